Context: an optimization exercise on an open-source flow, tuned for small area, a short achievable clock period and few clock cycles. The choices shown serve that exercise and are no tape-out recipe.
RTL that was checked went through simulation tests only; none was proved equivalent to the original.
Order is by start time. A run may have started before the one above it ended, and the first run may already hold edits.
Not every run is shown, and edits may drop behaviour that the tests do not exercise.
No functional check of the RTL was part of runs 4, 5, 10 to 13 and 21.

**design/flow/design.v**
```verilog
package rca_pkg;
	typedef struct packed {
		logic [31:0] int_part;
		logic [31:0] frac_part;
	} rca_in_t;
	typedef struct packed {
		logic [6:0] ascii_char;
		logic       last;
	} rca_out_t;
	typedef struct packed {
		logic [4:0] radix;
		logic       int_zero;
	} rca_job_ctl_t;
	localparam logic [4:0] RADIX_RESET = 5'd10;
	localparam logic [4:0] RADIX_MIN   = 5'd2;
	localparam logic [4:0] RADIX_MAX   = 5'd16;
	localparam logic [6:0] DOT_CHAR    = 7'h2E;
	localparam logic [6:0] ZERO_CHAR   = 7'h30;
	localparam logic [6:0] ALPHA_CHAR  = 7'h41;
	function automatic logic [6:0] digit_char(input logic [3:0] d);
		logic [6:0] c;
		if (d < 4'd10) begin
			c = ZERO_CHAR + 7'(d);
		end else begin
			c = ALPHA_CHAR + 7'(d - 4'd10);
		end
		digit_char = c;
	endfunction
endpackage
module rca_front #(
	parameter int INT_BITS  = 32,
	parameter int FRAC_BITS = 32
) (
	input  logic                       clk,
	input  logic                       arst_n,
	input  logic [4:0]                 radix,
	input  logic                       item_valid,
	output logic                       item_ready,
	input  rca_pkg::rca_in_t           item_data,
	output logic                       job_valid,
	input  logic                       job_ready,
	output logic [INT_BITS-1:0]        job_m,
	output logic [FRAC_BITS-1:0]       job_f,
	output rca_pkg::rca_job_ctl_t      job_ctl
);
	logic [63:0]                 int_wide;
	logic [63:0]                 frac_wide;
	logic [INT_BITS-1:0]         m_in;
	logic [FRAC_BITS-1:0]        f_in;
	logic [4:0]                  radix_eff;
	rca_pkg::rca_job_ctl_t       ctl_in;
	logic [INT_BITS-1:0]         m_q   [2];
	logic [FRAC_BITS-1:0]        f_q   [2];
	logic [5:0]                  ctl_q [2];    
	logic                        wr_ptr_q;
	logic                        rd_ptr_q;
	logic [1:0]                  cnt_q;
	logic                        push;
	logic                        pop;
	assign int_wide  = 64'(item_data.int_part);
	assign frac_wide = 64'(item_data.frac_part);
	assign m_in      = int_wide[INT_BITS-1:0];
	assign f_in      = frac_wide[FRAC_BITS-1:0];
	always_comb begin
		if (radix < rca_pkg::RADIX_MIN) begin
			radix_eff = rca_pkg::RADIX_MIN;
		end else if (radix > rca_pkg::RADIX_MAX) begin
			radix_eff = rca_pkg::RADIX_MAX;
		end else begin
			radix_eff = radix;
		end
	end
	assign ctl_in.radix    = radix_eff;
	assign ctl_in.int_zero = (m_in == '0);
	assign item_ready = (cnt_q != 2'd2);
	assign job_valid  = (cnt_q != 2'd0);
	assign push       = item_valid && item_ready;
	assign pop        = job_valid && job_ready;
	assign job_m   = m_q[rd_ptr_q];
	assign job_f   = f_q[rd_ptr_q];
	assign job_ctl = ctl_q[rd_ptr_q];
	always_ff @(posedge clk or negedge arst_n) begin
		if (!arst_n) begin
			wr_ptr_q <= 1'b0;
			rd_ptr_q <= 1'b0;
			cnt_q    <= 2'd0;
		end else begin
			if (push) begin
				wr_ptr_q <= ~wr_ptr_q;
			end
			if (pop) begin
				rd_ptr_q <= ~rd_ptr_q;
			end
			if (push && !pop) begin
				cnt_q <= cnt_q + 2'd1;
			end else if (pop && !push) begin
				cnt_q <= cnt_q - 2'd1;
			end
		end
	end
	always_ff @(posedge clk) begin
		if (push) begin
			m_q[wr_ptr_q]   <= m_in;
			f_q[wr_ptr_q]   <= f_in;
			ctl_q[wr_ptr_q] <= ctl_in;
		end
	end
endmodule
module rca_back #(
	parameter int INT_BITS       = 32,
	parameter int FRAC_BITS      = 32,
	parameter int FRAC_DIGITS    = 10,
	parameter int MAX_INT_DIGITS = 32
) (
	input  logic                       clk,
	input  logic                       arst_n,
	input  logic                       job_valid,
	output logic                       job_ready,
	input  logic [INT_BITS-1:0]        job_m,
	input  logic [FRAC_BITS-1:0]       job_f,
	input  rca_pkg::rca_job_ctl_t      job_ctl,
	output logic                       char_valid,
	input  logic                       char_ready,
	output rca_pkg::rca_out_t          char_data
);
	localparam int DIV_STEPS = (INT_BITS + 7) / 8;
	localparam int DIV_W     = DIV_STEPS * 8;
	localparam int STEP_W    = $clog2(DIV_STEPS + 1);
	localparam int ADDR_W    = $clog2(MAX_INT_DIGITS);
	localparam int FD_W      = $clog2(FRAC_DIGITS + 1);
	localparam int PROD_W    = FRAC_BITS + 5;
	localparam logic [ADDR_W-1:0] LAST_IDX  = ADDR_W'(MAX_INT_DIGITS - 1);
	localparam logic [STEP_W-1:0] STEP_INIT = STEP_W'(DIV_STEPS - 1);
	localparam logic [FD_W-1:0]   FD_LAST   = FD_W'(FRAC_DIGITS - 1);
	typedef enum logic [2:0] {
		ST_IDLE,
		ST_DIV,
		ST_PREP,
		ST_INT,
		ST_DOT,
		ST_FRAC
	} state_t;
	state_t                 state_q;
	logic [DIV_W-1:0]       dv_q;
	logic [3:0]             rem_q;
	logic [4:0]             r_q;
	logic [FRAC_BITS-1:0]   f_q;
	logic [STEP_W-1:0]      step_q;
	logic [ADDR_W-1:0]      n_q;
	logic [FD_W-1:0]        fcnt_q;
	logic                   char_valid_q;
	rca_pkg::rca_out_t      char_data_q;
	logic [DIV_W-1:0]       dv_nx;
	logic [3:0]             rem_nx;
	logic [PROD_W-1:0]      prod;
	logic                   slot_free;
	logic                   emit_char;
	logic [3:0]             dig_mem [MAX_INT_DIGITS];
	logic [3:0]             rd_q;
	logic [ADDR_W-1:0]      rd_addr;
	logic                   mem_we;
	logic [ADDR_W-1:0]      mem_wa;
	logic [3:0]             mem_wd;
	assign job_ready  = (state_q == ST_IDLE);
	assign slot_free  = !char_valid_q || char_ready;
	assign emit_char  = slot_free && (state_q == ST_INT || state_q == ST_DOT || state_q == ST_FRAC);
	assign char_valid = char_valid_q;
	assign char_data  = char_data_q;
	always_comb begin
		logic [4:0] rem;
		logic [7:0] top;
		logic [7:0] qb;
		rem = {1'b0, rem_q};
		top = dv_q[DIV_W-1 -: 8];
		qb  = '0;
		for (int i = 7; i >= 0; i--) begin
			rem = {rem[3:0], top[i]};
			if (rem >= r_q) begin
				rem   = rem - r_q;
				qb[i] = 1'b1;
			end
		end
		rem_nx = rem[3:0];
		dv_nx  = (dv_q << 8) | DIV_W'(qb);
	end
	assign prod = PROD_W'(f_q) * PROD_W'(r_q);
	assign mem_we = (state_q == ST_DIV && step_q == '0)
		|| (state_q == ST_IDLE && job_valid && job_ctl.int_zero);
	assign mem_wa = (state_q == ST_IDLE) ? '0 : n_q;
	assign mem_wd = (state_q == ST_IDLE) ? 4'd0 : rem_nx;
	assign rd_addr = (state_q == ST_INT && slot_free && n_q != '0)
		? n_q - ADDR_W'(1) : n_q;
	always_ff @(posedge clk) begin
		if (mem_we) begin
			dig_mem[mem_wa] <= mem_wd;
		end
		rd_q <= dig_mem[rd_addr];
	end
	always_ff @(posedge clk or negedge arst_n) begin
		if (!arst_n) begin
			state_q      <= ST_IDLE;
			char_valid_q <= 1'b0;
			n_q          <= '0;
			step_q       <= '0;
			fcnt_q       <= '0;
		end else begin
			if (emit_char) begin
				char_valid_q <= 1'b1;
			end else if (char_ready) begin
				char_valid_q <= 1'b0;
			end
			case (state_q)
				ST_IDLE: begin
					if (job_valid) begin
						dv_q    <= DIV_W'(job_m);
						f_q     <= job_f;
						r_q     <= job_ctl.radix;
						rem_q   <= 4'd0;
						step_q  <= STEP_INIT;
						n_q     <= '0;
						state_q <= job_ctl.int_zero ? ST_PREP : ST_DIV;
					end
				end
				ST_DIV: begin
					if (step_q != '0) begin
						dv_q   <= dv_nx;
						rem_q  <= rem_nx;
						step_q <= step_q - STEP_W'(1);
					end else if (dv_nx != '0 && n_q != LAST_IDX) begin
						dv_q   <= dv_nx;
						rem_q  <= 4'd0;
						step_q <= STEP_INIT;
						n_q    <= n_q + ADDR_W'(1);
					end else begin
						state_q <= ST_PREP;
					end
				end
				ST_PREP: begin
					state_q <= ST_INT;
				end
				ST_INT: begin
					if (slot_free) begin
						char_data_q.ascii_char <= rca_pkg::digit_char(rd_q);
						char_data_q.last       <= 1'b0;
						if (n_q == '0) begin
							state_q <= ST_DOT;
						end else begin
							n_q <= n_q - ADDR_W'(1);
						end
					end
				end
				ST_DOT: begin
					if (slot_free) begin
						char_data_q.ascii_char <= rca_pkg::DOT_CHAR;
						char_data_q.last       <= 1'b0;
						fcnt_q                 <= '0;
						state_q                <= ST_FRAC;
					end
				end
				ST_FRAC: begin
					if (slot_free) begin
						char_data_q.ascii_char <= rca_pkg::digit_char(prod[FRAC_BITS +: 4]);
						char_data_q.last       <= (fcnt_q == FD_LAST);
						f_q                    <= prod[FRAC_BITS-1:0];
						if (fcnt_q == FD_LAST) begin
							state_q <= ST_IDLE;
						end else begin
							fcnt_q <= fcnt_q + FD_W'(1);
						end
					end
				end
				default: begin
					state_q <= ST_IDLE;
				end
			endcase
		end
	end
endmodule
module radix_conversion_to_ascii #(
	parameter int INT_BITS       = 32,
	parameter int FRAC_BITS      = 32,
	parameter int FRAC_DIGITS    = 10,
	parameter int MAX_INT_DIGITS = 32
) (
	input  logic                clk,
	input  logic                arst_n,
	input  logic                cfg_we,
	input  logic [4:0]          cfg_wdata,
	input  logic                item_valid,
	output logic                item_ready,
	input  logic [63:0]         item_data,    
	output logic                char_valid,
	input  logic                char_ready,
	output logic [7:0]          char_data     
);
	logic [4:0]                 radix_q;
	logic                       job_valid;
	logic                       job_ready;
	logic [INT_BITS-1:0]        job_m;
	logic [FRAC_BITS-1:0]       job_f;
	rca_pkg::rca_job_ctl_t      job_ctl;
	rca_pkg::rca_in_t           item_beat;
	rca_pkg::rca_out_t          char_beat;
	assign item_beat = item_data;
	assign char_data = char_beat;
	always_ff @(posedge clk or negedge arst_n) begin
		if (!arst_n) begin
			radix_q <= rca_pkg::RADIX_RESET;
		end else if (cfg_we) begin
			radix_q <= cfg_wdata;
		end
	end
	rca_front #(
		.INT_BITS  (INT_BITS),
		.FRAC_BITS (FRAC_BITS)
	) u_front (
		.clk        (clk),
		.arst_n     (arst_n),
		.radix      (radix_q),
		.item_valid (item_valid),
		.item_ready (item_ready),
		.item_data  (item_beat),
		.job_valid  (job_valid),
		.job_ready  (job_ready),
		.job_m      (job_m),
		.job_f      (job_f),
		.job_ctl    (job_ctl)
	);
	rca_back #(
		.INT_BITS       (INT_BITS),
		.FRAC_BITS      (FRAC_BITS),
		.FRAC_DIGITS    (FRAC_DIGITS),
		.MAX_INT_DIGITS (MAX_INT_DIGITS)
	) u_back (
		.clk        (clk),
		.arst_n     (arst_n),
		.job_valid  (job_valid),
		.job_ready  (job_ready),
		.job_m      (job_m),
		.job_f      (job_f),
		.job_ctl    (job_ctl),
		.char_valid (char_valid),
		.char_ready (char_ready),
		.char_data  (char_beat)
	);
endmodule
```
**design/flow/run.sh**
```bash
#!/bin/bash
# synth_recipe.tcl (not shown) runs the flow's synth.tcl, then flattens the netlist and writes it again
# the make line also repeats each setting of config.mk as NAME=value (left out here)
make -C /OpenROAD-flow-scripts/flow DESIGN_CONFIG=/design/flow/config.mk WORK_HOME=/design/flow/orfs CLKGATE_MAP_FILE= SYNTH_SCRIPT=/design/flow/synth_recipe.tcl finish
```
**design/flow/config.mk**
```make
export PLATFORM = sky130hd
export DESIGN_NAME = radix_conversion_to_ascii
export DESIGN_NICKNAME = radix_conversion_to_ascii
export VERILOG_FILES = /design/flow/design.v
export SDC_FILE = /design/flow/constraint.sdc
export NUM_CORES = 4
export LEC_CHECK = 0
export CAP_MARGIN = 20
export CORE_MARGIN = 2
export CORE_UTILIZATION = 40
export SLEW_MARGIN = 20
```
**design/flow/constraint.sdc**
```tcl
create_clock -name core_clock -period 12.0 [get_ports {clk}]
set_input_delay 2.4000 -clock core_clock [delete_from_list [all_inputs] [get_ports {clk}]]
set_output_delay 2.4000 -clock core_clock [all_outputs]
set_load 0.01 [all_outputs]
```
==> summary.txt, run 1 <==
======================================================================================================
Status                                                                                    complete, no violations
Cell variety after synth                                                                            75
Worst Hold Class                                                                            reg -> reg
Final setup margin                                                                           0.6699 ns
Final standard cell utilization of the core                                                     46.84%
Worst path depth                                                                                    53
ANT cells                                                                                            0
Mapped Area                                                                                 21990 um^2
Area Overhead vs Synth                                                                          15.31%
Number of cell instances on the worst register-to-register path                                     53
Largest stage delay, worst path                                                                0.40 ns
Number of global-route vias before repair                                                        15340
Worst-Margin Slew                                                                             1.008 ns
Startpoint of the worst-slack reg-to-reg timing path                                      u_back.r_q[0]$_DFFE_PP_
Post-synthesis net count                                                                          2251
Placed wire-length estimate                                                                   35370 um
Startpoint types                                                                             flip-flop
Slew margin rel.                                                                                32.79%
Area share of the leading cell type in the synthesized netlist                                  47.66%
Full die area                                                                               56870 um^2
Number of buffers between clock root and the deepest sink                                            3
Clock transition at the register clock pins on the worst setup and hold paths after CTS        0.06 ns
Final Hold Vio Count                                                                                 0
Number of max-capacitance violations reported                                                        0
Count of antenna-violating nets left after detailed routing                                          0
Top cell by count, worst path                                                             sky130_fd_sc_hd__ha_1
Clock latency on the worst-skew pair                                                           0.59 ns
Via count                                                                                        15020
Number of cells produced by synthesis                                                             1980
Number of buffers and inverters on the critical path                                                 5
Number of pins exceeding their max-slew limit in the final report                                    0
Synth area leader                                                                         sky130_fd_sc_hd__edfxtp_1
Remaining routing DRC violations                                                                     0
Drt initial violations                                                                            1086
Cell family with most CP delay                                                            compound AO/OA/AOI/OAI gates
Register area share after synthesis                                                             50.88%
Endpoints failing setup                                                                              0
Cell chosen for the clock root                                                            sky130_fd_sc_hd__clkbuf_16
Port buffer count                                                                                   83
Antenna violations before repair                                                                     4
Async set-or-reset flop fraction in the synthesized netlist                                     6.614%
H-tree level count                                                                                   2
Worst Setup Path Type                                                                       reg -> reg
Wire length of the first global-routing pass                                                  81580 um
Die width                                                                                     238.5 um
Primary FF master, synth                                                                  sky130_fd_sc_hd__edfxtp_1
Required time reported for the critical path endpoint                                         12.35 ns
Chip height                                                                                   238.5 um
Total length of routed wires                                                                  50840 um
Number of rows in the core area                                                                     85
Capture instance of the worst register-to-register path                                   u_back.dv_q[2]$_DFFE_PP_
Mapped Avg Cell Area                                                                        11.11 um^2
Hold buffer count at CTS                                                                             0
Highest fanout seen on the critical path                                                             8
Layout fillers                                                                                    4889
Post-layout nets                                                                                  2345
Count of warnings emitted by yosys                                                                   3
Initial standard-cell utilization of the core                                                   40.62%
Worst path slowest cell                                                                   sky130_fd_sc_hd__mux2_2
Core Footprint                                                                              54130 um^2
I/O pin total                                                                                       84
Length of the first detailed-routing pass in iterations                                              5
Share of the clock period used by the worst path after layout                                   94.42%
#FFs+latches synth                                                                                 378
Worst Setup Slack post-DPL                                                                  -0.6192 ns
Final instance count without filler cells                                                         2804
Maximum operating frequency                                                                0.08826 GHz
Remaining global-route overflow                                                                      0
Final weighted congestion of routability-driven global placement                                0.8288
Per-cell via count in the routed design                                                          5.356
Number of clock buffers inserted by TritonCTS                                                       43
Capturing element type of the critical path                                                  flip-flop
Min Hold Slack                                                                               0.4869 ns
Leading cell types by count after synthesis                                               sky130_fd_sc_hd__edfxtp_1, sky130_fd_sc_hd__nand2_1, sky130_fd_sc_hd__inv_1, sky130_fd_sc_hd__o21ai_0, sky130_fd_sc_hd__ha_1
Dominant cells by area after synthesis                                                    sky130_fd_sc_hd__edfxtp_1, sky130_fd_sc_hd__fa_1, sky130_fd_sc_hd__nand2_1
Clock tree sinks                                                                                   378
CP Data Arrival Time                                                                          11.68 ns
Maximum number of pins on one net before global-route repair                                        70
Global routing usage summed across all routing layers                                           18.13%
Number of enable flip-flop cells after synthesis                                                   349
Total placed cells including tap cells                                                            2706
Post-detailed-route wirelength per cell                                                       18.13 um
Launching instance or port of the critical path                                           u_back.r_q[0]$_DFFE_PP_
Setup slack of the worst register-to-register path                                             0.67 ns
Fraction of final layout cells sized beyond drive strength 1                                    8.918%
TritonCTS clock tree                                                                              done
CP endpoint                                                                               u_back.dv_q[2]$_DFFE_PP_
Setup Skew                                                                                  0.02525 ns
Min cycle time layout                                                                         11.33 ns
======================================================================================================
[per-layer routing]
metal | vias to the layer above | GRT usage, % | wire, um
met5 | - | 0 | 42
met4 | 8 | 5.985 | 1198
met3 | 90 | 3.413 | 2703
met2 | 362 | 29.90 | 24030
met1 | 7353 | 24.14 | 22860
li1 | 7204 | - | -
[how the worst min path moves through the flow]
stage / start / endpoint / cells past startpoint
finish: u_back.step_q[2]$_DFFE_PN0P_ / u_back.step_q[2]$_DFFE_PN0P_ / 1
detailed placement: u_back.step_q[2]$_DFFE_PN0P_ / u_back.step_q[2]$_DFFE_PN0P_ / 1
CTS: u_back.step_q[2]$_DFFE_PN0P_ / u_back.step_q[2]$_DFFE_PN0P_ / 1
global placement: u_back.step_q[2]$_DFFE_PN0P_ / u_back.step_q[2]$_DFFE_PN0P_ / 1
floorplan: u_back.step_q[2]$_DFFE_PN0P_ / u_back.step_q[2]$_DFFE_PN0P_ / 1
global route: radix_q[0]$_DFFE_PN0P_ / radix_q[0]$_DFFE_PN0P_ / 1
[flip-flops by register name (all words and copies together) (netlist names)]
signal               cells
u_back.r_q               5
u_back.rd_q              4
u_back.state_q           3
u_front.wr_ptr_q         1
u_back.step_q            3
u_front.m_q             64
u_front.ctl_q           12
u_front.f_q             64
u_back.char_valid_q      1
u_back.n_q               5
u_back.f_q              32
radix_q                  5
u_front.cnt_q            2
u_front.rd_ptr_q         1
u_back.fcnt_q            4
u_back.char_data_q       8
u_back.dig_mem         128
u_back.rem_q             4
u_back.dv_q             32
[kinds of logic after synthesis]
group,share of synthesized area (%)
adders and majority gates,14.52
xor gates and xnor gates,2.412
AOI/OAI and AO/OA,8.672
and+or+nand+nor,15.48
buffers and inverters,3.539
muxes,4.495
DFF,50.88
[cell usage in the layout (no fill, tap or decap), drive strengths merged, types with 7 or more instances in the layout]
master / instances
nor3: 20
xnor2: 36
clkinv: 16
nor2: 100
nand2b: 16
nand2: 350
dfrtp: 23
nand4: 27
fa: 97
o211ai: 7
mux2: 22
buf: 49
edfxtp: 349
nor4: 17
and3: 10
clkbuf: 56
inv: 118
ha: 100
a21o: 27
nand3: 85
o21ai: 121
a21oi: 76
xor2: 22
clkdlybuf4s50: 83
a31oi: 26
and2: 69
a211oi: 11
or3: 9
mux2i: 74
o31ai: 7
nor2b: 19
[timing repair]
| item | in CTS | in global routing |
|---|---|---|
| cloned | 1 | 1 |
| pin swaps | 4 | 9 |
| setup buffers | 6 | 11 |
| setup endpoints to repair | 44 | 179 |
| gates resized for setup | 4 | 18 |
[through the flow]
step / TNS (ns) / area (um^2)
finish: 0 / 25360
global route: -2.488 / 25360
CTS: 0 / 25190
detailed placement: -22.49 / 23680
global placement: -4.601 / 23670
floorplan: 0 / 22020
[final cells by class]
class	instances	area, um^2	share of cell area (%)
clock inverters	23	267.8	1.056
clock buffers	56	1155	4.555
flip-flops and latches	378	11190	44.14
repair buffers	132	1211	4.777
multi-input cells	1403	10220	40.32
well taps	696	870.8	3.434
inverters	116	435.4	1.717
Testbench counts, summed over its fixed seeds: cycles 137,323.
Power of run 1 is not shown: default switching activity piles up to over one toggle a cycle in this logic, so the estimate is an artifact.
==> inputs of run 2 (changes only) <==
==> design/flow/design.v (replaced) <==
package rca_pkg;
	typedef struct packed {
		logic [31:0] int_part;
		logic [31:0] frac_part;
	} rca_in_t;
	typedef struct packed {
		logic [6:0] ascii_char;
		logic       last;
	} rca_out_t;
	typedef struct packed {
		logic [4:0] radix;
		logic       int_zero;
	} rca_job_ctl_t;
	localparam logic [4:0] RADIX_RESET = 5'd10;
	localparam logic [4:0] RADIX_MIN   = 5'd2;
	localparam logic [4:0] RADIX_MAX   = 5'd16;
	localparam logic [6:0] DOT_CHAR    = 7'h2E;
	localparam logic [6:0] ZERO_CHAR   = 7'h30;
	localparam logic [6:0] ALPHA_CHAR  = 7'h41;
	function automatic logic [6:0] digit_char(input logic [3:0] d);
		logic [6:0] c;
		if (d < 4'd10) begin
			c = ZERO_CHAR + 7'(d);
		end else begin
			c = ALPHA_CHAR + 7'(d - 4'd10);
		end
		digit_char = c;
	endfunction
endpackage
module radix_conversion_to_ascii #(
	parameter int INT_BITS       = 32,
	parameter int FRAC_BITS      = 32,
	parameter int FRAC_DIGITS    = 10,
	parameter int MAX_INT_DIGITS = 32
) (
	input  logic                clk,
	input  logic                arst_n,
	input  logic                cfg_we,
	input  logic [4:0]          cfg_wdata,
	input  logic                item_valid,
	output logic                item_ready,
	input  logic [63:0]         item_data,    
	output logic                char_valid,
	input  logic                char_ready,
	output logic [7:0]          char_data     
);
	localparam int NF = 14;    
	localparam int NFF = 11;   
	logic [4:0] rb_q;
	always_ff @(posedge clk or negedge arst_n) begin
		if (!arst_n) begin
			rb_q <= 5'd10;
		end else if (cfg_we) begin
			rb_q <= (cfg_wdata < 5'd2) ? 5'd2 : (cfg_wdata > 5'd16) ? 5'd16 : cfg_wdata;
		end
	end
	logic       m10, m8, m16, fast, sub4, sub2, sub3;
	logic [3:0] gb;
	assign m10  = (rb_q == 5'd10);
	assign m8   = (rb_q == 5'd8);
	assign sub4 = (rb_q == 5'd2);
	assign sub2 = (rb_q == 5'd4);
	assign sub3 = (rb_q == 5'd3);
	assign m16  = rb_q[4] | sub4 | sub2;
	assign fast = m10 | m8 | m16;
	assign gb   = sub3 ? 4'd9 : rb_q[3:0];
	function automatic logic [4*NF-1:0] fast_step(input logic [4*NF-1:0] a, input logic bin,
			input logic f10, input logic f8);
		logic       c;
		logic [3:0] d;
		logic [3:0] t;
		fast_step = a;
		c = bin;
		for (int k = 0; k < NFF; k++) begin
			d = a[4*k +: 4];
			t = (f10 && d >= 4'd5) ? d + 4'd3 : d;
			fast_step[4*k +: 4] = f8 ? {1'b0, d[1:0], c} : {t[2:0], c};
			c = f8 ? d[2] : t[3];
		end
	endfunction
	function automatic logic [4*NF-1:0] slow_step(input logic [4*NF-1:0] a, input logic bin,
			input logic [3:0] b);
		logic       c;
		logic       g;
		logic       p;
		logic       co;
		logic [3:0] d;
		logic [4:0] v;
		c = bin;
		for (int k = 0; k < NF; k++) begin
			d  = a[4*k +: 4];
			g  = ({d, 1'b0} >= {1'b0, b});
			p  = ({d, 1'b1} == {1'b0, b});
			co = g | (p & c);
			v  = {d, c} - (co ? {1'b0, b} : 5'd0);
			slow_step[4*k +: 4] = v[3:0];
			c  = co;
		end
	endfunction
	function automatic logic [6:0] glyph(input logic [3:0] d);
		glyph = (d > 4'd9) ? 7'h37 + 7'(d) : 7'h30 + 7'(d);
	endfunction
	typedef enum logic [1:0] {C_FREE, C_RUN, C_DONE, C_BUSY} cst_t;
	typedef enum logic [1:0] {O_IDLE, O_INT, O_DOT, O_FRAC} ost_t;
	cst_t            cst_q, cst_nx;
	ost_t            ost_q, ost_nx;
	logic [4*NF-1:0] acc_q;
	logic [3:0]      j_q;     
	logic [1:0]      sp_q;    
	logic [3:0]      ci_q;    
	logic [1:0]      sb_q;    
	logic [2:0]      ch_q;    
	logic [3:0]      fc_q;    
	logic [31:0]     f_q;
	logic            cv_q;
	logic [7:0]      cd_q;
	logic            ir_q;
	logic            slot_free;
	logic            accept;
	logic            int_go;
	logic            first;
	logic [3:0]      fv;
	logic [1:0]      sp_start;
	logic [1:0]      cur_sp;
	logic [1:0]      sub_max;
	logic [3:0]      idig;
	logic            int_end;
	logic            int_fin;
	logic            start;
	logic            iter_last;
	logic [2:0]      chunk_nx;
	logic [4*NF-1:0] acc_it;
	logic            nz_up;
	logic [36:0]     prod;
	assign slot_free  = !cv_q || char_ready;
	assign accept     = item_valid && ir_q;
	assign item_ready = ir_q;
	assign char_valid = cv_q;
	assign char_data  = cd_q;
	assign first  = (ost_q == O_IDLE);
	assign int_go = (ost_q == O_INT) || (first && accept);
	assign fv     = acc_q[4*j_q +: 4];
	always_comb begin
		sp_start = 2'd0;
		if (sub4) sp_start = fv[3] ? 2'd3 : fv[2] ? 2'd2 : fv[1] ? 2'd1 : 2'd0;
		else if (sub2) sp_start = {1'b0, fv[3:2] != 2'd0};
		else if (sub3) sp_start = {1'b0, fv >= 4'd3};
	end
	assign sub_max = sub4 ? 2'd3 : (sub2 || sub3) ? 2'd1 : 2'd0;
	assign cur_sp  = first ? sp_start : sp_q;
	always_comb begin
		if (sub4) idig = {3'b000, fv[cur_sp]};
		else if (sub2) idig = cur_sp[0] ? {2'b00, fv[3:2]} : {2'b00, fv[1:0]};
		else if (sub3) idig = cur_sp[0] ? ((fv >= 4'd6) ? 4'd2 : (fv >= 4'd3) ? 4'd1 : 4'd0)
		                                : ((fv >= 4'd6) ? fv - 4'd6 : (fv >= 4'd3) ? fv - 4'd3 : fv);
		else idig = fv;
	end
	assign int_end = (cur_sp == 2'd0) && (j_q == 4'd0);
	assign int_fin = int_go && slot_free && int_end;
	always_comb begin
		chunk_nx = 3'd0;
		for (int c = 1; c <= 10; c++) begin
			if (ci_q == 4'(c)) chunk_nx = item_data[64 - 3*c -: 3];
		end
	end
	always_comb begin
		if (fast) begin
			acc_it = fast_step(fast_step(fast_step(acc_q, ch_q[2], m10, m8), ch_q[1], m10, m8),
				ch_q[0], m10, m8);
		end else begin
			acc_it = slow_step(acc_q, ch_q[2], gb);
		end
	end
	always_comb begin
		nz_up = 1'b0;
		for (int k = 1; k < NF; k++) begin
			if (j_q == 4'(k - 1)) nz_up = (acc_it[4*k +: 4] != 4'd0);
		end
	end
	assign iter_last = (ci_q == 4'd11) && (fast || sb_q == 2'd2);
	assign start = item_valid && !accept
		&& (cst_q == C_FREE || (cst_q == C_BUSY && int_fin));
	assign prod = 37'(f_q) * 37'(rb_q);
	always_comb begin
		cst_nx = cst_q;
		ost_nx = ost_q;
		case (cst_q)
			C_FREE: if (start) cst_nx = C_RUN;
			C_RUN:  if (iter_last) cst_nx = C_DONE;
			C_DONE: if (accept) cst_nx = int_fin ? C_FREE : C_BUSY;
			C_BUSY: if (int_fin) cst_nx = start ? C_RUN : C_FREE;
			default: cst_nx = C_FREE;
		endcase
		case (ost_q)
			O_IDLE: if (accept) ost_nx = int_fin ? O_DOT : O_INT;
			O_INT:  if (int_fin) ost_nx = O_DOT;
			O_DOT:  if (slot_free) ost_nx = O_FRAC;
			O_FRAC: if (slot_free && fc_q == 4'd9) ost_nx = O_IDLE;
			default: ost_nx = O_IDLE;
		endcase
	end
	always_ff @(posedge clk or negedge arst_n) begin
		if (!arst_n) begin
			cst_q <= C_FREE;
			ost_q <= O_IDLE;
			cv_q  <= 1'b0;
			ir_q  <= 1'b0;
		end else begin
			cst_q <= cst_nx;
			ost_q <= ost_nx;
			ir_q  <= (cst_nx == C_DONE) && (ost_nx == O_IDLE);
			if ((int_go || ost_q == O_DOT || ost_q == O_FRAC) && slot_free) begin
				cv_q <= 1'b1;
			end else if (char_ready) begin
				cv_q <= 1'b0;
			end
		end
	end
	always_ff @(posedge clk) begin
		if (start) begin
			acc_q <= {{(4*NF-2){1'b0}}, item_data[63:62]};
			j_q   <= 4'd0;
			ch_q  <= item_data[61:59];
			ci_q  <= 4'd2;
			sb_q  <= 2'd0;
		end else if (cst_q == C_RUN) begin
			acc_q <= acc_it;
			if (nz_up) j_q <= j_q + 4'd1;
			if (fast || sb_q == 2'd2) begin
				ch_q <= chunk_nx;
				ci_q <= ci_q + 4'd1;
				sb_q <= 2'd0;
			end else begin
				ch_q <= {ch_q[1:0], 1'b0};
				sb_q <= sb_q + 2'd1;
			end
		end
		if (int_go) begin
			if (slot_free) begin
				cd_q <= {glyph(idig), 1'b0};
				if (cur_sp != 2'd0) begin
					sp_q <= cur_sp - 2'd1;
				end else if (j_q != 4'd0) begin
					j_q  <= j_q - 4'd1;
					sp_q <= sub_max;
				end
			end else if (first) begin
				sp_q <= sp_start;
			end
		end
		if (accept) begin
			f_q <= item_data[31:0];
		end
		if (ost_q == O_DOT && slot_free) begin
			cd_q <= {7'h2E, 1'b0};
			fc_q <= 4'd0;
		end
		if (ost_q == O_FRAC && slot_free) begin
			cd_q <= {glyph(prod[35:32]), fc_q == 4'd9};
			f_q  <= prod[31:0];
			fc_q <= fc_q + 4'd1;
		end
	end
endmodule
==> run 2 against run 1 <==
Compared with the run above:
- still clean
- critical path depth is 25 lower
- final area down 11%
- routed wire length up 20%
- cell count increased by 18%
- area after synthesis shrank 6.5%
- synthesized cell count is 33% higher
- global-route usage up 5.2 points
- via count rose by 30%
- largest cell class is now multi-input combinational cells
- highest routed layer is now met4
==> summary.txt, run 2 <==
======================================================================================================
Status                                                                                    complete, no violations   unchanged
Layout fillers                                                                                    5167   was 4889
Worst Setup Path Type                                                                       reg -> reg   unchanged
Number of buffers and inverters on the critical path                                                 5   unchanged
Final Hold Vio Count                                                                                 0   unchanged
I/O pin total                                                                                       84   unchanged
Commonest non-fill, non-tap cell in the layout                                            sky130_fd_sc_hd__nand2_1   was sky130_fd_sc_hd__edfxtp_1
Capturing element type of the critical path                                                  flip-flop   unchanged
Min Hold Slack                                                                               0.5016 ns   was 0.4869 ns
Area share of the leading cell type in the synthesized netlist                                  12.96%   was 47.66%
Remaining routing DRC violations                                                                     0   unchanged
Register area share after synthesis                                                             15.03%   was 50.88%
Setup repair after global routing missed its margin                                                 no
Number of clock buffers inserted by TritonCTS                                                       17   was 43
Number of pins exceeding their max-slew limit in the final report                                    0   unchanged
Most used cells in the layout excluding fill and tap cells                                sky130_fd_sc_hd__nand2_1, sky130_fd_sc_hd__ha_1, sky130_fd_sc_hd__inv_1, sky130_fd_sc_hd__nor2_1, sky130_fd_sc_hd__o21ai_0   was sky130_fd_sc_hd__edfxtp_1, sky130_fd_sc_hd__nand2_1, sky130_fd_sc_hd__inv_1, sky130_fd_sc_hd__o21ai_0, sky130_fd_sc_hd__ha_1
Full die area                                                                               53220 um^2   was 56870 um^2
Cell family with most CP delay                                                            compound AO/OA/AOI/OAI gates   unchanged
Setup fix buffers added after clock tree synthesis                                                   0   was 6
Min cycle time layout                                                                         7.467 ns   was 11.33 ns
Clock latency on the worst-skew pair                                                           0.45 ns   was 0.59 ns
Hold buffer count at CTS                                                                             0   unchanged
Number of enable flip-flop cells after synthesis                                                    51   was 349
Worst Hold Class                                                                            reg -> reg   unchanged
Remaining global-route overflow                                                                      0   unchanged
Largest Register                                                                                 acc_q   was u_back.dig_mem
Cell chosen for the clock root                                                            sky130_fd_sc_hd__clkbuf_16   unchanged
Clock transition at the register clock pins on the worst setup and hold paths after CTS        0.06 ns   about the same
Setup slack of the worst register-to-register path                                             4.53 ns   was 0.67 ns
Via count                                                                                        19490   was 15020
Drt initial violations                                                                            1388   was 1086
ANT cells                                                                                            0   unchanged
Most numerous cell in the Yosys netlist                                                   sky130_fd_sc_hd__nand2_1
Number of global-route vias before repair                                                        19740   was 15340
Startpoint types                                                                             flip-flop   unchanged
Number of rows in the core area                                                                     83   was 85
Core Footprint                                                                              51090 um^2   was 54130 um^2
Fraction of final layout cells sized beyond drive strength 1                                    6.402%   was 8.918%
Highest fanout seen on the critical path                                                            38   was 8
H-tree level count                                                                                   4   was 2
#FFs+latches synth                                                                                 126   was 378
Leading cell types by count after synthesis                                               sky130_fd_sc_hd__nand2_1, sky130_fd_sc_hd__ha_1, sky130_fd_sc_hd__inv_1, sky130_fd_sc_hd__nor2_1, sky130_fd_sc_hd__o21ai_0   was sky130_fd_sc_hd__edfxtp_1, sky130_fd_sc_hd__nand2_1, sky130_fd_sc_hd__inv_1, sky130_fd_sc_hd__o21ai_0, sky130_fd_sc_hd__ha_1
Number of flip-flops in the largest register                                                        56   was 128
Post-layout nets                                                                                  3017   was 2345
Largest stage delay, worst path                                                                0.98 ns   was 0.40 ns
Post-detailed-route wirelength per cell                                                       18.31 um   was 18.13 um
Maximum number of pins on one net before global-route repair                                        70   unchanged
Count of warnings emitted by yosys                                                                   1   was 3
Port buffer count                                                                                   83   unchanged
Slew margin rel.                                                                                33.98%   was 32.79%
Cell variety after synth                                                                           111   was 75
Required time reported for the critical path endpoint                                         12.38 ns   was 12.35 ns
Number of max-capacitance violations reported                                                        0   unchanged
Clock tree sinks                                                                                   126   was 378
Final setup margin                                                                            4.533 ns   was 0.6699 ns
Accumulated negative setup slack                                                                  0 ns   unchanged
Setup Skew                                                                                  0.01422 ns   was 0.02525 ns
Number of buffers between clock root and the deepest sink                                            2   was 3
Worst-Margin Slew                                                                            0.9857 ns   was 1.008 ns
Count of cells along the worst hold path                                                             2   was 1
Async set-or-reset flop fraction in the synthesized netlist                                     8.730%   was 6.614%
Final standard cell utilization of the core                                                     44.04%   was 46.84%
Synth area leader                                                                         sky130_fd_sc_hd__ha_1   was sky130_fd_sc_hd__edfxtp_1
Primary FF master, synth                                                                  sky130_fd_sc_hd__dfxtp_1   was sky130_fd_sc_hd__edfxtp_1
CP Data Arrival Time                                                                           7.85 ns   was 11.68 ns
Number of cell instances on the worst register-to-register path                                     28   was 53
Dominant cells by area after synthesis                                                    sky130_fd_sc_hd__ha_1, sky130_fd_sc_hd__fa_1, sky130_fd_sc_hd__edfxtp_1   was sky130_fd_sc_hd__edfxtp_1, sky130_fd_sc_hd__fa_1, sky130_fd_sc_hd__nand2_1
Initial standard-cell utilization of the core                                                   40.23%   was 40.62%
Post-synthesis net count                                                                          3018   was 2251
Die width                                                                                     230.7 um   was 238.5 um
Worst path depth                                                                                    28   was 53
Placed wire-length estimate                                                                   45140 um   was 35370 um
Worst Setup Slack post-DPL                                                                    4.703 ns   was -0.6192 ns
Mapped Avg Cell Area                                                                        7.822 um^2   was 11.11 um^2
Resize count post-CTS                                                                                0   was 4
Final weighted congestion of routability-driven global placement                                0.9154   was 0.8288
Per-cell via count in the routed design                                                          5.869   was 5.356
Mapped Area                                                                                 20560 um^2   was 21990 um^2
Chip height                                                                                   230.7 um   was 238.5 um
Regs by FF count                                                                          acc_q: 56 flops, f_q: 32 flops, cd_q: 8 flops   was u_back.dig_mem: 128 flops, u_front.f_q: 64 flops, u_front.m_q: 64 flops
Number of cells produced by synthesis                                                             2628   was 1980
Top cell by count, worst path                                                             sky130_fd_sc_hd__inv_1   was sky130_fd_sc_hd__ha_1
Length of the first detailed-routing pass in iterations                                              5   unchanged
Endpoints failing setup                                                                              0   unchanged
Maximum operating frequency                                                                 0.1339 GHz   was 0.08826 GHz
Antenna violations before repair                                                                     0   was 4
Area Overhead vs Synth                                                                          9.477%   was 15.31%
TritonCTS clock tree                                                                              done   unchanged
Total length of routed wires                                                                  60800 um   was 50840 um
Share of the clock period used by the worst path after layout                                   62.23%   was 94.42%
Global routing usage summed across all routing layers                                           23.36%   was 18.13%
Worst path slowest cell                                                                   sky130_fd_sc_hd__dfstp_2   was sky130_fd_sc_hd__mux2_2
Count of antenna-violating nets left after detailed routing                                          0   unchanged
Wire length of the first global-routing pass                                                 101700 um   was 81580 um
======================================================================================================
==> run 2: cell types whose count changed after synthesis, moves of 38 or more <==
cell,delta
sky130_fd_sc_hd__dfxtp_1,+60
sky130_fd_sc_hd__nor2_1,+81
sky130_fd_sc_hd__nand2b_1,+38
sky130_fd_sc_hd__ha_1,+113
sky130_fd_sc_hd__a21oi_1,+75
sky130_fd_sc_hd__inv_1,+90
sky130_fd_sc_hd__edfxtp_1,-298
sky130_fd_sc_hd__o21ai_0,+56
==> run 2: through the flow <==
step / area [um^2] / instances
final: 22500 / 3320
after floorplan: 20560 / 2628
after global placement: 21940 / 3288
after global routing: 22500 / 3320
after detailed placement: 21940 / 3288
after CTS: 22500 / 3320
==> run 2: layout make-up <==
cell class | instances | area, um^2 | area share [%]
clock buffer | 20 | 479.2 | 2.129
clock inverter | 12 | 82.58 | 0.3670
inverter | 209 | 784.5 | 3.486
multi-input combinational | 2160 | 16160 | 71.80
sequential | 126 | 3093 | 13.74
tap | 680 | 850.8 | 3.781
timing repair buffer | 113 | 1056 | 4.693
==> run 2: layer usage <==
metal / vias up / global-route usage [%] / part of all wire, %
met5: - / 0 / 0
met4: 0 / 8.891 / 3.2
met3: 106 / 2.742 / 4.9
met2: 565 / 39.96 / 48
met1: 9436 / 30.12 / 44
li1: 9379 / - / -
==> run 2: logic make-up after synthesis <==
family,count (synthesis),synth area share (%)
AOI/OAI and AO/OA,706,23.03
xor gates and xnor gates,95,4.048
buffers and inverters,342,6.501
adders and majority gates,316,23.00
muxes,88,5.186
and+or+nand+nor,955,23.21
DFF,126,15.03
==> run 2: final timing paths <==
path,to,start
worst max register to register,j_q[1]$_DFF_P_,rb_q[3]$_DFFE_PN1P_
max in group asynchronous,rb_q[2]$_DFFE_PN0P_,arst_n
worst min register to register,sb_q[1]$_SDFFE_PP0P_,sb_q[1]$_SDFFE_PP0P_
min in group asynchronous,rb_q[0]$_DFFE_PN0P_,arst_n
worst max-delay path,j_q[1]$_DFF_P_,rb_q[3]$_DFFE_PN1P_
worst min-delay path,sb_q[1]$_SDFFE_PP0P_,sb_q[1]$_SDFFE_PP0P_
==> run 2: worst min-delay path: stages (launching register included) <==
cell and delay [ns]:
sky130_fd_sc_hd__dfxtp_1 0.32, sky130_fd_sc_hd__nand3_1 0.06, sky130_fd_sc_hd__o31ai_1 0.07
Testbench counts for the RTL of run 2, summed over its fixed seeds: cycles 55,307.
Power of run 2 is not shown: the default activity estimate is doubtful for this run.
==> inputs of run 3 (changes only) <==
==> design/flow/design.v (replaced) <==
package rca_pkg;
	typedef struct packed {
		logic [31:0] int_part;
		logic [31:0] frac_part;
	} rca_in_t;
	typedef struct packed {
		logic [6:0] ascii_char;
		logic       last;
	} rca_out_t;
	typedef struct packed {
		logic [4:0] radix;
		logic       int_zero;
	} rca_job_ctl_t;
	localparam logic [4:0] RADIX_RESET = 5'd10;
	localparam logic [4:0] RADIX_MIN   = 5'd2;
	localparam logic [4:0] RADIX_MAX   = 5'd16;
	localparam logic [6:0] DOT_CHAR    = 7'h2E;
	localparam logic [6:0] ZERO_CHAR   = 7'h30;
	localparam logic [6:0] ALPHA_CHAR  = 7'h41;
	function automatic logic [6:0] digit_char(input logic [3:0] d);
		logic [6:0] c;
		if (d < 4'd10) begin
			c = ZERO_CHAR + 7'(d);
		end else begin
			c = ALPHA_CHAR + 7'(d - 4'd10);
		end
		digit_char = c;
	endfunction
endpackage
module radix_conversion_to_ascii #(
	parameter int INT_BITS       = 32,
	parameter int FRAC_BITS      = 32,
	parameter int FRAC_DIGITS    = 10,
	parameter int MAX_INT_DIGITS = 32
) (
	input  logic                clk,
	input  logic                arst_n,
	input  logic                cfg_we,
	input  logic [4:0]          cfg_wdata,
	input  logic                item_valid,
	output logic                item_ready,
	input  logic [63:0]         item_data,    
	output logic                char_valid,
	input  logic                char_ready,
	output logic [7:0]          char_data     
);
	localparam int NF = 14;    
	logic [4:0] rb_q;
	always_ff @(posedge clk or negedge arst_n) begin
		if (!arst_n) begin
			rb_q <= 5'd10;
		end else if (cfg_we) begin
			rb_q <= (cfg_wdata[4:1] == 4'd0) ? 5'd2 : (cfg_wdata[4] && cfg_wdata[3:0] != 4'd0) ? 5'd16 : cfg_wdata;
		end
	end
	logic       m10, m8, m16, ifast, ff16, ff2, ffast, sub4, sub2, sub3;
	logic [3:0] gb;
	assign m10   = (rb_q == 5'd10);
	assign m8    = (rb_q == 5'd8);
	assign ff16  = rb_q[4];
	assign ff2   = (rb_q == 5'd2);
	assign sub4  = ff2;
	assign sub2  = (rb_q == 5'd4);
	assign sub3  = (rb_q == 5'd3);
	assign m16   = ff16 | sub4 | sub2;
	assign ifast = m10 | m8 | m16;
	assign ffast = m10 | m8 | ff16 | ff2;
	assign gb    = sub3 ? 4'd9 : rb_q[3:0];
	function automatic logic [6:0] glyph(input logic [3:0] d);
		case (d)
			4'd0: glyph = 7'h30;  4'd1: glyph = 7'h31;  4'd2: glyph = 7'h32;  4'd3: glyph = 7'h33;
			4'd4: glyph = 7'h34;  4'd5: glyph = 7'h35;  4'd6: glyph = 7'h36;  4'd7: glyph = 7'h37;
			4'd8: glyph = 7'h38;  4'd9: glyph = 7'h39;  4'd10: glyph = 7'h41; 4'd11: glyph = 7'h42;
			4'd12: glyph = 7'h43; 4'd13: glyph = 7'h44; 4'd14: glyph = 7'h45; default: glyph = 7'h46;
		endcase
	endfunction
	function automatic logic [3:0] add3(input logic [3:0] d);
		case (d)
			4'd5: add3 = 4'd8;
			4'd6: add3 = 4'd9;
			4'd7: add3 = 4'd10;
			4'd8: add3 = 4'd11;
			4'd9: add3 = 4'd12;
			default: add3 = d;
		endcase
	endfunction
	function automatic logic [39:0] dstep(input logic [39:0] a, input logic bin);
		logic       c;
		logic [3:0] t;
		c = bin;
		for (int k = 0; k < 10; k++) begin
			t = add3(a[4*k +: 4]);
			dstep[4*k +: 4] = {t[2:0], c};
			c = t[3];
		end
	endfunction
	typedef enum logic [1:0] {C_FREE, C_RUN, C_DONE, C_BUSY} cst_t;
	typedef enum logic [1:0] {O_IDLE, O_INT, O_DOT, O_FRAC} ost_t;
	cst_t            cst_q, cst_nx;
	ost_t            ost_q, ost_nx;
	logic [4*NF-1:0] acc_q;
	logic [3:0]      j_q;     
	logic [1:0]      sp_q;    
	logic [3:0]      ci_q;    
	logic [5:0]      bc_q;    
	logic [2:0]      ch_q;    
	logic [3:0]      fc_q;    
	logic [3:0]      r_q;     
	logic [31:0]     f_q;
	logic            cv_q;
	logic [7:0]      cd_q;
	logic            ir_q;
	logic            slot_free;
	logic            accept;
	logic            int_go;
	logic            first;
	logic [3:0]      fv;
	logic [1:0]      sp_start;
	logic [1:0]      cur_sp;
	logic [1:0]      sub_max;
	logic [3:0]      idig;
	logic [3:0]      fv3;
	logic            int_end;
	logic            int_fin;
	logic            start;
	logic            run_fast;
	logic            run_div;
	logic            iter_last;
	logic [2:0]      chunk_nx;
	logic [4*NF-1:0] acc_it;
	logic            nz_up;
	logic            bc_end;
	logic [35:0]     op_a;
	logic [35:0]     op_b;
	logic [35:0]     sum;
	logic [5:0]      dv;
	logic            dq;
	logic [3:0]      dr;
	logic [4:0]      ms;
	logic            frac_emit;
	logic [3:0]      fdig;
	assign slot_free  = !cv_q || char_ready;
	assign accept     = item_valid && ir_q;
	assign item_ready = ir_q;
	assign char_valid = cv_q;
	assign char_data  = cd_q;
	assign bc_end     = bc_q[5];
	assign first  = (ost_q == O_IDLE);
	assign int_go = (ost_q == O_INT) || (first && accept);
	always_comb begin
		fv = 4'd0;
		for (int k = 0; k < NF; k++) begin
			if (j_q == 4'(k)) fv = acc_q[4*k +: 4];
		end
	end
	always_comb begin
		sp_start = 2'd0;
		if (sub4) sp_start = fv[3] ? 2'd3 : fv[2] ? 2'd2 : fv[1] ? 2'd1 : 2'd0;
		else if (sub2) sp_start = {1'b0, fv[3:2] != 2'd0};
		else if (sub3) sp_start = {1'b0, fv[3] | fv[2] | (fv[1] & fv[0])};
	end
	assign sub_max = sub4 ? 2'd3 : (sub2 || sub3) ? 2'd1 : 2'd0;
	assign cur_sp  = first ? sp_start : sp_q;
	always_comb begin
		case ({cur_sp[0], fv})
			5'h00: fv3 = 4'd0; 5'h01: fv3 = 4'd1; 5'h02: fv3 = 4'd2;
			5'h03: fv3 = 4'd0; 5'h04: fv3 = 4'd1; 5'h05: fv3 = 4'd2;
			5'h06: fv3 = 4'd0; 5'h07: fv3 = 4'd1; 5'h08: fv3 = 4'd2;
			5'h10: fv3 = 4'd0; 5'h11: fv3 = 4'd0; 5'h12: fv3 = 4'd0;
			5'h13: fv3 = 4'd1; 5'h14: fv3 = 4'd1; 5'h15: fv3 = 4'd1;
			5'h16: fv3 = 4'd2; 5'h17: fv3 = 4'd2; 5'h18: fv3 = 4'd2;
			default: fv3 = 4'd0;
		endcase
	end
	always_comb begin
		if (sub4) idig = {3'b000, fv[cur_sp]};
		else if (sub2) idig = cur_sp[0] ? {2'b00, fv[3:2]} : {2'b00, fv[1:0]};
		else if (sub3) idig = fv3;
		else idig = fv;
	end
	assign int_end = (cur_sp == 2'd0) && (j_q == 4'd0);
	assign int_fin = int_go && slot_free && int_end;
	always_comb begin
		chunk_nx = 3'd0;
		for (int c = 1; c <= 10; c++) begin
			if (ci_q == 4'(c)) chunk_nx = item_data[64 - 3*c -: 3];
		end
	end
	always_comb begin
		if (m10) begin
			acc_it = {16'd0, dstep(dstep(dstep(acc_q[39:0], ch_q[2]), ch_q[1]), ch_q[0])};
		end else if (m8) begin
			acc_it = {acc_q[4*NF-5:0], 1'b0, ch_q};
		end else begin
			acc_it = {acc_q[4*NF-4:0], ch_q};
		end
	end
	always_comb begin
		nz_up = 1'b0;
		for (int k = 1; k <= 10; k++) begin
			if (j_q == 4'(k - 1)) nz_up = (acc_it[4*k +: 4] != 4'd0);
		end
	end
	assign run_fast  = (cst_q == C_RUN) && ifast;
	assign run_div   = (cst_q == C_RUN) && !ifast && !bc_end;
	assign iter_last = ifast ? (ci_q == 4'd11) : (bc_end && ci_q == 4'd13);
	assign start = item_valid && !accept
		&& (cst_q == C_FREE || (cst_q == C_BUSY && int_fin))
		&& (ifast || ost_q == O_IDLE);
	assign op_a = (m10 || m8) ? {1'b0, f_q, 3'b000} : ff16 ? {f_q, 4'b0000} : 36'd0;
	assign op_b = (m10 || ff2 || run_div) ? {3'b000, f_q, 1'b0} : 36'd0;
	assign sum  = op_a + op_b + {35'd0, run_div && dq};
	assign dv = {1'b0, r_q, f_q[31]} - {2'b00, gb};
	assign dq = !dv[5];
	assign dr = dq ? dv[3:0] : {r_q[2:0], f_q[31]};
	assign ms = {1'b0, r_q} + (f_q[0] ? {1'b0, rb_q[3:0]} : 5'd0);
	assign frac_emit = (ost_q == O_FRAC) && slot_free && (ffast || bc_end);
	assign fdig      = ffast ? sum[35:32] : r_q;
	always_comb begin
		cst_nx = cst_q;
		ost_nx = ost_q;
		case (cst_q)
			C_FREE: if (start) cst_nx = C_RUN;
			C_RUN:  if (iter_last) cst_nx = C_DONE;
			C_DONE: if (accept) cst_nx = int_fin ? C_FREE : C_BUSY;
			C_BUSY: if (int_fin) cst_nx = start ? C_RUN : C_FREE;
			default: cst_nx = C_FREE;
		endcase
		case (ost_q)
			O_IDLE: if (accept) ost_nx = int_fin ? O_DOT : O_INT;
			O_INT:  if (int_fin) ost_nx = O_DOT;
			O_DOT:  if (slot_free) ost_nx = O_FRAC;
			O_FRAC: if (frac_emit && fc_q == 4'd9) ost_nx = O_IDLE;
			default: ost_nx = O_IDLE;
		endcase
	end
	always_ff @(posedge clk or negedge arst_n) begin
		if (!arst_n) begin
			cst_q <= C_FREE;
			ost_q <= O_IDLE;
			cv_q  <= 1'b0;
			ir_q  <= 1'b0;
		end else begin
			cst_q <= cst_nx;
			ost_q <= ost_nx;
			ir_q  <= (cst_nx == C_DONE) && (ost_nx == O_IDLE);
			if ((int_go || ost_q == O_DOT || frac_emit) && slot_free) begin
				cv_q <= 1'b1;
			end else if (char_ready) begin
				cv_q <= 1'b0;
			end
		end
	end
	always_ff @(posedge clk) begin
		if (start) begin
			acc_q <= {{(4*NF-2){1'b0}}, item_data[63:62]};
			j_q   <= 4'd0;
			ch_q  <= item_data[61:59];
			ci_q  <= ifast ? 4'd2 : 4'd0;
			if (!ifast) begin
				bc_q <= 6'd0;
				r_q  <= 4'd0;
			end
		end else if (run_fast) begin
			acc_q <= acc_it;
			if (nz_up) j_q <= j_q + 4'd1;
			ch_q  <= chunk_nx;
			ci_q  <= ci_q + 4'd1;
		end else if (cst_q == C_RUN) begin
			if (bc_end) begin
				acc_q <= {r_q, acc_q[4*NF-1:4]};
				if (r_q != 4'd0) j_q <= ci_q;
				ci_q  <= ci_q + 4'd1;
				bc_q  <= 6'd0;
				r_q   <= 4'd0;
			end else begin
				r_q   <= dr;
				bc_q  <= bc_q + 6'd1;
			end
		end
		if (int_go) begin
			if (slot_free) begin
				cd_q <= {glyph(idig), 1'b0};
				if (cur_sp != 2'd0) begin
					sp_q <= cur_sp - 2'd1;
				end else if (j_q != 4'd0) begin
					j_q  <= j_q - 4'd1;
					sp_q <= sub_max;
				end
			end else if (first) begin
				sp_q <= sp_start;
			end
		end
		if (accept) begin
			f_q <= item_data[31:0];
		end else if (start && !ifast) begin
			f_q <= item_data[63:32];
		end else if (run_div) begin
			f_q <= sum[31:0];
		end else if (ost_q == O_FRAC && ffast && slot_free) begin
			f_q <= sum[31:0];
		end else if (ost_q == O_FRAC && !ffast && !bc_end) begin
			f_q <= {ms[0], f_q[31:1]};
		end
		if (ost_q == O_DOT && slot_free) begin
			cd_q <= {7'h2E, 1'b0};
			fc_q <= 4'd0;
			bc_q <= 6'd0;
			r_q  <= 4'd0;
		end
		if (ost_q == O_FRAC) begin
			if (frac_emit) begin
				cd_q <= {glyph(fdig), fc_q == 4'd9};
				fc_q <= fc_q + 4'd1;
				bc_q <= 6'd0;
				r_q  <= 4'd0;
			end else if (!ffast && !bc_end) begin
				r_q  <= ms[4:1];
				bc_q <= bc_q + 6'd1;
			end
		end
	end
endmodule
--- a/design/flow/config.mk
+++ b/design/flow/config.mk
@@ -5,6 +5,7 @@
 export SDC_FILE = /design/flow/constraint.sdc
 export NUM_CORES = 4
 export LEC_CHECK = 0
+export ABC_AREA = 1
 export CAP_MARGIN = 20
 export CORE_MARGIN = 2
 export CORE_UTILIZATION = 40
==> run 3 against run 2 <==
Compared with the run above:
- cell count decreased by 13%
- critical path depth rose by 8
- worst hold slack got worse by 0.019 ns
- final area is 29% lower
- area after synthesis is 31% lower
- critical endpoint is now cd_q[2]$_DFF_P_
- worst setup slack lost 1.3 ns
- clock skew increased by 0.0042 ns
- still clean
- global-route usage is 1.5 points higher
- core utilization grew 1.9 points
- critical path type unchanged
- die area down 31%
- register-to-register slack worse by 1.3 ns
==> summary.txt, run 3 <==
======================================================================================================
Status                                                                                    complete, no violations   unchanged
Async set-or-reset flop fraction in the synthesized netlist                                     8.209%   was 8.730%
Full die area                                                                               36760 um^2   was 53220 um^2
Leading cell types by count after synthesis                                               sky130_fd_sc_hd__nand2_1, sky130_fd_sc_hd__inv_1, sky130_fd_sc_hd__nor2_1, sky130_fd_sc_hd__o21ai_0, sky130_fd_sc_hd__nand3_1   was sky130_fd_sc_hd__nand2_1, sky130_fd_sc_hd__ha_1, sky130_fd_sc_hd__inv_1, sky130_fd_sc_hd__nor2_1, sky130_fd_sc_hd__o21ai_0
Remaining global-route overflow                                                                      0   unchanged
Number of max-capacitance violations reported                                                        0   unchanged
Accumulated negative setup slack                                                                  0 ns   unchanged
Via count                                                                                        15780   was 19490
Resize count post-CTS                                                                                0   unchanged
Most numerous cell in the Yosys netlist                                                   sky130_fd_sc_hd__nand2_1   unchanged
Number of enable flip-flop cells after synthesis                                                    43   was 51
Setup fix buffers added after clock tree synthesis                                                   0   unchanged
Largest Register                                                                                 acc_q   unchanged
Fraction of final layout cells sized beyond drive strength 1                                    4.701%   was 6.402%
Port buffer count                                                                                   83   unchanged
Largest stage delay, worst path                                                                0.81 ns   was 0.98 ns
Commonest non-fill, non-tap cell in the layout                                            sky130_fd_sc_hd__nand2_1   unchanged
Global routing usage summed across all routing layers                                           24.81%   was 23.36%
Worst-Margin Slew                                                                             1.028 ns   was 0.9857 ns
Clock tree sinks                                                                                   134   was 126
Worst Setup Path Type                                                                       reg -> reg   unchanged
Post-synthesis net count                                                                          2503   was 3018
Capturing element type of the critical path                                                  flip-flop   unchanged
Area share of the leading cell type in the synthesized netlist                                  15.15%   was 12.96%
Cell variety after synth                                                                            60   was 111
CP Data Arrival Time                                                                           9.13 ns   was 7.85 ns
Most used cells in the layout excluding fill and tap cells                                sky130_fd_sc_hd__nand2_1, sky130_fd_sc_hd__inv_1, sky130_fd_sc_hd__nor2_1, sky130_fd_sc_hd__o21ai_0, sky130_fd_sc_hd__nand3_1   was sky130_fd_sc_hd__nand2_1, sky130_fd_sc_hd__ha_1, sky130_fd_sc_hd__inv_1, sky130_fd_sc_hd__nor2_1, sky130_fd_sc_hd__o21ai_0
Antenna violations before repair                                                                     0   unchanged
Die width                                                                                     191.7 um   was 230.7 um
Setup Skew                                                                                  0.01841 ns   was 0.01422 ns
Placed wire-length estimate                                                                   34180 um   was 45140 um
Top cell by count, worst path                                                             sky130_fd_sc_hd__a21oi_1   was sky130_fd_sc_hd__inv_1
Min cycle time layout                                                                         8.801 ns   was 7.467 ns
Worst path slowest cell                                                                   sky130_fd_sc_hd__clkinv_1   was sky130_fd_sc_hd__dfstp_2
#FFs+latches synth                                                                                 134   was 126
Required time reported for the critical path endpoint                                         12.33 ns   was 12.38 ns
Remaining routing DRC violations                                                                     0   unchanged
Post-detailed-route wirelength per cell                                                       15.76 um   was 18.31 um
Length of the first detailed-routing pass in iterations                                              5   unchanged
Core Footprint                                                                              34630 um^2   was 51090 um^2
Startpoint types                                                                             flip-flop   unchanged
Dominant cells by area after synthesis                                                    sky130_fd_sc_hd__nand2_1, sky130_fd_sc_hd__dfxtp_1, sky130_fd_sc_hd__inv_1   was sky130_fd_sc_hd__ha_1, sky130_fd_sc_hd__fa_1, sky130_fd_sc_hd__edfxtp_1
Area Overhead vs Synth                                                                          12.98%   was 9.477%
Worst Hold Class                                                                            reg -> reg   unchanged
Number of buffers between clock root and the deepest sink                                            2   unchanged
Setup repair after global routing missed its margin                                                 no   unchanged
Hold buffer count at CTS                                                                             0   unchanged
Post-place instance area                                                                    15300 um^2   was 21940 um^2
Count of warnings emitted by yosys                                                                   1   unchanged
I/O pin total                                                                                       84   unchanged
Number of global-route vias before repair                                                        14920   was 19740
Wire length of the first global-routing pass                                                  73640 um   was 101700 um
Final weighted congestion of routability-driven global placement                                0.8984   was 0.9154
Endpoints failing setup                                                                              0   unchanged
Total length of routed wires                                                                  45400 um   was 60800 um
Clock transition at the register clock pins on the worst setup and hold paths after CTS        0.07 ns   was 0.06 ns
Count of antenna-violating nets left after detailed routing                                          0   unchanged
Share of the clock period used by the worst path after layout                                   73.34%   was 62.23%
Initial standard-cell utilization of the core                                                   40.71%   was 40.23%
Min Hold Slack                                                                               0.4822 ns   was 0.5016 ns
Synth area leader                                                                         sky130_fd_sc_hd__nand2_1   was sky130_fd_sc_hd__ha_1
Number of clock buffers inserted by TritonCTS                                                       17   unchanged
Primary FF master, synth                                                                  sky130_fd_sc_hd__dfxtp_1   unchanged
Post-route cell area                                                                        15930 um^2   was 22500 um^2
Maximum operating frequency                                                                 0.1136 GHz   was 0.1339 GHz
Final Hold Vio Count                                                                                 0   unchanged
Register area share after synthesis                                                             22.49%   was 15.03%
TritonCTS clock tree                                                                              done   unchanged
Number of rows in the core area                                                                     68   was 83
H-tree level count                                                                                   4   unchanged
Slew margin rel.                                                                                31.03%   was 33.98%
Mapped Area                                                                                 14100 um^2   was 20560 um^2
Regs by FF count                                                                          acc_q: 56 flops, f_q: 32 flops, cd_q: 8 flops   unchanged
Drt initial violations                                                                            1017   was 1388
ANT cells                                                                                            0   unchanged
Cell chosen for the clock root                                                            sky130_fd_sc_hd__clkbuf_16   unchanged
Highest fanout seen on the critical path                                                            35   was 38
Mapped Avg Cell Area                                                                        5.956 um^2   was 7.822 um^2
Clock latency on the worst-skew pair                                                           0.45 ns   about the same
Chip height                                                                                   191.7 um   was 230.7 um
Number of cells produced by synthesis                                                             2367   was 2628
Number of pins exceeding their max-slew limit in the final report                                    0   unchanged
Maximum number of pins on one net before global-route repair                                        91   was 70
Post-layout nets                                                                                  2548   was 3017
Per-cell via count in the routed design                                                          5.479   was 5.869
Number of flip-flops in the largest register                                                        56   unchanged
======================================================================================================
[run 3: final cells by class]
type | count | area, um^2
fill | 3694 | 18700
multi-input combinational | 1795 | 9240
sequential | 134 | 3171
inverter | 366 | 1378
timing repair buffer | 98 | 943.4
tap | 455 | 569.3
clock buffer | 20 | 500.5
clock inverter | 12 | 125.1
[run 3: critical path, delay by kind of cell (launching register included)]
family,cells,cell delay [ns]
AO/OA/AOI/OAI,14,2.60
flip-flops,1,0.40
AND/OR/NAND/NOR,14,3.26
buffers and inverters,6,1.92
adder cells (fa/ha/maj),2,0.46
[run 3: cells by family (layout without fill, tap and decap cells)]
kind of cell / after synthesis / in the layout / share of synthesized area [%]
simple gates: 1074 / 1074 / 31.98
fa+ha+maj: 62 / 62 / 5.663
compound gates: 628 / 628 / 25.82
xor+xnor: 31 / 31 / 1.926
buf+inv: 438 / 496 / 12.12
flops: 134 / 134 / 22.49
[run 3: worst paths after layout]
path	from	end	slack [ns]	cells after the start
min	cd_q[0]$_DFF_P_	cd_q[0]$_DFF_P_	0.48	2
min reg2reg	cd_q[0]$_DFF_P_	cd_q[0]$_DFF_P_	0.48	2
max	rb_q[4]$_DFFE_PN0P_	cd_q[2]$_DFF_P_	3.20	36
max in group asynchronous	arst_n	ost_q[1]$_DFF_PN0_	9.29	1
max reg2reg	rb_q[4]$_DFFE_PN0P_	cd_q[2]$_DFF_P_	3.20	36
min in group asynchronous	arst_n	rb_q[2]$_DFFE_PN0P_	2.33	1
[run 3: through the flow]
stage | setup slack [ns] | utilization (%) | std cells
6_report | 3.199 | 45.99 | 2880
5_1_grt | 2.272 | 45.99 | 2880
4_1_cts | 3.425 | 45.98 | 2880
3_5_place_dp | 3.419 | 44.17 | 2848
3_3_place_gp | 3.762 | 44.17 | 2848
2_1_floorplan | 6.379 | - | 2367
[run 3: layer usage]
layer  vias to the layer above  global-route usage, %  wire [um]
met5                         -                      0          0
met3                        69                  3.563       2389
met2                       404                  43.82      21980
met1                      7269                  30.93      19950
li1                       8038                      -          -
met4                         0                  7.988       1075
Testbench counts for the RTL of run 3, summed over its fixed seeds: cycles 55,307.
Power of run 3 is not shown: the default activity estimate is doubtful for this run.
==> inputs of run 4 (changes only) <==
==> design/flow/design.v (replaced) <==
package rca_pkg;
	typedef struct packed {
		logic [31:0] int_part;
		logic [31:0] frac_part;
	} rca_in_t;
	typedef struct packed {
		logic [6:0] ascii_char;
		logic       last;
	} rca_out_t;
	typedef struct packed {
		logic [4:0] radix;
		logic       int_zero;
	} rca_job_ctl_t;
	localparam logic [4:0] RADIX_RESET = 5'd10;
	localparam logic [4:0] RADIX_MIN   = 5'd2;
	localparam logic [4:0] RADIX_MAX   = 5'd16;
	localparam logic [6:0] DOT_CHAR    = 7'h2E;
	localparam logic [6:0] ZERO_CHAR   = 7'h30;
	localparam logic [6:0] ALPHA_CHAR  = 7'h41;
	function automatic logic [6:0] digit_char(input logic [3:0] d);
		logic [6:0] c;
		if (d < 4'd10) begin
			c = ZERO_CHAR + 7'(d);
		end else begin
			c = ALPHA_CHAR + 7'(d - 4'd10);
		end
		digit_char = c;
	endfunction
endpackage
module radix_conversion_to_ascii #(
	parameter int INT_BITS       = 32,
	parameter int FRAC_BITS      = 32,
	parameter int FRAC_DIGITS    = 10,
	parameter int MAX_INT_DIGITS = 32
) (
	input  logic                clk,
	input  logic                arst_n,
	input  logic                cfg_we,
	input  logic [4:0]          cfg_wdata,
	input  logic                item_valid,
	output logic                item_ready,
	input  logic [63:0]         item_data,    
	output logic                char_valid,
	input  logic                char_ready,
	output logic [7:0]          char_data     
);
	localparam int NF = 14;    
	logic [3:0] rb_q;      
	logic       m10_q;     
	logic       m8_q;      
	logic       m16_q;     
	logic       ff16_q;    
	logic       ff2_q;     
	logic       sub2_q;    
	logic       sub3_q;    
	logic [4:0] cfg_b;
	assign cfg_b = (cfg_wdata[4:1] == 4'd0) ? 5'd2
		: (cfg_wdata[4] && cfg_wdata[3:0] != 4'd0) ? 5'd16 : cfg_wdata;
	always_ff @(posedge clk or negedge arst_n) begin
		if (!arst_n) begin
			rb_q   <= 4'd10;
			m10_q  <= 1'b1;
			m8_q   <= 1'b0;
			m16_q  <= 1'b0;
			ff16_q <= 1'b0;
			ff2_q  <= 1'b0;
			sub2_q <= 1'b0;
			sub3_q <= 1'b0;
		end else if (cfg_we) begin
			rb_q   <= cfg_b[3:0];
			m10_q  <= (cfg_b == 5'd10);
			m8_q   <= (cfg_b == 5'd8);
			m16_q  <= (cfg_b == 5'd16) || (cfg_b == 5'd2) || (cfg_b == 5'd4);
			ff16_q <= (cfg_b == 5'd16);
			ff2_q  <= (cfg_b == 5'd2);
			sub2_q <= (cfg_b == 5'd4);
			sub3_q <= (cfg_b == 5'd3);
		end
	end
	logic       ifast, ffast, sub4;
	logic [3:0] gb;
	assign sub4  = ff2_q;
	assign ifast = m10_q | m8_q | m16_q;
	assign ffast = m10_q | m8_q | ff16_q | ff2_q;
	assign gb    = sub3_q ? 4'd9 : rb_q;
	function automatic logic [6:0] glyph(input logic [3:0] d);
		case (d)
			4'd0: glyph = 7'h30;  4'd1: glyph = 7'h31;  4'd2: glyph = 7'h32;  4'd3: glyph = 7'h33;
			4'd4: glyph = 7'h34;  4'd5: glyph = 7'h35;  4'd6: glyph = 7'h36;  4'd7: glyph = 7'h37;
			4'd8: glyph = 7'h38;  4'd9: glyph = 7'h39;  4'd10: glyph = 7'h41; 4'd11: glyph = 7'h42;
			4'd12: glyph = 7'h43; 4'd13: glyph = 7'h44; 4'd14: glyph = 7'h45; default: glyph = 7'h46;
		endcase
	endfunction
	function automatic logic [3:0] add3(input logic [3:0] d);
		add3[3] = d[3] | (d[2] & (d[1] | d[0]));
		add3[2] = (d[3] & d[0]) | (d[2] & !d[1] & !d[0]);
		add3[1] = (d[3] & !d[0]) | (!d[2] & d[1]) | (d[1] & d[0]);
		add3[0] = (d[3] & !d[0]) | (!d[3] & !d[2] & d[0]) | (d[2] & d[1] & !d[0]);
	endfunction
	function automatic logic [39:0] dstep(input logic [39:0] a, input logic bin);
		logic       c;
		logic [3:0] t;
		c = bin;
		for (int k = 0; k < 10; k++) begin
			t = add3(a[4*k +: 4]);
			dstep[4*k +: 4] = {t[2:0], c};
			c = t[3];
		end
	endfunction
	function automatic logic [7:0] bcd5(input logic [4:0] v);
		bcd5 = 8'h00;
		for (int n = 0; n < 32; n++) begin
			if (v == 5'(n)) bcd5 = {4'(n / 10), 4'(n % 10)};
		end
	endfunction
	typedef enum logic [2:0] {C_FREE, C_RUN, C_FIN, C_FIN2, C_DONE, C_BUSY} cst_t;
	typedef enum logic [1:0] {O_IDLE, O_INT, O_DOT, O_FRAC} ost_t;
	cst_t            cst_q, cst_nx;
	ost_t            ost_q, ost_nx;
	logic [4*NF-1:0] acc_q;
	logic [3:0]      j_q;     
	logic [1:0]      sp_q;    
	logic [3:0]      ci_q;    
	logic [5:0]      bc_q;    
	logic [2:0]      ch_q;    
	logic [3:0]      fc_q;    
	logic [3:0]      r_q;     
	logic [31:0]     f_q;
	logic            sv_q;    
	logic            ir_q;
	logic            cv_q;    
	logic [7:0]      cd_q;
	logic            sk_q;    
	logic [7:0]      sd_q;
	logic            go;
	logic            accept;
	logic            int_go;
	logic [3:0]      fv;
	logic [1:0]      sp_start;
	logic [1:0]      sub_max;
	logic [3:0]      idig;
	logic [3:0]      fv3;
	logic            int_end;
	logic            int_fin;
	logic            conv_free;
	logic            start;
	logic            start_slow;
	logic            run_dd;
	logic            run_div;
	logic            iter_last;
	logic [2:0]      chunk_nx;
	logic [4*NF-1:0] acc_ld;
	logic [3:0]      top;
	logic            bc_end;
	logic [35:0]     op_a;
	logic [35:0]     op_b;
	logic [35:0]     sum;
	logic [5:0]      dv;
	logic            dq;
	logic [3:0]      dr;
	logic [4:0]      ms;
	logic            frac_emit;
	logic [3:0]      fdig;
	logic            emit;
	logic [7:0]      ec;
	logic            out_free;
	assign go         = !sk_q;
	assign accept     = ir_q;
	assign item_ready = ir_q;
	assign char_valid = cv_q;
	assign char_data  = cd_q;
	assign bc_end     = bc_q[5];
	assign int_go = (ost_q == O_INT) || (ost_q == O_IDLE && accept);
	always_comb begin
		fv = 4'd0;
		for (int k = 0; k < NF; k++) begin
			if (j_q == 4'(k)) fv = acc_q[4*k +: 4];
		end
	end
	always_comb begin
		sp_start = 2'd0;
		if (sub4) sp_start = fv[3] ? 2'd3 : fv[2] ? 2'd2 : fv[1] ? 2'd1 : 2'd0;
		else if (sub2_q) sp_start = {1'b0, fv[3:2] != 2'd0};
		else if (sub3_q) sp_start = {1'b0, fv[3] | fv[2] | (fv[1] & fv[0])};
	end
	assign sub_max = sub4 ? 2'd3 : (sub2_q || sub3_q) ? 2'd1 : 2'd0;
	always_comb begin
		case ({sp_q[0], fv})
			5'h00: fv3 = 4'd0; 5'h01: fv3 = 4'd1; 5'h02: fv3 = 4'd2;
			5'h03: fv3 = 4'd0; 5'h04: fv3 = 4'd1; 5'h05: fv3 = 4'd2;
			5'h06: fv3 = 4'd0; 5'h07: fv3 = 4'd1; 5'h08: fv3 = 4'd2;
			5'h10: fv3 = 4'd0; 5'h11: fv3 = 4'd0; 5'h12: fv3 = 4'd0;
			5'h13: fv3 = 4'd1; 5'h14: fv3 = 4'd1; 5'h15: fv3 = 4'd1;
			5'h16: fv3 = 4'd2; 5'h17: fv3 = 4'd2; 5'h18: fv3 = 4'd2;
			default: fv3 = 4'd0;
		endcase
	end
	always_comb begin
		if (sub4) idig = {3'b000, fv[sp_q]};
		else if (sub2_q) idig = sp_q[0] ? {2'b00, fv[3:2]} : {2'b00, fv[1:0]};
		else if (sub3_q) idig = fv3;
		else idig = fv;
	end
	assign int_end = (sp_q == 2'd0) && (j_q == 4'd0);
	assign int_fin = int_go && go && int_end;
	always_comb begin
		acc_ld = '0;
		if (m16_q) begin
			acc_ld[31:0] = item_data[63:32];
		end else if (m8_q) begin
			for (int k = 0; k < 11; k++) begin
				acc_ld[4*k +: 3] = 3'({1'b0, item_data[63:32]} >> (3*k));
			end
		end else begin
			acc_ld[7:0] = bcd5(item_data[63:59]);
		end
	end
	always_comb begin
		chunk_nx = 3'd0;
		for (int c = 1; c <= 9; c++) begin
			if (ci_q == 4'(c)) chunk_nx = item_data[61 - 3*c -: 3];
		end
	end
	always_comb begin
		top = 4'd0;
		for (int k = 1; k < NF; k++) begin
			if (acc_q[4*k +: 4] != 4'd0) top = 4'(k);
		end
	end
	assign run_dd    = (cst_q == C_RUN) && m10_q;
	assign run_div   = (cst_q == C_RUN) && !ifast && !bc_end;
	assign iter_last = m10_q ? (ci_q == 4'd10) : (bc_end && ci_q == 4'd13);
	assign conv_free  = !accept && (cst_q == C_FREE || (!sv_q && cst_q != C_BUSY));
	assign start_slow = !ifast && conv_free && (ost_q == O_IDLE);
	assign start      = ifast ? (conv_free || (cst_q == C_BUSY && int_fin)) : start_slow;
	assign op_a = (m10_q || m8_q) ? {1'b0, f_q, 3'b000} : ff16_q ? {f_q, 4'b0000} : 36'd0;
	assign op_b = (m10_q || ff2_q) ? {3'b000, f_q, 1'b0} : 36'd0;
	assign sum  = op_a + op_b;
	assign dv = {1'b0, r_q, f_q[31]} - {2'b00, gb};
	assign dq = !dv[5];
	assign dr = dq ? dv[3:0] : {r_q[2:0], f_q[31]};
	assign ms = {1'b0, r_q} + (f_q[0] ? {1'b0, rb_q} : 5'd0);
	assign frac_emit = (ost_q == O_FRAC) && go && (ffast || bc_end);
	assign fdig      = ffast ? sum[35:32] : r_q;
	always_comb begin
		emit = 1'b0;
		ec   = {7'h2E, 1'b0};
		if (int_go && go) begin
			emit = 1'b1;
			ec   = {glyph(idig), 1'b0};
		end else if (ost_q == O_DOT && go) begin
			emit = 1'b1;
		end else if (frac_emit) begin
			emit = 1'b1;
			ec   = {glyph(fdig), fc_q == 4'd9};
		end
	end
	assign out_free = !cv_q || char_ready;
	always_comb begin
		cst_nx = cst_q;
		ost_nx = ost_q;
		case (cst_q)
			C_BUSY: if (int_fin) cst_nx = start ? (m10_q ? C_RUN : C_FIN) : C_FREE;
			default: begin
				if (start) cst_nx = (m10_q || !ifast) ? C_RUN : C_FIN;
				else if (cst_q == C_RUN && iter_last) cst_nx = C_FIN;
				else if (cst_q == C_FIN) cst_nx = m10_q ? C_DONE : C_FIN2;
				else if (cst_q == C_FIN2) cst_nx = C_DONE;
				else if (cst_q == C_DONE && accept) cst_nx = int_fin ? C_FREE : C_BUSY;
			end
		endcase
		case (ost_q)
			O_IDLE: if (accept) ost_nx = int_fin ? O_DOT : O_INT;
			O_INT:  if (int_fin) ost_nx = O_DOT;
			O_DOT:  if (go) ost_nx = O_FRAC;
			O_FRAC: if (frac_emit && fc_q == 4'd9) ost_nx = O_IDLE;
			default: ost_nx = O_IDLE;
		endcase
	end
	always_ff @(posedge clk or negedge arst_n) begin
		if (!arst_n) begin
			cst_q <= C_FREE;
			ost_q <= O_IDLE;
			cv_q  <= 1'b0;
			sk_q  <= 1'b0;
			ir_q  <= 1'b0;
			sv_q  <= 1'b0;
		end else begin
			cst_q <= cst_nx;
			ost_q <= ost_nx;
			ir_q  <= (cst_nx == C_DONE) && (ost_nx == O_IDLE) && sv_q;
			if (start) sv_q <= item_valid;
			if (out_free) begin
				cv_q <= sk_q || emit;
				sk_q <= 1'b0;
			end else if (emit) begin
				sk_q <= 1'b1;
			end
		end
	end
	always_ff @(posedge clk) begin
		if (emit) begin
			sd_q <= ec;
		end
		if (out_free) begin
			if (sk_q) begin
				cd_q <= sd_q;
			end else if (emit) begin
				cd_q <= ec;
			end
		end
		if (start) begin
			acc_q <= acc_ld;
			ch_q  <= item_data[58:56];
			ci_q  <= m10_q ? 4'd2 : 4'd0;
		end else if (run_dd) begin
			acc_q[39:0] <= dstep(dstep(dstep(acc_q[39:0], ch_q[2]), ch_q[1]), ch_q[0]);
			ch_q  <= chunk_nx;
			ci_q  <= ci_q + 4'd1;
		end else if (cst_q == C_RUN && !ifast && bc_end) begin
			acc_q <= {r_q, acc_q[4*NF-1:4]};
			ci_q  <= ci_q + 4'd1;
		end
		if (cst_q == C_FIN) begin
			j_q  <= top;
			sp_q <= 2'd0;
		end else if (cst_q == C_FIN2) begin
			sp_q <= sp_start;
		end else if (int_go && go) begin
			if (sp_q != 2'd0) begin
				sp_q <= sp_q - 2'd1;
			end else if (j_q != 4'd0) begin
				j_q  <= j_q - 4'd1;
				sp_q <= sub_max;
			end
		end
		if (start_slow || (ost_q == O_DOT && go) || frac_emit || (cst_q == C_RUN && !ifast && bc_end)) begin
			bc_q <= 6'd0;
			r_q  <= 4'd0;
		end else if (run_div) begin
			r_q  <= dr;
			bc_q <= bc_q + 6'd1;
		end else if (ost_q == O_FRAC && !ffast && !bc_end) begin
			r_q  <= ms[4:1];
			bc_q <= bc_q + 6'd1;
		end
		if (ost_q == O_FRAC && ffast && go) begin
			f_q <= sum[31:0];
		end else if (accept) begin
			f_q <= item_data[31:0];
		end else if (start_slow) begin
			f_q <= item_data[63:32];
		end else if (run_div) begin
			f_q <= {f_q[30:0], dq};
		end else if (ost_q == O_FRAC && !ffast && !bc_end) begin
			f_q <= {ms[0], f_q[31:1]};
		end
		if (ost_q == O_DOT && go) begin
			fc_q <= 4'd0;
		end else if (frac_emit) begin
			fc_q <= fc_q + 4'd1;
		end
	end
endmodule
==> run 4 against run 3 <==
Compared with the run above:
- worst hold slack worse by 0.015 ns
- register-to-register slack improved by 4.0 ns
- worst setup slack improved by 4.0 ns
- area after synthesis is 1.5% lower
- cell count is 7.7% lower
- count of clock-buffer cells in the layout is 1 lower
- core utilization decreased by 0.25 points
- clock skew decreased by 0.0070 ns
- critical path type unchanged
==> summary.txt, run 4 <==
======================================================================================================
Layout fillers                                                                                    3626   was 3694
Hold buffer count at CTS                                                                             0   unchanged
Final Hold Vio Count                                                                                 0   unchanged
Antenna violations before repair                                                                     0   unchanged
Slew margin rel.                                                                                26.06%   was 31.03%
Dominant cells by area after synthesis                                                    sky130_fd_sc_hd__edfxtp_1, sky130_fd_sc_hd__nand2_1, sky130_fd_sc_hd__inv_1   was sky130_fd_sc_hd__nand2_1, sky130_fd_sc_hd__dfxtp_1, sky130_fd_sc_hd__inv_1
I/O pin total                                                                                       84   unchanged
Final standard cell utilization of the core                                                     45.74%   was 45.99%
Most numerous cell in the Yosys netlist                                                   sky130_fd_sc_hd__nand2_1   unchanged
Cell chosen for the clock root                                                            sky130_fd_sc_hd__clkbuf_16   unchanged
Hold path endpoint                                                                        bc_q[4]$_SDFFE_PP0P_   was cd_q[0]$_DFF_P_
Count of cells along the worst hold path                                                             2   unchanged
Synth area leader                                                                         sky130_fd_sc_hd__edfxtp_1   was sky130_fd_sc_hd__nand2_1
Clock tree sinks                                                                                   151   was 134
Leading cell types by count after synthesis                                               sky130_fd_sc_hd__nand2_1, sky130_fd_sc_hd__inv_1, sky130_fd_sc_hd__nor2_1, sky130_fd_sc_hd__o21ai_0, sky130_fd_sc_hd__a21oi_1   was sky130_fd_sc_hd__nand2_1, sky130_fd_sc_hd__inv_1, sky130_fd_sc_hd__nor2_1, sky130_fd_sc_hd__o21ai_0, sky130_fd_sc_hd__nand3_1
Number of buffers between clock root and the deepest sink                                            2   unchanged
Final weighted congestion of routability-driven global placement                                0.9137   was 0.8984
Register area share after synthesis                                                             29.73%   was 22.49%
Accumulated negative setup slack                                                                  0 ns   unchanged
Capturing element type of the critical path                                                  flip-flop   unchanged
Min cycle time layout                                                                         4.802 ns   was 8.801 ns
Setup fix buffers added after clock tree synthesis                                                   0   unchanged
Fraction of final layout cells sized beyond drive strength 1                                    4.995%   was 4.701%
Placed wire-length estimate                                                                   36600 um   was 34180 um
#FFs+latches synth                                                                                 151   was 134
Hold wc startpoint                                                                        bc_q[4]$_SDFFE_PP0P_   was cd_q[0]$_DFF_P_
Commonest non-fill, non-tap cell in the layout                                            sky130_fd_sc_hd__nand2_1   unchanged
Number of enable flip-flop cells after synthesis                                                   100   was 43
Share of the clock period used by the worst path after layout                                   40.02%   was 73.34%
Die width                                                                                     190.3 um   was 191.7 um
Worst Hold Class                                                                            reg -> reg   unchanged
Number of max-capacitance violations reported                                                        0   unchanged
Clock transition at the register clock pins on the worst setup and hold paths after CTS        0.07 ns   about the same
Worst path slowest cell                                                                   sky130_fd_sc_hd__dfstp_2   was sky130_fd_sc_hd__clkinv_1
Largest stage delay, worst path                                                                0.61 ns   was 0.81 ns
Remaining routing DRC violations                                                                     0   unchanged
Total length of routed wires                                                                  47390 um   was 45400 um
Number of pins exceeding their max-slew limit in the final report                                    0   unchanged
Highest fanout seen on the critical path                                                            33   was 35
Worst Setup Path Type                                                                       reg -> reg   unchanged
Primary FF master, synth                                                                  sky130_fd_sc_hd__edfxtp_1   was sky130_fd_sc_hd__dfxtp_1
Mapped Avg Cell Area                                                                        6.524 um^2   was 5.956 um^2
Maximum number of pins on one net before global-route repair                                        65   was 91
Regs by FF count                                                                          acc_q: 56 flops, f_q: 32 flops   was acc_q: 56 flops, f_q: 32 flops, cd_q: 8 flops
Capture instance of the worst register-to-register path                                   sd_q[2]$_DFFE_PP_   was cd_q[2]$_DFF_P_
Resize count post-CTS                                                                                0   unchanged
Count of warnings emitted by yosys                                                                   1   unchanged
Clock latency on the worst-skew pair                                                           0.45 ns   about the same
TritonCTS clock tree                                                                              done   unchanged
Wire length of the first global-routing pass                                                  74040 um   was 73640 um
Top cell by count, worst path                                                             sky130_fd_sc_hd__nand2_1   was sky130_fd_sc_hd__a21oi_1
Worst-Margin Slew                                                                             1.105 ns   was 1.028 ns
Number of cell instances on the worst register-to-register path                                     31   was 36
Maximum operating frequency                                                                 0.2082 GHz   was 0.1136 GHz
Drt initial violations                                                                            1380   was 1017
Startpoint of the worst-slack reg-to-reg timing path                                      m10_q$_DFFE_PN1P_   was rb_q[4]$_DFFE_PN0P_
Setup repair after global routing missed its margin                                                 no   unchanged
Number of flip-flops in the largest register                                                        56   unchanged
Status                                                                                    complete, no violations   unchanged
Post-synthesis net count                                                                          2262   was 2503
Via count                                                                                        14830   was 15780
Post-detailed-route wirelength per cell                                                       17.83 um   was 15.76 um
Number of cells produced by synthesis                                                             2128   was 2367
Setup Skew                                                                                  0.01146 ns   was 0.01841 ns
Chip height                                                                                   190.3 um   was 191.7 um
Per-cell via count in the routed design                                                          5.581   was 5.479
Min Hold Slack                                                                               0.4675 ns   was 0.4822 ns
Number of rows in the core area                                                                     68   unchanged
Full die area                                                                               36210 um^2   was 36760 um^2
Endpoints failing setup                                                                              0   unchanged
Area Overhead vs Synth                                                                          13.26%   was 12.98%
Global routing usage summed across all routing layers                                           26.10%   was 24.81%
Count of antenna-violating nets left after detailed routing                                          0   unchanged
Mapped Area                                                                                 13880 um^2   was 14100 um^2
Startpoint types                                                                             flip-flop   unchanged
Port buffer count                                                                                   83   unchanged
CP Data Arrival Time                                                                           5.00 ns   was 9.13 ns
Async set-or-reset flop fraction in the synthesized netlist                                     13.25%   was 8.209%
Most used cells in the layout excluding fill and tap cells                                sky130_fd_sc_hd__nand2_1, sky130_fd_sc_hd__inv_1, sky130_fd_sc_hd__nor2_1, sky130_fd_sc_hd__o21ai_0, sky130_fd_sc_hd__a21oi_1   was sky130_fd_sc_hd__nand2_1, sky130_fd_sc_hd__inv_1, sky130_fd_sc_hd__nor2_1, sky130_fd_sc_hd__o21ai_0, sky130_fd_sc_hd__nand3_1
Length of the first detailed-routing pass in iterations                                              6   was 5
Cell variety after synth                                                                            66   was 60
Post-layout nets                                                                                  2323   was 2548
Area share of the leading cell type in the synthesized netlist                                  21.63%   was 15.15%
H-tree level count                                                                                   4   unchanged
Number of global-route vias before repair                                                        13910   was 14920
Largest Register                                                                                 acc_q   unchanged
Core Footprint                                                                              34370 um^2   was 34630 um^2
Remaining global-route overflow                                                                      0   unchanged
Setup slack of the worst register-to-register path                                             7.20 ns   was 3.20 ns
Initial standard-cell utilization of the core                                                   40.39%   was 40.71%
Required time reported for the critical path endpoint                                         12.20 ns   was 12.33 ns
Number of clock buffers inserted by TritonCTS                                                       17   unchanged
======================================================================================================
[run 4: cells by family after synthesis]
| group | count (synthesis) | share of synthesized area, % |
|---|---|---|
| simple gates | 902 | 27.10 |
| compound gates | 569 | 24.69 |
| buf+inv | 432 | 12.01 |
| flops | 151 | 29.73 |
| fa+ha+maj | 60 | 5.570 |
| xor+xnor | 13 | 0.8202 |
| mux | 1 | 0.07211 |
[run 4: per-stage QoR]
stage | cells | instance area [um^2] | worst slack [ns]
3_3_place_gp | 2625 | 15160 | 7.394
5_1_grt | 2657 | 15720 | 6.702
4_1_cts | 2657 | 15730 | 7.227
2_1_floorplan | 2128 | 13880 | 8.077
6_report | 2658 | 15720 | 7.198
3_5_place_dp | 2625 | 15160 | 7.260
[run 4: worst max path at each step]
stage | from | endpoint | slack (ns) | depth (start not counted)
after global placement | m10_q$_DFFE_PN1P_ | cd_q[1]$_DFFE_PP_ | 7.39 | 30
final | m10_q$_DFFE_PN1P_ | sd_q[2]$_DFFE_PP_ | 7.20 | 31
after CTS | m10_q$_DFFE_PN1P_ | sd_q[2]$_DFFE_PP_ | 7.23 | 31
after global routing | m10_q$_DFFE_PN1P_ | sd_q[2]$_DFFE_PP_ | 6.70 | 31
after detailed placement | m10_q$_DFFE_PN1P_ | sd_q[2]$_DFFE_PP_ | 7.26 | 31
after floorplan | m10_q$_DFFE_PN1P_ | cd_q[1]$_DFFE_PP_ | 8.08 | 23
[run 4: worst max-delay path: cells and delay by family, from the launching register on]
kind | cells | cell delay, ns
xor gates and xnor gates | 1 | 0.13
and+or+nand+nor | 16 | 1.29
DFF | 1 | 0.61
adders and majority gates | 2 | 0.71
buffers and inverters | 6 | 0.97
AOI/OAI and AO/OA | 6 | 0.80
[run 4: cell type report]
cell class	count	area, um^2	share of cell area (%)
clock buffer	19	432.9	2.753
tap	455	569.3	3.621
sequential	151	4128	26.25
multi-input combinational	1545	8107	51.56
inverter	377	1423	9.048
clock inverter	13	130.1	0.8276
timing repair buffer	97	930.9	5.921
antenna	1	2.502	0.01592
[run 4: routing by layer]
metal  GRT usage, %  vias to the layer above  part of all wire [%]
met3          4.159                       72                   7.0
met5              0                        -                     0
li1               -                     7308                     -
met2          42.38                      549                    46
met4          7.871                        0                   2.1
met1          35.67                     6904                    45
Power of run 4 is not shown: the default activity estimate is doubtful for this run.
==> inputs of run 5 (changes only) <==
--- a/design/flow/config.mk
+++ b/design/flow/config.mk
@@ -6,7 +6,7 @@
 export NUM_CORES = 4
 export LEC_CHECK = 0
 export ABC_AREA = 1
-export CAP_MARGIN = 20
+export CAP_MARGIN = 60
 export CORE_MARGIN = 2
 export CORE_UTILIZATION = 40
-export SLEW_MARGIN = 20
+export SLEW_MARGIN = 60
==> run 5 against run 4 <==
Compared with the run above:
- cell count about the same
- sequential cell count stayed put
- fmax increased by 2.7%
- first-iteration DRC count grew 3.0%
- count of clock-buffer cells in the layout down 1
- register-to-register slack improved by 0.13 ns
- area after synthesis did not move
- still clean
- critical path depth decreased by 1
- worst setup slack better by 0.13 ns
==> summary.txt, run 5 <==
======================================================================================================
Status                                                                                    complete, no violations   unchanged
Global routing usage summed across all routing layers                                           26.17%   was 26.10%
Final setup margin                                                                            7.324 ns   was 7.198 ns
Leading cell types by count after synthesis                                               sky130_fd_sc_hd__nand2_1, sky130_fd_sc_hd__inv_1, sky130_fd_sc_hd__nor2_1, sky130_fd_sc_hd__o21ai_0, sky130_fd_sc_hd__a21oi_1   unchanged
H-tree level count                                                                                   4   unchanged
Highest fanout seen on the critical path                                                            33   unchanged
Area Overhead vs Synth                                                                          13.92%   was 13.26%
Number of pins exceeding their max-slew limit in the final report                                    0   unchanged
Maximum operating frequency                                                                 0.2139 GHz   was 0.2082 GHz
Layout fillers                                                                                    3616   was 3626
Die width                                                                                     190.3 um   unchanged
Worst Hold Class                                                                            reg -> reg   unchanged
Full die area                                                                               36210 um^2   unchanged
Min cycle time layout                                                                         4.676 ns   was 4.802 ns
Final Hold Vio Count                                                                                 0   unchanged
Area share of the leading cell type in the synthesized netlist                                  21.63%   unchanged
CP Data Arrival Time                                                                           4.87 ns   was 5.00 ns
Wire length of the first global-routing pass                                                  74250 um   was 74040 um
Number of buffers between clock root and the deepest sink                                            2   unchanged
Clock latency on the worst-skew pair                                                           0.44 ns   was 0.45 ns
Commonest non-fill, non-tap cell in the layout                                            sky130_fd_sc_hd__nand2_1   unchanged
Setup fix buffers added after clock tree synthesis                                                   0   unchanged
Clock transition at the register clock pins on the worst setup and hold paths after CTS        0.07 ns   about the same
Dominant cells by area after synthesis                                                    sky130_fd_sc_hd__edfxtp_1, sky130_fd_sc_hd__nand2_1, sky130_fd_sc_hd__inv_1   unchanged
Mapped Area                                                                                 13880 um^2   unchanged
Remaining global-route overflow                                                                      0   unchanged
Number of cells produced by synthesis                                                             2128   unchanged
Length of the first detailed-routing pass in iterations                                              6   unchanged
Share of the clock period used by the worst path after layout                                   38.96%   was 40.02%
Number of rows in the core area                                                                     68   unchanged
Antenna violations before repair                                                                     0   unchanged
Startpoint types                                                                             flip-flop   unchanged
Number of max-capacitance violations reported                                                        0   unchanged
Regs by FF count                                                                          acc_q: 56 flops, f_q: 32 flops   unchanged
Initial standard-cell utilization of the core                                                   40.39%   unchanged
Drt initial violations                                                                            1422   was 1380
Via count                                                                                        14900   was 14830
Register area share after synthesis                                                             29.73%   unchanged
Total length of routed wires                                                                  47390 um   about the same
Async set-or-reset flop fraction in the synthesized netlist                                     13.25%   unchanged
Final weighted congestion of routability-driven global placement                                0.9137   unchanged
Number of global-route vias before repair                                                        13920   was 13910
Hold buffer count at CTS                                                                             0   unchanged
Number of flip-flops in the largest register                                                        56   unchanged
Per-cell via count in the routed design                                                          5.600   was 5.581
Remaining routing DRC violations                                                                     0   unchanged
Post-detailed-route wirelength per cell                                                       17.81 um   was 17.83 um
TritonCTS clock tree                                                                              done   unchanged
Count of cells along the worst hold path                                                             2   unchanged
Count of antenna-violating nets left after detailed routing                                          0   unchanged
Worst Setup Slack post-DPL                                                                    7.270 ns   was 7.260 ns
Mapped Avg Cell Area                                                                        6.524 um^2   unchanged
Top cell by count, worst path                                                             sky130_fd_sc_hd__nand2_1   unchanged
Number of cell instances on the worst register-to-register path                                     30   was 31
Worst path slowest cell                                                                   sky130_fd_sc_hd__dfrtp_1   was sky130_fd_sc_hd__dfstp_2
Post-synthesis net count                                                                          2262   unchanged
Synth area leader                                                                         sky130_fd_sc_hd__edfxtp_1   unchanged
Cell chosen for the clock root                                                            sky130_fd_sc_hd__clkbuf_16   unchanged
Resize count post-CTS                                                                                0   unchanged
Required time reported for the critical path endpoint                                         12.19 ns   was 12.20 ns
Maximum number of pins on one net before global-route repair                                        65   unchanged
Chip height                                                                                   190.3 um   unchanged
Port buffer count                                                                                   83   unchanged
Largest stage delay, worst path                                                                0.46 ns   was 0.61 ns
Setup Skew                                                                                  0.01270 ns   was 0.01146 ns
Number of clock buffers inserted by TritonCTS                                                       17   unchanged
Largest Register                                                                                 acc_q   unchanged
Most numerous cell in the Yosys netlist                                                   sky130_fd_sc_hd__nand2_1   unchanged
Setup repair after global routing missed its margin                                                 no   unchanged
Slew margin rel.                                                                                62.41%   was 26.06%
I/O pin total                                                                                       84   unchanged
Worst-Margin Slew                                                                            0.5632 ns   was 1.105 ns
Endpoints failing setup                                                                              0   unchanged
Post-layout nets                                                                                  2325   was 2323
Most used cells in the layout excluding fill and tap cells                                sky130_fd_sc_hd__nand2_1, sky130_fd_sc_hd__inv_1, sky130_fd_sc_hd__nor2_1, sky130_fd_sc_hd__o21ai_0, sky130_fd_sc_hd__a21oi_1   unchanged
Core Footprint                                                                              34370 um^2   unchanged
Clock tree sinks                                                                                   151   unchanged
Fraction of final layout cells sized beyond drive strength 1                                    5.581%   was 4.995%
Capturing element type of the critical path                                                  flip-flop   unchanged
#FFs+latches synth                                                                                 151   unchanged
Placed wire-length estimate                                                                   36650 um   was 36600 um
Cell variety after synth                                                                            66   unchanged
Count of warnings emitted by yosys                                                                   1   unchanged
Number of enable flip-flop cells after synthesis                                                   100   unchanged
Min Hold Slack                                                                               0.4680 ns   was 0.4675 ns
Worst Setup Path Type                                                                       reg -> reg   unchanged
Primary FF master, synth                                                                  sky130_fd_sc_hd__edfxtp_1   unchanged
Accumulated negative setup slack                                                                  0 ns   unchanged
======================================================================================================
==> run 5: cell counts after synthesis <==
No cell type changed its count.
==> run 5: path summary, 6_finish.rpt <==
kind                                       from                   end  slack, ns
max in group asynchronous                arst_n     m10_q$_DFFE_PN1P_       9.87
setup reg to reg               m8_q$_DFFE_PN0P_     sd_q[2]$_DFFE_PP_       7.32
setup / recovery               m8_q$_DFFE_PN0P_     sd_q[2]$_DFFE_PP_       7.32
min in group asynchronous                arst_n     ff2_q$_DFFE_PN0P_       1.84
hold reg to reg            bc_q[4]$_SDFFE_PP0P_  bc_q[4]$_SDFFE_PP0P_       0.47
hold / removal             bc_q[4]$_SDFFE_PP0P_  bc_q[4]$_SDFFE_PP0P_       0.47
==> run 5: cell families (layout without fill, tap and decap cells) <==
kind of cell             Yosys count  after routing  share of synthesized area (%)
other                              0              1                              0
AND/OR/NAND/NOR                  902            902                          27.10
AO/OA/AOI/OAI                    569            569                          24.69
adder cells (fa/ha/maj)           60             60                          5.570
multiplexers                       1              1                        0.07211
buffers and inverters            432            508                          12.01
XOR/XNOR                          13             13                         0.8202
flip-flops                       151            151                          29.73
==> run 5: worst max-delay path: cells and delay by family, from the launching register on <==
| family | cells | cell delay [ns] |
|---|---|---|
| compound gates | 6 | 0.95 |
| xor+xnor | 1 | 0.13 |
| fa+ha+maj | 2 | 0.58 |
| buf+inv | 7 | 0.95 |
| flops | 1 | 0.46 |
| simple gates | 14 | 1.31 |
==> run 5: layout make-up <==
| class | instances | area, um^2 | share of cell area, % |
|---|---|---|---|
| multi-input cells | 1545 | 8172 | 51.67 |
| flip-flops and latches | 151 | 4129 | 26.11 |
| inverters | 377 | 1423 | 8.996 |
| repair buffers | 99 | 957.2 | 6.053 |
| well taps | 455 | 569.3 | 3.600 |
| clock buffers | 18 | 429.2 | 2.714 |
| clock inverters | 14 | 132.6 | 0.8387 |
| diodes | 1 | 2.502 | 0.01582 |
==> run 5: per-stage QoR <==
step,cell area [um^2],utilization (%),std cells
floorplan,13880,-,2128
global placement,15160,44.11,2625
detailed placement,15230,44.30,2626
CTS,15790,45.93,2658
global route,15810,46.00,2659
finish,15810,46.01,2660
==> run 5: routing by layer <==
| metal | part of all wire [%] | wire length (um) | vias up | global-route usage (%) |
|---|---|---|---|---|
| met2 | 45 | 21440 | 601 | 42.20 |
| met4 | 2.4 | 1152 | 0 | 8.855 |
| met5 | 0 | 0 | - | 0 |
| li1 | - | - | 7315 | - |
| met1 | 45 | 21160 | 6908 | 35.79 |
| met3 | 7.7 | 3627 | 72 | 3.901 |
Power of run 5 is not shown: the default activity estimate is doubtful for this run.
==> inputs of run 6 (changes only) <==
--- a/design/flow/design.v
+++ b/design/flow/design.v
@@ -53,6 +53,8 @@
 	logic       ff2_q;     
 	logic       sub2_q;    
 	logic       sub3_q;    
+	logic       sela_q;    
+	logic       selb_q;    
 	logic [4:0] cfg_b;
 	assign cfg_b = (cfg_wdata[4:1] == 4'd0) ? 5'd2
 		: (cfg_wdata[4] && cfg_wdata[3:0] != 4'd0) ? 5'd16 : cfg_wdata;
@@ -66,6 +68,8 @@
 			ff2_q  <= 1'b0;
 			sub2_q <= 1'b0;
 			sub3_q <= 1'b0;
+			sela_q <= 1'b1;
+			selb_q <= 1'b1;
 		end else if (cfg_we) begin
 			rb_q   <= cfg_b[3:0];
 			m10_q  <= (cfg_b == 5'd10);
@@ -75,6 +79,8 @@
 			ff2_q  <= (cfg_b == 5'd2);
 			sub2_q <= (cfg_b == 5'd4);
 			sub3_q <= (cfg_b == 5'd3);
+			sela_q <= (cfg_b == 5'd10) || (cfg_b == 5'd8);
+			selb_q <= (cfg_b == 5'd10) || (cfg_b == 5'd2);
 		end
 	end
 	logic       ifast, ffast, sub4;
@@ -113,6 +119,9 @@
 			if (v == 5'(n)) bcd5 = {4'(n / 10), 4'(n % 10)};
 		end
 	endfunction
+	function automatic logic [31:0] rev32(input logic [31:0] v);
+		for (int n = 0; n < 32; n++) rev32[n] = v[31 - n];
+	endfunction
 	typedef enum logic [2:0] {C_FREE, C_RUN, C_FIN, C_FIN2, C_DONE, C_BUSY} cst_t;
 	typedef enum logic [1:0] {O_IDLE, O_INT, O_DOT, O_FRAC} ost_t;
 	cst_t            cst_q, cst_nx;
@@ -233,12 +242,12 @@
 	assign conv_free  = !accept && (cst_q == C_FREE || (!sv_q && cst_q != C_BUSY));
 	assign start_slow = !ifast && conv_free && (ost_q == O_IDLE);
 	assign start      = ifast ? (conv_free || (cst_q == C_BUSY && int_fin)) : start_slow;
-	assign op_a = (m10_q || m8_q) ? {1'b0, f_q, 3'b000} : ff16_q ? {f_q, 4'b0000} : 36'd0;
-	assign op_b = (m10_q || ff2_q) ? {3'b000, f_q, 1'b0} : 36'd0;
+	assign op_a = sela_q ? {1'b0, f_q, 3'b000} : ff16_q ? {f_q, 4'b0000} : 36'd0;
+	assign op_b = selb_q ? {3'b000, f_q, 1'b0} : 36'd0;
 	assign sum  = op_a + op_b;
-	assign dv = {1'b0, r_q, f_q[31]} - {2'b00, gb};
+	assign dv = {1'b0, r_q, f_q[0]} - {2'b00, gb};
 	assign dq = !dv[5];
-	assign dr = dq ? dv[3:0] : {r_q[2:0], f_q[31]};
+	assign dr = dq ? dv[3:0] : {r_q[2:0], f_q[0]};
 	assign ms = {1'b0, r_q} + (f_q[0] ? {1'b0, rb_q} : 5'd0);
 	assign frac_emit = (ost_q == O_FRAC) && go && (ffast || bc_end);
 	assign fdig      = ffast ? sum[35:32] : r_q;
@@ -264,7 +273,7 @@
 			default: begin
 				if (start) cst_nx = (m10_q || !ifast) ? C_RUN : C_FIN;
 				else if (cst_q == C_RUN && iter_last) cst_nx = C_FIN;
-				else if (cst_q == C_FIN) cst_nx = m10_q ? C_DONE : C_FIN2;
+				else if (cst_q == C_FIN) cst_nx = (sub4 || sub2_q || sub3_q) ? C_FIN2 : C_DONE;
 				else if (cst_q == C_FIN2) cst_nx = C_DONE;
 				else if (cst_q == C_DONE && accept) cst_nx = int_fin ? C_FREE : C_BUSY;
 			end
@@ -349,11 +358,9 @@
 		end else if (accept) begin
 			f_q <= item_data[31:0];
 		end else if (start_slow) begin
-			f_q <= item_data[63:32];
-		end else if (run_div) begin
-			f_q <= {f_q[30:0], dq};
-		end else if (ost_q == O_FRAC && !ffast && !bc_end) begin
-			f_q <= {ms[0], f_q[31:1]};
+			f_q <= rev32(item_data[63:32]);
+		end else if (run_div || (ost_q == O_FRAC && !ffast && !bc_end)) begin
+			f_q <= {run_div ? dq : ms[0], f_q[31:1]};
 		end
 		if (ost_q == O_DOT && go) begin
 			fc_q <= 4'd0;
==> run 6 against run 5 <==
Compared with the run above:
- via count fell by 3.5%
- worst setup slack improved by 0.18 ns
- count of clock-buffer cells in the layout fell by 1
- fmax rose by 3.9%
- core utilization rose by 0.30 points
- sequential cell count rose by 2
- register-to-register slack improved by 0.18 ns
==> summary.txt, run 6 <==
======================================================================================================
Status                                                                                    complete, no violations   unchanged
Launching instance or port of the critical path                                           sela_q$_DFFE_PN1P_   was m8_q$_DFFE_PN0P_
Area Overhead vs Synth                                                                          14.23%   was 13.92%
Maximum number of pins on one net before global-route repair                                        62   was 65
ANT cells                                                                                            0   was 1
Clock latency on the worst-skew pair                                                           0.45 ns   was 0.44 ns
Number of cell instances on the worst register-to-register path                                     23   was 30
Highest fanout seen on the critical path                                                            31   was 33
Final Hold Vio Count                                                                                 0   unchanged
Required time reported for the critical path endpoint                                         12.20 ns   was 12.19 ns
Count of warnings emitted by yosys                                                                   1   unchanged
#FFs+latches synth                                                                                 153   was 151
Number of pins exceeding their max-slew limit in the final report                                    0   unchanged
Initial standard-cell utilization of the core                                                   40.54%   was 40.39%
Primary FF master, synth                                                                  sky130_fd_sc_hd__edfxtp_1   unchanged
Largest Register                                                                                 acc_q   unchanged
Cell family with most CP delay                                                            compound AO/OA/AOI/OAI gates   was simple AND/OR/NAND/NOR gates
Length of the first detailed-routing pass in iterations                                              6   unchanged
Layout fillers                                                                                    3477   was 3616
Mapped Avg Cell Area                                                                        6.488 um^2   was 6.524 um^2
Cell variety after synth                                                                            59   was 66
Number of global-route vias before repair                                                        13370   was 13920
Post-synthesis net count                                                                          2224   was 2262
Commonest non-fill, non-tap cell in the layout                                            sky130_fd_sc_hd__nand2_1   unchanged
Post-detailed-route wirelength per cell                                                       16.98 um   was 17.81 um
Setup fix buffers added after clock tree synthesis                                                   0   unchanged
Global routing usage summed across all routing layers                                           24.88%   was 26.17%
Cell chosen for the clock root                                                            sky130_fd_sc_hd__clkbuf_16   unchanged
Worst path depth                                                                                    23   was 30
Number of buffers and inverters on the critical path                                                 3   was 7
Accumulated negative setup slack                                                                  0 ns   unchanged
Worst-Margin Slew                                                                            0.5836 ns   was 0.5632 ns
Async set-or-reset flop fraction in the synthesized netlist                                     14.38%   was 13.25%
Worst Hold Class                                                                            reg -> reg   unchanged
Number of enable flip-flop cells after synthesis                                                   100   unchanged
Remaining global-route overflow                                                                      0   unchanged
Post-layout nets                                                                                  2288   was 2325
Number of buffers between clock root and the deepest sink                                            2   unchanged
Chip height                                                                                   188.1 um   was 190.3 um
Mapped Area                                                                                 13560 um^2   was 13880 um^2
Worst path slowest cell                                                                   sky130_fd_sc_hd__dfstp_2   was sky130_fd_sc_hd__dfrtp_1
Drt initial violations                                                                            1202   was 1422
Largest stage delay, worst path                                                                0.57 ns   was 0.46 ns
Regs by FF count                                                                          acc_q: 56 flops, f_q: 32 flops   unchanged
Remaining routing DRC violations                                                                     0   unchanged
Most numerous cell in the Yosys netlist                                                   sky130_fd_sc_hd__nand2_1   unchanged
Top cell by count, worst path                                                             sky130_fd_sc_hd__nand2_1   unchanged
Final weighted congestion of routability-driven global placement                                0.9057   was 0.9137
Core Footprint                                                                              33450 um^2   was 34370 um^2
Area share of the leading cell type in the synthesized netlist                                  22.15%   was 21.63%
Min cycle time layout                                                                         4.499 ns   was 4.676 ns
Register area                                                                                4184 um^2   was 4129 um^2
Number of rows in the core area                                                                     67   was 68
Port buffer count                                                                                   83   unchanged
Register area share after synthesis                                                             30.83%   was 29.73%
H-tree level count                                                                                   4   unchanged
Wire length of the first global-routing pass                                                  70410 um   was 74250 um
Setup repair after global routing missed its margin                                                 no   unchanged
Slew margin rel.                                                                                60.74%   was 62.41%
Hold buffer count at CTS                                                                             0   unchanged
Setup Skew                                                                                  0.01378 ns   was 0.01270 ns
Full die area                                                                               35390 um^2   was 36210 um^2
Startpoint types                                                                             flip-flop   unchanged
Synth area leader                                                                         sky130_fd_sc_hd__edfxtp_1   unchanged
TritonCTS clock tree                                                                              done   unchanged
Most used cells in the layout excluding fill and tap cells                                sky130_fd_sc_hd__nand2_1, sky130_fd_sc_hd__inv_1, sky130_fd_sc_hd__o21ai_0, sky130_fd_sc_hd__nor2_1, sky130_fd_sc_hd__a21oi_1   was sky130_fd_sc_hd__nand2_1, sky130_fd_sc_hd__inv_1, sky130_fd_sc_hd__nor2_1, sky130_fd_sc_hd__o21ai_0, sky130_fd_sc_hd__a21oi_1
Number of clock buffers inserted by TritonCTS                                                       17   unchanged
Antenna violations before repair                                                                     0   unchanged
Placed wire-length estimate                                                                   34420 um   was 36650 um
CP Data Arrival Time                                                                           4.70 ns   was 4.87 ns
Die width                                                                                     188.1 um   was 190.3 um
Startpoint of the worst-slack reg-to-reg timing path                                      sela_q$_DFFE_PN1P_   was m8_q$_DFFE_PN0P_
Count of antenna-violating nets left after detailed routing                                          0   unchanged
Resize count post-CTS                                                                                0   unchanged
Total length of routed wires                                                                  44410 um   was 47390 um
Worst Setup Path Type                                                                       reg -> reg   unchanged
Maximum operating frequency                                                                 0.2223 GHz   was 0.2139 GHz
Fraction of final layout cells sized beyond drive strength 1                                    5.261%   was 5.581%
Via count                                                                                        14370   was 14900
Area of the multi-input gates                                                                7785 um^2   was 8172 um^2
Setup slack of the worst register-to-register path                                             7.50 ns   was 7.32 ns
Capturing element type of the critical path                                                  flip-flop   unchanged
Per-cell via count in the routed design                                                          5.496   was 5.600
Capture instance of the worst register-to-register path                                   cd_q[1]$_DFFE_PP_   was sd_q[2]$_DFFE_PP_
Dominant cells by area after synthesis                                                    sky130_fd_sc_hd__edfxtp_1, sky130_fd_sc_hd__nand2_1, sky130_fd_sc_hd__inv_1   unchanged
Share of the clock period used by the worst path after layout                                   37.49%   was 38.96%
Number of flip-flops in the largest register                                                        56   unchanged
Leading cell types by count after synthesis                                               sky130_fd_sc_hd__nand2_1, sky130_fd_sc_hd__inv_1, sky130_fd_sc_hd__o21ai_0, sky130_fd_sc_hd__nor2_1, sky130_fd_sc_hd__a21oi_1   was sky130_fd_sc_hd__nand2_1, sky130_fd_sc_hd__inv_1, sky130_fd_sc_hd__nor2_1, sky130_fd_sc_hd__o21ai_0, sky130_fd_sc_hd__a21oi_1
Endpoints failing setup                                                                              0   unchanged
Series of cell instances along the critical path                                          clkinv_2, o22ai_1, ha_1, a21oi_1, nand2_1, a21oi_1, inv_1, nand2_1, nand2_1, a21oi_1, inv_1, a21oi_1, o21ai_1, nand4_1, nand2_1, nand2_1, nand3_1, o21ai_1, ha_1, o21ai_0, nand2_1, nand2_1, nand3_2
Number of max-capacitance violations reported                                                        0   unchanged
Number of cells produced by synthesis                                                             2090   was 2128
Clock transition at the register clock pins on the worst setup and hold paths after CTS        0.08 ns   was 0.07 ns
Clock tree sinks                                                                                   153   was 151
CP endpoint                                                                               cd_q[1]$_DFFE_PP_   was sd_q[2]$_DFFE_PP_
I/O pin total                                                                                       84   unchanged
======================================================================================================
==> run 6: worst min path at each step <==
stage | to | slack [ns] | cells past startpoint | from
final | fc_q[3]$_SDFFE_PP0P_ | 0.47 | 2 | fc_q[3]$_SDFFE_PP0P_
after global placement | fc_q[3]$_SDFFE_PP0P_ | 0.46 | 2 | fc_q[3]$_SDFFE_PP0P_
after detailed placement | fc_q[3]$_SDFFE_PP0P_ | 0.46 | 2 | fc_q[3]$_SDFFE_PP0P_
after CTS | fc_q[3]$_SDFFE_PP0P_ | 0.47 | 2 | fc_q[3]$_SDFFE_PP0P_
after global routing | fc_q[3]$_SDFFE_PP0P_ | 0.50 | 2 | fc_q[3]$_SDFFE_PP0P_
after floorplan | fc_q[3]$_SDFFE_PP0P_ | 0.44 | 2 | fc_q[3]$_SDFFE_PP0P_
==> run 6: cell families (layout without fill, tap and decap cells) <==
kind of cell    after synthesis  in the layout  synth area share, %
simple gates                878            878                26.70
buf+inv                     442            519                12.31
fa+ha+maj                    60             60                5.703
flops                       153            153                30.83
xor+xnor                     12             12               0.7751
compound gates              545            545                23.69
==> run 6: area by class of cell <==
type | count | share of cell area, %
clock buffer | 17 | 2.747
clock inverter | 15 | 0.9694
sequential | 153 | 27.01
tap | 448 | 3.619
timing repair buffer | 92 | 5.776
multi-input combinational | 1495 | 50.26
inverter | 395 | 9.613
==> run 6: layer usage <==
metal	routed length, um	global-route usage, %
met4	1077	7.935
met5	0	0
met3	2645	3.013
met1	19740	33.04
met2	20950	42.08
==> run 6: stage by stage <==
step           hold WS [ns]  setup slack (ns)  util, %  std cells  cell area (um^2)
6_report             0.4716             7.501    46.31       2615             15490
5_1_grt              0.5035             7.123    46.31       2615             15490
4_1_cts              0.4709             7.629    46.24       2615             15470
3_5_place_dp         0.4586             7.465    44.52       2583             14890
3_3_place_gp         0.4559             7.509    44.33       2581             14830
2_1_floorplan        0.4390             8.316        -       2090             13560
==> run 6: tightest hold or removal path, stage by stage (launching register included) <==
cell,delay (ns)
sky130_fd_sc_hd__dfxtp_1,0.32
sky130_fd_sc_hd__inv_1,0.06
sky130_fd_sc_hd__a21oi_1,0.05
Testbench counts for the RTL of run 6, summed over its fixed seeds: cycles 55,027.
Power of run 6 is not shown: the default activity estimate is doubtful for this run.
==> inputs of run 7 (changes only) <==
==> design/flow/flow/run.sh (new file) <==
#!/bin/bash
# Standard layout, with the timing repair aiming well past the required slack.
set -euo pipefail
bash standard.sh SETUP_SLACK_MARGIN=8.5 finish > standard.log 2>&1
==> design/flow/standard.sh (new file) <==
#!/bin/bash
# synth_recipe.tcl (not shown) runs the flow's synth.tcl, then flattens the netlist and writes it again
# the make line also repeats each setting of config.mk as NAME=value (left out here)
make -C /OpenROAD-flow-scripts/flow DESIGN_CONFIG=/design/flow/config.mk WORK_HOME=/design/flow/orfs CLKGATE_MAP_FILE= SYNTH_SCRIPT=/design/flow/synth_recipe.tcl "${@:-finish}"
removed: design/flow/run.sh
==> run 7 against run 6 <==
Compared with the run above:
- still clean
- worst setup slack gained 0.79 ns
- via count grew 3.7%
- routed wire length grew 6.9%
- first-iteration DRC count grew 14%
- fmax grew 21%
- die area is the same
- non-clock buffer count grew 95
- largest cell class unchanged
- highest routed layer unchanged
==> summary.txt, run 7 <==
======================================================================================================
Setup Skew                                                                                  0.01422 ns   was 0.01378 ns
Worst Hold Class                                                                            reg -> reg   unchanged
Capturing element type of the critical path                                                  flip-flop   unchanged
H-tree level count                                                                                   4   unchanged
Regs by FF count                                                                          acc_q: 56 flops, f_q: 32 flops   unchanged
Count of warnings emitted by yosys                                                                   1   unchanged
Leading cell types by count after synthesis                                               sky130_fd_sc_hd__nand2_1, sky130_fd_sc_hd__inv_1, sky130_fd_sc_hd__o21ai_0, sky130_fd_sc_hd__nor2_1, sky130_fd_sc_hd__a21oi_1   unchanged
Post-layout nets                                                                                  2385   was 2288
Synth area leader                                                                         sky130_fd_sc_hd__edfxtp_1   unchanged
Area Overhead vs Synth                                                                          26.10%   was 14.23%
Startpoint types                                                                             flip-flop   unchanged
Antenna violations before repair                                                                     1   was 0
Initial standard-cell utilization of the core                                                   40.54%   unchanged
Number of max-capacitance violations reported                                                        0   unchanged
Total length of routed wires                                                                  47490 um   was 44410 um
Remaining global-route overflow                                                                      0   unchanged
Share of the clock period used by the worst path after layout                                   30.90%   was 37.49%
Area share of the leading cell type in the synthesized netlist                                  22.15%   unchanged
Largest Register                                                                                 acc_q   unchanged
Mapped Area                                                                                 13560 um^2   unchanged
Final Hold Vio Count                                                                                 0   unchanged
Status                                                                                    complete, no violations   unchanged
Remaining routing DRC violations                                                                     0   unchanged
TritonCTS clock tree                                                                              done   unchanged
Async set-or-reset flop fraction in the synthesized netlist                                     14.38%   unchanged
Via count                                                                                        14900   was 14370
Worst Setup Path Type                                                                       reg -> reg   unchanged
Number of enable flip-flop cells after synthesis                                                   100   unchanged
Fraction of final layout cells sized beyond drive strength 1                                    16.74%   was 5.261%
Min cycle time layout                                                                         3.708 ns   was 4.499 ns
Die width                                                                                     188.1 um   unchanged
Post-detailed-route wirelength per cell                                                       17.51 um   was 16.98 um
#FFs+latches synth                                                                                 153   unchanged
Clock tree sinks                                                                                   153   unchanged
Core Footprint                                                                              33450 um^2   unchanged
Maximum number of pins on one net before global-route repair                                        62   unchanged
Number of clock buffers inserted by TritonCTS                                                       17   unchanged
CP Data Arrival Time                                                                           3.90 ns   was 4.70 ns
Number of cells produced by synthesis                                                             2090   unchanged
Slew margin rel.                                                                                61.08%   was 60.74%
Highest fanout seen on the critical path                                                             5   was 31
Final weighted congestion of routability-driven global placement                                0.9273   was 0.9057
Number of global-route vias before repair                                                        13960   was 13370
Chip height                                                                                   188.1 um   unchanged
Cell chosen for the clock root                                                            sky130_fd_sc_hd__clkbuf_16   unchanged
Per-cell via count in the routed design                                                          5.494   was 5.496
Commonest non-fill, non-tap cell in the layout                                            sky130_fd_sc_hd__nand2_1   unchanged
Setup repair after global routing missed its margin                                                yes   was no
Global routing usage summed across all routing layers                                           25.86%   was 24.88%
Setup slack of the worst register-to-register path                                             8.29 ns   was 7.50 ns
ANT cells                                                                                            0   unchanged
Drt initial violations                                                                            1366   was 1202
Number of buffers between clock root and the deepest sink                                            2   unchanged
Length of the first detailed-routing pass in iterations                                              6   unchanged
Register area share after synthesis                                                             30.83%   unchanged
Number of flip-flops in the largest register                                                        56   unchanged
Primary FF master, synth                                                                  sky130_fd_sc_hd__edfxtp_1   unchanged
Most used cells in the layout excluding fill and tap cells                                sky130_fd_sc_hd__nand2_1, sky130_fd_sc_hd__inv_1, sky130_fd_sc_hd__o21ai_0, sky130_fd_sc_hd__nor2_1, sky130_fd_sc_hd__a21oi_1   unchanged
Dominant cells by area after synthesis                                                    sky130_fd_sc_hd__edfxtp_1, sky130_fd_sc_hd__nand2_1, sky130_fd_sc_hd__inv_1   unchanged
Count of antenna-violating nets left after detailed routing                                          0   unchanged
Accumulated negative setup slack                                                                  0 ns   unchanged
I/O pin total                                                                                       84   unchanged
Placed wire-length estimate                                                                   34370 um   was 34420 um
Hold buffer count at CTS                                                                             0   unchanged
Most numerous cell in the Yosys netlist                                                   sky130_fd_sc_hd__nand2_1   unchanged
Wire length of the first global-routing pass                                                  72710 um   was 70410 um
Cell variety after synth                                                                            59   unchanged
Required time reported for the critical path endpoint                                         12.19 ns   was 12.20 ns
Post-synthesis net count                                                                          2224   unchanged
Port buffer count                                                                                   83   unchanged
Clock transition at the register clock pins on the worst setup and hold paths after CTS        0.08 ns   about the same
Mapped Avg Cell Area                                                                        6.488 um^2   unchanged
Number of rows in the core area                                                                     67   unchanged
Full die area                                                                               35390 um^2   unchanged
Number of pins exceeding their max-slew limit in the final report                                    0   unchanged
Clock latency on the worst-skew pair                                                           0.44 ns   was 0.45 ns
Endpoints failing setup                                                                              0   unchanged
Worst-Margin Slew                                                                            0.5818 ns   was 0.5836 ns
Maximum operating frequency                                                                 0.2697 GHz   was 0.2223 GHz
======================================================================================================
run 7: cell counts after synthesis:
Identical to the previous run, type by type.
run 7: kinds of logic (layout without fill, tap and decap cells):
group                    Yosys count  after routing  synth area share [%]
buffers and inverters            442            616                 12.31
adder cells (fa/ha/maj)           60             60                 5.703
flip-flops                       153            153                 30.83
AND/OR/NAND/NOR                  878            878                 26.70
XOR/XNOR                          12             12                0.7751
AO/OA/AOI/OAI                    545            545                 23.69
run 7: critical path, stage by stage, from the launching register on:
cell and delay (ns):
sky130_fd_sc_hd__dfstp_2 0.58, sky130_fd_sc_hd__buf_12 0.12, sky130_fd_sc_hd__inv_8 0.05, sky130_fd_sc_hd__o22ai_2 0.23
sky130_fd_sc_hd__fa_2 0.27, sky130_fd_sc_hd__nand3_2 0.08, sky130_fd_sc_hd__nand2_2 0.10, sky130_fd_sc_hd__a21oi_2 0.07
sky130_fd_sc_hd__o21ai_2 0.18, sky130_fd_sc_hd__a21boi_4 0.09, sky130_fd_sc_hd__o21ai_2 0.18, sky130_fd_sc_hd__nand2_1 0.08
sky130_fd_sc_hd__nand2_2 0.10, sky130_fd_sc_hd__nand4_1 0.10, sky130_fd_sc_hd__nand2_2 0.17, sky130_fd_sc_hd__xor2_4 0.23
sky130_fd_sc_hd__a21oi_4 0.11, sky130_fd_sc_hd__ha_4 0.29, sky130_fd_sc_hd__nand2_1 0.05, sky130_fd_sc_hd__o211ai_1 0.11
sky130_fd_sc_hd__nand2_1 0.09, sky130_fd_sc_hd__nand2_1 0.10, sky130_fd_sc_hd__nand2_1 0.06
run 7: worst paths after layout:
| check | endpoint | depth (start not counted) | from |
|---|---|---|---|
| max | sd_q[2]$_DFFE_PP_ | 22 | sela_q$_DFFE_PN1P_ |
| min | fc_q[3]$_SDFFE_PP0P_ | 2 | fc_q[3]$_SDFFE_PP0P_ |
| max reg2reg | sd_q[2]$_DFFE_PP_ | 22 | sela_q$_DFFE_PN1P_ |
| min reg2reg | fc_q[3]$_SDFFE_PP0P_ | 2 | fc_q[3]$_SDFFE_PP0P_ |
| max in group asynchronous | rb_q[1]$_DFFE_PN1P_ | 2 | arst_n |
| min in group asynchronous | rb_q[0]$_DFFE_PN0P_ | 2 | arst_n |
run 7: cell type report:
class                   count  area [um^2]
flip-flops and latches    153         4185
repair buffers            187         1634
well taps                 448        560.5
fillers                  3235        16350
repair inverters            2        15.01
clock buffers              17        425.4
clock inverters            15        141.4
inverters                 395         1539
multi-input cells        1495         8597
run 7: routing by layer:
metal  share of wire [%]  global-route usage (%)
met3                 6.5                   3.388
met2                  48                   44.01
met4                 2.7                   7.692
met1                  43                   34.18
met5                   0                       0
run 7: per-stage QoR:
stage	cells	util (%)	setup WS (ns)	hold slack, ns	instance area, um^2
global route	2712	51.12	8.069	0.5124	17100
global placement	2582	44.41	7.562	0.4587	14850
CTS	2679	48.53	8.293	0.4805	16230
finish	2712	51.12	8.292	0.4804	17100
floorplan	2090	-	8.357	0.4390	13620
detailed placement	2583	44.55	7.503	0.4634	14900
run 7: repair_timing:
item	4_1_cts	5_1_grt
cloned	2	1
endpoints found under the setup margin	131	88
pin swaps	50	88
resized for setup	164	184
setup buffers	62	32
Power of run 7 is not shown: the default activity estimate is doubtful for this run.
==> inputs of run 8 (changes only) <==
==> design/flow/flow/run.sh (replaced) <==
#!/bin/bash
# Standard layout, with the timing repair aiming well past the required slack
# and plain buffers on the ports.
set -euo pipefail
bash standard.sh SETUP_SLACK_MARGIN=8.5 "BUFFER_PORTS_ARGS=-buffer_cell sky130_fd_sc_hd__buf_1" finish > standard.log 2>&1
==> run 8 against run 7 <==
Compared with the run above:
- critical path type unchanged
- largest cell class unchanged
- worst setup slack gained 0.064 ns
- sequential share of layout area rose by 1.4 points
- critical path depth stayed put
- core utilization down 2.7 points
- still clean
- cell count down 1.1%
==> summary.txt, run 8 <==
======================================================================================================
Register area share after synthesis                                                             30.83%   unchanged
Maximum number of pins on one net before global-route repair                                        62   unchanged
Length of the first detailed-routing pass in iterations                                              5   was 6
Global routing usage summed across all routing layers                                           25.17%   was 25.86%
Worst Hold Class                                                                            reg -> reg   unchanged
Met1 routing resource usage after global routing                                                33.11%   was 34.18%
Required time reported for the critical path endpoint                                         12.20 ns   was 12.19 ns
Met2 demand-to-capacity share in global routing                                                 42.65%   was 44.01%
Number of rows in the core area                                                                     67   unchanged
Full die area                                                                               35390 um^2   unchanged
Worst Setup Path Type                                                                       reg -> reg   unchanged
Total length of routed wires                                                                  46070 um   was 47490 um
Number of buffers between clock root and the deepest sink                                            2   unchanged
Synth area leader                                                                         sky130_fd_sc_hd__edfxtp_1   unchanged
Per-cell via count in the routed design                                                          5.501   was 5.494
Commonest non-fill, non-tap cell in the layout                                            sky130_fd_sc_hd__nand2_1   unchanged
Count of warnings emitted by yosys                                                                   1   unchanged
Via count                                                                                        14750   was 14900
Status                                                                                    complete, no violations   unchanged
Worst Setup Slack post-DPL                                                                    7.722 ns   was 7.503 ns
Number of clock buffers inserted by TritonCTS                                                       17   unchanged
Area share of the leading cell type in the synthesized netlist                                  22.15%   unchanged
Number of cell instances on the worst register-to-register path                                     22   unchanged
Final setup margin                                                                            8.357 ns   was 8.292 ns
Primary FF master, synth                                                                  sky130_fd_sc_hd__edfxtp_1   unchanged
Share of the clock period used by the worst path after layout                                   30.36%   was 30.90%
Clock transition at the register clock pins on the worst setup and hold paths after CTS        0.08 ns   about the same
Cell variety after synth                                                                            59   unchanged
Total placed cells including tap cells                                                            2582   was 2583
Post-synthesis net count                                                                          2224   unchanged
Initial standard-cell utilization of the core                                                   40.54%   unchanged
#FFs+latches synth                                                                                 153   unchanged
Remaining routing DRC violations                                                                     0   unchanged
Min cycle time layout                                                                         3.643 ns   was 3.708 ns
Worst path depth                                                                                    22   unchanged
Cell family with most CP delay                                                            compound AO/OA/AOI/OAI gates   unchanged
Mux cell area share after synthesis                                                                 0%   unchanged
Final Hold Vio Count                                                                                 0   unchanged
Die width                                                                                     188.1 um   unchanged
Setup repair after global routing missed its margin                                                yes   unchanged
Area Overhead vs Synth                                                                          19.50%   was 26.10%
Remaining global-route overflow                                                                      0   unchanged
Startpoint types                                                                             flip-flop   unchanged
Endpoints failing setup                                                                              0   unchanged
Chip height                                                                                   188.1 um   unchanged
Mapped Avg Cell Area                                                                        6.488 um^2   unchanged
Maximum operating frequency                                                                 0.2745 GHz   was 0.2697 GHz
Regs by FF count                                                                          acc_q: 56 flops, f_q: 32 flops   unchanged
Mapped Area                                                                                 13560 um^2   unchanged
ANT cells                                                                                            0   unchanged
Number of pins exceeding their max-slew limit in the final report                                    0   unchanged
Capturing element type of the critical path                                                  flip-flop   unchanged
Setup slack of the worst register-to-register path                                             8.36 ns   was 8.29 ns
Count of antenna-violating nets left after detailed routing                                          0   unchanged
Number of flip-flops in the largest register                                                        56   unchanged
Min Hold Slack                                                                               0.4630 ns   was 0.4804 ns
Launching instance or port of the critical path                                           sela_q$_DFFE_PN1P_   unchanged
Wire length of the first global-routing pass                                                  70950 um   was 72710 um
Async set-or-reset flop fraction in the synthesized netlist                                     14.38%   unchanged
Largest Register                                                                                 acc_q   unchanged
Port buffer count                                                                                   83   unchanged
Area share of fa/ha/maj cells after synthesis                                                   5.703%   unchanged
CP Data Arrival Time                                                                           3.85 ns   was 3.90 ns
Placed wire-length estimate                                                                   34130 um   was 34370 um
Xor and xnor area share after synthesis                                                        0.7751%   unchanged
Largest stage delay, worst path                                                                0.65 ns   was 0.58 ns
I/O pin total                                                                                       84   unchanged
Slew margin rel.                                                                                60.45%   was 61.08%
Number of global-route vias before repair                                                        13610   was 13960
Capture instance of the worst register-to-register path                                   sd_q[2]$_DFFE_PP_   unchanged
Most used cells in the layout excluding fill and tap cells                                sky130_fd_sc_hd__nand2_1, sky130_fd_sc_hd__inv_1, sky130_fd_sc_hd__o21ai_0, sky130_fd_sc_hd__nor2_1, sky130_fd_sc_hd__a21oi_1   unchanged
Clock latency on the worst-skew pair                                                           0.45 ns   was 0.44 ns
CP endpoint                                                                               sd_q[2]$_DFFE_PP_   unchanged
Final weighted congestion of routability-driven global placement                                0.9474   was 0.9273
Fraction of final layout cells sized beyond drive strength 1                                    14.28%   was 16.74%
Top cell by count, worst path                                                             sky130_fd_sc_hd__nand2_1   unchanged
TritonCTS clock tree                                                                              done   unchanged
Synthesized-area fraction occupied by and/or/nand/nor cells                                     26.70%   unchanged
Number of buffers and inverters on the critical path                                                 2   unchanged
Startpoint of the worst-slack reg-to-reg timing path                                      sela_q$_DFFE_PN1P_   unchanged
Accumulated negative setup slack                                                                  0 ns   unchanged
GRT Max-Usage Layer                                                                               met2   unchanged
Worst-Margin Slew                                                                            0.5870 ns   was 0.5818 ns
Series of cell instances along the critical path                                          nor2_4, inv_8, o22ai_2, ha_1, inv_2, o21ai_2, a21oi_4, o21ai_2, a21boi_2, o21ai_2, nand2_1, nand2_2, nand4_1, nand2_2, xor2_4, a21oi_4, ha_4, nand2_1, o211ai_1, nand2_1, nand2_2, nand2_1   was buf_12, inv_8, o22ai_2, fa_2, nand3_2, nand2_2, a21oi_2, o21ai_2, a21boi_4, o21ai_2, nand2_1, nand2_2, nand4_1, nand2_2, xor2_4, a21oi_4, ha_4, nand2_1, o211ai_1, nand2_1, nand2_1, nand2_1
Cell chosen for the clock root                                                            sky130_fd_sc_hd__clkbuf_16   unchanged
Combinational family with the most area after synthesis                                   simple AND/OR/NAND/NOR gates   unchanged
Most numerous cell in the Yosys netlist                                                   sky130_fd_sc_hd__nand2_1   unchanged
Global-route track usage on met3                                                                3.462%   was 3.388%
Clock tree sinks                                                                                   153   unchanged
Core Footprint                                                                              33450 um^2   unchanged
Final instance count without filler cells                                                         2682   was 2712
Number of enable flip-flop cells after synthesis                                                   100   unchanged
H-tree level count                                                                                   4   unchanged
Number of cells produced by synthesis                                                             2090   unchanged
Number of max-capacitance violations reported                                                        0   unchanged
Post-detailed-route wirelength per cell                                                       17.18 um   was 17.51 um
Fraction of the mapped netlist area in compound gates                                           23.69%   unchanged
Leading cell types by count after synthesis                                               sky130_fd_sc_hd__nand2_1, sky130_fd_sc_hd__inv_1, sky130_fd_sc_hd__o21ai_0, sky130_fd_sc_hd__nor2_1, sky130_fd_sc_hd__a21oi_1   unchanged
Drt initial violations                                                                            1430   was 1366
Worst path slowest cell                                                                   sky130_fd_sc_hd__dfstp_2   unchanged
Setup Skew                                                                                  0.01707 ns   was 0.01422 ns
Highest fanout seen on the critical path                                                             6   was 5
Post-layout nets                                                                                  2355   was 2385
Dominant cells by area after synthesis                                                    sky130_fd_sc_hd__edfxtp_1, sky130_fd_sc_hd__nand2_1, sky130_fd_sc_hd__inv_1   unchanged
Antenna violations before repair                                                                     0   was 1
======================================================================================================
run 8: cell types whose count changed in the layout (fill, tap and decap cells not counted), sizes merged:
| cell | before | now |
|---|---|---|
| clkdlybuf4s15 | 7 | 0 |
| bufinv | 0 | 1 |
| dlymetal6s2s | 4 | 0 |
| buf | 112 | 150 |
| clkdlybuf4s50 | 49 | 0 |
| clkbuf | 27 | 24 |
| clkinv | 4 | 3 |
| dlygate4sd2 | 5 | 0 |
run 8: timing repair:
item | 4_1_cts | 5_1_grt
gates resized for setup | 79 | 128
setup buffers | 45 | 20
endpoints found under the setup margin | 112 | 94
hold buffers | 0 | 0
pin swaps | 42 | 66
cloned | 3 | 0
run 8: how the worst min path moves through the flow:
| stage | startpoint | slack (ns) | cells past startpoint | to |
|---|---|---|---|---|
| final | fc_q[3]$_SDFFE_PP0P_ | 0.46 | 2 | fc_q[3]$_SDFFE_PP0P_ |
| after floorplan | fc_q[3]$_SDFFE_PP0P_ | 0.44 | 2 | fc_q[3]$_SDFFE_PP0P_ |
| after CTS | fc_q[3]$_SDFFE_PP0P_ | 0.47 | 2 | fc_q[3]$_SDFFE_PP0P_ |
| after detailed placement | fc_q[3]$_SDFFE_PP0P_ | 0.45 | 2 | fc_q[3]$_SDFFE_PP0P_ |
| after global routing | bc_q[4]$_SDFFE_PP0P_ | 0.51 | 2 | bc_q[4]$_SDFFE_PP0P_ |
| after global placement | fc_q[3]$_SDFFE_PP0P_ | 0.45 | 2 | fc_q[3]$_SDFFE_PP0P_ |
run 8: cells by family (layout without fill, tap and decap cells):
kind of cell / after synthesis / in the layout
AOI/OAI and AO/OA: 545 / 545
xor gates and xnor gates: 12 / 12
adders and majority gates: 60 / 60
buffers and inverters: 442 / 586
DFF: 153 / 153
and+or+nand+nor: 878 / 878
run 8: final cells by class:
type | instances | area (um^2)
well taps | 448 | 560.5
fillers | 3350 | 17250
clock buffers | 18 | 429.2
clock inverters | 14 | 146.4
flip-flops and latches | 153 | 4185
repair buffers | 156 | 899.6
inverters | 395 | 1521
repair inverters | 3 | 21.27
multi-input cells | 1495 | 8439
run 8: metal layers:
layer	vias up	part of all wire (%)
met3	78	6.9
met2	543	47
li1	7241	-
met1	6891	43
met5	-	0
met4	0	2.5
run 8: through the flow:
stage                     util [%]  instance area, um^2
after floorplan                  -                13620
after global placement       42.83                14330
after detailed placement     42.98                14380
after CTS                    46.51                15560
after global routing         48.44                16200
final                        48.44                16200
run 8: worst register-to-register path, delay by kind of cell (launching register included):
family	cells	cell delay, ns
DFF	1	0.65
xor gates and xnor gates	1	0.22
AOI/OAI and AO/OA	8	0.92
buffers and inverters	2	0.15
and+or+nand+nor	9	0.83
adders and majority gates	2	0.64
Power of run 8 is not shown: the default activity estimate is doubtful for this run.
==> inputs of run 9 (changes only) <==
==> design/flow/flow/run.sh (replaced) <==
#!/bin/bash
# Standard layout, with the timing repair aiming well past the required slack
# and plain buffers on the ports.
set -euo pipefail
bash standard.sh SETUP_SLACK_MARGIN=9.5 "BUFFER_PORTS_ARGS=-buffer_cell sky130_fd_sc_hd__buf_1" finish > standard.log 2>&1
--- a/design/flow/config.mk
+++ b/design/flow/config.mk
@@ -8,5 +8,5 @@
 export ABC_AREA = 1
 export CAP_MARGIN = 60
 export CORE_MARGIN = 2
-export CORE_UTILIZATION = 40
+export CORE_UTILIZATION = 55
 export SLEW_MARGIN = 60
==> run 9 against run 8 <==
Compared with the run above:
- via count up 18%
- sequential share of layout area fell by 4.3 points
- critical path depth down 2
- worst setup slack lost 0.40 ns
==> summary.txt, run 9 <==
======================================================================================================
Share of the clock period used by the worst path after layout                                   33.66%   was 30.36%
Async set-or-reset flop fraction in the synthesized netlist                                     14.38%   unchanged
Global routing usage summed across all routing layers                                           40.76%   was 25.17%
Remaining routing DRC violations                                                                     0   unchanged
Total placed cells including tap cells                                                            2458   was 2582
I/O pin total                                                                                       84   unchanged
Min Hold Slack                                                                               0.4850 ns   was 0.4630 ns
Hold path endpoint                                                                        bc_q[4]$_SDFFE_PP0P_   was fc_q[3]$_SDFFE_PP0P_
Post-layout nets                                                                                  2495   was 2355
Port buffer count                                                                                   83   unchanged
Post-place instance area                                                                    14730 um^2   was 14380 um^2
Setup slack of the worst register-to-register path                                             7.96 ns   was 8.36 ns
#FFs+latches synth                                                                                 153   unchanged
Number of cell instances on the worst register-to-register path                                     20   was 22
Clock tree sinks                                                                                   153   unchanged
Number of buffers between clock root and the deepest sink                                            2   unchanged
TritonCTS clock tree                                                                              done   unchanged
Count of antenna-violating nets left after detailed routing                                          0   unchanged
Full die area                                                                               25930 um^2   was 35390 um^2
Final weighted congestion of routability-driven global placement                                 1.014   was 0.9474
Commonest non-fill, non-tap cell in the layout                                            sky130_fd_sc_hd__nand2_1   unchanged
Area Overhead vs Synth                                                                          43.21%   was 19.50%
Clock latency on the worst-skew pair                                                           0.45 ns   about the same
Wire length of the first global-routing pass                                                  83310 um   was 70950 um
Mapped Avg Cell Area                                                                        6.488 um^2   unchanged
Post-synthesis net count                                                                          2224   unchanged
Top cell by count, worst path                                                             sky130_fd_sc_hd__nand2_1   unchanged
Slew margin rel.                                                                                57.97%   was 60.45%
Most used cells in the layout excluding fill and tap cells                                sky130_fd_sc_hd__nand2_1, sky130_fd_sc_hd__inv_1, sky130_fd_sc_hd__nor2_1, sky130_fd_sc_hd__buf_4, sky130_fd_sc_hd__o21ai_0   was sky130_fd_sc_hd__nand2_1, sky130_fd_sc_hd__inv_1, sky130_fd_sc_hd__o21ai_0, sky130_fd_sc_hd__nor2_1, sky130_fd_sc_hd__a21oi_1
Capturing element type of the critical path                                                  flip-flop   unchanged
Placed wire-length estimate                                                                   33660 um   was 34130 um
Post-route cell area                                                                        19420 um^2   was 16200 um^2
Hold wc startpoint                                                                        bc_q[4]$_SDFFE_PP0P_   was fc_q[3]$_SDFFE_PP0P_
Die width                                                                                     161.0 um   was 188.1 um
Number of flip-flops in the largest register                                                        56   unchanged
Highest fanout seen on the critical path                                                             7   was 6
Accumulated negative setup slack                                                                  0 ns   unchanged
Worst-Margin Slew                                                                            0.6252 ns   was 0.5870 ns
Most numerous cell in the Yosys netlist                                                   sky130_fd_sc_hd__nand2_1   unchanged
Count of warnings emitted by yosys                                                                   1   unchanged
Largest Register                                                                                 acc_q   unchanged
Leading cell types by count after synthesis                                               sky130_fd_sc_hd__nand2_1, sky130_fd_sc_hd__inv_1, sky130_fd_sc_hd__o21ai_0, sky130_fd_sc_hd__nor2_1, sky130_fd_sc_hd__a21oi_1   unchanged
Drt initial violations                                                                            2601   was 1430
Number of pins exceeding their max-slew limit in the final report                                    0   unchanged
Number of buffers and inverters on the critical path                                                 3   was 2
Final Hold Vio Count                                                                                 0   unchanged
Count of cells along the worst hold path                                                             2   unchanged
Chip height                                                                                   161.0 um   was 188.1 um
Register area share after synthesis                                                             30.83%   unchanged
Startpoint of the worst-slack reg-to-reg timing path                                      sela_q$_DFFE_PN1P_   unchanged
Endpoints failing setup                                                                              0   unchanged
Worst path slowest cell                                                                   sky130_fd_sc_hd__dfstp_2   unchanged
Antenna violations before repair                                                                     0   unchanged
Cell family with most CP delay                                                            compound AO/OA/AOI/OAI gates   unchanged
Remaining global-route overflow                                                                      0   unchanged
Clock transition at the register clock pins on the worst setup and hold paths after CTS        0.08 ns   about the same
Status                                                                                    complete, no violations   unchanged
Number of global-route vias before repair                                                        15850   was 13610
Maximum number of pins on one net before global-route repair                                        33   was 62
Startpoint types                                                                             flip-flop   unchanged
Regs by FF count                                                                          acc_q: 56 flops, f_q: 32 flops   unchanged
Series of cell instances along the critical path                                          nor2_4, inv_8, buf_12, buf_16, o22ai_1, ha_1, a21oi_2, o21ai_2, a21oi_1, nor2_1, nor3_2, nand2_2, xor2_2, a21oi_4, ha_4, nand2_1, o211ai_1, nand2_1, nand2_1, a21oi_2   was nor2_4, inv_8, o22ai_2, ha_1, inv_2, o21ai_2, a21oi_4, o21ai_2, a21boi_2, o21ai_2, nand2_1, nand2_2, nand4_1, nand2_2, xor2_4, a21oi_4, ha_4, nand2_1, o211ai_1, nand2_1, nand2_2, nand2_1
Primary FF master, synth                                                                  sky130_fd_sc_hd__edfxtp_1   unchanged
Capture instance of the worst register-to-register path                                   cd_q[2]$_DFFE_PP_   was sd_q[2]$_DFFE_PP_
CP Data Arrival Time                                                                           4.25 ns   was 3.85 ns
Number of enable flip-flop cells after synthesis                                                   100   unchanged
Final instance count without filler cells                                                         2698   was 2682
Initial standard-cell utilization of the core                                                   55.92%   was 40.54%
Worst Setup Path Type                                                                       reg -> reg   unchanged
Length of the first detailed-routing pass in iterations                                              9   was 5
Per-cell via count in the routed design                                                          6.438   was 5.501
Required time reported for the critical path endpoint                                         12.21 ns   was 12.20 ns
Via count                                                                                        17370   was 14750
Area share of the leading cell type in the synthesized netlist                                  22.15%   unchanged
Synth area leader                                                                         sky130_fd_sc_hd__edfxtp_1   unchanged
Largest stage delay, worst path                                                                0.66 ns   was 0.65 ns
Number of clock buffers inserted by TritonCTS                                                       17   unchanged
Setup Skew                                                                                  0.01759 ns   was 0.01707 ns
H-tree level count                                                                                   4   unchanged
Post-detailed-route wirelength per cell                                                       22.50 um   was 17.18 um
Total length of routed wires                                                                  60710 um   was 46070 um
Cell variety after synth                                                                            59   unchanged
Worst path depth                                                                                    20   was 22
Number of cells produced by synthesis                                                             2090   unchanged
Mapped Area                                                                                 13560 um^2   unchanged
Dominant cells by area after synthesis                                                    sky130_fd_sc_hd__edfxtp_1, sky130_fd_sc_hd__nand2_1, sky130_fd_sc_hd__inv_1   unchanged
Min cycle time layout                                                                         4.039 ns   was 3.643 ns
Number of max-capacitance violations reported                                                        0   unchanged
Worst Hold Class                                                                            reg -> reg   unchanged
Setup repair after global routing missed its margin                                                yes   unchanged
Number of rows in the core area                                                                     57   was 67
Cell chosen for the clock root                                                            sky130_fd_sc_hd__clkbuf_16   unchanged
Core Footprint                                                                              24250 um^2   was 33450 um^2
Maximum operating frequency                                                                 0.2476 GHz   was 0.2745 GHz
ANT cells                                                                                            0   unchanged
Fraction of final layout cells sized beyond drive strength 1                                    29.95%   was 14.28%
======================================================================================================
[run 9: cell types whose count changed in the layout (fill, tap and decap cells not counted), sizes merged]
| cell | change |
|---|---|
| buf | +125 |
| nand2 | +6 |
| bufbuf | +3 |
| bufinv | +2 |
| clkinvlp | +2 |
| nand3 | +2 |
| dlymetal6s2s | +1 |
| inv | -1 |
[run 9: worst register-to-register path: stages (launching register included)]
cell	delay, ns
sky130_fd_sc_hd__dfstp_2	0.66
sky130_fd_sc_hd__nor2_4	0.09
sky130_fd_sc_hd__inv_8	0.11
sky130_fd_sc_hd__buf_12	0.12
sky130_fd_sc_hd__buf_16	0.12
sky130_fd_sc_hd__o22ai_1	0.09
sky130_fd_sc_hd__ha_1	0.41
sky130_fd_sc_hd__a21oi_2	0.27
sky130_fd_sc_hd__o21ai_2	0.14
sky130_fd_sc_hd__a21oi_1	0.20
sky130_fd_sc_hd__nor2_1	0.10
sky130_fd_sc_hd__nor3_2	0.27
sky130_fd_sc_hd__nand2_2	0.17
sky130_fd_sc_hd__xor2_2	0.26
sky130_fd_sc_hd__a21oi_4	0.11
sky130_fd_sc_hd__ha_4	0.28
sky130_fd_sc_hd__nand2_1	0.06
sky130_fd_sc_hd__o211ai_1	0.11
sky130_fd_sc_hd__nand2_1	0.08
sky130_fd_sc_hd__nand2_1	0.10
sky130_fd_sc_hd__a21oi_2	0.06
[run 9: per-stage QoR]
stage | setup slack [ns] | util, %
5_1_grt | 7.918 | 80.08
4_1_cts | 8.355 | 74.96
3_3_place_gp | 7.647 | 60.54
3_5_place_dp | 7.763 | 60.74
6_report | 7.961 | 80.08
2_1_floorplan | 8.360 | -
[run 9: cell type report]
class	count	area (um^2)
Inverter	395	1688
Timing Repair Buffer	286	2654
Clock inverter	15	197.7
Multi-Input combinational cell	1503	9812
Tap cell	324	405.4
Fill cell	1538	4830
Clock buffer	17	425.4
Sequential cell	153	4185
Timing Repair inverter	5	51.30
[run 9: kinds of logic (layout without fill, tap and decap cells)]
logic type                 Yosys count  in the layout  share of synthesized area [%]
buffers and inverters              442            718                          12.31
DFF                                153            153                          30.83
and+or+nand+nor                    878            886                          26.70
adders and majority gates           60             60                          5.703
xor gates and xnor gates            12             12                         0.7751
AOI/OAI and AO/OA                  545            545                          23.69
[run 9: worst max path at each step]
stage / end / from
2_1_floorplan: acc_q[4]$_DFFE_PP_ / item_data[62]
4_1_cts: cd_q[1]$_DFFE_PP_ / j_q[0]$_DFFE_PP_
5_1_grt: cd_q[2]$_DFFE_PP_ / sela_q$_DFFE_PN1P_
6_report: cd_q[2]$_DFFE_PP_ / sela_q$_DFFE_PN1P_
3_3_place_gp: cd_q[1]$_DFFE_PP_ / sela_q$_DFFE_PN1P_
3_5_place_dp: cd_q[1]$_DFFE_PP_ / j_q[0]$_DFFE_PP_
[run 9: what timing repair did]
action / 4_1_cts / 5_1_grt
pin swaps: 133 / 148
setup endpoints to repair: 238 / 226
hold buffers: 0 / 0
setup buffers: 146 / 41
cloned: 18 / 2
gates resized for setup: 378 / 216
[run 9: layer usage]
| layer | vias up | GRT usage, % | routed length [um] |
|---|---|---|---|
| met5 | - | 0 | 0 |
| met4 | 0 | 21.83 | 4848 |
| met3 | 444 | 8.808 | 7792 |
| met2 | 1445 | 66.97 | 27220 |
| met1 | 7928 | 50.29 | 20840 |
| li1 | 7552 | - | - |
Power of run 9 is not shown: the default activity estimate is doubtful for this run.
==> inputs of run 10 (changes only) <==
--- a/design/flow/design.v
+++ b/design/flow/design.v
@@ -47,12 +47,9 @@
 	localparam int NF = 14;    
 	logic [3:0] rb_q;      
 	logic       m10_q;     
-	logic       m8_q;      
-	logic       m16_q;     
 	logic       ff16_q;    
-	logic       ff2_q;     
-	logic       sub2_q;    
-	logic       sub3_q;    
+	logic       ifast_q;   
+	logic       ffast_q;   
 	logic       sela_q;    
 	logic       selb_q;    
 	logic [4:0] cfg_b;
@@ -62,32 +59,32 @@
 		if (!arst_n) begin
 			rb_q   <= 4'd10;
 			m10_q  <= 1'b1;
-			m8_q   <= 1'b0;
-			m16_q  <= 1'b0;
-			ff16_q <= 1'b0;
-			ff2_q  <= 1'b0;
-			sub2_q <= 1'b0;
-			sub3_q <= 1'b0;
+			ff16_q  <= 1'b0;
+			ifast_q <= 1'b1;
+			ffast_q <= 1'b1;
 			sela_q <= 1'b1;
 			selb_q <= 1'b1;
 		end else if (cfg_we) begin
 			rb_q   <= cfg_b[3:0];
 			m10_q  <= (cfg_b == 5'd10);
-			m8_q   <= (cfg_b == 5'd8);
-			m16_q  <= (cfg_b == 5'd16) || (cfg_b == 5'd2) || (cfg_b == 5'd4);
-			ff16_q <= (cfg_b == 5'd16);
-			ff2_q  <= (cfg_b == 5'd2);
-			sub2_q <= (cfg_b == 5'd4);
-			sub3_q <= (cfg_b == 5'd3);
+			ff16_q  <= (cfg_b == 5'd16);
+			ifast_q <= (cfg_b == 5'd16) || (cfg_b == 5'd10) || (cfg_b == 5'd8) || (cfg_b == 5'd4) || (cfg_b == 5'd2);
+			ffast_q <= (cfg_b == 5'd16) || (cfg_b == 5'd10) || (cfg_b == 5'd8) || (cfg_b == 5'd2);
 			sela_q <= (cfg_b == 5'd10) || (cfg_b == 5'd8);
 			selb_q <= (cfg_b == 5'd10) || (cfg_b == 5'd2);
 		end
 	end
 	logic       ifast, ffast, sub4;
 	logic [3:0] gb;
+	logic m8_q, m16_q, ff2_q, sub2_q, sub3_q;
+	assign m8_q   = sela_q && !m10_q;
+	assign ff2_q  = selb_q && !m10_q;
+	assign m16_q  = ifast_q && !sela_q;
+	assign sub2_q = (rb_q == 4'd4);
+	assign sub3_q = (rb_q == 4'd3);
 	assign sub4  = ff2_q;
-	assign ifast = m10_q | m8_q | m16_q;
-	assign ffast = m10_q | m8_q | ff16_q | ff2_q;
+	assign ifast = ifast_q;
+	assign ffast = ffast_q;
 	assign gb    = sub3_q ? 4'd9 : rb_q;
 	function automatic logic [6:0] glyph(input logic [3:0] d);
 		case (d)
==> design/flow/flow/run.sh (replaced) <==
#!/bin/bash
# Standard layout, with the timing repair aiming well past the required slack
# and plain buffers on the ports.
set -euo pipefail
bash standard.sh SETUP_SLACK_MARGIN=8.5 "BUFFER_PORTS_ARGS=-buffer_cell sky130_fd_sc_hd__buf_1" finish > standard.log 2>&1
--- a/design/flow/config.mk
+++ b/design/flow/config.mk
@@ -8,5 +8,6 @@
 export ABC_AREA = 1
 export CAP_MARGIN = 60
 export CORE_MARGIN = 2
-export CORE_UTILIZATION = 55
+export CORE_UTILIZATION = 40
+export CTS_BUF_LIST = sky130_fd_sc_hd__clkbuf_4 sky130_fd_sc_hd__clkbuf_8
 export SLEW_MARGIN = 60
==> run 10 against run 9 <==
Compared with the run above:
- still clean on timing, DRC and antenna
- worst setup slack better by 0.37 ns
- critical path depth increased by 1
- routed wire length shrank 22%
- fmax is 10% higher
- clock skew increased by 0.0067 ns
==> summary.txt, run 10 <==
======================================================================================================
Status                                                                                    complete, no violations   unchanged
Post-detailed-route wirelength per cell                                                       17.73 um   was 22.50 um
Leading cell types by count after synthesis                                               sky130_fd_sc_hd__nand2_1, sky130_fd_sc_hd__inv_1, sky130_fd_sc_hd__o21ai_0, sky130_fd_sc_hd__nor2_1, sky130_fd_sc_hd__a21oi_1   unchanged
Endpoints failing setup                                                                              0   unchanged
Number of max-capacitance violations reported                                                        0   unchanged
Area share of the leading cell type in the synthesized netlist                                  22.00%   was 22.15%
Startpoint types                                                                             flip-flop   unchanged
Count of warnings emitted by yosys                                                                   1   unchanged
Number of buffers between clock root and the deepest sink                                            2   unchanged
Async set-or-reset flop fraction in the synthesized netlist                                     12.67%   was 14.38%
Wire length of the first global-routing pass                                                  73650 um   was 83310 um
Cell chosen for the clock root                                                            sky130_fd_sc_hd__clkbuf_8   was sky130_fd_sc_hd__clkbuf_16
Number of pins exceeding their max-slew limit in the final report                                    0   unchanged
Die width                                                                                     188.7 um   was 161.0 um
Mapped Avg Cell Area                                                                        6.588 um^2   was 6.488 um^2
CP Data Arrival Time                                                                           3.91 ns   was 4.25 ns
TritonCTS clock tree                                                                              done   unchanged
Maximum operating frequency                                                                 0.2727 GHz   was 0.2476 GHz
GRT Max-Usage Layer                                                                               met2   unchanged
Via count                                                                                        14800   was 17370
Global routing usage summed across all routing layers                                           26.10%   was 40.76%
Clock tree sinks                                                                                   150   was 153
Fraction of final layout cells sized beyond drive strength 1                                    15.10%   was 29.95%
Layout fillers                                                                                    3468   was 1538
Final weighted congestion of routability-driven global placement                                 1.045   was 1.014
Accumulated negative setup slack                                                                  0 ns   unchanged
Share of the clock period used by the worst path after layout                                   30.55%   was 33.66%
Area Overhead vs Synth                                                                          18.89%   was 43.21%
Worst path slowest cell                                                                   sky130_fd_sc_hd__dfstp_2   unchanged
Worst Hold Class                                                                            reg -> reg   unchanged
Number of global-route vias before repair                                                        14000   was 15850
Synth area leader                                                                         sky130_fd_sc_hd__edfxtp_1   unchanged
Per-cell via count in the routed design                                                          5.550   was 6.438
Slew margin rel.                                                                                63.84%   was 57.97%
Setup repair after global routing missed its margin                                                yes   unchanged
ANT cells                                                                                            0   unchanged
Worst-Margin Slew                                                                            0.5367 ns   was 0.6252 ns
Primary FF master, synth                                                                  sky130_fd_sc_hd__edfxtp_1   unchanged
Antenna violations before repair                                                                     0   unchanged
Final Hold Vio Count                                                                                 0   unchanged
Port buffer count                                                                                   83   unchanged
Remaining global-route overflow                                                                      0   unchanged
Regs by FF count                                                                          acc_q: 56 flops, f_q: 32 flops   unchanged
Number of rows in the core area                                                                     67   was 57
Initial standard-cell utilization of the core                                                   40.71%   was 55.92%
Full die area                                                                               35620 um^2   was 25930 um^2
#FFs+latches synth                                                                                 150   was 153
Total length of routed wires                                                                  47260 um   was 60710 um
Global-route track usage on met3                                                                5.122%   was 8.808%
Core Footprint                                                                              33530 um^2   was 24250 um^2
Series of cell instances along the critical path                                          inv_8, nand2_8, buf_4, o22ai_1, ha_1, a21oi_2, inv_1, nor2_1, o221ai_1, a211oi_2, nand2_2, nand2_2, nand3_2, nand2_2, inv_2, ha_4, nand2_2, nand3_2, nand2_2, a21boi_4, nand3_1   was nor2_4, inv_8, buf_12, buf_16, o22ai_1, ha_1, a21oi_2, o21ai_2, a21oi_1, nor2_1, nor3_2, nand2_2, xor2_2, a21oi_4, ha_4, nand2_1, o211ai_1, nand2_1, nand2_1, a21oi_2
Number of clock buffers inserted by TritonCTS                                                       17   unchanged
Placed wire-length estimate                                                                   34720 um   was 33660 um
Met1 routing resource usage after global routing                                                34.70%   was 50.29%
Setup Skew                                                                                  0.02425 ns   was 0.01759 ns
Met2 demand-to-capacity share in global routing                                                 43.44%   was 66.97%
Count of antenna-violating nets left after detailed routing                                          0   unchanged
Capturing element type of the critical path                                                  flip-flop   unchanged
Mapped Area                                                                                 13650 um^2   was 13560 um^2
Register area share after synthesis                                                             30.09%   was 30.83%
Required time reported for the critical path endpoint                                         12.24 ns   was 12.21 ns
H-tree level count                                                                                   4   unchanged
Most numerous cell in the Yosys netlist                                                   sky130_fd_sc_hd__nand2_1   unchanged
Cell variety after synth                                                                            66   was 59
Clock transition at the register clock pins on the worst setup and hold paths after CTS        0.09 ns   was 0.08 ns
Most used cells in the layout excluding fill and tap cells                                sky130_fd_sc_hd__nand2_1, sky130_fd_sc_hd__inv_1, sky130_fd_sc_hd__o21ai_0, sky130_fd_sc_hd__nor2_1, sky130_fd_sc_hd__a21oi_1   was sky130_fd_sc_hd__nand2_1, sky130_fd_sc_hd__inv_1, sky130_fd_sc_hd__nor2_1, sky130_fd_sc_hd__buf_4, sky130_fd_sc_hd__o21ai_0
Number of enable flip-flop cells after synthesis                                                   100   unchanged
Commonest non-fill, non-tap cell in the layout                                            sky130_fd_sc_hd__nand2_1   unchanged
Min cycle time layout                                                                         3.667 ns   was 4.039 ns
Chip height                                                                                   188.7 um   was 161.0 um
Worst Setup Path Type                                                                       reg -> reg   unchanged
Number of cells produced by synthesis                                                             2072   was 2090
Maximum number of pins on one net before global-route repair                                        43   was 33
Post-layout nets                                                                                  2339   was 2495
Dominant cells by area after synthesis                                                    sky130_fd_sc_hd__edfxtp_1, sky130_fd_sc_hd__nand2_1, sky130_fd_sc_hd__inv_1   unchanged
Largest stage delay, worst path                                                                0.62 ns   was 0.66 ns
Highest fanout seen on the critical path                                                             8   was 7
Number of flip-flops in the largest register                                                        56   unchanged
Clock latency on the worst-skew pair                                                           0.50 ns   was 0.45 ns
Remaining routing DRC violations                                                                     0   unchanged
Drt initial violations                                                                            1221   was 2601
Largest Register                                                                                 acc_q   unchanged
I/O pin total                                                                                       84   unchanged
Top cell by count, worst path                                                             sky130_fd_sc_hd__nand2_2   was sky130_fd_sc_hd__nand2_1
Length of the first detailed-routing pass in iterations                                              5   was 9
Post-synthesis net count                                                                          2206   was 2224
======================================================================================================
## run 10: changes by cell type in the layout (fill, tap and decap cells not counted), moves of 21 or more
cell / before / now
sky130_fd_sc_hd__a21oi_1: 80 / 111
sky130_fd_sc_hd__a21oi_2: 39 / 14
sky130_fd_sc_hd__buf_4: 114 / 62
sky130_fd_sc_hd__buf_6: 67 / 11
sky130_fd_sc_hd__inv_1: 335 / 357
sky130_fd_sc_hd__nand2_2: 56 / 33
sky130_fd_sc_hd__nand2_4: 35 / 12
sky130_fd_sc_hd__o21ai_0: 107 / 177
sky130_fd_sc_hd__o21ai_1: 38 / 17
sky130_fd_sc_hd__o21ai_2: 58 / 12
## run 10: per-layer routing
| layer | part of all wire, % | wire [um] |
|---|---|---|
| met1 | 44 | 20610 |
| met2 | 46 | 21940 |
| met3 | 7.4 | 3497 |
| met4 | 2.6 | 1219 |
| met5 | 0 | 0 |
## run 10: cells by family after synthesis
family / count (synthesis) / synth area share, %
adder cells (fa/ha/maj): 60 / 5.665
buffers and inverters: 444 / 12.49
AND/OR/NAND/NOR: 852 / 26.68
AO/OA/AOI/OAI: 552 / 24.15
XOR/XNOR: 13 / 0.8342
flip-flops: 150 / 30.09
multiplexers: 1 / 0.08249
## run 10: final timing paths
kind                                      start              endpoint  slack [ns]  depth (start not counted)
setup / recovery             sela_q$_DFFE_PN1P_     cd_q[1]$_DFFE_PP_        8.33                         21
hold / removal             bc_q[4]$_SDFFE_PP0P_  bc_q[4]$_SDFFE_PP0P_        0.47                          2
setup reg to reg             sela_q$_DFFE_PN1P_     cd_q[1]$_DFFE_PP_        8.33                         21
hold reg to reg            bc_q[4]$_SDFFE_PP0P_  bc_q[4]$_SDFFE_PP0P_        0.47                          2
max in group asynchronous                arst_n   rb_q[1]$_DFFE_PN1P_        9.85                          2
min in group asynchronous                arst_n      cv_q$_DFFE_PN0N_        1.87                          2
## run 10: worst max-delay path: cells and delay by family, from the launching register on
kind | cells | cell delay (ns)
buf+inv | 4 | 0.40
flops | 1 | 0.62
simple gates | 10 | 0.83
compound gates | 5 | 0.96
fa+ha+maj | 2 | 0.62
## run 10: cell type report
class,count,area (um^2),area share [%]
repair inverters,1,6.256,0.03855
flip-flops and latches,150,4115,25.36
clock buffers,19,255.2,1.573
clock inverters,13,121.4,0.7479
well taps,448,560.5,3.454
inverters,393,1519,9.360
multi-input cells,1480,8632,53.19
repair buffers,162,1018,6.276
## run 10: repair_timing
action                                  4_1_cts  5_1_grt
endpoints found under the setup margin       50       65
hold buffers                                  0        0
gates cloned                                  3        0
setup buffers                                39       27
pin swaps                                    33       80
gates resized for setup                      70      123
## run 10: through the flow
| step | worst slack (ns) | util (%) | std cells | cell area [um^2] | hold WS (ns) |
|---|---|---|---|---|---|
| floorplan | 8.430 | - | 2072 | 13740 | 0.4385 |
| global placement | 7.397 | 43.00 | 2563 | 14420 | 0.4532 |
| detailed placement | 7.678 | 43.28 | 2564 | 14510 | 0.4578 |
| CTS | 8.318 | 46.18 | 2638 | 15480 | 0.4715 |
| global route | 8.103 | 48.40 | 2666 | 16230 | 0.5122 |
| finish | 8.333 | 48.40 | 2666 | 16230 | 0.4650 |
Power of run 10 is not shown: the default activity estimate is doubtful for this run.
==> inputs of run 11 (changes only) <==
--- a/design/flow/design.v
+++ b/design/flow/design.v
@@ -136,8 +136,6 @@
 	logic            ir_q;
 	logic            cv_q;    
 	logic [7:0]      cd_q;
-	logic            sk_q;    
-	logic [7:0]      sd_q;
 	logic            go;
 	logic            accept;
 	logic            int_go;
@@ -170,7 +168,7 @@
 	logic            emit;
 	logic [7:0]      ec;
 	logic            out_free;
-	assign go         = !sk_q;
+	assign go         = !cv_q || char_ready;
 	assign accept     = ir_q;
 	assign item_ready = ir_q;
 	assign char_valid = cv_q;
@@ -288,7 +286,6 @@
 			cst_q <= C_FREE;
 			ost_q <= O_IDLE;
 			cv_q  <= 1'b0;
-			sk_q  <= 1'b0;
 			ir_q  <= 1'b0;
 			sv_q  <= 1'b0;
 		end else begin
@@ -297,23 +294,13 @@
 			ir_q  <= (cst_nx == C_DONE) && (ost_nx == O_IDLE) && sv_q;
 			if (start) sv_q <= item_valid;
 			if (out_free) begin
-				cv_q <= sk_q || emit;
-				sk_q <= 1'b0;
-			end else if (emit) begin
-				sk_q <= 1'b1;
+				cv_q <= emit;
 			end
 		end
 	end
 	always_ff @(posedge clk) begin
 		if (emit) begin
-			sd_q <= ec;
-		end
-		if (out_free) begin
-			if (sk_q) begin
-				cd_q <= sd_q;
-			end else if (emit) begin
-				cd_q <= ec;
-			end
+			cd_q <= ec;
 		end
 		if (start) begin
 			acc_q <= acc_ld;
--- a/design/flow/config.mk
+++ b/design/flow/config.mk
@@ -9,5 +9,4 @@
 export CAP_MARGIN = 60
 export CORE_MARGIN = 2
 export CORE_UTILIZATION = 40
-export CTS_BUF_LIST = sky130_fd_sc_hd__clkbuf_4 sky130_fd_sc_hd__clkbuf_8
 export SLEW_MARGIN = 60
==> run 11 against run 10 <==
Compared with the run above:
- cell count up 1.7%
- sequential share of layout area down 3.4 points
- via count up 3.5%
==> summary.txt, run 11 <==
======================================================================================================
Post-layout nets                                                                                  2388   was 2339
Primary FF master, synth                                                                  sky130_fd_sc_hd__edfxtp_1   unchanged
Launching instance or port of the critical path                                           sela_q$_DFFE_PN1P_   unchanged
Full die area                                                                               34180 um^2   was 35620 um^2
Per-cell via count in the routed design                                                          5.649   was 5.550
Hold wc startpoint                                                                        fc_q[3]$_SDFFE_PP0P_   was bc_q[4]$_SDFFE_PP0P_
Number of global-route vias before repair                                                        14060   was 14000
Wire length of the first global-routing pass                                                  74660 um   was 73650 um
Top cell by count, worst path                                                             sky130_fd_sc_hd__buf_4   was sky130_fd_sc_hd__nand2_2
Port buffer count                                                                                   83   unchanged
Startpoint types                                                                             flip-flop   unchanged
Initial standard-cell utilization of the core                                                   40.42%   was 40.71%
Mapped Area                                                                                 13090 um^2   was 13650 um^2
Via count                                                                                        15320   was 14800
Cell chosen for the clock root                                                            sky130_fd_sc_hd__clkbuf_16   was sky130_fd_sc_hd__clkbuf_8
Global routing usage summed across all routing layers                                           28.09%   was 26.10%
Area share of the leading cell type in the synthesized netlist                                  21.11%   was 22.00%
Area Overhead vs Synth                                                                          33.83%   was 18.89%
Worst Setup Path Type                                                                       reg -> reg   unchanged
Capture instance of the worst register-to-register path                                   f_q[5]$_DFFE_PP_   was cd_q[1]$_DFFE_PP_
Number of rows in the core area                                                                     66   was 67
Worst path depth                                                                                    23   was 21
Worst Setup Slack post-DPL                                                                    6.892 ns   was 7.678 ns
Capturing element type of the critical path                                                  flip-flop   unchanged
Clock transition at the register clock pins on the worst setup and hold paths after CTS        0.06 ns   was 0.09 ns
Largest Register                                                                                 acc_q   unchanged
Setup Skew                                                                                  0.01196 ns   was 0.02425 ns
Commonest non-fill, non-tap cell in the layout                                            sky130_fd_sc_hd__nand2_1   unchanged
Share of the clock period used by the worst path after layout                                   31.81%   was 30.55%
Register area share after synthesis                                                             29.37%   was 30.09%
Total length of routed wires                                                                  50610 um   was 47260 um
Synth area leader                                                                         sky130_fd_sc_hd__edfxtp_1   unchanged
Length of the first detailed-routing pass in iterations                                              7   was 5
Cell family with most CP delay                                                            buffers and inverters   was compound AO/OA/AOI/OAI gates
Post-detailed-route wirelength per cell                                                       18.66 um   was 17.73 um
Clock latency on the worst-skew pair                                                           0.45 ns   was 0.50 ns
Final Hold Vio Count                                                                                 0   unchanged
Drt initial violations                                                                            1529   was 1221
Setup slack of the worst register-to-register path                                             8.18 ns   was 8.33 ns
Accumulated negative setup slack                                                                  0 ns   unchanged
Number of max-capacitance violations reported                                                        0   unchanged
Maximum number of pins on one net before global-route repair                                        32   was 43
Die width                                                                                     184.9 um   was 188.7 um
Chip height                                                                                   184.9 um   was 188.7 um
I/O pin total                                                                                       84   unchanged
Maximum operating frequency                                                                 0.2620 GHz   was 0.2727 GHz
Min cycle time layout                                                                         3.817 ns   was 3.667 ns
Regs by FF count                                                                          acc_q: 56 flops, f_q: 32 flops, cd_q: 8 flops   was acc_q: 56 flops, f_q: 32 flops
Register area                                                                                3849 um^2   was 4115 um^2
Post-place instance area                                                                    13990 um^2   was 14510 um^2
Worst path slowest cell                                                                   sky130_fd_sc_hd__dfstp_2   unchanged
Layout fillers                                                                                    3135   was 3468
Count of antenna-violating nets left after detailed routing                                          0   unchanged
Post-route cell area                                                                        17510 um^2   was 16230 um^2
Antenna violations before repair                                                                     3   was 0
Placed wire-length estimate                                                                   33920 um   was 34720 um
Number of clock buffers inserted by TritonCTS                                                       17   unchanged
Number of buffers and inverters on the critical path                                                18   was 4
TritonCTS clock tree                                                                              done   unchanged
Post-synthesis net count                                                                          2159   was 2206
Leading cell types by count after synthesis                                               sky130_fd_sc_hd__nand2_1, sky130_fd_sc_hd__inv_1, sky130_fd_sc_hd__nor2_1, sky130_fd_sc_hd__o21ai_0, sky130_fd_sc_hd__a21oi_1   was sky130_fd_sc_hd__nand2_1, sky130_fd_sc_hd__inv_1, sky130_fd_sc_hd__o21ai_0, sky130_fd_sc_hd__nor2_1, sky130_fd_sc_hd__a21oi_1
Count of warnings emitted by yosys                                                                   1   unchanged
Startpoint of the worst-slack reg-to-reg timing path                                      sela_q$_DFFE_PN1P_   unchanged
Cell variety after synth                                                                            59   was 66
Setup repair after global routing missed its margin                                                yes   unchanged
Core Footprint                                                                              32370 um^2   was 33530 um^2
Fraction of final layout cells sized beyond drive strength 1                                    20.95%   was 15.10%
Number of cells produced by synthesis                                                             2025   was 2072
CP endpoint                                                                               f_q[5]$_DFFE_PP_   was cd_q[1]$_DFFE_PP_
Number of enable flip-flop cells after synthesis                                                    92   was 100
Remaining global-route overflow                                                                      0   unchanged
Area of the multi-input gates                                                                9099 um^2   was 8632 um^2
Final weighted congestion of routability-driven global placement                                0.9149   was 1.045
Number of pins exceeding their max-slew limit in the final report                                    0   unchanged
Number of flip-flops in the largest register                                                        56   unchanged
Mapped Avg Cell Area                                                                        6.462 um^2   was 6.588 um^2
Largest stage delay, worst path                                                                0.61 ns   was 0.62 ns
Series of cell instances along the critical path                                          inv_8, buf_4, o22ai_4, fa_2, nand2_2, buf_4, buf_4, buf_4, buf_4, buf_4, buf_4, buf_4, buf_4, buf_4, buf_4, buf_4, buf_4, buf_4, buf_4, buf_4, buf_4, nand3_2, o211ai_1   was inv_8, nand2_8, buf_4, o22ai_1, ha_1, a21oi_2, inv_1, nor2_1, o221ai_1, a211oi_2, nand2_2, nand2_2, nand3_2, nand2_2, inv_2, ha_4, nand2_2, nand3_2, nand2_2, a21boi_4, nand3_1
Worst-Margin Slew                                                                            0.6479 ns   was 0.5367 ns
Number of buffers between clock root and the deepest sink                                            2   unchanged
Status                                                                                    complete, no violations   unchanged
Highest fanout seen on the critical path                                                             6   was 8
CP Data Arrival Time                                                                           4.01 ns   was 3.91 ns
Final setup margin                                                                            8.183 ns   was 8.333 ns
H-tree level count                                                                                   4   unchanged
#FFs+latches synth                                                                                 141   was 150
Remaining routing DRC violations                                                                     0   unchanged
Worst Hold Class                                                                            reg -> reg   unchanged
Number of cell instances on the worst register-to-register path                                     23   was 21
Most numerous cell in the Yosys netlist                                                   sky130_fd_sc_hd__nand2_1   unchanged
Dominant cells by area after synthesis                                                    sky130_fd_sc_hd__edfxtp_1, sky130_fd_sc_hd__nand2_1, sky130_fd_sc_hd__inv_1   unchanged
Endpoints failing setup                                                                              0   unchanged
Clock tree sinks                                                                                   141   was 150
Min Hold Slack                                                                               0.4596 ns   was 0.4650 ns
Required time reported for the critical path endpoint                                         12.19 ns   was 12.24 ns
Most used cells in the layout excluding fill and tap cells                                sky130_fd_sc_hd__nand2_1, sky130_fd_sc_hd__inv_1, sky130_fd_sc_hd__nor2_1, sky130_fd_sc_hd__o21ai_0, sky130_fd_sc_hd__a21oi_1   was sky130_fd_sc_hd__nand2_1, sky130_fd_sc_hd__inv_1, sky130_fd_sc_hd__o21ai_0, sky130_fd_sc_hd__nor2_1, sky130_fd_sc_hd__a21oi_1
Async set-or-reset flop fraction in the synthesized netlist                                     12.77%   was 12.67%
Slew margin rel.                                                                                56.57%   was 63.84%
======================================================================================================
-- run 11: cell count changes in the layout (fill, tap and decap cells not counted), moves of 9 or more --
cell,change
sky130_fd_sc_hd__a21oi_2,+10
sky130_fd_sc_hd__buf_12,+11
sky130_fd_sc_hd__buf_4,+53
sky130_fd_sc_hd__buf_6,+11
sky130_fd_sc_hd__clkbuf_16,+18
sky130_fd_sc_hd__clkbuf_8,-17
sky130_fd_sc_hd__inv_1,-29
sky130_fd_sc_hd__nand2_1,-23
sky130_fd_sc_hd__nand3_1,+16
sky130_fd_sc_hd__nor2_1,+12
sky130_fd_sc_hd__o21ai_0,-25
sky130_fd_sc_hd__o21ai_1,+9
sky130_fd_sc_hd__o221ai_1,-12
sky130_fd_sc_hd__o221ai_2,+14
-- run 11: logic make-up (layout without fill, tap and decap cells) --
kind of cell / after synthesis / in the layout / share of synthesized area, %
other: 0 / 3 / 0
DFF: 141 / 141 / 29.37
AOI/OAI and AO/OA: 549 / 549 / 24.93
xor gates and xnor gates: 13 / 13 / 0.8702
and+or+nand+nor: 850 / 859 / 26.98
buffers and inverters: 412 / 645 / 11.94
adders and majority gates: 60 / 60 / 5.909
-- run 11: final cells by class --
class / instances / area share, %
Timing Repair inverter: 5 / 0.2644
Timing Repair Buffer: 243 / 11.03
Clock inverter: 11 / 0.6788
Antenna cell: 3 / 0.04287
Clock buffer: 21 / 2.572
Sequential cell: 141 / 21.98
Tap cell: 442 / 3.158
Inverter: 365 / 8.317
Multi-Input combinational cell: 1481 / 51.96
-- run 11: how the worst min path moves through the flow --
stage / end / cells after the start
after detailed placement: fc_q[3]$_SDFFE_PP0P_ / 1
after global placement: bc_q[4]$_SDFFE_PP0P_ / 2
after global routing: fc_q[3]$_SDFFE_PP0P_ / 1
after CTS: fc_q[3]$_SDFFE_PP0P_ / 1
after floorplan: fc_q[3]$_SDFFE_PP0P_ / 1
final: fc_q[3]$_SDFFE_PP0P_ / 1
-- run 11: metrics by stage --
step	util [%]	instances
global placement	43.03	2511
global route	54.10	2712
CTS	50.20	2659
floorplan	-	2025
finish	54.10	2712
detailed placement	43.22	2513
-- run 11: worst register-to-register path: stages (launching register included) --
cell                       delay [ns]
sky130_fd_sc_hd__dfstp_2         0.61
sky130_fd_sc_hd__inv_8           0.07
sky130_fd_sc_hd__buf_4           0.15
sky130_fd_sc_hd__o22ai_4         0.19
sky130_fd_sc_hd__fa_2            0.25
sky130_fd_sc_hd__nand2_2         0.09
sky130_fd_sc_hd__buf_4           0.15
sky130_fd_sc_hd__buf_4           0.13
sky130_fd_sc_hd__buf_4           0.12
sky130_fd_sc_hd__buf_4           0.14
sky130_fd_sc_hd__buf_4           0.14
sky130_fd_sc_hd__buf_4           0.13
sky130_fd_sc_hd__buf_4           0.12
sky130_fd_sc_hd__buf_4           0.13
sky130_fd_sc_hd__buf_4           0.13
sky130_fd_sc_hd__buf_4           0.13
sky130_fd_sc_hd__buf_4           0.12
sky130_fd_sc_hd__buf_4           0.12
sky130_fd_sc_hd__buf_4           0.12
sky130_fd_sc_hd__buf_4           0.12
sky130_fd_sc_hd__buf_4           0.13
sky130_fd_sc_hd__buf_4           0.12
sky130_fd_sc_hd__nand3_2         0.07
sky130_fd_sc_hd__o211ai_1        0.08
-- run 11: what timing repair did --
item / CTS / global route
setup buffers: 100 / 47
endpoints found under the setup margin: 177 / 123
resized for setup: 163 / 176
hold buffers: 0 / 0
endpoints found under the hold margin: 0 / 0
pin swaps: 76 / 69
cloned: 14 / 3
-- run 11: per-layer routing --
| metal | wire, um | track usage, % | up-vias | part of all wire [%] |
|---|---|---|---|---|
| met5 | 0 | 0 | - | 0 |
| met2 | 24000 | 47.66 | 691 | 47 |
| met3 | 3906 | 4.168 | 179 | 7.7 |
| met4 | 2535 | 12.41 | 0 | 5.0 |
| met1 | 20170 | 35.38 | 7123 | 40 |
| li1 | - | - | 7327 | - |
Power of run 11 is not shown: the default activity estimate is doubtful for this run.
==> inputs of run 12 (changes only) <==
--- a/design/flow/design.v
+++ b/design/flow/design.v
@@ -136,6 +136,8 @@
 	logic            ir_q;
 	logic            cv_q;    
 	logic [7:0]      cd_q;
+	logic            sk_q;    
+	logic [7:0]      sd_q;
 	logic            go;
 	logic            accept;
 	logic            int_go;
@@ -168,7 +170,7 @@
 	logic            emit;
 	logic [7:0]      ec;
 	logic            out_free;
-	assign go         = !cv_q || char_ready;
+	assign go         = !sk_q;
 	assign accept     = ir_q;
 	assign item_ready = ir_q;
 	assign char_valid = cv_q;
@@ -286,6 +288,7 @@
 			cst_q <= C_FREE;
 			ost_q <= O_IDLE;
 			cv_q  <= 1'b0;
+			sk_q  <= 1'b0;
 			ir_q  <= 1'b0;
 			sv_q  <= 1'b0;
 		end else begin
@@ -294,13 +297,23 @@
 			ir_q  <= (cst_nx == C_DONE) && (ost_nx == O_IDLE) && sv_q;
 			if (start) sv_q <= item_valid;
 			if (out_free) begin
-				cv_q <= emit;
+				cv_q <= sk_q || emit;
+				sk_q <= 1'b0;
+			end else if (emit) begin
+				sk_q <= 1'b1;
 			end
 		end
 	end
 	always_ff @(posedge clk) begin
 		if (emit) begin
-			cd_q <= ec;
+			sd_q <= ec;
+		end
+		if (out_free) begin
+			if (sk_q) begin
+				cd_q <= sd_q;
+			end else if (emit) begin
+				cd_q <= ec;
+			end
 		end
 		if (start) begin
 			acc_q <= acc_ld;
==> design/flow/flow/run.sh (replaced) <==
#!/bin/bash
# Standard layout, with the timing repair aiming well past the required slack
# and plain buffers on the ports.
set -euo pipefail
bash standard.sh SETUP_SLACK_MARGIN=8.0 "BUFFER_PORTS_ARGS=-buffer_cell sky130_fd_sc_hd__buf_1" finish > standard.log 2>&1
==> run 12 against run 11 <==
Compared with the run above:
- die area grew 4.2%
- via count fell by 4.7%
- worst hold slack gained 0.0050 ns
- sequential cell count is 9 higher
- worst setup slack better by 0.027 ns
==> summary.txt, run 12 <==
======================================================================================================
Length of the first detailed-routing pass in iterations                                              5   was 7
Largest Register                                                                                 acc_q   unchanged
Worst Setup Path Type                                                                       reg -> reg   unchanged
Endpoints failing setup                                                                              0   unchanged
Number of cells produced by synthesis                                                             2072   was 2025
Highest fanout seen on the critical path                                                            29   was 6
Port buffer count                                                                                   83   unchanged
Total length of routed wires                                                                  46280 um   was 50610 um
Post-synthesis net count                                                                          2206   was 2159
Fraction of final layout cells sized beyond drive strength 1                                    10.05%   was 20.95%
Area share of the leading cell type in the synthesized netlist                                  22.00%   was 21.11%
Initial standard-cell utilization of the core                                                   40.71%   was 40.42%
Maximum number of pins on one net before global-route repair                                        43   was 32
Count of antenna-violating nets left after detailed routing                                          0   unchanged
Placed wire-length estimate                                                                   34760 um   was 33920 um
Share of the clock period used by the worst path after layout                                   31.58%   was 31.81%
Maximum operating frequency                                                                 0.2639 GHz   was 0.2620 GHz
Accumulated negative setup slack                                                                  0 ns   unchanged
Number of clock buffers inserted by TritonCTS                                                       17   unchanged
Die width                                                                                     188.7 um   was 184.9 um
Chip height                                                                                   188.7 um   was 184.9 um
Clock latency on the worst-skew pair                                                           0.45 ns   about the same
Full die area                                                                               35620 um^2   was 34180 um^2
Met2 demand-to-capacity share in global routing                                                 41.12%   was 47.66%
Core Footprint                                                                              33530 um^2   was 32370 um^2
Number of cell instances on the worst register-to-register path                                     17   was 23
Number of global-route vias before repair                                                        13390   was 14060
Startpoint types                                                                             flip-flop   unchanged
Status                                                                                    complete, no violations   unchanged
Number of buffers between clock root and the deepest sink                                            2   unchanged
Synth area leader                                                                         sky130_fd_sc_hd__edfxtp_1   unchanged
Commonest non-fill, non-tap cell in the layout                                            sky130_fd_sc_hd__nand2_1   unchanged
Area Overhead vs Synth                                                                          14.91%   was 33.83%
ANT cells                                                                                            0   was 3
Number of enable flip-flop cells after synthesis                                                   100   was 92
Remaining global-route overflow                                                                      0   unchanged
Cell variety after synth                                                                            66   was 59
Via count                                                                                        14600   was 15320
Final weighted congestion of routability-driven global placement                                0.9902   was 0.9149
Min Hold Slack                                                                               0.4646 ns   was 0.4596 ns
Layout fillers                                                                                    3454   was 3135
Regs by FF count                                                                          acc_q: 56 flops, f_q: 32 flops   was acc_q: 56 flops, f_q: 32 flops, cd_q: 8 flops
Number of flip-flops in the largest register                                                        56   unchanged
Count of cells along the worst hold path                                                             2   was 1
Mapped Avg Cell Area                                                                        6.588 um^2   was 6.462 um^2
Slew margin rel.                                                                                65.00%   was 56.57%
Capturing element type of the critical path                                                  flip-flop   unchanged
Post-layout nets                                                                                  2310   was 2388
Number of rows in the core area                                                                     67   was 66
I/O pin total                                                                                       84   unchanged
Wire length of the first global-routing pass                                                  70950 um   was 74660 um
Clock tree sinks                                                                                   150   was 141
Global routing usage summed across all routing layers                                           25.20%   was 28.09%
CP Data Arrival Time                                                                           4.00 ns   was 4.01 ns
Clock transition at the register clock pins on the worst setup and hold paths after CTS        0.07 ns   was 0.06 ns
Required time reported for the critical path endpoint                                         12.21 ns   was 12.19 ns
Final Hold Vio Count                                                                                 0   unchanged
GRT Max-Usage Layer                                                                               met2   unchanged
Most used cells in the layout excluding fill and tap cells                                sky130_fd_sc_hd__nand2_1, sky130_fd_sc_hd__inv_1, sky130_fd_sc_hd__o21ai_0, sky130_fd_sc_hd__nor2_1, sky130_fd_sc_hd__a21oi_1   was sky130_fd_sc_hd__nand2_1, sky130_fd_sc_hd__inv_1, sky130_fd_sc_hd__nor2_1, sky130_fd_sc_hd__o21ai_0, sky130_fd_sc_hd__a21oi_1
Async set-or-reset flop fraction in the synthesized netlist                                     12.67%   was 12.77%
Remaining routing DRC violations                                                                     0   unchanged
Primary FF master, synth                                                                  sky130_fd_sc_hd__edfxtp_1   unchanged
Antenna violations before repair                                                                     0   was 3
Drt initial violations                                                                            1294   was 1529
Most numerous cell in the Yosys netlist                                                   sky130_fd_sc_hd__nand2_1   unchanged
Leading cell types by count after synthesis                                               sky130_fd_sc_hd__nand2_1, sky130_fd_sc_hd__inv_1, sky130_fd_sc_hd__o21ai_0, sky130_fd_sc_hd__nor2_1, sky130_fd_sc_hd__a21oi_1   was sky130_fd_sc_hd__nand2_1, sky130_fd_sc_hd__inv_1, sky130_fd_sc_hd__nor2_1, sky130_fd_sc_hd__o21ai_0, sky130_fd_sc_hd__a21oi_1
#FFs+latches synth                                                                                 150   was 141
Setup repair after global routing missed its margin                                                yes   unchanged
TritonCTS clock tree                                                                              done   unchanged
Number of pins exceeding their max-slew limit in the final report                                    0   unchanged
Min cycle time layout                                                                         3.790 ns   was 3.817 ns
Register area share after synthesis                                                             30.09%   was 29.37%
Met1 routing resource usage after global routing                                                34.26%   was 35.38%
Dominant cells by area after synthesis                                                    sky130_fd_sc_hd__edfxtp_1, sky130_fd_sc_hd__nand2_1, sky130_fd_sc_hd__inv_1   unchanged
Per-cell via count in the routed design                                                          5.537   was 5.649
Cell chosen for the clock root                                                            sky130_fd_sc_hd__clkbuf_16   unchanged
Mapped Area                                                                                 13650 um^2   was 13090 um^2
Setup Skew                                                                                  0.01610 ns   was 0.01196 ns
Count of warnings emitted by yosys                                                                   1   unchanged
Post-detailed-route wirelength per cell                                                       17.55 um   was 18.66 um
Worst-Margin Slew                                                                            0.5201 ns   was 0.6479 ns
Number of max-capacitance violations reported                                                        0   unchanged
Worst Hold Class                                                                            reg -> reg   unchanged
H-tree level count                                                                                   4   unchanged
Global-route track usage on met3                                                                3.557%   was 4.168%
======================================================================================================
[run 12: cell count changes in the layout (fill, tap and decap cells not counted), moves of 9 or more]
cell	change
sky130_fd_sc_hd__buf_4	-74
sky130_fd_sc_hd__inv_1	+39
sky130_fd_sc_hd__o21ai_0	+37
sky130_fd_sc_hd__nand2_1	+36
sky130_fd_sc_hd__a21oi_2	-19
sky130_fd_sc_hd__buf_6	-17
sky130_fd_sc_hd__o21ai_1	-15
sky130_fd_sc_hd__buf_12	-14
sky130_fd_sc_hd__o221ai_2	-14
sky130_fd_sc_hd__o221ai_1	+12
sky130_fd_sc_hd__buf_1	+9
sky130_fd_sc_hd__nand2_2	-9
sky130_fd_sc_hd__o22ai_1	+9
[run 12: kinds of logic (layout without fill, tap and decap cells)]
| family | count (synthesis) | count (layout) | share of synthesized area, % |
|---|---|---|---|
| and+or+nand+nor | 852 | 853 | 26.68 |
| DFF | 150 | 150 | 30.09 |
| buffers and inverters | 444 | 560 | 12.49 |
| muxes | 1 | 1 | 0.08249 |
| adders and majority gates | 60 | 60 | 5.665 |
| AOI/OAI and AO/OA | 552 | 552 | 24.15 |
| xor gates and xnor gates | 13 | 13 | 0.8342 |
[run 12: timing repair]
action                                  CTS  global route
hold buffers                              0             0
cloned                                    1             1
setup buffers                             6            30
pin swaps                                 2            28
endpoints found under the setup margin   23            21
gates resized for setup                  12            67
[run 12: worst paths after layout]
path                                 startpoint              endpoint  slack [ns]
min reg2reg                bc_q[4]$_SDFFE_PP0P_  bc_q[4]$_SDFFE_PP0P_        0.46
max in group asynchronous                arst_n     m10_q$_DFFE_PN1P_        9.80
min                        bc_q[4]$_SDFFE_PP0P_  bc_q[4]$_SDFFE_PP0P_        0.46
min in group asynchronous                arst_n      cv_q$_DFFE_PN0N_        1.91
max reg2reg                    j_q[0]$_DFFE_PP_    acc_q[7]$_DFFE_PP_        8.21
max                            j_q[0]$_DFFE_PP_    acc_q[7]$_DFFE_PP_        8.21
[run 12: area by class of cell]
type                    instances  area (um^2)  area share [%]
repair inverters                1        8.758         0.05584
inverters                     393         1505           9.597
clock inverters                15        146.4          0.9334
flip-flops and latches        150         4113           26.22
repair buffers                134        752.0           4.795
multi-input cells            1479         8173           52.11
clock buffers                  17        425.4           2.712
well taps                     448        560.5           3.574
[run 12: stage by stage]
stage               cell area (um^2)  cells  util (%)  setup slack [ns]
finish                         15680   2637     46.77             8.210
detailed placement             14490   2565     43.21             7.140
global placement               14380   2562     42.87             6.949
floorplan                      13650   2072         -             8.171
CTS                            15170   2604     45.24             8.009
global route                   15680   2637     46.77             7.927
[run 12: critical path, stage by stage, from the launching register on]
cell and delay, ns:
sky130_fd_sc_hd__edfxtp_1 0.46, sky130_fd_sc_hd__inv_2 0.15, sky130_fd_sc_hd__ha_4 0.18, sky130_fd_sc_hd__buf_4 0.12, sky130_fd_sc_hd__nand2_1 0.12, sky130_fd_sc_hd__nor3_2 0.27, sky130_fd_sc_hd__nand2_1 0.20, sky130_fd_sc_hd__nor2_1 0.23
sky130_fd_sc_hd__or2_1 0.14, sky130_fd_sc_hd__nand2_1 0.04, sky130_fd_sc_hd__buf_4 0.25, sky130_fd_sc_hd__inv_4 0.26, sky130_fd_sc_hd__nor2_4 0.11, sky130_fd_sc_hd__buf_8 0.17, sky130_fd_sc_hd__buf_8 0.15, sky130_fd_sc_hd__inv_2 0.27
sky130_fd_sc_hd__a21oi_1 0.11, sky130_fd_sc_hd__a221o_1 0.28
[run 12: metal layers]
layer | wire length (um) | vias to the layer above
li1 | - | 7174
met1 | 20570 | 6809
met2 | 21190 | 530
met3 | 3284 | 89
met4 | 1243 | 0
met5 | 0 | -
Power of run 12 is not shown: the default activity estimate is doubtful for this run.
==> inputs of run 13 (changes only) <==
==> design/flow/flow/run.sh (replaced) <==
#!/bin/bash
# Standard layout, with the timing repair aiming well past the required slack
# and plain buffers on the ports.
set -euo pipefail
bash standard.sh SETUP_SLACK_MARGIN=9.0 "BUFFER_PORTS_ARGS=-buffer_cell sky130_fd_sc_hd__buf_1" finish > standard.log 2>&1
==> run 13 against run 12 <==
Compared with the run above:
- critical path type unchanged
- synthesized cell count stayed put
- routed wire length is 7.8% higher
- final area increased by 13%
- sequential cell count did not move
- register-to-register slack better by 0.08 ns
- global-route usage up 1.8 points
==> summary.txt, run 13 <==
======================================================================================================
Status                                                                                    complete, no violations   unchanged
TritonCTS clock tree                                                                              done   unchanged
Startpoint of the worst-slack reg-to-reg timing path                                      sela_q$_DFFE_PN1P_   was j_q[0]$_DFFE_PP_
Full die area                                                                               35620 um^2   unchanged
ANT cells                                                                                            0   unchanged
H-tree level count                                                                                   4   unchanged
Number of pins exceeding their max-slew limit in the final report                                    0   unchanged
Synth area leader                                                                         sky130_fd_sc_hd__edfxtp_1   unchanged
Regs by FF count                                                                          acc_q: 56 flops, f_q: 32 flops   unchanged
Die width                                                                                     188.7 um   unchanged
#FFs+latches synth                                                                                 150   unchanged
Primary FF master, synth                                                                  sky130_fd_sc_hd__edfxtp_1   unchanged
Global routing usage summed across all routing layers                                           27.00%   was 25.20%
Placed wire-length estimate                                                                   35020 um   was 34760 um
Share of the clock period used by the worst path after layout                                   30.94%   was 31.58%
Total length of routed wires                                                                  49880 um   was 46280 um
Maximum operating frequency                                                                 0.2693 GHz   was 0.2639 GHz
Layout fillers                                                                                    3268   was 3454
Initial standard-cell utilization of the core                                                   40.71%   unchanged
Register area                                                                                4115 um^2   was 4113 um^2
Remaining routing DRC violations                                                                     0   unchanged
Fraction of final layout cells sized beyond drive strength 1                                    22.89%   was 10.05%
Count of cells along the worst hold path                                                             2   unchanged
Number of clock buffers inserted by TritonCTS                                                       17   unchanged
Leading cell types by count after synthesis                                               sky130_fd_sc_hd__nand2_1, sky130_fd_sc_hd__inv_1, sky130_fd_sc_hd__o21ai_0, sky130_fd_sc_hd__nor2_1, sky130_fd_sc_hd__a21oi_1   unchanged
Register area share after synthesis                                                             30.09%   unchanged
I/O pin total                                                                                       84   unchanged
Post-layout nets                                                                                  2406   was 2310
Capturing element type of the critical path                                                  flip-flop   unchanged
Worst-Margin Slew                                                                            0.5857 ns   was 0.5201 ns
Setup repair after global routing missed its margin                                                yes   unchanged
Slew margin rel.                                                                                60.59%   was 65.00%
Number of global-route vias before repair                                                        14460   was 13390
Worst Setup Path Type                                                                       reg -> reg   unchanged
Largest Register                                                                                 acc_q   unchanged
Clock tree sinks                                                                                   150   unchanged
Accumulated negative setup slack                                                                  0 ns   unchanged
Most used cells in the layout excluding fill and tap cells                                sky130_fd_sc_hd__nand2_1, sky130_fd_sc_hd__inv_1, sky130_fd_sc_hd__nor2_1, sky130_fd_sc_hd__o21ai_0, sky130_fd_sc_hd__buf_4   was sky130_fd_sc_hd__nand2_1, sky130_fd_sc_hd__inv_1, sky130_fd_sc_hd__o21ai_0, sky130_fd_sc_hd__nor2_1, sky130_fd_sc_hd__a21oi_1
Number of rows in the core area                                                                     67   unchanged
Number of buffers between clock root and the deepest sink                                            2   unchanged
Area Overhead vs Synth                                                                          30.25%   was 14.91%
Commonest non-fill, non-tap cell in the layout                                            sky130_fd_sc_hd__nand2_1   unchanged
CP Data Arrival Time                                                                           3.92 ns   was 4.00 ns
Most numerous cell in the Yosys netlist                                                   sky130_fd_sc_hd__nand2_1   unchanged
Mapped Area                                                                                 13650 um^2   unchanged
Clock transition at the register clock pins on the worst setup and hold paths after CTS        0.07 ns   about the same
Setup Skew                                                                                  0.01542 ns   was 0.01610 ns
Hold path endpoint                                                                        bc_q[4]$_SDFFE_PP0P_   unchanged
Per-cell via count in the routed design                                                          5.606   was 5.537
Number of cells produced by synthesis                                                             2072   unchanged
Cell variety after synth                                                                            66   unchanged
Final Hold Vio Count                                                                                 0   unchanged
Area of the multi-input gates                                                                9161 um^2   was 8173 um^2
Count of warnings emitted by yosys                                                                   1   unchanged
Area share of the leading cell type in the synthesized netlist                                  22.00%   unchanged
Chip height                                                                                   188.7 um   unchanged
Mapped Avg Cell Area                                                                        6.588 um^2   unchanged
Remaining global-route overflow                                                                      0   unchanged
Async set-or-reset flop fraction in the synthesized netlist                                     12.67%   unchanged
Required time reported for the critical path endpoint                                         12.20 ns   was 12.21 ns
Final standard cell utilization of the core                                                     53.02%   was 46.77%
Startpoint types                                                                             flip-flop   unchanged
Number of flip-flops in the largest register                                                        56   unchanged
Setup slack of the worst register-to-register path                                             8.29 ns   was 8.21 ns
Antenna violations before repair                                                                     0   unchanged
Via count                                                                                        15320   was 14600
Final weighted congestion of routability-driven global placement                                0.9619   was 0.9902
Dominant cells by area after synthesis                                                    sky130_fd_sc_hd__edfxtp_1, sky130_fd_sc_hd__nand2_1, sky130_fd_sc_hd__inv_1   unchanged
Post-detailed-route wirelength per cell                                                       18.25 um   was 17.55 um
Maximum number of pins on one net before global-route repair                                        43   unchanged
Capture instance of the worst register-to-register path                                   cd_q[2]$_DFFE_PP_   was acc_q[7]$_DFFE_PP_
Number of cell instances on the worst register-to-register path                                     26   was 17
Endpoints failing setup                                                                              0   unchanged
Cell chosen for the clock root                                                            sky130_fd_sc_hd__clkbuf_16   unchanged
Clock latency on the worst-skew pair                                                           0.46 ns   was 0.45 ns
Hold wc startpoint                                                                        bc_q[4]$_SDFFE_PP0P_   unchanged
Wire length of the first global-routing pass                                                  75720 um   was 70950 um
Worst Hold Class                                                                            reg -> reg   unchanged
Core Footprint                                                                              33530 um^2   unchanged
Final instance count without filler cells                                                         2733   was 2637
Length of the first detailed-routing pass in iterations                                              6   was 5
Highest fanout seen on the critical path                                                             5   was 29
Drt initial violations                                                                            1248   was 1294
Count of antenna-violating nets left after detailed routing                                          0   unchanged
Number of enable flip-flop cells after synthesis                                                   100   unchanged
Number of max-capacitance violations reported                                                        0   unchanged
Port buffer count                                                                                   83   unchanged
Min cycle time layout                                                                         3.713 ns   was 3.790 ns
Total placed cells including tap cells                                                            2564   was 2565
Post-synthesis net count                                                                          2206   unchanged
======================================================================================================
-- run 13: cell counts after synthesis --
Identical to the previous run, type by type.
-- run 13: worst max-delay path by stage --
stage | from | end | slack (ns) | depth (start not counted)
after floorplan | item_data[60] | acc_q[4]$_DFFE_PP_ | 8.43 | 9
after global placement | sela_q$_DFFE_PN1P_ | cd_q[1]$_DFFE_PP_ | 7.47 | 22
after detailed placement | sela_q$_DFFE_PN1P_ | cd_q[1]$_DFFE_PP_ | 7.70 | 22
after CTS | j_q[0]$_DFFE_PP_ | cd_q[2]$_DFFE_PP_ | 8.28 | 33
after global routing | j_q[1]$_DFFE_PP_ | cd_q[2]$_DFFE_PP_ | 8.07 | 33
final | sela_q$_DFFE_PN1P_ | cd_q[2]$_DFFE_PP_ | 8.29 | 26
-- run 13: per-stage QoR --
stage | hold slack (ns) | cell area, um^2 | setup slack, ns
final | 0.4638 | 17780 | 8.287
after global placement | 0.4470 | 14520 | 7.466
after detailed placement | 0.4536 | 14620 | 7.696
after global routing | 0.5085 | 17780 | 8.066
after CTS | 0.4656 | 16700 | 8.278
after floorplan | 0.4385 | 13870 | 8.430
-- run 13: cell families (layout without fill, tap and decap cells) --
logic type                 after synthesis  in the layout  share of synthesized area, %
DFF                                    150            150                         30.09
buffers and inverters                  444            655                         12.49
muxes                                    1              1                       0.08249
AOI/OAI and AO/OA                      552            552                         24.15
and+or+nand+nor                        852            854                         26.68
xor gates and xnor gates                13             13                        0.8342
adders and majority gates               60             60                         5.665
-- run 13: metal layers --
layer | GRT usage (%) | part of all wire (%) | vias to the layer above
li1 | - | - | 7372
met1 | 35.44 | 42 | 7211
met2 | 44.87 | 47 | 640
met3 | 3.595 | 7.7 | 98
met4 | 10.88 | 3.0 | 0
met5 | 0 | 0 | -
-- run 13: cell type report --
class | instances | area share [%]
clock buffers | 17 | 2.393
clock inverters | 15 | 0.9431
inverters | 393 | 8.783
multi-input cells | 1480 | 51.53
flip-flops and latches | 150 | 23.15
well taps | 448 | 3.153
repair buffers | 226 | 9.846
repair inverters | 4 | 0.2041
-- run 13: worst max-delay path, stage by stage (launching register included) --
cell and delay, ns:
sky130_fd_sc_hd__dfstp_2 0.64, sky130_fd_sc_hd__inv_8 0.08, sky130_fd_sc_hd__nand2_8 0.10, sky130_fd_sc_hd__o22ai_4 0.08, sky130_fd_sc_hd__fa_2 0.36, sky130_fd_sc_hd__nand2_2 0.08
sky130_fd_sc_hd__nand2_2 0.07, sky130_fd_sc_hd__nand2_4 0.09, sky130_fd_sc_hd__nand2_4 0.07, sky130_fd_sc_hd__a21oi_4 0.17, sky130_fd_sc_hd__o21ai_2 0.10, sky130_fd_sc_hd__a21boi_2 0.19
sky130_fd_sc_hd__o21ai_2 0.09, sky130_fd_sc_hd__nand3_1 0.08, sky130_fd_sc_hd__nand2_2 0.10, sky130_fd_sc_hd__nand3_2 0.10, sky130_fd_sc_hd__nand2_1 0.06, sky130_fd_sc_hd__nand2_1 0.07
sky130_fd_sc_hd__nand3_2 0.08, sky130_fd_sc_hd__nand2_2 0.11, sky130_fd_sc_hd__inv_2 0.05, sky130_fd_sc_hd__ha_4 0.26, sky130_fd_sc_hd__nand2_1 0.05, sky130_fd_sc_hd__o211ai_1 0.09
sky130_fd_sc_hd__o211ai_1 0.12, sky130_fd_sc_hd__nand2_1 0.11, sky130_fd_sc_hd__nor2_1 0.04
-- run 13: what timing repair did --
action,4_1_cts,5_1_grt
endpoints found under the setup margin,133,163
gates cloned,6,0
endpoints found under the hold margin,0,0
resized for setup,229,184
setup buffers,89,42
pin swaps,103,108
hold buffers,0,0
Power of run 13 is not shown: the default activity estimate is doubtful for this run.
==> inputs of run 14 (changes only) <==
--- a/design/flow/design.v
+++ b/design/flow/design.v
@@ -167,6 +167,7 @@
 	logic [4:0]      ms;
 	logic            frac_emit;
 	logic [3:0]      fdig;
+	logic [3:0]      fd_q;    
 	logic            emit;
 	logic [7:0]      ec;
 	logic            out_free;
@@ -239,15 +240,15 @@
 	assign conv_free  = !accept && (cst_q == C_FREE || (!sv_q && cst_q != C_BUSY));
 	assign start_slow = !ifast && conv_free && (ost_q == O_IDLE);
 	assign start      = ifast ? (conv_free || (cst_q == C_BUSY && int_fin)) : start_slow;
-	assign op_a = sela_q ? {1'b0, f_q, 3'b000} : ff16_q ? {f_q, 4'b0000} : 36'd0;
-	assign op_b = selb_q ? {3'b000, f_q, 1'b0} : 36'd0;
-	assign sum  = op_a + op_b;
+	assign op_a = {1'b0, f_q, 3'b000} + {3'b000, f_q, 1'b0};
+	assign op_b = ff16_q ? {f_q, 4'b0000} : sela_q ? {1'b0, f_q, 3'b000} : {3'b000, f_q, 1'b0};
+	assign sum  = m10_q ? op_a : op_b;
 	assign dv = {1'b0, r_q, f_q[0]} - {2'b00, gb};
 	assign dq = !dv[5];
 	assign dr = dq ? dv[3:0] : {r_q[2:0], f_q[0]};
 	assign ms = {1'b0, r_q} + (f_q[0] ? {1'b0, rb_q} : 5'd0);
 	assign frac_emit = (ost_q == O_FRAC) && go && (ffast || bc_end);
-	assign fdig      = ffast ? sum[35:32] : r_q;
+	assign fdig      = ffast ? fd_q : r_q;
 	always_comb begin
 		emit = 1'b0;
 		ec   = {7'h2E, 1'b0};
@@ -350,8 +351,9 @@
 			r_q  <= ms[4:1];
 			bc_q <= bc_q + 6'd1;
 		end
-		if (ost_q == O_FRAC && ffast && go) begin
-			f_q <= sum[31:0];
+		if ((ost_q == O_DOT || ost_q == O_FRAC) && ffast && go) begin
+			f_q  <= sum[31:0];
+			fd_q <= sum[35:32];
 		end else if (accept) begin
 			f_q <= item_data[31:0];
 		end else if (start_slow) begin
==> design/flow/flow/run.sh (replaced) <==
#!/bin/bash
# Standard layout, with the timing repair aiming well past the required slack
# and plain buffers on the ports.
set -euo pipefail
bash standard.sh SETUP_SLACK_MARGIN=8.0 "BUFFER_PORTS_ARGS=-buffer_cell sky130_fd_sc_hd__buf_1" finish > standard.log 2>&1
==> run 14 against run 13 <==
Compared with the run above:
- fmax decreased by 1.0%
- cell count decreased by 5.2%
- die area increased by 0.51%
- clock skew about the same
- sequential share of layout area increased by 4.5 points
- non-clock buffer count decreased by 117
- worst setup slack got worse by 0.038 ns
- routed wire length decreased by 8.7%
- count of clock-buffer cells in the layout increased by 1
- sequential cell count increased by 4
- via count decreased by 3.8%
- area after synthesis increased by 0.52%
==> summary.txt, run 14 <==
======================================================================================================
Leading cell types by count after synthesis                                               sky130_fd_sc_hd__nand2_1, sky130_fd_sc_hd__inv_1, sky130_fd_sc_hd__nor2_1, sky130_fd_sc_hd__o21ai_0, sky130_fd_sc_hd__a21oi_1   was sky130_fd_sc_hd__nand2_1, sky130_fd_sc_hd__inv_1, sky130_fd_sc_hd__o21ai_0, sky130_fd_sc_hd__nor2_1, sky130_fd_sc_hd__a21oi_1
Maximum operating frequency                                                                 0.2666 GHz   was 0.2693 GHz
Post-synthesis net count                                                                          2191   was 2206
Count of antenna-violating nets left after detailed routing                                          0   unchanged
Dominant cells by area after synthesis                                                    sky130_fd_sc_hd__edfxtp_1, sky130_fd_sc_hd__nand2_1, sky130_fd_sc_hd__inv_1   unchanged
Area share of the leading cell type in the synthesized netlist                                  22.76%   was 22.00%
Drt initial violations                                                                            1372   was 1248
Min cycle time layout                                                                         3.751 ns   was 3.713 ns
Count of warnings emitted by yosys                                                                   1   unchanged
Setup slack of the worst register-to-register path                                             8.28 ns   was 8.29 ns
Full die area                                                                               35800 um^2   was 35620 um^2
Highest fanout seen on the critical path                                                             7   was 5
Cell chosen for the clock root                                                            sky130_fd_sc_hd__clkbuf_16   unchanged
Capturing element type of the critical path                                                  flip-flop   unchanged
Worst-Margin Slew                                                                            0.5542 ns   was 0.5857 ns
Count of cells along the worst hold path                                                             2   unchanged
Cell variety after synth                                                                            59   was 66
Synth area leader                                                                         sky130_fd_sc_hd__edfxtp_1   unchanged
Layout fillers                                                                                    3470   was 3268
Fraction of final layout cells sized beyond drive strength 1                                    6.679%   was 22.89%
Area Overhead vs Synth                                                                          11.64%   was 30.25%
Total length of routed wires                                                                  45520 um   was 49880 um
Largest Register                                                                                 acc_q   unchanged
CP Data Arrival Time                                                                           3.94 ns   was 3.92 ns
Final weighted congestion of routability-driven global placement                                0.9237   was 0.9619
Most used cells in the layout excluding fill and tap cells                                sky130_fd_sc_hd__nand2_1, sky130_fd_sc_hd__inv_1, sky130_fd_sc_hd__o21ai_0, sky130_fd_sc_hd__nor2_1, sky130_fd_sc_hd__a21oi_1   was sky130_fd_sc_hd__nand2_1, sky130_fd_sc_hd__inv_1, sky130_fd_sc_hd__nor2_1, sky130_fd_sc_hd__o21ai_0, sky130_fd_sc_hd__buf_4
Maximum number of pins on one net before global-route repair                                        43   unchanged
Register area share after synthesis                                                             30.81%   was 30.09%
Capture instance of the worst register-to-register path                                   cd_q[2]$_DFFE_PP_   unchanged
Number of global-route vias before repair                                                        14090   was 14460
Antenna violations before repair                                                                     2   was 0
Number of rows in the core area                                                                     67   unchanged
Number of flip-flops in the largest register                                                        56   unchanged
Number of enable flip-flop cells after synthesis                                                   104   was 100
Number of cell instances on the worst register-to-register path                                     31   was 26
I/O pin total                                                                                       84   unchanged
Port buffer count                                                                                   83   unchanged
Share of the clock period used by the worst path after layout                                   31.26%   was 30.94%
#FFs+latches synth                                                                                 154   was 150
Via count                                                                                        14740   was 15320
Per-cell via count in the routed design                                                          5.689   was 5.606
Hold buffer count at CTS                                                                             0   unchanged
Required time reported for the critical path endpoint                                         12.19 ns   was 12.20 ns
Core Footprint                                                                              33620 um^2   was 33530 um^2
Global routing usage summed across all routing layers                                           25.30%   was 27.00%
Placed wire-length estimate                                                                   34470 um   was 35020 um
Number of max-capacitance violations reported                                                        0   unchanged
Mapped Area                                                                                 13720 um^2   was 13650 um^2
Remaining global-route overflow                                                                      0   unchanged
Wire length of the first global-routing pass                                                  72250 um   was 75720 um
Setup Skew                                                                                  0.01569 ns   was 0.01542 ns
Mapped Avg Cell Area                                                                        6.670 um^2   was 6.588 um^2
Length of the first detailed-routing pass in iterations                                              8   was 6
Clock transition at the register clock pins on the worst setup and hold paths after CTS        0.07 ns   about the same
Most numerous cell in the Yosys netlist                                                   sky130_fd_sc_hd__nand2_1   unchanged
Clock latency on the worst-skew pair                                                           0.45 ns   was 0.46 ns
Register area                                                                                4232 um^2   was 4115 um^2
Primary FF master, synth                                                                  sky130_fd_sc_hd__edfxtp_1   unchanged
Commonest non-fill, non-tap cell in the layout                                            sky130_fd_sc_hd__nand2_1   unchanged
Async set-or-reset flop fraction in the synthesized netlist                                     12.34%   was 12.67%
TritonCTS clock tree                                                                              done   unchanged
Endpoints failing setup                                                                              0   unchanged
Number of pins exceeding their max-slew limit in the final report                                    0   unchanged
Post-detailed-route wirelength per cell                                                       17.57 um   was 18.25 um
Number of clock buffers inserted by TritonCTS                                                       17   unchanged
Die width                                                                                     189.2 um   was 188.7 um
Chip height                                                                                   189.2 um   was 188.7 um
Worst Setup Path Type                                                                        in -> reg   was reg -> reg
Number of buffers between clock root and the deepest sink                                            2   unchanged
Accumulated negative setup slack                                                                  0 ns   unchanged
Final Hold Vio Count                                                                                 0   unchanged
Hold wc startpoint                                                                        bc_q[4]$_SDFFE_PP0P_   unchanged
Regs by FF count                                                                          acc_q: 56 flops, f_q: 32 flops   unchanged
Initial standard-cell utilization of the core                                                   40.82%   was 40.71%
Post-layout nets                                                                                  2262   was 2406
Startpoint types                                                                            input port   was flip-flop
Area of the multi-input gates                                                                8033 um^2   was 9161 um^2
Setup repair after global routing missed its margin                                                 no   was yes
Worst Hold Class                                                                            reg -> reg   unchanged
Slew margin rel.                                                                                62.67%   was 60.59%
H-tree level count                                                                                   4   unchanged
Clock tree sinks                                                                                   154   was 150
Status                                                                                    complete, no violations   unchanged
Number of cells produced by synthesis                                                             2057   was 2072
Remaining routing DRC violations                                                                     0   unchanged
Startpoint of the worst-slack reg-to-reg timing path                                      j_q[0]$_DFFE_PP_   was sela_q$_DFFE_PN1P_
Hold path endpoint                                                                        bc_q[4]$_SDFFE_PP0P_   unchanged
======================================================================================================
-- run 14: per-stage QoR --
| stage | instances | setup slack [ns] | util [%] | hold WS (ns) | area, um^2 |
|---|---|---|---|---|---|
| finish | 2591 | 8.249 | 45.57 | 0.4636 | 15320 |
| global route | 2591 | 7.997 | 45.57 | 0.5239 | 15320 |
| CTS | 2579 | 8.031 | 44.94 | 0.4654 | 15110 |
| detailed placement | 2547 | 7.842 | 43.31 | 0.4548 | 14560 |
| global placement | 2546 | 7.881 | 43.11 | 0.4529 | 14490 |
| floorplan | 2057 | 8.269 | - | 0.4385 | 13720 |
-- run 14: area by class of cell --
type,count,area share [%]
clock inverters,14,0.7351
inverters,380,9.401
diodes,2,0.03267
repair buffers,109,3.308
flip-flops and latches,154,27.62
clock buffers,18,2.802
well taps,448,3.659
multi-input cells,1466,52.44
-- run 14: timing repair --
action | 4_1_cts | 5_1_grt
pin swaps | 0 | 6
setup buffers | 0 | 10
setup endpoints to repair | 7 | 25
resized for setup | 1 | 25
-- run 14: how the worst max path moves through the flow --
stage                     start             endpoint  slack [ns]  cells after the start
2_1_floorplan     item_data[63]   acc_q[4]$_DFFE_PP_        8.27                      8
3_3_place_gp      item_data[61]   acc_q[4]$_DFFE_PP_        7.88                     10
3_5_place_dp      item_data[61]   acc_q[4]$_DFFE_PP_        7.84                     10
4_1_cts        j_q[0]$_DFFE_PP_  acc_q[13]$_DFFE_PP_        8.03                     18
5_1_grt        j_q[0]$_DFFE_PP_    cd_q[2]$_DFFE_PP_        8.00                     31
6_report          item_data[61]   acc_q[4]$_DFFE_PP_        8.25                     10
-- run 14: kinds of logic (layout without fill, tap and decap cells) --
kind of cell	after synthesis	in the layout	synth area share, %
AOI/OAI and AO/OA	586	586	25.93
xor gates and xnor gates	23	23	1.468
adders and majority gates	60	60	5.636
buffers and inverters	437	521	12.06
DFF	154	154	30.81
other	0	2	0
and+or+nand+nor	797	797	24.09
-- run 14: routing by layer --
layer	GRT usage, %	vias up	wire length, um	share of wire, %
met1	33.09	6911	19550	43
li1	-	7142	-	-
met3	4.541	88	3792	8.3
met2	42.04	600	21190	47
met4	8.654	0	998	2.2
met5	0	-	0	0
-- run 14: critical path: stages --
cell                       delay [ns]
sky130_fd_sc_hd__buf_1           0.38
sky130_fd_sc_hd__nor2_1          0.18
sky130_fd_sc_hd__nand3_1         0.12
sky130_fd_sc_hd__o31ai_1         0.09
sky130_fd_sc_hd__a311oi_1        0.24
sky130_fd_sc_hd__nand3_1         0.10
sky130_fd_sc_hd__o22ai_1         0.12
sky130_fd_sc_hd__nor3_1          0.06
sky130_fd_sc_hd__a21oi_1         0.14
sky130_fd_sc_hd__o211ai_1        0.10
Testbench counts for the RTL of run 14, summed over its fixed seeds: cycles 55,027.
Power of run 14 is not shown: the default activity estimate is doubtful for this run.
==> inputs of run 15 (changes only) <==
==> design/flow/flow/run.sh (replaced) <==
#!/bin/bash
# Standard layout, with the timing repair aiming well past the required slack
# and plain buffers on the ports.
set -euo pipefail
bash standard.sh SETUP_SLACK_MARGIN=8.5 "BUFFER_PORTS_ARGS=-buffer_cell sky130_fd_sc_hd__buf_1" finish > standard.log 2>&1
==> run 15 against run 14 <==
Compared with the run above:
- via count grew 1.4%
- clock skew up 0.00072 ns
- worst setup slack better by 0.18 ns
- global-route usage rose by 0.50 points
- non-clock buffer count is 39 higher
- sequential share of layout area down 1.1 points
- fmax rose by 5.1%
- die area unchanged
- core utilization up 1.9 points
- routed wire length is 2.2% higher
- cell count up 1.4%
- count of clock-buffer cells in the layout stayed put
- critical endpoint is now cd_q[2]$_DFFE_PP_
==> summary.txt, run 15 <==
======================================================================================================
Status                                                                                    complete, no violations   unchanged
Cell chosen for the clock root                                                            sky130_fd_sc_hd__clkbuf_16   unchanged
Remaining routing DRC violations                                                                     0   unchanged
Post-layout nets                                                                                  2301   was 2262
Clock transition at the register clock pins on the worst setup and hold paths after CTS        0.08 ns   was 0.07 ns
Drt initial violations                                                                            1276   was 1372
Capturing element type of the critical path                                                  flip-flop   unchanged
Number of flip-flops in the largest register                                                        56   unchanged
Mapped Area                                                                                 13720 um^2   unchanged
Global routing usage summed across all routing layers                                           25.80%   was 25.30%
Commonest non-fill, non-tap cell in the layout                                            sky130_fd_sc_hd__nand2_1   unchanged
Antenna violations before repair                                                                     0   was 2
Per-cell via count in the routed design                                                          5.686   was 5.689
Slew margin rel.                                                                                61.63%   was 62.67%
Total length of routed wires                                                                  46520 um   was 45520 um
Worst Hold Class                                                                            reg -> reg   unchanged
Wire length of the first global-routing pass                                                  73430 um   was 72250 um
Required time reported for the critical path endpoint                                         12.19 ns   about the same
Clock tree sinks                                                                                   154   unchanged
Maximum number of pins on one net before global-route repair                                        43   unchanged
Largest stage delay, worst path                                                                0.49 ns   was 0.38 ns
Area share of the leading cell type in the synthesized netlist                                  22.76%   unchanged
Cell variety after synth                                                                            59   unchanged
Number of enable flip-flop cells after synthesis                                                   104   unchanged
Most numerous cell in the Yosys netlist                                                   sky130_fd_sc_hd__nand2_1   unchanged
Count of warnings emitted by yosys                                                                   1   unchanged
Worst Setup Path Type                                                                       reg -> reg   was in -> reg
Remaining global-route overflow                                                                      0   unchanged
Regs by FF count                                                                          acc_q: 56 flops, f_q: 32 flops   unchanged
Startpoint types                                                                             flip-flop   was input port
Leading cell types by count after synthesis                                               sky130_fd_sc_hd__nand2_1, sky130_fd_sc_hd__inv_1, sky130_fd_sc_hd__nor2_1, sky130_fd_sc_hd__o21ai_0, sky130_fd_sc_hd__a21oi_1   unchanged
Full die area                                                                               35800 um^2   unchanged
Synth area leader                                                                         sky130_fd_sc_hd__edfxtp_1   unchanged
Share of the clock period used by the worst path after layout                                   29.75%   was 31.26%
Number of clock buffers inserted by TritonCTS                                                       17   unchanged
Post-synthesis net count                                                                          2191   unchanged
Endpoints failing setup                                                                              0   unchanged
Mapped Avg Cell Area                                                                        6.670 um^2   unchanged
Chip height                                                                                   189.2 um   unchanged
Number of pins exceeding their max-slew limit in the final report                                    0   unchanged
CP Data Arrival Time                                                                           3.76 ns   was 3.94 ns
Area Overhead vs Synth                                                                          16.35%   was 11.64%
Die width                                                                                     189.2 um   unchanged
Worst-Margin Slew                                                                            0.5735 ns   was 0.5542 ns
I/O pin total                                                                                       84   unchanged
Count of cells along the worst hold path                                                             2   unchanged
Number of rows in the core area                                                                     67   unchanged
Async set-or-reset flop fraction in the synthesized netlist                                     12.34%   unchanged
Core Footprint                                                                              33620 um^2   unchanged
Initial standard-cell utilization of the core                                                   40.82%   unchanged
Final weighted congestion of routability-driven global placement                                0.9230   was 0.9237
Min cycle time layout                                                                         3.570 ns   was 3.751 ns
Most used cells in the layout excluding fill and tap cells                                sky130_fd_sc_hd__nand2_1, sky130_fd_sc_hd__inv_1, sky130_fd_sc_hd__nor2_1, sky130_fd_sc_hd__o21ai_0, sky130_fd_sc_hd__a21oi_1   was sky130_fd_sc_hd__nand2_1, sky130_fd_sc_hd__inv_1, sky130_fd_sc_hd__o21ai_0, sky130_fd_sc_hd__nor2_1, sky130_fd_sc_hd__a21oi_1
Placed wire-length estimate                                                                   34370 um   was 34470 um
Fraction of final layout cells sized beyond drive strength 1                                    11.28%   was 6.679%
Maximum operating frequency                                                                 0.2801 GHz   was 0.2666 GHz
Largest Register                                                                                 acc_q   unchanged
Length of the first detailed-routing pass in iterations                                              6   was 8
H-tree level count                                                                                   4   unchanged
Setup Skew                                                                                  0.01642 ns   was 0.01569 ns
Clock latency on the worst-skew pair                                                           0.45 ns   about the same
Number of cells produced by synthesis                                                             2057   unchanged
#FFs+latches synth                                                                                 154   unchanged
Register area share after synthesis                                                             30.81%   unchanged
Count of antenna-violating nets left after detailed routing                                          0   unchanged
Primary FF master, synth                                                                  sky130_fd_sc_hd__edfxtp_1   unchanged
Dominant cells by area after synthesis                                                    sky130_fd_sc_hd__edfxtp_1, sky130_fd_sc_hd__nand2_1, sky130_fd_sc_hd__inv_1   unchanged
Number of cell instances on the worst register-to-register path                                     31   unchanged
TritonCTS clock tree                                                                              done   unchanged
Post-detailed-route wirelength per cell                                                       17.70 um   was 17.57 um
Accumulated negative setup slack                                                                  0 ns   unchanged
Via count                                                                                        14940   was 14740
Final Hold Vio Count                                                                                 0   unchanged
Highest fanout seen on the critical path                                                             5   was 7
Number of global-route vias before repair                                                        14080   was 14090
ANT cells                                                                                            0   was 2
Layout fillers                                                                                    3414   was 3470
Number of buffers between clock root and the deepest sink                                            2   unchanged
Worst path slowest cell                                                                   sky130_fd_sc_hd__edfxtp_1   was sky130_fd_sc_hd__buf_1
Hold buffer count at CTS                                                                             0   unchanged
Top cell by count, worst path                                                             sky130_fd_sc_hd__nand2_1   was sky130_fd_sc_hd__nand3_1
Setup repair after global routing missed its margin                                                yes   was no
Number of max-capacitance violations reported                                                        0   unchanged
Port buffer count                                                                                   83   unchanged
======================================================================================================
==> run 15: cell counts after synthesis <==
No cell type changed its count.
==> run 15: area by class of cell <==
cell class	instances	area (um^2)	area share, %
inverter	380	1463	9.162
clock buffer	18	429.2	2.688
sequential	154	4235	26.53
tap	448	560.5	3.511
timing repair buffer	148	873.3	5.471
clock inverter	14	146.4	0.9170
multi-input combinational	1466	8257	51.72
==> run 15: cells by family after synthesis <==
family                     count (synthesis)  synth area share (%)
AOI/OAI and AO/OA                        586                 25.93
xor gates and xnor gates                  23                 1.468
adders and majority gates                 60                 5.636
buffers and inverters                    437                 12.06
DFF                                      154                 30.81
and+or+nand+nor                          797                 24.09
==> run 15: through the flow <==
step                util (%)  hold WS, ns  setup slack [ns]  cell area, um^2  instances
global route           47.49       0.4958             8.196            15960       2628
detailed placement     43.29       0.4545             7.744            14550       2546
floorplan                  -       0.4385             8.396            13720       2057
finish                 47.49       0.4664             8.430            15960       2628
global placement       43.11       0.4548             7.738            14490       2546
CTS                    46.11       0.4666             8.466            15500       2605
==> run 15: what timing repair did <==
item	in CTS	in global routing
setup buffers	27	23
setup endpoints to repair	92	51
pin swaps	14	44
gates resized for setup	53	90
gates cloned	0	0
==> run 15: worst paths after layout <==
check / from / endpoint / slack (ns)
max in group asynchronous: arst_n / ffast_q$_DFFE_PN1P_ / 9.81
setup / recovery: j_q[0]$_DFFE_PP_ / cd_q[2]$_DFFE_PP_ / 8.43
hold reg to reg: bc_q[4]$_SDFFE_PP0P_ / bc_q[4]$_SDFFE_PP0P_ / 0.47
setup reg to reg: j_q[0]$_DFFE_PP_ / cd_q[2]$_DFFE_PP_ / 8.43
hold / removal: bc_q[4]$_SDFFE_PP0P_ / bc_q[4]$_SDFFE_PP0P_ / 0.47
min in group asynchronous: arst_n / rb_q[0]$_DFFE_PN0P_ / 1.91
==> run 15: worst max-delay path, delay by kind of cell (launching register included) <==
family / cells / cell delay, ns
AO/OA/AOI/OAI: 2 / 0.25
AND/OR/NAND/NOR: 23 / 1.58
buffers and inverters: 3 / 0.30
adder cells (fa/ha/maj): 3 / 0.64
flip-flops: 1 / 0.49
==> run 15: per-layer routing <==
metal / up-vias / routed length, um / GRT usage (%)
met5: - / 0 / 0
met4: 0 / 977 / 7.572
met3: 73 / 3434 / 3.763
met2: 592 / 22020 / 43.43
met1: 7051 / 20090 / 34.31
li1: 7226 / - / -
Power of run 15 is not shown: the default activity estimate is doubtful for this run.
==> inputs of run 16 (changes only) <==
--- a/design/flow/design.v
+++ b/design/flow/design.v
@@ -178,12 +178,9 @@
 	assign char_data  = cd_q;
 	assign bc_end     = bc_q[5];
 	assign int_go = (ost_q == O_INT) || (ost_q == O_IDLE && accept);
-	always_comb begin
-		fv = 4'd0;
-		for (int k = 0; k < NF; k++) begin
-			if (j_q == 4'(k)) fv = acc_q[4*k +: 4];
-		end
-	end
+	logic [63:0] acc_x;
+	assign acc_x = {8'd0, acc_q};
+	assign fv    = acc_x[{j_q, 2'b00} +: 4];
 	always_comb begin
 		sp_start = 2'd0;
 		if (sub4) sp_start = fv[3] ? 2'd3 : fv[2] ? 2'd2 : fv[1] ? 2'd1 : 2'd0;
==> run 16 against run 15 <==
Compared with the run above:
- sequential share of layout area rose by 0.75 points
- worst setup slack improved by 0.18 ns
- global-route usage increased by 0.84 points
- sequential cell count unchanged
- final area down 2.9%
- register-to-register slack better by 0.23 ns
- routed wire length is 4.6% higher
- area after synthesis is 2.9% higher
- core utilization down 2.7 points
- critical path depth shrank 30
- critical path type is now reg -> out
==> summary.txt, run 16 <==
======================================================================================================
Number of pins exceeding their max-slew limit in the final report                                    0   unchanged
Final Hold Vio Count                                                                                 0   unchanged
Endpoints failing setup                                                                              0   unchanged
TritonCTS clock tree                                                                              done   unchanged
Final weighted congestion of routability-driven global placement                                0.9494   was 0.9230
Commonest non-fill, non-tap cell in the layout                                            sky130_fd_sc_hd__nand2_1   unchanged
Area share of the leading cell type in the synthesized netlist                                  22.12%   was 22.76%
Chip height                                                                                   191.9 um   was 189.2 um
Post-synthesis net count                                                                          2256   was 2191
Register area share after synthesis                                                             29.94%   was 30.81%
Startpoint of the worst-slack reg-to-reg timing path                                      m10_q$_DFFE_PN1P_   was j_q[0]$_DFFE_PP_
Largest Register                                                                                 acc_q   unchanged
Number of flip-flops in the largest register                                                        56   unchanged
Via count                                                                                        15020   was 14940
Mapped Avg Cell Area                                                                        6.648 um^2   was 6.670 um^2
Number of cells produced by synthesis                                                             2124   was 2057
Remaining routing DRC violations                                                                     0   unchanged
Wire length of the first global-routing pass                                                  76110 um   was 73430 um
Worst Setup Path Type                                                                       reg -> out   was reg -> reg
Async set-or-reset flop fraction in the synthesized netlist                                     12.34%   unchanged
Count of warnings emitted by yosys                                                                   1   unchanged
Number of clock buffers inserted by TritonCTS                                                       17   unchanged
Maximum operating frequency                                                                 0.2949 GHz   was 0.2801 GHz
CP Data Arrival Time                                                                           0.99 ns   was 3.76 ns
Series of cell instances along the critical path                                                 buf_2
Number of enable flip-flop cells after synthesis                                                   104   unchanged
Worst-Margin Slew                                                                            0.5648 ns   was 0.5735 ns
H-tree level count                                                                                   4   unchanged
Number of buffers and inverters on the critical path                                                 1   was 3
Regs by FF count                                                                          acc_q: 56 flops, f_q: 32 flops   unchanged
Worst path slowest cell                                                                   sky130_fd_sc_hd__dfrtp_2   was sky130_fd_sc_hd__edfxtp_1
Launching instance or port of the critical path                                           ir_q$_DFF_PN0_   was j_q[0]$_DFFE_PP_
Largest stage delay, worst path                                                                0.41 ns   was 0.49 ns
I/O pin total                                                                                       84   unchanged
Capturing element type of the critical path                                               primary output   was flip-flop
Hold buffer count at CTS                                                                             0   unchanged
Number of buffers between clock root and the deepest sink                                            2   unchanged
Primary FF master, synth                                                                  sky130_fd_sc_hd__edfxtp_1   unchanged
Hold wc startpoint                                                                        bc_q[4]$_SDFFE_PP0P_   unchanged
Leading cell types by count after synthesis                                               sky130_fd_sc_hd__nand2_1, sky130_fd_sc_hd__inv_1, sky130_fd_sc_hd__nor2_1, sky130_fd_sc_hd__o21ai_0, sky130_fd_sc_hd__a21oi_1   unchanged
Clock tree sinks                                                                                   154   unchanged
Global routing usage summed across all routing layers                                           26.64%   was 25.80%
Count of antenna-violating nets left after detailed routing                                          0   unchanged
Mapped Area                                                                                 14120 um^2   was 13720 um^2
Most numerous cell in the Yosys netlist                                                   sky130_fd_sc_hd__nand2_1   unchanged
Die width                                                                                     191.9 um   was 189.2 um
Min cycle time layout                                                                         3.391 ns   was 3.570 ns
Required time reported for the critical path endpoint                                          9.60 ns   was 12.19 ns
Number of max-capacitance violations reported                                                        0   unchanged
Highest fanout seen on the critical path                                                             2   was 5
Number of rows in the core area                                                                     68   was 67
Per-cell via count in the routed design                                                          5.653   was 5.686
Fraction of final layout cells sized beyond drive strength 1                                    6.951%   was 11.28%
#FFs+latches synth                                                                                 154   unchanged
ANT cells                                                                                            0   unchanged
Total length of routed wires                                                                  48650 um   was 46520 um
Post-detailed-route wirelength per cell                                                       18.32 um   was 17.70 um
Cell variety after synth                                                                            70   was 59
Drt initial violations                                                                            1682   was 1276
Maximum number of pins on one net before global-route repair                                        43   unchanged
Number of global-route vias before repair                                                        14040   was 14080
Slew margin rel.                                                                                62.21%   was 61.63%
Dominant cells by area after synthesis                                                    sky130_fd_sc_hd__edfxtp_1, sky130_fd_sc_hd__nand2_1, sky130_fd_sc_hd__inv_1   unchanged
Full die area                                                                               36820 um^2   was 35800 um^2
Worst Hold Class                                                                            reg -> reg   unchanged
Synth area leader                                                                         sky130_fd_sc_hd__edfxtp_1   unchanged
Antenna violations before repair                                                                     0   unchanged
Clock transition at the register clock pins on the worst setup and hold paths after CTS        0.06 ns   was 0.08 ns
Setup repair after global routing missed its margin                                                 no   was yes
Setup Skew                                                                                  0.01318 ns   was 0.01642 ns
Placed wire-length estimate                                                                   37560 um   was 34370 um
Area Overhead vs Synth                                                                          9.800%   was 16.35%
Post-layout nets                                                                                  2320   was 2301
Initial standard-cell utilization of the core                                                   40.78%   was 40.82%
Port buffer count                                                                                   83   unchanged
Accumulated negative setup slack                                                                  0 ns   unchanged
Startpoint types                                                                             flip-flop   unchanged
Cell chosen for the clock root                                                            sky130_fd_sc_hd__clkbuf_16   unchanged
Core Footprint                                                                              34630 um^2   was 33620 um^2
Share of the clock period used by the worst path after layout                                   28.26%   was 29.75%
Remaining global-route overflow                                                                      0   unchanged
Cell family with most CP delay                                                              flip-flops   was simple AND/OR/NAND/NOR gates
Clock latency on the worst-skew pair                                                           0.44 ns   was 0.45 ns
Length of the first detailed-routing pass in iterations                                              6   unchanged
Status                                                                                    complete, no violations   unchanged
Most used cells in the layout excluding fill and tap cells                                sky130_fd_sc_hd__nand2_1, sky130_fd_sc_hd__inv_1, sky130_fd_sc_hd__nor2_1, sky130_fd_sc_hd__o21ai_0, sky130_fd_sc_hd__a21oi_1   unchanged
======================================================================================================
-- run 16: cell types whose count changed after synthesis, sizes merged, moves of 6 or more --
cell	change
a21oi	-16
a22oi	-8
buf	+13
clkbuf	-11
inv	-20
nand2	+86
nand3	+14
nor2	+15
o211ai	-13
o21ai	+10
xor2	-6
-- run 16: final cells by class --
cell class / instances / area [um^2]
tap: 455 / 569.3
fill: 3594 / 19120
sequential: 154 / 4230
clock buffer: 24 / 451.7
timing repair buffer: 104 / 480.5
clock inverter: 8 / 47.55
inverter: 361 / 1384
multi-input combinational: 1550 / 8342
-- run 16: worst paths after layout --
kind	endpoint	slack (ns)	cells past startpoint
hold / removal	bc_q[5]$_SDFFE_PP0P_	0.46	2
max in group asynchronous	rb_q[1]$_DFFE_PN1P_	9.80	2
min in group asynchronous	cv_q$_DFFE_PN0N_	1.93	2
hold reg to reg	bc_q[5]$_SDFFE_PP0P_	0.46	2
setup reg to reg	acc_q[24]$_DFFE_PP_	8.66	9
setup / recovery	item_ready	8.61	1
-- run 16: repair_timing --
item | 4_1_cts | 5_1_grt
gates resized for setup | 6 | 14
setup buffers | 2 | 6
pin swaps | 0 | 1
setup endpoints to repair | 16 | 30
-- run 16: routing by layer --
metal	GRT usage, %	routed length (um)
met3	3.928	3643
met2	42.29	21710
met5	0	0
met4	10.62	1765
met1	36.35	21520
-- run 16: kinds of logic after synthesis --
| family | after synthesis | share of synthesized area (%) |
|---|---|---|
| flops | 154 | 29.94 |
| buf+inv | 420 | 11.79 |
| mux | 2 | 0.1595 |
| xor+xnor | 14 | 0.8683 |
| compound gates | 564 | 24.36 |
| simple gates | 912 | 27.58 |
| fa+ha+maj | 58 | 5.299 |
-- run 16: metrics by stage --
| step | area, um^2 | worst slack (ns) | instances | hold WS, ns | util (%) |
|---|---|---|---|---|---|
| floorplan | 14120 | 8.509 | 2124 | 0.4385 | - |
| global placement | 14790 | 7.908 | 2614 | 0.4487 | 42.72 |
| detailed placement | 14880 | 7.960 | 2616 | 0.4528 | 42.96 |
| CTS | 15400 | 8.581 | 2650 | 0.4640 | 44.48 |
| global route | 15500 | 8.507 | 2656 | 0.4889 | 44.78 |
| finish | 15500 | 8.609 | 2656 | 0.4603 | 44.78 |
Testbench counts for the RTL of run 16, summed over its fixed seeds: cycles 55,027.
Power of run 16 is not shown: the default activity estimate is doubtful for this run.
==> inputs of run 17 (changes only) <==
==> design/flow/flow/run.sh (replaced) <==
#!/bin/bash
# Standard layout, with the timing repair aiming well past the required slack
# and plain buffers on the ports.
set -euo pipefail
bash standard.sh SETUP_SLACK_MARGIN=8.8 "BUFFER_PORTS_ARGS=-buffer_cell sky130_fd_sc_hd__buf_1" finish > standard.log 2>&1
==> run 17 against run 16 <==
Compared with the run above:
- still clean on timing, DRC and antenna
- register-to-register slack improved by 0.31 ns
- synthesized cell count stayed put
- cell count is 0.72% higher
- core utilization up 1.8 points
- area after synthesis stayed put
- worst hold slack gained 0.013 ns
- critical path type unchanged
- largest cell class unchanged
==> summary.txt, run 17 <==
======================================================================================================
Status                                                                                    complete, no violations   unchanged
Core Footprint                                                                              34630 um^2   unchanged
I/O pin total                                                                                       84   unchanged
Highest fanout seen on the critical path                                                             2   unchanged
Worst-Margin Slew                                                                            0.5536 ns   was 0.5648 ns
Primary FF master, synth                                                                  sky130_fd_sc_hd__edfxtp_1   unchanged
Post-synthesis net count                                                                          2256   unchanged
Fraction of final layout cells sized beyond drive strength 1                                    11.40%   was 6.951%
Total length of routed wires                                                                  49670 um   was 48650 um
Number of cells produced by synthesis                                                             2124   unchanged
Per-cell via count in the routed design                                                          5.723   was 5.653
Post-detailed-route wirelength per cell                                                       18.57 um   was 18.32 um
Endpoints failing setup                                                                              0   unchanged
Largest stage delay, worst path                                                                0.44 ns   was 0.41 ns
Most numerous cell in the Yosys netlist                                                   sky130_fd_sc_hd__nand2_1   unchanged
#FFs+latches synth                                                                                 154   unchanged
Area Overhead vs Synth                                                                          14.31%   was 9.800%
Die width                                                                                     191.9 um   unchanged
Clock tree sinks                                                                                   154   unchanged
Required time reported for the critical path endpoint                                          9.60 ns   about the same
TritonCTS clock tree                                                                              done   unchanged
H-tree level count                                                                                   4   unchanged
Mapped Area                                                                                 14120 um^2   unchanged
Length of the first detailed-routing pass in iterations                                              6   unchanged
Final weighted congestion of routability-driven global placement                                0.9290   was 0.9494
Number of clock buffers inserted by TritonCTS                                                       17   unchanged
ANT cells                                                                                            0   unchanged
Worst Setup Path Type                                                                       reg -> out   unchanged
Final Hold Vio Count                                                                                 0   unchanged
Port buffer count                                                                                   83   unchanged
Number of max-capacitance violations reported                                                        0   unchanged
Series of cell instances along the critical path                                                 buf_6   was buf_2
Cell chosen for the clock root                                                            sky130_fd_sc_hd__clkbuf_16   unchanged
Hold buffer count at CTS                                                                             0   unchanged
Wire length of the first global-routing pass                                                  76290 um   was 76110 um
Regs by FF count                                                                          acc_q: 56 flops, f_q: 32 flops   unchanged
Number of global-route vias before repair                                                        14160   was 14040
Placed wire-length estimate                                                                   37590 um   was 37560 um
Clock latency on the worst-skew pair                                                           0.44 ns   about the same
Async set-or-reset flop fraction in the synthesized netlist                                     12.34%   unchanged
Full die area                                                                               36820 um^2   unchanged
Maximum operating frequency                                                                 0.2936 GHz   was 0.2949 GHz
Number of pins exceeding their max-slew limit in the final report                                    0   unchanged
Accumulated negative setup slack                                                                  0 ns   unchanged
Dominant cells by area after synthesis                                                    sky130_fd_sc_hd__edfxtp_1, sky130_fd_sc_hd__nand2_1, sky130_fd_sc_hd__inv_1   unchanged
Number of buffers and inverters on the critical path                                                 1   unchanged
Commonest non-fill, non-tap cell in the layout                                            sky130_fd_sc_hd__nand2_1   unchanged
Leading cell types by count after synthesis                                               sky130_fd_sc_hd__nand2_1, sky130_fd_sc_hd__inv_1, sky130_fd_sc_hd__nor2_1, sky130_fd_sc_hd__o21ai_0, sky130_fd_sc_hd__a21oi_1   unchanged
Synth area leader                                                                         sky130_fd_sc_hd__edfxtp_1   unchanged
Clock transition at the register clock pins on the worst setup and hold paths after CTS        0.06 ns   about the same
Layout fillers                                                                                    3515   was 3594
Min cycle time layout                                                                         3.406 ns   was 3.391 ns
Global routing usage summed across all routing layers                                           26.75%   was 26.64%
Final standard cell utilization of the core                                                     46.61%   was 44.78%
Number of rows in the core area                                                                     68   unchanged
Antenna violations before repair                                                                     0   unchanged
Remaining global-route overflow                                                                      0   unchanged
Worst Hold Class                                                                            reg -> reg   unchanged
Remaining routing DRC violations                                                                     0   unchanged
Number of flip-flops in the largest register                                                        56   unchanged
Initial standard-cell utilization of the core                                                   40.78%   unchanged
Cell family with most CP delay                                                              flip-flops   unchanged
Cell variety after synth                                                                            70   unchanged
Worst path slowest cell                                                                   sky130_fd_sc_hd__dfrtp_2   unchanged
Share of the clock period used by the worst path after layout                                   28.38%   was 28.26%
Most used cells in the layout excluding fill and tap cells                                sky130_fd_sc_hd__nand2_1, sky130_fd_sc_hd__inv_1, sky130_fd_sc_hd__nor2_1, sky130_fd_sc_hd__o21ai_0, sky130_fd_sc_hd__a21oi_1   unchanged
Capturing element type of the critical path                                               primary output   unchanged
Area share of the leading cell type in the synthesized netlist                                  22.12%   unchanged
Post-layout nets                                                                                  2339   was 2320
Register area share after synthesis                                                             29.94%   unchanged
Drt initial violations                                                                            1717   was 1682
Number of buffers between clock root and the deepest sink                                            2   unchanged
Mapped Avg Cell Area                                                                        6.648 um^2   unchanged
Startpoint types                                                                             flip-flop   unchanged
Maximum number of pins on one net before global-route repair                                        43   unchanged
Largest Register                                                                                 acc_q   unchanged
Setup repair after global routing missed its margin                                                yes   was no
Count of antenna-violating nets left after detailed routing                                          0   unchanged
Setup Skew                                                                                  0.01195 ns   was 0.01318 ns
Via count                                                                                        15310   was 15020
Number of enable flip-flop cells after synthesis                                                   104   unchanged
Slew margin rel.                                                                                62.75%   was 62.21%
CP Data Arrival Time                                                                           1.01 ns   was 0.99 ns
Setup slack of the worst register-to-register path                                             8.97 ns   was 8.66 ns
Count of warnings emitted by yosys                                                                   1   unchanged
Chip height                                                                                   191.9 um   unchanged
======================================================================================================
run 17: cell types whose count changed in the layout (fill, tap and decap cells not counted), sizes merged:
cell,before,now
clkinv,8,13
clkbuf,26,34
clkinvlp,2,1
inv,359,358
buf,102,110
run 17: what timing repair did:
item / CTS / global route
cloned: 0 / 3
pin swaps: 4 / 40
setup buffers: 4 / 21
endpoints found under the setup margin: 104 / 49
resized for setup: 35 / 104
run 17: layout make-up:
type	instances	area, um^2	share of cell area [%]
repair buffers	123	798.3	4.945
well taps	455	569.3	3.527
multi-input cells	1550	8569	53.09
flip-flops and latches	154	4230	26.21
clock inverters	11	68.82	0.4263
clock buffers	21	470.5	2.915
inverters	361	1435	8.891
run 17: worst reg2reg max path, cell delays in order, from the launching register on:
cell                      delay (ns)
sky130_fd_sc_hd__dfstp_2        0.52
sky130_fd_sc_hd__buf_4          0.40
sky130_fd_sc_hd__inv_4          0.31
sky130_fd_sc_hd__nand2_1        0.37
sky130_fd_sc_hd__nand2_1        0.24
sky130_fd_sc_hd__nor2_1         0.45
sky130_fd_sc_hd__inv_1          0.17
sky130_fd_sc_hd__nand2_4        0.12
sky130_fd_sc_hd__nand2_2        0.06
sky130_fd_sc_hd__o21ai_2        0.09
sky130_fd_sc_hd__nand2_2        0.06
run 17: worst paths after layout:
check / from / end / cells past startpoint
min in group asynchronous: arst_n / cv_q$_DFFE_PN0N_ / 2
worst min register to register: bc_q[4]$_SDFFE_PP0P_ / bc_q[4]$_SDFFE_PP0P_ / 2
worst max-delay path: ir_q$_DFF_PN0_ / item_ready / 1
worst min-delay path: bc_q[4]$_SDFFE_PP0P_ / bc_q[4]$_SDFFE_PP0P_ / 2
max in group asynchronous: arst_n / rb_q[1]$_DFFE_PN1P_ / 2
worst max register to register: m10_q$_DFFE_PN1P_ / cd_q[5]$_DFFE_PP_ / 10
run 17: cells by family (layout without fill, tap and decap cells):
logic type,count (synthesis),in the layout,share of synthesized area [%]
simple gates,912,912,27.58
xor+xnor,14,14,0.8683
flops,154,154,29.94
compound gates,564,564,24.36
fa+ha+maj,58,58,5.299
buf+inv,420,516,11.79
mux,2,2,0.1595
run 17: per-layer routing:
metal  wire length [um]  up-vias  track usage, %
li1                   -     7360               -
met1              21370     7161           36.95
met2              22520      698           42.56
met3               4331       89           4.129
met4               1442        0           8.964
met5                  0        -               0
run 17: through the flow:
stage	setup slack, ns	std cells	cell area, um^2	hold WS (ns)
final	8.594	2675	16140	0.4733
after global routing	8.579	2675	16140	0.5087
after CTS	8.581	2651	15630	0.4765
after detailed placement	7.991	2615	14950	0.4651
after global placement	7.668	2614	14880	0.4483
after floorplan	8.595	2124	14210	0.4385
Power of run 17 is not shown: the default activity estimate is doubtful for this run.
==> inputs of run 18 (changes only) <==
==> design/flow/flow/run.sh (replaced) <==
#!/bin/bash
# Standard layout, with the timing repair aiming well past the required slack
# and plain buffers on the ports.
set -euo pipefail
bash standard.sh SETUP_SLACK_MARGIN=8.5 "BUFFER_PORTS_ARGS=-buffer_cell sky130_fd_sc_hd__buf_1" finish > standard.log 2>&1
--- a/design/flow/config.mk
+++ b/design/flow/config.mk
@@ -8,5 +8,5 @@
 export ABC_AREA = 1
 export CAP_MARGIN = 60
 export CORE_MARGIN = 2
-export CORE_UTILIZATION = 40
+export CORE_UTILIZATION = 50
 export SLEW_MARGIN = 60
==> run 18 against run 17 <==
Compared with the run above:
- core utilization is 9.6 points higher
- area after synthesis stayed put
- clock skew is 0.0077 ns higher
- first-iteration DRC count is 14% lower
- sequential share of layout area is 0.91 points higher
- via count is 0.85% lower
==> summary.txt, run 18 <==
======================================================================================================
Commonest non-fill, non-tap cell in the layout                                            sky130_fd_sc_hd__nand2_1   unchanged
#FFs+latches synth                                                                                 154   unchanged
Highest fanout seen on the critical path                                                             2   unchanged
Number of buffers and inverters on the critical path                                                 1   unchanged
Final Hold Vio Count                                                                                 0   unchanged
Wire length of the first global-routing pass                                                  75840 um   was 76290 um
Setup repair after global routing missed its margin                                                 no   was yes
Endpoints failing setup                                                                              0   unchanged
Die width                                                                                     172.1 um   was 191.9 um
Per-cell via count in the routed design                                                          5.881   was 5.723
Min cycle time layout                                                                         3.401 ns   was 3.406 ns
Cell chosen for the clock root                                                            sky130_fd_sc_hd__clkbuf_16   unchanged
H-tree level count                                                                                   4   unchanged
Accumulated negative setup slack                                                                  0 ns   unchanged
Number of enable flip-flop cells after synthesis                                                   104   unchanged
Core Footprint                                                                              27780 um^2   was 34630 um^2
Length of the first detailed-routing pass in iterations                                              5   was 6
Port buffer count                                                                                   83   unchanged
Placed wire-length estimate                                                                   37770 um   was 37590 um
Number of buffers between clock root and the deepest sink                                            2   unchanged
Cell variety after synth                                                                            70   unchanged
Initial standard-cell utilization of the core                                                   50.83%   was 40.78%
Required time reported for the critical path endpoint                                          9.60 ns   about the same
Area Overhead vs Synth                                                                          10.59%   was 14.31%
Number of clock buffers inserted by TritonCTS                                                       17   unchanged
Hold wc startpoint                                                                        bc_q[4]$_SDFFE_PP0P_   unchanged
Worst path slowest cell                                                                   sky130_fd_sc_hd__dfrtp_2   unchanged
Slew margin rel.                                                                                60.99%   was 62.75%
Remaining routing DRC violations                                                                     0   unchanged
Launching instance or port of the critical path                                           ir_q$_DFF_PN0_   unchanged
Full die area                                                                               29600 um^2   was 36820 um^2
Area share of the leading cell type in the synthesized netlist                                  22.12%   unchanged
Mapped Area                                                                                 14120 um^2   unchanged
Number of flip-flops in the largest register                                                        56   unchanged
Maximum number of pins on one net before global-route repair                                        43   unchanged
Remaining global-route overflow                                                                      0   unchanged
Post-layout nets                                                                                  2322   was 2339
Clock latency on the worst-skew pair                                                           0.44 ns   about the same
Number of global-route vias before repair                                                        14090   was 14160
Post-detailed-route wirelength per cell                                                       19.08 um   was 18.57 um
Largest Register                                                                                 acc_q   unchanged
Clock tree sinks                                                                                   154   unchanged
Mapped Avg Cell Area                                                                        6.648 um^2   unchanged
Number of pins exceeding their max-slew limit in the final report                                    0   unchanged
CP Data Arrival Time                                                                           1.00 ns   was 1.01 ns
Cell family with most CP delay                                                              flip-flops   unchanged
Register area share after synthesis                                                             29.94%   unchanged
Antenna violations before repair                                                                     0   unchanged
Most used cells in the layout excluding fill and tap cells                                sky130_fd_sc_hd__nand2_1, sky130_fd_sc_hd__inv_1, sky130_fd_sc_hd__o21ai_0, sky130_fd_sc_hd__nor2_1, sky130_fd_sc_hd__a21oi_1   was sky130_fd_sc_hd__nand2_1, sky130_fd_sc_hd__inv_1, sky130_fd_sc_hd__nor2_1, sky130_fd_sc_hd__o21ai_0, sky130_fd_sc_hd__a21oi_1
Number of max-capacitance violations reported                                                        0   unchanged
Async set-or-reset flop fraction in the synthesized netlist                                     12.34%   unchanged
Fraction of final layout cells sized beyond drive strength 1                                    7.535%   was 11.40%
Capturing element type of the critical path                                               primary output   unchanged
Number of rows in the core area                                                                     61   was 68
Drt initial violations                                                                            1476   was 1717
Post-synthesis net count                                                                          2256   unchanged
Dominant cells by area after synthesis                                                    sky130_fd_sc_hd__edfxtp_1, sky130_fd_sc_hd__nand2_1, sky130_fd_sc_hd__inv_1   unchanged
Number of cells produced by synthesis                                                             2124   unchanged
Via count                                                                                        15180   was 15310
Largest stage delay, worst path                                                                0.43 ns   was 0.44 ns
Count of antenna-violating nets left after detailed routing                                          0   unchanged
Worst-Margin Slew                                                                            0.5830 ns   was 0.5536 ns
Setup Skew                                                                                  0.01970 ns   was 0.01195 ns
Worst Hold Class                                                                            reg -> reg   unchanged
Startpoint of the worst-slack reg-to-reg timing path                                      j_q[0]$_DFFE_PP_   was m10_q$_DFFE_PN1P_
Area of the multi-input gates                                                                8356 um^2   was 8569 um^2
TritonCTS clock tree                                                                              done   unchanged
Worst Setup Path Type                                                                       reg -> out   unchanged
Chip height                                                                                   172.1 um   was 191.9 um
Series of cell instances along the critical path                                                 buf_1   was buf_6
Count of warnings emitted by yosys                                                                   1   unchanged
Most numerous cell in the Yosys netlist                                                   sky130_fd_sc_hd__nand2_1   unchanged
Final weighted congestion of routability-driven global placement                                0.9886   was 0.9290
Share of the clock period used by the worst path after layout                                   28.34%   was 28.38%
Status                                                                                    complete, no violations   unchanged
Leading cell types by count after synthesis                                               sky130_fd_sc_hd__nand2_1, sky130_fd_sc_hd__inv_1, sky130_fd_sc_hd__nor2_1, sky130_fd_sc_hd__o21ai_0, sky130_fd_sc_hd__a21oi_1   unchanged
I/O pin total                                                                                       84   unchanged
Setup slack of the worst register-to-register path                                             8.67 ns   was 8.97 ns
Startpoint types                                                                             flip-flop   unchanged
Layout fillers                                                                                    2818   was 3515
Global routing usage summed across all routing layers                                           33.13%   was 26.75%
Maximum operating frequency                                                                 0.2940 GHz   was 0.2936 GHz
Register area                                                                                4234 um^2   was 4230 um^2
Primary FF master, synth                                                                  sky130_fd_sc_hd__edfxtp_1   unchanged
Total length of routed wires                                                                  49240 um   was 49670 um
ANT cells                                                                                            0   unchanged
Clock transition at the register clock pins on the worst setup and hold paths after CTS        0.07 ns   was 0.06 ns
Hold buffer count at CTS                                                                             0   unchanged
Regs by FF count                                                                          acc_q: 56 flops, f_q: 32 flops   unchanged
Synth area leader                                                                         sky130_fd_sc_hd__edfxtp_1   unchanged
======================================================================================================
run 18: path summary, 6_finish.rpt:
| kind | endpoint | cells after the start |
|---|---|---|
| worst max-delay path | item_ready | 1 |
| worst min-delay path | bc_q[4]$_SDFFE_PP0P_ | 2 |
| worst max register to register | acc_q[24]$_DFFE_PP_ | 16 |
| worst min register to register | bc_q[4]$_SDFFE_PP0P_ | 2 |
| max in group asynchronous | selb_q$_DFFE_PN1P_ | 2 |
| min in group asynchronous | sk_q$_DFFE_PN0P_ | 2 |
run 18: timing repair:
| action | in CTS | in global routing |
|---|---|---|
| setup buffers | 2 | 6 |
| gates cloned | 0 | 3 |
| resized for setup | 7 | 17 |
| hold endpoints to repair | 0 | 0 |
| endpoints found under the setup margin | 22 | 60 |
run 18: layer usage:
metal  wire length [um]  global-route usage [%]  part of all wire [%]
met5                  0                       0                     0
met3               3606                   3.113                   7.3
met4               1258                   10.92                   2.6
met2              23380                   56.05                    47
met1              21000                   44.59                    43
run 18: cell type report:
type	instances	share of cell area, %
multi-input combinational	1550	53.51
tap	378	3.029
inverter	361	8.910
sequential	154	27.11
timing repair buffer	106	3.686
clock inverter	14	1.010
clock buffer	18	2.748
run 18: worst register-to-register path: stages, from the launching register on:
cell and delay [ns]:
sky130_fd_sc_hd__edfxtp_1 0.41, sky130_fd_sc_hd__buf_4 0.16, sky130_fd_sc_hd__buf_12 0.13, sky130_fd_sc_hd__clkinv_8 0.09
sky130_fd_sc_hd__ha_1 0.16, sky130_fd_sc_hd__nor3b_2 0.23, sky130_fd_sc_hd__nand2_1 0.15, sky130_fd_sc_hd__nor2_4 0.19
sky130_fd_sc_hd__nand2_2 0.10, sky130_fd_sc_hd__nand2_2 0.08, sky130_fd_sc_hd__nand2_4 0.27, sky130_fd_sc_hd__inv_6 0.29
sky130_fd_sc_hd__nor2_2 0.06, sky130_fd_sc_hd__buf_4 0.24, sky130_fd_sc_hd__inv_2 0.27, sky130_fd_sc_hd__a311o_1 0.16
sky130_fd_sc_hd__o2111ai_1 0.09
run 18: per-stage QoR:
step	cell area [um^2]	std cells	hold WS [ns]	setup WS, ns	util, %
floorplan	14120	2124	0.4385	8.509	-
finish	15620	2581	0.4701	8.599	56.21
CTS	15430	2571	0.4672	8.536	55.54
global route	15620	2581	0.5134	8.487	56.21
global placement	14690	2535	0.4485	7.886	52.86
detailed placement	14810	2537	0.4543	7.908	53.31
run 18: kinds of logic (layout without fill, tap and decap cells):
family	Yosys count	in the layout	share of synthesized area [%]
simple gates	912	912	27.58
xor+xnor	14	14	0.8683
flops	154	154	29.94
compound gates	564	564	24.36
mux	2	2	0.1595
fa+ha+maj	58	58	5.299
buf+inv	420	499	11.79
Power of run 18 is not shown: the default activity estimate is doubtful for this run.
==> inputs of run 19 (changes only) <==
--- a/design/flow/config.mk
+++ b/design/flow/config.mk
@@ -8,5 +8,6 @@
 export ABC_AREA = 1
 export CAP_MARGIN = 60
 export CORE_MARGIN = 2
-export CORE_UTILIZATION = 50
+export CORE_UTILIZATION = 40
+export GPL_TIMING_DRIVEN = 1
 export SLEW_MARGIN = 60
==> run 19 against run 18 <==
Compared with the run above:
- still clean
- clock skew down 0.0065 ns
- critical path depth unchanged
- via count shrank 1.1%
- sequential cell count did not move
==> summary.txt, run 19 <==
======================================================================================================
Slew margin rel.                                                                                62.21%   was 60.99%
Die width                                                                                     191.9 um   was 172.1 um
Mapped Area                                                                                 14120 um^2   unchanged
Maximum operating frequency                                                                 0.2949 GHz   was 0.2940 GHz
Mapped Avg Cell Area                                                                        6.648 um^2   unchanged
Cell chosen for the clock root                                                            sky130_fd_sc_hd__clkbuf_16   unchanged
Startpoint types                                                                             flip-flop   unchanged
Accumulated negative setup slack                                                                  0 ns   unchanged
Number of clock buffers inserted by TritonCTS                                                       17   unchanged
Post-detailed-route wirelength per cell                                                       18.32 um   was 19.08 um
Clock transition at the register clock pins on the worst setup and hold paths after CTS        0.06 ns   was 0.07 ns
Remaining global-route overflow                                                                      0   unchanged
Final weighted congestion of routability-driven global placement                                0.9494   was 0.9886
Number of max-capacitance violations reported                                                        0   unchanged
#FFs+latches synth                                                                                 154   unchanged
Area Overhead vs Synth                                                                          9.800%   was 10.59%
Leading cell types by count after synthesis                                               sky130_fd_sc_hd__nand2_1, sky130_fd_sc_hd__inv_1, sky130_fd_sc_hd__nor2_1, sky130_fd_sc_hd__o21ai_0, sky130_fd_sc_hd__a21oi_1   unchanged
Min cycle time layout                                                                         3.391 ns   was 3.401 ns
CP Data Arrival Time                                                                           0.99 ns   was 1.00 ns
Post-route cell area                                                                        15500 um^2   was 15620 um^2
Required time reported for the critical path endpoint                                          9.60 ns   about the same
Setup repair after global routing missed its margin                                                 no   unchanged
Number of cells produced by synthesis                                                             2124   unchanged
Dominant cells by area after synthesis                                                    sky130_fd_sc_hd__edfxtp_1, sky130_fd_sc_hd__nand2_1, sky130_fd_sc_hd__inv_1   unchanged
Highest fanout seen on the critical path                                                             2   unchanged
Remaining routing DRC violations                                                                     0   unchanged
Setup Skew                                                                                  0.01318 ns   was 0.01970 ns
Global routing usage summed across all routing layers                                           26.64%   was 33.13%
Number of flip-flops in the largest register                                                        56   unchanged
Endpoints failing setup                                                                              0   unchanged
Clock latency on the worst-skew pair                                                           0.44 ns   about the same
ANT cells                                                                                            0   unchanged
Drt initial violations                                                                            1682   was 1476
Cell variety after synth                                                                            70   unchanged
Number of buffers and inverters on the critical path                                                 1   unchanged
Clock tree sinks                                                                                   154   unchanged
Initial standard-cell utilization of the core                                                   40.78%   was 50.83%
Per-cell via count in the routed design                                                          5.653   was 5.881
H-tree level count                                                                                   4   unchanged
Series of cell instances along the critical path                                                 buf_2   was buf_1
I/O pin total                                                                                       84   unchanged
Port buffer count                                                                                   83   unchanged
Fraction of final layout cells sized beyond drive strength 1                                    6.951%   was 7.535%
Worst path slowest cell                                                                   sky130_fd_sc_hd__dfrtp_2   unchanged
Cell family with most CP delay                                                              flip-flops   unchanged
Synth area leader                                                                         sky130_fd_sc_hd__edfxtp_1   unchanged
Most used cells in the layout excluding fill and tap cells                                sky130_fd_sc_hd__nand2_1, sky130_fd_sc_hd__inv_1, sky130_fd_sc_hd__nor2_1, sky130_fd_sc_hd__o21ai_0, sky130_fd_sc_hd__a21oi_1   was sky130_fd_sc_hd__nand2_1, sky130_fd_sc_hd__inv_1, sky130_fd_sc_hd__o21ai_0, sky130_fd_sc_hd__nor2_1, sky130_fd_sc_hd__a21oi_1
Share of the clock period used by the worst path after layout                                   28.26%   was 28.34%
Largest Register                                                                                 acc_q   unchanged
Final Hold Vio Count                                                                                 0   unchanged
Final setup margin                                                                            8.609 ns   was 8.599 ns
Post-layout nets                                                                                  2320   was 2322
Register area share after synthesis                                                             29.94%   unchanged
Full die area                                                                               36820 um^2   was 29600 um^2
Async set-or-reset flop fraction in the synthesized netlist                                     12.34%   unchanged
Number of global-route vias before repair                                                        14040   was 14090
Worst Setup Slack post-DPL                                                                    7.960 ns   was 7.908 ns
TritonCTS clock tree                                                                              done   unchanged
Count of warnings emitted by yosys                                                                   1   unchanged
Status                                                                                    complete, no violations   unchanged
Antenna violations before repair                                                                     0   unchanged
Maximum number of pins on one net before global-route repair                                        43   unchanged
Layout fillers                                                                                    3594   was 2818
Primary FF master, synth                                                                  sky130_fd_sc_hd__edfxtp_1   unchanged
Most numerous cell in the Yosys netlist                                                   sky130_fd_sc_hd__nand2_1   unchanged
Hold buffer count at CTS                                                                             0   unchanged
Worst-Margin Slew                                                                            0.5648 ns   was 0.5830 ns
Number of buffers between clock root and the deepest sink                                            2   unchanged
Core Footprint                                                                              34630 um^2   was 27780 um^2
Area share of the leading cell type in the synthesized netlist                                  22.12%   unchanged
Worst Setup Path Type                                                                       reg -> out   unchanged
Largest stage delay, worst path                                                                0.41 ns   was 0.43 ns
Regs by FF count                                                                          acc_q: 56 flops, f_q: 32 flops   unchanged
Count of antenna-violating nets left after detailed routing                                          0   unchanged
Chip height                                                                                   191.9 um   was 172.1 um
Worst Hold Class                                                                            reg -> reg   unchanged
Number of rows in the core area                                                                     68   was 61
Wire length of the first global-routing pass                                                  76110 um   was 75840 um
Min Hold Slack                                                                               0.4603 ns   was 0.4701 ns
Number of pins exceeding their max-slew limit in the final report                                    0   unchanged
Via count                                                                                        15020   was 15180
Total length of routed wires                                                                  48650 um   was 49240 um
Placed wire-length estimate                                                                   37560 um   was 37770 um
Commonest non-fill, non-tap cell in the layout                                            sky130_fd_sc_hd__nand2_1   unchanged
Post-synthesis net count                                                                          2256   unchanged
Post-place instance area                                                                    14880 um^2   was 14810 um^2
Length of the first detailed-routing pass in iterations                                              6   was 5
Number of enable flip-flop cells after synthesis                                                   104   unchanged
Capturing element type of the critical path                                               primary output   unchanged
======================================================================================================
run 19: cell counts after synthesis:
No cell type changed its count.
run 19: stage by stage:
| stage | util (%) | cells |
|---|---|---|
| floorplan | - | 2124 |
| global placement | 42.72 | 2614 |
| detailed placement | 42.96 | 2616 |
| CTS | 44.48 | 2650 |
| global route | 44.78 | 2656 |
| finish | 44.78 | 2656 |
run 19: final cells by class:
class / instances / area, um^2 / area share [%]
Multi-Input combinational cell: 1550 / 8342 / 53.80
Sequential cell: 154 / 4230 / 27.28
Inverter: 361 / 1384 / 8.925
Tap cell: 455 / 569.3 / 3.672
Timing Repair Buffer: 104 / 480.5 / 3.099
Clock buffer: 24 / 451.7 / 2.913
Clock inverter: 8 / 47.55 / 0.3066
run 19: worst min-delay path, delay by kind of cell (launching register included):
kind / cells / cell delay (ns)
flip-flops: 1 / 0.31
AND/OR/NAND/NOR: 1 / 0.06
AO/OA/AOI/OAI: 1 / 0.05
run 19: routing by layer:
layer / share of wire [%] / track usage [%]
met5: 0 / 0
met2: 45 / 42.29
met4: 3.6 / 10.62
met3: 7.5 / 3.928
met1: 44 / 36.35
run 19: cell families (layout without fill, tap and decap cells):
kind of cell / Yosys count / after routing / share of synthesized area [%]
and+or+nand+nor: 912 / 912 / 27.58
AOI/OAI and AO/OA: 564 / 564 / 24.36
buffers and inverters: 420 / 497 / 11.79
DFF: 154 / 154 / 29.94
adders and majority gates: 58 / 58 / 5.299
xor gates and xnor gates: 14 / 14 / 0.8683
muxes: 2 / 2 / 0.1595
run 19: what timing repair did:
item,CTS,global route
gates resized for setup,6,14
endpoints found under the hold margin,0,0
cloned,0,0
endpoints found under the setup margin,16,30
pin swaps,0,1
setup buffers,2,6
run 19: final timing paths:
check                                     start              endpoint  slack (ns)  cells after the start
setup / recovery                 ir_q$_DFF_PN0_            item_ready        8.61                      1
hold / removal             bc_q[4]$_SDFFE_PP0P_  bc_q[5]$_SDFFE_PP0P_        0.46                      2
setup reg to reg              m10_q$_DFFE_PN1P_   acc_q[24]$_DFFE_PP_        8.66                      9
hold reg to reg            bc_q[4]$_SDFFE_PP0P_  bc_q[5]$_SDFFE_PP0P_        0.46                      2
max in group asynchronous                arst_n   rb_q[1]$_DFFE_PN1P_        9.80                      2
min in group asynchronous                arst_n      cv_q$_DFFE_PN0N_        1.93                      2
Power of run 19 is not shown: the default activity estimate is doubtful for this run.
==> inputs of run 20 (changes only) <==
==> design/flow/flow/run.sh (replaced) <==
#!/bin/bash
# Standard layout, with the timing repair aiming well past the required slack
# and plain buffers on the ports.
set -euo pipefail
bash standard.sh SETUP_SLACK_MARGIN=8.5 "BUFFER_PORTS_ARGS=-buffer_cell sky130_fd_sc_hd__buf_2" finish > standard.log 2>&1
--- a/design/flow/config.mk
+++ b/design/flow/config.mk
@@ -9,5 +9,4 @@
 export CAP_MARGIN = 60
 export CORE_MARGIN = 2
 export CORE_UTILIZATION = 40
-export GPL_TIMING_DRIVEN = 1
 export SLEW_MARGIN = 60
==> run 20 against run 19 <==
Compared with the run above:
- area after synthesis is the same
- die area unchanged
- final area up 1.2%
- synthesized cell count unchanged
- register-to-register slack improved by 0.14 ns
- cell count barely moved
- critical path type unchanged
==> summary.txt, run 20 <==
======================================================================================================
Status                                                                                    complete, no violations   unchanged
Final standard cell utilization of the core                                                     45.30%   was 44.78%
Initial standard-cell utilization of the core                                                   40.78%   unchanged
Chip height                                                                                   191.9 um   unchanged
Fraction of final layout cells sized beyond drive strength 1                                    11.08%   was 6.951%
Final instance count without filler cells                                                         2658   was 2656
Count of warnings emitted by yosys                                                                   1   unchanged
Drt initial violations                                                                            1592   was 1682
Post-synthesis net count                                                                          2256   unchanged
Total length of routed wires                                                                  48710 um   was 48650 um
Wire length of the first global-routing pass                                                  76760 um   was 76110 um
H-tree level count                                                                                   4   unchanged
Remaining global-route overflow                                                                      0   unchanged
Largest Register                                                                                 acc_q   unchanged
Antenna violations before repair                                                                     0   unchanged
Post-place instance area                                                                    14960 um^2   was 14880 um^2
Remaining routing DRC violations                                                                     0   unchanged
Setup Skew                                                                                  0.01323 ns   was 0.01318 ns
Via count                                                                                        15070   was 15020
Primary FF master, synth                                                                  sky130_fd_sc_hd__edfxtp_1   unchanged
Area Overhead vs Synth                                                                          11.09%   was 9.800%
Most used cells in the layout excluding fill and tap cells                                sky130_fd_sc_hd__nand2_1, sky130_fd_sc_hd__inv_1, sky130_fd_sc_hd__o21ai_0, sky130_fd_sc_hd__nor2_1, sky130_fd_sc_hd__a21oi_1   was sky130_fd_sc_hd__nand2_1, sky130_fd_sc_hd__inv_1, sky130_fd_sc_hd__nor2_1, sky130_fd_sc_hd__o21ai_0, sky130_fd_sc_hd__a21oi_1
Most numerous cell in the Yosys netlist                                                   sky130_fd_sc_hd__nand2_1   unchanged
Cell chosen for the clock root                                                            sky130_fd_sc_hd__clkbuf_16   unchanged
Leading cell types by count after synthesis                                               sky130_fd_sc_hd__nand2_1, sky130_fd_sc_hd__inv_1, sky130_fd_sc_hd__nor2_1, sky130_fd_sc_hd__o21ai_0, sky130_fd_sc_hd__a21oi_1   unchanged
Die width                                                                                     191.9 um   unchanged
#FFs+latches synth                                                                                 154   unchanged
Number of cells produced by synthesis                                                             2124   unchanged
Series of cell instances along the critical path                                                 buf_2   unchanged
Regs by FF count                                                                          acc_q: 56 flops, f_q: 32 flops   unchanged
Worst path slowest cell                                                                   sky130_fd_sc_hd__dfrtp_2   unchanged
Final weighted congestion of routability-driven global placement                                0.9387   was 0.9494
Post-detailed-route wirelength per cell                                                       18.32 um   about the same
Number of cell instances on the worst register-to-register path                                     20   was 9
Synth area leader                                                                         sky130_fd_sc_hd__edfxtp_1   unchanged
Number of flip-flops in the largest register                                                        56   unchanged
Maximum number of pins on one net before global-route repair                                        43   unchanged
Count of antenna-violating nets left after detailed routing                                          0   unchanged
Worst Hold Class                                                                            reg -> reg   unchanged
Required time reported for the critical path endpoint                                          9.60 ns   about the same
Launching instance or port of the critical path                                           ir_q$_DFF_PN0_   unchanged
Number of max-capacitance violations reported                                                        0   unchanged
Dominant cells by area after synthesis                                                    sky130_fd_sc_hd__edfxtp_1, sky130_fd_sc_hd__nand2_1, sky130_fd_sc_hd__inv_1   unchanged
Highest fanout seen on the critical path                                                             2   unchanged
Worst-Margin Slew                                                                            0.5466 ns   was 0.5648 ns
Clock latency on the worst-skew pair                                                           0.46 ns   was 0.44 ns
ANT cells                                                                                            0   unchanged
Mapped Area                                                                                 14120 um^2   unchanged
Number of global-route vias before repair                                                        14150   was 14040
Total placed cells including tap cells                                                            2617   was 2616
Setup repair after global routing missed its margin                                                 no   unchanged
Share of the clock period used by the worst path after layout                                   28.53%   was 28.26%
Length of the first detailed-routing pass in iterations                                              7   was 6
Layout fillers                                                                                    3647   was 3594
Area share of the leading cell type in the synthesized netlist                                  22.12%   unchanged
Startpoint types                                                                             flip-flop   unchanged
Accumulated negative setup slack                                                                  0 ns   unchanged
Per-cell via count in the routed design                                                          5.669   was 5.653
Post-route cell area                                                                        15690 um^2   was 15500 um^2
Setup slack of the worst register-to-register path                                             8.80 ns   was 8.66 ns
Number of buffers between clock root and the deepest sink                                            2   unchanged
CP endpoint                                                                                 item_ready   unchanged
Port buffer count                                                                                   83   unchanged
Number of pins exceeding their max-slew limit in the final report                                    0   unchanged
Register area share after synthesis                                                             29.94%   unchanged
Capture instance of the worst register-to-register path                                   cd_q[2]$_DFFE_PP_   was acc_q[24]$_DFFE_PP_
Largest stage delay, worst path                                                                0.43 ns   was 0.41 ns
CP Data Arrival Time                                                                           1.02 ns   was 0.99 ns
Clock tree sinks                                                                                   154   unchanged
Core Footprint                                                                              34630 um^2   unchanged
Maximum operating frequency                                                                 0.2921 GHz   was 0.2949 GHz
Number of enable flip-flop cells after synthesis                                                   104   unchanged
Post-layout nets                                                                                  2322   was 2320
Number of buffers and inverters on the critical path                                                 1   unchanged
Worst path depth                                                                                     1   unchanged
Endpoints failing setup                                                                              0   unchanged
Global routing usage summed across all routing layers                                           26.88%   was 26.64%
Startpoint of the worst-slack reg-to-reg timing path                                      j_q[2]$_DFFE_PP_   was m10_q$_DFFE_PN1P_
Commonest non-fill, non-tap cell in the layout                                            sky130_fd_sc_hd__nand2_1   unchanged
Cell variety after synth                                                                            70   unchanged
TritonCTS clock tree                                                                              done   unchanged
Slew margin rel.                                                                                63.17%   was 62.21%
Cell family with most CP delay                                                              flip-flops   unchanged
Number of rows in the core area                                                                     68   unchanged
Capturing element type of the critical path                                               primary output   unchanged
Final Hold Vio Count                                                                                 0   unchanged
Async set-or-reset flop fraction in the synthesized netlist                                     12.34%   unchanged
Min cycle time layout                                                                         3.424 ns   was 3.391 ns
Clock transition at the register clock pins on the worst setup and hold paths after CTS        0.07 ns   was 0.06 ns
Placed wire-length estimate                                                                   37900 um   was 37560 um
Worst Setup Path Type                                                                       reg -> out   unchanged
Mapped Avg Cell Area                                                                        6.648 um^2   unchanged
I/O pin total                                                                                       84   unchanged
Full die area                                                                               36820 um^2   unchanged
Number of clock buffers inserted by TritonCTS                                                       17   unchanged
======================================================================================================
## run 20: stage by stage
stage,hold slack (ns),worst slack [ns]
after detailed placement,0.4553,8.047
after floorplan,0.4385,8.509
after CTS,0.4665,8.525
after global routing,0.5043,8.494
after global placement,0.4483,7.572
final,0.4652,8.576
## run 20: worst min-delay path by stage
stage / slack [ns] / endpoint / depth (start not counted) / from
after floorplan: 0.44 / bc_q[4]$_SDFFE_PP0P_ / 2 / bc_q[4]$_SDFFE_PP0P_
after global placement: 0.45 / bc_q[4]$_SDFFE_PP0P_ / 2 / bc_q[4]$_SDFFE_PP0P_
after detailed placement: 0.46 / bc_q[4]$_SDFFE_PP0P_ / 2 / bc_q[4]$_SDFFE_PP0P_
after CTS: 0.47 / bc_q[4]$_SDFFE_PP0P_ / 2 / bc_q[4]$_SDFFE_PP0P_
after global routing: 0.50 / bc_q[5]$_SDFFE_PP0P_ / 2 / bc_q[4]$_SDFFE_PP0P_
final: 0.47 / bc_q[4]$_SDFFE_PP0P_ / 2 / bc_q[4]$_SDFFE_PP0P_
## run 20: kinds of logic after synthesis
kind of cell               share of synthesized area (%)
muxes                                             0.1595
and+or+nand+nor                                    27.58
adders and majority gates                          5.299
xor gates and xnor gates                          0.8683
buffers and inverters                              11.79
DFF                                                29.94
AOI/OAI and AO/OA                                  24.36
## run 20: per-layer routing
layer	share of wire [%]	GRT usage (%)	routed length (um)	vias to the layer above
met2	45	42.75	22050	541
met1	45	36.58	21730	7099
met4	3.5	10.27	1725	0
li1	-	-	-	7334
met3	6.6	4.312	3196	93
met5	0	0	0	-
## run 20: layout make-up
| cell class | count | area (um^2) | area share, % |
|---|---|---|---|
| clock buffer | 21 | 503.0 | 3.206 |
| clock inverter | 11 | 76.32 | 0.4865 |
| inverter | 361 | 1383 | 8.813 |
| multi-input combinational | 1550 | 8337 | 53.14 |
| sequential | 154 | 4230 | 26.97 |
| tap | 455 | 569.3 | 3.629 |
| timing repair buffer | 106 | 589.3 | 3.757 |
## run 20: what timing repair did
action	in CTS	in global routing
resized for setup	7	8
setup buffers	2	7
hold buffers	0	0
pin swaps	0	2
endpoints found under the setup margin	81	28
Power of run 20 is not shown: the default activity estimate is doubtful for this run.
==> inputs of run 21 (changes only) <==
--- a/design/flow/design.v
+++ b/design/flow/design.v
@@ -50,6 +50,8 @@
 	logic       ff16_q;    
 	logic       ifast_q;   
 	logic       ffast_q;   
+	logic       m8_q;      
+	logic       m16_q;     
 	logic       sela_q;    
 	logic       selb_q;    
 	logic [4:0] cfg_b;
@@ -62,6 +64,8 @@
 			ff16_q  <= 1'b0;
 			ifast_q <= 1'b1;
 			ffast_q <= 1'b1;
+			m8_q    <= 1'b0;
+			m16_q   <= 1'b0;
 			sela_q <= 1'b1;
 			selb_q <= 1'b1;
 		end else if (cfg_we) begin
@@ -70,16 +74,16 @@
 			ff16_q  <= (cfg_b == 5'd16);
 			ifast_q <= (cfg_b == 5'd16) || (cfg_b == 5'd10) || (cfg_b == 5'd8) || (cfg_b == 5'd4) || (cfg_b == 5'd2);
 			ffast_q <= (cfg_b == 5'd16) || (cfg_b == 5'd10) || (cfg_b == 5'd8) || (cfg_b == 5'd2);
+			m8_q    <= (cfg_b == 5'd8);
+			m16_q   <= (cfg_b == 5'd16) || (cfg_b == 5'd4) || (cfg_b == 5'd2);
 			sela_q <= (cfg_b == 5'd10) || (cfg_b == 5'd8);
 			selb_q <= (cfg_b == 5'd10) || (cfg_b == 5'd2);
 		end
 	end
 	logic       ifast, ffast, sub4;
 	logic [3:0] gb;
-	logic m8_q, m16_q, ff2_q, sub2_q, sub3_q;
-	assign m8_q   = sela_q && !m10_q;
+	logic ff2_q, sub2_q, sub3_q;
 	assign ff2_q  = selb_q && !m10_q;
-	assign m16_q  = ifast_q && !sela_q;
 	assign sub2_q = (rb_q == 4'd4);
 	assign sub3_q = (rb_q == 4'd3);
 	assign sub4  = ff2_q;
==> design/flow/flow/run.sh (replaced) <==
#!/bin/bash
# Standard layout, with the timing repair aiming well past the required slack
# and plain buffers on the ports.
set -euo pipefail
bash standard.sh SETUP_SLACK_MARGIN=8.5 "BUFFER_PORTS_ARGS=-buffer_cell sky130_fd_sc_hd__buf_1" finish > standard.log 2>&1
==> run 21 against run 20 <==
Compared with the run above:
- register-to-register slack is essentially flat
- first-iteration DRC count up 1.7%
- sequential share of layout area rose by 0.28 points
- largest cell class unchanged
- die area rose by 1.4%
- global-route usage is 0.63 points higher
- critical endpoint unchanged
- area after synthesis up 1.4%
- count of clock-buffer cells in the layout down 3
==> summary.txt, run 21 <==
======================================================================================================
Cell variety after synth                                                                            72   was 70
Share of the clock period used by the worst path after layout                                   28.62%   was 28.53%
Async set-or-reset flop fraction in the synthesized netlist                                     13.46%   was 12.34%
Launching instance or port of the critical path                                           ir_q$_DFF_PN0_   unchanged
Required time reported for the critical path endpoint                                          9.60 ns   about the same
Worst Hold Class                                                                            reg -> reg   unchanged
Drt initial violations                                                                            1619   was 1592
Final weighted congestion of routability-driven global placement                                 1.023   was 0.9387
Per-cell via count in the routed design                                                          5.742   was 5.669
Area share of the leading cell type in the synthesized netlist                                  21.81%   was 22.12%
Number of enable flip-flop cells after synthesis                                                   104   unchanged
Count of warnings emitted by yosys                                                                   1   unchanged
Highest fanout seen on the critical path                                                             2   unchanged
Leading cell types by count after synthesis                                               sky130_fd_sc_hd__nand2_1, sky130_fd_sc_hd__inv_1, sky130_fd_sc_hd__o21ai_0, sky130_fd_sc_hd__nor2_1, sky130_fd_sc_hd__a21oi_1   was sky130_fd_sc_hd__nand2_1, sky130_fd_sc_hd__inv_1, sky130_fd_sc_hd__nor2_1, sky130_fd_sc_hd__o21ai_0, sky130_fd_sc_hd__a21oi_1
H-tree level count                                                                                   4   unchanged
Hold buffer count at CTS                                                                             0   unchanged
Die width                                                                                     193.2 um   was 191.9 um
Antenna violations before repair                                                                     0   unchanged
Number of buffers and inverters on the critical path                                                 1   unchanged
Clock latency on the worst-skew pair                                                           0.46 ns   about the same
Full die area                                                                               37320 um^2   was 36820 um^2
Accumulated negative setup slack                                                                  0 ns   unchanged
Regs by FF count                                                                          acc_q: 56 flops, f_q: 32 flops   unchanged
Series of cell instances along the critical path                                                 buf_1   was buf_2
Area of the multi-input gates                                                                8473 um^2   was 8337 um^2
Fraction of final layout cells sized beyond drive strength 1                                    6.980%   was 11.08%
Number of cells produced by synthesis                                                             2162   was 2124
Largest stage delay, worst path                                                                0.44 ns   was 0.43 ns
Setup repair after global routing missed its margin                                                yes   was no
Placed wire-length estimate                                                                   38690 um   was 37900 um
Post-place instance area                                                                    15030 um^2   was 14960 um^2
Worst-Margin Slew                                                                            0.5601 ns   was 0.5466 ns
Worst Setup Path Type                                                                       reg -> out   unchanged
Number of global-route vias before repair                                                        14400   was 14150
Slew margin rel.                                                                                62.66%   was 63.17%
Primary FF master, synth                                                                  sky130_fd_sc_hd__edfxtp_1   unchanged
Number of flip-flops in the largest register                                                        56   unchanged
Min cycle time layout                                                                         3.434 ns   was 3.424 ns
I/O pin total                                                                                       84   unchanged
Dominant cells by area after synthesis                                                    sky130_fd_sc_hd__edfxtp_1, sky130_fd_sc_hd__nand2_1, sky130_fd_sc_hd__inv_1   unchanged
Count of antenna-violating nets left after detailed routing                                          0   unchanged
Register area share after synthesis                                                             29.88%   was 29.94%
Maximum number of pins on one net before global-route repair                                        49   was 43
Layout fillers                                                                                    3709   was 3647
Clock tree sinks                                                                                   156   was 154
Global routing usage summed across all routing layers                                           27.52%   was 26.88%
Chip height                                                                                   193.2 um   was 191.9 um
Number of max-capacitance violations reported                                                        0   unchanged
Post-layout nets                                                                                  2354   was 2322
Final Hold Vio Count                                                                                 0   unchanged
Total length of routed wires                                                                  50820 um   was 48710 um
Hold wc startpoint                                                                        bc_q[4]$_SDFFE_PP0P_   unchanged
Area Overhead vs Synth                                                                          9.754%   was 11.09%
Port buffer count                                                                                   83   unchanged
Startpoint of the worst-slack reg-to-reg timing path                                      j_q[1]$_DFFE_PP_   was j_q[2]$_DFFE_PP_
Number of buffers between clock root and the deepest sink                                            2   unchanged
Status                                                                                    complete, no violations   unchanged
Commonest non-fill, non-tap cell in the layout                                            sky130_fd_sc_hd__nand2_1   unchanged
Wire length of the first global-routing pass                                                  78970 um   was 76760 um
Most used cells in the layout excluding fill and tap cells                                sky130_fd_sc_hd__nand2_1, sky130_fd_sc_hd__inv_1, sky130_fd_sc_hd__o21ai_0, sky130_fd_sc_hd__nor2_1, sky130_fd_sc_hd__a21oi_1   unchanged
Endpoints failing setup                                                                              0   unchanged
Register area                                                                                4280 um^2   was 4230 um^2
Core Footprint                                                                              35400 um^2   was 34630 um^2
Worst path slowest cell                                                                   sky130_fd_sc_hd__dfrtp_2   unchanged
Most numerous cell in the Yosys netlist                                                   sky130_fd_sc_hd__nand2_1   unchanged
Mapped Area                                                                                 14320 um^2   was 14120 um^2
Number of pins exceeding their max-slew limit in the final report                                    0   unchanged
Cell family with most CP delay                                                              flip-flops   unchanged
Capturing element type of the critical path                                               primary output   unchanged
Synth area leader                                                                         sky130_fd_sc_hd__edfxtp_1   unchanged
Initial standard-cell utilization of the core                                                   40.45%   was 40.78%
ANT cells                                                                                            0   unchanged
Setup Skew                                                                                  0.01757 ns   was 0.01323 ns
Mapped Avg Cell Area                                                                        6.622 um^2   was 6.648 um^2
Clock transition at the register clock pins on the worst setup and hold paths after CTS        0.08 ns   was 0.07 ns
Maximum operating frequency                                                                 0.2912 GHz   was 0.2921 GHz
TritonCTS clock tree                                                                              done   unchanged
Number of rows in the core area                                                                     69   was 68
Via count                                                                                        15480   was 15070
Post-synthesis net count                                                                          2294   was 2256
Remaining global-route overflow                                                                      0   unchanged
CP Data Arrival Time                                                                           1.03 ns   was 1.02 ns
Remaining routing DRC violations                                                                     0   unchanged
Number of clock buffers inserted by TritonCTS                                                       17   unchanged
Startpoint types                                                                             flip-flop   unchanged
Largest Register                                                                                 acc_q   unchanged
Post-detailed-route wirelength per cell                                                       18.85 um   was 18.32 um
#FFs+latches synth                                                                                 156   was 154
Post-route cell area                                                                        15710 um^2   was 15690 um^2
Cell chosen for the clock root                                                            sky130_fd_sc_hd__clkbuf_16   unchanged
Length of the first detailed-routing pass in iterations                                              6   was 7
======================================================================================================
## run 21: cells by family after synthesis
logic type,synth area share [%]
buffers and inverters,11.39
AOI/OAI and AO/OA,24.62
xor gates and xnor gates,0.7953
muxes,0.2360
DFF,29.88
adders and majority gates,5.226
and+or+nand+nor,27.85
## run 21: layer usage
metal / track usage (%) / up-vias / part of all wire (%)
li1: - / 7448 / -
met1: 37.52 / 7327 / 45
met2: 43.65 / 610 / 45
met3: 4.688 / 95 / 7.4
met4: 10.29 / 0 / 3.2
met5: 0 / - / 0
## run 21: cell type report
| class | count | share of cell area [%] |
|---|---|---|
| multi-input cells | 1597 | 53.93 |
| flip-flops and latches | 156 | 27.24 |
| repair buffers | 101 | 2.899 |
| clock inverters | 14 | 0.9317 |
| inverters | 349 | 8.536 |
| clock buffers | 18 | 2.795 |
| well taps | 461 | 3.671 |
## run 21: worst paths after layout
| kind | endpoint | slack, ns | cells past startpoint |
|---|---|---|---|
| worst max register to register | cd_q[2]$_DFFE_PP_ | 8.79 | 20 |
| max in group asynchronous | ffast_q$_DFFE_PN1P_ | 9.78 | 2 |
| min in group asynchronous | cv_q$_DFFE_PN0N_ | 1.90 | 2 |
| worst max-delay path | item_ready | 8.57 | 1 |
| worst min-delay path | bc_q[4]$_SDFFE_PP0P_ | 0.47 | 2 |
| worst min register to register | bc_q[4]$_SDFFE_PP0P_ | 0.47 | 2 |
## run 21: what timing repair did
item                                    CTS  global route
setup buffers                             5             4
gates resized for setup                   4             4
gates cloned                              0             0
endpoints found under the setup margin    7            19
## run 21: stage by stage
| step | hold slack [ns] | instances | utilization, % | setup slack (ns) |
|---|---|---|---|---|
| after CTS | 0.4697 | 2692 | 44.23 | 8.523 |
| after global routing | 0.5072 | 2696 | 44.39 | 8.436 |
| final | 0.4684 | 2696 | 44.39 | 8.566 |
| after global placement | 0.4511 | 2654 | 42.30 | 8.022 |
| after floorplan | 0.4385 | 2162 | - | 8.517 |
| after detailed placement | 0.4577 | 2655 | 42.45 | 7.983 |
Power of run 21 is not shown: the default activity estimate is doubtful for this run.
==> inputs of run 22 (changes only) <==
--- a/design/flow/design.v
+++ b/design/flow/design.v
@@ -50,8 +50,6 @@
 	logic       ff16_q;    
 	logic       ifast_q;   
 	logic       ffast_q;   
-	logic       m8_q;      
-	logic       m16_q;     
 	logic       sela_q;    
 	logic       selb_q;    
 	logic [4:0] cfg_b;
@@ -64,8 +62,6 @@
 			ff16_q  <= 1'b0;
 			ifast_q <= 1'b1;
 			ffast_q <= 1'b1;
-			m8_q    <= 1'b0;
-			m16_q   <= 1'b0;
 			sela_q <= 1'b1;
 			selb_q <= 1'b1;
 		end else if (cfg_we) begin
@@ -74,16 +70,16 @@
 			ff16_q  <= (cfg_b == 5'd16);
 			ifast_q <= (cfg_b == 5'd16) || (cfg_b == 5'd10) || (cfg_b == 5'd8) || (cfg_b == 5'd4) || (cfg_b == 5'd2);
 			ffast_q <= (cfg_b == 5'd16) || (cfg_b == 5'd10) || (cfg_b == 5'd8) || (cfg_b == 5'd2);
-			m8_q    <= (cfg_b == 5'd8);
-			m16_q   <= (cfg_b == 5'd16) || (cfg_b == 5'd4) || (cfg_b == 5'd2);
 			sela_q <= (cfg_b == 5'd10) || (cfg_b == 5'd8);
 			selb_q <= (cfg_b == 5'd10) || (cfg_b == 5'd2);
 		end
 	end
 	logic       ifast, ffast, sub4;
 	logic [3:0] gb;
-	logic ff2_q, sub2_q, sub3_q;
+	logic m8_q, m16_q, ff2_q, sub2_q, sub3_q;
+	assign m8_q   = sela_q && !m10_q;
 	assign ff2_q  = selb_q && !m10_q;
+	assign m16_q  = ifast_q && !sela_q;
 	assign sub2_q = (rb_q == 4'd4);
 	assign sub3_q = (rb_q == 4'd3);
 	assign sub4  = ff2_q;
--- a/design/flow/config.mk
+++ b/design/flow/config.mk
@@ -6,7 +6,7 @@
 export NUM_CORES = 4
 export LEC_CHECK = 0
 export ABC_AREA = 1
-export CAP_MARGIN = 60
+export CAP_MARGIN = 80
 export CORE_MARGIN = 2
 export CORE_UTILIZATION = 40
-export SLEW_MARGIN = 60
+export SLEW_MARGIN = 80
==> run 22 against run 21 <==
Compared with the run above:
- register-to-register slack lost 0.03 ns
- still clean
- via count shrank 0.94%
- non-clock buffer count grew 38
- sequential cell count shrank 2
- largest cell class unchanged
- core utilization grew 3.1 points
- critical path type unchanged
- worst hold slack lost 0.011 ns
- clock skew shrank 0.0050 ns
- sequential share of layout area shrank 1.5 points
- global-route usage shrank 0.25 points
- die area shrank 1.3%
- final area grew 4.7%
- count of clock-buffer cells in the layout grew 9
==> summary.txt, run 22 <==
======================================================================================================
Status                                                                                    complete, no violations   unchanged
Total length of routed wires                                                                  49700 um   was 50820 um
Initial standard-cell utilization of the core                                                   40.78%   was 40.45%
Synth area leader                                                                         sky130_fd_sc_hd__edfxtp_1   unchanged
Number of buffers between clock root and the deepest sink                                            2   unchanged
Slew margin rel.                                                                                78.68%   was 62.66%
Remaining global-route overflow                                                                      0   unchanged
Setup repair after global routing missed its margin                                                yes   unchanged
Dominant cells by area after synthesis                                                    sky130_fd_sc_hd__edfxtp_1, sky130_fd_sc_hd__nand2_1, sky130_fd_sc_hd__inv_1   unchanged
Hold buffer count at CTS                                                                             0   unchanged
Final Hold Vio Count                                                                                 0   unchanged
Number of enable flip-flop cells after synthesis                                                   104   unchanged
Capturing element type of the critical path                                               primary output   unchanged
Number of pins exceeding their max-slew limit in the final report                                    0   unchanged
Largest Register                                                                                 acc_q   unchanged
Number of max-capacitance violations reported                                                        0   unchanged
Antenna violations before repair                                                                     0   unchanged
#FFs+latches synth                                                                                 154   was 156
Async set-or-reset flop fraction in the synthesized netlist                                     12.34%   was 13.46%
Full die area                                                                               36820 um^2   was 37320 um^2
Layout fillers                                                                                    3536   was 3709
Worst path slowest cell                                                                   sky130_fd_sc_hd__dfrtp_2   unchanged
Number of clock buffers inserted by TritonCTS                                                       17   unchanged
Largest stage delay, worst path                                                                0.41 ns   was 0.44 ns
Wire length of the first global-routing pass                                                  78000 um   was 78970 um
Commonest non-fill, non-tap cell in the layout                                            sky130_fd_sc_hd__nand2_1   unchanged
CP Data Arrival Time                                                                           1.00 ns   was 1.03 ns
Launching instance or port of the critical path                                           ir_q$_DFF_PN0_   unchanged
Drt initial violations                                                                            1579   was 1619
Highest fanout seen on the critical path                                                             2   unchanged
I/O pin total                                                                                       84   unchanged
Mapped Area                                                                                 14120 um^2   was 14320 um^2
Area Overhead vs Synth                                                                          16.46%   was 9.754%
Primary FF master, synth                                                                  sky130_fd_sc_hd__edfxtp_1   unchanged
Number of global-route vias before repair                                                        14470   was 14400
Maximum number of pins on one net before global-route repair                                        41   was 49
Chip height                                                                                   191.9 um   was 193.2 um
Core Footprint                                                                              34630 um^2   was 35400 um^2
Endpoints failing setup                                                                              0   unchanged
Clock transition at the register clock pins on the worst setup and hold paths after CTS        0.06 ns   was 0.08 ns
Placed wire-length estimate                                                                   38510 um   was 38690 um
Via count                                                                                        15330   was 15480
Required time reported for the critical path endpoint                                          9.60 ns   about the same
Post-layout nets                                                                                  2355   was 2354
Count of warnings emitted by yosys                                                                   1   unchanged
Series of cell instances along the critical path                                                 buf_2   was buf_1
Share of the clock period used by the worst path after layout                                   28.33%   was 28.62%
ANT cells                                                                                            0   unchanged
Leading cell types by count after synthesis                                               sky130_fd_sc_hd__nand2_1, sky130_fd_sc_hd__inv_1, sky130_fd_sc_hd__nor2_1, sky130_fd_sc_hd__o21ai_0, sky130_fd_sc_hd__a21oi_1   was sky130_fd_sc_hd__nand2_1, sky130_fd_sc_hd__inv_1, sky130_fd_sc_hd__o21ai_0, sky130_fd_sc_hd__nor2_1, sky130_fd_sc_hd__a21oi_1
Area share of the leading cell type in the synthesized netlist                                  22.12%   was 21.81%
Worst Setup Path Type                                                                       reg -> out   unchanged
Fraction of final layout cells sized beyond drive strength 1                                    13.01%   was 6.980%
Cell family with most CP delay                                                              flip-flops   unchanged
Register area share after synthesis                                                             29.94%   was 29.88%
Cell variety after synth                                                                            70   was 72
Regs by FF count                                                                          acc_q: 56 flops, f_q: 32 flops   unchanged
Maximum operating frequency                                                                 0.2942 GHz   was 0.2912 GHz
Clock latency on the worst-skew pair                                                           0.45 ns   was 0.46 ns
Worst Hold Class                                                                            reg -> reg   unchanged
Global routing usage summed across all routing layers                                           27.26%   was 27.52%
Die width                                                                                     191.9 um   was 193.2 um
Per-cell via count in the routed design                                                          5.698   was 5.742
Accumulated negative setup slack                                                                  0 ns   unchanged
Startpoint of the worst-slack reg-to-reg timing path                                      j_q[0]$_DFFE_PP_   was j_q[1]$_DFFE_PP_
H-tree level count                                                                                   4   unchanged
Clock tree sinks                                                                                   154   was 156
Min cycle time layout                                                                         3.399 ns   was 3.434 ns
TritonCTS clock tree                                                                              done   unchanged
Post-detailed-route wirelength per cell                                                       18.47 um   was 18.85 um
Cell chosen for the clock root                                                            sky130_fd_sc_hd__clkbuf_16   unchanged
Most used cells in the layout excluding fill and tap cells                                sky130_fd_sc_hd__nand2_1, sky130_fd_sc_hd__inv_1, sky130_fd_sc_hd__nor2_1, sky130_fd_sc_hd__o21ai_0, sky130_fd_sc_hd__a21oi_1   was sky130_fd_sc_hd__nand2_1, sky130_fd_sc_hd__inv_1, sky130_fd_sc_hd__o21ai_0, sky130_fd_sc_hd__nor2_1, sky130_fd_sc_hd__a21oi_1
Remaining routing DRC violations                                                                     0   unchanged
Most numerous cell in the Yosys netlist                                                   sky130_fd_sc_hd__nand2_1   unchanged
Mapped Avg Cell Area                                                                        6.648 um^2   was 6.622 um^2
Number of rows in the core area                                                                     68   was 69
Setup Skew                                                                                  0.01257 ns   was 0.01757 ns
Setup slack of the worst register-to-register path                                             8.76 ns   was 8.79 ns
Number of cells produced by synthesis                                                             2124   was 2162
Worst-Margin Slew                                                                            0.3187 ns   was 0.5601 ns
Final weighted congestion of routability-driven global placement                                0.9494   was 1.023
Number of flip-flops in the largest register                                                        56   unchanged
Number of buffers and inverters on the critical path                                                 1   unchanged
Length of the first detailed-routing pass in iterations                                              7   was 6
Hold wc startpoint                                                                        bc_q[4]$_SDFFE_PP0P_   unchanged
Count of antenna-violating nets left after detailed routing                                          0   unchanged
Port buffer count                                                                                   83   unchanged
Startpoint types                                                                             flip-flop   unchanged
Post-synthesis net count                                                                          2256   was 2294
======================================================================================================
## run 22: worst paths after layout
kind	end	depth (start not counted)
setup reg to reg	j_q[2]$_DFFE_PP_	10
hold / removal	bc_q[4]$_SDFFE_PP0P_	2
hold reg to reg	bc_q[4]$_SDFFE_PP0P_	2
min in group asynchronous	cv_q$_DFFE_PN0N_	2
setup / recovery	item_ready	1
max in group asynchronous	rb_q[1]$_DFFE_PN1P_	2
## run 22: cells by family after synthesis
family	after synthesis	share of synthesized area, %
AOI/OAI and AO/OA	564	24.36
xor gates and xnor gates	14	0.8683
adders and majority gates	58	5.299
buffers and inverters	420	11.79
DFF	154	29.94
muxes	2	0.1595
and+or+nand+nor	912	27.58
## run 22: metal layers
layer  part of all wire [%]  global-route usage (%)  vias up
li1                       -                       -     7404
met1                     44                   36.84     7206
met2                     45                   43.57      627
met3                    7.3                   4.531       97
met4                    3.3                   10.36        0
met5                      0                       0        -
## run 22: through the flow
stage               area, um^2  cells  util [%]  setup WS [ns]  hold slack [ns]
finish                   16450   2691     47.49          8.601           0.4571
global route             16450   2691     47.49          8.490           0.4988
CTS                      16070   2678     46.40          8.563           0.4611
detailed placement       15500   2645     44.77          8.104           0.4524
global placement         14790   2614     42.72          7.908           0.4487
floorplan                14120   2124         -          8.509           0.4385
## run 22: area by class of cell
cell class              count  area, um^2  area share [%]
repair buffers            139       827.0           5.029
multi-input cells        1550        8842           53.77
inverters                 361        1415           8.605
clock inverters             5       32.53          0.1978
well taps                 455       569.3           3.462
clock buffers              27       524.3           3.188
flip-flops and latches    154        4235           25.75
## run 22: worst reg2reg max path: cells and delay by family, from the launching register on
family	cells	cell delay, ns
AOI/OAI and AO/OA	1	0.27
buffers and inverters	7	2.00
and+or+nand+nor	1	0.16
adders and majority gates	1	0.19
DFF	1	0.34
## run 22: repair_timing
| action | in CTS | in global routing |
|---|---|---|
| hold endpoints to repair | 0 | 0 |
| resized for setup | 1 | 19 |
| endpoints found under the setup margin | 1 | 20 |
| pin swaps | 0 | 0 |
| setup buffers | 1 | 1 |
Testbench counts for the RTL of run 22, summed over its fixed seeds: cycles 55,027.
Power of run 22 is not shown: the default activity estimate is doubtful for this run.
==> inputs of run 23 (changes only) <==
--- a/design/flow/config.mk
+++ b/design/flow/config.mk
@@ -5,8 +5,8 @@
 export SDC_FILE = /design/flow/constraint.sdc
 export NUM_CORES = 4
 export LEC_CHECK = 0
-export ABC_AREA = 1
-export CAP_MARGIN = 80
+export ABC_AREA = 0
+export CAP_MARGIN = 60
 export CORE_MARGIN = 2
 export CORE_UTILIZATION = 40
-export SLEW_MARGIN = 80
+export SLEW_MARGIN = 60
==> run 23 against run 22 <==
Compared with the run above:
- still clean
- non-clock buffer count increased by 44
- count of clock-buffer cells in the layout decreased by 1
- worst setup slack got worse by 0.56 ns
- die area increased by 13%
- routed wire length increased by 10%
- clock skew increased by 0.0016 ns
- sequential cell count unchanged
- sequential share of layout area decreased by 2.3 points
- first-iteration DRC count increased by 13%
- critical path type is now reg -> reg
- critical endpoint is now cd_q[2]$_DFFE_PP_
==> summary.txt, run 23 <==
======================================================================================================
Setup slack of the worst register-to-register path                                             8.04 ns   was 8.76 ns
Post-synthesis net count                                                                          2252   was 2256
Endpoints failing setup                                                                              0   unchanged
Number of global-route vias before repair                                                        14990   was 14470
Setup Skew                                                                                  0.01416 ns   was 0.01257 ns
#FFs+latches synth                                                                                 154   unchanged
Number of rows in the core area                                                                     73   was 68
Worst-Margin Slew                                                                            0.6047 ns   was 0.3187 ns
Min cycle time layout                                                                         3.956 ns   was 3.399 ns
Primary FF master, synth                                                                  sky130_fd_sc_hd__edfxtp_1   unchanged
Number of pins exceeding their max-slew limit in the final report                                    0   unchanged
Hold buffer count at CTS                                                                             0   unchanged
Cell chosen for the clock root                                                            sky130_fd_sc_hd__clkbuf_16   unchanged
Number of enable flip-flop cells after synthesis                                                   104   unchanged
Post-layout nets                                                                                  2281   was 2355
Area Overhead vs Synth                                                                          12.93%   was 16.46%
Maximum number of pins on one net before global-route repair                                        66   was 41
Wire length of the first global-routing pass                                                  84700 um   was 78000 um
Share of the clock period used by the worst path after layout                                   32.97%   was 28.33%
Global routing usage summed across all routing layers                                           25.46%   was 27.26%
Per-cell via count in the routed design                                                          6.246   was 5.698
Number of clock buffers inserted by TritonCTS                                                       17   unchanged
Final instance count without filler cells                                                         2687   was 2691
Worst path slowest cell                                                                   sky130_fd_sc_hd__mux4_2   was sky130_fd_sc_hd__dfrtp_2
Maximum operating frequency                                                                 0.2528 GHz   was 0.2942 GHz
Leading cell types by count after synthesis                                               sky130_fd_sc_hd__nor2_1, sky130_fd_sc_hd__nand2_1, sky130_fd_sc_hd__a21oi_1, sky130_fd_sc_hd__o21ai_0, sky130_fd_sc_hd__clkbuf_1   was sky130_fd_sc_hd__nand2_1, sky130_fd_sc_hd__inv_1, sky130_fd_sc_hd__nor2_1, sky130_fd_sc_hd__o21ai_0, sky130_fd_sc_hd__a21oi_1
Fraction of final layout cells sized beyond drive strength 1                                    11.84%   was 13.01%
Capturing element type of the critical path                                                  flip-flop   was primary output
Largest Register                                                                                 acc_q   unchanged
TritonCTS clock tree                                                                              done   unchanged
Dominant cells by area after synthesis                                                    sky130_fd_sc_hd__edfxtp_1, sky130_fd_sc_hd__a21oi_1, sky130_fd_sc_hd__mux2i_1   was sky130_fd_sc_hd__edfxtp_1, sky130_fd_sc_hd__nand2_1, sky130_fd_sc_hd__inv_1
Final weighted congestion of routability-driven global placement                                0.9163   was 0.9494
Total length of routed wires                                                                  54790 um   was 49700 um
Core Footprint                                                                              39640 um^2   was 34630 um^2
Largest stage delay, worst path                                                                0.48 ns   was 0.41 ns
Remaining routing DRC violations                                                                     0   unchanged
Number of buffers and inverters on the critical path                                                 2   was 1
Post-detailed-route wirelength per cell                                                       20.39 um   was 18.47 um
Commonest non-fill, non-tap cell in the layout                                            sky130_fd_sc_hd__nor2_1   was sky130_fd_sc_hd__nand2_1
Worst path depth                                                                                    18   was 1
Async set-or-reset flop fraction in the synthesized netlist                                     12.34%   unchanged
CP Data Arrival Time                                                                           4.26 ns   was 1.00 ns
Initial standard-cell utilization of the core                                                   40.40%   was 40.78%
Port buffer count                                                                                   83   unchanged
Capture instance of the worst register-to-register path                                   cd_q[2]$_DFFE_PP_   was j_q[2]$_DFFE_PP_
Synth area leader                                                                         sky130_fd_sc_hd__edfxtp_1   unchanged
Cell variety after synth                                                                            95   was 70
Count of warnings emitted by yosys                                                                   1   unchanged
Setup repair after global routing missed its margin                                                yes   unchanged
Total placed cells including tap cells                                                            2599   was 2645
Final Hold Vio Count                                                                                 0   unchanged
Cell family with most CP delay                                                            compound AO/OA/AOI/OAI gates   was flip-flops
Full die area                                                                               41650 um^2   was 36820 um^2
H-tree level count                                                                                   4   unchanged
Most numerous cell in the Yosys netlist                                                   sky130_fd_sc_hd__nor2_1   was sky130_fd_sc_hd__nand2_1
Via count                                                                                        16780   was 15330
Startpoint of the worst-slack reg-to-reg timing path                                      j_q[1]$_DFFE_PP_   was j_q[0]$_DFFE_PP_
Remaining global-route overflow                                                                      0   unchanged
Register area share after synthesis                                                             26.40%   was 29.94%
Length of the first detailed-routing pass in iterations                                              6   was 7
Required time reported for the critical path endpoint                                         12.31 ns   was 9.60 ns
Most used cells in the layout excluding fill and tap cells                                sky130_fd_sc_hd__nor2_1, sky130_fd_sc_hd__nand2_1, sky130_fd_sc_hd__a21oi_1, sky130_fd_sc_hd__o21ai_0, sky130_fd_sc_hd__edfxtp_1   was sky130_fd_sc_hd__nand2_1, sky130_fd_sc_hd__inv_1, sky130_fd_sc_hd__nor2_1, sky130_fd_sc_hd__o21ai_0, sky130_fd_sc_hd__a21oi_1
Mapped Avg Cell Area                                                                        7.554 um^2   was 6.648 um^2
Count of cells along the worst hold path                                                             2   unchanged
Mapped Area                                                                                 16010 um^2   was 14120 um^2
Clock transition at the register clock pins on the worst setup and hold paths after CTS        0.07 ns   was 0.06 ns
Status                                                                                    complete, no violations   unchanged
Series of cell instances along the critical path                                          buf_6, mux4_2, and2_4, a211oi_4, or2_4, inv_4, ha_4, nor3b_2, mux2i_1, o311a_1, o311a_1, o221a_1, or2_4, ha_4, nor2_4, a21oi_2, a221oi_2, a21boi_2   was buf_2
Chip height                                                                                   204.1 um   was 191.9 um
Slew margin rel.                                                                                59.26%   was 78.68%
Count of antenna-violating nets left after detailed routing                                          0   unchanged
Regs by FF count                                                                          acc_q: 56 flops, f_q: 32 flops   unchanged
Clock tree sinks                                                                                   154   unchanged
Number of buffers between clock root and the deepest sink                                            2   unchanged
Worst Hold Class                                                                            reg -> reg   unchanged
Number of flip-flops in the largest register                                                        56   unchanged
Clock latency on the worst-skew pair                                                           0.46 ns   was 0.45 ns
Hold wc startpoint                                                                        acc_q[51]$_SDFFE_PN0P_   was bc_q[4]$_SDFFE_PP0P_
Accumulated negative setup slack                                                                  0 ns   unchanged
Hold path endpoint                                                                        acc_q[51]$_SDFFE_PN0P_   was bc_q[4]$_SDFFE_PP0P_
ANT cells                                                                                            0   unchanged
Startpoint types                                                                             flip-flop   unchanged
Highest fanout seen on the critical path                                                             4   was 2
Area share of the leading cell type in the synthesized netlist                                  19.50%   was 22.12%
Number of max-capacitance violations reported                                                        0   unchanged
Antenna violations before repair                                                                     0   unchanged
Placed wire-length estimate                                                                   37660 um   was 38510 um
Number of cells produced by synthesis                                                             2120   was 2124
Number of cell instances on the worst register-to-register path                                     18   was 10
Worst Setup Path Type                                                                       reg -> reg   was reg -> out
Drt initial violations                                                                            1783   was 1579
Die width                                                                                     204.1 um   was 191.9 um
I/O pin total                                                                                       84   unchanged
======================================================================================================
## run 23: cell count changes in the layout (fill, tap and decap cells not counted), sizes merged, moves of 54 or more
| cell | before | now |
|---|---|---|
| a21oi | 135 | 206 |
| buf | 119 | 173 |
| inv | 360 | 63 |
| mux2i | 0 | 95 |
| nand2 | 509 | 210 |
| nand3 | 115 | 58 |
## run 23: through the flow
step           worst slack (ns)  utilization [%]  area [um^2]  hold WS (ns)
6_report                  8.044            45.62        18080        0.4977
5_1_grt                   7.894            45.62        18080        0.5232
4_1_cts                   8.086            44.57        17670        0.4980
3_5_place_dp              7.741            42.33        16780        0.4911
3_3_place_gp              7.481            41.53        16460        0.4839
2_1_floorplan             8.254                -        16070        0.4499
## run 23: how the worst max path moves through the flow
stage	start	to	slack (ns)
floorplan	j_q[1]$_DFFE_PP_	cd_q[2]$_DFFE_PP_	8.25
global placement	j_q[1]$_DFFE_PP_	cd_q[2]$_DFFE_PP_	7.48
detailed placement	item_data[63]	acc_q[4]$_DFFE_PP_	7.74
CTS	j_q[1]$_DFFE_PP_	cd_q[2]$_DFFE_PP_	8.09
global route	j_q[1]$_DFFE_PP_	cd_q[2]$_DFFE_PP_	7.89
finish	j_q[1]$_DFFE_PP_	cd_q[2]$_DFFE_PP_	8.04
## run 23: kinds of logic (layout without fill, tap and decap cells)
| group | after synthesis | after routing | share of synthesized area, % |
|---|---|---|---|
| simple gates | 741 | 743 | 21.75 |
| buf+inv | 237 | 277 | 5.860 |
| fa+ha+maj | 58 | 58 | 4.672 |
| mux | 116 | 116 | 7.907 |
| xor+xnor | 46 | 46 | 2.516 |
| flops | 154 | 154 | 26.40 |
| compound gates | 768 | 768 | 30.89 |
## run 23: worst register-to-register path, cell delays in order, from the launching register on
cell and delay (ns):
sky130_fd_sc_hd__edfxtp_1 0.44, sky130_fd_sc_hd__buf_6 0.15, sky130_fd_sc_hd__mux4_2 0.48, sky130_fd_sc_hd__and2_4 0.18
sky130_fd_sc_hd__a211oi_4 0.22, sky130_fd_sc_hd__or2_4 0.19, sky130_fd_sc_hd__inv_4 0.04, sky130_fd_sc_hd__ha_4 0.21
sky130_fd_sc_hd__nor3b_2 0.16, sky130_fd_sc_hd__mux2i_1 0.09, sky130_fd_sc_hd__o311a_1 0.13, sky130_fd_sc_hd__o311a_1 0.14
sky130_fd_sc_hd__o221a_1 0.26, sky130_fd_sc_hd__or2_4 0.27, sky130_fd_sc_hd__ha_4 0.23, sky130_fd_sc_hd__nor2_4 0.08
sky130_fd_sc_hd__a21oi_2 0.04, sky130_fd_sc_hd__a221oi_2 0.29, sky130_fd_sc_hd__a21boi_2 0.20
## run 23: layout make-up
type / count / area (um^2)
clock inverters: 6 / 36.28
inverters: 62 / 237.7
repair buffers: 183 / 1267
well taps: 525 / 656.9
fillers: 4036 / 21560
multi-input cells: 1731 / 11140
clock buffers: 26 / 514.2
flip-flops and latches: 154 / 4234
## run 23: what timing repair did
action | in CTS | in global routing
gates resized for setup | 25 | 32
setup endpoints to repair | 88 | 39
pin swaps | 11 | 10
cloned | 3 | 4
setup buffers | 19 | 17
## run 23: per-layer routing
metal / part of all wire (%) / vias to the layer above / global-route usage, %
met4: 2.6 / 0 / 7.971
li1: - / 7978 / -
met5: 0 / - / 0
met1: 45 / 8019 / 35.71
met2: 45 / 692 / 40.01
met3: 7.6 / 95 / 4.066
Power of run 23 is not shown: the default activity estimate is doubtful for this run.
==> inputs of run 24 (changes only) <==
==> design/flow/flow/run.sh (replaced) <==
#!/bin/bash
# Standard layout, with the timing repair aiming well past the required slack
# and plain buffers on the ports.
set -euo pipefail
bash standard.sh SETUP_SLACK_MARGIN=8.2 "BUFFER_PORTS_ARGS=-buffer_cell sky130_fd_sc_hd__buf_1" finish > standard.log 2>&1
--- a/design/flow/config.mk
+++ b/design/flow/config.mk
@@ -5,7 +5,7 @@
 export SDC_FILE = /design/flow/constraint.sdc
 export NUM_CORES = 4
 export LEC_CHECK = 0
-export ABC_AREA = 0
+export ABC_AREA = 1
 export CAP_MARGIN = 60
 export CORE_MARGIN = 2
 export CORE_UTILIZATION = 40
==> run 24 against run 23 <==
Compared with the run above:
- core utilization decreased by 0.85 points
- die area decreased by 12%
- clock skew decreased by 0.0028 ns
- cell count decreased by 1.4%
- worst setup slack improved by 0.37 ns
- first-iteration DRC count decreased by 7.4%
- critical path depth decreased by 17
- critical path type is now reg -> out
- sequential share of layout area increased by 3.9 points
- worst hold slack got worse by 0.036 ns
==> summary.txt, run 24 <==
======================================================================================================
Area Overhead vs Synth                                                                          9.791%   was 12.93%
Highest fanout seen on the critical path                                                             7   was 4
Min cycle time layout                                                                         3.586 ns   was 3.956 ns
Chip height                                                                                   191.9 um   was 204.1 um
Xor and xnor area share after synthesis                                                        0.8683%   was 2.516%
Setup Skew                                                                                  0.01138 ns   was 0.01416 ns
Commonest non-fill, non-tap cell in the layout                                            sky130_fd_sc_hd__nand2_1   was sky130_fd_sc_hd__nor2_1
Post-layout nets                                                                                  2313   was 2281
H-tree level count                                                                                   4   unchanged
Count of warnings emitted by yosys                                                                   1   unchanged
Die width                                                                                     191.9 um   was 204.1 um
Launching instance or port of the critical path                                           ir_q$_DFF_PN0_   was j_q[1]$_DFFE_PP_
Clock tree sinks                                                                                   154   unchanged
Fraction of the mapped netlist area in compound gates                                           24.36%   was 30.89%
Status                                                                                    complete, no violations   unchanged
Wire length of the first global-routing pass                                                  75240 um   was 84700 um
Number of clock buffers inserted by TritonCTS                                                       17   unchanged
TritonCTS clock tree                                                                              done   unchanged
Full die area                                                                               36820 um^2   was 41650 um^2
Maximum number of pins on one net before global-route repair                                        43   was 66
Capture instance of the worst register-to-register path                                   acc_q[24]$_DFFE_PP_   was cd_q[2]$_DFFE_PP_
Area share of the leading cell type in the synthesized netlist                                  22.12%   was 19.50%
Post-detailed-route wirelength per cell                                                       18.06 um   was 20.39 um
Initial standard-cell utilization of the core                                                   40.78%   was 40.40%
Dominant cells by area after synthesis                                                    sky130_fd_sc_hd__edfxtp_1, sky130_fd_sc_hd__nand2_1, sky130_fd_sc_hd__inv_1   was sky130_fd_sc_hd__edfxtp_1, sky130_fd_sc_hd__a21oi_1, sky130_fd_sc_hd__mux2i_1
Leading cell types by count after synthesis                                               sky130_fd_sc_hd__nand2_1, sky130_fd_sc_hd__inv_1, sky130_fd_sc_hd__nor2_1, sky130_fd_sc_hd__o21ai_0, sky130_fd_sc_hd__a21oi_1   was sky130_fd_sc_hd__nor2_1, sky130_fd_sc_hd__nand2_1, sky130_fd_sc_hd__a21oi_1, sky130_fd_sc_hd__o21ai_0, sky130_fd_sc_hd__clkbuf_1
Final weighted congestion of routability-driven global placement                                0.9415   was 0.9163
Number of buffers between clock root and the deepest sink                                            2   unchanged
Accumulated negative setup slack                                                                  0 ns   unchanged
Cell family with most CP delay                                                              flip-flops   was compound AO/OA/AOI/OAI gates
Worst Hold Class                                                                            reg -> reg   unchanged
Remaining global-route overflow                                                                      0   unchanged
Synth area leader                                                                         sky130_fd_sc_hd__edfxtp_1   unchanged
Number of global-route vias before repair                                                        13880   was 14990
Number of buffers and inverters on the critical path                                                 1   was 2
Drt initial violations                                                                            1651   was 1783
Remaining routing DRC violations                                                                     0   unchanged
Combinational family with the most area after synthesis                                   simple AND/OR/NAND/NOR gates   was compound AO/OA/AOI/OAI gates
Hold path endpoint                                                                        bc_q[4]$_SDFFE_PP0P_   was acc_q[51]$_SDFFE_PN0P_
Antenna violations before repair                                                                     0   unchanged
Capturing element type of the critical path                                               primary output   was flip-flop
I/O pin total                                                                                       84   unchanged
Required time reported for the critical path endpoint                                          9.60 ns   was 12.31 ns
Area share of fa/ha/maj cells after synthesis                                                   5.299%   was 4.672%
Fraction of final layout cells sized beyond drive strength 1                                    6.837%   was 11.84%
Port buffer count                                                                                   83   unchanged
Synthesized-area fraction occupied by and/or/nand/nor cells                                     27.58%   was 21.75%
Via count                                                                                        14960   was 16780
Final Hold Vio Count                                                                                 0   unchanged
Number of max-capacitance violations reported                                                        0   unchanged
ANT cells                                                                                            0   unchanged
Hold wc startpoint                                                                        bc_q[4]$_SDFFE_PP0P_   was acc_q[51]$_SDFFE_PN0P_
Count of antenna-violating nets left after detailed routing                                          0   unchanged
Most numerous cell in the Yosys netlist                                                   sky130_fd_sc_hd__nand2_1   was sky130_fd_sc_hd__nor2_1
Mapped Avg Cell Area                                                                        6.648 um^2   was 7.554 um^2
Mapped Area                                                                                 14120 um^2   was 16010 um^2
Mux cell area share after synthesis                                                            0.1595%   was 7.907%
Most used cells in the layout excluding fill and tap cells                                sky130_fd_sc_hd__nand2_1, sky130_fd_sc_hd__inv_1, sky130_fd_sc_hd__nor2_1, sky130_fd_sc_hd__o21ai_0, sky130_fd_sc_hd__a21oi_1   was sky130_fd_sc_hd__nor2_1, sky130_fd_sc_hd__nand2_1, sky130_fd_sc_hd__a21oi_1, sky130_fd_sc_hd__o21ai_0, sky130_fd_sc_hd__edfxtp_1
Setup slack of the worst register-to-register path                                             8.45 ns   was 8.04 ns
Cell chosen for the clock root                                                            sky130_fd_sc_hd__clkbuf_16   unchanged
Endpoints failing setup                                                                              0   unchanged
Number of flip-flops in the largest register                                                        56   unchanged
Startpoint of the worst-slack reg-to-reg timing path                                      j_q[0]$_DFFE_PP_   was j_q[1]$_DFFE_PP_
Per-cell via count in the routed design                                                          5.646   was 6.246
Number of enable flip-flop cells after synthesis                                                   104   unchanged
Count of cells along the worst hold path                                                             2   unchanged
Worst Setup Path Type                                                                       reg -> out   was reg -> reg
Regs by FF count                                                                          acc_q: 56 flops, f_q: 32 flops   unchanged
Worst-Margin Slew                                                                            0.5813 ns   was 0.6047 ns
Number of rows in the core area                                                                     68   was 73
Global routing usage summed across all routing layers                                           26.36%   was 25.46%
Slew margin rel.                                                                                60.96%   was 59.26%
Share of the clock period used by the worst path after layout                                   29.89%   was 32.97%
CP Data Arrival Time                                                                           1.19 ns   was 4.26 ns
Async set-or-reset flop fraction in the synthesized netlist                                     12.34%   unchanged
Startpoint types                                                                             flip-flop   unchanged
Number of cells produced by synthesis                                                             2124   was 2120
Largest Register                                                                                 acc_q   unchanged
Total length of routed wires                                                                  47840 um   was 54790 um
Clock latency on the worst-skew pair                                                           0.44 ns   was 0.46 ns
Placed wire-length estimate                                                                   37370 um   was 37660 um
Series of cell instances along the critical path                                                 buf_1   was buf_6, mux4_2, and2_4, a211oi_4, or2_4, inv_4, ha_4, nor3b_2, mux2i_1, o311a_1, o311a_1, o221a_1, or2_4, ha_4, nor2_4, a21oi_2, a221oi_2, a21boi_2
Post-synthesis net count                                                                          2256   was 2252
Cell variety after synth                                                                            70   was 95
Register area share after synthesis                                                             29.94%   was 26.40%
Number of cell instances on the worst register-to-register path                                     15   was 18
Setup repair after global routing missed its margin                                                 no   was yes
Core Footprint                                                                              34630 um^2   was 39640 um^2
Number of pins exceeding their max-slew limit in the final report                                    0   unchanged
#FFs+latches synth                                                                                 154   unchanged
Primary FF master, synth                                                                  sky130_fd_sc_hd__edfxtp_1   unchanged
Length of the first detailed-routing pass in iterations                                              6   unchanged
Largest stage delay, worst path                                                                0.52 ns   was 0.48 ns
Maximum operating frequency                                                                 0.2788 GHz   was 0.2528 GHz
Clock transition at the register clock pins on the worst setup and hold paths after CTS        0.06 ns   was 0.07 ns
Worst path slowest cell                                                                   sky130_fd_sc_hd__dfrtp_1   was sky130_fd_sc_hd__mux4_2
======================================================================================================
run 24: area by class of cell:
| type | count | area (um^2) |
|---|---|---|
| clock buffer | 21 | 503.0 |
| clock inverter | 11 | 78.83 |
| fill | 3626 | 19120 |
| inverter | 361 | 1375 |
| multi-input combinational | 1550 | 8330 |
| sequential | 154 | 4228 |
| tap | 455 | 569.3 |
| timing repair buffer | 97 | 419.2 |
run 24: cell families (layout without fill, tap and decap cells):
logic type	Yosys count	count (layout)
AO/OA/AOI/OAI	564	564
XOR/XNOR	14	14
adder cells (fa/ha/maj)	58	58
buffers and inverters	420	490
flip-flops	154	154
multiplexers	2	2
AND/OR/NAND/NOR	912	912
run 24: metal layers:
metal / global-route usage (%) / up-vias / part of all wire (%)
met1: 36.58 / 6988 / 44
met2: 42.47 / 583 / 46
met4: 8.669 / 0 / 2.7
li1: - / 7322 / -
met3: 3.234 / 63 / 7.4
met5: 0 / - / 0
run 24: what timing repair did:
action / 4_1_cts / 5_1_grt
setup buffers: 0 / 1
hold buffers: 0 / 0
hold endpoints to repair: 0 / 0
endpoints found under the setup margin: 1 / 26
resized for setup: 1 / 7
run 24: worst max path at each step:
stage / to / slack [ns] / cells after the start
4_1_cts: acc_q[4]$_DFFE_PP_ / 8.32 / 10
3_3_place_gp: acc_q[4]$_DFFE_PP_ / 7.71 / 10
5_1_grt: acc_q[24]$_DFFE_PP_ / 8.21 / 15
3_5_place_dp: acc_q[4]$_DFFE_PP_ / 7.72 / 10
2_1_floorplan: acc_q[4]$_DFFE_PP_ / 8.40 / 9
6_report: item_ready / 8.41 / 1
run 24: worst reg2reg max path, delay by kind of cell, from the launching register on:
family | cells | cell delay (ns)
simple gates | 7 | 1.14
flops | 1 | 0.36
buf+inv | 5 | 1.32
compound gates | 2 | 0.29
fa+ha+maj | 1 | 0.18
run 24: metrics by stage:
| stage | std cells | hold WS, ns | cell area [um^2] | setup slack [ns] | utilization, % |
|---|---|---|---|---|---|
| 2_1_floorplan | 2124 | 0.4385 | 14120 | 8.395 | - |
| 3_3_place_gp | 2614 | 0.4477 | 14790 | 7.714 | 42.71 |
| 3_5_place_dp | 2614 | 0.4530 | 14860 | 7.717 | 42.91 |
| 4_1_cts | 2646 | 0.4651 | 15440 | 8.320 | 44.59 |
| 5_1_grt | 2649 | 0.4804 | 15500 | 8.209 | 44.77 |
| 6_report | 2649 | 0.4620 | 15500 | 8.414 | 44.77 |
Power of run 24 is not shown: the default activity estimate is doubtful for this run.
==> inputs of run 25 (changes only) <==
==> design/flow/flow/run.sh (replaced) <==
#!/bin/bash
# Standard layout, with the timing repair aiming well past the required slack
# and plain buffers on the ports.
set -euo pipefail
bash standard.sh SETUP_SLACK_MARGIN=8.5 "BUFFER_PORTS_ARGS=-buffer_cell sky130_fd_sc_hd__buf_1" finish > standard.log 2>&1
--- a/design/flow/config.mk
+++ b/design/flow/config.mk
@@ -6,7 +6,7 @@
 export NUM_CORES = 4
 export LEC_CHECK = 0
 export ABC_AREA = 1
-export CAP_MARGIN = 60
+export CAP_MARGIN = 40
 export CORE_MARGIN = 2
 export CORE_UTILIZATION = 40
-export SLEW_MARGIN = 60
+export SLEW_MARGIN = 40
==> run 25 against run 24 <==
Compared with the run above:
- non-clock buffer count grew 3
- largest cell class unchanged
- global-route usage grew 0.42 points
- worst setup slack improved by 0.14 ns
- count of clock-buffer cells in the layout grew 2
- highest routed layer unchanged
- sequential share of layout area decreased by 0.062 points
==> summary.txt, run 25 <==
======================================================================================================
Series of cell instances along the critical path                                          buf_2, inv_1, nand2_2, nor2_1, nor3_1, nand3_1, o22ai_1, nand2_1, o211ai_1, o221ai_1   was buf_1
Accumulated negative setup slack                                                                  0 ns   unchanged
Clock latency on the worst-skew pair                                                           0.44 ns   about the same
Highest fanout seen on the critical path                                                             7   unchanged
Port buffer count                                                                                   83   unchanged
Register area                                                                                4229 um^2   was 4228 um^2
Wire length of the first global-routing pass                                                  76750 um   was 75240 um
Remaining routing DRC violations                                                                     0   unchanged
Antenna violations before repair                                                                     0   unchanged
Most numerous cell in the Yosys netlist                                                   sky130_fd_sc_hd__nand2_1   unchanged
Maximum operating frequency                                                                 0.2903 GHz   was 0.2788 GHz
Number of buffers and inverters on the critical path                                                 2   was 1
Regs by FF count                                                                          acc_q: 56 flops, f_q: 32 flops   unchanged
Placed wire-length estimate                                                                   37700 um   was 37370 um
H-tree level count                                                                                   4   unchanged
Startpoint types                                                                            input port   was flip-flop
Cell variety after synth                                                                            70   unchanged
ANT cells                                                                                            0   unchanged
Largest stage delay, worst path                                                                0.20 ns   was 0.52 ns
Number of buffers between clock root and the deepest sink                                            2   unchanged
Total placed cells including tap cells                                                            2614   unchanged
Most used cells in the layout excluding fill and tap cells                                sky130_fd_sc_hd__nand2_1, sky130_fd_sc_hd__inv_1, sky130_fd_sc_hd__o21ai_0, sky130_fd_sc_hd__nor2_1, sky130_fd_sc_hd__a21oi_1   was sky130_fd_sc_hd__nand2_1, sky130_fd_sc_hd__inv_1, sky130_fd_sc_hd__nor2_1, sky130_fd_sc_hd__o21ai_0, sky130_fd_sc_hd__a21oi_1
Area of the multi-input gates                                                                8310 um^2   was 8330 um^2
Area share of the leading cell type in the synthesized netlist                                  22.12%   unchanged
Cell family with most CP delay                                                            simple AND/OR/NAND/NOR gates   was flip-flops
Post-detailed-route wirelength per cell                                                       18.38 um   was 18.06 um
Layout fillers                                                                                    3649   was 3626
Capturing element type of the critical path                                                  flip-flop   was primary output
Worst path slowest cell                                                                   sky130_fd_sc_hd__nor3_1   was sky130_fd_sc_hd__dfrtp_1
Leading cell types by count after synthesis                                               sky130_fd_sc_hd__nand2_1, sky130_fd_sc_hd__inv_1, sky130_fd_sc_hd__nor2_1, sky130_fd_sc_hd__o21ai_0, sky130_fd_sc_hd__a21oi_1   unchanged
#FFs+latches synth                                                                                 154   unchanged
Number of enable flip-flop cells after synthesis                                                   104   unchanged
Number of cells produced by synthesis                                                             2124   unchanged
Final instance count without filler cells                                                         2652   was 2649
Number of pins exceeding their max-slew limit in the final report                                    0   unchanged
Required time reported for the critical path endpoint                                         12.18 ns   was 9.60 ns
TritonCTS clock tree                                                                              done   unchanged
Core Footprint                                                                              34630 um^2   unchanged
Area Overhead vs Synth                                                                          10.07%   was 9.791%
Final weighted congestion of routability-driven global placement                                0.9494   was 0.9415
Commonest non-fill, non-tap cell in the layout                                            sky130_fd_sc_hd__nand2_1   unchanged
Initial standard-cell utilization of the core                                                   40.78%   unchanged
Setup Skew                                                                                  0.01474 ns   was 0.01138 ns
Count of warnings emitted by yosys                                                                   1   unchanged
Cell chosen for the clock root                                                            sky130_fd_sc_hd__clkbuf_16   unchanged
Via count                                                                                        15120   was 14960
Post-synthesis net count                                                                          2256   unchanged
Number of flip-flops in the largest register                                                        56   unchanged
Per-cell via count in the routed design                                                          5.702   was 5.646
Clock tree sinks                                                                                   154   unchanged
Fraction of final layout cells sized beyond drive strength 1                                    6.600%   was 6.837%
Number of clock buffers inserted by TritonCTS                                                       17   unchanged
Number of max-capacitance violations reported                                                        0   unchanged
Min cycle time layout                                                                         3.444 ns   was 3.586 ns
Dominant cells by area after synthesis                                                    sky130_fd_sc_hd__edfxtp_1, sky130_fd_sc_hd__nand2_1, sky130_fd_sc_hd__inv_1   unchanged
Worst Hold Class                                                                            reg -> reg   unchanged
Largest Register                                                                                 acc_q   unchanged
Synth area leader                                                                         sky130_fd_sc_hd__edfxtp_1   unchanged
Die width                                                                                     191.9 um   unchanged
Length of the first detailed-routing pass in iterations                                              6   unchanged
Status                                                                                    complete, no violations   unchanged
Mapped Avg Cell Area                                                                        6.648 um^2   unchanged
Worst Setup Path Type                                                                        in -> reg   was reg -> out
Number of global-route vias before repair                                                        14160   was 13880
Chip height                                                                                   191.9 um   unchanged
Register area share after synthesis                                                             29.94%   unchanged
Setup repair after global routing missed its margin                                                 no   unchanged
Async set-or-reset flop fraction in the synthesized netlist                                     12.34%   unchanged
Slew margin rel.                                                                                44.00%   was 60.96%
Mapped Area                                                                                 14120 um^2   unchanged
Global routing usage summed across all routing layers                                           26.78%   was 26.36%
Maximum number of pins on one net before global-route repair                                        43   unchanged
Drt initial violations                                                                            1766   was 1651
Worst-Margin Slew                                                                            0.8391 ns   was 0.5813 ns
Clock transition at the register clock pins on the worst setup and hold paths after CTS        0.07 ns   was 0.06 ns
Count of antenna-violating nets left after detailed routing                                          0   unchanged
Endpoints failing setup                                                                              0   unchanged
Primary FF master, synth                                                                  sky130_fd_sc_hd__edfxtp_1   unchanged
Post-layout nets                                                                                  2316   was 2313
Total length of routed wires                                                                  48760 um   was 47840 um
Number of rows in the core area                                                                     68   unchanged
I/O pin total                                                                                       84   unchanged
Remaining global-route overflow                                                                      0   unchanged
Final Hold Vio Count                                                                                 0   unchanged
Full die area                                                                               36820 um^2   unchanged
CP Data Arrival Time                                                                           3.62 ns   was 1.19 ns
Share of the clock period used by the worst path after layout                                   28.70%   was 29.89%
======================================================================================================
==> run 25: final timing paths <==
path,from,to,slack (ns),cells after the start
setup / recovery,item_data[60],acc_q[4]$_DFFE_PP_,8.56,10
setup reg to reg,m10_q$_DFFE_PN1P_,acc_q[24]$_DFFE_PP_,8.70,9
max in group asynchronous,arst_n,rb_q[1]$_DFFE_PN1P_,9.80,2
hold / removal,bc_q[4]$_SDFFE_PP0P_,bc_q[5]$_SDFFE_PP0P_,0.47,2
hold reg to reg,bc_q[4]$_SDFFE_PP0P_,bc_q[5]$_SDFFE_PP0P_,0.47,2
min in group asynchronous,arst_n,cv_q$_DFFE_PN0N_,1.92,2
==> run 25: what timing repair did <==
item	CTS	global route
resized for setup	9	13
setup endpoints to repair	82	24
hold buffers	0	0
setup buffers	1	3
cloned	0	0
==> run 25: tightest hold or removal path, stage by stage (launching register included) <==
cell,delay [ns]
sky130_fd_sc_hd__dfxtp_1,0.31
sky130_fd_sc_hd__nand2_1,0.06
sky130_fd_sc_hd__a21oi_1,0.05
==> run 25: logic make-up (layout without fill, tap and decap cells) <==
kind of cell             Yosys count  after routing  share of synthesized area (%)
buffers and inverters            420            493                          11.79
adder cells (fa/ha/maj)           58             58                          5.299
AND/OR/NAND/NOR                  912            912                          27.58
multiplexers                       2              2                         0.1595
XOR/XNOR                          14             14                         0.8683
AO/OA/AOI/OAI                    564            564                          24.36
flip-flops                       154            154                          29.94
==> run 25: layout make-up <==
type	count	area share [%]
Multi-Input combinational cell	1550	53.47
Sequential cell	154	27.21
Inverter	361	8.879
Tap cell	455	3.663
Clock buffer	23	3.292
Timing Repair Buffer	100	2.962
Clock inverter	9	0.5313
==> run 25: metrics by stage <==
step                      util (%)  instance area (um^2)  setup slack [ns]  hold slack [ns]
after floorplan                  -                 14120             8.509           0.4385
after CTS                    44.58                 15440             8.502           0.4691
after global placement       42.72                 14790             7.908           0.4487
after detailed placement     42.76                 14810             7.920           0.4583
final                        44.89                 15540             8.556           0.4661
after global routing         44.89                 15540             8.505           0.4857
==> run 25: per-layer routing <==
layer  up-vias  global-route usage (%)  share of wire [%]
met5         -                       0                  0
met1      7143                   36.77                 45
met4         0                   9.645                3.4
li1       7305                       -                  -
met3        95                   3.545                6.4
met2       579                   43.02                 45
Power of run 25 is not shown: the default activity estimate is doubtful for this run.

==> afterwards: timing with drivers on the ports <==
In the flow no input, the clock included, has a driving cell. The finished layouts below were timed again as built, in two steps. Step 1, drivers: a clkbuf_16 drives clk and a buf_2 each remaining input, both assumed. Step 2, shift: input delay + t, output delay - t, t = (earliest + latest rising clock arrival at the registers) / 2. This alone moves slack from input paths to output paths. Three values: ideal, step 1, step 2; two values: the first two.
run | shift t [ns] | setup slack, ns | worst setup path at the end | clock arrival spread, ns
run 1 | 0.629 | 0.670 / 0.670 / 0.670 | register to register | 0.026 / 0.026
run 2 | 0.502 | 4.533 / 4.533 / 4.533 | register to register | 0.015 / 0.015
run 3 | 0.488 | 3.199 / 3.199 / 3.199 | register to register | 0.018 / 0.018
run 4 | 0.494 | 7.198 / 7.198 / 7.198 | register to register | 0.011 / 0.011
run 5 | 0.489 | 7.324 / 7.324 / 7.266 | input to register | 0.014 / 0.014
run 6 | 0.494 | 7.501 / 7.501 / 7.376 | input to register | 0.013 / 0.014
run 7 | 0.487 | 8.292 / 8.292 / 8.039 | input to register | 0.015 / 0.015
run 8 | 0.490 | 8.356 / 8.356 / 8.106 | input to register | 0.018 / 0.018
run 9 | 0.495 | 7.961 / 7.961 / 7.961 | register to register | 0.021 / 0.020
run 10 | 0.536 | 8.333 / 8.333 / 8.041 | input to register | 0.024 / 0.025
run 11 | 0.489 | 8.183 / 8.183 / 7.731 | input to register | 0.012 / 0.012
run 12 | 0.498 | 8.210 / 8.210 / 7.779 | input to register | 0.016 / 0.016
run 13 | 0.502 | 8.287 / 8.287 / 8.172 | input to register | 0.016 / 0.017
run 14 | 0.497 | 8.249 / 8.245 / 7.748 | input to register | 0.017 / 0.016
run 15 | 0.491 | 8.430 / 8.430 / 8.097 | input to register | 0.017 / 0.016
run 16 | 0.485 | 8.609 / 8.555 / 8.178 | input to register | 0.013 / 0.014
run 17 | 0.487 | 8.594 / 8.539 / 8.313 | input to register | 0.013 / 0.014
run 18 | 0.483 | 8.599 / 8.548 / 8.179 | input to register | 0.020 / 0.020
run 19 | 0.485 | 8.609 / 8.555 / 8.178 | input to register | 0.013 / 0.014
run 20 | 0.502 | 8.576 / 8.527 / 8.133 | input to register | 0.014 / 0.013
run 21 | 0.508 | 8.566 / 8.511 / 8.170 | input to register | 0.017 / 0.017
run 22 | 0.493 | 8.601 / 8.546 / 8.154 | input to register | 0.016 / 0.016
run 23 | 0.502 | 8.044 / 8.044 / 8.044 | register to register | 0.015 / 0.015
run 24 | 0.492 | 8.414 / 8.360 / 8.029 | input to register | 0.012 / 0.012
run 25 | 0.487 | 8.556 / 8.522 / 8.100 | input to register | 0.015 / 0.015
After both steps every run listed still meets setup and hold. The setup slack of run 14, which loses most, moves by -0.004 ns with the drivers and by -0.501 ns with both steps.
